This is an optimization exercise on Yosys and OpenROAD, whose aim is small area, a short achievable clock period and few clock cycles per item, not a production implementation. Where RTL was checked, it was by simulation tests only, not by an equivalence proof against the original. The runs stand in the order in which they began. Some may have run side by side, so a run need not build on the results above it, and the first need not be the original design. Some runs may be left out. An edit can pass the tests and still lose a function that they never use. The RTL of runs 4 to 11, 14, 17, 18, 20 to 22 and 25 to 28 was laid out without a check of its function. Power is estimated from default activity; no workload was simulated.

==> flow/design.v <==
package stt_pkg;
    localparam int MAX_TOKEN_LEN_DEFAULT = 32;
    localparam int POS_WIDTH_DEFAULT     = 32;
    localparam int QUEUE_DEPTH           = 4;
    localparam logic [4:0] KIND_EOF    = 5'd0;
    localparam logic [4:0] KIND_IDENT  = 5'd1;
    localparam logic [4:0] KIND_FUNC   = 5'd2;
    localparam logic [4:0] KIND_RETURN = 5'd3;
    localparam logic [4:0] KIND_INT    = 5'd4;
    localparam logic [4:0] KIND_LPAREN = 5'd5;
    localparam logic [4:0] KIND_RPAREN = 5'd6;
    localparam logic [4:0] KIND_COLON  = 5'd7;
    localparam logic [4:0] KIND_COMMA  = 5'd8;
    localparam logic [4:0] KIND_LBRACE = 5'd9;
    localparam logic [4:0] KIND_RBRACE = 5'd10;
    localparam logic [4:0] KIND_PLUS   = 5'd11;
    localparam logic [4:0] KIND_MINUS  = 5'd12;
    localparam logic [4:0] KIND_STAR   = 5'd13;
    localparam logic [4:0] KIND_SLASH  = 5'd14;
    localparam logic [4:0] KIND_ARROW  = 5'd15;
    localparam logic [4:0] KIND_EQEQ   = 5'd16;
    typedef struct packed {
        logic [4:0]  token_kind;
        logic [31:0] start_pos;
        logic [5:0]  token_length;
        logic [30:0] int_value;
        logic        leading_space;
        logic        last_result;
    } token_result_t;
    typedef struct packed {
        logic [1:0]    count;
        token_result_t first;
        token_result_t second;
    } result_push_t;
endpackage
module stt_scan_core #(
    parameter int MAX_TOKEN_LEN = stt_pkg::MAX_TOKEN_LEN_DEFAULT,
    parameter int POS_WIDTH     = stt_pkg::POS_WIDTH_DEFAULT
) (
    input  logic                 aclk,
    input  logic                 aresetn,
    input  logic                 accept,
    input  logic [7:0]           char_code,
    input  logic                 end_of_input,
    output stt_pkg::result_push_t push
);
    localparam int LEN_W = $clog2(MAX_TOKEN_LEN + 1);
    localparam logic [LEN_W-1:0] LEN_MAX = LEN_W'(MAX_TOKEN_LEN);
    localparam logic [34:0] INT_SAT = 35'd2147483647;
    localparam logic [7:0] CH_NEWLINE = 8'h0A;
    localparam logic [7:0] CH_SPACE   = 8'h20;
    localparam logic [7:0] CH_TAB     = 8'h09;
    localparam logic [7:0] CH_CR      = 8'h0D;
    localparam logic [7:0] CH_LPAREN  = 8'h28;
    localparam logic [7:0] CH_RPAREN  = 8'h29;
    localparam logic [7:0] CH_STAR    = 8'h2A;
    localparam logic [7:0] CH_PLUS    = 8'h2B;
    localparam logic [7:0] CH_COMMA   = 8'h2C;
    localparam logic [7:0] CH_MINUS   = 8'h2D;
    localparam logic [7:0] CH_DOT     = 8'h2E;
    localparam logic [7:0] CH_SLASH   = 8'h2F;
    localparam logic [7:0] CH_ZERO    = 8'h30;
    localparam logic [7:0] CH_NINE    = 8'h39;
    localparam logic [7:0] CH_COLON   = 8'h3A;
    localparam logic [7:0] CH_EQUALS  = 8'h3D;
    localparam logic [7:0] CH_GT      = 8'h3E;
    localparam logic [7:0] CH_LBRACE  = 8'h7B;
    localparam logic [7:0] CH_RBRACE  = 8'h7D;
    function automatic logic [7:0] func_char(input logic [2:0] idx);
        logic [7:0] ch;
        case (idx)
            3'd0:    ch = 8'h66;
            3'd1:    ch = 8'h75;
            3'd2:    ch = 8'h6E;
            3'd3:    ch = 8'h63;
            default: ch = 8'h00;
        endcase
        func_char = ch;
    endfunction
    function automatic logic [7:0] return_char(input logic [2:0] idx);
        logic [7:0] ch;
        case (idx)
            3'd0:    ch = 8'h72;
            3'd1:    ch = 8'h65;
            3'd2:    ch = 8'h74;
            3'd3:    ch = 8'h75;
            3'd4:    ch = 8'h72;
            3'd5:    ch = 8'h6E;
            default: ch = 8'h00;
        endcase
        return_char = ch;
    endfunction
    function automatic logic is_space(input logic [7:0] ch);
        is_space = ch == CH_SPACE || (ch >= CH_TAB && ch <= CH_CR);
    endfunction
    logic [7:0]           held_char_reg, held_char_next;
    logic                 held_valid_reg, held_valid_next;
    logic [LEN_W-1:0]     len_reg, len_next;
    logic [POS_WIDTH-1:0] start_reg, start_next;
    logic [POS_WIDTH-1:0] pos_reg, pos_next;
    logic [30:0]          acc_reg, acc_next;
    logic                 all_digits_reg, all_digits_next;
    logic                 func_match_reg, func_match_next;
    logic                 return_match_reg, return_match_next;
    logic                 space_reg, space_next;
    logic                 comment_reg, comment_next;
    logic [7:0]           first_reg, first_next;
    logic [LEN_W-1:0]     sc_len;
    logic [POS_WIDTH-1:0] sc_start;
    logic [POS_WIDTH-1:0] sc_pos;
    logic [30:0]          sc_acc;
    logic                 sc_all_digits;
    logic                 sc_func;
    logic                 sc_return;
    logic                 sc_space;
    logic                 sc_comment;
    logic [7:0]           sc_first;
    logic                 sc_emit;
    stt_pkg::token_result_t sc_res;
    stt_pkg::token_result_t eof_res;
    logic [7:0]           c;
    logic [7:0]           la_char;
    logic                 la_end;
    logic                 ends_word;
    logic                 two;
    logic                 found;
    logic [4:0]           kind;
    logic [LEN_W-1:0]     len_inc;
    logic [34:0]          prod;
    assign c       = held_char_reg;
    assign la_end  = end_of_input;
    assign la_char = char_code;
    assign ends_word = la_end || is_space(la_char) ||
                       la_char == CH_COMMA || la_char == CH_DOT || la_char == CH_LPAREN ||
                       la_char == CH_RPAREN || la_char == CH_LBRACE || la_char == CH_RBRACE ||
                       la_char == CH_COLON || la_char == CH_MINUS;
    always_comb begin
        sc_len        = len_reg;
        sc_start      = start_reg;
        sc_pos        = pos_reg;
        sc_acc        = acc_reg;
        sc_all_digits = all_digits_reg;
        sc_func       = func_match_reg;
        sc_return     = return_match_reg;
        sc_space      = space_reg;
        sc_comment    = comment_reg;
        sc_first      = first_reg;
        sc_emit       = 1'b0;
        sc_res        = '0;
        two           = 1'b0;
        found         = 1'b0;
        kind          = stt_pkg::KIND_EOF;
        len_inc       = len_reg;
        prod          = '0;
        if (held_valid_reg) begin
            sc_pos = pos_reg + POS_WIDTH'(1);
            if (comment_reg) begin
                if (c == CH_NEWLINE) begin
                    sc_comment = 1'b0;
                    sc_space   = 1'b0;
                end
            end else if (len_reg == '0 && is_space(c)) begin
                sc_space = 1'b1;
            end else begin
                if (len_reg == '0) begin
                    sc_start      = pos_reg;
                    sc_first      = c;
                    sc_all_digits = 1'b1;
                    sc_func       = 1'b1;
                    sc_return     = 1'b1;
                    sc_acc        = '0;
                end
                sc_func   = sc_func && len_reg < LEN_W'(4) && c == func_char(len_reg[2:0]);
                sc_return = sc_return && len_reg < LEN_W'(6) &&
                            c == return_char(len_reg[2:0]);
                if (c >= CH_ZERO && c <= CH_NINE) begin
                    prod = ({4'b0, sc_acc} << 3) + ({4'b0, sc_acc} << 1) +
                           35'(c - CH_ZERO);
                    sc_acc = (prod > INT_SAT) ? INT_SAT[30:0] : prod[30:0];
                end else begin
                    sc_all_digits = 1'b0;
                end
                len_inc = (len_reg < LEN_MAX) ? len_reg + LEN_W'(1) : len_reg;
                sc_len  = len_inc;
                two     = len_inc == LEN_W'(2);
                if (two && sc_first == CH_SLASH && c == CH_SLASH) begin
                    sc_comment = 1'b1;
                    sc_len     = '0;
                end else begin
                    case (c)
                        CH_LPAREN: begin found = 1'b1; kind = stt_pkg::KIND_LPAREN; end
                        CH_RPAREN: begin found = 1'b1; kind = stt_pkg::KIND_RPAREN; end
                        CH_COLON:  begin found = 1'b1; kind = stt_pkg::KIND_COLON;  end
                        CH_COMMA:  begin found = 1'b1; kind = stt_pkg::KIND_COMMA;  end
                        CH_LBRACE: begin found = 1'b1; kind = stt_pkg::KIND_LBRACE; end
                        CH_RBRACE: begin found = 1'b1; kind = stt_pkg::KIND_RBRACE; end
                        CH_PLUS:   begin found = 1'b1; kind = stt_pkg::KIND_PLUS;   end
                        CH_STAR:   begin found = 1'b1; kind = stt_pkg::KIND_STAR;   end
                        CH_MINUS: begin
                            if (la_end || la_char != CH_GT) begin
                                found = 1'b1;
                                kind  = stt_pkg::KIND_MINUS;
                            end
                        end
                        CH_SLASH: begin
                            if (la_end || la_char != CH_SLASH) begin
                                found = 1'b1;
                                kind  = stt_pkg::KIND_SLASH;
                            end
                        end
                        default: begin
                        end
                    endcase
                    if (!found && two && sc_first == CH_MINUS && c == CH_GT) begin
                        found = 1'b1;
                        kind  = stt_pkg::KIND_ARROW;
                    end
                    if (!found && two && sc_first == CH_EQUALS && c == CH_EQUALS) begin
                        found = 1'b1;
                        kind  = stt_pkg::KIND_EQEQ;
                    end
                    if (!found && ends_word) begin
                        found = 1'b1;
                        if (sc_func && len_inc == LEN_W'(4)) begin
                            kind = stt_pkg::KIND_FUNC;
                        end else if (sc_return && len_inc == LEN_W'(6)) begin
                            kind = stt_pkg::KIND_RETURN;
                        end else if (sc_all_digits) begin
                            kind = stt_pkg::KIND_INT;
                        end else begin
                            kind = stt_pkg::KIND_IDENT;
                        end
                    end
                    if (found) begin
                        sc_emit             = 1'b1;
                        sc_res.token_kind   = kind;
                        sc_res.start_pos    = 32'(sc_start);
                        sc_res.token_length = 6'(len_inc);
                        if (kind == stt_pkg::KIND_INT) begin
                            sc_res.int_value     = sc_acc;
                            sc_res.leading_space = sc_space;
                        end
                        sc_len   = '0;
                        sc_space = 1'b0;
                    end
                end
            end
        end
    end
    always_comb begin
        eof_res             = '0;
        eof_res.token_kind  = stt_pkg::KIND_EOF;
        eof_res.start_pos   = 32'(sc_pos);
        eof_res.last_result = 1'b1;
    end
    always_comb begin
        held_char_next    = held_char_reg;
        held_valid_next   = held_valid_reg;
        len_next          = len_reg;
        start_next        = start_reg;
        pos_next          = pos_reg;
        acc_next          = acc_reg;
        all_digits_next   = all_digits_reg;
        func_match_next   = func_match_reg;
        return_match_next = return_match_reg;
        space_next        = space_reg;
        comment_next      = comment_reg;
        first_next        = first_reg;
        push              = '0;
        if (accept) begin
            if (end_of_input) begin
                held_char_next    = '0;
                held_valid_next   = 1'b0;
                len_next          = '0;
                start_next        = '0;
                pos_next          = '0;
                acc_next          = '0;
                all_digits_next   = 1'b1;
                func_match_next   = 1'b1;
                return_match_next = 1'b1;
                space_next        = 1'b0;
                comment_next      = 1'b0;
                first_next        = '0;
                if (sc_emit) begin
                    push.count  = 2'd2;
                    push.first  = sc_res;
                    push.second = eof_res;
                end else begin
                    push.count = 2'd1;
                    push.first = eof_res;
                end
            end else begin
                held_char_next    = char_code;
                held_valid_next   = 1'b1;
                len_next          = sc_len;
                start_next        = sc_start;
                pos_next          = sc_pos;
                acc_next          = sc_acc;
                all_digits_next   = sc_all_digits;
                func_match_next   = sc_func;
                return_match_next = sc_return;
                space_next        = sc_space;
                comment_next      = sc_comment;
                first_next        = sc_first;
                if (sc_emit) begin
                    push.count             = 2'd1;
                    push.first             = sc_res;
                    push.first.last_result = 1'b1;
                end
            end
        end
    end
    always_ff @(posedge aclk) begin
        if (!aresetn) begin
            held_char_reg    <= '0;
            held_valid_reg   <= 1'b0;
            len_reg          <= '0;
            start_reg        <= '0;
            pos_reg          <= '0;
            acc_reg          <= '0;
            all_digits_reg   <= 1'b1;
            func_match_reg   <= 1'b1;
            return_match_reg <= 1'b1;
            space_reg        <= 1'b0;
            comment_reg      <= 1'b0;
            first_reg        <= '0;
        end else begin
            held_char_reg    <= held_char_next;
            held_valid_reg   <= held_valid_next;
            len_reg          <= len_next;
            start_reg        <= start_next;
            pos_reg          <= pos_next;
            acc_reg          <= acc_next;
            all_digits_reg   <= all_digits_next;
            func_match_reg   <= func_match_next;
            return_match_reg <= return_match_next;
            space_reg        <= space_next;
            comment_reg      <= comment_next;
            first_reg        <= first_next;
        end
    end
endmodule
module stt_out_queue (
    input  logic                   aclk,
    input  logic                   aresetn,
    input  stt_pkg::result_push_t  push,
    input  logic                   pop_ready,
    output logic                   room,
    output logic                   out_valid,
    output stt_pkg::token_result_t out_data
);
    localparam int DEPTH = stt_pkg::QUEUE_DEPTH;
    localparam int PTR_W = $clog2(DEPTH);
    localparam int CNT_W = $clog2(DEPTH + 1);
    logic [75:0] entry_reg [DEPTH];
    logic [PTR_W-1:0] wr_ptr_reg, wr_ptr_next;
    logic [PTR_W-1:0] rd_ptr_reg, rd_ptr_next;
    logic [CNT_W-1:0] count_reg, count_next;
    logic             pop;
    assign out_valid = count_reg != '0;
    assign out_data  = entry_reg[rd_ptr_reg];
    assign room      = count_reg <= CNT_W'(DEPTH - 2);
    assign pop       = out_valid && pop_ready;
    always_comb begin
        wr_ptr_next = wr_ptr_reg + PTR_W'(push.count);
        rd_ptr_next = pop ? rd_ptr_reg + PTR_W'(1) : rd_ptr_reg;
        count_next  = count_reg + CNT_W'(push.count) - CNT_W'(pop);
    end
    always_ff @(posedge aclk) begin
        if (push.count != 2'd0) begin
            entry_reg[wr_ptr_reg] <= push.first;
        end
        if (push.count == 2'd2) begin
            entry_reg[wr_ptr_reg + PTR_W'(1)] <= push.second;
        end
    end
    always_ff @(posedge aclk) begin
        if (!aresetn) begin
            wr_ptr_reg <= '0;
            rd_ptr_reg <= '0;
            count_reg  <= '0;
        end else begin
            wr_ptr_reg <= wr_ptr_next;
            rd_ptr_reg <= rd_ptr_next;
            count_reg  <= count_next;
        end
    end
endmodule
module source_token_scanner #(
    parameter int MAX_TOKEN_LEN = stt_pkg::MAX_TOKEN_LEN_DEFAULT,
    parameter int POS_WIDTH     = stt_pkg::POS_WIDTH_DEFAULT
) (
    input  logic        aclk,
    input  logic        aresetn,
    input  logic        s_valid,
    output logic        s_ready,
    input  logic [7:0]  s_char_code,
    input  logic        s_end_of_input,
    output logic        m_valid,
    input  logic        m_ready,
    output logic [4:0]  m_token_kind,
    output logic [31:0] m_start_pos,
    output logic [5:0]  m_token_length,
    output logic [30:0] m_int_value,
    output logic        m_leading_space,
    output logic        m_last_result
);
    stt_pkg::result_push_t  push;
    stt_pkg::token_result_t head;
    logic                   accept;
    logic                   room;
    assign s_ready = room;
    assign accept  = s_valid && room;
    stt_scan_core #(
        .MAX_TOKEN_LEN (MAX_TOKEN_LEN),
        .POS_WIDTH     (POS_WIDTH)
    ) u_scan_core (
        .aclk         (aclk),
        .aresetn      (aresetn),
        .accept       (accept),
        .char_code    (s_char_code),
        .end_of_input (s_end_of_input),
        .push         (push)
    );
    stt_out_queue u_out_queue (
        .aclk      (aclk),
        .aresetn   (aresetn),
        .push      (push),
        .pop_ready (m_ready),
        .room      (room),
        .out_valid (m_valid),
        .out_data  (head)
    );
    assign m_token_kind    = head.token_kind;
    assign m_start_pos     = head.start_pos;
    assign m_token_length  = head.token_length;
    assign m_int_value     = head.int_value;
    assign m_leading_space = head.leading_space;
    assign m_last_result   = head.last_result;
endmodule
==> flow/run.sh <==
#!/bin/bash
# synth_recipe.tcl (not shown) runs the flow's synth.tcl, then flattens the netlist and writes it again
# the make line also repeats each setting of config.mk as NAME=value (left out here)
make -C /OpenROAD-flow-scripts/flow DESIGN_CONFIG=/design/flow/config.mk WORK_HOME=/design/flow/orfs CLKGATE_MAP_FILE= SYNTH_SCRIPT=/design/flow/synth_recipe.tcl finish
==> flow/config.mk <==
export PLATFORM = sky130hd
export DESIGN_NAME = source_token_scanner
export DESIGN_NICKNAME = source_token_scanner
export VERILOG_FILES = /design/flow/design.v
export SDC_FILE = /design/flow/constraint.sdc
export NUM_CORES = 4
export LEC_CHECK = 0
export CAP_MARGIN = 20
export CORE_MARGIN = 2
export CORE_UTILIZATION = 40
export PLACE_DENSITY = 0.6
export SLEW_MARGIN = 20
==> flow/constraint.sdc <==
create_clock -name core_clock -period 5.5 [get_ports {aclk}]
set_input_delay 1.1000 -clock core_clock [delete_from_list [all_inputs] [get_ports {aclk}]]
set_output_delay 1.1000 -clock core_clock [all_outputs]
set_load 0.01 [all_outputs]
==> results of run 1 <==
## cell families (layout without fill, tap and decap cells)
| kind of cell | after synthesis | in the layout |
|---|---|---|
| AO/OA/AOI/OAI | 688 | 688 |
| XOR/XNOR | 82 | 82 |
| adder cells (fa/ha/maj) | 80 | 80 |
| buffers and inverters | 258 | 342 |
| flip-flops | 436 | 436 |
| multiplexers | 94 | 94 |
| AND/OR/NAND/NOR | 692 | 692 |
## per-layer routing
metal  wire [um]  track usage, %
met5           0               0
met4        2020            7.17
met3        5880            4.64
met2       32400            36.6
met1       32100            34.0
## area by class of cell
type                    instances  area [um^2]  share of cell area [%]
clock buffers                  66         1310                    4.93
clock inverters                20          221                   0.836
inverters                      74          278                    1.05
multi-input cells            1636        12000                    45.4
flip-flops and latches        436        10100                    38.0
well taps                     765          957                    3.61
repair buffers                182         1650                    6.24
## where the power goes
part | switching [mW] | internal (mW)
combinational | 1.03 | 0.785
clock | 1.34 | 1.85
sequential | 0.160 | 3.42
total | 2.53 | 6.05
## worst max-delay path by stage
| stage | endpoint | startpoint | slack (ns) | depth (start not counted) |
|---|---|---|---|---|
| final | u_out_queue.entry_reg[1][26] | u_scan_core.len_reg[0] | 0.43 | 20 |
| after global placement | u_out_queue.entry_reg[1][60] | s_char_code[2] | 0.41 | 12 |
| after detailed placement | u_out_queue.entry_reg[2][5] | s_char_code[1] | 0.20 | 15 |
| after floorplan | u_scan_core.acc_reg[11] | u_scan_core.len_reg[1] | 0.006 | 23 |
| after CTS | u_out_queue.entry_reg[1][26] | u_scan_core.len_reg[0] | 0.33 | 20 |
| after global routing | u_scan_core.acc_reg[23] | u_scan_core.len_reg[0] | 0.10 | 20 |
## per-stage QoR
step / hold slack, ns / instance area (um^2) / worst slack [ns]
floorplan: 0.418 / 23100 / 0.00645
global placement: 0.432 / 25000 / 0.412
detailed placement: 0.439 / 25000 / 0.201
CTS: 0.447 / 26500 / 0.333
global route: 0.469 / 26500 / 0.105
finish: 0.444 / 26500 / 0.433
## synth_stat cells (6+ instances only)
cell	instances
o22ai_1	124
a211oi_1	9
a22oi_1	52
o21ai_1	14
o21ai_0	100
o21a_1	8
a21o_1	15
o21bai_1	13
ha_1	64
mux4_2	76
or2_2	6
a31oi_1	6
or3_1	21
a22o_1	125
clkbuf_1	143
and3_1	21
nor2_1	179
a222oi_1	7
nand2b_1	22
inv_1	74
o22a_1	13
a21oi_1	103
o211ai_1	9
buf_1	13
o2bb2ai_1	19
nand3_1	103
fa_1	16
a32o_1	13
a2bb2oi_1	6
edfxtp_1	132
nor2b_1	16
xor2_1	36
nand2_1	195
nand4_1	35
dfxtp_1	304
a221oi_1	10
and2_1	19
xnor2_1	46
mux2i_1	18
buf_2	15
nor3_1	24
buf_4	7
## worst min-delay path, delay by kind of cell (launching register included)
kind / cells / cell delay (ns)
AOI/OAI and AO/OA: 1 / 0.05
DFF: 1 / 0.31
and+or+nand+nor: 1 / 0.05
## what timing repair did
action,4_1_cts,5_1_grt
setup endpoints to repair,0,17
gates resized for setup,0,1
endpoints found under the hold margin,0,0
==> summary.md, run 1 <==
## Clock tree
- **count of hold-fix buffers inserted at cts** 0
- **maximum root-to-sink buffer count** 3
- **buffer count from post-CTS setup fixing** 0
- **CTS root buf** clkbuf_16
- **clock tree from TritonCTS** done
- **clock sink count** 436
- **CTS clk-pin slew, worst paths** 0.06 ns
- **number of buffers added by the clock tree synthesis step** 46
- **insertion delay of the later-clocked pin in the worst-skew pair** 0.59 ns
- **H-Tree Level Count** 2

## Synthesis
- **share of cell area taken by muxes after synthesis** 8.20%
- **Syn Area/Cell** 9.90 um^2
- **adder and majority gate portion of the synthesized area** 4.86%
- **fraction of the mapped netlist area in compound gates** 20.9%
- **number of flip-flops and latches in the synthesized netlist** 436
- **combinational family with the most area after synthesis** compound AO/OA/AOI/OAI gates
- **Post-synth EDFFs** 132
- **Synth Warn #** 2
- **most used flip-flop cell after synthesis** dfxtp_1
- **area fraction in and, or, nand and nor cells after synthesis** 14.8%
- **sequential fraction of the synthesis area** 43.6%
- **fraction of synthesized cell area in xor and xnor cells** 3.11%
- **Gate Count Post-Synth** 2330
- **portion of synthesized cell area occupied by the leading cell type** 26.4%
- **number of unique standard cell types used by synthesis** 91
- **Mapped Area** 23100 um^2
- **dominant cell type by area after synthesis** dfxtp_1
- **asr flop ratio synth** 0%
- **cell types with the largest area share after synthesis** dfxtp_1 26%, edfxtp_1 17%, mux4_2 7.4%

## Finish
- **Final Net Count** 2469
- **antenna diode count** 0
- **count of fill cells added during filler insertion** 5257
- **number of standard cells in the layout, taps in and fillers out** 3179
- **commonest non-fill, non-tap cells in the layout** 302 x dfxtp_1, 192 x nand2_1, 174 x nor2_1
- **ratio of cells with drive above 1 in the final layout** 12.1%
- **Synth-to-Final Area Change** 14.8%
- **number of flip-flops in the largest register** 304
- **commonest non-fill, non-tap cell in the layout** dfxtp_1
- **post-layout utilization of the core** 46.2%

## Power
- **IR drop worst, VDD** 267 uV
- **Final Total Pwr** 8.58 mW
- **static leakage** 9.22 nW
- **Power per Cell Area** 324 nW/um^2

## Worst setup path
- **CP peak stage delay** 0.45 ns
- **kind of cell with the highest combined delay on the critical path** compound AO/OA/AOI/OAI gates
- **worst reg2reg path startpoint** u_scan_core.len_reg[0]
- **worst r2r path cells** 20
- **maximum fanout along the worst path** 30
- **library cell contributing the largest single delay on the critical path** or3_1
- **worst path bufs/invs** 3
- **critical path, cell by cell** inv_1, ha_1, nor2b_2, nand2_2, buf_12, and2_0, xor2_1, ha_1, a21o_1, ha_1, a21oi_1, nand2_1, o21ai_0, a2111oi_0, or3_1, a41o_1, xnor2_4, buf_4, nand3_1, a22o_1
- **RR Endpoint** u_out_queue.entry_reg[1][26]
- **critical path type** register to register
- **Critical Path Start Type** register
- **minimum setup slack among reg-to-reg paths** 0.43 ns
- **Most common cell on crit path** ha_1
- **data arrival at the endpoint of the critical path** 5.53 ns
- **Critical Path End Type** register
- **endpoint required time on the critical path** 5.96 ns

## Placed design
- **IO buf count** 90
- **HPWL after detailed placement** 47900 um
- **final estimated routing congestion in global placement** 0.871
- **DP Cell Count** 3093

## Global routing
- **number of global-route vias before repair** 18800
- **total routing resource utilization after global routing** 23.9%
- **global-route wire length before repair** 112000 um
- **number of antenna violations at the first check in global routing** 0
- **maximum number of pins on one net before global-route repair** 84
- **overall overflow remaining after global route** 0

## Min path
- **path class of the lowest-slack min-delay path** register to register
- **destination of the worst hold path** u_out_queue.entry_reg[0][27]
- **startpoint of the worst hold path** u_out_queue.entry_reg[0][27]
- **Hold Crit Depth** 2

## STA
- **share of the cycle needed by the critical path after routing** 92.1%
- **setup tns final** 0 ns
- **number of failing hold endpoints at the final stage** 0
- **slew at the pin closest to its max-slew limit** 1.04 ns
- **time the worst path needs with I/O delays and setup** 5.07 ns
- **final max-slew violation count** 0
- **final-report setup violation count** 0
- **Fin Clk Skew** 0.0287 ns
- **fmax** 0.197 GHz
- **Max-Slew Margin vs Limit** 29.9%
- **unrepaired setup endpoints after global routing** false

## Job
- **Max-Cap Viols** 0

## Detailed routing
- **detail-routed net length per standard cell** 22.8 um
- **antenna-violating nets left** 0
- **total via count after detailed routing** 19300
- **via density per instance** 6.07
- **TritonRoute pass-1 iters** 8
- **WL final** 72400 um
- **DR DRC count** 0
- **number of DRC markers in iteration 0** 1760

## Run status
- **outcome** no timing/DRC/antenna violations

## Floorplan
- **number of cell rows** 88
- **Die H** 244 um
- **boundary pin count** 91
- **Die ar.** 59600 um^2
- **placeable core region** 57400 um^2
- **Initial Utilization** 40.2%
- **Die Wd** 244 um

Testbench counts, summed over its fixed seeds: cycles 32,355, items 32,325.
==> run 2: changes to the inputs <==
==> flow/design.v (replaced) <==
package stt_pkg;
    localparam logic [4:0] KIND_EOF    = 5'd0;
    localparam logic [4:0] KIND_IDENT  = 5'd1;
    localparam logic [4:0] KIND_FUNC   = 5'd2;
    localparam logic [4:0] KIND_RETURN = 5'd3;
    localparam logic [4:0] KIND_INT    = 5'd4;
    localparam logic [4:0] KIND_LPAREN = 5'd5;
    localparam logic [4:0] KIND_RPAREN = 5'd6;
    localparam logic [4:0] KIND_COLON  = 5'd7;
    localparam logic [4:0] KIND_COMMA  = 5'd8;
    localparam logic [4:0] KIND_LBRACE = 5'd9;
    localparam logic [4:0] KIND_RBRACE = 5'd10;
    localparam logic [4:0] KIND_PLUS   = 5'd11;
    localparam logic [4:0] KIND_MINUS  = 5'd12;
    localparam logic [4:0] KIND_STAR   = 5'd13;
    localparam logic [4:0] KIND_SLASH  = 5'd14;
    localparam logic [4:0] KIND_ARROW  = 5'd15;
    localparam logic [4:0] KIND_EQEQ   = 5'd16;
endpackage
module source_token_scanner (
    input  logic        aclk,
    input  logic        aresetn,
    input  logic        s_valid,
    output logic        s_ready,
    input  logic [7:0]  s_char_code,
    input  logic        s_end_of_input,
    output logic        m_valid,
    input  logic        m_ready,
    output logic [4:0]  m_token_kind,
    output logic [31:0] m_start_pos,
    output logic [5:0]  m_token_length,
    output logic [30:0] m_int_value,
    output logic        m_leading_space,
    output logic        m_last_result
);
    localparam int PW = 18;
    localparam logic [7:0] CH_NEWLINE = 8'h0A;
    localparam logic [7:0] CH_LPAREN  = 8'h28;
    localparam logic [7:0] CH_RPAREN  = 8'h29;
    localparam logic [7:0] CH_STAR    = 8'h2A;
    localparam logic [7:0] CH_PLUS    = 8'h2B;
    localparam logic [7:0] CH_COMMA   = 8'h2C;
    localparam logic [7:0] CH_MINUS   = 8'h2D;
    localparam logic [7:0] CH_DOT     = 8'h2E;
    localparam logic [7:0] CH_SLASH   = 8'h2F;
    localparam logic [7:0] CH_COLON   = 8'h3A;
    localparam logic [7:0] CH_EQUALS  = 8'h3D;
    localparam logic [7:0] CH_GT      = 8'h3E;
    localparam logic [7:0] CH_LBRACE  = 8'h7B;
    localparam logic [7:0] CH_RBRACE  = 8'h7D;
    localparam logic [1:0] FIRST_OTHER  = 2'd0;
    localparam logic [1:0] FIRST_SLASH  = 2'd1;
    localparam logic [1:0] FIRST_MINUS  = 2'd2;
    localparam logic [1:0] FIRST_EQUALS = 2'd3;
    function automatic logic is_space(input logic [7:0] ch);
        is_space = ch == 8'h20 || (ch >= 8'h09 && ch <= 8'h0D);
    endfunction
    function automatic logic [7:0] func_char(input logic [1:0] idx);
        logic [7:0] ch;
        case (idx)
            2'd0:    ch = 8'h66;
            2'd1:    ch = 8'h75;
            2'd2:    ch = 8'h6E;
            default: ch = 8'h63;
        endcase
        func_char = ch;
    endfunction
    function automatic logic [7:0] return_char(input logic [2:0] idx);
        logic [7:0] ch;
        case (idx)
            3'd0:    ch = 8'h72;
            3'd1:    ch = 8'h65;
            3'd2:    ch = 8'h74;
            3'd3:    ch = 8'h75;
            3'd4:    ch = 8'h72;
            default: ch = 8'h6E;
        endcase
        return_char = ch;
    endfunction
    logic        skv_q;
    logic [7:0]  skc_q;
    logic        ske_q;
    logic        h0v_q;
    logic [7:0]  h0_q;
    logic [PW-1:0] pos_q;
    logic        comment_q;
    logic        space_q;
    logic        in_word_q;
    logic        digits_q;
    logic        func_q;
    logic        return_q;
    logic [1:0]  first_q;
    logic [PW-1:0] start_q;
    logic [5:0]  len_q;
    logic [30:0] acc_q;
    logic [4:0]  kind_q;
    logic        lead_q;
    logic        last_q;
    logic        pend_q;
    logic        eofp_q;
    assign s_ready         = !skv_q;
    assign m_valid         = pend_q;
    assign m_token_kind    = kind_q;
    assign m_start_pos     = {{(32 - PW){1'b0}}, start_q};
    assign m_token_length  = len_q;
    assign m_int_value     = acc_q;
    assign m_leading_space = lead_q;
    assign m_last_result   = last_q;
    logic       take;
    logic       rv;
    logic [7:0] rc;
    logic       re;
    assign take = s_valid && !skv_q;
    assign rv   = skv_q || take;
    assign rc   = skv_q ? skc_q : s_char_code;
    assign re   = skv_q ? ske_q : s_end_of_input;
    logic busy;
    logic h0_space;
    logic starts_word;
    logic blocked;
    logic go;
    logic scan;
    assign busy        = pend_q && !m_ready;
    assign h0_space    = is_space(h0_q);
    assign starts_word = !comment_q && !in_word_q && !h0_space;
    assign blocked     = re ? (busy || eofp_q)
                            : (h0v_q && (eofp_q || (starts_word && busy)));
    assign go          = rv && !blocked;
    assign scan        = go && h0v_q;
    logic [7:0]  c;
    logic        c_digit;
    logic [3:0]  d;
    logic        touch;
    logic [5:0]  len_b;
    logic [PW-1:0] start_n;
    logic [5:0]  len_n;
    logic [1:0]  first_n;
    logic        func_n;
    logic        return_n;
    logic        digits_n;
    logic [30:0] acc_b;
    logic [30:0] prod;
    logic        ovf;
    logic [30:0] acc_n;
    logic        two;
    logic        cmt_start;
    logic        la_gt;
    logic        la_slash;
    logic        ends;
    logic        found;
    logic [4:0]  kind;
    assign c       = h0_q;
    assign c_digit = c >= 8'h30 && c <= 8'h39;
    assign d       = c[3:0];
    assign touch   = !comment_q && (in_word_q || !h0_space);
    assign len_b   = in_word_q ? len_q : 6'd0;
    assign start_n = in_word_q ? start_q : pos_q;
    assign len_n   = (len_b == 6'd32) ? 6'd32 : len_b + 6'd1;
    always_comb begin
        if (in_word_q) begin
            first_n = first_q;
        end else if (c == CH_SLASH) begin
            first_n = FIRST_SLASH;
        end else if (c == CH_MINUS) begin
            first_n = FIRST_MINUS;
        end else if (c == CH_EQUALS) begin
            first_n = FIRST_EQUALS;
        end else begin
            first_n = FIRST_OTHER;
        end
    end
    assign func_n   = in_word_q ? (func_q && len_q < 6'd4 && c == func_char(len_q[1:0]))
                                : (c == func_char(2'd0));
    assign return_n = in_word_q ? (return_q && len_q < 6'd6 && c == return_char(len_q[2:0]))
                                : (c == return_char(3'd0));
    assign digits_n = (!in_word_q || digits_q) && c_digit;
    assign acc_b = (in_word_q && digits_q) ? acc_q : 31'd0;
    assign prod  = (acc_b << 3) + (acc_b << 1) + 31'(d);
    assign ovf   = acc_b > 31'd214748364 || (acc_b == 31'd214748364 && d >= 4'd8);
    assign acc_n = digits_n ? (ovf ? 31'h7FFF_FFFF : prod) : 31'd0;
    assign two       = in_word_q && len_q == 6'd1;
    assign cmt_start = two && first_q == FIRST_SLASH && c == CH_SLASH;
    assign la_gt     = !re && rc == CH_GT;
    assign la_slash  = !re && rc == CH_SLASH;
    assign ends      = re || is_space(rc) ||
                       rc == CH_COMMA || rc == CH_DOT || rc == CH_LPAREN ||
                       rc == CH_RPAREN || rc == CH_LBRACE || rc == CH_RBRACE ||
                       rc == CH_COLON || rc == CH_MINUS;
    always_comb begin
        found = 1'b0;
        kind  = stt_pkg::KIND_IDENT;
        case (c)
            CH_LPAREN: begin found = 1'b1; kind = stt_pkg::KIND_LPAREN; end
            CH_RPAREN: begin found = 1'b1; kind = stt_pkg::KIND_RPAREN; end
            CH_COLON:  begin found = 1'b1; kind = stt_pkg::KIND_COLON;  end
            CH_COMMA:  begin found = 1'b1; kind = stt_pkg::KIND_COMMA;  end
            CH_LBRACE: begin found = 1'b1; kind = stt_pkg::KIND_LBRACE; end
            CH_RBRACE: begin found = 1'b1; kind = stt_pkg::KIND_RBRACE; end
            CH_PLUS:   begin found = 1'b1; kind = stt_pkg::KIND_PLUS;   end
            CH_STAR:   begin found = 1'b1; kind = stt_pkg::KIND_STAR;   end
            CH_MINUS: begin
                if (!la_gt) begin found = 1'b1; kind = stt_pkg::KIND_MINUS; end
            end
            CH_SLASH: begin
                if (!la_slash) begin found = 1'b1; kind = stt_pkg::KIND_SLASH; end
            end
            CH_GT: begin
                if (two && first_q == FIRST_MINUS) begin
                    found = 1'b1; kind = stt_pkg::KIND_ARROW;
                end
            end
            CH_EQUALS: begin
                if (two && first_q == FIRST_EQUALS) begin
                    found = 1'b1; kind = stt_pkg::KIND_EQEQ;
                end
            end
            default: begin
            end
        endcase
        if (!found && ends) begin
            found = 1'b1;
            if (func_n && len_n == 6'd4) begin
                kind = stt_pkg::KIND_FUNC;
            end else if (return_n && len_n == 6'd6) begin
                kind = stt_pkg::KIND_RETURN;
            end else if (digits_n) begin
                kind = stt_pkg::KIND_INT;
            end else begin
                kind = stt_pkg::KIND_IDENT;
            end
        end
        if (cmt_start) begin
            found = 1'b0;
        end
    end
    logic tok;       
    logic ld_word;   
    logic eof_now;   
    logic eof_late;  
    logic ld_eof;
    assign tok      = scan && touch && found;
    assign ld_word  = scan && touch;
    assign eof_now  = go && re && !tok;
    assign eof_late = eofp_q && m_ready;
    assign ld_eof   = eof_now || eof_late;
    always_ff @(posedge aclk) begin
        if (ld_eof) begin
            start_q <= (eof_now && h0v_q) ? pos_q + PW'(1) : pos_q;
            len_q   <= 6'd0;
            acc_q   <= 31'd0;
            kind_q  <= stt_pkg::KIND_EOF;
            lead_q  <= 1'b0;
            last_q  <= 1'b1;
        end else if (ld_word) begin
            start_q <= start_n;
            len_q   <= len_n;
            acc_q   <= acc_n;
            kind_q  <= kind;
            lead_q  <= space_q && digits_n;
            last_q  <= !re;
        end
        if (ld_word) begin
            first_q  <= first_n;
            func_q   <= func_n;
            return_q <= return_n;
            digits_q <= digits_n;
        end
        if (go && !re) begin
            h0_q <= rc;
        end
        if (take && !go) begin
            skc_q <= s_char_code;
            ske_q <= s_end_of_input;
        end
    end
    always_ff @(posedge aclk) begin
        if (!aresetn) begin
            skv_q     <= 1'b0;
            h0v_q     <= 1'b0;
            pos_q     <= '0;
            comment_q <= 1'b0;
            space_q   <= 1'b0;
            in_word_q <= 1'b0;
            pend_q    <= 1'b0;
            eofp_q    <= 1'b0;
        end else begin
            if (take && !go) begin
                skv_q <= 1'b1;
            end else if (go) begin
                skv_q <= 1'b0;
            end
            pend_q <= busy || tok || ld_eof;
            if (eof_late) begin
                eofp_q <= 1'b0;
                pos_q  <= '0;
            end
            if (scan) begin
                pos_q <= pos_q + PW'(1);
                if (comment_q) begin
                    if (c == CH_NEWLINE) begin
                        comment_q <= 1'b0;
                        space_q   <= 1'b0;
                    end
                end else if (!in_word_q && h0_space) begin
                    space_q <= 1'b1;
                end else if (cmt_start) begin
                    comment_q <= 1'b1;
                    in_word_q <= 1'b0;
                end else if (found) begin
                    space_q   <= 1'b0;
                    in_word_q <= 1'b0;
                end else begin
                    in_word_q <= 1'b1;
                end
            end
            if (go) begin
                if (re) begin
                    h0v_q     <= 1'b0;
                    comment_q <= 1'b0;
                    space_q   <= 1'b0;
                    in_word_q <= 1'b0;
                    if (tok) begin
                        eofp_q <= 1'b1;
                    end else begin
                        pos_q <= '0;
                    end
                end else begin
                    h0v_q <= 1'b1;
                end
            end
        end
    end
endmodule
==> run 2 against run 1 <==
Net effect: synthesized cell count is 58% lower; first-iteration DRC count is 68% lower; clock skew is 0.020 ns lower; largest power group unchanged; critical path depth is 10 lower; sequential share of layout area is 11 points lower; area after synthesis is 64% lower; largest cell class unchanged; cell count is 59% lower; non-clock buffer count is 99 lower; via count is 60% lower.
==> summary.md, run 2 <==
## Run status
- **outcome** no timing/DRC/antenna violations

## Synthesis
- **asr flop ratio synth** 0%, unchanged
- **Post-synth EDFFs** 40, -70%
- **dominant cell type by area after synthesis** dfxtp_1
- **number of unique standard cell types used by synthesis** 85, -6.6%
- **cell types with the largest area share after synthesis** dfxtp_1 16%, edfxtp_1 14%, ha_1 9.0%
- **most used flip-flop cell after synthesis** dfxtp_1
- **Gate Count Post-Synth** 985, -58%
- **most numerous cell types in the synthesized netlist** 82 x a21oi_1, 79 x nand2_1, 70 x nor2_1
- **most numerous cell in the Yosys netlist** a21oi_1
- **Mapped Area** 8370 um^2, -64%
- **number of flip-flops and latches in the synthesized netlist** 109, -75%
- **sequential fraction of the synthesis area** 30.8%, -13 points
- **Synth Warn #** 1, -1
- **Syn Area/Cell** 8.50 um^2, -14%
- **portion of synthesized cell area occupied by the leading cell type** 16.5%, -9.9 points

## Clock tree
- **CTS root buf** clkbuf_16
- **clock sink count** 109, -75%
- **count of cells resized by post-cts repair** 0, unchanged
- **number of buffers added by the clock tree synthesis step** 9, -80%
- **clock tree from TritonCTS** done
- **insertion delay of the later-clocked pin in the worst-skew pair** 0.35 ns, -0.24 ns
- **maximum root-to-sink buffer count** 2, -1
- **buffer count from post-CTS setup fixing** 0, unchanged
- **H-Tree Level Count** 3, +1
- **CTS clk-pin slew, worst paths** 0.07 ns, about the same
- **count of hold-fix buffers inserted at cts** 0, unchanged

## Worst setup path
- **CP startpoint** digits_q
- **critical path type** register to register
- **minimum setup slack among reg-to-reg paths** 1.49 ns, +1.06 ns
- **library cell contributing the largest single delay on the critical path** edfxtp_1
- **worst r2r path cells** 10, -50%
- **Critical Path End Type** register
- **worst setup path endpoint** acc_q[27]
- **critical path, cell by cell** and3_1, fa_1, ha_1, a21oi_1, o211ai_1, a41o_1, o21ai_0, o311ai_0, and3_1, o31ai_1
- **kind of cell with the highest combined delay on the critical path** compound AO/OA/AOI/OAI gates
- **Critical Path Start Type** register
- **data arrival at the endpoint of the critical path** 4.27 ns, -1.26 ns
- **CP peak stage delay** 0.94 ns, +0.49 ns
- **maximum fanout along the worst path** 32, +6.7%
- **endpoint required time on the critical path** 5.77 ns, -0.19 ns
- **Worst path depth** 10, -50%
- **worst path bufs/invs** 0, -3
- **Most common cell on crit path** and3_1
- **RR Endpoint** acc_q[27]
- **worst reg2reg path startpoint** digits_q

## Placed design
- **IO buf count** 76, -16%
- **HPWL after detailed placement** 17200 um, -64%
- **final estimated routing congestion in global placement** 0.924, +6.1%

## Power
- **IR drop worst, VDD** 142 uV, -47%
- **Reg power frac** 49.8%, +8.1 points
- **Power per Cell Area** 200 nW/um^2, -38%
- **Psw** 519 uW, -79%
- **Final Total Pwr** 1.91 mW, -78%
- **internal power** 1.39 mW, -77%
- **combinational share of power** 15.1%, -6.1 points
- **static leakage** 3.84 nW, -58%
- **relative contribution of the clock network to total power** 35.1%, -2.1 points
- **Sw Ratio** 27.1%, -2.3 points

## Floorplan
- **placeable core region** 20400 um^2, -65%
- **Die H** 149 um, -39%
- **Die Wd** 149 um, -39%
- **boundary pin count** 91, unchanged
- **number of cell rows** 52, -41%
- **Die ar.** 22100 um^2, -63%
- **Initial Utilization** 41.1%, +0.89 points

## Finish
- **antenna diode count** 0, unchanged
- **Final Net Count** 1100, -55%
- **commonest non-fill, non-tap cell in the layout** a21oi_1
- **commonest non-fill, non-tap cells in the layout** 82 x a21oi_1, 79 x nand2_1, 76 x clkdlybuf4s50_1
- **number of flip-flops in the largest register** 31, -90%
- **ratio of cells with drive above 1 in the final layout** 6.41%, -5.6 points
- **Synth-to-Final Area Change** 14.0%
- **post-layout utilization of the core** 46.9%, +0.70 points

## STA
- **fmax** 0.250 GHz, +26%
- **Worst Hold Margin** 0.458 ns, +0.0142 ns
- **slew at the pin closest to its max-slew limit** 0.934 ns, -0.106 ns
- **final-report setup violation count** 0, unchanged
- **unrepaired setup endpoints after global routing** false
- **final max-slew violation count** 0, unchanged
- **Fin Clk Skew** 0.00879 ns, -0.0199 ns
- **setup tns final** 0 ns, unchanged
- **number of failing hold endpoints at the final stage** 0, unchanged
- **time the worst path needs with I/O delays and setup** 4.01 ns, -1.06 ns
- **Max-Slew Margin vs Limit** 37.7%, +7.8 points
- **share of the cycle needed by the critical path after routing** 72.8%, -19 points

## Global routing
- **number of antenna violations at the first check in global routing** 0, unchanged
- **overall overflow remaining after global route** 0, unchanged
- **total routing resource utilization after global routing** 20.9%, -3.0 points
- **global-route wire length before repair** 37200 um, -67%
- **maximum number of pins on one net before global-route repair** 44, -48%
- **number of global-route vias before repair** 7006, -63%

## Detailed routing
- **via density per instance** 5.92, -2.4%
- **total via count after detailed routing** 7695, -60%
- **TritonRoute pass-1 iters** 5, -3
- **WL final** 23200 um, -68%
- **antenna-violating nets left** 0, unchanged
- **detail-routed net length per standard cell** 17.8 um, -22%
- **DR DRC count** 0, unchanged
- **number of DRC markers in iteration 0** 563, -68%

## Min path
- **Hold Crit Depth** 2, unchanged
- **path class of the lowest-slack min-delay path** register to register

## Job
- **Max-Cap Viols** 0, unchanged

[run 2: worst min-delay path by stage]
stage	to	start
3_5_place_dp	lead_q	lead_q
5_1_grt	lead_q	lead_q
3_3_place_gp	lead_q	lead_q
6_report	lead_q	lead_q
2_1_floorplan	lead_q	space_q
4_1_cts	lead_q	lead_q
[run 2: kinds of logic after synthesis]
group	count (synthesis)	share of synthesized area (%)
AO/OA/AOI/OAI	290	24.3
XOR/XNOR	42	4.39
other	1	0.0448
adder cells (fa/ha/maj)	62	9.44
multiplexers	16	2.02
flip-flops	109	30.8
buffers and inverters	93	5.24
AND/OR/NAND/NOR	372	23.7
[run 2: through the flow]
stage / setup slack, ns / area [um^2] / instances
global placement: 1.41 / 9240 / 1284
CTS: 1.53 / 9540 / 1300
global route: 1.27 / 9550 / 1300
detailed placement: 1.46 / 9240 / 1284
finish: 1.49 / 9550 / 1300
floorplan: 1.65 / 8420 / 998
[run 2: routing by layer]
metal / GRT usage (%) / vias up / wire length, um
met5: 0 / - / 0
met4: 6.00 / 0 / 428
met3: 2.45 / 26 / 1280
met2: 32.4 / 237 / 10500
met1: 30.5 / 3663 / 11000
li1: - / 3769 / -
[run 2: tightest hold or removal path: cells and delay by family (launching register included)]
family,cells,cell delay [ns]
flops,1,0.31
simple gates,1,0.05
compound gates,1,0.05
[run 2: layout make-up]
class	instances	area [um^2]
timing repair buffer	83	813
clock inverter	3	43.8
multi-input combinational	796	5410
sequential	109	2580
fill	1994	10800
tap	270	338
clock buffer	13	262
inverter	26	97.6
[run 2: power groups by stage]
stage	Combinational, mW	Sequential (mW)	Clock [mW]
detailed placement	0.287	0.969	0
CTS	0.288	0.952	0.690
floorplan	0.184	0.944	0
global placement	0.286	0.971	0
finish	0.288	0.953	0.672
global route	0.316	0.959	0.724
Testbench counts for the RTL of run 2, summed over its fixed seeds: cycles 32,706, items 32,325.
==> run 3: changes to the inputs <==
--- a/flow/config.mk
+++ b/flow/config.mk
@@ -5,8 +5,10 @@
 export SDC_FILE = /design/flow/constraint.sdc
 export NUM_CORES = 4
 export LEC_CHECK = 0
+export ABC_CLOCK_PERIOD_IN_PS = 2500
 export CAP_MARGIN = 20
 export CORE_MARGIN = 2
 export CORE_UTILIZATION = 40
 export PLACE_DENSITY = 0.6
+export SETUP_SLACK_MARGIN = 3.0
 export SLEW_MARGIN = 20
==> run 3 against run 2 <==
Net effect: clock skew rose by 0.0091 ns; register-to-register slack improved by 0.82 ns; critical path type unchanged; critical path depth did not move; final area rose by 31%; hold slack improved by 0.0046 ns; global-route usage rose by 4.9 points; largest power group unchanged; cell count rose by 10%; area after synthesis did not move.
==> summary.md, run 3 <==
## Finish
- **commonest non-fill, non-tap cells in the layout** 75 x nand2_1, 72 x buf_4, 65 x clkdlybuf4s50_1
- **Synth-to-Final Area Change** 49.0%
- **count of fill cells added during filler insertion** 1640, -18%
- **number of flip-flops in the largest register** 31, unchanged
- **area taken by multi-input logic gates** 6880 um^2, +27%
- **commonest non-fill, non-tap cell in the layout** nand2_1
- **Final Net Count** 1235, +12%
- **ratio of cells with drive above 1 in the final layout** 37.2%, +31 points
- **area taken by flip-flops and latches** 2630 um^2, +1.8%
- **antenna diode count** 0, unchanged

## Floorplan
- **number of cell rows** 52, unchanged
- **placeable core region** 20400 um^2, unchanged
- **Die Wd** 149 um, unchanged
- **Die H** 149 um, unchanged
- **Die ar.** 22100 um^2, unchanged
- **boundary pin count** 91, unchanged
- **Initial Utilization** 41.1%, unchanged

## Worst setup path
- **data arrival at the endpoint of the critical path** 3.49 ns, -0.78 ns
- **CP startpoint** digits_q
- **maximum fanout along the worst path** 6, -81%
- **worst reg2reg path startpoint** digits_q
- **Critical Path Start Type** register
- **endpoint required time on the critical path** 5.81 ns, +0.04 ns
- **Critical Path End Type** register
- **critical path type** register to register

## Power
- **Final Total Pwr** 2.17 mW, +14%
- **combinational share of power** 23.8%, +8.7 points
- **internal power** 1.50 mW, +8.0%
- **IR drop worst, VDD** 221 uV, +56%
- **Sw Ratio** 30.7%, +3.6 points
- **Power per Cell Area** 174 nW/um^2, -13%
- **static leakage** 4.76 nW, +24%
- **Psw** 667 uW, +29%
- **Reg power frac** 43.4%, -6.4 points
- **relative contribution of the clock network to total power** 32.8%, -2.3 points

## Clock tree
- **CTS clk-pin slew, worst paths** 0.08 ns, about the same
- **number of buffers added by the clock tree synthesis step** 9, unchanged
- **maximum root-to-sink buffer count** 2, unchanged
- **clock sink count** 109, unchanged
- **clock tree from TritonCTS** done
- **CTS root buf** clkbuf_16
- **H-Tree Level Count** 3, unchanged
- **count of hold-fix buffers inserted at cts** 0, unchanged
- **insertion delay of the later-clocked pin in the worst-skew pair** 0.37 ns, +0.02 ns

## STA
- **share of the cycle needed by the critical path after routing** 57.8%, -15 points
- **Worst Hold Margin** 0.463 ns, +0.00463 ns
- **number of failing hold endpoints at the final stage** 0, unchanged
- **smallest setup slack after layout** 2.32 ns, +0.825 ns
- **time the worst path needs with I/O delays and setup** 3.18 ns, -0.825 ns
- **Fin Clk Skew** 0.0179 ns, +0.00915 ns
- **unrepaired setup endpoints after global routing** true
- **setup tns final** 0 ns, unchanged
- **fmax** 0.314 GHz, +26%
- **slew at the pin closest to its max-slew limit** 0.730 ns, -0.204 ns
- **final max-slew violation count** 0, unchanged
- **Max-Slew Margin vs Limit** 50.9%, +13 points
- **final-report setup violation count** 0, unchanged

## Synthesis
- **cell types with the largest area share after synthesis** dfxtp_1 16%, edfxtp_1 14%, ha_1 9.0%
- **Synth Warn #** 1, unchanged
- **Gate Count Post-Synth** 985, unchanged
- **portion of synthesized cell area occupied by the leading cell type** 16.5%, unchanged
- **most used flip-flop cell after synthesis** dfxtp_1
- **asr flop ratio synth** 0%, unchanged
- **sequential fraction of the synthesis area** 30.8%, unchanged
- **number of flip-flops and latches in the synthesized netlist** 109, unchanged
- **most numerous cell types in the synthesized netlist** 82 x a21oi_1, 79 x nand2_1, 70 x nor2_1
- **Syn Area/Cell** 8.50 um^2, unchanged
- **dominant cell type by area after synthesis** dfxtp_1
- **Post-synth EDFFs** 40, unchanged
- **most numerous cell in the Yosys netlist** a21oi_1
- **number of unique standard cell types used by synthesis** 85, unchanged
- **Mapped Area** 8370 um^2, unchanged

## Detailed routing
- **TritonRoute pass-1 iters** 6, +1
- **detail-routed net length per standard cell** 20.8 um, +17%
- **total via count after detailed routing** 8738, +14%
- **via density per instance** 6.09, +2.9%
- **number of DRC markers in iteration 0** 883, +57%
- **WL final** 29900 um, +29%
- **DR DRC count** 0, unchanged
- **antenna-violating nets left** 0, unchanged

## Placed design
- **final estimated routing congestion in global placement** 0.918, -0.67%
- **IO buf count** 76, unchanged
- **HPWL after detailed placement** 16800 um, -2.4%
- **setup slack after placement** 1.37 ns, -0.0890 ns

## Global routing
- **overall overflow remaining after global route** 0, unchanged
- **met2 Resource Use GR** 43.1%, +11 points
- **maximum number of pins on one net before global-route repair** 32, -27%
- **number of global-route vias before repair** 8400, +20%
- **M3 GR Usage** 4.42%, +2.0 points
- **most used routing layer** met2
- **number of antenna violations at the first check in global routing** 0, unchanged
- **GRT met1 Usage** 33.8%, +3.3 points
- **total routing resource utilization after global routing** 25.8%, +4.9 points
- **global-route wire length before repair** 45100 um, +21%

## Min path
- **path class of the lowest-slack min-delay path** register to register
- **startpoint of the worst hold path** kind_q[4]

## Job
- **Max-Cap Viols** 0, unchanged

## Run status
- **outcome** no timing/DRC/antenna violations

==> run 3: power groups by stage <==
stage	clock network [mW]	logic, mW	registers [mW]
6_report	0.711	0.518	0.942
5_1_grt	0.754	0.548	0.947
2_1_floorplan	0	0.201	0.944
3_5_place_dp	0	0.301	0.969
3_3_place_gp	0	0.300	0.969
4_1_cts	0.724	0.438	0.948
==> run 3: logic make-up (layout without fill, tap and decap cells) <==
family	count (synthesis)	count (layout)	share of synthesized area (%)
compound gates	290	291	24.3
xor+xnor	42	42	4.39
fa+ha+maj	62	62	9.44
buf+inv	93	253	5.24
flops	109	109	30.8
mux	16	16	2.02
other cells	1	14	0.0448
simple gates	372	378	23.7
==> run 3: routing by layer <==
| metal | vias to the layer above | routed length [um] |
|---|---|---|
| met5 | - | 0 |
| met4 | 0 | 1020 |
| met3 | 91 | 1830 |
| met2 | 357 | 14500 |
| met1 | 4226 | 12500 |
| li1 | 4064 | - |
==> run 3: worst paths after layout <==
| kind | cells past startpoint | slack, ns | endpoint |
|---|---|---|---|
| max | 10 | 2.32 | acc_q[30] |
| min | 2 | 0.46 | kind_q[4] |
| max reg2reg | 10 | 2.32 | acc_q[30] |
| min reg2reg | 2 | 0.46 | kind_q[4] |
==> run 3: repair_timing <==
action / CTS / global route
hold endpoints to repair: 0 / 0
cloned: 11 / 1
setup buffers: 92 / 32
gates resized for setup: 270 / 107
setup endpoints to repair: 140 / 141
pin swaps: 93 / 67
==> run 3: stage by stage <==
stage	util, %	cells	instance area, um^2
6_report	61.2	1435	12500
5_1_grt	61.2	1435	12500
4_1_cts	57.7	1402	11700
3_5_place_dp	47.0	1283	9570
3_3_place_gp	47.0	1283	9570
2_1_floorplan	-	998	8840
==> run 3: area by class of cell <==
type	count	share of cell area, %
multi-input combinational	803	55.1
clock buffer	11	2.12
inverter	26	0.803
sequential	109	21.1
clock inverter	5	0.472
tap	270	2.71
timing repair buffer	211	17.7
==> run 3: worst max-delay path: stages (launching register included) <==
cell      delay, ns
edfxtp_1       0.51
and3_4         0.21
fa_1           0.55
fa_2           0.24
a21oi_2        0.07
o211a_1        0.26
o211a_4        0.30
o31ai_4        0.25
a311oi_2       0.19
or4_1          0.44
nand4_1        0.09
==> run 4: changes to the inputs <==
--- a/flow/design.v
+++ b/flow/design.v
@@ -80,6 +80,10 @@
     logic        skv_q;
     logic [7:0]  skc_q;
     logic        ske_q;
+    logic        srdy_q;
+    logic        h1v_q;
+    logic [7:0]  h1c_q;
+    logic        h1e_q;
     logic        h0v_q;
     logic [7:0]  h0_q;
     logic [PW-1:0] pos_q;
@@ -98,7 +102,7 @@
     logic        last_q;
     logic        pend_q;
     logic        eofp_q;
-    assign s_ready         = !skv_q;
+    assign s_ready         = srdy_q;
     assign m_valid         = pend_q;
     assign m_token_kind    = kind_q;
     assign m_start_pos     = {{(32 - PW){1'b0}}, start_q};
@@ -107,26 +111,28 @@
     assign m_leading_space = lead_q;
     assign m_last_result   = last_q;
     logic       take;
-    logic       rv;
     logic [7:0] rc;
     logic       re;
-    assign take = s_valid && !skv_q;
-    assign rv   = skv_q || take;
-    assign rc   = skv_q ? skc_q : s_char_code;
-    assign re   = skv_q ? ske_q : s_end_of_input;
+    assign take = s_valid && srdy_q;
+    assign rc   = h1c_q;
+    assign re   = h1e_q;
     logic busy;
     logic h0_space;
     logic starts_word;
     logic blocked;
     logic go;
     logic scan;
+    logic h1_load;
+    logic skv_n;
     assign busy        = pend_q && !m_ready;
     assign h0_space    = is_space(h0_q);
     assign starts_word = !comment_q && !in_word_q && !h0_space;
     assign blocked     = re ? (busy || eofp_q)
                             : (h0v_q && (eofp_q || (starts_word && busy)));
-    assign go          = rv && !blocked;
+    assign go          = h1v_q && !blocked;
     assign scan        = go && h0v_q;
+    assign h1_load     = !h1v_q || go;
+    assign skv_n       = skv_q ? !go : (take && !h1_load);
     logic [7:0]  c;
     logic        c_digit;
     logic [3:0]  d;
@@ -138,7 +144,6 @@
     logic        func_n;
     logic        return_n;
     logic        digits_n;
-    logic [30:0] acc_b;
     logic [30:0] prod;
     logic        ovf;
     logic [30:0] acc_n;
@@ -174,10 +179,18 @@
     assign return_n = in_word_q ? (return_q && len_q < 6'd6 && c == return_char(len_q[2:0]))
                                 : (c == return_char(3'd0));
     assign digits_n = (!in_word_q || digits_q) && c_digit;
-    assign acc_b = (in_word_q && digits_q) ? acc_q : 31'd0;
-    assign prod  = (acc_b << 3) + (acc_b << 1) + 31'(d);
-    assign ovf   = acc_b > 31'd214748364 || (acc_b == 31'd214748364 && d >= 4'd8);
-    assign acc_n = digits_n ? (ovf ? 31'h7FFF_FFFF : prod) : 31'd0;
+    logic        acc_keep;
+    logic        acc_fresh;
+    logic [2:0]  lo_sum;
+    logic [27:0] hi_sum;
+    assign acc_keep  = in_word_q && digits_q && c_digit;
+    assign acc_fresh = !in_word_q && c_digit;
+    assign lo_sum    = {1'b0, acc_q[1:0]} + {1'b0, d[2:1]};
+    assign hi_sum    = acc_q[29:2] + acc_q[27:0] + 28'(lo_sum[2] | d[3]);
+    assign prod      = {hi_sum, lo_sum[1:0], d[0]};
+    assign ovf       = acc_q > 31'd214748364 || (acc_q == 31'd214748364 && d >= 4'd8);
+    assign acc_n     = acc_keep ? (ovf ? 31'h7FFF_FFFF : prod)
+                                : (acc_fresh ? 31'(d) : 31'd0);
     assign two       = in_word_q && len_q == 6'd1;
     assign cmt_start = two && first_q == FIRST_SLASH && c == CH_SLASH;
     assign la_gt     = !re && rc == CH_GT;
@@ -268,7 +281,11 @@
         if (go && !re) begin
             h0_q <= rc;
         end
-        if (take && !go) begin
+        if (h1_load) begin
+            h1c_q <= skv_q ? skc_q : s_char_code;
+            h1e_q <= skv_q ? ske_q : s_end_of_input;
+        end
+        if (!skv_q) begin
             skc_q <= s_char_code;
             ske_q <= s_end_of_input;
         end
@@ -276,6 +293,8 @@
     always_ff @(posedge aclk) begin
         if (!aresetn) begin
             skv_q     <= 1'b0;
+            srdy_q    <= 1'b1;
+            h1v_q     <= 1'b0;
             h0v_q     <= 1'b0;
             pos_q     <= '0;
             comment_q <= 1'b0;
@@ -284,10 +303,10 @@
             pend_q    <= 1'b0;
             eofp_q    <= 1'b0;
         end else begin
-            if (take && !go) begin
-                skv_q <= 1'b1;
-            end else if (go) begin
-                skv_q <= 1'b0;
+            skv_q  <= skv_n;
+            srdy_q <= !skv_n;
+            if (h1_load) begin
+                h1v_q <= skv_q || take;
             end
             pend_q <= busy || tok || ld_eof;
             if (eof_late) begin
--- a/flow/config.mk
+++ b/flow/config.mk
@@ -5,10 +5,9 @@
 export SDC_FILE = /design/flow/constraint.sdc
 export NUM_CORES = 4
 export LEC_CHECK = 0
-export ABC_CLOCK_PERIOD_IN_PS = 2500
 export CAP_MARGIN = 20
 export CORE_MARGIN = 2
 export CORE_UTILIZATION = 40
 export PLACE_DENSITY = 0.6
-export SETUP_SLACK_MARGIN = 3.0
+export SETUP_SLACK_MARGIN = 2.5
 export SLEW_MARGIN = 20
==> run 4 against run 3 <==
Net effect: critical path type unchanged; non-clock buffer count decreased by 93; largest power group is now clock; via count decreased by 18%; hold slack gained 0.0058 ns; die area down 8.9%; wire length fell by 29%.
==> summary.md, run 4 <==
## Power
- **static leakage** 3.68 nW, -23%
- **IR drop worst, VDD** 227 uV, +2.6%
- **Power per Cell Area** 239 nW/um^2, +37%

## Detailed routing
- **total via count after detailed routing** 7177, -18%
- **via density per instance** 5.79, -4.9%
- **detail-routed net length per standard cell** 17.1 um, -18%
- **DR DRC count** 0, unchanged
- **TritonRoute pass-1 iters** 5, -1
- **antenna-violating nets left** 0, unchanged
- **number of DRC markers in iteration 0** 607, -31%
- **WL final** 21200 um, -29%

## STA
- **final max-slew violation count** 0, unchanged
- **slew at the pin closest to its max-slew limit** 0.841 ns, +0.110 ns
- **Max-Slew Margin vs Limit** 43.4%, -7.4 points
- **unrepaired setup endpoints after global routing** true
- **share of the cycle needed by the critical path after routing** 58.7%, +0.84 points
- **Fin Clk Skew** 0.0137 ns, -0.00423 ns
- **number of failing hold endpoints at the final stage** 0, unchanged
- **time the worst path needs with I/O delays and setup** 3.23 ns, +0.0460 ns
- **smallest setup slack after layout** 2.27 ns, -0.0460 ns
- **Worst Hold Margin** 0.468 ns, +0.00583 ns
- **fmax** 0.310 GHz, -1.4%
- **setup tns final** 0 ns, unchanged
- **final-report setup violation count** 0, unchanged

## Global routing
- **maximum number of pins on one net before global-route repair** 45, +41%
- **number of antenna violations at the first check in global routing** 0, unchanged
- **global-route wire length before repair** 33900 um, -25%
- **number of global-route vias before repair** 6580, -22%
- **total routing resource utilization after global routing** 20.8%, -5.0 points
- **overall overflow remaining after global route** 0, unchanged

## Finish
- **Synth-to-Final Area Change** 27.4%
- **commonest non-fill, non-tap cells in the layout** 89 x nand2_1, 83 x a21oi_1, 75 x dfxtp_1, 75 x clkdlybuf4s50_1, 59 x nor2_1
- **number of flip-flops in the largest register** 31, unchanged
- **Final Net Count** 1040, -16%
- **ratio of cells with drive above 1 in the final layout** 14.9%, -22 points
- **commonest non-fill, non-tap cell in the layout** nand2_1
- **antenna diode count** 0, unchanged

## Worst setup path
- **Critical Path End Type** register
- **CP startpoint** h0_q[1]
- **critical path type** register to register
- **maximum fanout along the worst path** 7, +1
- **worst setup path endpoint** acc_q[19]
- **RR Endpoint** acc_q[19]
- **endpoint required time on the critical path** 5.80 ns, about the same
- **worst reg2reg path startpoint** h0_q[1]
- **minimum setup slack among reg-to-reg paths** 2.27 ns, -0.05 ns
- **Critical Path Start Type** register
- **worst r2r path cells** 15, +5
- **data arrival at the endpoint of the critical path** 3.53 ns, +0.04 ns

## Synthesis
- **asr flop ratio synth** 0%, unchanged
- **number of flip-flops and latches in the synthesized netlist** 120, +10%
- **Synth Warn #** 1, unchanged
- **sequential fraction of the synthesis area** 36.8%, +6.0 points
- **portion of synthesized cell area occupied by the leading cell type** 21.1%, +4.6 points
- **most numerous cell types in the synthesized netlist** 90 x nand2_1, 86 x a21oi_1, 80 x dfxtp_1
- **most used flip-flop cell after synthesis** dfxtp_1
- **number of unique standard cell types used by synthesis** 77, -9.4%
- **Gate Count Post-Synth** 903, -8.3%
- **Mapped Area** 7610 um^2, -9.1%
- **Syn Area/Cell** 8.42 um^2, -0.89%
- **most numerous cell in the Yosys netlist** nand2_1
- **dominant cell type by area after synthesis** dfxtp_1
- **cell types with the largest area share after synthesis** dfxtp_1 21%, edfxtp_1 16%, a21oi_1 5.7%
- **Post-synth EDFFs** 40, unchanged

## Floorplan
- **Initial Utilization** 40.7%, -0.45 points
- **boundary pin count** 91, unchanged
- **Die H** 142 um, -4.6%
- **Die Wd** 142 um, -4.6%
- **Die ar.** 20100 um^2, -8.9%
- **placeable core region** 18700 um^2, -8.1%
- **number of cell rows** 50, -3.8%

## Clock tree
- **clock sink count** 120, +10%
- **count of hold-fix buffers inserted at cts** 0, unchanged
- **maximum root-to-sink buffer count** 2, unchanged
- **CTS root buf** clkbuf_16
- **CTS clk-pin slew, worst paths** 0.06 ns, -0.02 ns
- **H-Tree Level Count** 4, +1
- **insertion delay of the later-clocked pin in the worst-skew pair** 0.41 ns, +0.04 ns
- **number of buffers added by the clock tree synthesis step** 17, +8
- **clock tree from TritonCTS** done

## Placed design
- **setup slack after placement** 1.67 ns, +0.298 ns
- **final estimated routing congestion in global placement** 0.872, -5.0%
- **HPWL after detailed placement** 14000 um, -16%
- **IO buf count** 76, unchanged

## Min path
- **path class of the lowest-slack min-delay path** register to register

## Job
- **Max-Cap Viols** 0, unchanged

## Run status
- **outcome** no timing/DRC/antenna violations

run 4: cell count changes after synthesis, sizes merged, moves of 12 or more:
| cell | delta |
|---|---|
| o211ai | -12 |
| nor3 | +14 |
| a211oi | -20 |
| and3 | -28 |
| ha | -29 |
| o21ai | +13 |
| or3 | -13 |
run 4: critical path, stage by stage, from the launching register on:
cell,delay (ns)
edfxtp_1,0.41
buf_8,0.15
ha_4,0.15
inv_2,0.04
fa_2,0.17
nor2b_4,0.13
fa_2,0.22
inv_2,0.04
fa_2,0.34
a21o_1,0.23
a311oi_4,0.28
o31ai_4,0.14
nor3_2,0.14
o21ai_1,0.09
or3_1,0.32
a32o_1,0.26
run 4: stage by stage:
| step | power (mW) | utilization (%) | cell area, um^2 | cells |
|---|---|---|---|---|
| final | 2.32 | 51.8 | 9690 | 1240 |
| after global routing | 2.41 | 51.8 | 9690 | 1240 |
| after CTS | 2.33 | 50.6 | 9460 | 1227 |
| after detailed placement | 1.22 | 45.5 | 8520 | 1172 |
| after global placement | 1.22 | 45.5 | 8520 | 1172 |
| after floorplan | 1.14 | - | 7700 | 916 |
run 4: layout make-up:
type | instances | area [um^2]
sequential | 120 | 2820
inverter | 23 | 87.6
clock inverter | 10 | 100
clock buffer | 22 | 475
multi-input combinational | 713 | 4770
tap | 234 | 293
timing repair buffer | 118 | 1140
fill | 1765 | 9010
run 4: worst min-delay path by stage:
stage | startpoint | to | slack, ns | depth (start not counted)
3_5_place_dp | kind_q[0] | kind_q[0] | 0.46 | 2
3_3_place_gp | skc_q[7] | skc_q[7] | 0.45 | 1
2_1_floorplan | h1c_q[7] | h0_q[7] | 0.44 | 0
5_1_grt | kind_q[0] | kind_q[0] | 0.48 | 2
6_report | kind_q[0] | kind_q[0] | 0.47 | 2
4_1_cts | kind_q[0] | kind_q[0] | 0.47 | 2
run 4: power by group:
group	switching, mW	total [mW]	internal, mW
logic	0.118	0.229	0.111
registers	0.0438	1.00	0.957
clock network	0.388	1.09	0.698
total	0.550	2.32	1.77
run 4: repair_timing:
action                                  in CTS  in global routing
resized for setup                           47                 31
endpoints found under the setup margin     111                 87
setup buffers                               20                 12
pin swaps                                   13                 23
endpoints found under the hold margin        0                  0
cloned                                       3                  1
run 4: layer usage:
layer	vias to the layer above	part of all wire, %	global-route usage, %
met4	0	1.1	5.53
li1	3495	-	-
met3	19	4.5	4.79
met2	187	46	32.2
met5	-	0	0
met1	3476	48	29.3
run 4: cells by family after synthesis:
| logic type | share of synthesized area [%] |
|---|---|
| fa+ha+maj | 6.02 |
| mux | 1.73 |
| buf+inv | 5.15 |
| simple gates | 23.7 |
| flops | 36.8 |
| compound gates | 21.4 |
| xor+xnor | 5.07 |
| other cells | 0.0493 |
==> run 5: changes to the inputs <==
--- a/flow/config.mk
+++ b/flow/config.mk
@@ -9,5 +9,5 @@
 export CORE_MARGIN = 2
 export CORE_UTILIZATION = 40
 export PLACE_DENSITY = 0.6
-export SETUP_SLACK_MARGIN = 2.5
+export SETUP_SLACK_MARGIN = 3.0
 export SLEW_MARGIN = 20
==> run 5 against run 4 <==
Net effect: cell count up 3.5%; clock power is 12% higher; via count rose by 4.4%; critical path type unchanged; largest power group unchanged; sequential power about the same; combinational power up 36%; global-route usage up 2.5 points; non-clock buffer count is 40 higher; largest cell class unchanged; sequential cell count stayed put; sequential share of layout area fell by 2.2 points.
==> summary.md, run 5 <==
## STA
- **share of the cycle needed by the critical path after routing** 60.3%, +1.7 points
- **Fin Clk Skew** 0.00614 ns, -0.00758 ns
- **slew at the pin closest to its max-slew limit** 0.650 ns, -0.190 ns
- **Worst Hold Margin** 0.468 ns, -0.000650 ns
- **number of failing hold endpoints at the final stage** 0, unchanged
- **unrepaired setup endpoints after global routing** true
- **time the worst path needs with I/O delays and setup** 3.32 ns, +0.0922 ns
- **setup tns final** 0 ns, unchanged
- **fmax** 0.301 GHz, -2.8%
- **final-report setup violation count** 0, unchanged
- **Max-Slew Margin vs Limit** 56.2%, +13 points
- **final max-slew violation count** 0, unchanged

## Finish
- **count of fill cells added during filler insertion** 1635, -7.4%
- **Final Net Count** 1083, +4.1%
- **cell area after layout** 10700 um^2, +10%
- **number of flip-flops in the largest register** 31, unchanged
- **post-layout utilization of the core** 57.1%, +5.3 points
- **area taken by multi-input logic gates** 5060 um^2, +6.1%
- **Synth-to-Final Area Change** 40.3%
- **area taken by flip-flops and latches** 2870 um^2, +2.0%
- **commonest non-fill, non-tap cell in the layout** nand2_1
- **ratio of cells with drive above 1 in the final layout** 27.1%, +12 points
- **antenna diode count** 0, unchanged
- **commonest non-fill, non-tap cells in the layout** 78 x nand2_1, 57 x nor2_1, 57 x a21oi_1

## Worst setup path
- **endpoint required time on the critical path** 5.78 ns, -0.02 ns
- **worst path bufs/invs** 2, -1
- **critical path type** register to register
- **critical path, cell by cell** ha_2, inv_2, fa_2, nor2b_4, fa_2, inv_2, fa_2, a21o_1, a311oi_4, o31ai_4, a211o_1, nor2_1, xor2_1, o221ai_1
- **kind of cell with the highest combined delay on the critical path** compound AO/OA/AOI/OAI gates
- **data arrival at the endpoint of the critical path** 3.60 ns, +0.07 ns
- **CP peak stage delay** 0.46 ns, +0.05 ns
- **Critical Path End Type** register
- **Critical Path Start Type** register
- **Most common cell on crit path** fa_2
- **maximum fanout along the worst path** 6, -1
- **library cell contributing the largest single delay on the critical path** edfxtp_1

## Detailed routing
- **total via count after detailed routing** 7490, +4.4%
- **TritonRoute pass-1 iters** 5, unchanged
- **highest metal layer with signal wires** met4
- **number of DRC markers in iteration 0** 589, -3.0%
- **met3 routed wirelength** 1300 um, +37%
- **antenna-violating nets left** 0, unchanged
- **Met1 Routed Length** 10900 um, +5.8%
- **WL final** 23400 um, +10%
- **DR DRC count** 0, unchanged
- **via density per instance** 5.84, +0.86%
- **detail-routed net length per standard cell** 18.3 um, +6.8%
- **WL met2** 10900 um, +11%

## Placed design
- **IO buf count** 76, unchanged
- **Post-Place Cell Area** 8760 um^2, +2.9%
- **HPWL after detailed placement** 14500 um, +3.4%
- **final estimated routing congestion in global placement** 0.873, +0.11%

## Floorplan
- **boundary pin count** 91, unchanged
- **Initial Utilization** 40.7%, unchanged
- **number of cell rows** 50, unchanged
- **Die Wd** 142 um, unchanged
- **Die ar.** 20100 um^2, unchanged
- **placeable core region** 18700 um^2, unchanged
- **Die H** 142 um, unchanged

## Synthesis
- **portion of synthesized cell area occupied by the leading cell type** 21.1%, unchanged
- **most numerous cell in the Yosys netlist** nand2_1
- **Syn Area/Cell** 8.42 um^2, unchanged
- **sequential fraction of the synthesis area** 36.8%, unchanged
- **adder and majority gate portion of the synthesized area** 6.02%, unchanged
- **fraction of synthesized cell area in xor and xnor cells** 5.07%, unchanged
- **number of unique standard cell types used by synthesis** 77, unchanged
- **cell types with the largest area share after synthesis** dfxtp_1 21%, edfxtp_1 16%, a21oi_1 5.7%
- **asr flop ratio synth** 0%, unchanged
- **Post-synth EDFFs** 40, unchanged
- **fraction of the mapped netlist area in compound gates** 21.4%, unchanged
- **number of flip-flops and latches in the synthesized netlist** 120, unchanged
- **share of cell area taken by muxes after synthesis** 1.73%, unchanged
- **most numerous cell types in the synthesized netlist** 90 x nand2_1, 86 x a21oi_1, 80 x dfxtp_1
- **area fraction in and, or, nand and nor cells after synthesis** 23.7%, unchanged
- **dominant cell type by area after synthesis** dfxtp_1
- **Gate Count Post-Synth** 903, unchanged
- **most used flip-flop cell after synthesis** dfxtp_1
- **Mapped Area** 7610 um^2, unchanged
- **combinational family with the most area after synthesis** simple AND/OR/NAND/NOR gates
- **Synth Warn #** 1, unchanged

## Global routing
- **number of global-route vias before repair** 7111, +8.1%
- **maximum number of pins on one net before global-route repair** 29, -36%
- **overall overflow remaining after global route** 0, unchanged
- **total routing resource utilization after global routing** 23.4%, +2.5 points
- **number of antenna violations at the first check in global routing** 0, unchanged
- **global-route wire length before repair** 37300 um, +10%

## Power
- **static leakage** 4.41 nW, +20%
- **Power per Cell Area** 237 nW/um^2, -1.0%
- **IR drop worst, VDD** 224 uV, -1.3%

## Clock tree
- **clock tree from TritonCTS** done
- **insertion delay of the later-clocked pin in the worst-skew pair** 0.42 ns, about the same
- **clock sink count** 120, unchanged
- **CTS root buf** clkbuf_16
- **H-Tree Level Count** 4, unchanged
- **CTS clk-pin slew, worst paths** 0.05 ns, about the same
- **number of buffers added by the clock tree synthesis step** 17, unchanged
- **maximum root-to-sink buffer count** 2, unchanged
- **count of hold-fix buffers inserted at cts** 0, unchanged

## Min path
- **path class of the lowest-slack min-delay path** register to register

## Job
- **Max-Cap Viols** 0, unchanged

## Run status
- **outcome** no timing/DRC/antenna violations

[run 5: changes by cell type in the layout (fill, tap and decap cells not counted), moves of 9 or more]
| cell | delta |
|---|---|
| nand2_1 | -11 |
| dlymetal6s2s_1 | +12 |
| dfxtp_2 | +24 |
| clkdlybuf4s50_1 | -20 |
| dfxtp_1 | -31 |
| buf_6 | +22 |
| a21oi_1 | -26 |
| buf_4 | +9 |
| a21oi_2 | +27 |
[run 5: cell families (layout without fill, tap and decap cells)]
group / Yosys count / in the layout
muxes: 12 / 12
xor gates and xnor gates: 44 / 44
and+or+nand+nor: 349 / 353
AOI/OAI and AO/OA: 257 / 258
buffers and inverters: 85 / 213
adders and majority gates: 35 / 35
DFF: 120 / 120
other: 1 / 14
[run 5: final timing paths]
path                              start         to  slack [ns]  depth (start not counted)
worst max-delay path            h0_q[1]  acc_q[27]        2.18                         14
worst min-delay path              ske_q      ske_q        0.47                          1
worst max register to register  h0_q[1]  acc_q[27]        2.18                         14
worst min register to register    ske_q      ske_q        0.47                          1
[run 5: worst register-to-register path, stage by stage, from the launching register on]
cell	delay, ns
edfxtp_1	0.46
ha_2	0.23
inv_2	0.05
fa_2	0.17
nor2b_4	0.14
fa_2	0.22
inv_2	0.04
fa_2	0.34
a21o_1	0.24
a311oi_4	0.30
o31ai_4	0.14
a211o_1	0.36
nor2_1	0.12
xor2_1	0.24
o221ai_1	0.13
[run 5: power breakdown]
group / switching (mW) / internal [mW] / leakage [nW]
Combinational: 0.151 / 0.160 / 3.05
Sequential: 0.0360 / 0.956 / 1.05
Clock: 0.420 / 0.801 / 0.305
Total: 0.608 / 1.92 / 4.41
[run 5: repair_timing]
| item | CTS | global route |
|---|---|---|
| cloned | 12 | 0 |
| resized for setup | 134 | 42 |
| endpoints found under the setup margin | 165 | 125 |
| pin swaps | 41 | 15 |
| setup buffers | 57 | 10 |
[run 5: per-stage QoR]
stage                     cells  setup WS, ns  total power, mW
after floorplan             916          2.46             1.16
after global placement     1172          1.44             1.23
after detailed placement   1172          1.42             1.24
after CTS                  1273          2.15             2.53
after global routing       1283          2.07             2.61
final                      1283          2.18             2.53
[run 5: layer usage]
metal | track usage (%) | vias to the layer above
li1 | - | 3607
met1 | 32.0 | 3589
met2 | 37.4 | 259
met3 | 4.79 | 35
met4 | 6.63 | 0
met5 | 0 | -
[run 5: layout make-up]
| type | count | share of cell area (%) |
|---|---|---|
| sequential | 120 | 26.9 |
| timing repair buffer | 158 | 16.0 |
| inverter | 23 | 0.949 |
| tap | 234 | 2.74 |
| clock buffer | 19 | 4.06 |
| multi-input combinational | 716 | 47.4 |
| clock inverter | 13 | 1.89 |
==> run 6: changes to the inputs <==
--- a/flow/design.v
+++ b/flow/design.v
@@ -48,35 +48,23 @@
     localparam logic [7:0] CH_GT      = 8'h3E;
     localparam logic [7:0] CH_LBRACE  = 8'h7B;
     localparam logic [7:0] CH_RBRACE  = 8'h7D;
-    localparam logic [1:0] FIRST_OTHER  = 2'd0;
-    localparam logic [1:0] FIRST_SLASH  = 2'd1;
-    localparam logic [1:0] FIRST_MINUS  = 2'd2;
-    localparam logic [1:0] FIRST_EQUALS = 2'd3;
+    localparam logic [3:0] KW_NONE   = 4'd0;
+    localparam logic [3:0] KW_F      = 4'd1;    
+    localparam logic [3:0] KW_FU     = 4'd2;    
+    localparam logic [3:0] KW_FUN    = 4'd3;    
+    localparam logic [3:0] KW_FUNC   = 4'd4;    
+    localparam logic [3:0] KW_R      = 4'd5;    
+    localparam logic [3:0] KW_RE     = 4'd6;    
+    localparam logic [3:0] KW_RET    = 4'd7;    
+    localparam logic [3:0] KW_RETU   = 4'd8;    
+    localparam logic [3:0] KW_RETUR  = 4'd9;    
+    localparam logic [3:0] KW_RETURN = 4'd10;   
+    localparam logic [3:0] KW_SLASH  = 4'd11;   
+    localparam logic [3:0] KW_MINUS  = 4'd12;   
+    localparam logic [3:0] KW_EQ     = 4'd13;   
     function automatic logic is_space(input logic [7:0] ch);
         is_space = ch == 8'h20 || (ch >= 8'h09 && ch <= 8'h0D);
     endfunction
-    function automatic logic [7:0] func_char(input logic [1:0] idx);
-        logic [7:0] ch;
-        case (idx)
-            2'd0:    ch = 8'h66;
-            2'd1:    ch = 8'h75;
-            2'd2:    ch = 8'h6E;
-            default: ch = 8'h63;
-        endcase
-        func_char = ch;
-    endfunction
-    function automatic logic [7:0] return_char(input logic [2:0] idx);
-        logic [7:0] ch;
-        case (idx)
-            3'd0:    ch = 8'h72;
-            3'd1:    ch = 8'h65;
-            3'd2:    ch = 8'h74;
-            3'd3:    ch = 8'h75;
-            3'd4:    ch = 8'h72;
-            default: ch = 8'h6E;
-        endcase
-        return_char = ch;
-    endfunction
     logic        skv_q;
     logic [7:0]  skc_q;
     logic        ske_q;
@@ -91,9 +79,7 @@
     logic        space_q;
     logic        in_word_q;
     logic        digits_q;
-    logic        func_q;
-    logic        return_q;
-    logic [1:0]  first_q;
+    logic [3:0]  kw_q;
     logic [PW-1:0] start_q;
     logic [5:0]  len_q;
     logic [30:0] acc_q;
@@ -111,94 +97,104 @@
     assign m_leading_space = lead_q;
     assign m_last_result   = last_q;
     logic       take;
-    logic [7:0] rc;
-    logic       re;
-    assign take = s_valid && srdy_q;
-    assign rc   = h1c_q;
-    assign re   = h1e_q;
-    logic busy;
+    logic [7:0] c;
+    logic [7:0] la;
+    logic       la_end;
+    assign take   = s_valid && srdy_q;
+    assign c      = h0_q;
+    assign la     = h1c_q;
+    assign la_end = h1e_q;
     logic h0_space;
     logic starts_word;
-    logic blocked;
+    logic touch;
+    logic go_free;    
+    logic go_ready;   
+    logic busy;
     logic go;
     logic scan;
+    logic ld_word;
+    logic ld_first;
+    logic eof_load;
     logic h1_load;
     logic skv_n;
-    assign busy        = pend_q && !m_ready;
-    assign h0_space    = is_space(h0_q);
+    assign h0_space    = is_space(c);
     assign starts_word = !comment_q && !in_word_q && !h0_space;
-    assign blocked     = re ? (busy || eofp_q)
-                            : (h0v_q && (eofp_q || (starts_word && busy)));
-    assign go          = h1v_q && !blocked;
+    assign touch       = !comment_q && (in_word_q || !h0_space);
+    assign go_free     = h1v_q && (la_end ? (!eofp_q && !pend_q)
+                                          : (!h0v_q || (!eofp_q && (!starts_word || !pend_q))));
+    assign go_ready    = h1v_q && !eofp_q && pend_q && (la_end || (h0v_q && starts_word));
+    assign busy        = pend_q && !m_ready;
+    assign go          = go_free || (go_ready && m_ready);
     assign scan        = go && h0v_q;
+    assign ld_word     = scan && touch;
+    assign ld_first    = scan && starts_word;
+    assign eof_load    = eofp_q && !busy;
     assign h1_load     = !h1v_q || go;
     assign skv_n       = skv_q ? !go : (take && !h1_load);
-    logic [7:0]  c;
     logic        c_digit;
     logic [3:0]  d;
-    logic        touch;
-    logic [5:0]  len_b;
-    logic [PW-1:0] start_n;
     logic [5:0]  len_n;
-    logic [1:0]  first_n;
-    logic        func_n;
-    logic        return_n;
+    logic [3:0]  kw_n;
     logic        digits_n;
-    logic [30:0] prod;
-    logic        ovf;
-    logic [30:0] acc_n;
-    logic        two;
     logic        cmt_start;
     logic        la_gt;
     logic        la_slash;
     logic        ends;
     logic        found;
     logic [4:0]  kind;
-    assign c       = h0_q;
     assign c_digit = c >= 8'h30 && c <= 8'h39;
     assign d       = c[3:0];
-    assign touch   = !comment_q && (in_word_q || !h0_space);
-    assign len_b   = in_word_q ? len_q : 6'd0;
-    assign start_n = in_word_q ? start_q : pos_q;
-    assign len_n   = (len_b == 6'd32) ? 6'd32 : len_b + 6'd1;
+    assign len_n   = !in_word_q ? 6'd1 : (len_q == 6'd32) ? 6'd32 : len_q + 6'd1;
     always_comb begin
-        if (in_word_q) begin
-            first_n = first_q;
-        end else if (c == CH_SLASH) begin
-            first_n = FIRST_SLASH;
-        end else if (c == CH_MINUS) begin
-            first_n = FIRST_MINUS;
-        end else if (c == CH_EQUALS) begin
-            first_n = FIRST_EQUALS;
+        kw_n = KW_NONE;
+        if (!in_word_q) begin
+            case (c)
+                8'h66:     kw_n = KW_F;
+                8'h72:     kw_n = KW_R;
+                CH_SLASH:  kw_n = KW_SLASH;
+                CH_MINUS:  kw_n = KW_MINUS;
+                CH_EQUALS: kw_n = KW_EQ;
+                default:   kw_n = KW_NONE;
+            endcase
         end else begin
-            first_n = FIRST_OTHER;
+            case (kw_q)
+                KW_F:     if (c == 8'h75) kw_n = KW_FU;
+                KW_FU:    if (c == 8'h6E) kw_n = KW_FUN;
+                KW_FUN:   if (c == 8'h63) kw_n = KW_FUNC;
+                KW_R:     if (c == 8'h65) kw_n = KW_RE;
+                KW_RE:    if (c == 8'h74) kw_n = KW_RET;
+                KW_RET:   if (c == 8'h75) kw_n = KW_RETU;
+                KW_RETU:  if (c == 8'h72) kw_n = KW_RETUR;
+                KW_RETUR: if (c == 8'h6E) kw_n = KW_RETURN;
+                default:  kw_n = KW_NONE;
+            endcase
         end
     end
-    assign func_n   = in_word_q ? (func_q && len_q < 6'd4 && c == func_char(len_q[1:0]))
-                                : (c == func_char(2'd0));
-    assign return_n = in_word_q ? (return_q && len_q < 6'd6 && c == return_char(len_q[2:0]))
-                                : (c == return_char(3'd0));
     assign digits_n = (!in_word_q || digits_q) && c_digit;
     logic        acc_keep;
     logic        acc_fresh;
     logic [2:0]  lo_sum;
-    logic [27:0] hi_sum;
+    logic        hi_cin;
+    logic [28:0] hi_sum;
+    logic [30:0] prod;
+    logic        ovf;
+    logic [30:0] acc_n;
     assign acc_keep  = in_word_q && digits_q && c_digit;
     assign acc_fresh = !in_word_q && c_digit;
     assign lo_sum    = {1'b0, acc_q[1:0]} + {1'b0, d[2:1]};
-    assign hi_sum    = acc_q[29:2] + acc_q[27:0] + 28'(lo_sum[2] | d[3]);
-    assign prod      = {hi_sum, lo_sum[1:0], d[0]};
+    assign hi_cin    = lo_sum[2] | d[3];
+    assign hi_sum    = {acc_q[29:2], 1'b1} + {acc_q[27:0], hi_cin};
+    assign prod      = {hi_sum[28:1], lo_sum[1:0], d[0]};
     assign ovf       = acc_q > 31'd214748364 || (acc_q == 31'd214748364 && d >= 4'd8);
     assign acc_n     = acc_keep ? (ovf ? 31'h7FFF_FFFF : prod)
                                 : (acc_fresh ? 31'(d) : 31'd0);
-    assign two       = in_word_q && len_q == 6'd1;
-    assign cmt_start = two && first_q == FIRST_SLASH && c == CH_SLASH;
-    assign la_gt     = !re && rc == CH_GT;
-    assign la_slash  = !re && rc == CH_SLASH;
-    assign ends      = re || is_space(rc) ||
-                       rc == CH_COMMA || rc == CH_DOT || rc == CH_LPAREN ||
-                       rc == CH_RPAREN || rc == CH_LBRACE || rc == CH_RBRACE ||
-                       rc == CH_COLON || rc == CH_MINUS;
+    assign cmt_start = in_word_q && kw_q == KW_SLASH && c == CH_SLASH;
+    assign la_gt     = !la_end && la == CH_GT;
+    assign la_slash  = !la_end && la == CH_SLASH;
+    assign ends      = la_end || is_space(la) ||
+                       la == CH_COMMA || la == CH_DOT || la == CH_LPAREN ||
+                       la == CH_RPAREN || la == CH_LBRACE || la == CH_RBRACE ||
+                       la == CH_COLON || la == CH_MINUS;
     always_comb begin
         found = 1'b0;
         kind  = stt_pkg::KIND_IDENT;
@@ -218,12 +214,12 @@
                 if (!la_slash) begin found = 1'b1; kind = stt_pkg::KIND_SLASH; end
             end
             CH_GT: begin
-                if (two && first_q == FIRST_MINUS) begin
+                if (in_word_q && kw_q == KW_MINUS) begin
                     found = 1'b1; kind = stt_pkg::KIND_ARROW;
                 end
             end
             CH_EQUALS: begin
-                if (two && first_q == FIRST_EQUALS) begin
+                if (in_word_q && kw_q == KW_EQ) begin
                     found = 1'b1; kind = stt_pkg::KIND_EQEQ;
                 end
             end
@@ -232,9 +228,9 @@
         endcase
         if (!found && ends) begin
             found = 1'b1;
-            if (func_n && len_n == 6'd4) begin
+            if (kw_n == KW_FUNC) begin
                 kind = stt_pkg::KIND_FUNC;
-            end else if (return_n && len_n == 6'd6) begin
+            end else if (kw_n == KW_RETURN) begin
                 kind = stt_pkg::KIND_RETURN;
             end else if (digits_n) begin
                 kind = stt_pkg::KIND_INT;
@@ -246,40 +242,31 @@
             found = 1'b0;
         end
     end
-    logic tok;       
-    logic ld_word;   
-    logic eof_now;   
-    logic eof_late;  
-    logic ld_eof;
-    assign tok      = scan && touch && found;
-    assign ld_word  = scan && touch;
-    assign eof_now  = go && re && !tok;
-    assign eof_late = eofp_q && m_ready;
-    assign ld_eof   = eof_now || eof_late;
+    logic tok;   
+    assign tok = ld_word && found;
     always_ff @(posedge aclk) begin
-        if (ld_eof) begin
-            start_q <= (eof_now && h0v_q) ? pos_q + PW'(1) : pos_q;
+        if (ld_first || eof_load) begin
+            start_q <= pos_q;
+        end
+        if (eof_load) begin
             len_q   <= 6'd0;
             acc_q   <= 31'd0;
             kind_q  <= stt_pkg::KIND_EOF;
             lead_q  <= 1'b0;
             last_q  <= 1'b1;
         end else if (ld_word) begin
-            start_q <= start_n;
             len_q   <= len_n;
             acc_q   <= acc_n;
             kind_q  <= kind;
             lead_q  <= space_q && digits_n;
-            last_q  <= !re;
+            last_q  <= !la_end;
         end
         if (ld_word) begin
-            first_q  <= first_n;
-            func_q   <= func_n;
-            return_q <= return_n;
+            kw_q     <= kw_n;
             digits_q <= digits_n;
         end
-        if (go && !re) begin
-            h0_q <= rc;
+        if (go && !la_end) begin
+            h0_q <= la;
         end
         if (h1_load) begin
             h1c_q <= skv_q ? skc_q : s_char_code;
@@ -308,8 +295,8 @@
             if (h1_load) begin
                 h1v_q <= skv_q || take;
             end
-            pend_q <= busy || tok || ld_eof;
-            if (eof_late) begin
+            pend_q <= busy || tok || eof_load;
+            if (eof_load) begin
                 eofp_q <= 1'b0;
                 pos_q  <= '0;
             end
@@ -333,16 +320,12 @@
                 end
             end
             if (go) begin
-                if (re) begin
+                if (la_end) begin
                     h0v_q     <= 1'b0;
                     comment_q <= 1'b0;
                     space_q   <= 1'b0;
                     in_word_q <= 1'b0;
-                    if (tok) begin
-                        eofp_q <= 1'b1;
-                    end else begin
-                        pos_q <= '0;
-                    end
+                    eofp_q    <= 1'b1;
                 end else begin
                     h0v_q <= 1'b1;
                 end
--- a/flow/config.mk
+++ b/flow/config.mk
@@ -9,5 +9,5 @@
 export CORE_MARGIN = 2
 export CORE_UTILIZATION = 40
 export PLACE_DENSITY = 0.6
-export SETUP_SLACK_MARGIN = 3.0
+export SETUP_SLACK_MARGIN = 2.5
 export SLEW_MARGIN = 20
==> run 6 against run 5 <==
Net effect: hold slack lost 0.0086 ns; die area shrank 4.3%; core utilization shrank 6.4 points; critical path type unchanged; critical endpoint is now acc_q[22]; critical path depth grew 2; count of clock-buffer cells in the layout is the same; first-iteration DRC count shrank 22%; power shrank 9.2%; still clean; sequential cell count is the same.
==> summary.md, run 6 <==
## STA
- **slew at the pin closest to its max-slew limit** 0.704 ns, +0.0540 ns
- **fmax** 0.321 GHz, +6.4%
- **unrepaired setup endpoints after global routing** true
- **Max-Slew Margin vs Limit** 52.9%, -3.2 points
- **number of failing hold endpoints at the final stage** 0, unchanged
- **final-report setup violation count** 0, unchanged
- **time the worst path needs with I/O delays and setup** 3.12 ns, -0.200 ns
- **Fin Clk Skew** 0.0132 ns, +0.00704 ns
- **smallest setup slack after layout** 2.38 ns, +0.200 ns
- **setup tns final** 0 ns, unchanged
- **final max-slew violation count** 0, unchanged
- **share of the cycle needed by the critical path after routing** 56.7%, -3.6 points

## Global routing
- **overall overflow remaining after global route** 0, unchanged
- **total routing resource utilization after global routing** 19.8%, -3.5 points
- **number of global-route vias before repair** 6169, -13%
- **maximum number of pins on one net before global-route repair** 30, +3.4%
- **global-route wire length before repair** 31400 um, -16%
- **number of antenna violations at the first check in global routing** 0, unchanged

## Synthesis
- **Post-synth EDFFs** 40, unchanged
- **sequential fraction of the synthesis area** 38.5%, +1.7 points
- **Synth Warn #** 1, unchanged
- **Syn Area/Cell** 8.76 um^2, +4.0%
- **number of flip-flops and latches in the synthesized netlist** 120, unchanged
- **most numerous cell in the Yosys netlist** a21oi_1
- **number of unique standard cell types used by synthesis** 78, +1.3%
- **dominant cell type by area after synthesis** dfxtp_1
- **cell types with the largest area share after synthesis** dfxtp_1 22%, edfxtp_1 17%, a21oi_1 5.8%
- **most numerous cell types in the synthesized netlist** 85 x a21oi_1, 80 x dfxtp_1, 73 x nor2_1
- **Mapped Area** 7270 um^2, -4.4%
- **asr flop ratio synth** 0%, unchanged
- **most used flip-flop cell after synthesis** dfxtp_1
- **portion of synthesized cell area occupied by the leading cell type** 22.0%, +0.96 points
- **Gate Count Post-Synth** 830, -8.1%

## Worst setup path
- **critical path type** register to register
- **endpoint required time on the critical path** 5.81 ns, +0.03 ns
- **Critical Path Start Type** register
- **data arrival at the endpoint of the critical path** 3.43 ns, -0.17 ns
- **Critical Path End Type** register
- **maximum fanout along the worst path** 4, -2

## Placed design
- **setup slack after placement** 1.74 ns, +0.323 ns
- **IO buf count** 76, unchanged
- **HPWL after detailed placement** 13300 um, -8.6%
- **final estimated routing congestion in global placement** 0.846, -3.1%

## Floorplan
- **Die ar.** 19300 um^2, -4.3%
- **Initial Utilization** 40.6%, about the same
- **number of cell rows** 49, -2.0%
- **placeable core region** 17900 um^2, -4.3%
- **boundary pin count** 91, unchanged
- **Die H** 139 um, -2.1%
- **Die Wd** 139 um, -2.1%

## Detailed routing
- **number of DRC markers in iteration 0** 457, -22%
- **total via count after detailed routing** 6528, -13%
- **DR DRC count** 0, unchanged
- **TritonRoute pass-1 iters** 5, unchanged
- **antenna-violating nets left** 0, unchanged
- **WL final** 19100 um, -19%
- **via density per instance** 5.70, -2.3%
- **detail-routed net length per standard cell** 16.7 um, -8.8%

## Finish
- **commonest non-fill, non-tap cell in the layout** a21oi_1
- **commonest non-fill, non-tap cells in the layout** 82 x a21oi_1, 79 x dfxtp_1, 76 x clkdlybuf4s50_1
- **Final Net Count** 949, -12%
- **area taken by flip-flops and latches** 2800 um^2, -2.4%
- **number of flip-flops in the largest register** 31, unchanged
- **Synth-to-Final Area Change** 24.8%
- **antenna diode count** 0, unchanged
- **area taken by multi-input logic gates** 4390 um^2, -13%
- **ratio of cells with drive above 1 in the final layout** 11.6%, -16 points
- **count of fill cells added during filler insertion** 1705, +4.3%

## Min path
- **path class of the lowest-slack min-delay path** register to register

## Job
- **Max-Cap Viols** 0, unchanged

## Clock tree
- **insertion delay of the later-clocked pin in the worst-skew pair** 0.41 ns, about the same
- **count of hold-fix buffers inserted at cts** 0, unchanged
- **CTS clk-pin slew, worst paths** 0.06 ns, about the same
- **number of buffers added by the clock tree synthesis step** 17, unchanged
- **clock tree from TritonCTS** done
- **clock sink count** 120, unchanged
- **CTS root buf** clkbuf_16
- **H-Tree Level Count** 4, unchanged
- **maximum root-to-sink buffer count** 2, unchanged

## Run status
- **outcome** no timing/DRC/antenna violations

## Power
- **static leakage** 3.49 nW, -21%
- **Power per Cell Area** 252 nW/um^2, +6.7%
- **IR drop worst, VDD** 226 uV, +0.63%

-- run 6: cell types whose count changed after synthesis, sizes merged, moves of 7 or more --
cell | before | now
nor3 | 37 | 14
nand3b | 15 | 7
nand2 | 90 | 62
nor2b | 8 | 16
a21o | 13 | 27
nor4 | 15 | 8
nand4 | 9 | 16
xnor2 | 21 | 12
clkbuf | 37 | 22
a31oi | 14 | 7
-- run 6: what timing repair did --
item,in CTS,in global routing
resized for setup,32,14
setup buffers,6,5
setup endpoints to repair,73,60
gates cloned,1,0
pin swaps,12,11
-- run 6: stage by stage --
| stage | cells | hold slack, ns | power [mW] | cell area, um^2 | util (%) |
|---|---|---|---|---|---|
| floorplan | 843 | 0.425 | 1.17 | 7360 | - |
| global placement | 1101 | 0.440 | 1.27 | 8170 | 45.7 |
| detailed placement | 1101 | 0.447 | 1.27 | 8170 | 45.7 |
| CTS | 1140 | 0.461 | 2.30 | 8970 | 50.1 |
| global route | 1145 | 0.485 | 2.39 | 9080 | 50.7 |
| finish | 1145 | 0.459 | 2.29 | 9080 | 50.7 |
-- run 6: layout make-up --
type | count | area share [%]
Inverter | 24 | 1.03
Timing Repair Buffer | 94 | 10.6
Multi-Input combinational cell | 646 | 48.3
Clock inverter | 13 | 1.19
Tap cell | 229 | 3.16
Sequential cell | 120 | 30.9
Clock buffer | 19 | 4.88
-- run 6: worst paths after layout --
kind	start	to	slack (ns)	cells after the start
max	h0_q[1]	acc_q[22]	2.38	16
min	pos_q[17]	start_q[17]	0.46	0
max reg2reg	h0_q[1]	acc_q[22]	2.38	16
min reg2reg	pos_q[17]	start_q[17]	0.46	0
-- run 6: where the power goes --
part           leakage [nW]  internal, mW  switching [mW]
logic                  2.22         0.120           0.126
clock network         0.256         0.626           0.394
registers              1.02         0.972          0.0542
total                  3.49          1.72           0.574
-- run 6: routing by layer --
| layer | part of all wire, % | GRT usage (%) |
|---|---|---|
| met4 | 1.9 | 7.18 |
| met5 | 0 | 0 |
| met1 | 46 | 26.3 |
| met3 | 5.3 | 3.56 |
| met2 | 47 | 32.5 |
-- run 6: critical path, cell delays in order, from the launching register on --
cell and delay, ns:
edfxtp_1 0.38, buf_8 0.13, ha_4 0.12, inv_2 0.03, fa_2 0.32, nor2b_4 0.14
fa_2 0.34, nand2b_4 0.15, a21o_4 0.22, a211oi_4 0.29, o31ai_4 0.11, a21oi_2 0.17
buf_6 0.15, buf_4 0.11, xnor2_1 0.10, a21oi_1 0.08, a21o_1 0.16
-- run 6: logic make-up (layout without fill, tap and decap cells) --
family | after synthesis | count (layout) | synth area share [%]
mux | 12 | 12 | 1.84
compound gates | 252 | 252 | 22.4
simple gates | 304 | 304 | 22.5
other cells | 1 | 14 | 0.0516
buf+inv | 77 | 150 | 5.01
xor+xnor | 31 | 31 | 3.73
flops | 120 | 120 | 38.5
fa+ha+maj | 33 | 33 | 5.88
==> run 7: changes to the inputs <==
--- a/flow/config.mk
+++ b/flow/config.mk
@@ -9,5 +9,5 @@
 export CORE_MARGIN = 2
 export CORE_UTILIZATION = 40
 export PLACE_DENSITY = 0.6
-export SETUP_SLACK_MARGIN = 2.5
+export SETUP_SLACK_MARGIN = 3.0
 export SLEW_MARGIN = 20
==> run 7 against run 6 <==
Net effect: highest routed layer unchanged; via count increased by 3.1%; critical endpoint is now acc_q[30]; sequential share of layout area shrank 1.8 points; still clean; non-clock buffer count increased by 35.
==> summary.md, run 7 <==
## Clock tree
- **insertion delay of the later-clocked pin in the worst-skew pair** 0.41 ns, about the same
- **CTS clk-pin slew, worst paths** 0.05 ns, about the same
- **H-Tree Level Count** 4, unchanged
- **number of buffers added by the clock tree synthesis step** 17, unchanged
- **clock sink count** 120, unchanged
- **count of hold-fix buffers inserted at cts** 0, unchanged
- **CTS root buf** clkbuf_16
- **maximum root-to-sink buffer count** 2, unchanged
- **clock tree from TritonCTS** done

## Detailed routing
- **number of DRC markers in iteration 0** 458, +0.22%
- **WL final** 20200 um, +5.8%
- **total via count after detailed routing** 6732, +3.1%
- **DR DRC count** 0, unchanged
- **TritonRoute pass-1 iters** 5, unchanged
- **detail-routed net length per standard cell** 17.1 um, +2.5%
- **via density per instance** 5.70, -0.10%
- **antenna-violating nets left** 0, unchanged

## Placed design
- **HPWL after detailed placement** 13300 um, about the same
- **IO buf count** 76, unchanged
- **final estimated routing congestion in global placement** 0.858, +1.5%
- **setup slack after placement** 1.54 ns, -0.197 ns
- **Post-Place Cell Area** 8220 um^2, +0.61%

## Worst setup path
- **data arrival at the endpoint of the critical path** 3.40 ns, -0.03 ns
- **critical path type** register to register
- **worst setup path endpoint** acc_q[30]
- **Critical Path Start Type** register
- **endpoint required time on the critical path** 5.82 ns, about the same
- **CP startpoint** h0_q[1]
- **Critical Path End Type** register
- **worst r2r path cells** 14, -2
- **maximum fanout along the worst path** 4, unchanged
- **minimum setup slack among reg-to-reg paths** 2.42 ns, +0.04 ns
- **RR Endpoint** acc_q[30]
- **worst reg2reg path startpoint** h0_q[1]

## Run status
- **outcome** no timing/DRC/antenna violations

## Floorplan
- **Die H** 139 um, unchanged
- **Initial Utilization** 40.6%, unchanged
- **number of cell rows** 49, unchanged
- **placeable core region** 17900 um^2, unchanged
- **Die Wd** 139 um, unchanged
- **boundary pin count** 91, unchanged
- **Die ar.** 19300 um^2, unchanged

## Synthesis
- **sequential fraction of the synthesis area** 38.5%, unchanged
- **cell types with the largest area share after synthesis** dfxtp_1 22%, edfxtp_1 17%, a21oi_1 5.8%
- **Syn Area/Cell** 8.76 um^2, unchanged
- **number of unique standard cell types used by synthesis** 78, unchanged
- **Synth Warn #** 1, unchanged
- **dominant cell type by area after synthesis** dfxtp_1
- **Post-synth EDFFs** 40, unchanged
- **number of flip-flops and latches in the synthesized netlist** 120, unchanged
- **most numerous cell types in the synthesized netlist** 85 x a21oi_1, 80 x dfxtp_1, 73 x nor2_1
- **asr flop ratio synth** 0%, unchanged
- **Gate Count Post-Synth** 830, unchanged
- **portion of synthesized cell area occupied by the leading cell type** 22.0%, unchanged
- **most used flip-flop cell after synthesis** dfxtp_1
- **Mapped Area** 7270 um^2, unchanged
- **most numerous cell in the Yosys netlist** a21oi_1

## STA
- **Fin Clk Skew** 0.00829 ns, -0.00489 ns
- **final-report setup violation count** 0, unchanged
- **fmax** 0.325 GHz, +1.4%
- **Max-Slew Margin vs Limit** 48.8%, -4.2 points
- **time the worst path needs with I/O delays and setup** 3.08 ns, -0.0429 ns
- **smallest setup slack after layout** 2.42 ns, +0.0429 ns
- **number of failing hold endpoints at the final stage** 0, unchanged
- **unrepaired setup endpoints after global routing** true
- **share of the cycle needed by the critical path after routing** 55.9%, -0.78 points
- **setup tns final** 0 ns, unchanged
- **final max-slew violation count** 0, unchanged
- **slew at the pin closest to its max-slew limit** 0.761 ns, +0.0569 ns

## Min path
- **path class of the lowest-slack min-delay path** register to register

## Global routing
- **number of antenna violations at the first check in global routing** 0, unchanged
- **maximum number of pins on one net before global-route repair** 31, +3.3%
- **global-route wire length before repair** 32700 um, +4.2%
- **total routing resource utilization after global routing** 20.6%, +0.75 points
- **number of global-route vias before repair** 6479, +5.0%
- **overall overflow remaining after global route** 0, unchanged

## Power
- **IR drop worst, VDD** 228 uV, +0.90%
- **relative contribution of the clock network to total power** 47.0%, +2.5 points
- **static leakage** 3.95 nW, +13%
- **Reg power frac** 42.2%, -2.6 points
- **internal power** 1.85 mW, +7.9%
- **Psw** 579 uW, +0.91%
- **combinational share of power** 10.9%, +0.2 points
- **Power per Cell Area** 249 nW/um^2, -1.5%
- **Sw Ratio** 23.8%, -1.2 points

## Finish
- **post-layout utilization of the core** 54.6%, +3.9 points
- **cell area after layout** 9780 um^2, +7.7%
- **commonest non-fill, non-tap cell in the layout** a21oi_1
- **ratio of cells with drive above 1 in the final layout** 22.8%, +11 points
- **antenna diode count** 0, unchanged
- **commonest non-fill, non-tap cells in the layout** 79 x a21oi_1, 69 x nor2_1, 63 x clkdlybuf4s50_1
- **Final Net Count** 987, +4.0%
- **Synth-to-Final Area Change** 34.5%
- **number of flip-flops in the largest register** 31, unchanged
- **count of fill cells added during filler insertion** 1626, -4.6%

## Job
- **Max-Cap Viols** 0, unchanged

run 7: final cells by class:
| cell class | count | area, um^2 | area share [%] |
|---|---|---|---|
| inverter | 24 | 96.3 | 0.985 |
| clock buffer | 19 | 433 | 4.43 |
| clock inverter | 12 | 178 | 1.82 |
| multi-input combinational | 649 | 4700 | 48.0 |
| timing repair buffer | 129 | 1240 | 12.7 |
| tap | 229 | 287 | 2.93 |
| sequential | 120 | 2850 | 29.1 |
run 7: per-stage QoR:
step | total power [mW] | std cells | hold slack [ns]
final | 2.43 | 1182 | 0.459
after global routing | 2.52 | 1182 | 0.476
after CTS | 2.45 | 1170 | 0.462
after detailed placement | 1.27 | 1097 | 0.447
after global placement | 1.27 | 1097 | 0.446
after floorplan | 1.17 | 843 | 0.425
run 7: cells by family (layout without fill, tap and decap cells):
kind of cell               count (synthesis)  count (layout)  share of synthesized area [%]
buffers and inverters                     77             184                           5.01
and+or+nand+nor                          304             305                           22.5
muxes                                     12              12                           1.84
AOI/OAI and AO/OA                        252             254                           22.4
xor gates and xnor gates                  31              31                           3.73
other                                      1              14                         0.0516
DFF                                      120             120                           38.5
adders and majority gates                 33              33                           5.88
run 7: worst max-delay path: stages, from the launching register on:
cell,delay (ns)
edfxtp_1,0.41
ha_2,0.20
inv_2,0.04
fa_2,0.35
nor2b_4,0.14
fa_2,0.34
nand2b_4,0.15
a21o_1,0.20
a211oi_4,0.30
o31ai_4,0.13
a21oi_2,0.15
buf_6,0.15
o221ai_2,0.10
xnor2_1,0.13
a211oi_1,0.19
run 7: how the worst min path moves through the flow:
stage	from	end	cells past startpoint
after floorplan	pos_q[17]	start_q[17]	0
after global placement	pos_q[17]	start_q[17]	0
after detailed placement	pos_q[17]	start_q[17]	0
after CTS	pos_q[17]	start_q[17]	0
after global routing	pos_q[17]	start_q[17]	0
final	pos_q[17]	start_q[17]	0
run 7: timing repair:
| action | in CTS | in global routing |
|---|---|---|
| setup buffers | 39 | 12 |
| endpoints found under the setup margin | 143 | 118 |
| pin swaps | 23 | 31 |
| gates resized for setup | 94 | 50 |
| cloned | 3 | 0 |
run 7: power by group through the flow:
stage / Clock [mW] / Combinational, mW / Sequential, mW
after floorplan: 0 / 0.142 / 1.03
after global placement: 0 / 0.217 / 1.05
after detailed placement: 0 / 0.220 / 1.05
after CTS: 1.16 / 0.261 / 1.02
after global routing: 1.20 / 0.288 / 1.03
final: 1.14 / 0.264 / 1.03
run 7: per-layer routing:
metal	up-vias	share of wire (%)	track usage, %
met5	-	0	0
met4	0	2.4	8.19
met3	38	4.1	3.31
met2	207	47	33.6
li1	3308	-	-
met1	3179	46	27.4
==> run 8: changes to the inputs <==
--- a/flow/config.mk
+++ b/flow/config.mk
@@ -7,7 +7,7 @@
 export LEC_CHECK = 0
 export CAP_MARGIN = 20
 export CORE_MARGIN = 2
-export CORE_UTILIZATION = 40
-export PLACE_DENSITY = 0.6
-export SETUP_SLACK_MARGIN = 3.0
+export CORE_UTILIZATION = 60
+export PLACE_DENSITY = 0.75
+export SETUP_SLACK_MARGIN = 2.5
 export SLEW_MARGIN = 20
==> run 8 against run 7 <==
Net effect: maximum frequency decreased by 1.6%; largest cell class unchanged; global-route usage up 10 points; highest routed layer unchanged; sequential cell count did not move; power shrank 5.5%.
==> summary.md, run 8 <==
## Power
- **Final Total Pwr** 2.30 mW, -5.5%
- **IR drop worst, VDD** 216 uV, -5.0%
- **static leakage** 3.45 nW, -13%
- **Power per Cell Area** 260 nW/um^2, +4.5%

## Global routing
- **global-route wire length before repair** 32200 um, -1.7%
- **total routing resource utilization after global routing** 30.7%, +10 points
- **maximum number of pins on one net before global-route repair** 39, +26%
- **number of antenna violations at the first check in global routing** 0, unchanged
- **number of global-route vias before repair** 6523, +0.68%
- **overall overflow remaining after global route** 0, unchanged

## STA
- **setup tns final** 0 ns, unchanged
- **share of the cycle needed by the critical path after routing** 56.9%, +0.91 points
- **smallest setup slack after layout** 2.37 ns, -0.0503 ns
- **final-report setup violation count** 0, unchanged
- **Worst Hold Margin** 0.474 ns, +0.0149 ns
- **time the worst path needs with I/O delays and setup** 3.13 ns, +0.0503 ns
- **unrepaired setup endpoints after global routing** true
- **Max-Slew Margin vs Limit** 51.9%, +3.1 points
- **Fin Clk Skew** 0.00770 ns, -0.000590 ns
- **final max-slew violation count** 0, unchanged
- **number of failing hold endpoints at the final stage** 0, unchanged
- **slew at the pin closest to its max-slew limit** 0.715 ns, -0.0464 ns
- **fmax** 0.320 GHz, -1.6%

## Synthesis
- **Syn Area/Cell** 8.76 um^2, unchanged
- **Gate Count Post-Synth** 830, unchanged
- **number of flip-flops and latches in the synthesized netlist** 120, unchanged
- **sequential fraction of the synthesis area** 38.5%, unchanged
- **Mapped Area** 7270 um^2, unchanged
- **share of cell area taken by muxes after synthesis** 1.84%, unchanged
- **fraction of the mapped netlist area in compound gates** 22.4%, unchanged
- **most numerous cell in the Yosys netlist** a21oi_1
- **asr flop ratio synth** 0%, unchanged
- **dominant cell type by area after synthesis** dfxtp_1
- **area fraction in and, or, nand and nor cells after synthesis** 22.5%, unchanged
- **most numerous cell types in the synthesized netlist** 85 x a21oi_1, 80 x dfxtp_1, 73 x nor2_1
- **combinational family with the most area after synthesis** simple AND/OR/NAND/NOR gates
- **adder and majority gate portion of the synthesized area** 5.88%, unchanged
- **fraction of synthesized cell area in xor and xnor cells** 3.73%, unchanged
- **number of unique standard cell types used by synthesis** 78, unchanged
- **most used flip-flop cell after synthesis** dfxtp_1
- **portion of synthesized cell area occupied by the leading cell type** 22.0%, unchanged
- **cell types with the largest area share after synthesis** dfxtp_1 22%, edfxtp_1 17%, a21oi_1 5.8%
- **Post-synth EDFFs** 40, unchanged
- **Synth Warn #** 1, unchanged

## Floorplan
- **boundary pin count** 91, unchanged
- **Die ar.** 13000 um^2, -32%
- **number of cell rows** 40, -18%
- **Die Wd** 114 um, -18%
- **Initial Utilization** 61.1%, +20 points
- **placeable core region** 11900 um^2, -33%
- **Die H** 114 um, -18%

## Placed design
- **Post-Place Cell Area** 8060 um^2, -2.0%
- **setup slack after placement** 1.78 ns, +0.237 ns
- **DP Cell Count** 1018, -7.2%
- **final estimated routing congestion in global placement** 0.944, +9.9%
- **IO buf count** 76, unchanged
- **HPWL after detailed placement** 13400 um, +0.81%

## Worst setup path
- **Critical Path Start Type** register
- **worst r2r path cells** 14, unchanged
- **RR Endpoint** acc_q[30]
- **CP peak stage delay** 0.43 ns, +0.02 ns
- **CP startpoint** h0_q[1]
- **Critical Path End Type** register
- **minimum setup slack among reg-to-reg paths** 2.37 ns, -0.05 ns
- **critical path type** register to register
- **endpoint required time on the critical path** 5.82 ns, about the same
- **maximum fanout along the worst path** 4, unchanged
- **Most common cell on crit path** fa_2
- **worst path bufs/invs** 2, unchanged
- **critical path, cell by cell** ha_2, inv_2, fa_2, nor2b_4, fa_2, nand2b_4, a21o_1, a211oi_4, o31ai_4, a21oi_2, buf_6, o221ai_2, xnor2_1, a211oi_1
- **data arrival at the endpoint of the critical path** 3.45 ns, +0.05 ns
- **worst reg2reg path startpoint** h0_q[1]
- **library cell contributing the largest single delay on the critical path** edfxtp_1
- **kind of cell with the highest combined delay on the critical path** compound AO/OA/AOI/OAI gates

## Clock tree
- **clock sink count** 120, unchanged
- **insertion delay of the later-clocked pin in the worst-skew pair** 0.41 ns, about the same
- **number of buffers added by the clock tree synthesis step** 17, unchanged
- **clock tree from TritonCTS** done
- **CTS root buf** clkbuf_16
- **count of hold-fix buffers inserted at cts** 0, unchanged
- **CTS clk-pin slew, worst paths** 0.06 ns, about the same
- **H-Tree Level Count** 4, unchanged
- **maximum root-to-sink buffer count** 2, unchanged

## Detailed routing
- **number of DRC markers in iteration 0** 687, +50%
- **antenna-violating nets left** 0, unchanged
- **via density per instance** 6.46, +13%
- **total via count after detailed routing** 6849, +1.7%
- **WL final** 19700 um, -2.5%
- **DR DRC count** 0, unchanged
- **detail-routed net length per standard cell** 18.6 um, +8.7%
- **TritonRoute pass-1 iters** 5, unchanged

## Finish
- **antenna diode count** 0, unchanged
- **post-layout utilization of the core** 74.3%, +20 points
- **Final Net Count** 947, -4.1%
- **ratio of cells with drive above 1 in the final layout** 11.2%, -12 points
- **number of flip-flops in the largest register** 31, unchanged
- **commonest non-fill, non-tap cells in the layout** 83 x a21oi_1, 79 x dfxtp_1, 76 x clkdlybuf4s50_1
- **Synth-to-Final Area Change** 21.7%
- **commonest non-fill, non-tap cell in the layout** a21oi_1
- **number of standard cells in the layout, taps in and fillers out** 1061, -10%
- **cell area after layout** 8850 um^2, -9.5%

## Min path
- **Hold Crit Depth** 1, +1
- **startpoint of the worst hold path** skc_q[4]
- **path class of the lowest-slack min-delay path** register to register
- **destination of the worst hold path** skc_q[4]

## Job
- **Max-Cap Viols** 0, unchanged

## Run status
- **outcome** no timing/DRC/antenna violations

run 8: worst max path at each step:
stage                     end  slack, ns  cells after the start
finish              acc_q[30]       2.37                     14
global route        acc_q[28]       2.28                     14
CTS                 acc_q[30]       2.45                     14
detailed placement  acc_q[21]       1.78                      5
global placement     len_q[3]       1.85                      7
floorplan           acc_q[28]       2.51                     14
run 8: logic make-up after synthesis:
logic type      Yosys count
other cells               1
buf+inv                  77
simple gates            304
compound gates          252
flops                   120
fa+ha+maj                33
xor+xnor                 31
mux                      12
run 8: report_power, final:
part,leakage [nW],switching [mW],internal (mW)
Combinational,2.16,0.124,0.113
Sequential,1.02,0.0566,0.971
Clock,0.269,0.417,0.619
Total,3.45,0.598,1.70
run 8: final cells by class:
type                       instances  area (um^2)
clock buffer                      20          468
multi-input combinational        646         4320
clock inverter                    12         90.1
inverter                          24         90.1
fill                             875         3060
tap                              147          184
timing repair buffer              92          888
sequential                       120         2810
run 8: layer usage:
| metal | global-route usage [%] | routed length [um] | vias to the layer above |
|---|---|---|---|
| met3 | 6.14 | 1470 | 73 |
| li1 | - | - | 3218 |
| met4 | 13.0 | 571 | 0 |
| met1 | 38.9 | 7830 | 3195 |
| met2 | 51.4 | 9820 | 363 |
| met5 | 0 | 0 | - |
run 8: timing repair:
item,4_1_cts,5_1_grt
endpoints found under the setup margin,63,42
pin swaps,11,4
resized for setup,23,11
setup buffers,7,4
==> run 9: changes to the inputs <==
--- a/flow/config.mk
+++ b/flow/config.mk
@@ -9,5 +9,5 @@
 export CORE_MARGIN = 2
 export CORE_UTILIZATION = 60
 export PLACE_DENSITY = 0.75
-export SETUP_SLACK_MARGIN = 2.5
+export SETUP_SLACK_MARGIN = 2.0
 export SLEW_MARGIN = 20
==> run 9 against run 8 <==
Net effect: still clean on timing, DRC and antenna; combinational power is essentially flat; power grew 4.4%; core utilization shrank 0.74 points; critical endpoint is now acc_q[28]; maximum frequency shrank 7.9%.
==> summary.md, run 9 <==
## Worst setup path
- **CP peak stage delay** 0.44 ns, about the same
- **critical path, cell by cell** buf_12, inv_1, fa_1, nor2b_1, fa_2, nand2b_1, a21o_1, a211oi_2, o31ai_4, a21oi_2, buf_4, a2111oi_2, xor2_1, a211oi_1
- **endpoint required time on the critical path** 5.82 ns, about the same
- **maximum fanout along the worst path** 19, +15
- **data arrival at the endpoint of the critical path** 3.72 ns, +0.27 ns
- **minimum setup slack among reg-to-reg paths** 2.10 ns, -0.27 ns
- **worst setup path endpoint** acc_q[28]
- **CP startpoint** h0_q[2]
- **Critical Path Start Type** register
- **critical path type** register to register
- **RR Endpoint** acc_q[28]
- **library cell contributing the largest single delay on the critical path** fa_1
- **Critical Path End Type** register
- **worst reg2reg path startpoint** h0_q[2]
- **worst r2r path cells** 14, unchanged

## Run status
- **outcome** no timing/DRC/antenna violations

## Synthesis
- **most numerous cell types in the synthesized netlist** 85 x a21oi_1, 80 x dfxtp_1, 73 x nor2_1
- **Post-synth EDFFs** 40, unchanged
- **sequential fraction of the synthesis area** 38.5%, unchanged
- **cell types with the largest area share after synthesis** dfxtp_1 22%, edfxtp_1 17%, a21oi_1 5.8%
- **Syn Area/Cell** 8.76 um^2, unchanged
- **most numerous cell in the Yosys netlist** a21oi_1
- **most used flip-flop cell after synthesis** dfxtp_1
- **number of unique standard cell types used by synthesis** 78, unchanged
- **number of flip-flops and latches in the synthesized netlist** 120, unchanged
- **dominant cell type by area after synthesis** dfxtp_1
- **portion of synthesized cell area occupied by the leading cell type** 22.0%, unchanged
- **asr flop ratio synth** 0%, unchanged
- **Synth Warn #** 1, unchanged
- **Gate Count Post-Synth** 830, unchanged
- **Mapped Area** 7270 um^2, unchanged

## Power
- **relative contribution of the clock network to total power** 47.5%, +2.5 points
- **Reg power frac** 42.8%, -1.9 points
- **combinational share of power** 9.8%, -0.5 points
- **Psw** 599 uW, about the same
- **Sw Ratio** 24.9%, -1.1 points
- **Power per Cell Area** 274 nW/um^2, +5.4%
- **IR drop worst, VDD** 239 uV, +10%
- **internal power** 1.80 mW, +5.9%
- **static leakage** 3.41 nW, -1.1%

## Global routing
- **number of antenna violations at the first check in global routing** 0, unchanged
- **global-route wire length before repair** 31700 um, -1.6%
- **overall overflow remaining after global route** 0, unchanged
- **total routing resource utilization after global routing** 30.2%, -0.56 points
- **maximum number of pins on one net before global-route repair** 40, +2.6%
- **number of global-route vias before repair** 6465, -0.89%

## Floorplan
- **Initial Utilization** 61.1%, unchanged
- **Die Wd** 114 um, unchanged
- **number of cell rows** 40, unchanged
- **boundary pin count** 91, unchanged
- **placeable core region** 11900 um^2, unchanged
- **Die H** 114 um, unchanged
- **Die ar.** 13000 um^2, unchanged

## Detailed routing
- **via density per instance** 6.48, +0.41%
- **TritonRoute pass-1 iters** 6, +1
- **detail-routed net length per standard cell** 18.8 um, +0.99%
- **total via count after detailed routing** 6825, -0.35%
- **number of DRC markers in iteration 0** 815, +19%
- **DR DRC count** 0, unchanged
- **WL final** 19700 um, +0.23%
- **antenna-violating nets left** 0, unchanged

## STA
- **fmax** 0.295 GHz, -7.9%
- **unrepaired setup endpoints after global routing** true
- **number of failing hold endpoints at the final stage** 0, unchanged
- **final max-slew violation count** 0, unchanged
- **setup tns final** 0 ns, unchanged
- **slew at the pin closest to its max-slew limit** 0.825 ns, +0.111 ns
- **Max-Slew Margin vs Limit** 44.5%, -7.4 points
- **time the worst path needs with I/O delays and setup** 3.40 ns, +0.268 ns
- **Fin Clk Skew** 0.00787 ns, +0.000169 ns
- **final-report setup violation count** 0, unchanged
- **share of the cycle needed by the critical path after routing** 61.7%, +4.9 points

## Finish
- **Synth-to-Final Area Change** 20.5%
- **ratio of cells with drive above 1 in the final layout** 9.16%, -2.0 points
- **cell area after layout** 8760 um^2, -0.99%
- **number of flip-flops in the largest register** 31, unchanged
- **antenna diode count** 0, unchanged
- **Final Net Count** 939, -0.84%
- **commonest non-fill, non-tap cells in the layout** 82 x a21oi_1, 79 x dfxtp_1, 76 x clkdlybuf4s50_1
- **count of fill cells added during filler insertion** 880, +0.57%
- **commonest non-fill, non-tap cell in the layout** a21oi_1
- **number of standard cells in the layout, taps in and fillers out** 1053, -0.75%
- **post-layout utilization of the core** 73.6%, -0.74 points

## Clock tree
- **number of buffers added by the clock tree synthesis step** 17, unchanged
- **CTS clk-pin slew, worst paths** 0.06 ns, about the same
- **CTS root buf** clkbuf_16
- **maximum root-to-sink buffer count** 2, unchanged
- **insertion delay of the later-clocked pin in the worst-skew pair** 0.41 ns, about the same
- **clock tree from TritonCTS** done
- **clock sink count** 120, unchanged
- **H-Tree Level Count** 4, unchanged

## Placed design
- **Post-Place Cell Area** 8040 um^2, -0.28%
- **HPWL after detailed placement** 13800 um, +3.3%
- **DP Cell Count** 1018, unchanged
- **IO buf count** 76, unchanged
- **final estimated routing congestion in global placement** 0.935, -0.97%

## Job
- **Max-Cap Viols** 0, unchanged

## Min path
- **path class of the lowest-slack min-delay path** register to register

[run 9: cell counts after synthesis]
No cell type changed its count.
[run 9: cell families (layout without fill, tap and decap cells)]
family                     count (synthesis)  after routing  share of synthesized area, %
adders and majority gates                 33             33                          5.88
AOI/OAI and AO/OA                        252            253                          22.4
xor gates and xnor gates                  31             31                          3.73
muxes                                     12             12                          1.84
DFF                                      120            120                          38.5
buffers and inverters                     77            139                          5.01
and+or+nand+nor                          304            304                          22.5
other                                      1             14                        0.0516
[run 9: final cells by class]
type                       count  area (um^2)  area share [%]
timing repair buffer          83          826            9.42
multi-input combinational    647         4250            48.4
tap                          147          184            2.10
sequential                   120         2800            32.0
inverter                      24         90.1            1.03
clock buffer                  17          425            4.85
clock inverter                15          189            2.16
[run 9: worst min-delay path by stage]
stage,start,end,depth (start not counted)
after floorplan,pos_q[17],start_q[17],0
after detailed placement,pos_q[17],start_q[17],0
final,skc_q[0],skc_q[0],1
after global placement,pos_q[17],start_q[17],0
after CTS,pos_q[17],start_q[17],0
after global routing,ske_q,ske_q,1
[run 9: stage by stage]
| step | setup slack [ns] | power, mW | hold WS [ns] |
|---|---|---|---|
| CTS | 1.97 | 2.40 | 0.471 |
| finish | 2.10 | 2.40 | 0.470 |
| floorplan | 2.03 | 1.17 | 0.425 |
| global placement | 1.31 | 1.26 | 0.442 |
| detailed placement | 1.21 | 1.27 | 0.448 |
| global route | 1.97 | 2.47 | 0.483 |
[run 9: metal layers]
| layer | vias to the layer above | wire, um | track usage (%) |
|---|---|---|---|
| met5 | - | 0 | 0 |
| met4 | 0 | 542 | 10.8 |
| met3 | 46 | 1430 | 6.25 |
| met2 | 321 | 9450 | 49.8 |
| met1 | 3246 | 8320 | 39.5 |
| li1 | 3212 | - | - |
[run 9: what timing repair did]
item,CTS,global route
setup buffers,1,1
gates resized for setup,4,13
hold buffers,0,0
gates cloned,0,1
endpoints found under the setup margin,15,29
pin swaps,1,4
[run 9: critical path, delay by kind of cell (launching register included)]
family	cells	cell delay (ns)
AO/OA/AOI/OAI	6	1.16
adder cells (fa/ha/maj)	2	0.82
buffers and inverters	3	0.43
flip-flops	1	0.38
AND/OR/NAND/NOR	2	0.35
XOR/XNOR	1	0.15
[run 9: power by group through the flow]
stage	Sequential, mW	Combinational, mW	Clock, mW
3_5_place_dp	1.04	0.225	0
4_1_cts	1.03	0.228	1.15
5_1_grt	1.03	0.255	1.19
6_report	1.03	0.234	1.14
3_3_place_gp	1.04	0.217	0
2_1_floorplan	1.03	0.137	0
==> run 10: changes to the inputs <==
--- a/flow/design.v
+++ b/flow/design.v
@@ -62,18 +62,73 @@
     localparam logic [3:0] KW_SLASH  = 4'd11;   
     localparam logic [3:0] KW_MINUS  = 4'd12;   
     localparam logic [3:0] KW_EQ     = 4'd13;   
-    function automatic logic is_space(input logic [7:0] ch);
-        is_space = ch == 8'h20 || (ch >= 8'h09 && ch <= 8'h0D);
+    localparam logic [4:0] CL_OTHER   = 5'd0;
+    localparam logic [4:0] CL_SPACE   = 5'd1;    
+    localparam logic [4:0] CL_NEWLINE = 5'd2;
+    localparam logic [4:0] CL_DOT     = 5'd3;
+    localparam logic [4:0] CL_DIGIT   = 5'd4;
+    localparam logic [4:0] CL_LPAREN  = 5'd5;
+    localparam logic [4:0] CL_RPAREN  = 5'd6;
+    localparam logic [4:0] CL_COLON   = 5'd7;
+    localparam logic [4:0] CL_COMMA   = 5'd8;
+    localparam logic [4:0] CL_LBRACE  = 5'd9;
+    localparam logic [4:0] CL_RBRACE  = 5'd10;
+    localparam logic [4:0] CL_PLUS    = 5'd11;
+    localparam logic [4:0] CL_MINUS   = 5'd12;
+    localparam logic [4:0] CL_STAR    = 5'd13;
+    localparam logic [4:0] CL_SLASH   = 5'd14;
+    localparam logic [4:0] CL_GT      = 5'd15;
+    localparam logic [4:0] CL_EQUALS  = 5'd16;
+    localparam logic [4:0] CL_F       = 5'd17;
+    localparam logic [4:0] CL_R       = 5'd18;
+    localparam logic [4:0] CL_U       = 5'd19;
+    localparam logic [4:0] CL_N       = 5'd20;
+    localparam logic [4:0] CL_C       = 5'd21;
+    localparam logic [4:0] CL_E       = 5'd22;
+    localparam logic [4:0] CL_T       = 5'd23;
+    function automatic logic [4:0] classify(input logic [7:0] ch);
+        logic [4:0] cl;
+        case (ch)
+            8'h09, 8'h0B, 8'h0C, 8'h0D, 8'h20: cl = CL_SPACE;
+            CH_NEWLINE: cl = CL_NEWLINE;
+            CH_DOT:     cl = CL_DOT;
+            8'h30, 8'h31, 8'h32, 8'h33, 8'h34,
+            8'h35, 8'h36, 8'h37, 8'h38, 8'h39: cl = CL_DIGIT;
+            CH_LPAREN:  cl = CL_LPAREN;
+            CH_RPAREN:  cl = CL_RPAREN;
+            CH_COLON:   cl = CL_COLON;
+            CH_COMMA:   cl = CL_COMMA;
+            CH_LBRACE:  cl = CL_LBRACE;
+            CH_RBRACE:  cl = CL_RBRACE;
+            CH_PLUS:    cl = CL_PLUS;
+            CH_MINUS:   cl = CL_MINUS;
+            CH_STAR:    cl = CL_STAR;
+            CH_SLASH:   cl = CL_SLASH;
+            CH_GT:      cl = CL_GT;
+            CH_EQUALS:  cl = CL_EQUALS;
+            8'h66:      cl = CL_F;
+            8'h72:      cl = CL_R;
+            8'h75:      cl = CL_U;
+            8'h6E:      cl = CL_N;
+            8'h63:      cl = CL_C;
+            8'h65:      cl = CL_E;
+            8'h74:      cl = CL_T;
+            default:    cl = CL_OTHER;
+        endcase
+        classify = cl;
     endfunction
     logic        skv_q;
-    logic [7:0]  skc_q;
+    logic [4:0]  skc_q;
+    logic [3:0]  skn_q;
     logic        ske_q;
     logic        srdy_q;
     logic        h1v_q;
-    logic [7:0]  h1c_q;
+    logic [4:0]  h1c_q;
+    logic [3:0]  h1n_q;
     logic        h1e_q;
     logic        h0v_q;
-    logic [7:0]  h0_q;
+    logic [4:0]  h0_q;
+    logic [3:0]  h0n_q;
     logic [PW-1:0] pos_q;
     logic        comment_q;
     logic        space_q;
@@ -97,10 +152,12 @@
     assign m_leading_space = lead_q;
     assign m_last_result   = last_q;
     logic       take;
-    logic [7:0] c;
-    logic [7:0] la;
+    logic [4:0] in_cl;
+    logic [4:0] c;
+    logic [4:0] la;
     logic       la_end;
     assign take   = s_valid && srdy_q;
+    assign in_cl  = classify(s_char_code);
     assign c      = h0_q;
     assign la     = h1c_q;
     assign la_end = h1e_q;
@@ -117,7 +174,7 @@
     logic eof_load;
     logic h1_load;
     logic skv_n;
-    assign h0_space    = is_space(c);
+    assign h0_space    = c == CL_SPACE || c == CL_NEWLINE;
     assign starts_word = !comment_q && !in_word_q && !h0_space;
     assign touch       = !comment_q && (in_word_q || !h0_space);
     assign go_free     = h1v_q && (la_end ? (!eofp_q && !pend_q)
@@ -142,30 +199,30 @@
     logic        ends;
     logic        found;
     logic [4:0]  kind;
-    assign c_digit = c >= 8'h30 && c <= 8'h39;
-    assign d       = c[3:0];
+    assign c_digit = c == CL_DIGIT;
+    assign d       = h0n_q;
     assign len_n   = !in_word_q ? 6'd1 : (len_q == 6'd32) ? 6'd32 : len_q + 6'd1;
     always_comb begin
         kw_n = KW_NONE;
         if (!in_word_q) begin
             case (c)
-                8'h66:     kw_n = KW_F;
-                8'h72:     kw_n = KW_R;
-                CH_SLASH:  kw_n = KW_SLASH;
-                CH_MINUS:  kw_n = KW_MINUS;
-                CH_EQUALS: kw_n = KW_EQ;
+                CL_F:      kw_n = KW_F;
+                CL_R:      kw_n = KW_R;
+                CL_SLASH:  kw_n = KW_SLASH;
+                CL_MINUS:  kw_n = KW_MINUS;
+                CL_EQUALS: kw_n = KW_EQ;
                 default:   kw_n = KW_NONE;
             endcase
         end else begin
             case (kw_q)
-                KW_F:     if (c == 8'h75) kw_n = KW_FU;
-                KW_FU:    if (c == 8'h6E) kw_n = KW_FUN;
-                KW_FUN:   if (c == 8'h63) kw_n = KW_FUNC;
-                KW_R:     if (c == 8'h65) kw_n = KW_RE;
-                KW_RE:    if (c == 8'h74) kw_n = KW_RET;
-                KW_RET:   if (c == 8'h75) kw_n = KW_RETU;
-                KW_RETU:  if (c == 8'h72) kw_n = KW_RETUR;
-                KW_RETUR: if (c == 8'h6E) kw_n = KW_RETURN;
+                KW_F:     if (c == CL_U) kw_n = KW_FU;
+                KW_FU:    if (c == CL_N) kw_n = KW_FUN;
+                KW_FUN:   if (c == CL_C) kw_n = KW_FUNC;
+                KW_R:     if (c == CL_E) kw_n = KW_RE;
+                KW_RE:    if (c == CL_T) kw_n = KW_RET;
+                KW_RET:   if (c == CL_U) kw_n = KW_RETU;
+                KW_RETU:  if (c == CL_R) kw_n = KW_RETUR;
+                KW_RETUR: if (c == CL_N) kw_n = KW_RETURN;
                 default:  kw_n = KW_NONE;
             endcase
         end
@@ -188,44 +245,28 @@
     assign ovf       = acc_q > 31'd214748364 || (acc_q == 31'd214748364 && d >= 4'd8);
     assign acc_n     = acc_keep ? (ovf ? 31'h7FFF_FFFF : prod)
                                 : (acc_fresh ? 31'(d) : 31'd0);
-    assign cmt_start = in_word_q && kw_q == KW_SLASH && c == CH_SLASH;
-    assign la_gt     = !la_end && la == CH_GT;
-    assign la_slash  = !la_end && la == CH_SLASH;
-    assign ends      = la_end || is_space(la) ||
-                       la == CH_COMMA || la == CH_DOT || la == CH_LPAREN ||
-                       la == CH_RPAREN || la == CH_LBRACE || la == CH_RBRACE ||
-                       la == CH_COLON || la == CH_MINUS;
+    assign cmt_start = in_word_q && kw_q == KW_SLASH && c == CL_SLASH;
+    assign la_gt     = !la_end && la == CL_GT;
+    assign la_slash  = !la_end && la == CL_SLASH;
+    assign ends      = la_end || la == CL_SPACE || la == CL_NEWLINE ||
+                       la == CL_COMMA || la == CL_DOT || la == CL_LPAREN ||
+                       la == CL_RPAREN || la == CL_LBRACE || la == CL_RBRACE ||
+                       la == CL_COLON || la == CL_MINUS;
     always_comb begin
         found = 1'b0;
         kind  = stt_pkg::KIND_IDENT;
         case (c)
-            CH_LPAREN: begin found = 1'b1; kind = stt_pkg::KIND_LPAREN; end
-            CH_RPAREN: begin found = 1'b1; kind = stt_pkg::KIND_RPAREN; end
-            CH_COLON:  begin found = 1'b1; kind = stt_pkg::KIND_COLON;  end
-            CH_COMMA:  begin found = 1'b1; kind = stt_pkg::KIND_COMMA;  end
-            CH_LBRACE: begin found = 1'b1; kind = stt_pkg::KIND_LBRACE; end
-            CH_RBRACE: begin found = 1'b1; kind = stt_pkg::KIND_RBRACE; end
-            CH_PLUS:   begin found = 1'b1; kind = stt_pkg::KIND_PLUS;   end
-            CH_STAR:   begin found = 1'b1; kind = stt_pkg::KIND_STAR;   end
-            CH_MINUS: begin
-                if (!la_gt) begin found = 1'b1; kind = stt_pkg::KIND_MINUS; end
-            end
-            CH_SLASH: begin
-                if (!la_slash) begin found = 1'b1; kind = stt_pkg::KIND_SLASH; end
-            end
-            CH_GT: begin
-                if (in_word_q && kw_q == KW_MINUS) begin
-                    found = 1'b1; kind = stt_pkg::KIND_ARROW;
-                end
-            end
-            CH_EQUALS: begin
-                if (in_word_q && kw_q == KW_EQ) begin
-                    found = 1'b1; kind = stt_pkg::KIND_EQEQ;
-                end
-            end
-            default: begin
-            end
+            CL_LPAREN, CL_RPAREN, CL_COLON, CL_COMMA,
+            CL_LBRACE, CL_RBRACE, CL_PLUS, CL_STAR: found = 1'b1;
+            CL_MINUS:  found = !la_gt;
+            CL_SLASH:  found = !la_slash;
+            CL_GT:     found = in_word_q && kw_q == KW_MINUS;
+            CL_EQUALS: found = in_word_q && kw_q == KW_EQ;
+            default:   found = 1'b0;
         endcase
+        if (found) begin
+            kind = c;
+        end
         if (!found && ends) begin
             found = 1'b1;
             if (kw_n == KW_FUNC) begin
@@ -266,14 +307,17 @@
             digits_q <= digits_n;
         end
         if (go && !la_end) begin
-            h0_q <= la;
+            h0_q  <= la;
+            h0n_q <= h1n_q;
         end
         if (h1_load) begin
-            h1c_q <= skv_q ? skc_q : s_char_code;
+            h1c_q <= skv_q ? skc_q : in_cl;
+            h1n_q <= skv_q ? skn_q : s_char_code[3:0];
             h1e_q <= skv_q ? ske_q : s_end_of_input;
         end
         if (!skv_q) begin
-            skc_q <= s_char_code;
+            skc_q <= in_cl;
+            skn_q <= s_char_code[3:0];
             ske_q <= s_end_of_input;
         end
     end
@@ -303,7 +347,7 @@
             if (scan) begin
                 pos_q <= pos_q + PW'(1);
                 if (comment_q) begin
-                    if (c == CH_NEWLINE) begin
+                    if (c == CL_NEWLINE) begin
                         comment_q <= 1'b0;
                         space_q   <= 1'b0;
                     end
--- a/flow/config.mk
+++ b/flow/config.mk
@@ -7,7 +7,7 @@
 export LEC_CHECK = 0
 export CAP_MARGIN = 20
 export CORE_MARGIN = 2
-export CORE_UTILIZATION = 60
-export PLACE_DENSITY = 0.75
-export SETUP_SLACK_MARGIN = 2.0
+export CORE_UTILIZATION = 40
+export PLACE_DENSITY = 0.6
+export SETUP_SLACK_MARGIN = 2.5
 export SLEW_MARGIN = 20
==> run 10 against run 9 <==
Net effect: still clean on timing, DRC and antenna; synthesized cell count increased by 5.5%; die area increased by 51%; register-to-register slack improved by 0.30 ns; final area increased by 3.8%; sequential cell count increased by 3; sequential share of layout area decreased by 0.25 points; combinational power decreased by 24%; non-clock buffer count increased by 10; hold slack got worse by 0.053 ns; clock power decreased by 9.6%; critical endpoint is now acc_q[18].
==> summary.md, run 10 <==
## Finish
- **post-layout utilization of the core** 50.3%, -23 points
- **cell area after layout** 9100 um^2, +3.8%
- **commonest non-fill, non-tap cells in the layout** 91 x nand2_1, 88 x a21oi_1, 79 x dfxtp_1
- **Synth-to-Final Area Change** 22.8%
- **number of flip-flops in the largest register** 31, unchanged
- **ratio of cells with drive above 1 in the final layout** 9.91%, +0.75 points
- **Final Net Count** 998, +6.3%
- **commonest non-fill, non-tap cell in the layout** nand2_1
- **antenna diode count** 0, unchanged

## Detailed routing
- **antenna-violating nets left** 0, unchanged
- **via density per instance** 5.56, -14%
- **TritonRoute pass-1 iters** 7, +1
- **total via count after detailed routing** 6609, -3.2%
- **number of DRC markers in iteration 0** 402, -51%
- **detail-routed net length per standard cell** 15.8 um, -16%
- **DR DRC count** 0, unchanged
- **WL final** 18800 um, -4.7%

## Clock tree
- **CTS root buf** clkbuf_16
- **insertion delay of the later-clocked pin in the worst-skew pair** 0.43 ns, +0.02 ns
- **number of buffers added by the clock tree synthesis step** 17, unchanged
- **maximum root-to-sink buffer count** 2, unchanged
- **CTS clk-pin slew, worst paths** 0.06 ns, about the same
- **clock tree from TritonCTS** done
- **clock sink count** 123, +2.5%
- **H-Tree Level Count** 4, unchanged

## Global routing
- **number of global-route vias before repair** 5944, -8.1%
- **maximum number of pins on one net before global-route repair** 37, -7.5%
- **total routing resource utilization after global routing** 19.4%, -11 points
- **overall overflow remaining after global route** 0, unchanged
- **global-route wire length before repair** 30700 um, -3.1%
- **number of antenna violations at the first check in global routing** 0, unchanged

## Placed design
- **IO buf count** 76, unchanged
- **HPWL after detailed placement** 13600 um, -1.4%
- **final estimated routing congestion in global placement** 0.874, -6.5%
- **Post-Place Cell Area** 8330 um^2, +3.7%

## Synthesis
- **portion of synthesized cell area occupied by the leading cell type** 21.9%, -0.12 points
- **cell types with the largest area share after synthesis** dfxtp_1 22%, edfxtp_1 17%, ha_1 6.3%
- **dominant cell type by area after synthesis** dfxtp_1
- **Post-synth EDFFs** 42, +5.0%
- **most numerous cell in the Yosys netlist** nand2_1
- **asr flop ratio synth** 0%, unchanged
- **sequential fraction of the synthesis area** 38.9%, +0.40 points
- **most numerous cell types in the synthesized netlist** 91 x nand2_1, 89 x a21oi_1, 81 x dfxtp_1
- **number of unique standard cell types used by synthesis** 80, +2.6%
- **most used flip-flop cell after synthesis** dfxtp_1
- **number of flip-flops and latches in the synthesized netlist** 123, +2.5%
- **Gate Count Post-Synth** 876, +5.5%
- **Syn Area/Cell** 8.45 um^2, -3.5%
- **Mapped Area** 7410 um^2, +1.8%
- **Synth Warn #** 1, unchanged

## Worst setup path
- **Most common cell on crit path** fa_2
- **library cell contributing the largest single delay on the critical path** edfxtp_1
- **Critical Path Start Type** register
- **RR Endpoint** acc_q[18]
- **minimum setup slack among reg-to-reg paths** 2.41 ns, +0.30 ns
- **CP peak stage delay** 0.39 ns, -0.05 ns
- **worst reg2reg path startpoint** h0n_q[1]
- **Critical Path End Type** register
- **critical path, cell by cell** ha_4, inv_2, fa_2, nor2b_4, fa_2, nand2b_4, a2111oi_4, or2_4, o21ai_4, a211oi_4, buf_6, a21oi_2, mux2i_1, a221o_1
- **critical path type** register to register
- **endpoint required time on the critical path** 5.81 ns, about the same
- **data arrival at the endpoint of the critical path** 3.40 ns, -0.32 ns
- **worst r2r path cells** 14, unchanged
- **maximum fanout along the worst path** 5, -14

## Floorplan
- **Die Wd** 140 um, +23%
- **boundary pin count** 91, unchanged
- **number of cell rows** 49, +23%
- **Initial Utilization** 40.9%, -20 points
- **Die ar.** 19600 um^2, +51%
- **Die H** 140 um, +23%
- **placeable core region** 18100 um^2, +52%

## STA
- **fmax** 0.323 GHz, +9.7%
- **setup tns final** 0 ns, unchanged
- **final max-slew violation count** 0, unchanged
- **time the worst path needs with I/O delays and setup** 3.09 ns, -0.301 ns
- **unrepaired setup endpoints after global routing** true
- **Max-Slew Margin vs Limit** 39.6%, -4.9 points
- **final-report setup violation count** 0, unchanged
- **Worst Hold Margin** 0.418 ns, -0.0528 ns
- **Fin Clk Skew** 0.0169 ns, +0.00907 ns
- **share of the cycle needed by the critical path after routing** 56.3%, -5.5 points
- **number of failing hold endpoints at the final stage** 0, unchanged
- **slew at the pin closest to its max-slew limit** 0.905 ns, +0.0794 ns

## Power
- **static leakage** 3.53 nW, +3.6%
- **IR drop worst, VDD** 183 uV, -23%
- **Power per Cell Area** 244 nW/um^2, -11%

## Min path
- **destination of the worst hold path** h0n_q[1]
- **startpoint of the worst hold path** h1n_q[1]
- **path class of the lowest-slack min-delay path** register to register
- **Hold Crit Depth** 0, -1

## Job
- **Max-Cap Viols** 0, unchanged

## Run status
- **outcome** no timing/DRC/antenna violations

==> run 10: cell types whose count changed in the layout (fill, tap and decap cells not counted), sizes merged, moves of 9 or more <==
cell,delta
a21o,-11
nor2b,-11
xor2,-9
buf,+10
o21ai,+19
nand2,+30
==> run 10: cell families after synthesis <==
kind of cell	Yosys count	share of synthesized area (%)
AOI/OAI and AO/OA	268	22.4
xor gates and xnor gates	26	3.07
adders and majority gates	40	6.93
buffers and inverters	84	5.20
DFF	123	38.9
muxes	9	1.28
other	1	0.0506
and+or+nand+nor	325	22.1
==> run 10: per-layer routing <==
layer  up-vias  share of wire [%]  track usage, %
li1       3329                  -               -
met1      3139                 50            27.1
met2       132                 46            30.9
met3         9                3.9            3.76
met4         0               0.61            5.16
met5         -                  0               0
==> run 10: layout make-up <==
cell class | count | area (um^2)
clock buffer | 17 | 425
clock inverter | 15 | 128
fill | 1706 | 8990
inverter | 29 | 109
multi-input combinational | 682 | 4340
sequential | 123 | 2890
tap | 229 | 287
timing repair buffer | 93 | 917
==> run 10: how the worst max path moves through the flow <==
stage / start / endpoint / slack, ns
2_1_floorplan: h0n_q[1] / acc_q[18] / 2.49
3_3_place_gp: m_ready / acc_q[27] / 1.76
3_5_place_dp: m_ready / acc_q[27] / 1.71
4_1_cts: h0n_q[1] / acc_q[18] / 2.36
5_1_grt: h0n_q[1] / acc_q[26] / 2.24
6_report: h0n_q[1] / acc_q[18] / 2.41
==> run 10: timing repair <==
item,in CTS,in global routing
endpoints found under the setup margin,34,21
pin swaps,14,5
resized for setup,18,17
hold buffers,0,0
setup buffers,6,6
cloned,0,0
==> run 10: per-stage QoR <==
step	setup WS [ns]	total power, mW	instances
2_1_floorplan	2.49	1.13	889
3_3_place_gp	1.76	1.20	1144
3_5_place_dp	1.71	1.20	1144
4_1_cts	2.36	2.24	1182
5_1_grt	2.24	2.30	1188
6_report	2.41	2.22	1188
==> run 10: power by group <==
part / total, mW / switching (mW) / leakage (nW) / internal, mW
logic: 0.178 / 0.0987 / 2.20 / 0.0798
clock network: 1.03 / 0.414 / 0.251 / 0.616
registers: 1.01 / 0.0330 / 1.09 / 0.976
total: 2.22 / 0.546 / 3.53 / 1.67
==> run 10: critical path, delay by kind of cell, from the launching register on <==
kind,cells,cell delay [ns]
compound gates,5,0.96
fa+ha+maj,3,0.80
buf+inv,2,0.19
flops,1,0.39
mux,1,0.14
simple gates,3,0.50
==> run 11: changes to the inputs <==
--- a/flow/design.v
+++ b/flow/design.v
@@ -143,6 +143,8 @@
     logic        last_q;
     logic        pend_q;
     logic        eofp_q;
+    logic        go_free_q;
+    logic        go_ready_q;
     assign s_ready         = srdy_q;
     assign m_valid         = pend_q;
     assign m_token_kind    = kind_q;
@@ -177,9 +179,8 @@
     assign h0_space    = c == CL_SPACE || c == CL_NEWLINE;
     assign starts_word = !comment_q && !in_word_q && !h0_space;
     assign touch       = !comment_q && (in_word_q || !h0_space);
-    assign go_free     = h1v_q && (la_end ? (!eofp_q && !pend_q)
-                                          : (!h0v_q || (!eofp_q && (!starts_word || !pend_q))));
-    assign go_ready    = h1v_q && !eofp_q && pend_q && (la_end || (h0v_q && starts_word));
+    assign go_free     = go_free_q;
+    assign go_ready    = go_ready_q;
     assign busy        = pend_q && !m_ready;
     assign go          = go_free || (go_ready && m_ready);
     assign scan        = go && h0v_q;
@@ -321,58 +322,93 @@
             ske_q <= s_end_of_input;
         end
     end
+    logic       h1v_n;
+    logic       h1e_n;
+    logic       h0v_n;
+    logic [4:0] h0_n;
+    logic       pend_n;
+    logic       eofp_n;
+    logic       comment_n;
+    logic       space_n;
+    logic       in_word_n;
+    logic       starts_word_n;
+    logic       go_free_n;
+    logic       go_ready_n;
+    always_comb begin
+        h1v_n     = h1_load ? (skv_q || take) : h1v_q;
+        h1e_n     = h1_load ? (skv_q ? ske_q : s_end_of_input) : h1e_q;
+        h0v_n     = h0v_q;
+        h0_n      = h0_q;
+        pend_n    = busy || tok || eof_load;
+        eofp_n    = eofp_q && !eof_load;
+        comment_n = comment_q;
+        space_n   = space_q;
+        in_word_n = in_word_q;
+        if (scan) begin
+            if (comment_q) begin
+                if (c == CL_NEWLINE) begin
+                    comment_n = 1'b0;
+                    space_n   = 1'b0;
+                end
+            end else if (!in_word_q && h0_space) begin
+                space_n = 1'b1;
+            end else if (cmt_start) begin
+                comment_n = 1'b1;
+                in_word_n = 1'b0;
+            end else if (found) begin
+                space_n   = 1'b0;
+                in_word_n = 1'b0;
+            end else begin
+                in_word_n = 1'b1;
+            end
+        end
+        if (go) begin
+            if (la_end) begin
+                h0v_n     = 1'b0;
+                comment_n = 1'b0;
+                space_n   = 1'b0;
+                in_word_n = 1'b0;
+                eofp_n    = 1'b1;
+            end else begin
+                h0v_n = 1'b1;
+                h0_n  = la;
+            end
+        end
+        starts_word_n = !comment_n && !in_word_n && h0_n != CL_SPACE && h0_n != CL_NEWLINE;
+        go_free_n  = h1v_n && (h1e_n ? (!eofp_n && !pend_n)
+                                     : (!h0v_n || (!eofp_n && (!starts_word_n || !pend_n))));
+        go_ready_n = h1v_n && !eofp_n && pend_n && (h1e_n || (h0v_n && starts_word_n));
+    end
     always_ff @(posedge aclk) begin
         if (!aresetn) begin
-            skv_q     <= 1'b0;
-            srdy_q    <= 1'b1;
-            h1v_q     <= 1'b0;
-            h0v_q     <= 1'b0;
-            pos_q     <= '0;
-            comment_q <= 1'b0;
-            space_q   <= 1'b0;
-            in_word_q <= 1'b0;
-            pend_q    <= 1'b0;
-            eofp_q    <= 1'b0;
+            skv_q      <= 1'b0;
+            srdy_q     <= 1'b1;
+            h1v_q      <= 1'b0;
+            h0v_q      <= 1'b0;
+            pos_q      <= '0;
+            comment_q  <= 1'b0;
+            space_q    <= 1'b0;
+            in_word_q  <= 1'b0;
+            pend_q     <= 1'b0;
+            eofp_q     <= 1'b0;
+            go_free_q  <= 1'b0;
+            go_ready_q <= 1'b0;
         end else begin
-            skv_q  <= skv_n;
-            srdy_q <= !skv_n;
-            if (h1_load) begin
-                h1v_q <= skv_q || take;
-            end
-            pend_q <= busy || tok || eof_load;
+            skv_q      <= skv_n;
+            srdy_q     <= !skv_n;
+            h1v_q      <= h1v_n;
+            h0v_q      <= h0v_n;
+            comment_q  <= comment_n;
+            space_q    <= space_n;
+            in_word_q  <= in_word_n;
+            pend_q     <= pend_n;
+            eofp_q     <= eofp_n;
+            go_free_q  <= go_free_n;
+            go_ready_q <= go_ready_n;
             if (eof_load) begin
-                eofp_q <= 1'b0;
-                pos_q  <= '0;
-            end
-            if (scan) begin
+                pos_q <= '0;
+            end else if (scan) begin
                 pos_q <= pos_q + PW'(1);
-                if (comment_q) begin
-                    if (c == CL_NEWLINE) begin
-                        comment_q <= 1'b0;
-                        space_q   <= 1'b0;
-                    end
-                end else if (!in_word_q && h0_space) begin
-                    space_q <= 1'b1;
-                end else if (cmt_start) begin
-                    comment_q <= 1'b1;
-                    in_word_q <= 1'b0;
-                end else if (found) begin
-                    space_q   <= 1'b0;
-                    in_word_q <= 1'b0;
-                end else begin
-                    in_word_q <= 1'b1;
-                end
-            end
-            if (go) begin
-                if (la_end) begin
-                    h0v_q     <= 1'b0;
-                    comment_q <= 1'b0;
-                    space_q   <= 1'b0;
-                    in_word_q <= 1'b0;
-                    eofp_q    <= 1'b1;
-                end else begin
-                    h0v_q <= 1'b1;
-                end
             end
         end
     end
--- a/flow/config.mk
+++ b/flow/config.mk
@@ -7,7 +7,7 @@
 export LEC_CHECK = 0
 export CAP_MARGIN = 20
 export CORE_MARGIN = 2
-export CORE_UTILIZATION = 40
-export PLACE_DENSITY = 0.6
+export CORE_UTILIZATION = 60
+export PLACE_DENSITY = 0.75
 export SETUP_SLACK_MARGIN = 2.5
 export SLEW_MARGIN = 20
==> run 11 against run 10 <==
Net effect: die area fell by 35%; combinational power grew 120%; global-route usage rose by 9.8 points; critical path type unchanged.
==> summary.md, run 11 <==
## Power
- **IR drop worst, VDD** 396 uV, +120%
- **static leakage** 3.46 nW, -1.9%
- **Final Total Pwr** 2.65 mW, +20%
- **Power per Cell Area** 301 nW/um^2, +23%

## Worst setup path
- **Critical Path End Type** register
- **maximum fanout along the worst path** 3, -2
- **endpoint required time on the critical path** 5.79 ns, -0.02 ns
- **Critical Path Start Type** register
- **data arrival at the endpoint of the critical path** 3.33 ns, -0.07 ns
- **critical path type** register to register

## Finish
- **count of fill cells added during filler insertion** 869, -49%
- **commonest non-fill, non-tap cell in the layout** nand2_1
- **Final Net Count** 957, -4.1%
- **ratio of cells with drive above 1 in the final layout** 9.04%, -0.86 points
- **number of flip-flops in the largest register** 31, unchanged
- **Synth-to-Final Area Change** 23.3%
- **antenna diode count** 0, unchanged
- **commonest non-fill, non-tap cells in the layout** 103 x nand2_1, 80 x dfxtp_1, 78 x a21oi_1
- **post-layout utilization of the core** 76.6%, +26 points

## STA
- **final-report setup violation count** 0, unchanged
- **unrepaired setup endpoints after global routing** true
- **number of failing hold endpoints at the final stage** 0, unchanged
- **final max-slew violation count** 0, unchanged
- **Max-Slew Margin vs Limit** 46.4%, +6.9 points
- **Fin Clk Skew** 0.00811 ns, -0.00882 ns
- **time the worst path needs with I/O delays and setup** 3.04 ns, -0.0545 ns
- **fmax** 0.329 GHz, +1.8%
- **share of the cycle needed by the critical path after routing** 55.3%, -0.99 points
- **setup tns final** 0 ns, unchanged
- **slew at the pin closest to its max-slew limit** 0.804 ns, -0.101 ns

## Synthesis
- **sequential fraction of the synthesis area** 40.7%, +1.8 points
- **Syn Area/Cell** 8.63 um^2, +2.1%
- **Synth Warn #** 1, unchanged
- **combinational family with the most area after synthesis** compound AO/OA/AOI/OAI gates
- **fraction of the mapped netlist area in compound gates** 21.7%, -0.76 points
- **Gate Count Post-Synth** 829, -5.4%
- **share of cell area taken by muxes after synthesis** 1.31%, +0.027 points
- **number of unique standard cell types used by synthesis** 75, -6.3%
- **most used flip-flop cell after synthesis** dfxtp_1
- **asr flop ratio synth** 0%, unchanged
- **area fraction in and, or, nand and nor cells after synthesis** 19.6%, -2.5 points
- **Post-synth EDFFs** 41, -2.4%
- **adder and majority gate portion of the synthesized area** 7.17%, +0.24 points
- **portion of synthesized cell area occupied by the leading cell type** 23.5%, +1.6 points
- **dominant cell type by area after synthesis** dfxtp_1
- **number of flip-flops and latches in the synthesized netlist** 125, +1.6%
- **cell types with the largest area share after synthesis** dfxtp_1 23%, edfxtp_1 17%, ha_1 6.5%
- **Mapped Area** 7160 um^2, -3.3%
- **most numerous cell types in the synthesized netlist** 104 x nand2_1, 84 x dfxtp_1, 79 x a21oi_1
- **fraction of synthesized cell area in xor and xnor cells** 4.65%, +1.6 points
- **most numerous cell in the Yosys netlist** nand2_1

## Detailed routing
- **DR DRC count** 0, unchanged
- **number of DRC markers in iteration 0** 612, +52%
- **via density per instance** 6.24, +12%
- **total via count after detailed routing** 6623, +0.21%
- **WL final** 18800 um, -0.12%
- **TritonRoute pass-1 iters** 21, +14
- **antenna-violating nets left** 0, unchanged
- **detail-routed net length per standard cell** 17.7 um, +12%

## Floorplan
- **placeable core region** 11500 um^2, -36%
- **boundary pin count** 91, unchanged
- **number of cell rows** 39, -20%
- **Die H** 113 um, -19%
- **Die Wd** 113 um, -19%
- **Die ar.** 12800 um^2, -35%
- **Initial Utilization** 62.2%, +21 points

## Global routing
- **maximum number of pins on one net before global-route repair** 36, -2.7%
- **overall overflow remaining after global route** 0, unchanged
- **number of antenna violations at the first check in global routing** 0, unchanged
- **global-route wire length before repair** 30400 um, -0.76%
- **number of global-route vias before repair** 6203, +4.4%
- **total routing resource utilization after global routing** 29.2%, +9.8 points

## Clock tree
- **clock sink count** 125, +1.6%
- **CTS root buf** clkbuf_16
- **maximum root-to-sink buffer count** 2, unchanged
- **CTS clk-pin slew, worst paths** 0.06 ns, about the same
- **number of buffers added by the clock tree synthesis step** 17, unchanged
- **clock tree from TritonCTS** done
- **H-Tree Level Count** 4, unchanged
- **insertion delay of the later-clocked pin in the worst-skew pair** 0.41 ns, -0.02 ns

## Placed design
- **HPWL after detailed placement** 12800 um, -6.0%
- **final estimated routing congestion in global placement** 0.984, +13%
- **IO buf count** 76, unchanged

## Job
- **Max-Cap Viols** 0, unchanged

## Run status
- **outcome** no timing/DRC/antenna violations

## Min path
- **path class of the lowest-slack min-delay path** register to register

==> run 11: cell types whose count changed after synthesis, sizes merged, moves of 5 or more <==
cell    delta
a21oi     -10
a31oi      -5
and2       -5
buf        -8
nand2     +12
nand2b     -9
nand3     -16
nor2      -21
nor2b     +11
xor2      +10
==> run 11: final timing paths <==
check | start | endpoint | slack [ns] | cells past startpoint
min | h1n_q[3] | h0n_q[3] | 0.42 | 0
max | h0n_q[1] | acc_q[28] | 2.46 | 14
min reg2reg | h1n_q[3] | h0n_q[3] | 0.42 | 0
max reg2reg | h0n_q[1] | acc_q[28] | 2.46 | 14
==> run 11: logic make-up (layout without fill, tap and decap cells) <==
logic type                 after synthesis  in the layout
AOI/OAI and AO/OA                      249            251
xor gates and xnor gates                38             38
adders and majority gates               40             40
buffers and inverters                   78            152
DFF                                    125            125
muxes                                    9              9
other                                    1             14
and+or+nand+nor                        289            289
==> run 11: what timing repair did <==
action | 4_1_cts | 5_1_grt
hold buffers | 0 | 0
setup buffers | 3 | 5
resized for setup | 16 | 25
setup endpoints to repair | 67 | 46
pin swaps | 3 | 5
gates cloned | 0 | 2
==> run 11: metal layers <==
layer  track usage [%]  share of wire [%]  up-vias
met1              38.0                 42     3124
met4              9.43                1.8        0
met2              49.4                 49      295
li1                  -                  -     3166
met3              5.36                6.8       38
met5                 0                  0        -
==> run 11: area by class of cell <==
cell class                 instances  area (um^2)  area share [%]
multi-input combinational        641         4110            46.6
inverter                          32          121            1.38
timing repair buffer              88          871            9.87
clock buffer                      17          425            4.82
clock inverter                    15          193            2.18
sequential                       125         2920            33.1
tap                              143          179            2.03
==> run 11: per-stage QoR <==
stage,hold WS (ns),instance area (um^2),setup slack (ns),std cells
2_1_floorplan,0.400,7210,2.60,842
3_3_place_gp,0.406,7960,1.64,1019
3_5_place_dp,0.407,7960,1.54,1019
4_1_cts,0.425,8680,2.44,1054
5_1_grt,0.430,8820,2.34,1061
6_report,0.424,8820,2.46,1061
==> run 11: critical path: stages, from the launching register on <==
cell      delay (ns)
edfxtp_1        0.39
ha_1            0.20
inv_1           0.06
fa_1            0.15
nor2b_2         0.21
fa_2            0.26
nor2b_2         0.05
o21a_1          0.22
o31ai_4         0.33
nand3_2         0.17
buf_4           0.18
a211o_1         0.24
a21oi_1         0.18
xor2_1          0.20
a22oi_1         0.09
==> run 11: power by group <==
group | switching (mW) | internal, mW
clock network | 0.460 | 0.694
registers | 0.0807 | 1.03
logic | 0.206 | 0.182
total | 0.746 | 1.91
==> run 12: changes to the inputs <==
--- a/flow/design.v
+++ b/flow/design.v
@@ -229,23 +229,41 @@
         end
     end
     assign digits_n = (!in_word_q || digits_q) && c_digit;
-    logic        acc_keep;
-    logic        acc_fresh;
-    logic [2:0]  lo_sum;
-    logic        hi_cin;
-    logic [28:0] hi_sum;
-    logic [30:0] prod;
-    logic        ovf;
-    logic [30:0] acc_n;
+    localparam int AW = 28;
+    logic          acc_keep;
+    logic          acc_fresh;
+    logic [1:0]    lo_sum;
+    logic          lo_cout;
+    logic [AW-1:0] ha;
+    logic [AW-1:0] hb;
+    logic [AW:0]   pg_g [6];
+    logic [AW:0]   pg_p [6];
+    logic [AW-1:0] hi_sum;
+    logic [30:0]   prod;
+    logic          ovf;
     assign acc_keep  = in_word_q && digits_q && c_digit;
     assign acc_fresh = !in_word_q && c_digit;
-    assign lo_sum    = {1'b0, acc_q[1:0]} + {1'b0, d[2:1]};
-    assign hi_cin    = lo_sum[2] | d[3];
-    assign hi_sum    = {acc_q[29:2], 1'b1} + {acc_q[27:0], hi_cin};
-    assign prod      = {hi_sum[28:1], lo_sum[1:0], d[0]};
+    assign lo_sum[0] = acc_q[0] ^ d[1];
+    assign lo_sum[1] = acc_q[1] ^ d[2] ^ (acc_q[0] & d[1]);
+    assign lo_cout   = d[3] | (acc_q[1] & d[2]) | ((acc_q[1] | d[2]) & acc_q[0] & d[1]);
+    assign ha        = acc_q[29:2];
+    assign hb        = acc_q[27:0];
+    assign pg_g[0]   = {ha & hb, lo_cout};
+    assign pg_p[0]   = {ha ^ hb, 1'b0};
+    for (genvar l = 0; l < 5; l++) begin : g_ks
+        for (genvar j = 0; j <= AW; j++) begin : g_pos
+            if (j >= (1 << l)) begin : g_join
+                assign pg_g[l + 1][j] = pg_g[l][j] | (pg_p[l][j] & pg_g[l][j - (1 << l)]);
+                assign pg_p[l + 1][j] = pg_p[l][j] & pg_p[l][j - (1 << l)];
+            end else begin : g_pass
+                assign pg_g[l + 1][j] = pg_g[l][j];
+                assign pg_p[l + 1][j] = pg_p[l][j];
+            end
+        end
+    end
+    assign hi_sum    = pg_p[0][AW:1] ^ pg_g[5][AW-1:0];
+    assign prod      = {hi_sum, lo_sum, d[0]};
     assign ovf       = acc_q > 31'd214748364 || (acc_q == 31'd214748364 && d >= 4'd8);
-    assign acc_n     = acc_keep ? (ovf ? 31'h7FFF_FFFF : prod)
-                                : (acc_fresh ? 31'(d) : 31'd0);
     assign cmt_start = in_word_q && kw_q == KW_SLASH && c == CL_SLASH;
     assign la_gt     = !la_end && la == CL_GT;
     assign la_slash  = !la_end && la == CL_SLASH;
@@ -286,19 +304,31 @@
     end
     logic tok;   
     assign tok = ld_word && found;
+    logic        acc_ld_keep;
+    logic        acc_ld_sat;
+    logic        acc_ld_fresh;
+    logic        acc_hold;
+    logic [30:0] acc_d;
+    assign acc_ld_keep  = ld_word && acc_keep;
+    assign acc_ld_sat   = acc_ld_keep && ovf;
+    assign acc_ld_fresh = ld_word && acc_fresh;
+    assign acc_hold     = !ld_word && !eof_load;
+    assign acc_d        = {31{acc_ld_sat}} | ({31{acc_ld_keep}} & prod) |
+                          ({31{acc_hold}} & acc_q) | ({31{acc_ld_fresh}} & 31'(d));
+    always_ff @(posedge aclk) begin
+        acc_q <= acc_d;
+    end
     always_ff @(posedge aclk) begin
         if (ld_first || eof_load) begin
             start_q <= pos_q;
         end
         if (eof_load) begin
             len_q   <= 6'd0;
-            acc_q   <= 31'd0;
             kind_q  <= stt_pkg::KIND_EOF;
             lead_q  <= 1'b0;
             last_q  <= 1'b1;
         end else if (ld_word) begin
             len_q   <= len_n;
-            acc_q   <= acc_n;
             kind_q  <= kind;
             lead_q  <= space_q && digits_n;
             last_q  <= !la_end;
==> run 12 against run 11 <==
Net effect: synthesized cell count fell by 4.7%; hold slack worse by 0.0021 ns; via count shrank 2.4%; count of clock-buffer cells in the layout rose by 1; sequential cell count unchanged; die area decreased by 0.11%; clock skew grew 0.0032 ns; maximum frequency up 5.5%; first-iteration DRC count down 18%.
==> summary.md, run 12 <==
## Global routing
- **number of global-route vias before repair** 5996, -3.3%
- **total routing resource utilization after global routing** 27.3%, -1.9 points
- **maximum number of pins on one net before global-route repair** 32, -11%
- **overall overflow remaining after global route** 0, unchanged
- **number of antenna violations at the first check in global routing** 0, unchanged
- **global-route wire length before repair** 28500 um, -6.2%

## Worst setup path
- **worst reg2reg path startpoint** h0n_q[2]
- **critical path type** primary input to register
- **Critical Path Start Type** primary input
- **minimum setup slack among reg-to-reg paths** 2.62 ns, +0.16 ns
- **data arrival at the endpoint of the critical path** 3.22 ns, -0.11 ns
- **RR Endpoint** acc_q[18]
- **worst r2r path cells** 14, unchanged
- **endpoint required time on the critical path** 5.83 ns, +0.04 ns
- **maximum fanout along the worst path** 5, +2
- **Critical Path End Type** register

## STA
- **unrepaired setup endpoints after global routing** true
- **final-report setup violation count** 0, unchanged
- **time the worst path needs with I/O delays and setup** 2.88 ns, -0.158 ns
- **fmax** 0.347 GHz, +5.5%
- **Fin Clk Skew** 0.0113 ns, +0.00321 ns
- **smallest setup slack after layout** 2.62 ns, +0.158 ns
- **final max-slew violation count** 0, unchanged
- **share of the cycle needed by the critical path after routing** 52.4%, -2.9 points
- **setup tns final** 0 ns, unchanged
- **number of failing hold endpoints at the final stage** 0, unchanged
- **slew at the pin closest to its max-slew limit** 0.681 ns, -0.123 ns
- **Max-Slew Margin vs Limit** 54.5%, +8.1 points

## Finish
- **Final Net Count** 934, -2.4%
- **number of standard cells in the layout, taps in and fillers out** 1037, -2.3%
- **ratio of cells with drive above 1 in the final layout** 11.3%, +2.3 points
- **count of fill cells added during filler insertion** 795, -8.5%
- **area taken by multi-input logic gates** 4080 um^2, -0.79%
- **area taken by flip-flops and latches** 2910 um^2, -0.21%
- **commonest non-fill, non-tap cells in the layout** 83 x dfxtp_1, 75 x a21oi_1, 75 x clkdlybuf4s50_1
- **Synth-to-Final Area Change** 23.8%
- **antenna diode count** 0, unchanged
- **number of flip-flops in the largest register** 31, unchanged
- **commonest non-fill, non-tap cell in the layout** dfxtp_1

## Synthesis
- **most numerous cell in the Yosys netlist** dfxtp_1
- **most numerous cell types in the synthesized netlist** 84 x dfxtp_1, 77 x a21oi_1, 65 x nand2_1
- **asr flop ratio synth** 0%, unchanged
- **Gate Count Post-Synth** 790, -4.7%
- **Post-synth EDFFs** 41, unchanged
- **number of flip-flops and latches in the synthesized netlist** 125, unchanged
- **number of unique standard cell types used by synthesis** 85, +13%
- **Synth Warn #** 3, +2
- **most used flip-flop cell after synthesis** dfxtp_1
- **portion of synthesized cell area occupied by the leading cell type** 23.5%, +0.029 points
- **cell types with the largest area share after synthesis** dfxtp_1 24%, edfxtp_1 17%, ha_1 6.8%
- **Mapped Area** 7150 um^2, -0.12%
- **Syn Area/Cell** 9.05 um^2, +4.8%
- **sequential fraction of the synthesis area** 40.7%, +0.050 points
- **dominant cell type by area after synthesis** dfxtp_1

## Floorplan
- **boundary pin count** 91, unchanged
- **Die Wd** 113 um, about the same
- **Initial Utilization** 62.1%, -0.076 points
- **number of cell rows** 39, unchanged
- **Die ar.** 12800 um^2, -0.11%
- **Die H** 113 um, about the same
- **placeable core region** 11500 um^2, unchanged

## Min path
- **destination of the worst hold path** h0n_q[0]
- **startpoint of the worst hold path** h1n_q[0]
- **Hold Crit Depth** 0, unchanged
- **path class of the lowest-slack min-delay path** register to register

## Power
- **Power per Cell Area** 287 nW/um^2, -4.4%
- **IR drop worst, VDD** 273 uV, -31%
- **static leakage** 3.47 nW, +0.20%

## Clock tree
- **clock sink count** 125, unchanged
- **clock tree from TritonCTS** done
- **H-Tree Level Count** 4, unchanged
- **maximum root-to-sink buffer count** 2, unchanged
- **CTS clk-pin slew, worst paths** 0.06 ns, about the same
- **count of hold-fix buffers inserted at cts** 0, unchanged
- **number of buffers added by the clock tree synthesis step** 17, unchanged
- **CTS root buf** clkbuf_16
- **insertion delay of the later-clocked pin in the worst-skew pair** 0.42 ns, about the same

## Placed design
- **final estimated routing congestion in global placement** 0.876, -11%
- **IO buf count** 76, unchanged
- **HPWL after detailed placement** 11800 um, -7.5%
- **DP Cell Count** 981, -3.7%
- **setup slack after placement** 1.46 ns, -0.0849 ns

## Detailed routing
- **DR DRC count** 0, unchanged
- **via density per instance** 6.24, about the same
- **total via count after detailed routing** 6467, -2.4%
- **WL final** 18100 um, -4.0%
- **TritonRoute pass-1 iters** 26, +24%
- **number of DRC markers in iteration 0** 503, -18%
- **detail-routed net length per standard cell** 17.4 um, -1.7%
- **antenna-violating nets left** 0, unchanged

## Run status
- **outcome** no timing/DRC/antenna violations

## Job
- **Max-Cap Viols** 0, unchanged

-- run 12: report_power, final --
part | total, mW | internal, mW | switching, mW
clock network | 1.16 | 0.733 | 0.428
logic | 0.304 | 0.140 | 0.164
registers | 1.08 | 1.02 | 0.0551
total | 2.54 | 1.90 | 0.647
-- run 12: how the worst max path moves through the flow --
| stage | startpoint | end | slack, ns | cells past startpoint |
|---|---|---|---|---|
| detailed placement | m_ready | acc_q[29] | 1.46 | 10 |
| finish | m_ready | go_free_q | 2.62 | 11 |
| global placement | m_ready | acc_q[29] | 1.57 | 10 |
| CTS | m_ready | acc_q[1] | 2.50 | 9 |
| global route | s_char_code[0] | h1c_q[0] | 2.46 | 9 |
| floorplan | acc_q[1] | acc_q[26] | 2.65 | 13 |
-- run 12: layout make-up --
class | instances | share of cell area [%]
sequential | 125 | 32.9
clock buffer | 18 | 4.96
tap | 143 | 2.02
inverter | 30 | 1.33
clock inverter | 14 | 2.04
timing repair buffer | 97 | 10.6
multi-input combinational | 610 | 46.1
-- run 12: logic make-up after synthesis --
kind of cell    synth area share (%)
buf+inv                         5.02
fa+ha+maj                       7.25
other cells                   0.0525
xor+xnor                        5.27
flops                           40.7
simple gates                    18.0
compound gates                  21.9
mux                             1.77
-- run 12: timing repair --
item                                    in CTS  in global routing
setup buffers                                4                 16
pin swaps                                    3                  7
endpoints found under the setup margin      51                 57
resized for setup                           12                 22
cloned                                       1                  3
-- run 12: routing by layer --
layer | vias up | routed length (um) | GRT usage, %
met4 | 0 | 367 | 10.2
met5 | - | 0 | 0
li1 | 3079 | - | -
met2 | 250 | 9120 | 47.2
met1 | 3091 | 7560 | 34.0
met3 | 47 | 1010 | 5.30
-- run 12: stage by stage --
| step | total power [mW] | hold slack (ns) | cell area, um^2 | utilization, % |
|---|---|---|---|---|
| 6_report | 2.54 | 0.422 | 8850 | 76.8 |
| 3_3_place_gp | 1.36 | 0.402 | 7910 | 68.6 |
| 4_1_cts | 2.53 | 0.424 | 8630 | 74.9 |
| 2_1_floorplan | 1.26 | 0.400 | 7200 | - |
| 3_5_place_dp | 1.37 | 0.409 | 7910 | 68.6 |
| 5_1_grt | 2.63 | 0.436 | 8850 | 76.8 |
-- run 12: worst max-delay path, stage by stage --
cell,delay [ns]
clkdlybuf4s50_1,0.51
a21o_1,0.20
nand2_2,0.12
nor2_4,0.16
buf_4,0.13
buf_4,0.12
a21oi_1,0.06
a21o_1,0.23
a31oi_4,0.23
o21ai_2,0.09
a221oi_2,0.25
Testbench counts for the RTL of run 12, summed over its fixed seeds: cycles 32,736, items 32,325.
==> run 13: changes to the inputs <==
==> flow/flow/run.sh (new file) <==
#!/bin/bash
# The standard layout, with buf_2 cells as the port buffers in place of the
# default delay-buffer cells. Every tool's output goes to a log file here.
set -euo pipefail
export BUFFER_PORTS_ARGS="-buffer_cell sky130_fd_sc_hd__buf_2"
bash standard.sh > standard_flow.log 2>&1
==> flow/standard.sh (new file) <==
#!/bin/bash
# synth_recipe.tcl (not shown) runs the flow's synth.tcl, then flattens the netlist and writes it again
# the make line also repeats each setting of config.mk as NAME=value (left out here)
make -C /OpenROAD-flow-scripts/flow DESIGN_CONFIG=/design/flow/config.mk WORK_HOME=/design/flow/orfs CLKGATE_MAP_FILE= SYNTH_SCRIPT=/design/flow/synth_recipe.tcl "${@:-finish}"
--- a/flow/config.mk
+++ b/flow/config.mk
@@ -7,7 +7,7 @@
 export LEC_CHECK = 0
 export CAP_MARGIN = 20
 export CORE_MARGIN = 2
-export CORE_UTILIZATION = 60
-export PLACE_DENSITY = 0.75
+export CORE_UTILIZATION = 45
+export PLACE_DENSITY = 0.65
 export SETUP_SLACK_MARGIN = 2.5
 export SLEW_MARGIN = 20
removed: flow/run.sh
==> run 13 against run 12 <==
Net effect: first-iteration DRC count shrank 20%; sequential cell count stayed put; register-to-register slack improved by 0.08 ns; critical endpoint is now acc_q[29]; largest power group unchanged.
==> summary.md, run 13 <==
## Detailed routing
- **number of DRC markers in iteration 0** 404, -20%
- **via density per instance** 5.51, -12%
- **WL final** 15900 um, -12%
- **TritonRoute pass-1 iters** 6, -77%
- **total via count after detailed routing** 5997, -7.3%
- **detail-routed net length per standard cell** 14.6 um, -16%
- **antenna-violating nets left** 0, unchanged
- **DR DRC count** 0, unchanged

## Synthesis
- **sequential fraction of the synthesis area** 40.7%, unchanged
- **asr flop ratio synth** 0%, unchanged
- **most used flip-flop cell after synthesis** dfxtp_1
- **dominant cell type by area after synthesis** dfxtp_1
- **number of flip-flops and latches in the synthesized netlist** 125, unchanged
- **most numerous cell types in the synthesized netlist** 84 x dfxtp_1, 77 x a21oi_1, 65 x nand2_1
- **Synth Warn #** 3, unchanged
- **portion of synthesized cell area occupied by the leading cell type** 23.5%, unchanged
- **Syn Area/Cell** 9.05 um^2, unchanged
- **cell types with the largest area share after synthesis** dfxtp_1 24%, edfxtp_1 17%, ha_1 6.8%
- **number of unique standard cell types used by synthesis** 85, unchanged
- **Post-synth EDFFs** 41, unchanged
- **Gate Count Post-Synth** 790, unchanged
- **Mapped Area** 7150 um^2, unchanged
- **most numerous cell in the Yosys netlist** dfxtp_1

## Finish
- **commonest non-fill, non-tap cells in the layout** 83 x dfxtp_1, 76 x buf_2, 75 x a21oi_1
- **commonest non-fill, non-tap cell in the layout** dfxtp_1
- **number of flip-flops in the largest register** 31, unchanged
- **Final Net Count** 912, -2.4%
- **cell area after layout** 8350 um^2, -5.7%
- **Synth-to-Final Area Change** 16.8%
- **antenna diode count** 0, unchanged
- **number of standard cells in the layout, taps in and fillers out** 1088, +4.9%
- **ratio of cells with drive above 1 in the final layout** 16.3%, +5.0 points

## Floorplan
- **Die H** 130 um, +15%
- **boundary pin count** 91, unchanged
- **placeable core region** 15700 um^2, +36%
- **Initial Utilization** 45.5%, -17 points
- **Die ar.** 16900 um^2, +32%
- **number of cell rows** 46, +18%
- **Die Wd** 130 um, +15%

## Clock tree
- **CTS root buf** clkbuf_16
- **count of hold-fix buffers inserted at cts** 0, unchanged
- **insertion delay of the later-clocked pin in the worst-skew pair** 0.42 ns, about the same
- **CTS clk-pin slew, worst paths** 0.05 ns, about the same
- **number of buffers added by the clock tree synthesis step** 17, unchanged
- **maximum root-to-sink buffer count** 2, unchanged
- **H-Tree Level Count** 4, unchanged
- **clock tree from TritonCTS** done
- **clock sink count** 125, unchanged

## Worst setup path
- **worst r2r path cells** 13, -1
- **critical path, cell by cell** buf_2, a21o_1, nand2_1, nor2_4, nand2_1, nor3_2, buf_4, o311a_2, a221oi_1, o211ai_1
- **endpoint required time on the critical path** 5.84 ns, about the same
- **library cell contributing the largest single delay on the critical path** o311a_2
- **minimum setup slack among reg-to-reg paths** 2.70 ns, +0.08 ns
- **worst reg2reg path startpoint** acc_q[1]
- **kind of cell with the highest combined delay on the critical path** compound AO/OA/AOI/OAI gates
- **RR Endpoint** acc_q[26]
- **data arrival at the endpoint of the critical path** 3.14 ns, -0.08 ns
- **Critical Path Start Type** primary input
- **worst path bufs/invs** 2, -1
- **Most common cell on crit path** nand2_1
- **Worst path depth** 10, -1
- **Critical Path End Type** register
- **critical path type** primary input to register
- **CP peak stage delay** 0.62 ns, +0.11 ns
- **maximum fanout along the worst path** 31, +26

## Global routing
- **number of antenna violations at the first check in global routing** 0, unchanged
- **total routing resource utilization after global routing** 19.3%, -8.0 points
- **global-route wire length before repair** 26500 um, -7.3%
- **number of global-route vias before repair** 5460, -8.9%
- **maximum number of pins on one net before global-route repair** 32, unchanged
- **overall overflow remaining after global route** 0, unchanged

## Power
- **internal power** 1.98 mW, +4.4%
- **Power per Cell Area** 308 nW/um^2, +7.2%
- **Sw Ratio** 23.1%, -2.3 points
- **combinational share of power** 9.6%, -2.4 points
- **Psw** 594 uW, -8.1%
- **relative contribution of the clock network to total power** 48.8%, +3.2 points
- **static leakage** 3.43 nW, -1.2%
- **IR drop worst, VDD** 292 uV, +7.0%
- **Reg power frac** 41.7%, -0.7 points

## STA
- **final-report setup violation count** 0, unchanged
- **Fin Clk Skew** 0.00930 ns, -0.00202 ns
- **unrepaired setup endpoints after global routing** false
- **final max-slew violation count** 0, unchanged
- **setup tns final** 0 ns, unchanged
- **Max-Slew Margin vs Limit** 35.9%, -19 points
- **slew at the pin closest to its max-slew limit** 0.962 ns, +0.281 ns
- **time the worst path needs with I/O delays and setup** 2.81 ns, -0.0733 ns
- **number of failing hold endpoints at the final stage** 0, unchanged
- **share of the cycle needed by the critical path after routing** 51.1%, -1.3 points
- **fmax** 0.356 GHz, +2.6%

## Min path
- **path class of the lowest-slack min-delay path** register to register
- **Hold Crit Depth** 0, unchanged
- **destination of the worst hold path** h0n_q[1]
- **startpoint of the worst hold path** h1n_q[1]

## Placed design
- **IO buf count** 76, unchanged
- **final estimated routing congestion in global placement** 0.855, -2.4%
- **HPWL after detailed placement** 11500 um, -3.1%
- **Post-Place Cell Area** 7620 um^2, -3.6%
- **DP Cell Count** 1055, +7.5%

## Run status
- **outcome** no timing/DRC/antenna violations

## Job
- **Max-Cap Viols** 0, unchanged

run 13: timing repair:
| action | 4_1_cts | 5_1_grt |
|---|---|---|
| setup buffers | 1 | 0 |
| resized for setup | 2 | 9 |
| endpoints found under the setup margin | 31 | 31 |
| pin swaps | 1 | 2 |
run 13: routing by layer:
metal	track usage [%]	up-vias	wire length, um	share of wire, %
met3	3.90	15	546	3.4
met4	5.31	0	180	1.1
met1	26.1	2856	7460	47
met2	31.6	110	7700	48
li1	-	3016	-	-
met5	0	-	0	0
run 13: power groups by stage:
stage	logic (mW)	clock network, mW	registers [mW]
after floorplan	0.173	0	1.09
after global placement	0.243	0	1.09
after detailed placement	0.246	0	1.09
after CTS	0.248	1.28	1.07
after global routing	0.276	1.32	1.08
final	0.246	1.26	1.07
run 13: final cells by class:
cell class	count	area (um^2)
Multi-Input combinational cell	606	3970
Tap cell	216	270
Fill cell	1459	7360
Sequential cell	125	2910
Inverter	30	114
Timing Repair Buffer	79	403
Clock buffer	24	534
Clock inverter	8	148
run 13: per-stage QoR:
stage          power [mW]  hold slack, ns  util (%)  setup WS [ns]
2_1_floorplan        1.26           0.400         -           2.65
3_3_place_gp         1.33           0.402      48.5           1.87
3_5_place_dp         1.34           0.408      48.5           1.84
4_1_cts              2.60           0.421      52.9           2.50
5_1_grt              2.67           0.428      53.1           2.48
6_report             2.57           0.419      53.1           2.69
run 13: worst max-delay path by stage:
stage	startpoint	to	slack, ns
6_report	m_ready	acc_q[29]	2.69
5_1_grt	h0n_q[2]	acc_q[22]	2.48
4_1_cts	acc_q[1]	acc_q[26]	2.50
3_5_place_dp	m_ready	acc_q[29]	1.84
3_3_place_gp	m_ready	acc_q[29]	1.87
2_1_floorplan	acc_q[1]	acc_q[26]	2.65
run 13: worst register-to-register path, delay by kind of cell, from the launching register on:
family	cells	cell delay, ns
compound gates	6	1.00
flops	1	0.37
fa+ha+maj	2	0.53
buf+inv	1	0.06
mux	1	0.20
simple gates	3	0.49
run 13: logic make-up (layout without fill, tap and decap cells):
kind of cell    count (synthesis)  count (layout)  synth area share (%)
simple gates                  252             252                  18.0
compound gates                244             244                  21.9
flops                         125             125                  40.7
buf+inv                        72             141                  5.02
xor+xnor                       43              43                  5.27
fa+ha+maj                      41              41                  7.25
mux                            12              12                  1.77
other cells                     1              14                0.0525
==> run 14: changes to the inputs <==
--- a/flow/design.v
+++ b/flow/design.v
@@ -236,8 +236,6 @@
     logic          lo_cout;
     logic [AW-1:0] ha;
     logic [AW-1:0] hb;
-    logic [AW:0]   pg_g [6];
-    logic [AW:0]   pg_p [6];
     logic [AW-1:0] hi_sum;
     logic [30:0]   prod;
     logic          ovf;
@@ -248,20 +246,34 @@
     assign lo_cout   = d[3] | (acc_q[1] & d[2]) | ((acc_q[1] | d[2]) & acc_q[0] & d[1]);
     assign ha        = acc_q[29:2];
     assign hb        = acc_q[27:0];
-    assign pg_g[0]   = {ha & hb, lo_cout};
-    assign pg_p[0]   = {ha ^ hb, 1'b0};
-    for (genvar l = 0; l < 5; l++) begin : g_ks
-        for (genvar j = 0; j <= AW; j++) begin : g_pos
-            if (j >= (1 << l)) begin : g_join
-                assign pg_g[l + 1][j] = pg_g[l][j] | (pg_p[l][j] & pg_g[l][j - (1 << l)]);
-                assign pg_p[l + 1][j] = pg_p[l][j] & pg_p[l][j - (1 << l)];
-            end else begin : g_pass
-                assign pg_g[l + 1][j] = pg_g[l][j];
-                assign pg_p[l + 1][j] = pg_p[l][j];
+    logic [AW:0] pg_g;
+    logic [AW:0] pg_p;
+    logic [AW:0] ng;
+    logic [AW:0] np;
+    always_comb begin
+        pg_g = {ha & hb, lo_cout};
+        pg_p = {ha ^ hb, 1'b0};
+        for (int j = 1; j <= AW; j += 2) begin
+            pg_g[j] = pg_g[j] | (pg_p[j] & pg_g[j - 1]);
+            pg_p[j] = pg_p[j] & pg_p[j - 1];
+        end
+        for (int l = 1; l < 5; l++) begin
+            ng = pg_g;
+            np = pg_p;
+            for (int j = 1; j <= AW; j += 2) begin
+                if (j >= (1 << l) + 1) begin
+                    ng[j] = pg_g[j] | (pg_p[j] & pg_g[j - (1 << l)]);
+                    np[j] = pg_p[j] & pg_p[j - (1 << l)];
+                end
             end
+            pg_g = ng;
+            pg_p = np;
+        end
+        for (int j = 2; j <= AW; j += 2) begin
+            pg_g[j] = pg_g[j] | (pg_p[j] & pg_g[j - 1]);
         end
     end
-    assign hi_sum    = pg_p[0][AW:1] ^ pg_g[5][AW-1:0];
+    assign hi_sum    = (ha ^ hb) ^ pg_g[AW-1:0];
     assign prod      = {hi_sum, lo_sum, d[0]};
     assign ovf       = acc_q > 31'd214748364 || (acc_q == 31'd214748364 && d >= 4'd8);
     assign cmt_start = in_word_q && kw_q == KW_SLASH && c == CL_SLASH;
==> run 14 against run 13 <==
Net effect: combinational power up 9.3%; first-iteration DRC count down 4.7%; area after synthesis down 4.8%; hold slack worse by 0.0063 ns; power down 6.5%; synthesized cell count down 12%; via count down 7.1%; sequential share of layout area up 0.80 points; final area down 2.1%; count of clock-buffer cells in the layout up 2; wire length down 2.8%.
==> summary.md, run 14 <==
## Clock tree
- **clock tree from TritonCTS** done
- **H-Tree Level Count** 4, unchanged
- **CTS root buf** clkbuf_16
- **insertion delay of the later-clocked pin in the worst-skew pair** 0.41 ns, about the same
- **number of buffers added by the clock tree synthesis step** 17, unchanged
- **clock sink count** 125, unchanged
- **maximum root-to-sink buffer count** 2, unchanged
- **CTS clk-pin slew, worst paths** 0.05 ns, about the same

## STA
- **setup tns final** 0 ns, unchanged
- **fmax** 0.313 GHz, -12%
- **Fin Clk Skew** 0.00876 ns, -0.000545 ns
- **Max-Slew Margin vs Limit** 31.6%, -4.3 points
- **Worst Hold Margin** 0.413 ns, -0.00633 ns
- **slew at the pin closest to its max-slew limit** 1.03 ns, +0.0640 ns
- **unrepaired setup endpoints after global routing** true
- **final max-slew violation count** 0, unchanged
- **time the worst path needs with I/O delays and setup** 3.19 ns, +0.386 ns
- **final-report setup violation count** 0, unchanged
- **share of the cycle needed by the critical path after routing** 58.1%, +7.0 points
- **number of failing hold endpoints at the final stage** 0, unchanged

## Placed design
- **final estimated routing congestion in global placement** 0.893, +4.4%
- **HPWL after detailed placement** 10800 um, -5.4%
- **IO buf count** 76, unchanged

## Finish
- **area taken by multi-input logic gates** 3830 um^2, -3.3%
- **number of flip-flops in the largest register** 31, unchanged
- **Synth-to-Final Area Change** 20.1%
- **area taken by flip-flops and latches** 2920 um^2, +0.17%
- **antenna diode count** 0, unchanged
- **ratio of cells with drive above 1 in the final layout** 22.3%, +6.0 points
- **commonest non-fill, non-tap cells in the layout** 81 x dfxtp_1, 76 x buf_2, 54 x nand2_1
- **count of fill cells added during filler insertion** 1315, -9.9%
- **commonest non-fill, non-tap cell in the layout** dfxtp_1
- **Final Net Count** 846, -7.2%

## Synthesis
- **Synth Warn #** 1, -2
- **Syn Area/Cell** 9.80 um^2, +8.2%
- **cell types with the largest area share after synthesis** dfxtp_1 25%, edfxtp_1 18%, ha_1 7.0%
- **Mapped Area** 6810 um^2, -4.8%
- **Post-synth EDFFs** 41, unchanged
- **Gate Count Post-Synth** 695, -12%
- **most numerous cell types in the synthesized netlist** 84 x dfxtp_1, 55 x nand2_1, 54 x nor2_1
- **most numerous cell in the Yosys netlist** dfxtp_1
- **dominant cell type by area after synthesis** dfxtp_1
- **asr flop ratio synth** 0%, unchanged
- **number of flip-flops and latches in the synthesized netlist** 125, unchanged
- **portion of synthesized cell area occupied by the leading cell type** 24.7%, +1.2 points
- **number of unique standard cell types used by synthesis** 76, -11%
- **sequential fraction of the synthesis area** 42.8%, +2.0 points
- **most used flip-flop cell after synthesis** dfxtp_1

## Floorplan
- **boundary pin count** 91, unchanged
- **Die Wd** 127 um, -2.3%
- **Initial Utilization** 46.5%, +0.99 points
- **placeable core region** 14600 um^2, -6.8%
- **Die H** 127 um, -2.3%
- **Die ar.** 16100 um^2, -4.6%
- **number of cell rows** 44, -4.3%

## Worst setup path
- **minimum setup slack among reg-to-reg paths** 2.31 ns, -0.39 ns
- **worst r2r path cells** 16, +3
- **CP startpoint** h0n_q[2]
- **Critical Path End Type** register
- **worst path bufs/invs** 2, unchanged
- **library cell contributing the largest single delay on the critical path** edfxtp_1
- **maximum fanout along the worst path** 2, -94%
- **worst reg2reg path startpoint** h0n_q[2]
- **CP peak stage delay** 0.42 ns, -0.20 ns
- **kind of cell with the highest combined delay on the critical path** compound AO/OA/AOI/OAI gates
- **critical path, cell by cell** buf_6, ha_4, nor3_4, fa_2, nor2b_4, o311ai_4, buf_4, nand3_2, a21o_1, nand3_2, nand2_2, a31oi_4, o21ai_2, fa_2, xor2_1, a221o_1
- **critical path type** register to register
- **Critical Path Start Type** register
- **RR Endpoint** acc_q[21]
- **endpoint required time on the critical path** 5.80 ns, -0.04 ns
- **data arrival at the endpoint of the critical path** 3.49 ns, +0.35 ns

## Power
- **static leakage** 3.55 nW, +3.4%
- **Final Total Pwr** 2.41 mW, -6.5%
- **IR drop worst, VDD** 321 uV, +9.8%
- **Power per Cell Area** 294 nW/um^2, -4.6%

## Min path
- **destination of the worst hold path** h0n_q[0]
- **startpoint of the worst hold path** h1n_q[0]
- **Hold Crit Depth** 0, unchanged
- **path class of the lowest-slack min-delay path** register to register

## Global routing
- **total routing resource utilization after global routing** 19.6%, +0.25 points
- **global-route wire length before repair** 25800 um, -2.7%
- **number of antenna violations at the first check in global routing** 0, unchanged
- **overall overflow remaining after global route** 0, unchanged
- **number of global-route vias before repair** 5306, -2.8%
- **maximum number of pins on one net before global-route repair** 31, -3.1%

## Detailed routing
- **via density per instance** 5.69, +3.3%
- **total via count after detailed routing** 5569, -7.1%
- **number of DRC markers in iteration 0** 385, -4.7%
- **TritonRoute pass-1 iters** 5, -1
- **WL final** 15500 um, -2.8%
- **detail-routed net length per standard cell** 15.8 um, +8.2%
- **antenna-violating nets left** 0, unchanged
- **DR DRC count** 0, unchanged

## Job
- **Max-Cap Viols** 0, unchanged

## Run status
- **outcome** no timing/DRC/antenna violations

[run 14: metal layers]
layer	track usage (%)	share of wire, %
met5	0	0
met4	6.46	1.5
met3	4.90	4.5
met2	32.7	49
met1	24.9	45
[run 14: worst max-delay path by stage]
| stage | slack, ns | end | depth (start not counted) |
|---|---|---|---|
| after floorplan | 2.44 | acc_q[28] | 15 |
| after global routing | 2.16 | acc_q[21] | 17 |
| after global placement | 1.96 | acc_q[15] | 9 |
| after detailed placement | 1.83 | acc_q[9] | 7 |
| final | 2.31 | acc_q[21] | 16 |
| after CTS | 2.32 | acc_q[29] | 16 |
[run 14: layout make-up]
type | count | share of cell area (%)
clock buffer | 26 | 6.23
clock inverter | 6 | 0.704
multi-input combinational | 515 | 46.9
tap | 184 | 2.82
timing repair buffer | 94 | 6.35
sequential | 125 | 35.7
inverter | 28 | 1.29
[run 14: power breakdown]
| group | switching [mW] | leakage (nW) | total, mW | internal (mW) |
|---|---|---|---|---|
| logic | 0.167 | 2.17 | 0.269 | 0.102 |
| registers | 0.0556 | 1.09 | 1.08 | 1.03 |
| clock network | 0.373 | 0.285 | 1.05 | 0.679 |
[run 14: kinds of logic (layout without fill, tap and decap cells)]
kind of cell | count (synthesis) | in the layout | synth area share [%]
AND/OR/NAND/NOR | 231 | 231 | 17.5
AO/OA/AOI/OAI | 179 | 180 | 18.8
flip-flops | 125 | 125 | 42.8
buffers and inverters | 69 | 154 | 4.72
adder cells (fa/ha/maj) | 53 | 53 | 11.2
XOR/XNOR | 33 | 33 | 4.25
multiplexers | 4 | 4 | 0.643
other | 1 | 14 | 0.0551
[run 14: stage by stage]
stage	cells	utilization [%]	setup slack [ns]	area, um^2
after floorplan	708	-	2.44	6870
after global placement	929	49.8	1.96	7300
after detailed placement	929	49.8	1.83	7300
after CTS	971	55.0	2.32	8050
after global routing	978	55.8	2.16	8170
final	978	55.8	2.31	8170
[run 14: timing repair]
item / 4_1_cts / 5_1_grt
gates resized for setup: 22 / 18
hold buffers: 0 / 0
setup endpoints to repair: 31 / 41
pin swaps: 7 / 18
setup buffers: 9 / 7
cloned: 1 / 0
==> run 15: changes to the inputs <==
--- a/flow/design.v
+++ b/flow/design.v
@@ -236,6 +236,8 @@
     logic          lo_cout;
     logic [AW-1:0] ha;
     logic [AW-1:0] hb;
+    logic [AW:0]   pg_g [6];
+    logic [AW:0]   pg_p [6];
     logic [AW-1:0] hi_sum;
     logic [30:0]   prod;
     logic          ovf;
@@ -246,34 +248,20 @@
     assign lo_cout   = d[3] | (acc_q[1] & d[2]) | ((acc_q[1] | d[2]) & acc_q[0] & d[1]);
     assign ha        = acc_q[29:2];
     assign hb        = acc_q[27:0];
-    logic [AW:0] pg_g;
-    logic [AW:0] pg_p;
-    logic [AW:0] ng;
-    logic [AW:0] np;
-    always_comb begin
-        pg_g = {ha & hb, lo_cout};
-        pg_p = {ha ^ hb, 1'b0};
-        for (int j = 1; j <= AW; j += 2) begin
-            pg_g[j] = pg_g[j] | (pg_p[j] & pg_g[j - 1]);
-            pg_p[j] = pg_p[j] & pg_p[j - 1];
-        end
-        for (int l = 1; l < 5; l++) begin
-            ng = pg_g;
-            np = pg_p;
-            for (int j = 1; j <= AW; j += 2) begin
-                if (j >= (1 << l) + 1) begin
-                    ng[j] = pg_g[j] | (pg_p[j] & pg_g[j - (1 << l)]);
-                    np[j] = pg_p[j] & pg_p[j - (1 << l)];
-                end
+    assign pg_g[0]   = {ha & hb, lo_cout};
+    assign pg_p[0]   = {ha ^ hb, 1'b0};
+    for (genvar l = 0; l < 5; l++) begin : g_ks
+        for (genvar j = 0; j <= AW; j++) begin : g_pos
+            if (j >= (1 << l)) begin : g_join
+                assign pg_g[l + 1][j] = pg_g[l][j] | (pg_p[l][j] & pg_g[l][j - (1 << l)]);
+                assign pg_p[l + 1][j] = pg_p[l][j] & pg_p[l][j - (1 << l)];
+            end else begin : g_pass
+                assign pg_g[l + 1][j] = pg_g[l][j];
+                assign pg_p[l + 1][j] = pg_p[l][j];
             end
-            pg_g = ng;
-            pg_p = np;
-        end
-        for (int j = 2; j <= AW; j += 2) begin
-            pg_g[j] = pg_g[j] | (pg_p[j] & pg_g[j - 1]);
         end
     end
-    assign hi_sum    = (ha ^ hb) ^ pg_g[AW-1:0];
+    assign hi_sum    = pg_p[0][AW:1] ^ pg_g[5][AW-1:0];
     assign prod      = {hi_sum, lo_sum, d[0]};
     assign ovf       = acc_q > 31'd214748364 || (acc_q == 31'd214748364 && d >= 4'd8);
     assign cmt_start = in_word_q && kw_q == KW_SLASH && c == CL_SLASH;
--- a/flow/config.mk
+++ b/flow/config.mk
@@ -9,5 +9,5 @@
 export CORE_MARGIN = 2
 export CORE_UTILIZATION = 45
 export PLACE_DENSITY = 0.65
-export SETUP_SLACK_MARGIN = 2.5
+export SETUP_SLACK_MARGIN = 2.9
 export SLEW_MARGIN = 20
==> run 15 against run 14 <==
Net effect: largest cell class unchanged; hold slack improved by 0.0051 ns; power rose by 3.2%; maximum frequency grew 17%; sequential power about the same; core utilization down 0.58 points; largest power group is now clock; global-route usage is 0.22 points higher; cell count up 14%; still clean; synthesized cell count up 14%; die area grew 4.9%.
==> summary.md, run 15 <==
## Clock tree
- **CTS root buf** clkbuf_16
- **count of hold-fix buffers inserted at cts** 0, unchanged
- **CTS clk-pin slew, worst paths** 0.06 ns, about the same
- **number of buffers added by the clock tree synthesis step** 17, unchanged
- **H-Tree Level Count** 4, unchanged
- **insertion delay of the later-clocked pin in the worst-skew pair** 0.43 ns, +0.02 ns
- **clock sink count** 125, unchanged
- **clock tree from TritonCTS** done
- **maximum root-to-sink buffer count** 2, unchanged

## Worst setup path
- **Critical Path Start Type** register
- **critical path type** register to register
- **CP peak stage delay** 0.39 ns, -0.03 ns
- **minimum setup slack among reg-to-reg paths** 2.76 ns, +0.45 ns
- **endpoint required time on the critical path** 5.81 ns, about the same
- **kind of cell with the highest combined delay on the critical path** compound AO/OA/AOI/OAI gates
- **Critical Path End Type** register
- **data arrival at the endpoint of the critical path** 3.05 ns, -0.44 ns
- **worst r2r path cells** 13, -3
- **worst reg2reg path startpoint** h0n_q[2]
- **Worst path depth** 13, -3
- **critical path, cell by cell** inv_2, ha_4, and3b_2, nor3_4, fa_2, nor2b_4, o31a_1, o21ai_2, a21oi_4, a221o_1, a21oi_2, xor2_1, o21ai_1
- **worst setup path endpoint** acc_q[22]
- **CP startpoint** h0n_q[2]
- **RR Endpoint** acc_q[22]
- **library cell contributing the largest single delay on the critical path** edfxtp_1
- **worst path bufs/invs** 1, -1
- **maximum fanout along the worst path** 4, +2

## Detailed routing
- **total via count after detailed routing** 6232, +12%
- **DR DRC count** 0, unchanged
- **WL final** 17200 um, +11%
- **via density per instance** 5.61, -1.5%
- **number of DRC markers in iteration 0** 404, +4.9%
- **detail-routed net length per standard cell** 15.5 um, -2.1%
- **antenna-violating nets left** 0, unchanged
- **TritonRoute pass-1 iters** 4, -1

## STA
- **share of the cycle needed by the critical path after routing** 49.8%, -8.2 points
- **final-report setup violation count** 0, unchanged
- **setup tns final** 0 ns, unchanged
- **final max-slew violation count** 0, unchanged
- **time the worst path needs with I/O delays and setup** 2.74 ns, -0.453 ns
- **Fin Clk Skew** 0.00799 ns, -0.000772 ns
- **fmax** 0.365 GHz, +17%
- **Max-Slew Margin vs Limit** 41.4%, +9.8 points
- **smallest setup slack after layout** 2.76 ns, +0.453 ns
- **number of failing hold endpoints at the final stage** 0, unchanged
- **slew at the pin closest to its max-slew limit** 0.876 ns, -0.150 ns
- **unrepaired setup endpoints after global routing** true

## Floorplan
- **Initial Utilization** 45.5%, -0.99 points
- **boundary pin count** 91, unchanged
- **Die ar.** 16900 um^2, +4.9%
- **Die Wd** 130 um, +2.4%
- **number of cell rows** 46, +4.5%
- **Die H** 130 um, +2.4%
- **placeable core region** 15700 um^2, +7.3%

## Global routing
- **overall overflow remaining after global route** 0, unchanged
- **number of global-route vias before repair** 5572, +5.0%
- **global-route wire length before repair** 26800 um, +4.0%
- **number of antenna violations at the first check in global routing** 0, unchanged
- **total routing resource utilization after global routing** 19.8%, +0.22 points
- **maximum number of pins on one net before global-route repair** 32, +3.2%

## Power
- **Final Total Pwr** 2.48 mW, +3.2%
- **IR drop worst, VDD** 251 uV, -22%
- **Power per Cell Area** 286 nW/um^2, -2.8%
- **Psw** 606 uW, +1.8%
- **Sw Ratio** 24.4%, -0.35 points
- **static leakage** 3.58 nW, +0.95%
- **Reg power frac** 43.2%, -1.9 points
- **combinational share of power** 10.6%, -0.6 points
- **relative contribution of the clock network to total power** 46.2%, +2.5 points
- **internal power** 1.88 mW, +3.7%

## Synthesis
- **asr flop ratio synth** 0%, unchanged
- **most numerous cell in the Yosys netlist** dfxtp_1
- **sequential fraction of the synthesis area** 40.7%, -2.0 points
- **number of unique standard cell types used by synthesis** 85, +12%
- **most numerous cell types in the synthesized netlist** 84 x dfxtp_1, 77 x a21oi_1, 65 x nand2_1
- **Synth Warn #** 3, +2
- **portion of synthesized cell area occupied by the leading cell type** 23.5%, -1.2 points
- **dominant cell type by area after synthesis** dfxtp_1
- **most used flip-flop cell after synthesis** dfxtp_1
- **cell types with the largest area share after synthesis** dfxtp_1 24%, edfxtp_1 17%, ha_1 6.8%
- **Syn Area/Cell** 9.05 um^2, -7.6%
- **number of flip-flops and latches in the synthesized netlist** 125, unchanged
- **Mapped Area** 7150 um^2, +5.0%
- **Post-synth EDFFs** 41, unchanged
- **Gate Count Post-Synth** 790, +14%

## Finish
- **area taken by multi-input logic gates** 4190 um^2, +9.3%
- **cell area after layout** 8680 um^2, +6.2%
- **area taken by flip-flops and latches** 2920 um^2, about the same
- **Final Net Count** 935, +11%
- **post-layout utilization of the core** 55.2%, -0.58 points
- **ratio of cells with drive above 1 in the final layout** 21.7%, -0.62 points
- **antenna diode count** 0, unchanged
- **count of fill cells added during filler insertion** 1462, +11%
- **number of flip-flops in the largest register** 31, unchanged
- **Synth-to-Final Area Change** 21.4%
- **commonest non-fill, non-tap cells in the layout** 83 x dfxtp_1, 76 x buf_2, 71 x a21oi_1
- **commonest non-fill, non-tap cell in the layout** dfxtp_1

## Placed design
- **HPWL after detailed placement** 11600 um, +6.6%
- **Post-Place Cell Area** 7650 um^2, +4.9%
- **final estimated routing congestion in global placement** 0.848, -5.1%
- **setup slack after placement** 1.91 ns, +0.0828 ns
- **IO buf count** 76, unchanged

## Min path
- **startpoint of the worst hold path** h1n_q[1]
- **path class of the lowest-slack min-delay path** register to register

## Job
- **Max-Cap Viols** 0, unchanged

## Run status
- **outcome** no timing/DRC/antenna violations

run 15: cell types whose count changed in the layout (fill, tap and decap cells not counted), sizes merged, moves of 6 or more:
cell / change
xnor2: +12
nand3: +6
a221o: -20
a21oi: +42
nor3: -7
clkbuf: -8
clkinv: +7
mux2i: +6
fa: -13
nor2: +7
o21ai: +34
nand2: +9
run 15: cell type report:
type / count / area share (%)
sequential: 125 / 33.6
multi-input combinational: 609 / 48.3
clock inverter: 14 / 2.02
inverter: 30 / 1.36
clock buffer: 18 / 4.94
tap: 216 / 3.11
timing repair buffer: 99 / 6.69
run 15: metrics by stage:
stage               hold WS (ns)  instances
finish                     0.418       1111
global route               0.437       1111
CTS                        0.420       1096
detailed placement         0.407       1055
global placement           0.404       1055
floorplan                  0.400        803
run 15: worst min-delay path by stage:
stage	slack, ns	to	cells past startpoint
after floorplan	0.40	h0n_q[0]	0
after global placement	0.40	h0n_q[3]	0
after detailed placement	0.41	h0n_q[1]	0
after CTS	0.42	h0n_q[1]	0
after global routing	0.44	h0n_q[2]	0
final	0.42	h0n_q[1]	0
run 15: logic make-up (layout without fill, tap and decap cells):
logic type               count (synthesis)  count (layout)  share of synthesized area (%)
adder cells (fa/ha/maj)                 41              41                           7.25
multiplexers                            12              12                           1.77
XOR/XNOR                                43              43                           5.27
buffers and inverters                   72             161                           5.02
AND/OR/NAND/NOR                        252             253                           18.0
flip-flops                             125             125                           40.7
other                                    1              14                         0.0525
AO/OA/AOI/OAI                          244             246                           21.9
run 15: routing by layer:
layer	share of wire [%]	wire length (um)	track usage (%)
met1	46	7890	26.3
met2	48	8310	32.0
met3	4.6	797	5.08
met4	1.1	196	5.63
met5	0	0	0
run 15: power by group through the flow:
| stage | sequential, mW | clock [mW] | combinational [mW] |
|---|---|---|---|
| 2_1_floorplan | 1.09 | 0 | 0.174 |
| 3_3_place_gp | 1.09 | 0 | 0.244 |
| 3_5_place_dp | 1.09 | 0 | 0.245 |
| 4_1_cts | 1.07 | 1.17 | 0.251 |
| 5_1_grt | 1.08 | 1.20 | 0.293 |
| 6_report | 1.07 | 1.15 | 0.262 |
run 15: what timing repair did:
item | 4_1_cts | 5_1_grt
gates cloned | 0 | 3
setup buffers | 9 | 12
pin swaps | 6 | 24
resized for setup | 18 | 39
setup endpoints to repair | 32 | 54
run 15: worst reg2reg max path: cells and delay by family, from the launching register on:
kind	cells	cell delay (ns)
XOR/XNOR	1	0.15
AO/OA/AOI/OAI	6	1.24
flip-flops	1	0.39
adder cells (fa/ha/maj)	2	0.37
AND/OR/NAND/NOR	3	0.39
buffers and inverters	1	0.09
Testbench counts for the RTL of run 15, summed over its fixed seeds: cycles 32,736, items 32,325.
==> run 16: changes to the inputs <==
==> flow/flow/run.sh (replaced) <==
#!/bin/bash
# The standard layout, with buf_2 cells as the port buffers in place of the
# default delay-buffer cells, and a clock tree of clkbuf_4 cells without
# dummy balancing loads. Every tool's output goes to a log file here.
set -euo pipefail
export BUFFER_PORTS_ARGS="-buffer_cell sky130_fd_sc_hd__buf_2"
export CTS_ARGS="-sink_clustering_enable -repair_clock_nets -dont_use_dummy_load -sink_clustering_size 30 -sink_clustering_max_diameter 100 -buf_list sky130_fd_sc_hd__clkbuf_4"
bash standard.sh > standard_flow.log 2>&1
--- a/flow/config.mk
+++ b/flow/config.mk
@@ -9,5 +9,5 @@
 export CORE_MARGIN = 2
 export CORE_UTILIZATION = 45
 export PLACE_DENSITY = 0.65
-export SETUP_SLACK_MARGIN = 2.9
+export SETUP_SLACK_MARGIN = 2.5
 export SLEW_MARGIN = 20
==> run 16 against run 15 <==
Net effect: register-to-register slack worse by 0.08 ns; hold slack improved by 0.012 ns; setup slack got worse by 0.075 ns; count of clock-buffer cells in the layout fell by 1; critical path depth did not move; clock power down 63%; power decreased by 30%; clock skew rose by 0.029 ns; synthesized cell count is the same; largest power group is now registers.
==> summary.md, run 16 <==
## Finish
- **number of flip-flops in the largest register** 31, unchanged
- **ratio of cells with drive above 1 in the final layout** 14.9%, -6.8 points
- **post-layout utilization of the core** 49.6%, -5.6 points
- **number of standard cells in the layout, taps in and fillers out** 1075, -3.2%
- **commonest non-fill, non-tap cells in the layout** 83 x dfxtp_1, 76 x a21oi_1, 76 x buf_2
- **Synth-to-Final Area Change** 9.08%
- **commonest non-fill, non-tap cell in the layout** dfxtp_1
- **cell area after layout** 7800 um^2, -10%
- **Final Net Count** 913, -2.4%

## Clock tree
- **CTS root buf** clkbuf_4
- **insertion delay of the later-clocked pin in the worst-skew pair** 0.55 ns, +0.12 ns
- **CTS clk-pin slew, worst paths** 0.10 ns, +0.04 ns
- **clock sink count** 125, unchanged
- **number of buffers added by the clock tree synthesis step** 17, unchanged
- **clock tree from TritonCTS** done
- **H-Tree Level Count** 4, unchanged
- **maximum root-to-sink buffer count** 2, unchanged
- **count of hold-fix buffers inserted at cts** 0, unchanged

## Floorplan
- **Die H** 130 um, unchanged
- **boundary pin count** 91, unchanged
- **Initial Utilization** 45.5%, unchanged
- **number of cell rows** 46, unchanged
- **Die Wd** 130 um, unchanged
- **placeable core region** 15700 um^2, unchanged
- **Die ar.** 16900 um^2, unchanged

## STA
- **Max-Slew Margin vs Limit** 37.0%, -4.4 points
- **number of failing hold endpoints at the final stage** 0, unchanged
- **share of the cycle needed by the critical path after routing** 51.2%, +1.4 points
- **time the worst path needs with I/O delays and setup** 2.82 ns, +0.0752 ns
- **setup tns final** 0 ns, unchanged
- **unrepaired setup endpoints after global routing** true
- **final-report setup violation count** 0, unchanged
- **slew at the pin closest to its max-slew limit** 0.945 ns, +0.0695 ns
- **fmax** 0.355 GHz, -2.7%
- **final max-slew violation count** 0, unchanged
- **Fin Clk Skew** 0.0374 ns, +0.0294 ns
- **Worst Hold Margin** 0.430 ns, +0.0116 ns
- **smallest setup slack after layout** 2.68 ns, -0.0752 ns

## Worst setup path
- **library cell contributing the largest single delay on the critical path** edfxtp_1
- **CP peak stage delay** 0.42 ns, +0.03 ns
- **maximum fanout along the worst path** 5, +1
- **kind of cell with the highest combined delay on the critical path** compound AO/OA/AOI/OAI gates
- **Critical Path End Type** register
- **worst r2r path cells** 13, unchanged
- **critical path type** register to register
- **critical path, cell by cell** inv_1, ha_1, and3b_1, nor3_2, fa_2, nor2b_1, o31a_1, o21ai_2, a21oi_4, a221o_1, a21oi_1, xor2_1, o21ai_1
- **Worst path depth** 13, unchanged
- **endpoint required time on the critical path** 5.88 ns, +0.07 ns
- **Critical Path Start Type** register
- **worst path bufs/invs** 1, unchanged
- **data arrival at the endpoint of the critical path** 3.19 ns, +0.14 ns

## Job
- **Max-Cap Viols** 0, unchanged

## Synthesis
- **Synth Warn #** 3, unchanged
- **adder and majority gate portion of the synthesized area** 7.25%, unchanged
- **most numerous cell types in the synthesized netlist** 84 x dfxtp_1, 77 x a21oi_1, 65 x nand2_1
- **sequential fraction of the synthesis area** 40.7%, unchanged
- **fraction of synthesized cell area in xor and xnor cells** 5.27%, unchanged
- **asr flop ratio synth** 0%, unchanged
- **combinational family with the most area after synthesis** compound AO/OA/AOI/OAI gates
- **number of flip-flops and latches in the synthesized netlist** 125, unchanged
- **Syn Area/Cell** 9.05 um^2, unchanged
- **share of cell area taken by muxes after synthesis** 1.77%, unchanged
- **cell types with the largest area share after synthesis** dfxtp_1 24%, edfxtp_1 17%, ha_1 6.8%
- **most used flip-flop cell after synthesis** dfxtp_1
- **area fraction in and, or, nand and nor cells after synthesis** 18.0%, unchanged
- **number of unique standard cell types used by synthesis** 85, unchanged
- **Gate Count Post-Synth** 790, unchanged
- **dominant cell type by area after synthesis** dfxtp_1
- **Post-synth EDFFs** 41, unchanged
- **fraction of the mapped netlist area in compound gates** 21.9%, unchanged
- **Mapped Area** 7150 um^2, unchanged
- **portion of synthesized cell area occupied by the leading cell type** 23.5%, unchanged
- **most numerous cell in the Yosys netlist** dfxtp_1

## Power
- **Power per Cell Area** 223 nW/um^2, -22%
- **static leakage** 3.18 nW, -11%
- **Final Total Pwr** 1.74 mW, -30%
- **IR drop worst, VDD** 193 uV, -23%

## Global routing
- **met2 Resource Use GR** 31.4%, -0.65 points
- **M3 GR Usage** 4.55%, -0.53 points
- **overall overflow remaining after global route** 0, unchanged
- **maximum number of pins on one net before global-route repair** 32, unchanged
- **most used routing layer** met2
- **number of antenna violations at the first check in global routing** 0, unchanged
- **number of global-route vias before repair** 5410, -2.9%
- **total routing resource utilization after global routing** 19.3%, -0.44 points
- **global-route wire length before repair** 26400 um, -1.5%
- **GRT met1 Usage** 25.9%, -0.45 points

## Placed design
- **IO buf count** 76, unchanged
- **final estimated routing congestion in global placement** 0.855, +0.91%
- **Post-Place Cell Area** 7620 um^2, -0.38%
- **DP Cell Count** 1055, unchanged
- **setup slack after placement** 1.84 ns, -0.0738 ns
- **HPWL after detailed placement** 11500 um, -0.78%

## Detailed routing
- **detail-routed net length per standard cell** 14.7 um, -5.1%
- **via density per instance** 5.53, -1.4%
- **TritonRoute pass-1 iters** 5, +1
- **total via count after detailed routing** 5944, -4.6%
- **WL final** 15800 um, -8.1%
- **DR DRC count** 0, unchanged
- **number of DRC markers in iteration 0** 496, +23%
- **antenna-violating nets left** 0, unchanged

## Min path
- **Hold Crit Depth** 0, unchanged
- **path class of the lowest-slack min-delay path** register to register

## Run status
- **outcome** no timing/DRC/antenna violations

## run 16: cell counts after synthesis
No cell type changed its count.
## run 16: path summary, 6_finish.rpt
kind | start | to | slack (ns)
min | h1n_q[1] | h0n_q[1] | 0.43
min reg2reg | h1n_q[1] | h0n_q[1] | 0.43
max reg2reg | h0n_q[2] | acc_q[22] | 2.68
max | h0n_q[2] | acc_q[22] | 2.68
## run 16: logic make-up (layout without fill, tap and decap cells)
logic type,after synthesis,count (layout)
multiplexers,12,12
XOR/XNOR,43,43
buffers and inverters,72,127
AND/OR/NAND/NOR,252,252
other,1,15
AO/OA/AOI/OAI,244,244
adder cells (fa/ha/maj),41,41
flip-flops,125,125
## run 16: what timing repair did
action | 4_1_cts | 5_1_grt
pin swaps | 1 | 2
setup endpoints to repair | 31 | 8
setup buffers | 1 | 1
gates resized for setup | 2 | 7
hold endpoints to repair | 0 | 0
## run 16: metal layers
layer  up-vias  wire (um)
li1       3006          -
met1      2809       7430
met2       113       7590
met3        16        623
met4         0        155
met5         -          0
## run 16: power breakdown
| part | internal, mW | total, mW | switching (mW) | leakage [nW] |
|---|---|---|---|---|
| logic | 0.0942 | 0.246 | 0.151 | 2.03 |
| clock network | 0.141 | 0.422 | 0.281 | 0.0782 |
| registers | 1.02 | 1.07 | 0.0476 | 1.07 |
| total | 1.26 | 1.74 | 0.480 | 3.18 |
## run 16: layout make-up
class,instances,area [um^2]
antenna,1,2.50
clock buffer,17,128
fill,1546,7910
inverter,30,113
multi-input combinational,606,3960
sequential,125,2910
tap,216,270
timing repair buffer,80,410
==> run 17: changes to the inputs <==
--- a/flow/design.v
+++ b/flow/design.v
@@ -236,8 +236,9 @@
     logic          lo_cout;
     logic [AW-1:0] ha;
     logic [AW-1:0] hb;
-    logic [AW:0]   pg_g [6];
-    logic [AW:0]   pg_p [6];
+    logic [AW-1:0] pg_g [6];
+    logic [AW-1:0] pg_p [6];
+    logic [AW-1:0] hi_carry;
     logic [AW-1:0] hi_sum;
     logic [30:0]   prod;
     logic          ovf;
@@ -248,10 +249,10 @@
     assign lo_cout   = d[3] | (acc_q[1] & d[2]) | ((acc_q[1] | d[2]) & acc_q[0] & d[1]);
     assign ha        = acc_q[29:2];
     assign hb        = acc_q[27:0];
-    assign pg_g[0]   = {ha & hb, lo_cout};
-    assign pg_p[0]   = {ha ^ hb, 1'b0};
+    assign pg_g[0]   = ha & hb;
+    assign pg_p[0]   = ha ^ hb;
     for (genvar l = 0; l < 5; l++) begin : g_ks
-        for (genvar j = 0; j <= AW; j++) begin : g_pos
+        for (genvar j = 0; j < AW; j++) begin : g_pos
             if (j >= (1 << l)) begin : g_join
                 assign pg_g[l + 1][j] = pg_g[l][j] | (pg_p[l][j] & pg_g[l][j - (1 << l)]);
                 assign pg_p[l + 1][j] = pg_p[l][j] & pg_p[l][j - (1 << l)];
@@ -261,7 +262,8 @@
             end
         end
     end
-    assign hi_sum    = pg_p[0][AW:1] ^ pg_g[5][AW-1:0];
+    assign hi_carry  = {pg_g[5][AW-2:0] | (pg_p[5][AW-2:0] & {(AW - 1){lo_cout}}), lo_cout};
+    assign hi_sum    = pg_p[0] ^ hi_carry;
     assign prod      = {hi_sum, lo_sum, d[0]};
     assign ovf       = acc_q > 31'd214748364 || (acc_q == 31'd214748364 && d >= 4'd8);
     assign cmt_start = in_word_q && kw_q == KW_SLASH && c == CL_SLASH;
==> run 17 against run 16 <==
Net effect: largest cell class unchanged; register-to-register slack got worse by 0.16 ns; largest power group unchanged; highest routed layer unchanged; via count down 1.5%; sequential power is essentially flat.
==> summary.md, run 17 <==
## Finish
- **commonest non-fill, non-tap cells in the layout** 107 x nand2_1, 80 x dfxtp_1, 76 x buf_2
- **post-layout utilization of the core** 51.1%, +1.4 points
- **Final Net Count** 917, +0.44%
- **commonest non-fill, non-tap cell in the layout** nand2_1
- **cell area after layout** 7760 um^2, -0.45%
- **ratio of cells with drive above 1 in the final layout** 16.8%, +1.9 points
- **antenna diode count** 0, -1
- **count of fill cells added during filler insertion** 1470, -4.9%
- **number of flip-flops in the largest register** 31, unchanged
- **Synth-to-Final Area Change** 11.3%

## Worst setup path
- **endpoint required time on the critical path** 5.91 ns, +0.03 ns
- **worst r2r path cells** 9, -4
- **CP peak stage delay** 0.51 ns, +0.09 ns
- **worst reg2reg path startpoint** acc_q[0]
- **data arrival at the endpoint of the critical path** 3.38 ns, +0.19 ns
- **critical path type** register to register
- **library cell contributing the largest single delay on the critical path** or4_4
- **Critical Path Start Type** register
- **minimum setup slack among reg-to-reg paths** 2.52 ns, -0.16 ns
- **RR Endpoint** acc_q[29]
- **critical path, cell by cell** ha_4, or4_4, o221a_4, a221oi_4, o211ai_4, a311oi_4, a211oi_4, o21a_1, o311ai_2
- **Critical Path End Type** register
- **maximum fanout along the worst path** 5, unchanged

## Detailed routing
- **TritonRoute pass-1 iters** 5, unchanged
- **via density per instance** 5.58, +0.87%
- **DR DRC count** 0, unchanged
- **number of DRC markers in iteration 0** 374, -25%
- **antenna-violating nets left** 0, unchanged
- **detail-routed net length per standard cell** 14.8 um, +0.62%
- **WL final** 15500 um, -1.7%
- **total via count after detailed routing** 5856, -1.5%

## Synthesis
- **sequential fraction of the synthesis area** 41.7%, +1.0 points
- **asr flop ratio synth** 0%, unchanged
- **most numerous cell types in the synthesized netlist** 107 x nand2_1, 84 x dfxtp_1, 67 x o21ai_0
- **Syn Area/Cell** 8.89 um^2, -1.8%
- **number of unique standard cell types used by synthesis** 77, -9.4%
- **portion of synthesized cell area occupied by the leading cell type** 24.1%, +0.58 points
- **Post-synth EDFFs** 41, unchanged
- **Synth Warn #** 3, unchanged
- **Gate Count Post-Synth** 785, -0.63%
- **most used flip-flop cell after synthesis** dfxtp_1
- **number of flip-flops and latches in the synthesized netlist** 125, unchanged
- **Mapped Area** 6980 um^2, -2.4%
- **cell types with the largest area share after synthesis** dfxtp_1 24%, edfxtp_1 18%, ha_1 7.0%
- **most numerous cell in the Yosys netlist** nand2_1
- **dominant cell type by area after synthesis** dfxtp_1

## Placed design
- **Post-Place Cell Area** 7450 um^2, -2.2%
- **final estimated routing congestion in global placement** 0.887, +3.7%
- **IO buf count** 76, unchanged
- **setup slack after placement** 2.27 ns, +0.429 ns
- **HPWL after detailed placement** 11100 um, -3.4%

## STA
- **unrepaired setup endpoints after global routing** true
- **Max-Slew Margin vs Limit** 41.9%, +4.9 points
- **final-report setup violation count** 0, unchanged
- **Worst Hold Margin** 0.398 ns, -0.0317 ns
- **final max-slew violation count** 0, unchanged
- **time the worst path needs with I/O delays and setup** 2.98 ns, +0.160 ns
- **slew at the pin closest to its max-slew limit** 0.868 ns, -0.0771 ns
- **setup tns final** 0 ns, unchanged
- **Fin Clk Skew** 0.0443 ns, +0.00699 ns
- **fmax** 0.336 GHz, -5.4%
- **number of failing hold endpoints at the final stage** 0, unchanged
- **share of the cycle needed by the critical path after routing** 54.1%, +2.9 points
- **smallest setup slack after layout** 2.52 ns, -0.160 ns

## Clock tree
- **H-Tree Level Count** 4, unchanged
- **maximum root-to-sink buffer count** 2, unchanged
- **CTS clk-pin slew, worst paths** 0.09 ns, about the same
- **CTS root buf** clkbuf_4
- **number of buffers added by the clock tree synthesis step** 17, unchanged
- **clock tree from TritonCTS** done
- **clock sink count** 125, unchanged
- **insertion delay of the later-clocked pin in the worst-skew pair** 0.52 ns, -0.03 ns

## Min path
- **Hold Crit Depth** 0, unchanged
- **path class of the lowest-slack min-delay path** register to register
- **startpoint of the worst hold path** h1n_q[3]
- **destination of the worst hold path** h0n_q[3]

## Power
- **static leakage** 3.35 nW, +5.6%
- **Power per Cell Area** 221 nW/um^2, -0.67%
- **IR drop worst, VDD** 205 uV, +6.2%

## Floorplan
- **placeable core region** 15200 um^2, -3.2%
- **Die H** 129 um, -1.2%
- **number of cell rows** 45, -2.2%
- **Die ar.** 16500 um^2, -2.3%
- **Initial Utilization** 45.9%, +0.40 points
- **Die Wd** 129 um, -1.2%
- **boundary pin count** 91, unchanged

## Global routing
- **maximum number of pins on one net before global-route repair** 32, unchanged
- **overall overflow remaining after global route** 0, unchanged
- **total routing resource utilization after global routing** 18.7%, -0.59 points
- **global-route wire length before repair** 24900 um, -5.6%
- **number of antenna violations at the first check in global routing** 0, unchanged
- **number of global-route vias before repair** 5064, -6.4%

## Job
- **Max-Cap Viols** 0, unchanged

## Run status
- **outcome** no timing/DRC/antenna violations

==> run 17: final cells by class <==
cell class                 count  area, um^2  area share [%]
clock buffer                  17         128            1.64
inverter                      26        97.6            1.26
multi-input combinational    603        3880            50.0
sequential                   125        2930            37.7
tap                          188         235            3.03
timing repair buffer          91         493            6.35
==> run 17: per-layer routing <==
metal	track usage (%)	up-vias	routed length (um)	part of all wire, %
met2	29.3	145	7060	45
li1	-	2984	-	-
met4	5.50	0	200	1.3
met3	4.07	12	727	4.7
met5	0	-	0	0
met1	26.3	2715	7530	49
==> run 17: worst max-delay path: cells and delay by family (launching register included) <==
family	cells	cell delay, ns
AOI/OAI and AO/OA	7	1.84
adders and majority gates	1	0.16
DFF	1	0.37
and+or+nand+nor	1	0.51
==> run 17: worst max path at each step <==
stage | from | slack (ns) | to | cells past startpoint
4_1_cts | acc_q[1] | 2.49 | acc_q[29] | 9
6_report | acc_q[0] | 2.52 | acc_q[29] | 9
3_5_place_dp | m_ready | 2.27 | acc_q[2] | 9
5_1_grt | h0n_q[2] | 2.46 | acc_q[29] | 9
3_3_place_gp | m_ready | 2.33 | acc_q[1] | 9
2_1_floorplan | acc_q[1] | 2.58 | acc_q[19] | 9
==> run 17: cell families after synthesis <==
kind of cell / synth area share (%)
compound gates: 20.2
xor+xnor: 4.89
fa+ha+maj: 7.42
buf+inv: 4.54
flops: 41.7
mux: 1.33
other cells: 0.0537
simple gates: 19.8
==> run 17: metrics by stage <==
step	total power, mW	cells
after floorplan	1.25	798
after global placement	1.32	1021
after detailed placement	1.32	1021
after CTS	1.73	1041
after global routing	1.81	1050
final	1.72	1050
==> run 17: repair_timing <==
item,4_1_cts,5_1_grt
setup buffers,3,9
gates resized for setup,0,22
pin swaps,5,12
endpoints found under the setup margin,4,9
hold buffers,0,0
==> run 17: power breakdown <==
part / leakage [nW] / switching [mW] / internal (mW)
Clock: 0.0782 / 0.276 / 0.141
Sequential: 1.07 / 0.0473 / 1.02
Combinational: 2.21 / 0.144 / 0.0885
Total: 3.35 / 0.467 / 1.25
==> run 18: changes to the inputs <==
==> flow/flow/run.sh (replaced) <==
#!/bin/bash
# The standard layout, with buf_2 cells as the port buffers in place of the
# default delay-buffer cells, and a clock tree of clkbuf_8 cells without
# dummy balancing loads. Every tool's output goes to a log file here.
set -euo pipefail
export BUFFER_PORTS_ARGS="-buffer_cell sky130_fd_sc_hd__buf_2"
export CTS_ARGS="-sink_clustering_enable -repair_clock_nets -dont_use_dummy_load -sink_clustering_size 30 -sink_clustering_max_diameter 100 -buf_list sky130_fd_sc_hd__clkbuf_8"
bash standard.sh > standard_flow.log 2>&1
==> run 18 against run 17 <==
Net effect: still clean on timing, DRC and antenna; clock power grew 35%; sequential power about the same; sequential cell count is the same; die area unchanged; maximum frequency is 1.2% lower; area after synthesis unchanged; count of clock-buffer cells in the layout unchanged; critical path depth did not move; power is 8.4% higher; largest cell class unchanged; largest power group unchanged.
==> summary.md, run 18 <==
## Run status
- **outcome** no timing/DRC/antenna violations

## Min path
- **path class of the lowest-slack min-delay path** register to register

## Detailed routing
- **highest metal layer with signal wires** met4
- **antenna-violating nets left** 0, unchanged
- **Met1 Routed Length** 7580 um, +0.62%
- **WL final** 15400 um, -0.49%
- **total via count after detailed routing** 5845, -0.19%
- **met3 routed wirelength** 650 um, -11%
- **DR DRC count** 0, unchanged
- **detail-routed net length per standard cell** 14.8 um, -0.20%
- **via density per instance** 5.58, about the same
- **TritonRoute pass-1 iters** 5, unchanged
- **number of DRC markers in iteration 0** 324, -13%
- **WL met2** 7020 um, -0.54%

## Clock tree
- **insertion delay of the later-clocked pin in the worst-skew pair** 0.43 ns, -0.09 ns
- **maximum root-to-sink buffer count** 2, unchanged
- **CTS clk-pin slew, worst paths** 0.06 ns, -0.03 ns
- **H-Tree Level Count** 4, unchanged
- **clock tree from TritonCTS** done
- **number of buffers added by the clock tree synthesis step** 17, unchanged
- **clock sink count** 125, unchanged
- **CTS root buf** clkbuf_8
- **count of hold-fix buffers inserted at cts** 0, unchanged

## Finish
- **commonest non-fill, non-tap cells in the layout** 107 x nand2_1, 80 x dfxtp_1, 76 x buf_2
- **number of flip-flops in the largest register** 31, unchanged
- **post-layout utilization of the core** 51.4%, +0.35 points
- **ratio of cells with drive above 1 in the final layout** 16.1%, -0.76 points
- **Synth-to-Final Area Change** 12.0%
- **count of fill cells added during filler insertion** 1459, -0.75%
- **antenna diode count** 0, unchanged
- **Final Net Count** 914, -0.33%
- **commonest non-fill, non-tap cell in the layout** nand2_1

## Synthesis
- **Mapped Area** 6980 um^2, unchanged
- **cell types with the largest area share after synthesis** dfxtp_1 24%, edfxtp_1 18%, ha_1 7.0%
- **most numerous cell in the Yosys netlist** nand2_1
- **number of flip-flops and latches in the synthesized netlist** 125, unchanged
- **asr flop ratio synth** 0%, unchanged
- **sequential fraction of the synthesis area** 41.7%, unchanged
- **portion of synthesized cell area occupied by the leading cell type** 24.1%, unchanged
- **Synth Warn #** 3, unchanged
- **dominant cell type by area after synthesis** dfxtp_1
- **Post-synth EDFFs** 41, unchanged
- **number of unique standard cell types used by synthesis** 77, unchanged
- **most numerous cell types in the synthesized netlist** 107 x nand2_1, 84 x dfxtp_1, 67 x o21ai_0
- **Gate Count Post-Synth** 785, unchanged
- **Syn Area/Cell** 8.89 um^2, unchanged
- **most used flip-flop cell after synthesis** dfxtp_1

## Placed design
- **setup slack after placement** 2.27 ns, unchanged
- **IO buf count** 76, unchanged
- **HPWL after detailed placement** 11100 um, unchanged
- **final estimated routing congestion in global placement** 0.887, unchanged

## Global routing
- **overall overflow remaining after global route** 0, unchanged
- **global-route wire length before repair** 24900 um, about the same
- **number of antenna violations at the first check in global routing** 0, unchanged
- **number of global-route vias before repair** 5086, +0.43%
- **maximum number of pins on one net before global-route repair** 32, unchanged
- **total routing resource utilization after global routing** 18.9%, +0.14 points

## Worst setup path
- **CP peak stage delay** 0.52 ns, about the same
- **endpoint required time on the critical path** 5.78 ns, -0.13 ns
- **critical path type** register to register
- **critical path, cell by cell** ha_4, or4_4, o221a_4, a221oi_4, o211ai_4, a311oi_4, a211oi_4, nor3_1, o311ai_2
- **library cell contributing the largest single delay on the critical path** or4_4
- **Critical Path End Type** register
- **Critical Path Start Type** register
- **worst path bufs/invs** 0, unchanged
- **maximum fanout along the worst path** 6, +1
- **data arrival at the endpoint of the critical path** 3.29 ns, -0.09 ns
- **kind of cell with the highest combined delay on the critical path** compound AO/OA/AOI/OAI gates

## Power
- **IR drop worst, VDD** 183 uV, -11%
- **static leakage** 3.38 nW, +0.95%
- **Power per Cell Area** 238 nW/um^2, +7.7%

## Job
- **Max-Cap Viols** 0, unchanged

## STA
- **final-report setup violation count** 0, unchanged
- **Max-Slew Margin vs Limit** 41.7%, -0.20 points
- **time the worst path needs with I/O delays and setup** 3.01 ns, +0.0357 ns
- **setup tns final** 0 ns, unchanged
- **number of failing hold endpoints at the final stage** 0, unchanged
- **smallest setup slack after layout** 2.49 ns, -0.0357 ns
- **unrepaired setup endpoints after global routing** true
- **fmax** 0.332 GHz, -1.2%
- **share of the cycle needed by the critical path after routing** 54.8%, +0.65 points
- **slew at the pin closest to its max-slew limit** 0.871 ns, +0.00301 ns
- **Fin Clk Skew** 0.0313 ns, -0.0130 ns
- **final max-slew violation count** 0, unchanged

## Floorplan
- **number of cell rows** 45, unchanged
- **Die ar.** 16500 um^2, unchanged
- **placeable core region** 15200 um^2, unchanged
- **Die H** 129 um, unchanged
- **Die Wd** 129 um, unchanged
- **boundary pin count** 91, unchanged
- **Initial Utilization** 45.9%, unchanged

run 18: worst reg2reg max path: stages, from the launching register on:
cell	delay (ns)
dfxtp_4	0.37
ha_4	0.17
or4_4	0.52
o221a_4	0.33
a221oi_4	0.35
o211ai_4	0.16
a311oi_4	0.46
a211oi_4	0.14
nor3_1	0.26
o311ai_2	0.13
run 18: layout make-up:
type                            instances  area (um^2)  share of cell area (%)
Timing Repair Buffer                   88          470                    6.02
Tap cell                              188          235                    3.01
Multi-Input combinational cell        603         3850                    49.3
Sequential cell                       125         2930                    37.4
Inverter                               26         97.6                    1.25
Clock buffer                           17          234                    2.99
run 18: power breakdown:
part | internal [mW] | leakage [nW] | switching (mW)
Sequential | 1.02 | 1.07 | 0.0477
Clock | 0.270 | 0.122 | 0.290
Combinational | 0.0873 | 2.19 | 0.143
Total | 1.38 | 3.38 | 0.481
run 18: per-stage QoR:
step	cells	total power, mW	area [um^2]	hold slack (ns)
final	1047	1.86	7820	0.400
after global routing	1047	1.96	7820	0.408
after CTS	1041	1.89	7710	0.402
after detailed placement	1021	1.32	7450	0.405
after global placement	1021	1.32	7450	0.401
after floorplan	798	1.25	7030	0.400
run 18: logic make-up (layout without fill, tap and decap cells):
kind of cell | count (synthesis) | in the layout | share of synthesized area (%)
buf+inv | 70 | 131 | 4.54
xor+xnor | 39 | 39 | 4.89
other cells | 1 | 14 | 0.0537
simple gates | 285 | 285 | 19.8
compound gates | 215 | 215 | 20.2
flops | 125 | 125 | 41.7
mux | 9 | 9 | 1.33
fa+ha+maj | 41 | 41 | 7.42
run 18: final timing paths:
| kind | slack, ns | startpoint | endpoint | depth (start not counted) |
|---|---|---|---|---|
| hold / removal | 0.40 | h1n_q[3] | h0n_q[3] | 0 |
| hold reg to reg | 0.40 | h1n_q[3] | h0n_q[3] | 0 |
| setup reg to reg | 2.49 | acc_q[1] | acc_q[29] | 9 |
| setup / recovery | 2.49 | acc_q[1] | acc_q[29] | 9 |
run 18: what timing repair did:
action / in CTS / in global routing
setup endpoints to repair: 4 / 10
setup buffers: 3 / 6
pin swaps: 5 / 7
resized for setup: 1 / 14
run 18: routing by layer:
metal  GRT usage (%)  vias to the layer above
li1                -                     2973
met1            26.6                     2724
met2            29.0                      138
met3            3.95                       10
met4            6.65                        0
met5               0                        -
==> run 19: changes to the inputs <==
--- a/flow/design.v
+++ b/flow/design.v
@@ -236,9 +236,8 @@
     logic          lo_cout;
     logic [AW-1:0] ha;
     logic [AW-1:0] hb;
-    logic [AW-1:0] pg_g [6];
-    logic [AW-1:0] pg_p [6];
-    logic [AW-1:0] hi_carry;
+    logic [AW:0]   pg_g [6];
+    logic [AW:0]   pg_p [6];
     logic [AW-1:0] hi_sum;
     logic [30:0]   prod;
     logic          ovf;
@@ -249,10 +248,10 @@
     assign lo_cout   = d[3] | (acc_q[1] & d[2]) | ((acc_q[1] | d[2]) & acc_q[0] & d[1]);
     assign ha        = acc_q[29:2];
     assign hb        = acc_q[27:0];
-    assign pg_g[0]   = ha & hb;
-    assign pg_p[0]   = ha ^ hb;
+    assign pg_g[0]   = {ha & hb, lo_cout};
+    assign pg_p[0]   = {ha ^ hb, 1'b0};
     for (genvar l = 0; l < 5; l++) begin : g_ks
-        for (genvar j = 0; j < AW; j++) begin : g_pos
+        for (genvar j = 0; j <= AW; j++) begin : g_pos
             if (j >= (1 << l)) begin : g_join
                 assign pg_g[l + 1][j] = pg_g[l][j] | (pg_p[l][j] & pg_g[l][j - (1 << l)]);
                 assign pg_p[l + 1][j] = pg_p[l][j] & pg_p[l][j - (1 << l)];
@@ -262,8 +261,7 @@
             end
         end
     end
-    assign hi_carry  = {pg_g[5][AW-2:0] | (pg_p[5][AW-2:0] & {(AW - 1){lo_cout}}), lo_cout};
-    assign hi_sum    = pg_p[0] ^ hi_carry;
+    assign hi_sum    = pg_p[0][AW:1] ^ pg_g[5][AW-1:0];
     assign prod      = {hi_sum, lo_sum, d[0]};
     assign ovf       = acc_q > 31'd214748364 || (acc_q == 31'd214748364 && d >= 4'd8);
     assign cmt_start = in_word_q && kw_q == KW_SLASH && c == CL_SLASH;
==> run 19 against run 18 <==
Net effect: still clean on timing, DRC and antenna; core utilization decreased by 1.2 points; first-iteration DRC count increased by 36%; global-route usage increased by 0.47 points; clock skew decreased by 0.0069 ns; largest power group unchanged.
==> summary.md, run 19 <==
## Synthesis
- **portion of synthesized cell area occupied by the leading cell type** 23.5%, -0.58 points
- **Gate Count Post-Synth** 790, +0.64%
- **Post-synth EDFFs** 41, unchanged
- **most used flip-flop cell after synthesis** dfxtp_1
- **number of flip-flops and latches in the synthesized netlist** 125, unchanged
- **sequential fraction of the synthesis area** 40.7%, -1.0 points
- **Syn Area/Cell** 9.05 um^2, +1.8%
- **dominant cell type by area after synthesis** dfxtp_1
- **Mapped Area** 7150 um^2, +2.5%
- **cell types with the largest area share after synthesis** dfxtp_1 24%, edfxtp_1 17%, ha_1 6.8%
- **asr flop ratio synth** 0%, unchanged
- **Synth Warn #** 3, unchanged
- **number of unique standard cell types used by synthesis** 85, +10%
- **most numerous cell types in the synthesized netlist** 84 x dfxtp_1, 77 x a21oi_1, 65 x nand2_1
- **most numerous cell in the Yosys netlist** dfxtp_1

## Clock tree
- **maximum root-to-sink buffer count** 2, unchanged
- **CTS root buf** clkbuf_8
- **H-Tree Level Count** 4, unchanged
- **clock sink count** 125, unchanged
- **insertion delay of the later-clocked pin in the worst-skew pair** 0.45 ns, +0.02 ns
- **clock tree from TritonCTS** done
- **CTS clk-pin slew, worst paths** 0.07 ns, about the same
- **number of buffers added by the clock tree synthesis step** 17, unchanged

## Finish
- **commonest non-fill, non-tap cells in the layout** 83 x dfxtp_1, 76 x a21oi_1, 76 x buf_2
- **antenna diode count** 0, unchanged
- **number of flip-flops in the largest register** 31, unchanged
- **Final Net Count** 913, -0.11%
- **ratio of cells with drive above 1 in the final layout** 14.9%, -1.1 points
- **commonest non-fill, non-tap cell in the layout** dfxtp_1
- **count of fill cells added during filler insertion** 1533, +5.1%
- **post-layout utilization of the core** 50.2%, -1.2 points
- **Synth-to-Final Area Change** 10.4%

## STA
- **final-report setup violation count** 0, unchanged
- **final max-slew violation count** 0, unchanged
- **Fin Clk Skew** 0.0244 ns, -0.00691 ns
- **number of failing hold endpoints at the final stage** 0, unchanged
- **unrepaired setup endpoints after global routing** true
- **Max-Slew Margin vs Limit** 36.5%, -5.2 points
- **time the worst path needs with I/O delays and setup** 2.82 ns, -0.192 ns
- **fmax** 0.355 GHz, +6.8%
- **slew at the pin closest to its max-slew limit** 0.952 ns, +0.0806 ns
- **share of the cycle needed by the critical path after routing** 51.3%, -3.5 points
- **Worst Hold Margin** 0.422 ns, +0.0217 ns
- **setup tns final** 0 ns, unchanged

## Min path
- **Hold Crit Depth** 0, unchanged
- **path class of the lowest-slack min-delay path** register to register

## Global routing
- **number of global-route vias before repair** 5398, +6.1%
- **number of antenna violations at the first check in global routing** 0, unchanged
- **overall overflow remaining after global route** 0, unchanged
- **global-route wire length before repair** 26300 um, +5.6%
- **total routing resource utilization after global routing** 19.4%, +0.47 points
- **maximum number of pins on one net before global-route repair** 32, unchanged

## Job
- **Max-Cap Viols** 0, unchanged

## Worst setup path
- **Critical Path Start Type** primary input
- **worst setup path endpoint** acc_q[1]
- **library cell contributing the largest single delay on the critical path** a222oi_1
- **endpoint required time on the critical path** 5.82 ns, +0.04 ns
- **worst r2r path cells** 13, +4
- **data arrival at the endpoint of the critical path** 3.14 ns, -0.15 ns
- **critical path, cell by cell** buf_2, a21o_1, nand2_1, nor2_4, o21ai_2, inv_2, nor2_2, buf_4, a222oi_1, nand2b_1
- **minimum setup slack among reg-to-reg paths** 2.69 ns, +0.20 ns
- **CP peak stage delay** 0.41 ns, -0.11 ns
- **critical path type** primary input to register
- **CP startpoint** m_ready
- **RR Endpoint** acc_q[26]
- **worst reg2reg path startpoint** acc_q[1]
- **maximum fanout along the worst path** 31, +25
- **Critical Path End Type** register

## Detailed routing
- **DR DRC count** 0, unchanged
- **WL final** 15900 um, +2.7%
- **number of DRC markers in iteration 0** 441, +36%
- **TritonRoute pass-1 iters** 5, unchanged
- **antenna-violating nets left** 0, unchanged
- **total via count after detailed routing** 5954, +1.9%
- **detail-routed net length per standard cell** 14.8 um, about the same
- **via density per instance** 5.54, -0.70%

## Run status
- **outcome** no timing/DRC/antenna violations

## Floorplan
- **Die Wd** 130 um, +1.2%
- **Die ar.** 16900 um^2, +2.4%
- **Initial Utilization** 45.5%, -0.40 points
- **number of cell rows** 46, +2.2%
- **placeable core region** 15700 um^2, +3.4%
- **Die H** 130 um, +1.2%
- **boundary pin count** 91, unchanged

## Power
- **Power per Cell Area** 239 nW/um^2, +0.46%
- **Final Total Pwr** 1.89 mW, +1.5%
- **IR drop worst, VDD** 238 uV, +30%
- **static leakage** 3.22 nW, -4.9%

## Placed design
- **final estimated routing congestion in global placement** 0.855, -3.6%
- **HPWL after detailed placement** 11500 um, +3.5%
- **IO buf count** 76, unchanged

==> run 19: power breakdown <==
| part | switching (mW) | internal, mW |
|---|---|---|
| logic | 0.152 | 0.0942 |
| registers | 0.0476 | 1.02 |
| clock network | 0.302 | 0.271 |
==> run 19: cell type report <==
type / count / area [um^2] / area share [%]
inverter: 30 / 113 / 1.43
sequential: 125 / 2910 / 36.9
tap: 216 / 270 / 3.42
multi-input combinational: 606 / 3950 / 50.1
timing repair buffer: 80 / 410 / 5.20
clock buffer: 17 / 234 / 2.96
==> run 19: stage by stage <==
step                std cells  instance area [um^2]  setup WS (ns)
floorplan                 803                  7200           2.65
global placement         1055                  7620           1.87
detailed placement       1055                  7620           1.84
CTS                      1073                  7870           2.49
global route             1074                  7900           2.47
finish                   1074                  7900           2.68
==> run 19: layer usage <==
layer | GRT usage [%] | vias to the layer above | share of wire, %
met5 | 0 | - | 0
met4 | 5.82 | 0 | 1.1
met3 | 4.43 | 13 | 3.4
met2 | 31.4 | 105 | 48
met1 | 25.9 | 2837 | 48
li1 | - | 2999 | -
==> run 19: logic make-up (layout without fill, tap and decap cells) <==
kind of cell | count (synthesis) | in the layout | synth area share (%)
flip-flops | 125 | 125 | 40.7
AO/OA/AOI/OAI | 244 | 244 | 21.9
adder cells (fa/ha/maj) | 41 | 41 | 7.25
multiplexers | 12 | 12 | 1.77
other | 1 | 14 | 0.0525
XOR/XNOR | 43 | 43 | 5.27
buffers and inverters | 72 | 127 | 5.02
AND/OR/NAND/NOR | 252 | 252 | 18.0
==> run 19: worst min path at each step <==
stage	from	to	slack, ns
3_5_place_dp	h1n_q[1]	h0n_q[1]	0.41
6_report	h1n_q[1]	h0n_q[1]	0.42
3_3_place_gp	h1n_q[2]	h0n_q[2]	0.40
4_1_cts	h1n_q[1]	h0n_q[1]	0.42
2_1_floorplan	h1n_q[0]	h0n_q[0]	0.40
5_1_grt	h1n_q[1]	h0n_q[1]	0.43
==> run 19: critical path: cells and delay by family <==
kind	cells	cell delay (ns)
AOI/OAI and AO/OA	3	0.79
buffers and inverters	3	0.66
and+or+nand+nor	4	0.58
==> run 19: repair_timing <==
action	4_1_cts	5_1_grt
setup buffers	1	1
hold buffers	0	0
gates resized for setup	2	6
pin swaps	1	2
endpoints found under the hold margin	0	0
setup endpoints to repair	31	12
Testbench counts for the RTL of run 19, summed over its fixed seeds: cycles 32,736, items 32,325.
==> run 20: changes to the inputs <==
--- a/flow/design.v
+++ b/flow/design.v
@@ -236,8 +236,6 @@
     logic          lo_cout;
     logic [AW-1:0] ha;
     logic [AW-1:0] hb;
-    logic [AW:0]   pg_g [6];
-    logic [AW:0]   pg_p [6];
     logic [AW-1:0] hi_sum;
     logic [30:0]   prod;
     logic          ovf;
@@ -248,20 +246,34 @@
     assign lo_cout   = d[3] | (acc_q[1] & d[2]) | ((acc_q[1] | d[2]) & acc_q[0] & d[1]);
     assign ha        = acc_q[29:2];
     assign hb        = acc_q[27:0];
-    assign pg_g[0]   = {ha & hb, lo_cout};
-    assign pg_p[0]   = {ha ^ hb, 1'b0};
-    for (genvar l = 0; l < 5; l++) begin : g_ks
-        for (genvar j = 0; j <= AW; j++) begin : g_pos
-            if (j >= (1 << l)) begin : g_join
-                assign pg_g[l + 1][j] = pg_g[l][j] | (pg_p[l][j] & pg_g[l][j - (1 << l)]);
-                assign pg_p[l + 1][j] = pg_p[l][j] & pg_p[l][j - (1 << l)];
-            end else begin : g_pass
-                assign pg_g[l + 1][j] = pg_g[l][j];
-                assign pg_p[l + 1][j] = pg_p[l][j];
+    logic [AW:0] pg_g;
+    logic [AW:0] pg_p;
+    logic [AW:0] ng;
+    logic [AW:0] np;
+    always_comb begin
+        pg_g = {ha & hb, lo_cout};
+        pg_p = {ha ^ hb, 1'b0};
+        for (int j = 1; j <= AW; j += 2) begin
+            pg_g[j] = pg_g[j] | (pg_p[j] & pg_g[j - 1]);
+            pg_p[j] = pg_p[j] & pg_p[j - 1];
+        end
+        for (int l = 1; l < 5; l++) begin
+            ng = pg_g;
+            np = pg_p;
+            for (int j = 1; j <= AW; j += 2) begin
+                if (j >= (1 << l) + 1) begin
+                    ng[j] = pg_g[j] | (pg_p[j] & pg_g[j - (1 << l)]);
+                    np[j] = pg_p[j] & pg_p[j - (1 << l)];
+                end
             end
+            pg_g = ng;
+            pg_p = np;
+        end
+        for (int j = 2; j <= AW; j += 2) begin
+            pg_g[j] = pg_g[j] | (pg_p[j] & pg_g[j - 1]);
         end
     end
-    assign hi_sum    = pg_p[0][AW:1] ^ pg_g[5][AW-1:0];
+    assign hi_sum    = (ha ^ hb) ^ pg_g[AW-1:0];
     assign prod      = {hi_sum, lo_sum, d[0]};
     assign ovf       = acc_q > 31'd214748364 || (acc_q == 31'd214748364 && d >= 4'd8);
     assign cmt_start = in_word_q && kw_q == KW_SLASH && c == CL_SLASH;
==> run 20 against run 19 <==
Net effect: power increased by 1.0%; clock power fell by 2%; setup slack lost 0.35 ns; global-route usage down 0.19 points; die area is 4.6% lower; maximum frequency is 11% lower; non-clock buffer count grew 17; critical path depth grew 6; still clean; synthesized cell count is 12% lower.
==> summary.md, run 20 <==
## STA
- **time the worst path needs with I/O delays and setup** 3.17 ns, +0.347 ns
- **unrepaired setup endpoints after global routing** true
- **Fin Clk Skew** 0.0231 ns, -0.00137 ns
- **setup tns final** 0 ns, unchanged
- **final-report setup violation count** 0, unchanged
- **final max-slew violation count** 0, unchanged
- **Max-Slew Margin vs Limit** 33.8%, -2.7 points
- **share of the cycle needed by the critical path after routing** 57.6%, +6.3 points
- **smallest setup slack after layout** 2.33 ns, -0.347 ns
- **slew at the pin closest to its max-slew limit** 0.993 ns, +0.0412 ns
- **number of failing hold endpoints at the final stage** 0, unchanged
- **fmax** 0.316 GHz, -11%

## Floorplan
- **boundary pin count** 91, unchanged
- **Die ar.** 16100 um^2, -4.6%
- **Die H** 127 um, -2.3%
- **placeable core region** 14600 um^2, -6.8%
- **Initial Utilization** 46.5%, +0.99 points
- **number of cell rows** 44, -4.3%
- **Die Wd** 127 um, -2.3%

## Finish
- **ratio of cells with drive above 1 in the final layout** 21.7%, +6.8 points
- **number of flip-flops in the largest register** 31, unchanged
- **Final Net Count** 849, -7.0%
- **commonest non-fill, non-tap cells in the layout** 82 x dfxtp_1, 76 x buf_2, 53 x nand2_1
- **commonest non-fill, non-tap cell in the layout** dfxtp_1
- **post-layout utilization of the core** 53.8%, +3.6 points
- **Synth-to-Final Area Change** 15.8%
- **antenna diode count** 0, unchanged
- **count of fill cells added during filler insertion** 1348, -12%

## Clock tree
- **clock tree from TritonCTS** done
- **insertion delay of the later-clocked pin in the worst-skew pair** 0.43 ns, -0.02 ns
- **H-Tree Level Count** 4, unchanged
- **clock sink count** 125, unchanged
- **CTS root buf** clkbuf_8
- **maximum root-to-sink buffer count** 2, unchanged
- **CTS clk-pin slew, worst paths** 0.06 ns, about the same
- **number of buffers added by the clock tree synthesis step** 17, unchanged

## Synthesis
- **share of cell area taken by muxes after synthesis** 0.643%, -1.1 points
- **portion of synthesized cell area occupied by the leading cell type** 24.7%, +1.2 points
- **most numerous cell types in the synthesized netlist** 84 x dfxtp_1, 55 x nand2_1, 54 x nor2_1
- **number of unique standard cell types used by synthesis** 76, -11%
- **Gate Count Post-Synth** 695, -12%
- **most used flip-flop cell after synthesis** dfxtp_1
- **adder and majority gate portion of the synthesized area** 11.2%, +4.0 points
- **Mapped Area** 6810 um^2, -4.8%
- **Synth Warn #** 1, -2
- **Syn Area/Cell** 9.80 um^2, +8.2%
- **combinational family with the most area after synthesis** compound AO/OA/AOI/OAI gates
- **asr flop ratio synth** 0%, unchanged
- **area fraction in and, or, nand and nor cells after synthesis** 17.5%, -0.50 points
- **number of flip-flops and latches in the synthesized netlist** 125, unchanged
- **cell types with the largest area share after synthesis** dfxtp_1 25%, edfxtp_1 18%, ha_1 7.0%
- **dominant cell type by area after synthesis** dfxtp_1
- **Post-synth EDFFs** 41, unchanged
- **most numerous cell in the Yosys netlist** dfxtp_1
- **fraction of synthesized cell area in xor and xnor cells** 4.25%, -1.0 points
- **fraction of the mapped netlist area in compound gates** 18.8%, -3.1 points
- **sequential fraction of the synthesis area** 42.8%, +2.0 points

## Detailed routing
- **antenna-violating nets left** 0, unchanged
- **DR DRC count** 0, unchanged
- **TritonRoute pass-1 iters** 5, unchanged
- **total via count after detailed routing** 5560, -6.6%
- **detail-routed net length per standard cell** 15.9 um, +7.9%
- **via density per instance** 5.76, +3.8%
- **number of DRC markers in iteration 0** 363, -18%
- **WL final** 15400 um, -3.0%

## Worst setup path
- **worst r2r path cells** 16, +3
- **critical path type** register to register
- **endpoint required time on the critical path** 5.81 ns, about the same
- **data arrival at the endpoint of the critical path** 3.48 ns, +0.34 ns
- **maximum fanout along the worst path** 2, -94%
- **Critical Path Start Type** register
- **Critical Path End Type** register

## Global routing
- **number of global-route vias before repair** 5247, -2.8%
- **maximum number of pins on one net before global-route repair** 32, unchanged
- **overall overflow remaining after global route** 0, unchanged
- **total routing resource utilization after global routing** 19.2%, -0.19 points
- **number of antenna violations at the first check in global routing** 0, unchanged
- **global-route wire length before repair** 25200 um, -4.1%

## Placed design
- **final estimated routing congestion in global placement** 0.893, +4.4%
- **IO buf count** 76, unchanged
- **HPWL after detailed placement** 10800 um, -5.4%
- **setup slack after placement** 1.83 ns, -0.00898 ns

## Power
- **Power per Cell Area** 242 nW/um^2, +1.2%
- **static leakage** 3.41 nW, +5.8%
- **Final Total Pwr** 1.91 mW, +1.0%
- **IR drop worst, VDD** 221 uV, -7.1%

## Min path
- **Hold Crit Depth** 0, unchanged
- **path class of the lowest-slack min-delay path** register to register

## Job
- **Max-Cap Viols** 0, unchanged

## Run status
- **outcome** no timing/DRC/antenna violations

==> run 20: cell count changes after synthesis, sizes merged, moves of 9 or more <==
cell / delta
xnor2: -12
nand2: -9
fa: +13
o21ai: -34
a21oi: -42
a221o: +20
==> run 20: power breakdown <==
part	internal, mW	total (mW)	switching [mW]
clock network	0.270	0.558	0.287
registers	1.03	1.08	0.0551
logic	0.102	0.268	0.166
total	1.40	1.91	0.508
==> run 20: stage by stage <==
stage | cells | hold WS [ns] | area (um^2)
global route | 966 | 0.407 | 7880
global placement | 929 | 0.404 | 7300
floorplan | 708 | 0.400 | 6870
finish | 966 | 0.403 | 7880
CTS | 955 | 0.400 | 7690
detailed placement | 929 | 0.405 | 7300
==> run 20: routing by layer <==
layer | GRT usage [%] | vias to the layer above | routed length (um)
li1 | - | 2724 | -
met1 | 24.3 | 2671 | 6940
met2 | 32.0 | 142 | 7490
met3 | 4.94 | 23 | 738
met4 | 6.59 | 0 | 216
met5 | 0 | - | 0
==> run 20: path summary, 6_finish.rpt <==
path	start	to	slack, ns
hold / removal	h1n_q[0]	h0n_q[0]	0.40
setup reg to reg	h0n_q[2]	acc_q[27]	2.33
setup / recovery	h0n_q[2]	acc_q[27]	2.33
hold reg to reg	h1n_q[0]	h0n_q[0]	0.40
==> run 20: cell type report <==
| type | count | area (um^2) | area share [%] |
|---|---|---|---|
| multi-input combinational | 515 | 3830 | 48.6 |
| sequential | 125 | 2920 | 37.0 |
| timing repair buffer | 97 | 568 | 7.21 |
| inverter | 28 | 105 | 1.33 |
| clock buffer | 17 | 234 | 2.97 |
| tap | 184 | 230 | 2.92 |
==> run 20: cell families after synthesis <==
logic type / after synthesis
DFF: 125
adders and majority gates: 53
other: 1
xor gates and xnor gates: 33
AOI/OAI and AO/OA: 179
muxes: 4
and+or+nand+nor: 231
buffers and inverters: 69
==> run 20: what timing repair did <==
item                       4_1_cts  5_1_grt
hold buffers                     0        0
pin swaps                       10       21
gates resized for setup         21       26
setup buffers                    9       10
cloned                           0        1
setup endpoints to repair       31       34
==> run 20: critical path, cell delays in order, from the launching register on <==
cell and delay (ns):
edfxtp_1 0.41, inv_2 0.11, ha_4 0.15, nor2_4 0.04
nor3_4 0.18, fa_2 0.26, nor2b_4 0.05, o311ai_4 0.27
a21oi_2 0.10, nor2_2 0.16, a311oi_2 0.12, a21o_1 0.20
a21oi_2 0.16, inv_1 0.08, fa_2 0.33, xor2_1 0.16
a221o_1 0.28
==> run 21: changes to the inputs <==
--- a/flow/design.v
+++ b/flow/design.v
@@ -234,8 +234,11 @@
     logic          acc_fresh;
     logic [1:0]    lo_sum;
     logic          lo_cout;
+    logic          lo_cout_q;
     logic [AW-1:0] ha;
     logic [AW-1:0] hb;
+    logic [AW:0]   pg_g [6];
+    logic [AW:0]   pg_p [6];
     logic [AW-1:0] hi_sum;
     logic [30:0]   prod;
     logic          ovf;
@@ -243,37 +246,23 @@
     assign acc_fresh = !in_word_q && c_digit;
     assign lo_sum[0] = acc_q[0] ^ d[1];
     assign lo_sum[1] = acc_q[1] ^ d[2] ^ (acc_q[0] & d[1]);
-    assign lo_cout   = d[3] | (acc_q[1] & d[2]) | ((acc_q[1] | d[2]) & acc_q[0] & d[1]);
+    assign lo_cout   = lo_cout_q;
     assign ha        = acc_q[29:2];
     assign hb        = acc_q[27:0];
-    logic [AW:0] pg_g;
-    logic [AW:0] pg_p;
-    logic [AW:0] ng;
-    logic [AW:0] np;
-    always_comb begin
-        pg_g = {ha & hb, lo_cout};
-        pg_p = {ha ^ hb, 1'b0};
-        for (int j = 1; j <= AW; j += 2) begin
-            pg_g[j] = pg_g[j] | (pg_p[j] & pg_g[j - 1]);
-            pg_p[j] = pg_p[j] & pg_p[j - 1];
-        end
-        for (int l = 1; l < 5; l++) begin
-            ng = pg_g;
-            np = pg_p;
-            for (int j = 1; j <= AW; j += 2) begin
-                if (j >= (1 << l) + 1) begin
-                    ng[j] = pg_g[j] | (pg_p[j] & pg_g[j - (1 << l)]);
-                    np[j] = pg_p[j] & pg_p[j - (1 << l)];
-                end
+    assign pg_g[0]   = {ha & hb, lo_cout};
+    assign pg_p[0]   = {ha ^ hb, 1'b0};
+    for (genvar l = 0; l < 5; l++) begin : g_ks
+        for (genvar j = 0; j <= AW; j++) begin : g_pos
+            if (j >= (1 << l)) begin : g_join
+                assign pg_g[l + 1][j] = pg_g[l][j] | (pg_p[l][j] & pg_g[l][j - (1 << l)]);
+                assign pg_p[l + 1][j] = pg_p[l][j] & pg_p[l][j - (1 << l)];
+            end else begin : g_pass
+                assign pg_g[l + 1][j] = pg_g[l][j];
+                assign pg_p[l + 1][j] = pg_p[l][j];
             end
-            pg_g = ng;
-            pg_p = np;
-        end
-        for (int j = 2; j <= AW; j += 2) begin
-            pg_g[j] = pg_g[j] | (pg_p[j] & pg_g[j - 1]);
         end
     end
-    assign hi_sum    = (ha ^ hb) ^ pg_g[AW-1:0];
+    assign hi_sum    = pg_p[0][AW:1] ^ pg_g[5][AW-1:0];
     assign prod      = {hi_sum, lo_sum, d[0]};
     assign ovf       = acc_q > 31'd214748364 || (acc_q == 31'd214748364 && d >= 4'd8);
     assign cmt_start = in_word_q && kw_q == KW_SLASH && c == CL_SLASH;
@@ -330,6 +319,17 @@
     always_ff @(posedge aclk) begin
         acc_q <= acc_d;
     end
+    function automatic logic low_carry(input logic [1:0] a, input logic [3:0] dd);
+        low_carry = dd[3] | (a[1] & dd[2]) | ((a[1] | dd[2]) & a[0] & dd[1]);
+    endfunction
+    logic [1:0] acc_n_lo;
+    assign acc_n_lo = acc_keep ? ({lo_sum[0], d[0]} | {2{ovf}})
+                               : (acc_fresh ? d[1:0] : 2'd0);
+    always_ff @(posedge aclk) begin
+        if (go && !la_end) begin
+            lo_cout_q <= ld_word ? low_carry(acc_n_lo, h1n_q) : low_carry(acc_q[1:0], h1n_q);
+        end
+    end
     always_ff @(posedge aclk) begin
         if (ld_first || eof_load) begin
             start_q <= pos_q;
==> run 21 against run 20 <==
Net effect: sequential power hardly changed; wire length is 8.2% higher; area after synthesis is 5.2% higher; critical endpoint is now lo_cout_q; power is 0.46% higher; maximum frequency is 9.6% higher; synthesized cell count is 17% higher; register-to-register slack better by 0.28 ns; hold slack better by 0.041 ns; die area is 5.0% higher; still clean; combinational power is 2% lower; via count is 10% higher; sequential share of layout area is 0.47 points lower.
==> summary.md, run 21 <==
## Worst setup path
- **worst r2r path cells** 8, -8
- **critical path, cell by cell** nand3_1, or4_4, o41ai_2, a31oi_1, or4_4, o2111ai_2, a21oi_1, a211o_1
- **data arrival at the endpoint of the critical path** 3.07 ns, -0.41 ns
- **library cell contributing the largest single delay on the critical path** or4_4
- **Critical Path Start Type** register
- **CP peak stage delay** 0.51 ns, +0.10 ns
- **maximum fanout along the worst path** 7, +5
- **Critical Path End Type** register
- **critical path type** register to register
- **endpoint required time on the critical path** 5.68 ns, -0.13 ns
- **Most common cell on crit path** or4_4

## Detailed routing
- **TritonRoute pass-1 iters** 5, unchanged
- **DR DRC count** 0, unchanged
- **WL final** 16700 um, +8.2%
- **total via count after detailed routing** 6132, +10%
- **detail-routed net length per standard cell** 15.0 um, -5.6%
- **via density per instance** 5.54, -3.8%
- **number of DRC markers in iteration 0** 416, +15%
- **antenna-violating nets left** 0, unchanged

## Finish
- **Final Net Count** 944, +11%
- **commonest non-fill, non-tap cell in the layout** nand2_1
- **antenna diode count** 0, unchanged
- **commonest non-fill, non-tap cells in the layout** 86 x nand2_1, 76 x buf_2, 75 x dfxtp_1
- **Synth-to-Final Area Change** 12.9%
- **ratio of cells with drive above 1 in the final layout** 17.2%, -4.6 points
- **number of flip-flops in the largest register** 31, unchanged

## Floorplan
- **Die ar.** 16900 um^2, +5.0%
- **number of cell rows** 46, +4.5%
- **Initial Utilization** 45.6%, -0.92 points
- **Die Wd** 130 um, +2.5%
- **boundary pin count** 91, unchanged
- **placeable core region** 15700 um^2, +7.3%
- **Die H** 130 um, +2.5%

## Clock tree
- **insertion delay of the later-clocked pin in the worst-skew pair** 0.43 ns, about the same
- **clock tree from TritonCTS** done
- **CTS root buf** clkbuf_8
- **count of hold-fix buffers inserted at cts** 0, unchanged
- **CTS clk-pin slew, worst paths** 0.07 ns, about the same
- **maximum root-to-sink buffer count** 2, unchanged
- **H-Tree Level Count** 4, unchanged
- **number of buffers added by the clock tree synthesis step** 17, unchanged
- **clock sink count** 126, +0.80%

## Power
- **static leakage** 3.29 nW, -3.5%
- **IR drop worst, VDD** 152 uV, -31%
- **Power per Cell Area** 237 nW/um^2, -2.0%

## Synthesis
- **most numerous cell in the Yosys netlist** nand2_1
- **sequential fraction of the synthesis area** 41.1%, -1.7 points
- **cell types with the largest area share after synthesis** dfxtp_1 23%, edfxtp_1 18%, ha_1 6.5%
- **Mapped Area** 7160 um^2, +5.2%
- **most used flip-flop cell after synthesis** dfxtp_1
- **number of unique standard cell types used by synthesis** 73, -3.9%
- **portion of synthesized cell area occupied by the leading cell type** 23.5%, -1.2 points
- **Syn Area/Cell** 8.77 um^2, -10%
- **number of flip-flops and latches in the synthesized netlist** 126, +0.80%
- **most numerous cell types in the synthesized netlist** 86 x nand2_1, 84 x dfxtp_1, 69 x nor2_1, 69 x o21ai_0, 65 x a21oi_1
- **Gate Count Post-Synth** 816, +17%
- **Synth Warn #** 3, +2
- **dominant cell type by area after synthesis** dfxtp_1
- **asr flop ratio synth** 0%, unchanged
- **Post-synth EDFFs** 42, +2.4%

## STA
- **smallest setup slack after layout** 2.61 ns, +0.277 ns
- **fmax** 0.346 GHz, +9.6%
- **Max-Slew Margin vs Limit** 32.3%, -1.5 points
- **final max-slew violation count** 0, unchanged
- **time the worst path needs with I/O delays and setup** 2.89 ns, -0.277 ns
- **final-report setup violation count** 0, unchanged
- **unrepaired setup endpoints after global routing** true
- **share of the cycle needed by the critical path after routing** 52.6%, -5.0 points
- **slew at the pin closest to its max-slew limit** 1.02 ns, +0.0224 ns
- **Fin Clk Skew** 0.0281 ns, +0.00508 ns
- **setup tns final** 0 ns, unchanged
- **number of failing hold endpoints at the final stage** 0, unchanged

## Min path
- **path class of the lowest-slack min-delay path** register to register
- **Hold Crit Depth** 0, unchanged

## Global routing
- **number of global-route vias before repair** 5468, +4.2%
- **number of antenna violations at the first check in global routing** 0, unchanged
- **maximum number of pins on one net before global-route repair** 33, +3.1%
- **total routing resource utilization after global routing** 20.1%, +0.95 points
- **overall overflow remaining after global route** 0, unchanged
- **global-route wire length before repair** 27100 um, +7.4%

## Placed design
- **setup slack after placement** 1.66 ns, -0.171 ns
- **HPWL after detailed placement** 11900 um, +9.3%
- **final estimated routing congestion in global placement** 0.890, -0.31%
- **IO buf count** 76, unchanged

## Job
- **Max-Cap Viols** 0, unchanged

## Run status
- **outcome** no timing/DRC/antenna violations

## run 21: cell count changes after synthesis, sizes merged, moves of 13 or more
cell,delta
nand2,+30
a21oi,+29
o21ai,+28
a221o,-26
xnor2,+19
nor2,+15
fa,-13
## run 21: final cells by class
class	instances	area (um^2)
Fill cell	1521	7630
Multi-Input combinational cell	632	4030
Sequential cell	126	2950
Timing Repair Buffer	93	508
Tap cell	216	270
Clock buffer	17	234
Inverter	23	90.1
## run 21: path summary, 6_finish.rpt
check / start / endpoint / slack, ns
worst max-delay path: acc_q[23] / lo_cout_q / 2.61
worst min-delay path: h1n_q[0] / h0n_q[0] / 0.44
worst max register to register: acc_q[23] / lo_cout_q / 2.61
worst min register to register: h1n_q[0] / h0n_q[0] / 0.44
## run 21: cells by family after synthesis
kind of cell	share of synthesized area, %
buf+inv	4.72
simple gates	19.8
compound gates	20.7
flops	41.1
xor+xnor	5.26
other cells	0.0524
mux	1.49
fa+ha+maj	6.89
## run 21: what timing repair did
action | 4_1_cts | 5_1_grt
setup buffers | 3 | 11
gates resized for setup | 12 | 15
setup endpoints to repair | 47 | 37
cloned | 1 | 0
pin swaps | 1 | 1
## run 21: report_power, final
part | leakage [nW] | total, mW | internal (mW) | switching (mW)
clock network | 0.122 | 0.566 | 0.271 | 0.295
registers | 1.08 | 1.09 | 1.03 | 0.0553
logic | 2.09 | 0.262 | 0.103 | 0.159
total | 3.29 | 1.92 | 1.41 | 0.509
## run 21: worst max-delay path: cells and delay by family, from the launching register on
family | cells | cell delay, ns
flops | 1 | 0.41
simple gates | 3 | 1.12
compound gates | 5 | 1.10
## run 21: stage by stage
step / hold WS, ns / cell area, um^2 / util, % / cells / power (mW)
4_1_cts: 0.449 / 7950 / 50.6 / 1096 / 1.93
5_1_grt: 0.455 / 8080 / 51.4 / 1107 / 2.02
2_1_floorplan: 0.400 / 7220 / - / 829 / 1.27
3_5_place_dp: 0.425 / 7650 / 48.7 / 1075 / 1.36
3_3_place_gp: 0.400 / 7650 / 48.7 / 1075 / 1.36
6_report: 0.444 / 8080 / 51.4 / 1107 / 1.92
## run 21: routing by layer
metal | global-route usage, % | share of wire, % | vias up
li1 | - | - | 3114
met1 | 26.8 | 47 | 2845
met2 | 32.0 | 47 | 146
met3 | 4.92 | 4.2 | 27
met4 | 7.08 | 2.1 | 0
met5 | 0 | 0 | -
==> run 22: changes to the inputs <==
--- a/flow/design.v
+++ b/flow/design.v
@@ -17,6 +17,13 @@
     localparam logic [4:0] KIND_ARROW  = 5'd15;
     localparam logic [4:0] KIND_EQEQ   = 5'd16;
 endpackage
+module stt_pick (
+    input  logic [1:0] a,
+    input  logic       sel,
+    output logic       y
+);
+    assign y = sel ? a[1] : a[0];
+endmodule
 module source_token_scanner (
     input  logic        aclk,
     input  logic        aresetn,
@@ -168,27 +175,11 @@
     logic touch;
     logic go_free;    
     logic go_ready;   
-    logic busy;
-    logic go;
-    logic scan;
-    logic ld_word;
-    logic ld_first;
-    logic eof_load;
-    logic h1_load;
-    logic skv_n;
     assign h0_space    = c == CL_SPACE || c == CL_NEWLINE;
     assign starts_word = !comment_q && !in_word_q && !h0_space;
     assign touch       = !comment_q && (in_word_q || !h0_space);
     assign go_free     = go_free_q;
     assign go_ready    = go_ready_q;
-    assign busy        = pend_q && !m_ready;
-    assign go          = go_free || (go_ready && m_ready);
-    assign scan        = go && h0v_q;
-    assign ld_word     = scan && touch;
-    assign ld_first    = scan && starts_word;
-    assign eof_load    = eofp_q && !busy;
-    assign h1_load     = !h1v_q || go;
-    assign skv_n       = skv_q ? !go : (take && !h1_load);
     logic        c_digit;
     logic [3:0]  d;
     logic [5:0]  len_n;
@@ -303,19 +294,9 @@
             found = 1'b0;
         end
     end
-    logic tok;   
-    assign tok = ld_word && found;
-    logic        acc_ld_keep;
-    logic        acc_ld_sat;
-    logic        acc_ld_fresh;
-    logic        acc_hold;
     logic [30:0] acc_d;
-    assign acc_ld_keep  = ld_word && acc_keep;
-    assign acc_ld_sat   = acc_ld_keep && ovf;
-    assign acc_ld_fresh = ld_word && acc_fresh;
-    assign acc_hold     = !ld_word && !eof_load;
-    assign acc_d        = {31{acc_ld_sat}} | ({31{acc_ld_keep}} & prod) |
-                          ({31{acc_hold}} & acc_q) | ({31{acc_ld_fresh}} & 31'(d));
+    assign acc_d = ({31{acc_ld_keep}} & (prod | {31{ovf}})) |
+                   ({31{acc_hold}} & acc_q) | ({31{acc_ld_fresh}} & 31'(d));
     always_ff @(posedge aclk) begin
         acc_q <= acc_d;
     end
@@ -326,12 +307,12 @@
     assign acc_n_lo = acc_keep ? ({lo_sum[0], d[0]} | {2{ovf}})
                                : (acc_fresh ? d[1:0] : 2'd0);
     always_ff @(posedge aclk) begin
-        if (go && !la_end) begin
+        if (h0_load) begin
             lo_cout_q <= ld_word ? low_carry(acc_n_lo, h1n_q) : low_carry(acc_q[1:0], h1n_q);
         end
     end
     always_ff @(posedge aclk) begin
-        if (ld_first || eof_load) begin
+        if (start_load) begin
             start_q <= pos_q;
         end
         if (eof_load) begin
@@ -349,7 +330,7 @@
             kw_q     <= kw_n;
             digits_q <= digits_n;
         end
-        if (go && !la_end) begin
+        if (h0_load) begin
             h0_q  <= la;
             h0n_q <= h1n_q;
         end
@@ -364,63 +345,151 @@
             ske_q <= s_end_of_input;
         end
     end
-    logic       h1v_n;
-    logic       h1e_n;
-    logic       h0v_n;
-    logic [4:0] h0_n;
-    logic       pend_n;
-    logic       eofp_n;
-    logic       comment_n;
-    logic       space_n;
-    logic       in_word_n;
-    logic       starts_word_n;
-    logic       go_free_n;
-    logic       go_ready_n;
-    always_comb begin
-        h1v_n     = h1_load ? (skv_q || take) : h1v_q;
-        h1e_n     = h1_load ? (skv_q ? ske_q : s_end_of_input) : h1e_q;
-        h0v_n     = h0v_q;
-        h0_n      = h0_q;
-        pend_n    = busy || tok || eof_load;
-        eofp_n    = eofp_q && !eof_load;
-        comment_n = comment_q;
-        space_n   = space_q;
-        in_word_n = in_word_q;
-        if (scan) begin
-            if (comment_q) begin
-                if (c == CL_NEWLINE) begin
-                    comment_n = 1'b0;
+    logic [1:0] scan_m;
+    logic [1:0] ld_word_m;
+    logic [1:0] start_load_m;
+    logic [1:0] eof_load_m;
+    logic [1:0] h1_load_m;
+    logic [1:0] h0_load_m;
+    logic [1:0] acc_ld_keep_m;
+    logic [1:0] acc_ld_fresh_m;
+    logic [1:0] acc_hold_m;
+    logic [1:0] skv_n_m;
+    logic [1:0] h1v_n_m;
+    logic [1:0] h0v_n_m;
+    logic [1:0] pend_n_m;
+    logic [1:0] eofp_n_m;
+    logic [1:0] comment_n_m;
+    logic [1:0] space_n_m;
+    logic [1:0] in_word_n_m;
+    logic [1:0] go_free_n_m;
+    logic [1:0] go_ready_n_m;
+    for (genvar m = 0; m < 2; m++) begin : g_m
+        logic       busy;
+        logic       go;
+        logic       scan;
+        logic       ld_word;
+        logic       eof_load;
+        logic       h1_load;
+        logic       tok;
+        logic       h1v_n;
+        logic       h1e_n;
+        logic       h0v_n;
+        logic [4:0] h0_n;
+        logic       pend_n;
+        logic       eofp_n;
+        logic       comment_n;
+        logic       space_n;
+        logic       in_word_n;
+        logic       starts_word_n;
+        assign busy     = pend_q && (m == 0);
+        assign go       = go_free || (go_ready && (m == 1));
+        assign scan     = go && h0v_q;
+        assign ld_word  = scan && touch;
+        assign eof_load = eofp_q && !busy;
+        assign h1_load  = !h1v_q || go;
+        assign tok      = ld_word && found;
+        assign scan_m[m]         = scan;
+        assign ld_word_m[m]      = ld_word;
+        assign start_load_m[m]   = (scan && starts_word) || eof_load;
+        assign eof_load_m[m]     = eof_load;
+        assign h1_load_m[m]      = h1_load;
+        assign h0_load_m[m]      = go && !la_end;
+        assign acc_ld_keep_m[m]  = ld_word && acc_keep;
+        assign acc_ld_fresh_m[m] = ld_word && acc_fresh;
+        assign acc_hold_m[m]     = !ld_word && !eof_load;
+        assign skv_n_m[m]        = skv_q ? !go : (take && !h1_load);
+        always_comb begin
+            h1v_n     = h1_load ? (skv_q || take) : h1v_q;
+            h1e_n     = h1_load ? (skv_q ? ske_q : s_end_of_input) : h1e_q;
+            h0v_n     = h0v_q;
+            h0_n      = h0_q;
+            pend_n    = busy || tok || eof_load;
+            eofp_n    = eofp_q && !eof_load;
+            comment_n = comment_q;
+            space_n   = space_q;
+            in_word_n = in_word_q;
+            if (scan) begin
+                if (comment_q) begin
+                    if (c == CL_NEWLINE) begin
+                        comment_n = 1'b0;
+                        space_n   = 1'b0;
+                    end
+                end else if (!in_word_q && h0_space) begin
+                    space_n = 1'b1;
+                end else if (cmt_start) begin
+                    comment_n = 1'b1;
+                    in_word_n = 1'b0;
+                end else if (found) begin
                     space_n   = 1'b0;
+                    in_word_n = 1'b0;
+                end else begin
+                    in_word_n = 1'b1;
                 end
-            end else if (!in_word_q && h0_space) begin
-                space_n = 1'b1;
-            end else if (cmt_start) begin
-                comment_n = 1'b1;
-                in_word_n = 1'b0;
-            end else if (found) begin
-                space_n   = 1'b0;
-                in_word_n = 1'b0;
-            end else begin
-                in_word_n = 1'b1;
             end
-        end
-        if (go) begin
-            if (la_end) begin
-                h0v_n     = 1'b0;
-                comment_n = 1'b0;
-                space_n   = 1'b0;
-                in_word_n = 1'b0;
-                eofp_n    = 1'b1;
-            end else begin
-                h0v_n = 1'b1;
-                h0_n  = la;
+            if (go) begin
+                if (la_end) begin
+                    h0v_n     = 1'b0;
+                    comment_n = 1'b0;
+                    space_n   = 1'b0;
+                    in_word_n = 1'b0;
+                    eofp_n    = 1'b1;
+                end else begin
+                    h0v_n = 1'b1;
+                    h0_n  = la;
+                end
             end
+            starts_word_n = !comment_n && !in_word_n && h0_n != CL_SPACE && h0_n != CL_NEWLINE;
         end
-        starts_word_n = !comment_n && !in_word_n && h0_n != CL_SPACE && h0_n != CL_NEWLINE;
-        go_free_n  = h1v_n && (h1e_n ? (!eofp_n && !pend_n)
-                                     : (!h0v_n || (!eofp_n && (!starts_word_n || !pend_n))));
-        go_ready_n = h1v_n && !eofp_n && pend_n && (h1e_n || (h0v_n && starts_word_n));
+        assign h1v_n_m[m]      = h1v_n;
+        assign h0v_n_m[m]      = h0v_n;
+        assign pend_n_m[m]     = pend_n;
+        assign eofp_n_m[m]     = eofp_n;
+        assign comment_n_m[m]  = comment_n;
+        assign space_n_m[m]    = space_n;
+        assign in_word_n_m[m]  = in_word_n;
+        assign go_free_n_m[m]  = h1v_n && (h1e_n ? (!eofp_n && !pend_n)
+                                          : (!h0v_n || (!eofp_n && (!starts_word_n || !pend_n))));
+        assign go_ready_n_m[m] = h1v_n && !eofp_n && pend_n && (h1e_n || (h0v_n && starts_word_n));
     end
+    logic scan;
+    logic ld_word;
+    logic start_load;
+    logic eof_load;
+    logic h1_load;
+    logic h0_load;
+    logic acc_ld_keep;
+    logic acc_ld_fresh;
+    logic acc_hold;
+    logic skv_n;
+    logic h1v_n;
+    logic h0v_n;
+    logic pend_n;
+    logic eofp_n;
+    logic comment_n;
+    logic space_n;
+    logic in_word_n;
+    logic go_free_n;
+    logic go_ready_n;
+    stt_pick p_scan         (.a(scan_m),         .sel(m_ready), .y(scan));
+    stt_pick p_ld_word      (.a(ld_word_m),      .sel(m_ready), .y(ld_word));
+    stt_pick p_start_load   (.a(start_load_m),   .sel(m_ready), .y(start_load));
+    stt_pick p_eof_load     (.a(eof_load_m),     .sel(m_ready), .y(eof_load));
+    stt_pick p_h1_load      (.a(h1_load_m),      .sel(m_ready), .y(h1_load));
+    stt_pick p_h0_load      (.a(h0_load_m),      .sel(m_ready), .y(h0_load));
+    stt_pick p_acc_ld_keep  (.a(acc_ld_keep_m),  .sel(m_ready), .y(acc_ld_keep));
+    stt_pick p_acc_ld_fresh (.a(acc_ld_fresh_m), .sel(m_ready), .y(acc_ld_fresh));
+    stt_pick p_acc_hold     (.a(acc_hold_m),     .sel(m_ready), .y(acc_hold));
+    stt_pick p_skv_n        (.a(skv_n_m),        .sel(m_ready), .y(skv_n));
+    stt_pick p_h1v_n        (.a(h1v_n_m),        .sel(m_ready), .y(h1v_n));
+    stt_pick p_h0v_n        (.a(h0v_n_m),        .sel(m_ready), .y(h0v_n));
+    stt_pick p_pend_n       (.a(pend_n_m),       .sel(m_ready), .y(pend_n));
+    stt_pick p_eofp_n       (.a(eofp_n_m),       .sel(m_ready), .y(eofp_n));
+    stt_pick p_comment_n    (.a(comment_n_m),    .sel(m_ready), .y(comment_n));
+    stt_pick p_space_n      (.a(space_n_m),      .sel(m_ready), .y(space_n));
+    stt_pick p_in_word_n    (.a(in_word_n_m),    .sel(m_ready), .y(in_word_n));
+    stt_pick p_go_free_n    (.a(go_free_n_m),    .sel(m_ready), .y(go_free_n));
+    stt_pick p_go_ready_n   (.a(go_ready_n_m),   .sel(m_ready), .y(go_ready_n));
     always_ff @(posedge aclk) begin
         if (!aresetn) begin
             skv_q      <= 1'b0;
--- a/flow/config.mk
+++ b/flow/config.mk
@@ -11,3 +11,4 @@
 export PLACE_DENSITY = 0.65
 export SETUP_SLACK_MARGIN = 2.5
 export SLEW_MARGIN = 20
+export SYNTH_HIERARCHICAL = 1
==> run 22 against run 21 <==
Net effect: setup slack improved by 0.040 ns; count of clock-buffer cells in the layout unchanged; critical path depth increased by 2; wire length increased by 10%; highest routed layer unchanged; die area increased by 8.5%; maximum frequency increased by 1.4%; global-route usage increased by 0.22 points.
==> summary.md, run 22 <==
## Run status
- **outcome** no timing/DRC/antenna violations

## Global routing
- **maximum number of pins on one net before global-route repair** 33, unchanged
- **overall overflow remaining after global route** 0, unchanged
- **number of antenna violations at the first check in global routing** 0, unchanged
- **global-route wire length before repair** 30000 um, +11%
- **total routing resource utilization after global routing** 20.3%, +0.22 points
- **number of global-route vias before repair** 6038, +10%

## Detailed routing
- **antenna-violating nets left** 0, unchanged
- **WL final** 18300 um, +10%
- **TritonRoute pass-1 iters** 5, unchanged
- **number of DRC markers in iteration 0** 346, -17%
- **via density per instance** 5.69, +2.8%
- **DR DRC count** 0, unchanged
- **detail-routed net length per standard cell** 15.4 um, +2.7%
- **total via count after detailed routing** 6764, +10%

## Synthesis
- **Gate Count Post-Synth** 895, +9.7%
- **most numerous cell in the Yosys netlist** nand2_1
- **most numerous cell types in the synthesized netlist** 91 x nand2_1, 83 x dfxtp_1, 76 x nor2_1
- **Post-synth EDFFs** 43, +2.4%
- **asr flop ratio synth** 0%, unchanged
- **cell types with the largest area share after synthesis** dfxtp_1 21%, edfxtp_1 17%, ha_1 5.9%
- **sequential fraction of the synthesis area** 37.9%, -3.2 points
- **most used flip-flop cell after synthesis** dfxtp_1
- **portion of synthesized cell area occupied by the leading cell type** 21.3%, -2.1 points
- **number of flip-flops and latches in the synthesized netlist** 126, unchanged
- **Syn Area/Cell** 8.70 um^2, -0.86%
- **number of unique standard cell types used by synthesis** 80, +9.6%
- **dominant cell type by area after synthesis** dfxtp_1
- **Mapped Area** 7780 um^2, +8.7%
- **Synth Warn #** 9, +6

## STA
- **setup tns final** 0 ns, unchanged
- **unrepaired setup endpoints after global routing** true
- **Worst Hold Margin** 0.421 ns, -0.0231 ns
- **time the worst path needs with I/O delays and setup** 2.85 ns, -0.0400 ns
- **final-report setup violation count** 0, unchanged
- **share of the cycle needed by the critical path after routing** 51.8%, -0.73 points
- **Max-Slew Margin vs Limit** 55.1%, +23 points
- **fmax** 0.351 GHz, +1.4%
- **slew at the pin closest to its max-slew limit** 0.673 ns, -0.342 ns
- **final max-slew violation count** 0, unchanged
- **number of failing hold endpoints at the final stage** 0, unchanged
- **Fin Clk Skew** 0.0314 ns, +0.00321 ns

## Clock tree
- **maximum root-to-sink buffer count** 2, unchanged
- **clock tree from TritonCTS** done
- **clock sink count** 126, unchanged
- **number of buffers added by the clock tree synthesis step** 17, unchanged
- **CTS root buf** clkbuf_8
- **insertion delay of the later-clocked pin in the worst-skew pair** 0.46 ns, +0.03 ns
- **count of hold-fix buffers inserted at cts** 0, unchanged
- **H-Tree Level Count** 4, unchanged
- **CTS clk-pin slew, worst paths** 0.06 ns, about the same

## Job
- **Max-Cap Viols** 0, unchanged

## Finish
- **Final Net Count** 1016, +7.6%
- **post-layout utilization of the core** 49.9%, -1.5 points
- **area taken by multi-input logic gates** 4500 um^2, +12%
- **commonest non-fill, non-tap cell in the layout** nand2_1
- **ratio of cells with drive above 1 in the final layout** 14.6%, -2.5 points
- **Synth-to-Final Area Change** 9.80%
- **commonest non-fill, non-tap cells in the layout** 91 x nand2_1, 82 x dfxtp_1, 77 x buf_2
- **number of flip-flops in the largest register** 31, unchanged
- **antenna diode count** 0, unchanged
- **count of fill cells added during filler insertion** 1671, +9.9%
- **area taken by flip-flops and latches** 2950 um^2, unchanged

## Worst setup path
- **data arrival at the endpoint of the critical path** 3.18 ns, +0.11 ns
- **critical path type** register to register
- **maximum fanout along the worst path** 7, unchanged
- **Critical Path Start Type** register
- **endpoint required time on the critical path** 5.83 ns, +0.15 ns
- **Critical Path End Type** register

## Power
- **Final Total Pwr** 2.04 mW, +6.6%
- **static leakage** 3.63 nW, +10%
- **Power per Cell Area** 239 nW/um^2, +0.77%
- **IR drop worst, VDD** 144 uV, -5.3%

## Placed design
- **HPWL after detailed placement** 12700 um, +7.3%
- **IO buf count** 76, unchanged
- **final estimated routing congestion in global placement** 0.864, -3.0%

## Floorplan
- **Die Wd** 136 um, +4.1%
- **number of cell rows** 48, +4.3%
- **placeable core region** 17100 um^2, +8.9%
- **Die H** 136 um, +4.1%
- **Initial Utilization** 45.5%, -0.082 points
- **boundary pin count** 91, unchanged
- **Die ar.** 18400 um^2, +8.5%

## Min path
- **path class of the lowest-slack min-delay path** register to register

==> run 22: cell types whose count changed after synthesis, sizes merged, moves of 8 or more <==
cell   change
mux2      +16
inv        +8
nand3     +11
o21ai     +10
==> run 22: kinds of logic after synthesis <==
kind of cell / synth area share (%)
fa+ha+maj: 6.33
other cells: 0.0482
compound gates: 21.1
buf+inv: 5.18
mux: 4.60
flops: 37.9
xor+xnor: 3.71
simple gates: 21.1
==> run 22: area by class of cell <==
type / count / share of cell area, %
Multi-Input combinational cell: 701 / 52.6
Sequential cell: 126 / 34.6
Clock buffer: 17 / 2.74
Timing Repair Buffer: 88 / 5.44
Inverter: 31 / 1.36
Tap cell: 225 / 3.29
==> run 22: path summary, 6_finish.rpt <==
check           start   endpoint  slack [ns]  cells after the start
max           h0_q[4]  go_free_q        2.65                     10
min          h1n_q[0]   h0n_q[0]        0.42                      0
max reg2reg   h0_q[4]  go_free_q        2.65                     10
min reg2reg  h1n_q[0]   h0n_q[0]        0.42                      0
==> run 22: report_power, final <==
part	total (mW)	switching (mW)	internal, mW
clock network	0.594	0.323	0.271
logic	0.345	0.200	0.144
registers	1.11	0.0636	1.04
total	2.04	0.587	1.46
==> run 22: modules after synthesis (local to each module, per instance) <==
module                flip-flops and latches  cell area (um^2)  copies in the design  cells inside
stt_pick                                   0              15.0                    19             1
source_token_scanner                     126              7500                     1           876
==> run 22: layer usage <==
layer / GRT usage (%) / vias up / wire [um]
met5: 0 / - / 0
li1: - / 3383 / -
met2: 32.7 / 172 / 8690
met3: 3.55 / 21 / 777
met1: 27.6 / 3188 / 8590
met4: 7.52 / 0 / 290
==> run 22: repair_timing <==
item                       CTS  global route
setup buffers                0            10
resized for setup            0             4
setup endpoints to repair    0             7
==> run 22: worst max-delay path, cell delays in order (launching register included) <==
cell and delay (ns):
edfxtp_1 0.47, nand3b_1 0.34, o32a_2 0.43, nor2_1 0.17, and4b_1 0.25, nor2_1 0.20
a21o_1 0.17, a21boi_1 0.21, a221oi_1 0.09, mux2_4 0.27, and2_1 0.15
==> run 22: stage by stage <==
stage          cell area, um^2  worst slack (ns)  std cells
5_1_grt                   8550              2.49       1188
4_1_cts                   8460              2.56       1178
6_report                  8550              2.65       1188
3_3_place_gp              8230              2.32       1161
2_1_floorplan             7830              2.87        908
3_5_place_dp              8230              2.27       1161
==> run 23: changes to the inputs <==
==> flow/design.v: back to that of run 12 <==
==> flow/flow/run.sh (replaced) <==
#!/bin/bash
# The standard layout, with buf_1 cells as the port buffers in place of the
# default delay-buffer cells, and a clock tree of clkbuf_8 cells without dummy
# balancing loads. Every tool's output goes to a log file here.
set -euo pipefail
export BUFFER_PORTS_ARGS="-buffer_cell sky130_fd_sc_hd__buf_1"
export CTS_ARGS="-sink_clustering_enable -repair_clock_nets -dont_use_dummy_load -sink_clustering_size 30 -sink_clustering_max_diameter 100 -buf_list {sky130_fd_sc_hd__clkbuf_8}"
bash standard.sh > standard_flow.log 2>&1
--- a/flow/config.mk
+++ b/flow/config.mk
@@ -11,4 +11,3 @@
 export PLACE_DENSITY = 0.65
 export SETUP_SLACK_MARGIN = 2.5
 export SLEW_MARGIN = 20
-export SYNTH_HIERARCHICAL = 1
==> run 23 against run 22 <==
Net effect: clock skew shrank 0.016 ns; global-route usage decreased by 1.7 points; sequential share of layout area up 2.4 points; critical endpoint is now acc_q[22]; clock power fell by 4.5%; hold slack got worse by 0.0021 ns; still clean; combinational power down 31%; final area is 7.8% lower; maximum frequency shrank 1.6%.
==> summary.md, run 23 <==
## Detailed routing
- **WL final** 15700 um, -15%
- **via density per instance** 5.45, -4.3%
- **detail-routed net length per standard cell** 14.5 um, -6.0%
- **total via count after detailed routing** 5887, -13%
- **DR DRC count** 0, unchanged
- **TritonRoute pass-1 iters** 7, +2
- **antenna-violating nets left** 0, unchanged
- **number of DRC markers in iteration 0** 305, -12%

## STA
- **share of the cycle needed by the critical path after routing** 52.7%, +0.85 points
- **setup tns final** 0 ns, unchanged
- **unrepaired setup endpoints after global routing** true
- **final max-slew violation count** 0, unchanged
- **number of failing hold endpoints at the final stage** 0, unchanged
- **slew at the pin closest to its max-slew limit** 0.967 ns, +0.294 ns
- **Fin Clk Skew** 0.0151 ns, -0.0162 ns
- **fmax** 0.345 GHz, -1.6%
- **Max-Slew Margin vs Limit** 35.5%, -20 points
- **time the worst path needs with I/O delays and setup** 2.90 ns, +0.0470 ns
- **final-report setup violation count** 0, unchanged

## Global routing
- **overall overflow remaining after global route** 0, unchanged
- **global-route wire length before repair** 25500 um, -15%
- **number of antenna violations at the first check in global routing** 0, unchanged
- **maximum number of pins on one net before global-route repair** 32, -3.0%
- **total routing resource utilization after global routing** 18.7%, -1.7 points
- **number of global-route vias before repair** 5402, -11%

## Floorplan
- **number of cell rows** 46, -4.2%
- **Die Wd** 130 um, -4.0%
- **Die H** 130 um, -4.0%
- **placeable core region** 15700 um^2, -8.2%
- **Die ar.** 16900 um^2, -7.9%
- **boundary pin count** 91, unchanged
- **Initial Utilization** 45.5%, about the same

## Power
- **IR drop worst, VDD** 223 uV, +55%
- **Psw** 496 uW, -15%
- **Sw Ratio** 26.4%, -2.3 points
- **Reg power frac** 57.1%, +3.0 points
- **static leakage** 2.99 nW, -18%
- **Power per Cell Area** 238 nW/um^2, -0.42%
- **Final Total Pwr** 1.88 mW, -8.2%
- **combinational share of power** 12.6%, -4.3 points
- **relative contribution of the clock network to total power** 30.2%, +1.1 points
- **internal power** 1.38 mW, -5.3%

## Finish
- **Synth-to-Final Area Change** 10.2%
- **commonest non-fill, non-tap cell in the layout** dfxtp_1
- **Final Net Count** 919, -9.5%
- **number of flip-flops in the largest register** 31, unchanged
- **area taken by multi-input logic gates** 3980 um^2, -11%
- **count of fill cells added during filler insertion** 1537, -8.0%
- **ratio of cells with drive above 1 in the final layout** 6.94%, -7.7 points
- **antenna diode count** 0, unchanged
- **area taken by flip-flops and latches** 2910 um^2, -1.4%
- **commonest non-fill, non-tap cells in the layout** 83 x dfxtp_1, 76 x buf_1, 75 x a21oi_1

## Synthesis
- **asr flop ratio synth** 0%, unchanged
- **portion of synthesized cell area occupied by the leading cell type** 23.5%, +2.2 points
- **Post-synth EDFFs** 41, -4.7%
- **cell types with the largest area share after synthesis** dfxtp_1 24%, edfxtp_1 17%, ha_1 6.8%
- **sequential fraction of the synthesis area** 40.7%, +2.8 points
- **dominant cell type by area after synthesis** dfxtp_1
- **number of unique standard cell types used by synthesis** 85, +6.3%
- **most numerous cell in the Yosys netlist** dfxtp_1
- **most used flip-flop cell after synthesis** dfxtp_1
- **Mapped Area** 7150 um^2, -8.2%
- **Syn Area/Cell** 9.05 um^2, +4.0%
- **Gate Count Post-Synth** 790, -12%
- **number of flip-flops and latches in the synthesized netlist** 125, -0.79%
- **Synth Warn #** 3, -6
- **most numerous cell types in the synthesized netlist** 84 x dfxtp_1, 77 x a21oi_1, 65 x nand2_1

## Worst setup path
- **critical path type** register to register
- **CP startpoint** h0n_q[2]
- **endpoint required time on the critical path** 5.78 ns, -0.05 ns
- **data arrival at the endpoint of the critical path** 3.18 ns, about the same
- **worst r2r path cells** 13, +3
- **worst reg2reg path startpoint** h0n_q[2]
- **Critical Path End Type** register
- **minimum setup slack among reg-to-reg paths** 2.60 ns, -0.05 ns
- **maximum fanout along the worst path** 4, -3
- **worst setup path endpoint** acc_q[22]
- **Critical Path Start Type** register
- **RR Endpoint** acc_q[22]

## Min path
- **startpoint of the worst hold path** h1n_q[1]
- **path class of the lowest-slack min-delay path** register to register

## Run status
- **outcome** no timing/DRC/antenna violations

## Placed design
- **HPWL after detailed placement** 11300 um, -11%
- **IO buf count** 76, unchanged
- **final estimated routing congestion in global placement** 0.871, +0.86%

## Job
- **Max-Cap Viols** 0, unchanged

## Clock tree
- **CTS clk-pin slew, worst paths** 0.06 ns, about the same
- **insertion delay of the later-clocked pin in the worst-skew pair** 0.43 ns, -0.03 ns
- **CTS root buf** clkbuf_8
- **maximum root-to-sink buffer count** 2, unchanged
- **clock sink count** 125, -0.79%
- **count of hold-fix buffers inserted at cts** 0, unchanged
- **clock tree from TritonCTS** done
- **H-Tree Level Count** 4, unchanged
- **number of buffers added by the clock tree synthesis step** 17, unchanged

==> run 23: repair_timing <==
item,CTS,global route
pin swaps,1,5
endpoints found under the setup margin,8,11
setup buffers,1,6
resized for setup,4,9
==> run 23: final cells by class <==
type	count	area share, %
clock buffer	17	2.97
tap	216	3.43
sequential	125	37.0
inverter	30	1.43
timing repair buffer	86	4.67
multi-input combinational	606	50.5
==> run 23: worst min path at each step <==
stage / to / slack, ns / depth (start not counted)
6_report: h0n_q[1] / 0.42 / 0
5_1_grt: h0n_q[0] / 0.43 / 0
4_1_cts: h0n_q[1] / 0.42 / 0
3_5_place_dp: h0n_q[3] / 0.41 / 0
3_3_place_gp: h0n_q[3] / 0.40 / 0
2_1_floorplan: h0n_q[0] / 0.40 / 0
==> run 23: critical path: stages (launching register included) <==
cell and delay [ns]:
edfxtp_1 0.41, inv_1 0.07, ha_1 0.12, and3b_2 0.22
nor3_4 0.19, fa_2 0.23, nor2b_1 0.06, o31a_1 0.35
o21ai_4 0.20, a21oi_4 0.09, a221o_1 0.36, a21oi_1 0.19
xor2_1 0.18, o21ai_1 0.07
==> run 23: power by group through the flow <==
stage               clock (mW)  sequential (mW)  combinational [mW]
global route             0.619             1.08               0.266
CTS                      0.586             1.07               0.237
floorplan                    0             1.09               0.173
detailed placement           0             1.09               0.236
global placement             0             1.09               0.234
finish                   0.567             1.07               0.237
==> run 23: cells by family (layout without fill, tap and decap cells) <==
| logic type | count (synthesis) | in the layout | share of synthesized area (%) |
|---|---|---|---|
| AO/OA/AOI/OAI | 244 | 244 | 21.9 |
| XOR/XNOR | 43 | 43 | 5.27 |
| flip-flops | 125 | 125 | 40.7 |
| other | 1 | 14 | 0.0525 |
| adder cells (fa/ha/maj) | 41 | 41 | 7.25 |
| AND/OR/NAND/NOR | 252 | 252 | 18.0 |
| buffers and inverters | 72 | 133 | 5.02 |
| multiplexers | 12 | 12 | 1.77 |
==> run 23: metal layers <==
layer,global-route usage [%],part of all wire [%]
met5,0,0
met4,5.31,0.96
met3,4.80,3.2
met2,30.1,48
met1,25.0,48
==> run 23: per-stage QoR <==
step | hold slack, ns | util [%] | cell area, um^2 | setup WS [ns] | cells
final | 0.419 | 50.1 | 7880 | 2.60 | 1080
after global routing | 0.431 | 50.1 | 7880 | 2.38 | 1080
after CTS | 0.422 | 49.6 | 7790 | 2.54 | 1074
after floorplan | 0.400 | - | 7200 | 2.65 | 803
after detailed placement | 0.407 | 48.0 | 7540 | 2.02 | 1056
after global placement | 0.403 | 47.9 | 7530 | 1.82 | 1055
Testbench counts for the RTL of run 23, summed over its fixed seeds: cycles 32,736, items 32,325.
==> run 24: changes to the inputs <==
==> flow/flow/run.sh (replaced) <==
#!/bin/bash
# The standard layout, with buf_1 cells as the port buffers in place of the
# default delay-buffer cells, and a clock tree of clkbuf_4 and clkbuf_8 cells without dummy
# balancing loads. Every tool's output goes to a log file here.
set -euo pipefail
export BUFFER_PORTS_ARGS="-buffer_cell sky130_fd_sc_hd__buf_1"
export CTS_ARGS="-sink_clustering_enable -repair_clock_nets -dont_use_dummy_load -sink_clustering_size 30 -sink_clustering_max_diameter 100 -buf_list {sky130_fd_sc_hd__clkbuf_4 sky130_fd_sc_hd__clkbuf_8}"
bash standard.sh > standard_flow.log 2>&1
==> run 24 against run 23 <==
Net effect: still clean; synthesized cell count unchanged; register-to-register slack about the same; clock skew unchanged; count of clock-buffer cells in the layout unchanged; clock power about the same; wire length unchanged; setup slack unchanged; cell count unchanged.
==> summary.md, run 24 <==
## Run status
- **outcome** no timing/DRC/antenna violations

## Finish
- **Final Net Count** 919, unchanged
- **ratio of cells with drive above 1 in the final layout** 6.94%, unchanged
- **number of flip-flops in the largest register** 31, unchanged
- **Synth-to-Final Area Change** 10.2%, unchanged
- **area taken by multi-input logic gates** 3980 um^2, unchanged
- **commonest non-fill, non-tap cell in the layout** dfxtp_1
- **number of standard cells in the layout, taps in and fillers out** 1080, unchanged
- **count of fill cells added during filler insertion** 1537, unchanged
- **antenna diode count** 0, unchanged
- **area taken by flip-flops and latches** 2910 um^2, unchanged
- **commonest non-fill, non-tap cells in the layout** 83 x dfxtp_1, 76 x buf_1, 75 x a21oi_1

## Placed design
- **HPWL after detailed placement** 11300 um, unchanged
- **final estimated routing congestion in global placement** 0.871, unchanged
- **IO buf count** 76, unchanged
- **DP Cell Count** 1056, unchanged

## STA
- **time the worst path needs with I/O delays and setup** 2.90 ns, unchanged
- **number of failing hold endpoints at the final stage** 0, unchanged
- **Max-Slew Margin vs Limit** 35.5%, unchanged
- **slew at the pin closest to its max-slew limit** 0.967 ns, unchanged
- **fmax** 0.345 GHz, unchanged
- **setup tns final** 0 ns, unchanged
- **Fin Clk Skew** 0.0151 ns, unchanged
- **final max-slew violation count** 0, unchanged
- **final-report setup violation count** 0, unchanged
- **unrepaired setup endpoints after global routing** true
- **share of the cycle needed by the critical path after routing** 52.7%, unchanged

## Global routing
- **overall overflow remaining after global route** 0, unchanged
- **met2 Resource Use GR** 30.1%, unchanged
- **maximum number of pins on one net before global-route repair** 32, unchanged
- **M3 GR Usage** 4.80%, unchanged
- **most used routing layer** met2
- **total routing resource utilization after global routing** 18.7%, unchanged
- **number of global-route vias before repair** 5402, unchanged
- **global-route wire length before repair** 25500 um, unchanged
- **number of antenna violations at the first check in global routing** 0, unchanged
- **GRT met1 Usage** 25.0%, unchanged

## Clock tree
- **clock tree from TritonCTS** done
- **number of buffers added by the clock tree synthesis step** 17, unchanged
- **clock sink count** 125, unchanged
- **count of hold-fix buffers inserted at cts** 0, unchanged
- **H-Tree Level Count** 4, unchanged
- **CTS clk-pin slew, worst paths** 0.06 ns, about the same
- **maximum root-to-sink buffer count** 2, unchanged
- **insertion delay of the later-clocked pin in the worst-skew pair** 0.43 ns, about the same
- **CTS root buf** clkbuf_8

## Synthesis
- **most numerous cell types in the synthesized netlist** 84 x dfxtp_1, 77 x a21oi_1, 65 x nand2_1
- **sequential fraction of the synthesis area** 40.7%, unchanged
- **most used flip-flop cell after synthesis** dfxtp_1
- **number of flip-flops and latches in the synthesized netlist** 125, unchanged
- **portion of synthesized cell area occupied by the leading cell type** 23.5%, unchanged
- **cell types with the largest area share after synthesis** dfxtp_1 24%, edfxtp_1 17%, ha_1 6.8%
- **asr flop ratio synth** 0%, unchanged
- **most numerous cell in the Yosys netlist** dfxtp_1
- **Post-synth EDFFs** 41, unchanged
- **number of unique standard cell types used by synthesis** 85, unchanged
- **dominant cell type by area after synthesis** dfxtp_1
- **Syn Area/Cell** 9.05 um^2, unchanged
- **Mapped Area** 7150 um^2, unchanged
- **Gate Count Post-Synth** 790, unchanged
- **Synth Warn #** 3, unchanged

## Detailed routing
- **via density per instance** 5.45, unchanged
- **WL final** 15700 um, unchanged
- **DR DRC count** 0, unchanged
- **total via count after detailed routing** 5887, unchanged
- **TritonRoute pass-1 iters** 7, unchanged
- **detail-routed net length per standard cell** 14.5 um, unchanged
- **number of DRC markers in iteration 0** 305, unchanged
- **antenna-violating nets left** 0, unchanged

## Worst setup path
- **data arrival at the endpoint of the critical path** 3.18 ns, about the same
- **Critical Path Start Type** register
- **worst reg2reg path startpoint** h0n_q[2]
- **worst r2r path cells** 13, unchanged
- **maximum fanout along the worst path** 4, unchanged
- **CP peak stage delay** 0.41 ns, about the same
- **endpoint required time on the critical path** 5.78 ns, about the same
- **worst path bufs/invs** 1, unchanged
- **minimum setup slack among reg-to-reg paths** 2.60 ns, about the same
- **RR Endpoint** acc_q[22]
- **critical path type** register to register
- **Critical Path End Type** register
- **kind of cell with the highest combined delay on the critical path** compound AO/OA/AOI/OAI gates
- **critical path, cell by cell** inv_1, ha_1, and3b_2, nor3_4, fa_2, nor2b_1, o31a_1, o21ai_4, a21oi_4, a221o_1, a21oi_1, xor2_1, o21ai_1
- **library cell contributing the largest single delay on the critical path** edfxtp_1

## Min path
- **path class of the lowest-slack min-delay path** register to register
- **destination of the worst hold path** h0n_q[1]
- **startpoint of the worst hold path** h1n_q[1]
- **Hold Crit Depth** 0, unchanged

## Power
- **static leakage** 2.99 nW, unchanged
- **IR drop worst, VDD** 223 uV, unchanged
- **Power per Cell Area** 238 nW/um^2, unchanged

## Floorplan
- **Die ar.** 16900 um^2, unchanged
- **Initial Utilization** 45.5%, unchanged
- **boundary pin count** 91, unchanged
- **placeable core region** 15700 um^2, unchanged
- **Die Wd** 130 um, unchanged
- **Die H** 130 um, unchanged
- **number of cell rows** 46, unchanged

## Job
- **Max-Cap Viols** 0, unchanged

## run 24: cell counts in the layout (fill, tap and decap cells not counted)
No cell type changed its count.
## run 24: cells by family after synthesis
kind of cell / Yosys count / synth area share (%)
XOR/XNOR: 43 / 5.27
flip-flops: 125 / 40.7
other: 1 / 0.0525
multiplexers: 12 / 1.77
adder cells (fa/ha/maj): 41 / 7.25
AND/OR/NAND/NOR: 252 / 18.0
buffers and inverters: 72 / 5.02
AO/OA/AOI/OAI: 244 / 21.9
## run 24: stage by stage
step | hold WS [ns] | util (%) | setup WS (ns) | power [mW] | instance area [um^2]
3_3_place_gp | 0.403 | 47.9 | 1.82 | 1.33 | 7530
6_report | 0.419 | 50.1 | 2.60 | 1.88 | 7880
5_1_grt | 0.431 | 50.1 | 2.38 | 1.97 | 7880
4_1_cts | 0.422 | 49.6 | 2.54 | 1.89 | 7790
2_1_floorplan | 0.400 | - | 2.65 | 1.26 | 7200
3_5_place_dp | 0.407 | 48.0 | 2.02 | 1.33 | 7540
## run 24: layout make-up
class                      count  share of cell area (%)
multi-input combinational    606                    50.5
sequential                   125                    37.0
timing repair buffer          86                    4.67
tap                          216                    3.43
clock buffer                  17                    2.97
inverter                      30                    1.43
## run 24: how the worst max path moves through the flow
stage	from	end	slack [ns]	cells past startpoint
3_3_place_gp	m_ready	acc_q[29]	1.82	10
2_1_floorplan	acc_q[1]	acc_q[26]	2.65	13
5_1_grt	h0n_q[2]	acc_q[22]	2.38	13
6_report	h0n_q[2]	acc_q[22]	2.60	13
4_1_cts	acc_q[1]	acc_q[26]	2.54	13
3_5_place_dp	m_ready	acc_q[29]	2.02	11
## run 24: per-layer routing
metal  wire length, um  vias to the layer above  part of all wire, %
li1                  -                     3025                    -
met1              7580                     2753                   48
met2              7450                       94                   48
met3               497                       15                  3.2
met4               150                        0                 0.96
met5                 0                        -                    0
## run 24: power breakdown
part           leakage [nW]  switching, mW  internal [mW]
Clock                 0.122          0.296          0.271
Combinational          1.80          0.152         0.0856
Sequential             1.07         0.0484           1.02
## run 24: timing repair
action / CTS / global route
endpoints found under the setup margin: 8 / 11
pin swaps: 1 / 5
setup buffers: 1 / 6
gates resized for setup: 4 / 9
==> run 25: changes to the inputs <==
--- a/flow/design.v
+++ b/flow/design.v
@@ -234,6 +234,7 @@
     logic          acc_fresh;
     logic [1:0]    lo_sum;
     logic          lo_cout;
+    logic          lo_cout_q;
     logic [AW-1:0] ha;
     logic [AW-1:0] hb;
     logic [AW:0]   pg_g [6];
@@ -245,7 +246,7 @@
     assign acc_fresh = !in_word_q && c_digit;
     assign lo_sum[0] = acc_q[0] ^ d[1];
     assign lo_sum[1] = acc_q[1] ^ d[2] ^ (acc_q[0] & d[1]);
-    assign lo_cout   = d[3] | (acc_q[1] & d[2]) | ((acc_q[1] | d[2]) & acc_q[0] & d[1]);
+    assign lo_cout   = lo_cout_q;
     assign ha        = acc_q[29:2];
     assign hb        = acc_q[27:0];
     assign pg_g[0]   = {ha & hb, lo_cout};
@@ -318,6 +319,16 @@
     always_ff @(posedge aclk) begin
         acc_q <= acc_d;
     end
+    function automatic logic low_carry(input logic [1:0] a, input logic [3:0] dd);
+        low_carry = dd[3] | (a[1] & dd[2]) | ((a[1] | dd[2]) & a[0] & dd[1]);
+    endfunction
+    logic [1:0] acc_n_lo;
+    assign acc_n_lo = acc_keep ? {lo_sum[0], d[0]} : (acc_fresh ? d[1:0] : 2'd0);
+    always_ff @(posedge aclk) begin
+        if (go && !la_end) begin
+            lo_cout_q <= ld_word ? low_carry(acc_n_lo, h1n_q) : low_carry(acc_q[1:0], h1n_q);
+        end
+    end
     always_ff @(posedge aclk) begin
         if (ld_first || eof_load) begin
             start_q <= pos_q;
==> flow/flow/run.sh (replaced) <==
#!/bin/bash
# The standard layout, with buf_2 cells as the port buffers in place of the
# default delay-buffer cells, and a clock tree of clkbuf_8 cells without
# dummy balancing loads. Every tool's output goes to a log file here.
set -euo pipefail
export BUFFER_PORTS_ARGS="-buffer_cell sky130_fd_sc_hd__buf_2"
export CTS_ARGS="-sink_clustering_enable -repair_clock_nets -dont_use_dummy_load -sink_clustering_size 30 -sink_clustering_max_diameter 100 -buf_list sky130_fd_sc_hd__clkbuf_8"
bash standard.sh > standard_flow.log 2>&1
==> run 25 against run 24 <==
Net effect: still clean on timing, DRC and antenna; clock skew rose by 0.0049 ns; non-clock buffer count rose by 4; power rose by 1.1%; synthesized cell count rose by 2.7%; first-iteration DRC count rose by 36%; critical path depth fell by 6; setup slack barely moved; maximum frequency barely moved; critical endpoint is now acc_q[29]; largest power group unchanged.
==> summary.md, run 25 <==
## Run status
- **outcome** no timing/DRC/antenna violations

## Worst setup path
- **kind of cell with the highest combined delay on the critical path** compound AO/OA/AOI/OAI gates
- **CP peak stage delay** 0.57 ns, +0.16 ns
- **critical path, cell by cell** nor4bb_4, nand4_1, or4_1, o311a_1, a2111o_2, a2111oi_1, o21ai_0
- **endpoint required time on the critical path** 5.79 ns, about the same
- **data arrival at the endpoint of the critical path** 3.19 ns, about the same
- **maximum fanout along the worst path** 6, +2
- **Critical Path Start Type** register
- **Critical Path End Type** register
- **library cell contributing the largest single delay on the critical path** a2111o_2
- **minimum setup slack among reg-to-reg paths** 2.60 ns, about the same
- **worst path bufs/invs** 0, -1
- **critical path type** register to register

## Synthesis
- **fraction of the mapped netlist area in compound gates** 19.7%, -2.3 points
- **asr flop ratio synth** 0%, unchanged
- **area fraction in and, or, nand and nor cells after synthesis** 20.2%, +2.2 points
- **share of cell area taken by muxes after synthesis** 1.02%, -0.74 points
- **combinational family with the most area after synthesis** simple AND/OR/NAND/NOR gates
- **sequential fraction of the synthesis area** 41.6%, +0.82 points
- **Mapped Area** 7080 um^2, -0.96%
- **Syn Area/Cell** 8.73 um^2, -3.5%
- **number of unique standard cell types used by synthesis** 69, -19%
- **most used flip-flop cell after synthesis** dfxtp_1
- **portion of synthesized cell area occupied by the leading cell type** 23.7%, +0.23 points
- **Synth Warn #** 3, unchanged
- **dominant cell type by area after synthesis** dfxtp_1
- **cell types with the largest area share after synthesis** dfxtp_1 24%, edfxtp_1 18%, ha_1 6.5%
- **most numerous cell types in the synthesized netlist** 118 x nand2_1, 84 x dfxtp_1, 64 x o21ai_0
- **Post-synth EDFFs** 42, +2.4%
- **number of flip-flops and latches in the synthesized netlist** 126, +0.80%
- **most numerous cell in the Yosys netlist** nand2_1
- **Gate Count Post-Synth** 811, +2.7%
- **fraction of synthesized cell area in xor and xnor cells** 5.69%, +0.42 points
- **adder and majority gate portion of the synthesized area** 7.10%, -0.14 points

## Finish
- **Final Net Count** 937, +2.0%
- **commonest non-fill, non-tap cells in the layout** 118 x nand2_1, 76 x dfxtp_1, 76 x buf_2
- **Synth-to-Final Area Change** 13.3%
- **area taken by multi-input logic gates** 3980 um^2, about the same
- **number of flip-flops in the largest register** 31, unchanged
- **count of fill cells added during filler insertion** 1492, -2.9%
- **antenna diode count** 0, unchanged
- **commonest non-fill, non-tap cell in the layout** nand2_1
- **post-layout utilization of the core** 52.4%, +2.2 points
- **cell area after layout** 8020 um^2, +1.8%
- **ratio of cells with drive above 1 in the final layout** 16.4%, +9.5 points
- **area taken by flip-flops and latches** 2950 um^2, +1.3%
- **number of standard cells in the layout, taps in and fillers out** 1095, +1.4%

## Detailed routing
- **WL final** 16400 um, +4.7%
- **detail-routed net length per standard cell** 15.0 um, +3.3%
- **total via count after detailed routing** 6096, +3.6%
- **DR DRC count** 0, unchanged
- **via density per instance** 5.57, +2.1%
- **antenna-violating nets left** 0, unchanged
- **number of DRC markers in iteration 0** 415, +36%
- **TritonRoute pass-1 iters** 5, -2

## Clock tree
- **count of hold-fix buffers inserted at cts** 0, unchanged
- **number of buffers added by the clock tree synthesis step** 17, unchanged
- **maximum root-to-sink buffer count** 2, unchanged
- **clock tree from TritonCTS** done
- **CTS root buf** clkbuf_8
- **H-Tree Level Count** 4, unchanged
- **CTS clk-pin slew, worst paths** 0.07 ns, about the same
- **clock sink count** 126, +0.80%
- **insertion delay of the later-clocked pin in the worst-skew pair** 0.44 ns, about the same

## Placed design
- **Post-Place Cell Area** 7570 um^2, +0.38%
- **setup slack after placement** 1.87 ns, -0.151 ns
- **IO buf count** 76, unchanged
- **DP Cell Count** 1066, +0.95%
- **HPWL after detailed placement** 11600 um, +2.5%
- **final estimated routing congestion in global placement** 0.907, +4.1%

## Floorplan
- **Die ar.** 16800 um^2, -0.94%
- **Die Wd** 129 um, -0.47%
- **Die H** 129 um, -0.47%
- **Initial Utilization** 46.2%, +0.73 points
- **number of cell rows** 45, -2.2%
- **placeable core region** 15300 um^2, -2.5%
- **boundary pin count** 91, unchanged

## STA
- **Worst Hold Margin** 0.439 ns, +0.0203 ns
- **number of failing hold endpoints at the final stage** 0, unchanged
- **share of the cycle needed by the critical path after routing** 52.7%, about the same
- **Fin Clk Skew** 0.0200 ns, +0.00489 ns
- **unrepaired setup endpoints after global routing** true
- **final-report setup violation count** 0, unchanged
- **Max-Slew Margin vs Limit** 37.2%, +1.7 points
- **fmax** 0.345 GHz, about the same
- **setup tns final** 0 ns, unchanged
- **time the worst path needs with I/O delays and setup** 2.90 ns, -0.0000700 ns
- **smallest setup slack after layout** 2.60 ns, +0.0000700 ns
- **final max-slew violation count** 0, unchanged
- **slew at the pin closest to its max-slew limit** 0.942 ns, -0.0248 ns

## Power
- **Final Total Pwr** 1.90 mW, +1.1%
- **static leakage** 3.55 nW, +19%
- **IR drop worst, VDD** 235 uV, +5.2%
- **Power per Cell Area** 236 nW/um^2, -0.68%

## Global routing
- **number of antenna violations at the first check in global routing** 0, unchanged
- **number of global-route vias before repair** 5637, +4.4%
- **global-route wire length before repair** 27500 um, +7.8%
- **overall overflow remaining after global route** 0, unchanged
- **maximum number of pins on one net before global-route repair** 31, -3.1%
- **total routing resource utilization after global routing** 20.4%, +1.7 points

## Min path
- **path class of the lowest-slack min-delay path** register to register

## Job
- **Max-Cap Viols** 0, unchanged

run 25: cell types whose count changed in the layout (fill, tap and decap cells not counted), moves of 5 or more:
cell and delta:
buf_1 -76, buf_2 +76, nand2_1 +53, a21oi_1 -30
o21ai_1 -12, a211oi_1 +9, dfxtp_1 -7, dfxtp_2 +7
nand3b_1 -7, a221o_1 -6, xor2_1 +6, and3_1 +5
nor2_1 -5, nor3b_1 +5
run 25: layout make-up:
class / count / area share (%)
sequential: 126 / 36.8
tap: 211 / 3.29
clock buffer: 17 / 2.92
inverter: 26 / 1.22
multi-input combinational: 625 / 49.7
timing repair buffer: 90 / 6.10
run 25: timing repair:
action,in CTS,in global routing
gates cloned,1,0
pin swaps,5,6
setup buffers,3,8
endpoints found under the setup margin,9,16
resized for setup,14,19
run 25: path summary, 6_finish.rpt:
path | from | endpoint | cells after the start
hold / removal | h1n_q[0] | h0n_q[0] | 0
setup / recovery | acc_q[6] | acc_q[29] | 7
hold reg to reg | h1n_q[0] | h0n_q[0] | 0
setup reg to reg | acc_q[6] | acc_q[29] | 7
run 25: power by group:
part / internal (mW) / switching (mW) / total (mW) / leakage, nW
sequential: 1.03 / 0.0517 / 1.09 / 1.08
combinational: 0.0901 / 0.150 / 0.240 / 2.35
clock: 0.271 / 0.300 / 0.571 / 0.122
total: 1.40 / 0.502 / 1.90 / 3.55
run 25: logic make-up after synthesis:
group,after synthesis
multiplexers,7
other,1
flip-flops,126
adder cells (fa/ha/maj),40
XOR/XNOR,46
buffers and inverters,74
AO/OA/AOI/OAI,218
AND/OR/NAND/NOR,299
run 25: routing by layer:
layer  wire length [um]  share of wire, %  vias up  global-route usage (%)
met1               7720                47     2845                    27.9
met2               7670                47      159                    32.8
met5                  0                 0        -                       0
met4                206               1.3        0                    5.25
li1                   -                 -     3075                       -
met3                831               5.1       17                    4.79
==> run 26: changes to the inputs <==
--- a/flow/config.mk
+++ b/flow/config.mk
@@ -9,5 +9,5 @@
 export CORE_MARGIN = 2
 export CORE_UTILIZATION = 45
 export PLACE_DENSITY = 0.65
-export SETUP_SLACK_MARGIN = 2.5
+export SETUP_SLACK_MARGIN = 3.0
 export SLEW_MARGIN = 20
==> run 26 against run 25 <==
Net effect: synthesized cell count unchanged; clock power up 2%; setup slack better by 0.18 ns; sequential cell count unchanged; sequential share of layout area down 3.4 points; combinational power up 11%; register-to-register slack better by 0.18 ns; via count up 6.1%; critical endpoint is now acc_q[30]; count of clock-buffer cells in the layout unchanged; largest power group unchanged; core utilization up 6.0 points; critical path depth up 3; first-iteration DRC count up 23%.
==> summary.md, run 26 <==
## Clock tree
- **H-Tree Level Count** 4, unchanged
- **CTS root buf** clkbuf_8
- **number of buffers added by the clock tree synthesis step** 17, unchanged
- **maximum root-to-sink buffer count** 2, unchanged
- **clock sink count** 126, unchanged
- **clock tree from TritonCTS** done
- **insertion delay of the later-clocked pin in the worst-skew pair** 0.44 ns, about the same
- **CTS clk-pin slew, worst paths** 0.07 ns, about the same

## Global routing
- **global-route wire length before repair** 29100 um, +5.7%
- **maximum number of pins on one net before global-route repair** 31, unchanged
- **total routing resource utilization after global routing** 21.8%, +1.4 points
- **overall overflow remaining after global route** 0, unchanged
- **number of antenna violations at the first check in global routing** 0, unchanged
- **number of global-route vias before repair** 5805, +3.0%

## Synthesis
- **asr flop ratio synth** 0%, unchanged
- **most numerous cell types in the synthesized netlist** 118 x nand2_1, 84 x dfxtp_1, 64 x o21ai_0
- **Gate Count Post-Synth** 811, unchanged
- **number of unique standard cell types used by synthesis** 69, unchanged
- **Post-synth EDFFs** 42, unchanged
- **Mapped Area** 7080 um^2, unchanged
- **cell types with the largest area share after synthesis** dfxtp_1 24%, edfxtp_1 18%, ha_1 6.5%
- **number of flip-flops and latches in the synthesized netlist** 126, unchanged
- **most used flip-flop cell after synthesis** dfxtp_1
- **Syn Area/Cell** 8.73 um^2, unchanged
- **sequential fraction of the synthesis area** 41.6%, unchanged
- **portion of synthesized cell area occupied by the leading cell type** 23.7%, unchanged
- **Synth Warn #** 3, unchanged
- **most numerous cell in the Yosys netlist** nand2_1
- **dominant cell type by area after synthesis** dfxtp_1

## Detailed routing
- **WL final** 18400 um, +12%
- **detail-routed net length per standard cell** 16.1 um, +7.6%
- **DR DRC count** 0, unchanged
- **number of DRC markers in iteration 0** 512, +23%
- **via density per instance** 5.67, +1.9%
- **antenna-violating nets left** 0, unchanged
- **total via count after detailed routing** 6468, +6.1%
- **TritonRoute pass-1 iters** 6, +1

## Placed design
- **DP Cell Count** 1064, -0.19%
- **Post-Place Cell Area** 7670 um^2, +1.2%
- **final estimated routing congestion in global placement** 0.892, -1.7%
- **HPWL after detailed placement** 11700 um, +1.2%
- **IO buf count** 76, unchanged
- **setup slack after placement** 1.81 ns, -0.0577 ns

## Job
- **Max-Cap Viols** 0, unchanged

## STA
- **fmax** 0.369 GHz, +6.8%
- **slew at the pin closest to its max-slew limit** 0.703 ns, -0.239 ns
- **unrepaired setup endpoints after global routing** true
- **smallest setup slack after layout** 2.79 ns, +0.184 ns
- **time the worst path needs with I/O delays and setup** 2.71 ns, -0.184 ns
- **number of failing hold endpoints at the final stage** 0, unchanged
- **setup tns final** 0 ns, unchanged
- **final max-slew violation count** 0, unchanged
- **Fin Clk Skew** 0.0204 ns, +0.000419 ns
- **Max-Slew Margin vs Limit** 53.0%, +16 points
- **final-report setup violation count** 0, unchanged
- **share of the cycle needed by the critical path after routing** 49.3%, -3.4 points

## Worst setup path
- **Critical Path Start Type** register
- **critical path type** register to register
- **Critical Path End Type** register
- **data arrival at the endpoint of the critical path** 3.03 ns, -0.16 ns
- **maximum fanout along the worst path** 3, -3
- **endpoint required time on the critical path** 5.82 ns, +0.03 ns

## Floorplan
- **Die H** 129 um, unchanged
- **number of cell rows** 45, unchanged
- **placeable core region** 15300 um^2, unchanged
- **boundary pin count** 91, unchanged
- **Die Wd** 129 um, unchanged
- **Die ar.** 16800 um^2, unchanged
- **Initial Utilization** 46.2%, unchanged

## Finish
- **commonest non-fill, non-tap cells in the layout** 118 x nand2_1, 77 x buf_2, 67 x dfxtp_1
- **commonest non-fill, non-tap cell in the layout** nand2_1
- **cell area after layout** 8940 um^2, +11%
- **area taken by flip-flops and latches** 2980 um^2, +1.1%
- **Synth-to-Final Area Change** 26.3%
- **number of flip-flops in the largest register** 31, unchanged
- **antenna diode count** 0, unchanged
- **area taken by multi-input logic gates** 4470 um^2, +12%
- **number of standard cells in the layout, taps in and fillers out** 1140, +4.1%
- **count of fill cells added during filler insertion** 1394, -6.6%
- **ratio of cells with drive above 1 in the final layout** 27.7%, +11 points
- **Final Net Count** 982, +4.8%

## Power
- **Power per Cell Area** 216 nW/um^2, -8.6%
- **static leakage** 3.91 nW, +10%
- **Reg power frac** 56.2%, -1.0 points
- **internal power** 1.41 mW, +0.71%
- **IR drop worst, VDD** 171 uV, -27%
- **combinational share of power** 13.8%, +1.1 points
- **relative contribution of the clock network to total power** 30.1%, about the same
- **Sw Ratio** 27.3%, +0.84 points
- **Final Total Pwr** 1.93 mW, +1.9%
- **Psw** 527 uW, +5.1%

## Min path
- **path class of the lowest-slack min-delay path** register to register

## Run status
- **outcome** no timing/DRC/antenna violations

-- run 26: cell counts after synthesis --
No cell type changed its count.
-- run 26: logic make-up after synthesis --
logic type	synth area share, %
other	0.0530
muxes	1.02
DFF	41.6
AOI/OAI and AO/OA	19.7
buffers and inverters	4.70
and+or+nand+nor	20.2
xor gates and xnor gates	5.69
adders and majority gates	7.10
-- run 26: stage by stage --
stage               hold slack [ns]  util (%)
floorplan                     0.400         -
global placement              0.423      50.1
detailed placement            0.437      50.1
CTS                           0.465      54.8
global route                  0.466      58.4
finish                        0.451      58.4
-- run 26: final timing paths --
kind         depth (start not counted)  startpoint        end  slack [ns]
max                                 10   lo_cout_q  acc_q[30]        2.79
min                                  0    h1n_q[0]   h0n_q[0]        0.45
max reg2reg                         10   lo_cout_q  acc_q[30]        2.79
min reg2reg                          0    h1n_q[0]   h0n_q[0]        0.45
-- run 26: area by class of cell --
class,instances,share of cell area (%)
Multi-Input combinational cell,627,49.9
Sequential cell,126,33.4
Timing Repair Buffer,133,9.97
Tap cell,211,2.95
Clock buffer,17,2.62
Inverter,26,1.16
-- run 26: power groups by stage --
stage	clock network, mW	logic (mW)	registers, mW
6_report	0.581	0.266	1.09
5_1_grt	0.632	0.299	1.09
3_5_place_dp	0	0.237	1.11
2_1_floorplan	0	0.167	1.10
4_1_cts	0.594	0.250	1.09
3_3_place_gp	0	0.236	1.11
-- run 26: worst max-delay path, cell delays in order (launching register included) --
cell and delay (ns):
edfxtp_1 0.41, fa_2 0.36, a21o_1 0.18, a221o_2 0.38, a41oi_4 0.22, o31ai_4 0.11, a21oi_4 0.20, o311ai_4 0.13
o31ai_2 0.28, mux2i_1 0.23, nand4_1 0.10
-- run 26: routing by layer --
metal,GRT usage (%),up-vias,wire length [um]
li1,-,3176,-
met1,29.1,3053,8140
met2,35.9,214,8970
met3,4.71,25,1000
met4,6.20,0,287
met5,0,-,0
-- run 26: repair_timing --
action / 4_1_cts / 5_1_grt
setup endpoints to repair: 50 / 42
hold buffers: 0 / 0
pin swaps: 40 / 37
setup buffers: 29 / 27
resized for setup: 65 / 82
cloned: 3 / 0
==> run 27: changes to the inputs <==
--- a/flow/design.v
+++ b/flow/design.v
@@ -235,6 +235,7 @@
     logic [1:0]    lo_sum;
     logic          lo_cout;
     logic          lo_cout_q;
+    logic          ovf_q;
     logic [AW-1:0] ha;
     logic [AW-1:0] hb;
     logic [AW:0]   pg_g [6];
@@ -264,7 +265,7 @@
     end
     assign hi_sum    = pg_p[0][AW:1] ^ pg_g[5][AW-1:0];
     assign prod      = {hi_sum, lo_sum, d[0]};
-    assign ovf       = acc_q > 31'd214748364 || (acc_q == 31'd214748364 && d >= 4'd8);
+    assign ovf       = ovf_q;
     assign cmt_start = in_word_q && kw_q == KW_SLASH && c == CL_SLASH;
     assign la_gt     = !la_end && la == CL_GT;
     assign la_slash  = !la_end && la == CL_SLASH;
@@ -324,9 +325,15 @@
     endfunction
     logic [1:0] acc_n_lo;
     assign acc_n_lo = acc_keep ? {lo_sum[0], d[0]} : (acc_fresh ? d[1:0] : 2'd0);
+    function automatic logic next_ovf(input logic [30:0] a, input logic [3:0] dc,
+                                      input logic [3:0] dn);
+        next_ovf = a >= 31'd21474837 ||
+                   (a == 31'd21474836 && (dc >= 4'd5 || (dc == 4'd4 && dn >= 4'd8)));
+    endfunction
     always_ff @(posedge aclk) begin
         if (go && !la_end) begin
             lo_cout_q <= ld_word ? low_carry(acc_n_lo, h1n_q) : low_carry(acc_q[1:0], h1n_q);
+            ovf_q     <= ld_word && acc_keep && next_ovf(acc_q, d, h1n_q);
         end
     end
     always_ff @(posedge aclk) begin
--- a/flow/config.mk
+++ b/flow/config.mk
@@ -9,5 +9,5 @@
 export CORE_MARGIN = 2
 export CORE_UTILIZATION = 45
 export PLACE_DENSITY = 0.65
-export SETUP_SLACK_MARGIN = 3.0
+export SETUP_SLACK_MARGIN = 2.5
 export SLEW_MARGIN = 20
==> run 27 against run 26 <==
Net effect: still clean on timing, DRC and antenna; maximum frequency decreased by 5.6%; sequential cell count is 1 higher; non-clock buffer count down 49; die area rose by 1.2%; count of clock-buffer cells in the layout is the same; critical path depth rose by 1; clock power fell by 2%; synthesized cell count is the same; hold slack worse by 0.033 ns; wire length down 11%; register-to-register slack worse by 0.16 ns; cell count down 4.2%.
==> summary.md, run 27 <==
## Run status
- **outcome** no timing/DRC/antenna violations

## Worst setup path
- **worst path bufs/invs** 1, +1
- **CP startpoint** acc_q[0]
- **kind of cell with the highest combined delay on the critical path** compound AO/OA/AOI/OAI gates
- **data arrival at the endpoint of the critical path** 3.18 ns, +0.15 ns
- **RR Endpoint** acc_q[30]
- **Critical Path End Type** register
- **CP peak stage delay** 0.48 ns, +0.07 ns
- **worst r2r path cells** 11, +1
- **library cell contributing the largest single delay on the critical path** fa_1
- **critical path, cell by cell** fa_1, a21o_1, a221oi_4, o211ai_1, and3_1, o211ai_1, buf_4, a31oi_1, a211oi_2, mux2i_1, nand2_1
- **Worst path depth** 11, +1
- **critical path type** register to register
- **minimum setup slack among reg-to-reg paths** 2.63 ns, -0.16 ns
- **worst setup path endpoint** acc_q[30]
- **Most common cell on crit path** o211ai_1
- **endpoint required time on the critical path** 5.81 ns, about the same
- **Critical Path Start Type** register
- **maximum fanout along the worst path** 9, +6
- **worst reg2reg path startpoint** acc_q[0]

## Power
- **static leakage** 3.47 nW, -11%
- **Power per Cell Area** 240 nW/um^2, +11%
- **Final Total Pwr** 1.91 mW, -1.2%
- **IR drop worst, VDD** 170 uV, -0.93%

## Synthesis
- **Gate Count Post-Synth** 811, unchanged
- **fraction of synthesized cell area in xor and xnor cells** 5.25%, -0.44 points
- **portion of synthesized cell area occupied by the leading cell type** 23.5%, -0.29 points
- **cell types with the largest area share after synthesis** dfxtp_1 23%, edfxtp_1 18%, ha_1 6.5%
- **number of flip-flops and latches in the synthesized netlist** 127, +0.79%
- **dominant cell type by area after synthesis** dfxtp_1
- **share of cell area taken by muxes after synthesis** 1.33%, +0.30 points
- **Mapped Area** 7170 um^2, +1.2%
- **sequential fraction of the synthesis area** 41.5%, -0.089 points
- **area fraction in and, or, nand and nor cells after synthesis** 20.9%, +0.75 points
- **most numerous cell types in the synthesized netlist** 110 x nand2_1, 84 x dfxtp_1, 65 x o21ai_0
- **number of unique standard cell types used by synthesis** 76, +10%
- **Post-synth EDFFs** 43, +2.4%
- **combinational family with the most area after synthesis** simple AND/OR/NAND/NOR gates
- **asr flop ratio synth** 0%, unchanged
- **Synth Warn #** 3, unchanged
- **most used flip-flop cell after synthesis** dfxtp_1
- **fraction of the mapped netlist area in compound gates** 19.1%, -0.55 points
- **most numerous cell in the Yosys netlist** nand2_1
- **Syn Area/Cell** 8.84 um^2, +1.2%
- **adder and majority gate portion of the synthesized area** 7.02%, -0.087 points

## Finish
- **post-layout utilization of the core** 50.7%, -7.7 points
- **Synth-to-Final Area Change** 11.1%
- **Final Net Count** 929, -5.4%
- **antenna diode count** 0, unchanged
- **count of fill cells added during filler insertion** 1521, +9.1%
- **commonest non-fill, non-tap cells in the layout** 110 x nand2_1, 81 x dfxtp_1, 76 x buf_2
- **number of flip-flops in the largest register** 31, unchanged
- **ratio of cells with drive above 1 in the final layout** 14.8%, -13 points
- **commonest non-fill, non-tap cell in the layout** nand2_1

## Global routing
- **number of antenna violations at the first check in global routing** 0, unchanged
- **GRT met1 Usage** 26.3%, -2.9 points
- **overall overflow remaining after global route** 0, unchanged
- **global-route wire length before repair** 26800 um, -8.0%
- **maximum number of pins on one net before global-route repair** 34, +9.7%
- **most used routing layer** met2
- **M3 GR Usage** 3.81%, -0.89 points
- **total routing resource utilization after global routing** 19.8%, -2.1 points
- **met2 Resource Use GR** 32.6%, -3.2 points
- **number of global-route vias before repair** 5507, -5.1%

## Clock tree
- **clock tree from TritonCTS** done
- **H-Tree Level Count** 4, unchanged
- **maximum root-to-sink buffer count** 2, unchanged
- **clock sink count** 127, +0.79%
- **CTS root buf** clkbuf_8
- **number of buffers added by the clock tree synthesis step** 17, unchanged
- **CTS clk-pin slew, worst paths** 0.05 ns, -0.02 ns
- **count of hold-fix buffers inserted at cts** 0, unchanged
- **insertion delay of the later-clocked pin in the worst-skew pair** 0.44 ns, about the same

## STA
- **Fin Clk Skew** 0.0172 ns, -0.00323 ns
- **Max-Slew Margin vs Limit** 33.4%, -20 points
- **share of the cycle needed by the critical path after routing** 52.2%, +2.9 points
- **number of failing hold endpoints at the final stage** 0, unchanged
- **final-report setup violation count** 0, unchanged
- **Worst Hold Margin** 0.418 ns, -0.0333 ns
- **time the worst path needs with I/O delays and setup** 2.87 ns, +0.160 ns
- **unrepaired setup endpoints after global routing** false
- **smallest setup slack after layout** 2.63 ns, -0.160 ns
- **slew at the pin closest to its max-slew limit** 0.999 ns, +0.296 ns
- **final max-slew violation count** 0, unchanged
- **fmax** 0.348 GHz, -5.6%
- **setup tns final** 0 ns, unchanged

## Floorplan
- **Die ar.** 17000 um^2, +1.2%
- **Initial Utilization** 45.6%, -0.61 points
- **Die H** 130 um, +0.60%
- **Die Wd** 130 um, +0.60%
- **boundary pin count** 91, unchanged
- **placeable core region** 15700 um^2, +2.6%
- **number of cell rows** 46, +2.2%

## Detailed routing
- **via density per instance** 5.52, -2.8%
- **TritonRoute pass-1 iters** 5, -1
- **DR DRC count** 0, unchanged
- **antenna-violating nets left** 0, unchanged
- **detail-routed net length per standard cell** 15.0 um, -7.2%
- **total via count after detailed routing** 6024, -6.9%
- **number of DRC markers in iteration 0** 410, -20%
- **WL final** 16300 um, -11%

## Placed design
- **IO buf count** 76, unchanged
- **setup slack after placement** 1.72 ns, -0.0943 ns
- **final estimated routing congestion in global placement** 0.920, +3.1%
- **HPWL after detailed placement** 11800 um, +0.28%

## Min path
- **path class of the lowest-slack min-delay path** register to register

## Job
- **Max-Cap Viols** 0, unchanged

run 27: what timing repair did:
action,CTS,global route
gates resized for setup,4,10
pin swaps,1,0
setup endpoints to repair,13,42
setup buffers,1,3
run 27: area by class of cell:
| cell class | instances | area, um^2 | area share [%] |
|---|---|---|---|
| Sequential cell | 127 | 2980 | 37.4 |
| Clock buffer | 17 | 234 | 2.94 |
| Inverter | 22 | 82.6 | 1.04 |
| Tap cell | 216 | 270 | 3.39 |
| Multi-Input combinational cell | 626 | 3960 | 49.7 |
| Timing Repair Buffer | 84 | 440 | 5.53 |
run 27: logic make-up after synthesis:
| logic type | after synthesis |
|---|---|
| and+or+nand+nor | 305 |
| AOI/OAI and AO/OA | 215 |
| DFF | 127 |
| buffers and inverters | 71 |
| xor gates and xnor gates | 43 |
| adders and majority gates | 40 |
| muxes | 9 |
| other | 1 |
run 27: power breakdown:
part	total, mW	leakage (nW)	switching [mW]	internal, mW
Combinational	0.241	2.27	0.148	0.0935
Sequential	1.10	1.08	0.0582	1.04
Clock	0.568	0.122	0.297	0.271
run 27: stage by stage:
step,instances,area [um^2]
final,1092,7960
after global routing,1092,7960
after CTS,1089,7910
after detailed placement,1071,7650
after global placement,1071,7650
after floorplan,824,7220
run 27: worst register-to-register path, stage by stage (launching register included):
cell,delay (ns)
dfxtp_2,0.38
fa_1,0.48
a21o_1,0.22
a221oi_4,0.31
o211ai_1,0.14
and3_1,0.25
o211ai_1,0.18
buf_4,0.15
a31oi_1,0.09
a211oi_2,0.28
mux2i_1,0.21
nand2_1,0.07
run 27: metal layers:
metal	vias to the layer above	share of wire, %
li1	3014	-
met3	21	4.1
met5	-	0
met1	2858	47
met2	131	47
met4	0	1.5
run 27: how the worst min path moves through the flow:
stage	startpoint	to	slack (ns)	depth (start not counted)
3_3_place_gp	h1n_q[0]	h0n_q[0]	0.41	0
2_1_floorplan	h1n_q[0]	h0n_q[0]	0.40	0
3_5_place_dp	h1n_q[0]	h0n_q[0]	0.42	0
4_1_cts	h1n_q[0]	h0n_q[0]	0.42	0
5_1_grt	h1n_q[0]	h0n_q[0]	0.43	0
6_report	h1n_q[0]	h0n_q[0]	0.42	0
==> run 28: changes to the inputs <==
--- a/flow/config.mk
+++ b/flow/config.mk
@@ -9,5 +9,5 @@
 export CORE_MARGIN = 2
 export CORE_UTILIZATION = 45
 export PLACE_DENSITY = 0.65
-export SETUP_SLACK_MARGIN = 2.5
+export SETUP_SLACK_MARGIN = 2.8
 export SLEW_MARGIN = 20
==> run 28 against run 27 <==
Net effect: synthesized cell count did not move; hold slack improved by 0.021 ns; final area rose by 4.3%; highest routed layer unchanged; combinational power rose by 12%; count of clock-buffer cells in the layout did not move; largest power group unchanged; non-clock buffer count rose by 27; power rose by 1.8%; sequential cell count did not move; first-iteration DRC count rose by 14%; cell count rose by 2.5%.
==> summary.md, run 28 <==
## Clock tree
- **CTS root buf** clkbuf_8
- **clock tree from TritonCTS** done
- **clock sink count** 127, unchanged
- **CTS clk-pin slew, worst paths** 0.07 ns, +0.02 ns
- **insertion delay of the later-clocked pin in the worst-skew pair** 0.42 ns, -0.02 ns
- **count of hold-fix buffers inserted at cts** 0, unchanged
- **maximum root-to-sink buffer count** 2, unchanged
- **number of buffers added by the clock tree synthesis step** 17, unchanged
- **H-Tree Level Count** 4, unchanged

## Synthesis
- **number of unique standard cell types used by synthesis** 76, unchanged
- **cell types with the largest area share after synthesis** dfxtp_1 23%, edfxtp_1 18%, ha_1 6.5%
- **sequential fraction of the synthesis area** 41.5%, unchanged
- **most numerous cell in the Yosys netlist** nand2_1
- **Mapped Area** 7170 um^2, unchanged
- **Post-synth EDFFs** 43, unchanged
- **dominant cell type by area after synthesis** dfxtp_1
- **number of flip-flops and latches in the synthesized netlist** 127, unchanged
- **Gate Count Post-Synth** 811, unchanged
- **most numerous cell types in the synthesized netlist** 110 x nand2_1, 84 x dfxtp_1, 65 x o21ai_0
- **Synth Warn #** 3, unchanged
- **Syn Area/Cell** 8.84 um^2, unchanged
- **portion of synthesized cell area occupied by the leading cell type** 23.5%, unchanged
- **most used flip-flop cell after synthesis** dfxtp_1
- **asr flop ratio synth** 0%, unchanged

## STA
- **final-report setup violation count** 0, unchanged
- **setup tns final** 0 ns, unchanged
- **fmax** 0.365 GHz, +4.9%
- **smallest setup slack after layout** 2.76 ns, +0.135 ns
- **unrepaired setup endpoints after global routing** true
- **number of failing hold endpoints at the final stage** 0, unchanged
- **final max-slew violation count** 0, unchanged
- **Max-Slew Margin vs Limit** 44.1%, +11 points
- **share of the cycle needed by the critical path after routing** 49.8%, -2.4 points
- **slew at the pin closest to its max-slew limit** 0.836 ns, -0.163 ns
- **time the worst path needs with I/O delays and setup** 2.74 ns, -0.135 ns
- **Fin Clk Skew** 0.0186 ns, +0.00136 ns

## Floorplan
- **Die Wd** 130 um, unchanged
- **Die ar.** 17000 um^2, unchanged
- **number of cell rows** 46, unchanged
- **Die H** 130 um, unchanged
- **Initial Utilization** 45.6%, unchanged
- **placeable core region** 15700 um^2, unchanged
- **boundary pin count** 91, unchanged

## Power
- **IR drop worst, VDD** 143 uV, -16%
- **static leakage** 3.61 nW, +3.8%
- **Power per Cell Area** 234 nW/um^2, -2.4%
- **Final Total Pwr** 1.94 mW, +1.8%

## Global routing
- **total routing resource utilization after global routing** 20.2%, +0.44 points
- **overall overflow remaining after global route** 0, unchanged
- **number of antenna violations at the first check in global routing** 0, unchanged
- **maximum number of pins on one net before global-route repair** 27, -21%
- **number of global-route vias before repair** 5663, +2.8%
- **global-route wire length before repair** 27400 um, +2.3%

## Job
- **Max-Cap Viols** 0, unchanged

## Detailed routing
- **via density per instance** 5.53, +0.16%
- **WL final** 16900 um, +3.6%
- **antenna-violating nets left** 0, unchanged
- **DR DRC count** 0, unchanged
- **TritonRoute pass-1 iters** 5, unchanged
- **detail-routed net length per standard cell** 15.1 um, +1.1%
- **total via count after detailed routing** 6183, +2.6%
- **number of DRC markers in iteration 0** 466, +14%

## Finish
- **number of flip-flops in the largest register** 31, unchanged
- **commonest non-fill, non-tap cells in the layout** 110 x nand2_1, 76 x buf_2, 74 x dfxtp_1
- **Synth-to-Final Area Change** 15.9%
- **commonest non-fill, non-tap cell in the layout** nand2_1
- **Final Net Count** 956, +2.9%
- **antenna diode count** 0, unchanged
- **ratio of cells with drive above 1 in the final layout** 20.8%, +6.0 points

## Worst setup path
- **Critical Path End Type** register
- **minimum setup slack among reg-to-reg paths** 2.76 ns, +0.13 ns
- **data arrival at the endpoint of the critical path** 3.04 ns, -0.14 ns
- **maximum fanout along the worst path** 3, -6
- **Critical Path Start Type** register
- **critical path type** register to register
- **endpoint required time on the critical path** 5.80 ns, about the same

## Run status
- **outcome** no timing/DRC/antenna violations

## Placed design
- **final estimated routing congestion in global placement** 0.886, -3.7%
- **setup slack after placement** 1.77 ns, +0.0569 ns
- **IO buf count** 76, unchanged
- **HPWL after detailed placement** 11700 um, -0.46%

## Min path
- **path class of the lowest-slack min-delay path** register to register

[run 28: changes by cell type in the layout (fill, tap and decap cells not counted), sizes merged]
cell,delta
buf,+27
[run 28: final cells by class]
type / count / area, um^2
clock buffer: 17 / 234
fill: 1474 / 7400
inverter: 22 / 82.6
multi-input combinational: 626 / 4080
sequential: 127 / 2990
tap: 216 / 270
timing repair buffer: 111 / 651
[run 28: routing by layer]
layer	up-vias	routed length, um	global-route usage (%)
met5	-	0	0
met4	0	212	5.50
met3	18	900	4.84
met2	177	7980	33.0
met1	2887	7830	26.9
li1	3101	-	-
[run 28: kinds of logic after synthesis]
logic type / count (synthesis) / share of synthesized area, %
xor+xnor: 43 / 5.25
simple gates: 305 / 20.9
flops: 127 / 41.5
compound gates: 215 / 19.1
mux: 9 / 1.33
other cells: 1 / 0.0523
buf+inv: 71 / 4.82
fa+ha+maj: 40 / 7.02
[run 28: repair_timing]
action / in CTS / in global routing
setup buffers: 12 / 19
endpoints found under the setup margin: 58 / 37
pin swaps: 9 / 9
resized for setup: 23 / 33
[run 28: metrics by stage]
stage | instances | utilization (%) | hold WS (ns) | area [um^2]
4_1_cts | 1100 | 51.4 | 0.431 | 8070
5_1_grt | 1119 | 52.9 | 0.456 | 8310
3_5_place_dp | 1071 | 48.7 | 0.415 | 7660
3_3_place_gp | 1071 | 48.7 | 0.405 | 7660
2_1_floorplan | 824 | - | 0.400 | 7230
6_report | 1119 | 52.9 | 0.438 | 8310
[run 28: worst paths after layout]
check,start,end,cells after the start
worst max-delay path,lo_cout_q,acc_q[28],11
worst min-delay path,h1n_q[0],h0n_q[0],0
worst max register to register,lo_cout_q,acc_q[28],11
worst min register to register,h1n_q[0],h0n_q[0],0
[run 28: worst max-delay path: stages, from the launching register on]
cell and delay [ns]:
edfxtp_1 0.41, fa_2 0.36, a21o_1 0.21, a221oi_4 0.31, o211ai_1 0.15, and3_4 0.21, o211ai_1 0.28, buf_4 0.18
nand3_2 0.05, o21ai_2 0.07, xnor2_1 0.08, a221o_1 0.28
[run 28: where the power goes]
part | internal, mW | leakage, nW | switching (mW)
combinational | 0.110 | 2.39 | 0.160
clock | 0.272 | 0.122 | 0.307
sequential | 1.04 | 1.09 | 0.0547
==> run 29: changes to the inputs <==
--- a/flow/design.v
+++ b/flow/design.v
@@ -234,8 +234,6 @@
     logic          acc_fresh;
     logic [1:0]    lo_sum;
     logic          lo_cout;
-    logic          lo_cout_q;
-    logic          ovf_q;
     logic [AW-1:0] ha;
     logic [AW-1:0] hb;
     logic [AW:0]   pg_g [6];
@@ -247,7 +245,7 @@
     assign acc_fresh = !in_word_q && c_digit;
     assign lo_sum[0] = acc_q[0] ^ d[1];
     assign lo_sum[1] = acc_q[1] ^ d[2] ^ (acc_q[0] & d[1]);
-    assign lo_cout   = lo_cout_q;
+    assign lo_cout   = d[3] | (acc_q[1] & d[2]) | ((acc_q[1] | d[2]) & acc_q[0] & d[1]);
     assign ha        = acc_q[29:2];
     assign hb        = acc_q[27:0];
     assign pg_g[0]   = {ha & hb, lo_cout};
@@ -265,7 +263,7 @@
     end
     assign hi_sum    = pg_p[0][AW:1] ^ pg_g[5][AW-1:0];
     assign prod      = {hi_sum, lo_sum, d[0]};
-    assign ovf       = ovf_q;
+    assign ovf       = acc_q > 31'd214748364 || (acc_q == 31'd214748364 && d >= 4'd8);
     assign cmt_start = in_word_q && kw_q == KW_SLASH && c == CL_SLASH;
     assign la_gt     = !la_end && la == CL_GT;
     assign la_slash  = !la_end && la == CL_SLASH;
@@ -320,22 +318,6 @@
     always_ff @(posedge aclk) begin
         acc_q <= acc_d;
     end
-    function automatic logic low_carry(input logic [1:0] a, input logic [3:0] dd);
-        low_carry = dd[3] | (a[1] & dd[2]) | ((a[1] | dd[2]) & a[0] & dd[1]);
-    endfunction
-    logic [1:0] acc_n_lo;
-    assign acc_n_lo = acc_keep ? {lo_sum[0], d[0]} : (acc_fresh ? d[1:0] : 2'd0);
-    function automatic logic next_ovf(input logic [30:0] a, input logic [3:0] dc,
-                                      input logic [3:0] dn);
-        next_ovf = a >= 31'd21474837 ||
-                   (a == 31'd21474836 && (dc >= 4'd5 || (dc == 4'd4 && dn >= 4'd8)));
-    endfunction
-    always_ff @(posedge aclk) begin
-        if (go && !la_end) begin
-            lo_cout_q <= ld_word ? low_carry(acc_n_lo, h1n_q) : low_carry(acc_q[1:0], h1n_q);
-            ovf_q     <= ld_word && acc_keep && next_ovf(acc_q, d, h1n_q);
-        end
-    end
     always_ff @(posedge aclk) begin
         if (ld_first || eof_load) begin
             start_q <= pos_q;
--- a/flow/config.mk
+++ b/flow/config.mk
@@ -9,5 +9,5 @@
 export CORE_MARGIN = 2
 export CORE_UTILIZATION = 45
 export PLACE_DENSITY = 0.65
-export SETUP_SLACK_MARGIN = 2.8
+export SETUP_SLACK_MARGIN = 2.7
 export SLEW_MARGIN = 20
==> run 29 against run 28 <==
Net effect: maximum frequency grew 1.3%; still clean; critical endpoint is now acc_q[22]; first-iteration DRC count fell by 30%; die area down 0.25%; register-to-register slack better by 0.04 ns; sequential power about the same; global-route usage decreased by 1.3 points.
==> summary.md, run 29 <==
## Detailed routing
- **antenna-violating nets left** 0, unchanged
- **DR DRC count** 0, unchanged
- **WL final** 15900 um, -6.4%
- **total via count after detailed routing** 5982, -3.3%
- **number of DRC markers in iteration 0** 327, -30%
- **via density per instance** 5.53, +0.15%
- **detail-routed net length per standard cell** 14.7 um, -3.1%
- **TritonRoute pass-1 iters** 4, -1

## Worst setup path
- **Critical Path End Type** register
- **library cell contributing the largest single delay on the critical path** edfxtp_1
- **kind of cell with the highest combined delay on the critical path** compound AO/OA/AOI/OAI gates
- **maximum fanout along the worst path** 4, +1
- **CP peak stage delay** 0.38 ns, -0.03 ns
- **critical path, cell by cell** inv_1, ha_1, and3b_2, nor3_2, fa_2, nor2b_1, o31a_1, o21ai_4, a21oi_4, a221o_1, a21oi_2, xor2_1, o21ai_1
- **data arrival at the endpoint of the critical path** 3.02 ns, -0.02 ns
- **Critical Path Start Type** register
- **endpoint required time on the critical path** 5.82 ns, +0.02 ns
- **worst path bufs/invs** 1, unchanged
- **critical path type** register to register

## Min path
- **path class of the lowest-slack min-delay path** register to register

## Synthesis
- **Mapped Area** 7150 um^2, -0.26%
- **number of flip-flops and latches in the synthesized netlist** 125, -1.6%
- **most used flip-flop cell after synthesis** dfxtp_1
- **portion of synthesized cell area occupied by the leading cell type** 23.5%, +0.062 points
- **sequential fraction of the synthesis area** 40.7%, -0.73 points
- **Syn Area/Cell** 9.05 um^2, +2.4%
- **asr flop ratio synth** 0%, unchanged
- **most numerous cell in the Yosys netlist** dfxtp_1
- **cell types with the largest area share after synthesis** dfxtp_1 24%, edfxtp_1 17%, ha_1 6.8%
- **Synth Warn #** 3, unchanged
- **number of unique standard cell types used by synthesis** 85, +12%
- **most numerous cell types in the synthesized netlist** 84 x dfxtp_1, 77 x a21oi_1, 65 x nand2_1
- **dominant cell type by area after synthesis** dfxtp_1
- **Post-synth EDFFs** 41, -4.7%
- **Gate Count Post-Synth** 790, -2.6%

## Job
- **Max-Cap Viols** 0, unchanged

## Floorplan
- **boundary pin count** 91, unchanged
- **number of cell rows** 46, unchanged
- **Initial Utilization** 45.5%, -0.12 points
- **Die ar.** 16900 um^2, -0.25%
- **Die Wd** 130 um, -0.13%
- **Die H** 130 um, -0.13%
- **placeable core region** 15700 um^2, unchanged

## Placed design
- **setup slack after placement** 1.87 ns, +0.100 ns
- **HPWL after detailed placement** 11300 um, -3.4%
- **DP Cell Count** 1055, -1.5%
- **IO buf count** 76, unchanged
- **final estimated routing congestion in global placement** 0.827, -6.6%

## STA
- **fmax** 0.370 GHz, +1.3%
- **unrepaired setup endpoints after global routing** true
- **Max-Slew Margin vs Limit** 35.4%, -8.7 points
- **time the worst path needs with I/O delays and setup** 2.70 ns, -0.0362 ns
- **setup tns final** 0 ns, unchanged
- **final max-slew violation count** 0, unchanged
- **Fin Clk Skew** 0.0256 ns, +0.00698 ns
- **number of failing hold endpoints at the final stage** 0, unchanged
- **smallest setup slack after layout** 2.80 ns, +0.0362 ns
- **Worst Hold Margin** 0.422 ns, -0.0161 ns
- **slew at the pin closest to its max-slew limit** 0.968 ns, +0.132 ns
- **share of the cycle needed by the critical path after routing** 49.1%, -0.66 points
- **final-report setup violation count** 0, unchanged

## Clock tree
- **count of hold-fix buffers inserted at cts** 0, unchanged
- **clock sink count** 125, -1.6%
- **CTS clk-pin slew, worst paths** 0.07 ns, about the same
- **maximum root-to-sink buffer count** 2, unchanged
- **number of buffers added by the clock tree synthesis step** 17, unchanged
- **CTS root buf** clkbuf_8
- **H-Tree Level Count** 4, unchanged
- **clock tree from TritonCTS** done
- **insertion delay of the later-clocked pin in the worst-skew pair** 0.43 ns, about the same

## Power
- **Power per Cell Area** 235 nW/um^2, +0.38%
- **IR drop worst, VDD** 191 uV, +33%
- **static leakage** 3.29 nW, -8.8%

## Global routing
- **number of global-route vias before repair** 5368, -5.2%
- **global-route wire length before repair** 25700 um, -6.1%
- **overall overflow remaining after global route** 0, unchanged
- **total routing resource utilization after global routing** 18.9%, -1.3 points
- **maximum number of pins on one net before global-route repair** 32, +19%
- **number of antenna violations at the first check in global routing** 0, unchanged

## Finish
- **commonest non-fill, non-tap cells in the layout** 83 x dfxtp_1, 76 x buf_2, 73 x a21oi_1
- **number of standard cells in the layout, taps in and fillers out** 1081, -3.4%
- **number of flip-flops in the largest register** 31, unchanged
- **count of fill cells added during filler insertion** 1527, +3.6%
- **Synth-to-Final Area Change** 12.1%
- **antenna diode count** 0, unchanged
- **Final Net Count** 920, -3.8%
- **commonest non-fill, non-tap cell in the layout** dfxtp_1
- **ratio of cells with drive above 1 in the final layout** 16.5%, -4.3 points

## Run status
- **outcome** no timing/DRC/antenna violations

-- run 29: cell types whose count changed after synthesis, sizes merged, moves of 3 or more --
cell	change
a31oi	-3
a21oi	+26
o21bai	-4
clkbuf	-8
a221oi	+3
and3	-9
inv	+8
a211oi	-7
o21ai	+9
nor4	+3
nor2b	-5
nand2	-45
nand2b	-3
nand3b	+6
-- run 29: layout make-up --
type                            count  area, um^2  area share (%)
Multi-Input combinational cell    606        4020            50.2
Sequential cell                   125        2910            36.4
Timing Repair Buffer               87         463            5.78
Tap cell                          216         270            3.37
Clock buffer                       17         234            2.92
Inverter                           30         114            1.42
-- run 29: metrics by stage --
step,utilization (%),instance area (um^2),power [mW]
2_1_floorplan,-,7210,1.26
3_3_place_gp,48.5,7630,1.33
3_5_place_dp,48.5,7630,1.34
4_1_cts,50.4,7920,1.90
5_1_grt,51.0,8020,1.98
6_report,51.0,8020,1.88
-- run 29: final timing paths --
kind / start / to / slack [ns] / cells after the start
setup / recovery: h0n_q[2] / acc_q[22] / 2.80 / 13
hold / removal: h1n_q[0] / h0n_q[0] / 0.42 / 0
setup reg to reg: h0n_q[2] / acc_q[22] / 2.80 / 13
hold reg to reg: h1n_q[0] / h0n_q[0] / 0.42 / 0
-- run 29: cells by family after synthesis --
logic type      after synthesis  synth area share [%]
buf+inv                      72                  5.02
simple gates                252                  18.0
mux                          12                  1.77
fa+ha+maj                    41                  7.25
flops                       125                  40.7
compound gates              244                  21.9
xor+xnor                     43                  5.27
other cells                   1                0.0525
-- run 29: where the power goes --
part | internal, mW | switching (mW)
Clock | 0.271 | 0.292
Sequential | 1.02 | 0.0488
Combinational | 0.0958 | 0.152
Total | 1.39 | 0.492
-- run 29: repair_timing --
action                     4_1_cts  5_1_grt
setup buffers                    3        6
setup endpoints to repair       31       31
pin swaps                        2        1
gates resized for setup         10       11
-- run 29: metal layers --
metal	GRT usage, %	part of all wire, %	up-vias
met5	0	0	-
met4	5.50	1.2	0
li1	-	-	3031
met3	4.43	3.6	16
met2	30.2	46	113
met1	25.7	49	2822
Testbench counts for the RTL of run 29, summed over its fixed seeds: cycles 32,736, items 32,325.
==> run 30: changes to the inputs <==
--- a/flow/config.mk
+++ b/flow/config.mk
@@ -9,5 +9,5 @@
 export CORE_MARGIN = 2
 export CORE_UTILIZATION = 45
 export PLACE_DENSITY = 0.65
-export SETUP_SLACK_MARGIN = 2.7
+export SETUP_SLACK_MARGIN = 2.9
 export SLEW_MARGIN = 20
==> run 30 against run 29 <==
Net effect: synthesized cell count unchanged; register-to-register slack worse by 0.03 ns; clock skew down 0.0057 ns; via count up 2.6%; die area unchanged; combinational power up 5%; hold slack worse by 0.0015 ns; sequential cell count unchanged; largest power group unchanged; area after synthesis unchanged; highest routed layer unchanged; setup slack worse by 0.030 ns; cell count up 1.5%; first-iteration DRC count up 39%.
==> summary.md, run 30 <==
## STA
- **Max-Slew Margin vs Limit** 41.1%, +5.7 points
- **fmax** 0.366 GHz, -1.1%
- **Fin Clk Skew** 0.0198 ns, -0.00574 ns
- **time the worst path needs with I/O delays and setup** 2.73 ns, +0.0298 ns
- **Worst Hold Margin** 0.421 ns, -0.00146 ns
- **number of failing hold endpoints at the final stage** 0, unchanged
- **final max-slew violation count** 0, unchanged
- **share of the cycle needed by the critical path after routing** 49.7%, +0.54 points
- **slew at the pin closest to its max-slew limit** 0.880 ns, -0.0883 ns
- **setup tns final** 0 ns, unchanged
- **unrepaired setup endpoints after global routing** true
- **final-report setup violation count** 0, unchanged

## Floorplan
- **Die ar.** 16900 um^2, unchanged
- **number of cell rows** 46, unchanged
- **boundary pin count** 91, unchanged
- **Initial Utilization** 45.5%, unchanged
- **placeable core region** 15700 um^2, unchanged
- **Die H** 130 um, unchanged
- **Die Wd** 130 um, unchanged

## Global routing
- **number of global-route vias before repair** 5529, +3.0%
- **number of antenna violations at the first check in global routing** 0, unchanged
- **overall overflow remaining after global route** 0, unchanged
- **total routing resource utilization after global routing** 19.4%, +0.43 points
- **global-route wire length before repair** 26400 um, +2.7%
- **maximum number of pins on one net before global-route repair** 32, unchanged

## Synthesis
- **asr flop ratio synth** 0%, unchanged
- **number of unique standard cell types used by synthesis** 85, unchanged
- **dominant cell type by area after synthesis** dfxtp_1
- **Gate Count Post-Synth** 790, unchanged
- **Synth Warn #** 3, unchanged
- **Syn Area/Cell** 9.05 um^2, unchanged
- **sequential fraction of the synthesis area** 40.7%, unchanged
- **most used flip-flop cell after synthesis** dfxtp_1
- **most numerous cell in the Yosys netlist** dfxtp_1
- **portion of synthesized cell area occupied by the leading cell type** 23.5%, unchanged
- **most numerous cell types in the synthesized netlist** 84 x dfxtp_1, 77 x a21oi_1, 65 x nand2_1
- **Post-synth EDFFs** 41, unchanged
- **cell types with the largest area share after synthesis** dfxtp_1 24%, edfxtp_1 17%, ha_1 6.8%
- **Mapped Area** 7150 um^2, unchanged
- **number of flip-flops and latches in the synthesized netlist** 125, unchanged

## Job
- **Max-Cap Viols** 0, unchanged

## Clock tree
- **H-Tree Level Count** 4, unchanged
- **clock tree from TritonCTS** done
- **CTS clk-pin slew, worst paths** 0.07 ns, about the same
- **number of buffers added by the clock tree synthesis step** 17, unchanged
- **insertion delay of the later-clocked pin in the worst-skew pair** 0.44 ns, about the same
- **maximum root-to-sink buffer count** 2, unchanged
- **clock sink count** 125, unchanged
- **CTS root buf** clkbuf_8

## Detailed routing
- **detail-routed net length per standard cell** 15.1 um, +3.2%
- **WL final** 16600 um, +4.7%
- **via density per instance** 5.60, +1.1%
- **number of DRC markers in iteration 0** 454, +39%
- **antenna-violating nets left** 0, unchanged
- **DR DRC count** 0, unchanged
- **TritonRoute pass-1 iters** 6, +2
- **total via count after detailed routing** 6140, +2.6%

## Worst setup path
- **endpoint required time on the critical path** 5.81 ns, about the same
- **data arrival at the endpoint of the critical path** 3.04 ns, +0.02 ns
- **worst r2r path cells** 13, unchanged
- **critical path, cell by cell** inv_1, ha_1, and3b_2, nor3_2, fa_2, nor2b_2, o31a_1, o21ai_2, a21oi_4, a221o_1, a21oi_2, xor2_1, o21ai_1
- **critical path type** register to register
- **library cell contributing the largest single delay on the critical path** edfxtp_1
- **CP peak stage delay** 0.38 ns, about the same
- **maximum fanout along the worst path** 6, +2
- **Critical Path End Type** register
- **Critical Path Start Type** register

## Power
- **static leakage** 3.39 nW, +3.1%
- **Power per Cell Area** 230 nW/um^2, -2.1%
- **IR drop worst, VDD** 258 uV, +35%

## Min path
- **Hold Crit Depth** 0, unchanged
- **path class of the lowest-slack min-delay path** register to register

## Finish
- **number of flip-flops in the largest register** 31, unchanged
- **Synth-to-Final Area Change** 15.2%
- **ratio of cells with drive above 1 in the final layout** 19.6%, +3.1 points
- **commonest non-fill, non-tap cells in the layout** 83 x dfxtp_1, 76 x buf_2, 72 x a21oi_1
- **cell area after layout** 8240 um^2, +2.7%
- **post-layout utilization of the core** 52.4%, +1.4 points
- **antenna diode count** 0, unchanged
- **Final Net Count** 936, +1.7%
- **commonest non-fill, non-tap cell in the layout** dfxtp_1

## Placed design
- **HPWL after detailed placement** 11600 um, +2.2%
- **final estimated routing congestion in global placement** 0.848, +2.5%
- **IO buf count** 76, unchanged
- **Post-Place Cell Area** 7650 um^2, +0.33%

## Run status
- **outcome** no timing/DRC/antenna violations

## run 30: final cells by class
cell class / instances / area [um^2]
fillers: 1510 / 7480
well taps: 216 / 270
clock buffers: 17 / 234
repair buffers: 100 / 564
inverters: 30 / 118
multi-input cells: 609 / 4130
flip-flops and latches: 125 / 2920
## run 30: cell families after synthesis
family | after synthesis | share of synthesized area [%]
mux | 12 | 1.77
fa+ha+maj | 41 | 7.25
buf+inv | 72 | 5.02
compound gates | 244 | 21.9
xor+xnor | 43 | 5.27
flops | 125 | 40.7
other cells | 1 | 0.0525
simple gates | 252 | 18.0
## run 30: where the power goes
part | internal, mW | total (mW) | switching [mW]
sequential | 1.02 | 1.07 | 0.0462
clock | 0.270 | 0.564 | 0.293
combinational | 0.102 | 0.260 | 0.158
total | 1.40 | 1.89 | 0.498
## run 30: stage by stage
stage	setup WS, ns	power (mW)	instances
floorplan	2.93	1.26	803
global placement	1.99	1.33	1055
detailed placement	1.91	1.34	1055
CTS	2.71	1.90	1082
global route	2.62	1.99	1097
finish	2.77	1.89	1097
## run 30: what timing repair did
item / in CTS / in global routing
hold buffers: 0 / 0
setup buffers: 10 / 12
pin swaps: 10 / 16
endpoints found under the setup margin: 31 / 35
resized for setup: 15 / 25
cloned: 0 / 3
## run 30: worst paths after layout
path,start,end,slack [ns]
max,h0n_q[2],acc_q[22],2.77
min,h1n_q[1],h0n_q[1],0.42
max reg2reg,h0n_q[2],acc_q[22],2.77
min reg2reg,h1n_q[1],h0n_q[1],0.42
## run 30: critical path, delay by kind of cell (launching register included)
kind                       cells  cell delay (ns)
AOI/OAI and AO/OA              6             1.21
and+or+nand+nor                3             0.44
DFF                            1             0.38
adders and majority gates      2             0.37
xor gates and xnor gates       1             0.15
buffers and inverters          1             0.07
## run 30: layer usage
layer / global-route usage [%] / routed length [um]
met2: 31.4 / 7910
met5: 0 / 0
met4: 5.44 / 152
met1: 26.2 / 7880
met3: 4.06 / 663
==> run 31: changes to the inputs <==
--- a/flow/config.mk
+++ b/flow/config.mk
@@ -9,5 +9,5 @@
 export CORE_MARGIN = 2
 export CORE_UTILIZATION = 45
 export PLACE_DENSITY = 0.65
-export SETUP_SLACK_MARGIN = 2.9
+export SETUP_SLACK_MARGIN = 2.6
 export SLEW_MARGIN = 20
==> run 31 against run 30 <==
Net effect: highest routed layer unchanged; via count down 3.0%; sequential power barely moved; still clean on timing, DRC and antenna; area after synthesis is the same.
==> summary.md, run 31 <==
## STA
- **fmax** 0.356 GHz, -2.8%
- **slew at the pin closest to its max-slew limit** 0.951 ns, +0.0710 ns
- **share of the cycle needed by the critical path after routing** 51.1%, +1.5 points
- **time the worst path needs with I/O delays and setup** 2.81 ns, +0.0798 ns
- **Max-Slew Margin vs Limit** 36.6%, -4.5 points
- **final max-slew violation count** 0, unchanged
- **final-report setup violation count** 0, unchanged
- **number of failing hold endpoints at the final stage** 0, unchanged
- **setup tns final** 0 ns, unchanged
- **unrepaired setup endpoints after global routing** true
- **Fin Clk Skew** 0.0247 ns, +0.00493 ns
- **smallest setup slack after layout** 2.69 ns, -0.0798 ns

## Global routing
- **number of global-route vias before repair** 5420, -2.0%
- **global-route wire length before repair** 26300 um, -0.26%
- **maximum number of pins on one net before global-route repair** 32, unchanged
- **number of antenna violations at the first check in global routing** 0, unchanged
- **overall overflow remaining after global route** 0, unchanged
- **total routing resource utilization after global routing** 19.4%, +0.046 points

## Power
- **internal power** 1.39 mW, -0.49%
- **static leakage** 3.26 nW, -3.9%
- **relative contribution of the clock network to total power** 30.3%, +0.5 points
- **Psw** 503 uW, +1.1%
- **Power per Cell Area** 238 nW/um^2, +3.3%
- **combinational share of power** 13.1%, -0.7 points
- **Sw Ratio** 26.6%, +0.31 points
- **Reg power frac** 56.6%, about the same
- **IR drop worst, VDD** 238 uV, -7.5%

## Synthesis
- **combinational family with the most area after synthesis** compound AO/OA/AOI/OAI gates
- **Post-synth EDFFs** 41, unchanged
- **number of flip-flops and latches in the synthesized netlist** 125, unchanged
- **Mapped Area** 7150 um^2, unchanged
- **Synth Warn #** 3, unchanged
- **number of unique standard cell types used by synthesis** 85, unchanged
- **Gate Count Post-Synth** 790, unchanged
- **dominant cell type by area after synthesis** dfxtp_1
- **fraction of the mapped netlist area in compound gates** 21.9%, unchanged
- **Syn Area/Cell** 9.05 um^2, unchanged
- **sequential fraction of the synthesis area** 40.7%, unchanged
- **share of cell area taken by muxes after synthesis** 1.77%, unchanged
- **cell types with the largest area share after synthesis** dfxtp_1 24%, edfxtp_1 17%, ha_1 6.8%
- **fraction of synthesized cell area in xor and xnor cells** 5.27%, unchanged
- **adder and majority gate portion of the synthesized area** 7.25%, unchanged
- **area fraction in and, or, nand and nor cells after synthesis** 18.0%, unchanged
- **asr flop ratio synth** 0%, unchanged
- **most numerous cell in the Yosys netlist** dfxtp_1
- **most used flip-flop cell after synthesis** dfxtp_1
- **portion of synthesized cell area occupied by the leading cell type** 23.5%, unchanged
- **most numerous cell types in the synthesized netlist** 84 x dfxtp_1, 77 x a21oi_1, 65 x nand2_1

## Detailed routing
- **detail-routed net length per standard cell** 14.8 um, -2.0%
- **number of DRC markers in iteration 0** 459, +1.1%
- **total via count after detailed routing** 5956, -3.0%
- **via density per instance** 5.54, -1.1%
- **TritonRoute pass-1 iters** 5, -1
- **DR DRC count** 0, unchanged
- **WL final** 16000 um, -3.9%
- **antenna-violating nets left** 0, unchanged

## Worst setup path
- **library cell contributing the largest single delay on the critical path** edfxtp_1
- **kind of cell with the highest combined delay on the critical path** compound AO/OA/AOI/OAI gates
- **worst r2r path cells** 13, unchanged
- **CP startpoint** h0n_q[2]
- **minimum setup slack among reg-to-reg paths** 2.69 ns, -0.08 ns
- **critical path, cell by cell** inv_1, ha_1, and3b_2, nor3_4, fa_2, nor2b_2, o31a_1, o21ai_4, a21oi_4, a221o_1, a21oi_2, xor2_1, o21ai_1
- **endpoint required time on the critical path** 5.80 ns, about the same
- **maximum fanout along the worst path** 4, -2
- **critical path type** register to register
- **Critical Path Start Type** register
- **data arrival at the endpoint of the critical path** 3.11 ns, +0.07 ns
- **worst reg2reg path startpoint** h0n_q[2]
- **RR Endpoint** acc_q[22]
- **worst path bufs/invs** 1, unchanged
- **CP peak stage delay** 0.41 ns, +0.03 ns
- **Critical Path End Type** register

## Finish
- **number of flip-flops in the largest register** 31, unchanged
- **area taken by flip-flops and latches** 2920 um^2, unchanged
- **count of fill cells added during filler insertion** 1529, +1.3%
- **Final Net Count** 915, -2.2%
- **antenna diode count** 0, unchanged
- **commonest non-fill, non-tap cell in the layout** dfxtp_1
- **commonest non-fill, non-tap cells in the layout** 83 x dfxtp_1, 76 x buf_2, 74 x a21oi_1
- **Synth-to-Final Area Change** 11.4%
- **area taken by multi-input logic gates** 4010 um^2, -3.1%
- **ratio of cells with drive above 1 in the final layout** 15.7%, -3.9 points

## Job
- **Max-Cap Viols** 0, unchanged

## Clock tree
- **maximum root-to-sink buffer count** 2, unchanged
- **CTS root buf** clkbuf_8
- **clock tree from TritonCTS** done
- **H-Tree Level Count** 4, unchanged
- **clock sink count** 125, unchanged
- **CTS clk-pin slew, worst paths** 0.06 ns, about the same
- **number of buffers added by the clock tree synthesis step** 17, unchanged
- **insertion delay of the later-clocked pin in the worst-skew pair** 0.46 ns, +0.02 ns

## Placed design
- **HPWL after detailed placement** 11500 um, -0.78%
- **final estimated routing congestion in global placement** 0.855, +0.91%
- **IO buf count** 76, unchanged
- **setup slack after placement** 1.84 ns, -0.0738 ns

## Floorplan
- **Initial Utilization** 45.5%, unchanged
- **Die H** 130 um, unchanged
- **boundary pin count** 91, unchanged
- **number of cell rows** 46, unchanged
- **placeable core region** 15700 um^2, unchanged
- **Die ar.** 16900 um^2, unchanged
- **Die Wd** 130 um, unchanged

## Min path
- **startpoint of the worst hold path** h1n_q[1]
- **path class of the lowest-slack min-delay path** register to register
- **Hold Crit Depth** 0, unchanged
- **destination of the worst hold path** h0n_q[1]

## Run status
- **outcome** no timing/DRC/antenna violations

## run 31: cell counts after synthesis
Identical to the previous run, type by type.
## run 31: power groups by stage
stage	logic [mW]	registers, mW	clock network [mW]
final	0.247	1.07	0.574
after global routing	0.277	1.08	0.629
after CTS	0.247	1.07	0.592
after detailed placement	0.246	1.09	0
after global placement	0.243	1.09	0
after floorplan	0.173	1.09	0
## run 31: per-stage QoR
step	area (um^2)	power, mW	hold slack [ns]	util [%]	instances
detailed placement	7620	1.34	0.408	48.5	1055
global placement	7620	1.33	0.402	48.5	1055
global route	7970	1.99	0.432	50.7	1076
CTS	7880	1.91	0.424	50.1	1073
floorplan	7200	1.26	0.400	-	803
finish	7970	1.89	0.422	50.7	1076
## run 31: timing repair
item	CTS	global route
setup buffers	1	3
gates resized for setup	4	16
hold buffers	0	0
pin swaps	1	8
endpoints found under the setup margin	31	50
## run 31: kinds of logic after synthesis
group | after synthesis
adders and majority gates | 41
xor gates and xnor gates | 43
AOI/OAI and AO/OA | 244
DFF | 125
muxes | 12
and+or+nand+nor | 252
other | 1
buffers and inverters | 72
## run 31: final cells by class
type | count | area share (%)
multi-input cells | 606 | 50.3
repair buffers | 82 | 5.34
well taps | 216 | 3.39
inverters | 30 | 1.43
clock buffers | 17 | 2.94
flip-flops and latches | 125 | 36.6
## run 31: per-layer routing
metal,up-vias,share of wire [%],global-route usage (%)
met4,0,1.2,6.07
met3,17,3.6,4.47
met2,101,47,31.4
li1,3005,-,-
met5,-,0,0
met1,2833,48,25.9
## run 31: worst register-to-register path: stages, from the launching register on
cell,delay (ns)
edfxtp_1,0.41
inv_1,0.07
ha_1,0.13
and3b_2,0.23
nor3_4,0.18
fa_2,0.26
nor2b_2,0.05
o31a_1,0.35
o21ai_4,0.19
a21oi_4,0.10
a221o_1,0.35
a21oi_2,0.14
xor2_1,0.15
o21ai_1,0.06
## run 31: worst max path at each step
stage                            to  slack (ns)  depth (start not counted)
after floorplan           acc_q[26]        2.65                         13
after global placement    acc_q[29]        1.87                         10
after detailed placement  acc_q[29]        1.84                         10
after CTS                 acc_q[26]        2.59                         13
after global routing      acc_q[22]        2.52                         13
final                     acc_q[22]        2.69                         13
==> run 32: changes to the inputs <==
--- a/flow/config.mk
+++ b/flow/config.mk
@@ -9,5 +9,5 @@
 export CORE_MARGIN = 2
 export CORE_UTILIZATION = 45
 export PLACE_DENSITY = 0.65
-export SETUP_SLACK_MARGIN = 2.6
+export SETUP_SLACK_MARGIN = 2.8
 export SLEW_MARGIN = 20
==> run 32 against run 31 <==
Net effect: wire length rose by 1.1%; via count rose by 1.0%; still clean on timing, DRC and antenna; core utilization rose by 1.1 points; area after synthesis did not move; cell count rose by 0.74%; non-clock buffer count rose by 7.
==> summary.md, run 32 <==
## Run status
- **outcome** no timing/DRC/antenna violations

## Synthesis
- **area fraction in and, or, nand and nor cells after synthesis** 18.0%, unchanged
- **combinational family with the most area after synthesis** compound AO/OA/AOI/OAI gates
- **share of cell area taken by muxes after synthesis** 1.77%, unchanged
- **Syn Area/Cell** 9.05 um^2, unchanged
- **fraction of synthesized cell area in xor and xnor cells** 5.27%, unchanged
- **fraction of the mapped netlist area in compound gates** 21.9%, unchanged
- **Synth Warn #** 3, unchanged
- **dominant cell type by area after synthesis** dfxtp_1
- **Mapped Area** 7150 um^2, unchanged
- **cell types with the largest area share after synthesis** dfxtp_1 24%, edfxtp_1 17%, ha_1 6.8%
- **most used flip-flop cell after synthesis** dfxtp_1
- **adder and majority gate portion of the synthesized area** 7.25%, unchanged
- **sequential fraction of the synthesis area** 40.7%, unchanged
- **portion of synthesized cell area occupied by the leading cell type** 23.5%, unchanged
- **number of flip-flops and latches in the synthesized netlist** 125, unchanged
- **number of unique standard cell types used by synthesis** 85, unchanged
- **asr flop ratio synth** 0%, unchanged
- **most numerous cell types in the synthesized netlist** 84 x dfxtp_1, 77 x a21oi_1, 65 x nand2_1
- **Gate Count Post-Synth** 790, unchanged
- **most numerous cell in the Yosys netlist** dfxtp_1
- **Post-synth EDFFs** 41, unchanged

## Clock tree
- **clock sink count** 125, unchanged
- **clock tree from TritonCTS** done
- **maximum root-to-sink buffer count** 2, unchanged
- **H-Tree Level Count** 4, unchanged
- **insertion delay of the later-clocked pin in the worst-skew pair** 0.43 ns, -0.03 ns
- **count of hold-fix buffers inserted at cts** 0, unchanged
- **CTS clk-pin slew, worst paths** 0.07 ns, about the same
- **number of buffers added by the clock tree synthesis step** 17, unchanged
- **CTS root buf** clkbuf_8

## Power
- **Reg power frac** 57.0%, +0.4 points
- **Psw** 488 uW, -3.1%
- **combinational share of power** 13.3%, +0.2 points
- **Final Total Pwr** 1.88 mW, -0.67%
- **IR drop worst, VDD** 224 uV, -6.2%
- **Sw Ratio** 26.0%, -0.64 points
- **static leakage** 3.31 nW, +1.5%
- **Power per Cell Area** 231 nW/um^2, -2.8%
- **internal power** 1.39 mW, +0.19%
- **relative contribution of the clock network to total power** 29.7%, -0.6 points

## STA
- **time the worst path needs with I/O delays and setup** 2.75 ns, -0.0578 ns
- **final max-slew violation count** 0, unchanged
- **Max-Slew Margin vs Limit** 43.9%, +7.3 points
- **unrepaired setup endpoints after global routing** true
- **final-report setup violation count** 0, unchanged
- **fmax** 0.363 GHz, +2.1%
- **setup tns final** 0 ns, unchanged
- **Fin Clk Skew** 0.0226 ns, -0.00210 ns
- **share of the cycle needed by the critical path after routing** 50.1%, -1.1 points
- **slew at the pin closest to its max-slew limit** 0.838 ns, -0.113 ns
- **number of failing hold endpoints at the final stage** 0, unchanged

## Floorplan
- **placeable core region** 15700 um^2, unchanged
- **boundary pin count** 91, unchanged
- **Die ar.** 16900 um^2, unchanged
- **Initial Utilization** 45.5%, unchanged
- **Die Wd** 130 um, unchanged
- **number of cell rows** 46, unchanged
- **Die H** 130 um, unchanged

## Min path
- **path class of the lowest-slack min-delay path** register to register

## Worst setup path
- **data arrival at the endpoint of the critical path** 3.06 ns, -0.05 ns
- **critical path type** register to register
- **maximum fanout along the worst path** 3, -1
- **Critical Path Start Type** register
- **library cell contributing the largest single delay on the critical path** edfxtp_1
- **CP peak stage delay** 0.40 ns, about the same
- **endpoint required time on the critical path** 5.80 ns, about the same
- **Critical Path End Type** register
- **critical path, cell by cell** inv_2, ha_4, and3b_2, nor3_4, fa_2, nor2b_2, o31a_1, o21ai_4, a21oi_4, a221o_1, a21oi_2, xor2_1, o21ai_1

## Detailed routing
- **antenna-violating nets left** 0, unchanged
- **detail-routed net length per standard cell** 14.9 um, +0.38%
- **DR DRC count** 0, unchanged
- **number of DRC markers in iteration 0** 393, -14%
- **TritonRoute pass-1 iters** 5, unchanged
- **via density per instance** 5.55, +0.26%
- **WL final** 16100 um, +1.1%
- **total via count after detailed routing** 6016, +1.0%

## Finish
- **Synth-to-Final Area Change** 13.9%
- **commonest non-fill, non-tap cell in the layout** dfxtp_1
- **Final Net Count** 923, +0.87%
- **commonest non-fill, non-tap cells in the layout** 83 x dfxtp_1, 76 x buf_2, 72 x a21oi_1
- **count of fill cells added during filler insertion** 1504, -1.6%
- **number of flip-flops in the largest register** 31, unchanged
- **ratio of cells with drive above 1 in the final layout** 18.4%, +2.7 points
- **antenna diode count** 0, unchanged

## Global routing
- **maximum number of pins on one net before global-route repair** 32, unchanged
- **overall overflow remaining after global route** 0, unchanged
- **number of antenna violations at the first check in global routing** 0, unchanged
- **global-route wire length before repair** 26100 um, -0.76%
- **number of global-route vias before repair** 5432, +0.22%
- **total routing resource utilization after global routing** 19.1%, -0.28 points

## Placed design
- **HPWL after detailed placement** 11400 um, -0.54%
- **final estimated routing congestion in global placement** 0.827, -3.3%
- **IO buf count** 76, unchanged

## Job
- **Max-Cap Viols** 0, unchanged

run 32: kinds of logic (layout without fill, tap and decap cells):
| logic type | count (synthesis) | after routing |
|---|---|---|
| and+or+nand+nor | 252 | 252 |
| xor gates and xnor gates | 43 | 43 |
| adders and majority gates | 41 | 41 |
| DFF | 125 | 125 |
| other | 1 | 14 |
| AOI/OAI and AO/OA | 244 | 245 |
| buffers and inverters | 72 | 136 |
| muxes | 12 | 12 |
run 32: cell type report:
type | count | area (um^2) | share of cell area, %
clock buffers | 17 | 234 | 2.87
inverters | 30 | 124 | 1.52
flip-flops and latches | 125 | 2920 | 35.8
repair buffers | 89 | 490 | 6.02
multi-input cells | 607 | 4110 | 50.4
well taps | 216 | 270 | 3.32
run 32: critical path, delay by kind of cell, from the launching register on:
kind | cells | cell delay (ns)
AO/OA/AOI/OAI | 6 | 1.16
AND/OR/NAND/NOR | 3 | 0.44
flip-flops | 1 | 0.40
adder cells (fa/ha/maj) | 2 | 0.35
XOR/XNOR | 1 | 0.19
buffers and inverters | 1 | 0.08
run 32: layer usage:
layer	vias up	share of wire, %	GRT usage (%)
li1	3042	-	-
met2	113	48	31.1
met1	2852	47	26.0
met5	-	0	0
met4	0	0.64	4.62
met3	9	3.5	4.31
run 32: final timing paths:
path | startpoint | slack, ns | cells after the start | endpoint
hold reg to reg | h1n_q[3] | 0.41 | 0 | h0n_q[3]
setup / recovery | h0n_q[2] | 2.75 | 13 | acc_q[22]
hold / removal | h1n_q[3] | 0.41 | 0 | h0n_q[3]
setup reg to reg | h0n_q[2] | 2.75 | 13 | acc_q[22]
run 32: stage by stage:
step	cell area (um^2)	worst slack, ns	hold slack, ns	utilization (%)	cells
floorplan	7210	2.82	0.400	-	803
global placement	7630	1.88	0.406	48.6	1055
detailed placement	7630	1.81	0.405	48.6	1055
CTS	7960	2.67	0.411	50.7	1077
global route	8140	2.62	0.425	51.8	1084
finish	8140	2.75	0.412	51.8	1084
run 32: power groups by stage:
stage	sequential (mW)	combinational, mW	clock [mW]
5_1_grt	1.08	0.282	0.614
6_report	1.07	0.249	0.558
4_1_cts	1.07	0.247	0.581
3_5_place_dp	1.09	0.243	0
2_1_floorplan	1.09	0.173	0
3_3_place_gp	1.09	0.242	0
run 32: what timing repair did:
| item | 4_1_cts | 5_1_grt |
|---|---|---|
| resized for setup | 16 | 26 |
| setup buffers | 5 | 6 |
| pin swaps | 7 | 10 |
| gates cloned | 0 | 1 |
| setup endpoints to repair | 50 | 52 |

static timing again, ports no longer ideal:
Ports are ideal in the flow. The routed layouts listed here were re-timed in OpenROAD.
Step 1 sets driving cells, clkbuf_16 on the clock port and buf_2 on the other inputs (assumed; they add their load-dependent delay and slew).
Step 2 times the ports against the registers' clock, not the clock port: input delays grow and output delays shrink by t, the midpoint of the rising clock arrivals with the driver on.
a / b / c = no drivers / after step 1 / after step 2; a / b = the first two.
run	t, ns	slack for setup (ns)	hold WS [ns]	worst setup path at the end	worst slew at a driven data input, ns
run 1	0.637	0.433 / 0.433 / 0.090	0.444 / 0.444 / 0.444	input to register	0.06
run 2	0.394	1.494 / 1.494 / 1.421	0.458 / 0.458 / 0.458	input to register	0.03
run 3	0.412	2.319 / 2.319 / 2.071	0.463 / 0.463 / 0.463	input to register	0.05
run 4	0.449	2.273 / 2.273 / 2.273	0.468 / 0.468 / 0.468	register to register	0.04
run 5	0.459	2.181 / 2.181 / 2.181	0.468 / 0.468 / 0.468	register to register	0.06
run 6	0.449	2.381 / 2.381 / 2.179	0.459 / 0.459 / 0.459	input to register	0.04
run 7	0.448	2.423 / 2.423 / 2.423	0.459 / 0.459 / 0.459	register to register	0.03
run 8	0.448	2.373 / 2.373 / 2.140	0.474 / 0.474 / 0.474	input to register	0.03
run 9	0.445	2.105 / 2.105 / 1.764	0.470 / 0.470 / 0.470	input to register	0.04
run 10	0.459	2.406 / 2.406 / 2.024	0.418 / 0.418 / 0.418	input to register	0.03
run 11	0.446	2.461 / 2.461 / 2.192	0.424 / 0.424 / 0.424	input to register	0.03
run 12	0.454	2.619 / 2.619 / 2.183	0.422 / 0.422 / 0.422	input to register	0.03
run 13	0.449	2.692 / 2.704 / 2.258	0.419 / 0.419 / 0.419	input to register	0.03
run 14	0.453	2.306 / 2.306 / 2.306	0.413 / 0.413 / 0.413	register to register	0.03
run 15	0.465	2.759 / 2.759 / 2.556	0.418 / 0.418 / 0.418	input to register	0.03
run 16	0.561	2.684 / 2.684 / 2.232	0.430 / 0.430 / 0.430	input to register	0.03
run 17	0.531	2.524 / 2.524 / 2.228	0.398 / 0.398 / 0.398	input to register	0.03
run 18	0.456	2.488 / 2.488 / 2.232	0.400 / 0.400 / 0.400	input to register	0.03
run 19	0.477	2.680 / 2.691 / 2.214	0.422 / 0.422 / 0.422	input to register	0.03
run 20	0.457	2.333 / 2.333 / 2.321	0.403 / 0.403 / 0.403	input to register	0.03
run 21	0.456	2.610 / 2.610 / 2.235	0.444 / 0.444 / 0.444	input to register	0.03
run 22	0.485	2.650 / 2.650 / 2.279	0.421 / 0.421 / 0.421	input to register	0.03
run 23	0.459	2.603 / 2.603 / 2.223	0.419 / 0.419 / 0.419	input to register	0.03
run 24	0.459	2.603 / 2.603 / 2.223	0.419 / 0.419 / 0.419	input to register	0.03
run 25	0.458	2.603 / 2.603 / 2.243	0.439 / 0.439 / 0.439	input to register	0.03
run 26	0.465	2.787 / 2.787 / 2.478	0.451 / 0.451 / 0.451	input to register	0.03
run 27	0.461	2.627 / 2.627 / 2.270	0.418 / 0.418 / 0.418	input to register	0.03
run 28	0.448	2.762 / 2.762 / 2.490	0.438 / 0.438 / 0.438	input to register	0.03
run 29	0.455	2.798 / 2.798 / 2.425	0.422 / 0.422 / 0.422	input to register	0.03
run 30	0.465	2.768 / 2.768 / 2.513	0.421 / 0.421 / 0.421	input to register	0.03
run 31	0.480	2.688 / 2.688 / 2.306	0.422 / 0.422 / 0.422	input to register	0.03
run 32	0.456	2.746 / 2.746 / 2.470	0.412 / 0.412 / 0.412	input to register	0.03
After both steps every run listed still meets setup and hold. The setup slack of run 19, which loses most, moves by +0.011 ns with the drivers and by -0.466 ns with both steps.
